This design comes from an exercise in tuning for small area and few clock cycles per item on the open sky130 flow, not from production work. Where RTL was checked, it was by simulation tests only, not by an equivalence proof against the original. Runs are listed by start time; runs that overlapped did not see each other's results, and the first one shown may already differ from the original design. The series may have gaps, and a smaller design here may also do less where the tests do not look. No functional check of the RTL was part of run 8. Power is estimated from default activity; no workload was simulated.

==> flow/design.v <==
package escc_pkg;
  localparam int unsigned PC_W         = 5;
  localparam logic [7:0]  MAX_YEAR_OFS = 8'd136;
  localparam logic [8:0]  DAYS_PER_YR  = 9'd365;
  localparam logic [4:0]  DIV_STEPS_T  = 5'd16;
  localparam logic [4:0]  DIV_STEPS_M  = 5'd14;
  localparam logic [4:0]  DIV_STEPS_H  = 5'd11;
  localparam logic [4:0]  DIV_STEPS_D  = 5'd8;
  localparam logic [1:0] ST_OK    = 2'd0;
  localparam logic [1:0] ST_RANGE = 2'd1;
  localparam logic [1:0] ST_OVF   = 2'd2;
  localparam logic [3:0] U_NOP    = 4'd0;
  localparam logic [3:0] U_LOAD   = 4'd1;
  localparam logic [3:0] U_DIV    = 4'd2;
  localparam logic [3:0] U_SEC    = 4'd3;
  localparam logic [3:0] U_MIN    = 4'd4;
  localparam logic [3:0] U_HOUR   = 4'd5;
  localparam logic [3:0] U_YEAR   = 4'd6;
  localparam logic [3:0] U_WALK   = 4'd7;
  localparam logic [3:0] U_CHECK  = 4'd8;
  localparam logic [3:0] U_MADD   = 4'd9;
  localparam logic [3:0] U_MUL24  = 4'd10;
  localparam logic [3:0] U_MUL60M = 4'd11;
  localparam logic [3:0] U_MUL60S = 4'd12;
  localparam logic [3:0] U_OVF    = 4'd13;
  localparam logic [1:0] D_60  = 2'd0;
  localparam logic [1:0] D_24  = 2'd1;
  localparam logic [1:0] D_365 = 2'd2;
  localparam logic [2:0] C_NEXT   = 3'd0;
  localparam logic [2:0] C_ALWAYS = 3'd1;
  localparam logic [2:0] C_OP1    = 3'd2;
  localparam logic [2:0] C_LOOP   = 3'd3;
  localparam logic [2:0] C_WALK   = 3'd4;
  localparam logic [2:0] C_BAD    = 3'd5;
  localparam logic [2:0] C_MADD   = 3'd6;
  localparam logic [PC_W-1:0] P_START = 5'd0;
  localparam logic [PC_W-1:0] P_DIVS  = 5'd1;
  localparam logic [PC_W-1:0] P_SEC   = 5'd2;
  localparam logic [PC_W-1:0] P_DIVM  = 5'd3;
  localparam logic [PC_W-1:0] P_MIN   = 5'd4;
  localparam logic [PC_W-1:0] P_DIVH  = 5'd5;
  localparam logic [PC_W-1:0] P_HOUR  = 5'd6;
  localparam logic [PC_W-1:0] P_DIVD  = 5'd7;
  localparam logic [PC_W-1:0] P_YEAR  = 5'd8;
  localparam logic [PC_W-1:0] P_WALK  = 5'd9;
  localparam logic [PC_W-1:0] P_WEND  = 5'd10;
  localparam logic [PC_W-1:0] P_CAL   = 5'd11;
  localparam logic [PC_W-1:0] P_MADD  = 5'd12;
  localparam logic [PC_W-1:0] P_MUL24 = 5'd13;
  localparam logic [PC_W-1:0] P_MULM  = 5'd14;
  localparam logic [PC_W-1:0] P_MULS  = 5'd15;
  localparam logic [PC_W-1:0] P_OVF   = 5'd16;
  localparam logic [PC_W-1:0] P_FIN   = 5'd17;
  typedef struct packed {
    logic [3:0]      uop;
    logic [1:0]      divsel;
    logic [2:0]      cond;
    logic [PC_W-1:0] jump;
    logic            fin;
  } ucw_t;
  localparam int unsigned UCW_W = 4 + 2 + 3 + PC_W + 1;
  typedef struct packed {
    logic op1;
    logic loop_more;
    logic walk_ok;
    logic madd_ok;
    logic bad;
  } flags_t;
  typedef struct packed {
    logic        op;
    logic [31:0] epoch_seconds;
    logic [7:0]  in_year;
    logic [3:0]  in_month;
    logic [4:0]  in_day;
    logic [4:0]  in_hour;
    logic [5:0]  in_minute;
    logic [5:0]  in_second;
  } req_t;
  typedef struct packed {
    logic [31:0] seconds;
    logic [7:0]  year;
    logic [3:0]  month;
    logic [4:0]  day;
    logic [4:0]  hour;
    logic [5:0]  minute;
    logic [5:0]  second;
    logic [1:0]  status;
  } res_t;
  function automatic logic is_leap(input logic [7:0] y);
    is_leap = (y[1:0] == 2'd2);
  endfunction
  function automatic logic [4:0] month_days(input logic [7:0] y, input logic [3:0] m);
    logic [4:0] d;
    case (m)
      4'd1, 4'd3, 4'd5, 4'd7, 4'd8, 4'd10, 4'd12: d = 5'd31;
      4'd4, 4'd6, 4'd9, 4'd11:                    d = 5'd30;
      4'd2:    d = is_leap(y) ? 5'd29 : 5'd28;
      default: d = 5'd0;
    endcase
    month_days = d;
  endfunction
  function automatic logic [UCW_W-1:0] cw(input logic [3:0] uop, input logic [1:0] divsel,
                              input logic [2:0] cond, input logic [PC_W-1:0] jump,
                              input logic fin);
    cw = {uop, divsel, cond, jump, fin};
  endfunction
  function automatic logic [UCW_W-1:0] ucode(input logic [PC_W-1:0] addr);
    logic [UCW_W-1:0] w;
    case (addr)
      P_START: w = cw(U_LOAD,   D_60,  C_OP1,    P_CAL,   1'b0);
      P_DIVS:  w = cw(U_DIV,    D_60,  C_LOOP,   P_DIVS,  1'b0);
      P_SEC:   w = cw(U_SEC,    D_60,  C_NEXT,   P_START, 1'b0);
      P_DIVM:  w = cw(U_DIV,    D_60,  C_LOOP,   P_DIVM,  1'b0);
      P_MIN:   w = cw(U_MIN,    D_60,  C_NEXT,   P_START, 1'b0);
      P_DIVH:  w = cw(U_DIV,    D_24,  C_LOOP,   P_DIVH,  1'b0);
      P_HOUR:  w = cw(U_HOUR,   D_60,  C_NEXT,   P_START, 1'b0);
      P_DIVD:  w = cw(U_DIV,    D_365, C_LOOP,   P_DIVD,  1'b0);
      P_YEAR:  w = cw(U_YEAR,   D_60,  C_NEXT,   P_START, 1'b0);
      P_WALK:  w = cw(U_WALK,   D_60,  C_WALK,   P_WALK,  1'b0);
      P_WEND:  w = cw(U_NOP,    D_60,  C_ALWAYS, P_FIN,   1'b0);
      P_CAL:   w = cw(U_CHECK,  D_60,  C_BAD,    P_FIN,   1'b0);
      P_MADD:  w = cw(U_MADD,   D_60,  C_MADD,   P_MADD,  1'b0);
      P_MUL24: w = cw(U_MUL24,  D_60,  C_NEXT,   P_START, 1'b0);
      P_MULM:  w = cw(U_MUL60M, D_60,  C_NEXT,   P_START, 1'b0);
      P_MULS:  w = cw(U_MUL60S, D_60,  C_NEXT,   P_START, 1'b0);
      P_OVF:   w = cw(U_OVF,    D_60,  C_NEXT,   P_START, 1'b0);
      P_FIN:   w = cw(U_NOP,    D_60,  C_NEXT,   P_START, 1'b1);
      default: w = cw(U_NOP,    D_60,  C_NEXT,   P_START, 1'b1);
    endcase
    ucode = w;
  endfunction
endpackage
module escc_useq (
  input  logic            clk,
  input  logic            rst_n,
  input  logic            start,
  input  logic            hold,
  input  escc_pkg::flags_t flags,
  output escc_pkg::ucw_t  ctl,
  output logic            busy,
  output logic            done
);
  logic [escc_pkg::PC_W-1:0] pc_r, pc_nxt;
  logic                      busy_r, busy_nxt;
  escc_pkg::ucw_t            word;
  logic                      take;
  assign word = escc_pkg::ucode(pc_r);
  always_comb begin
    case (word.cond)
      escc_pkg::C_NEXT:   take = 1'b0;
      escc_pkg::C_ALWAYS: take = 1'b1;
      escc_pkg::C_OP1:    take = flags.op1;
      escc_pkg::C_LOOP:   take = flags.loop_more;
      escc_pkg::C_WALK:   take = flags.walk_ok;
      escc_pkg::C_BAD:    take = flags.bad;
      escc_pkg::C_MADD:   take = flags.madd_ok;
      default:            take = 1'b0;
    endcase
  end
  always_comb begin
    pc_nxt   = pc_r;
    busy_nxt = busy_r;
    done     = 1'b0;
    if (busy_r) begin
      if (word.fin) begin
        if (!hold) begin
          done     = 1'b1;
          busy_nxt = 1'b0;
          pc_nxt   = escc_pkg::P_START;
        end
      end else if (take) begin
        pc_nxt = word.jump;
      end else begin
        pc_nxt = pc_r + 1'b1;
      end
    end else if (start) begin
      busy_nxt = 1'b1;
      pc_nxt   = escc_pkg::P_START;
    end
  end
  always_ff @(posedge clk) begin
    if (!rst_n) begin
      pc_r   <= escc_pkg::P_START;
      busy_r <= 1'b0;
    end else begin
      pc_r   <= pc_nxt;
      busy_r <= busy_nxt;
    end
  end
  assign busy = busy_r;
  assign ctl  = busy_r ? word
                       : escc_pkg::cw(escc_pkg::U_NOP, escc_pkg::D_60, escc_pkg::C_NEXT,
                                      escc_pkg::P_START, 1'b0);
endmodule
module escc_dpath (
  input  logic             clk,
  input  escc_pkg::req_t   req,
  input  escc_pkg::ucw_t   ctl,
  output escc_pkg::flags_t flags,
  output escc_pkg::res_t   res
);
  logic [31:0] acc_r, acc_nxt;
  logic [8:0]  rem_r, rem_nxt;
  logic [4:0]  cnt_r, cnt_nxt;
  logic [5:0]  sec_r, sec_nxt;
  logic [5:0]  min_r, min_nxt;
  logic [4:0]  hour_r, hour_nxt;
  logic [7:0]  y_r, y_nxt;
  logic [3:0]  m_r, m_nxt;
  logic [8:0]  doy_r, doy_nxt;
  logic [32:0] tot_r, tot_nxt;
  logic [1:0]  st_r, st_nxt;
  logic [8:0]  dvs;
  logic [10:0] sh, d1, d2, d3, sub;
  logic [1:0]  qd;
  logic [4:0]  md_cur, md_in;
  logic [8:0]  leap_before;
  logic [8:0]  q9;
  logic        bad;
  logic [16:0] y365;
  always_comb begin
    case (ctl.divsel)
      escc_pkg::D_60:  dvs = 9'd60;
      escc_pkg::D_24:  dvs = 9'd24;
      escc_pkg::D_365: dvs = escc_pkg::DAYS_PER_YR;
      default:         dvs = 9'd60;
    endcase
    sh = {rem_r, acc_r[31:30]};
    d1 = {2'b00, dvs};
    d2 = {1'b0, dvs, 1'b0};
    d3 = d1 + d2;
    if (sh >= d3) begin
      qd  = 2'd3;
      sub = sh - d3;
    end else if (sh >= d2) begin
      qd  = 2'd2;
      sub = sh - d2;
    end else if (sh >= d1) begin
      qd  = 2'd1;
      sub = sh - d1;
    end else begin
      qd  = 2'd0;
      sub = sh;
    end
  end
  assign md_cur      = escc_pkg::month_days(y_r, m_r);
  assign md_in       = escc_pkg::month_days(req.in_year, req.in_month);
  assign q9          = {1'b0, acc_r[7:0]};
  assign leap_before = (q9 + 9'd1) >> 2;
  assign y365        = {9'b0, req.in_year} * 17'(escc_pkg::DAYS_PER_YR);
  assign bad = (req.in_year > escc_pkg::MAX_YEAR_OFS) || (req.in_month == 4'd0) ||
               (req.in_month > 4'd12) || (req.in_day == 5'd0) || (req.in_day > md_in) ||
               (req.in_hour > 5'd23) || (req.in_minute > 6'd59) || (req.in_second > 6'd59);
  assign flags.op1       = req.op;
  assign flags.loop_more = (cnt_r != 5'd1);
  assign flags.walk_ok   = (m_r < 4'd12) && (doy_r >= {4'b0, md_cur});
  assign flags.madd_ok   = (m_r < req.in_month);
  assign flags.bad       = bad;
  always_comb begin
    acc_nxt  = acc_r;
    rem_nxt  = rem_r;
    cnt_nxt  = cnt_r;
    sec_nxt  = sec_r;
    min_nxt  = min_r;
    hour_nxt = hour_r;
    y_nxt    = y_r;
    m_nxt    = m_r;
    doy_nxt  = doy_r;
    tot_nxt  = tot_r;
    st_nxt   = st_r;
    case (ctl.uop)
      escc_pkg::U_NOP: begin
      end
      escc_pkg::U_LOAD: begin
        acc_nxt = req.epoch_seconds;
        rem_nxt = 9'd0;
        cnt_nxt = escc_pkg::DIV_STEPS_T;
        st_nxt  = escc_pkg::ST_OK;
      end
      escc_pkg::U_DIV: begin
        acc_nxt = {acc_r[29:0], qd};
        rem_nxt = sub[8:0];
        cnt_nxt = cnt_r - 5'd1;
      end
      escc_pkg::U_SEC: begin
        sec_nxt = rem_r[5:0];
        acc_nxt = acc_r << (32 - 2 * escc_pkg::DIV_STEPS_M);
        rem_nxt = 9'd0;
        cnt_nxt = escc_pkg::DIV_STEPS_M;
      end
      escc_pkg::U_MIN: begin
        min_nxt = rem_r[5:0];
        acc_nxt = acc_r << (32 - 2 * escc_pkg::DIV_STEPS_H);
        rem_nxt = 9'd0;
        cnt_nxt = escc_pkg::DIV_STEPS_H;
      end
      escc_pkg::U_HOUR: begin
        hour_nxt = rem_r[4:0];
        acc_nxt  = acc_r << (32 - 2 * escc_pkg::DIV_STEPS_D);
        rem_nxt  = 9'd0;
        cnt_nxt  = escc_pkg::DIV_STEPS_D;
      end
      escc_pkg::U_YEAR: begin
        m_nxt = 4'd1;
        if (leap_before > rem_r) begin
          y_nxt   = acc_r[7:0] - 8'd1;
          doy_nxt = rem_r + escc_pkg::DAYS_PER_YR - (q9 >> 2);
        end else begin
          y_nxt   = acc_r[7:0];
          doy_nxt = rem_r - leap_before;
        end
      end
      escc_pkg::U_WALK: begin
        if (flags.walk_ok) begin
          doy_nxt = doy_r - {4'b0, md_cur};
          m_nxt   = m_r + 4'd1;
        end
      end
      escc_pkg::U_CHECK: begin
        y_nxt   = req.in_year;
        m_nxt   = 4'd1;
        st_nxt  = bad ? escc_pkg::ST_RANGE : escc_pkg::ST_OK;
        tot_nxt = 33'(y365) + 33'((9'(req.in_year) + 9'd1) >> 2) + 33'(req.in_day) - 33'd1;
      end
      escc_pkg::U_MADD: begin
        if (flags.madd_ok) begin
          tot_nxt = tot_r + 33'(md_cur);
          m_nxt   = m_r + 4'd1;
        end
      end
      escc_pkg::U_MUL24: begin
        tot_nxt = (tot_r << 4) + (tot_r << 3) + 33'(req.in_hour);
      end
      escc_pkg::U_MUL60M: begin
        tot_nxt = (tot_r << 6) - (tot_r << 2) + 33'(req.in_minute);
      end
      escc_pkg::U_MUL60S: begin
        tot_nxt = (tot_r << 6) - (tot_r << 2) + 33'(req.in_second);
      end
      escc_pkg::U_OVF: begin
        if (tot_r[32]) begin
          st_nxt = escc_pkg::ST_OVF;
        end
      end
      default: begin
      end
    endcase
  end
  always_ff @(posedge clk) begin
    acc_r  <= acc_nxt;
    rem_r  <= rem_nxt;
    cnt_r  <= cnt_nxt;
    sec_r  <= sec_nxt;
    min_r  <= min_nxt;
    hour_r <= hour_nxt;
    y_r    <= y_nxt;
    m_r    <= m_nxt;
    doy_r  <= doy_nxt;
    tot_r  <= tot_nxt;
    st_r   <= st_nxt;
  end
  always_comb begin
    res = '0;
    if (req.op) begin
      res.status = st_r;
      if (st_r == escc_pkg::ST_OK) begin
        res.seconds = tot_r[31:0];
      end
    end else begin
      res.year   = y_r;
      res.month  = m_r;
      res.day    = doy_r[4:0] + 5'd1;
      res.hour   = hour_r;
      res.minute = min_r;
      res.second = sec_r;
      res.status = escc_pkg::ST_OK;
    end
  end
endmodule
module epoch_seconds_calendar_converter (
  input  logic        clk,
  input  logic        rst_n,
  input  logic        in_valid,
  output logic        in_ready,
  input  logic        in_op,
  input  logic [31:0] in_epoch_seconds,
  input  logic [7:0]  in_year,
  input  logic [3:0]  in_month,
  input  logic [4:0]  in_day,
  input  logic [4:0]  in_hour,
  input  logic [5:0]  in_minute,
  input  logic [5:0]  in_second,
  output logic        out_valid,
  input  logic        out_ready,
  output logic [31:0] res_seconds,
  output logic [7:0]  res_year,
  output logic [3:0]  res_month,
  output logic [4:0]  res_day,
  output logic [4:0]  res_hour,
  output logic [5:0]  res_minute,
  output logic [5:0]  res_second,
  output logic [1:0]  status
);
  escc_pkg::req_t   req_r, req_nxt;
  escc_pkg::res_t   out_r, out_nxt;
  logic             out_valid_r, out_valid_nxt;
  escc_pkg::ucw_t   ctl;
  escc_pkg::flags_t flags;
  escc_pkg::res_t   res;
  logic             busy, done, hold, start;
  assign in_ready = !busy;
  assign start    = in_valid && !busy;
  assign hold     = out_valid_r && !out_ready;
  always_comb begin
    req_nxt = req_r;
    if (start) begin
      req_nxt.op            = in_op;
      req_nxt.epoch_seconds = in_epoch_seconds;
      req_nxt.in_year       = in_year;
      req_nxt.in_month      = in_month;
      req_nxt.in_day        = in_day;
      req_nxt.in_hour       = in_hour;
      req_nxt.in_minute     = in_minute;
      req_nxt.in_second     = in_second;
    end
  end
  escc_useq u_seq (
    .clk   (clk),
    .rst_n (rst_n),
    .start (start),
    .hold  (hold),
    .flags (flags),
    .ctl   (ctl),
    .busy  (busy),
    .done  (done)
  );
  escc_dpath u_dp (
    .clk   (clk),
    .req   (req_r),
    .ctl   (ctl),
    .flags (flags),
    .res   (res)
  );
  always_comb begin
    out_nxt       = out_r;
    out_valid_nxt = out_valid_r;
    if (out_valid_r && out_ready) begin
      out_valid_nxt = 1'b0;
    end
    if (done) begin
      out_nxt       = res;
      out_valid_nxt = 1'b1;
    end
  end
  always_ff @(posedge clk) begin
    if (!rst_n) begin
      out_valid_r <= 1'b0;
    end else begin
      out_valid_r <= out_valid_nxt;
    end
    req_r <= req_nxt;
    out_r <= out_nxt;
  end
  assign out_valid   = out_valid_r;
  assign res_seconds = out_r.seconds;
  assign res_year    = out_r.year;
  assign res_month   = out_r.month;
  assign res_day     = out_r.day;
  assign res_hour    = out_r.hour;
  assign res_minute  = out_r.minute;
  assign res_second  = out_r.second;
  assign status      = out_r.status;
endmodule
==> flow/run.sh <==
#!/bin/bash
# synth_recipe.tcl (not shown) runs the flow's synth.tcl, then flattens the netlist and writes it again
# the make line also repeats each setting of config.mk as NAME=value (left out here)
make -C /OpenROAD-flow-scripts/flow DESIGN_CONFIG=/design/flow/config.mk WORK_HOME=/design/flow/orfs CLKGATE_MAP_FILE= SYNTH_SCRIPT=/design/flow/synth_recipe.tcl finish
==> flow/config.mk <==
export PLATFORM = sky130hd
export DESIGN_NAME = epoch_seconds_calendar_converter
export DESIGN_NICKNAME = epoch_seconds_calendar_converter
export VERILOG_FILES = /design/flow/design.v
export SDC_FILE = /design/flow/constraint.sdc
export NUM_CORES = 4
export LEC_CHECK = 0
export CAP_MARGIN = 20
export CORE_MARGIN = 2
export CORE_UTILIZATION = 40
export SLEW_MARGIN = 20
==> flow/constraint.sdc <==
create_clock -name core_clock -period 8.0 [get_ports {clk}]
set_input_delay 1.6000 -clock core_clock [delete_from_list [all_inputs] [get_ports {clk}]]
set_output_delay 1.6000 -clock core_clock [all_outputs]
set_load 0.01 [all_outputs]
==> reports/summary.txt, run 1 <==
Vias in the first global route: 17549
Cell Area, Synth: 21800 sq um
Commonest cells post-synth: edfxtp_1, ha_1, inv_1, nand2_1, a21oi_1
Crit Path Max Fanout: 7
Max Cap Viol: 0
Worst-Margin Slew: 1.06 ns
Vert. Die Dim: 238 microns
Post-route cell area: 25300 sq um
Mapped Cells: 2230
DRT Pass-1 Iters: 8
Slew Limit Fails: 0
GRT Residual Overflow: 0
Leak Pwr: 0.0103 uW
Reg2Reg Setup Slack: 0.57 ns
GR Util met2: 33.6%
Worst rel slew slack: 28.7%
Register area share after synthesis: 36.9%
F_max: 0.135 GHz
Final WL: 61000 microns
Top cells by area, synth: edfxtp_1, ha_1, xnor2_1
Mapped Nets: 2579
I/O Buffers: 140
Initial antenna violation count: 1
Yosys warns: 3
# fillers: 5073
Placed Area: 24100 sq um
M1 GR Usage: 30.5%
Min-Delay Path Class: flop to flop
Initial Util: 40.5%
PwrDens: 263 nW/um^2
Via count: 17698
Initial drt markers: 1447
EDFF count, synth: 254
Crit path capture type: flop
Htree depth: 2
# IOs: 141
Area share of the largest cell type after synthesis: 34.9%
First-pass GRT wire length: 96300 microns
Largest net degree at the start of global routing: 70
Clock-pin slew on the worst setup and hold paths: 0.06 ns
Placed cells: 3023
Top FF cell, synth: edfxtp_1
Clk_skew: 0.0237 ns
Setup tns final: 0 ns
CP peak stage delay: 0.61 ns
Routed Antenna Nets: 0
Die footprint: 56500 sq um
Post-CTS Setup Inserts: 0
Vias per std cell: 5.73
Final Hold Viols: 0
Nets: 2716
Minimum clock period: 7.43 ns
Area Growth Syn to Fin: 15.8%
Met3 Use GR: 3.69%
Die width: 238 microns
Run status: timing/DRC/antenna clean
Gr usage total: 21.5%
Yosys top cell by area: edfxtp_1
Rows: 85
Drt wl/cell: 19.7 microns
Setup violations, final: 0
Period utilisation layout: 92.9%
Mean Syn Cell Area: 9.79 sq um
Worst-case clock buffer depth: 3
DRC Markers: 0
Root buf cell: clkbuf_16
Number of CTS-inserted buffers: 36
Most used routing layer: met2
WP data required: 8.39 ns
Type of origin of the critical path: flop
Worst Setup Slack, final: 0.570 ns
DP HPWL: 46300 microns
RSZ-0062 raised after global routing: false
Count leader, synth: edfxtp_1
Yosys reg bits: 276
Netlist cell types: 83
Total power: 6640 uW
Share of synthesized registers carrying an async set or reset: 0%
Share of layout cells above drive strength 1: 5.48%
VDD IR-drop max: 0.291 mV
WP data arrival: 7.82 ns
CTS tree: built
Slowest cell on crit path: a21oi_1
Clock latency (worst-skew pair): 0.57 ns
Setup WS pre-CTS: 0.563 ns
RD Place Congestion: 0.895
Sink Count: 276
Layout Cells excl Fill: 3088
Crit Path Class: flop to flop
Core footprint: 53900 sq um
[layout make-up]
cell class,instances,area [sq um],area share [%]
well taps,696,871,3.44
repair buffers,165,1630,6.44
inverters,221,830,3.28
diodes,1,2.50,0.00990
multi-input cells,1667,12700,50.4
clock inverters,20,189,0.747
flip-flops and latches,276,8070,31.9
clock buffers,42,945,3.74
[metrics by stage]
step                util (%)  hold slack [ns]
floorplan                  -            0.492
global placement        44.7            0.517
detailed placement      44.7            0.518
CTS                     46.8            0.528
global route            46.9            0.565
finish                  46.9            0.524
[power by group]
group	internal (uW)	leakage (uW)	switching, uW
Combinational	1380	0.00719	1700
Clock	914	0.000552	655
Sequential	1870	0.00254	123
Total	4160	0.0103	2480
[state kept, by name, indices dropped and copies added (netlist names), 2 cells and up]
register	count
out_r	68
req_r	67
u_dp.tot_r	33
u_dp.acc_r	32
u_seq.word	15
u_dp.doy_r	9
u_dp.rem_r	9
u_dp.y_r	8
u_dp.min_r	6
u_dp.sec_r	6
u_dp.cnt_r	5
u_dp.hour_r	5
u_seq.pc_r	5
u_dp.m_r	4
u_dp.st_r	2
[logic make-up after synthesis]
kind of cell               synth area share [%]
and+or+nand+nor                            14.6
AOI/OAI and AO/OA                          17.3
buffers and inverters                      4.95
adders and majority gates                  17.1
DFF                                        36.9
xor gates and xnor gates                   7.54
muxes                                      1.58
[layout by cell type, fill, tap and decap left out, types with 44 or more instances in the layout]
cell type / instances
nor2b_1: 59
inv_1: 221
nor3_1: 44
and2_1: 44
edfxtp_1: 254
o21ai_0: 91
xnor2_1: 125
ha_1: 245
a21oi_1: 127
nand2_1: 137
clkdlybuf4s50_1: 140
nor2_1: 124
a21o_1: 50
xor2_1: 63
nand3_1: 53
[repair_timing]
item                       4_1_cts  5_1_grt
hold buffers                     0        0
hold endpoints to repair         0        0
setup endpoints to repair        0        3
resized for setup                0        1
[worst max-delay path: cells and delay by family, from the launching register on]
family | cells | cell delay, ns
AOI/OAI and AO/OA | 12 | 2.96
xor gates and xnor gates | 2 | 0.46
adders and majority gates | 7 | 2.51
buffers and inverters | 4 | 0.27
DFF | 1 | 0.48
and+or+nand+nor | 3 | 0.56
[worst paths after layout]
| kind | start | end | depth (start not counted) |
|---|---|---|---|
| worst max-delay path | req_r[28]$_DFFE_PP_ | u_dp.tot_r[19]$_DFFE_PP_ | 28 |
| worst min-delay path | u_dp.sec_r[5]$_DFFE_PN_ | out_r[7]$_SDFFCE_PP0P_ | 1 |
| worst min register to register | u_dp.sec_r[5]$_DFFE_PN_ | out_r[7]$_SDFFCE_PP0P_ | 1 |
| worst max register to register | req_r[28]$_DFFE_PP_ | u_dp.tot_r[19]$_DFFE_PP_ | 28 |
[per-layer routing]
metal	wire length, microns	up-vias
met5	7	-
li1	-	8483
met1	28600	8538
met3	4200	95
met4	1470	2
met2	26600	580
Testbench counts, summed over its fixed seeds: cycles 125,222, items 3,200.
==> inputs of run 2 (changes only) <==
==> flow/design.v (replaced) <==
package escc_pkg;
  localparam logic [7:0] MAX_YEAR_OFS = 8'd136;
  localparam logic [1:0] ST_OK    = 2'd0;
  localparam logic [1:0] ST_RANGE = 2'd1;
  localparam logic [1:0] ST_OVF   = 2'd2;
  function automatic logic is_leap(input logic [7:0] y);
    is_leap = (y[1:0] == 2'd2);
  endfunction
  function automatic logic [4:0] month_days(input logic [7:0] y, input logic [3:0] m);
    logic [4:0] d;
    case (m)
      4'd1, 4'd3, 4'd5, 4'd7, 4'd8, 4'd10, 4'd12: d = 5'd31;
      4'd4, 4'd6, 4'd9, 4'd11:                    d = 5'd30;
      4'd2:    d = is_leap(y) ? 5'd29 : 5'd28;
      default: d = 5'd0;
    endcase
    month_days = d;
  endfunction
  function automatic logic [8:0] month_start(input logic [3:0] m);
    logic [8:0] s;
    case (m)
      4'd1:    s = 9'd0;
      4'd2:    s = 9'd31;
      4'd3:    s = 9'd59;
      4'd4:    s = 9'd90;
      4'd5:    s = 9'd120;
      4'd6:    s = 9'd151;
      4'd7:    s = 9'd181;
      4'd8:    s = 9'd212;
      4'd9:    s = 9'd243;
      4'd10:   s = 9'd273;
      4'd11:   s = 9'd304;
      4'd12:   s = 9'd334;
      default: s = 9'd0;
    endcase
    month_start = s;
  endfunction
endpackage
module escc_useq (
  input  logic        op,
  input  logic [31:0] epoch_seconds,
  input  logic [7:0]  year,
  input  logic [3:0]  month,
  input  logic [4:0]  day,
  input  logic [4:0]  hour,
  input  logic [5:0]  minute,
  input  logic [5:0]  second,
  output logic [32:0] data,    
  output logic        bad      
);
  logic [24:0] a;
  logic [60:0] prod;
  logic [15:0] days0;
  logic [9:0]  rem0;
  assign a     = epoch_seconds[31:7];
  assign prod  = 61'(a) * 61'd50903317;           
  assign days0 = prod[50:35];
  assign rem0  = a[9:0] - 10'(days0 * 16'd675);   
  logic        leap;
  logic [4:0]  mdays;
  logic [16:0] days1;
  logic [16:0] sod1;
  logic [33:0] total;
  assign leap  = escc_pkg::is_leap(year);
  assign mdays = escc_pkg::month_days(year, month);
  assign bad   = (year > escc_pkg::MAX_YEAR_OFS) || (month == 4'd0) || (month > 4'd12) ||
                 (day == 5'd0) || (day > mdays) || (hour > 5'd23) || (minute > 6'd59) ||
                 (second > 6'd59);
  assign days1 = 17'(year) * 17'd365 + 17'((9'(year) + 9'd1) >> 2) +
                 17'(escc_pkg::month_start(month)) + 17'(leap && (month > 4'd2)) +
                 17'(day) - 17'd1;
  assign sod1  = 17'(hour) * 17'd3600 + 17'(minute) * 17'd60 + 17'(second);
  assign total = 34'(days1) * 34'd86400 + 34'(sod1);
  assign data = op ? total[32:0] : {days0, rem0, epoch_seconds[6:0]};
endmodule
module escc_dpath (
  input  logic        op,
  input  logic [32:0] data,
  input  logic        bad,
  output logic [31:0] res_seconds,
  output logic [7:0]  res_year,
  output logic [3:0]  res_month,
  output logic [4:0]  res_day,
  output logic [4:0]  res_hour,
  output logic [5:0]  res_minute,
  output logic [5:0]  res_second,
  output logic [1:0]  status
);
  logic [15:0] days;
  logic [16:0] sod;
  assign days = data[32:17];
  assign sod  = data[16:0];
  logic [15:0] dp;
  logic [41:0] qprod;
  logic [5:0]  q4;
  logic [10:0] r;
  logic [1:0]  j;
  logic [8:0]  doy;
  logic        leap;
  logic [7:0]  year;
  assign dp    = days + 16'd365;
  assign qprod = 42'(dp) * 42'd22967;             
  assign q4    = qprod[30:25];
  assign r     = 11'(dp - 16'(q4) * 16'd1461);
  always_comb begin
    if (r >= 11'd1095)     j = 2'd3;
    else if (r >= 11'd730) j = 2'd2;
    else if (r >= 11'd365) j = 2'd1;
    else                   j = 2'd0;
  end
  assign doy  = 9'(r - 11'(j) * 11'd365);
  assign leap = (j == 2'd3);
  assign year = {q4, j} - 8'd1;
  logic [8:0] d2;
  logic       feb29;
  logic [3:0] mon;
  logic [4:0] mday;
  assign feb29 = leap && (doy == 9'd59);
  assign d2    = (leap && (doy > 9'd59)) ? doy - 9'd1 : doy;
  always_comb begin
    if      (d2 >= 9'd334) mon = 4'd12;
    else if (d2 >= 9'd304) mon = 4'd11;
    else if (d2 >= 9'd273) mon = 4'd10;
    else if (d2 >= 9'd243) mon = 4'd9;
    else if (d2 >= 9'd212) mon = 4'd8;
    else if (d2 >= 9'd181) mon = 4'd7;
    else if (d2 >= 9'd151) mon = 4'd6;
    else if (d2 >= 9'd120) mon = 4'd5;
    else if (d2 >= 9'd90)  mon = 4'd4;
    else if (d2 >= 9'd59)  mon = 4'd3;
    else if (d2 >= 9'd31)  mon = 4'd2;
    else                   mon = 4'd1;
    if (feb29) mon = 4'd2;
  end
  assign mday = feb29 ? 5'd29 : 5'(d2 - escc_pkg::month_start(mon)) + 5'd1;
  logic [32:0] hprod;
  logic [4:0]  hr;
  logic [11:0] rest;
  logic [23:0] mprod;
  logic [5:0]  mn, sc;
  assign hprod = 33'(sod[16:4]) * 33'd4661;      
  assign hr    = hprod[24:20];
  assign rest  = 12'(sod - 17'(hr) * 17'd3600);
  assign mprod = 24'(rest[11:2]) * 24'd1093;     
  assign mn    = mprod[19:14];
  assign sc    = 6'(rest - 12'(mn) * 12'd60);
  always_comb begin
    res_seconds = '0;
    res_year    = '0;
    res_month   = '0;
    res_day     = '0;
    res_hour    = '0;
    res_minute  = '0;
    res_second  = '0;
    status      = escc_pkg::ST_OK;
    if (op) begin
      if (bad)          status = escc_pkg::ST_RANGE;
      else if (data[32]) status = escc_pkg::ST_OVF;
      else              res_seconds = data[31:0];
    end else begin
      res_year   = year;
      res_month  = mon;
      res_day    = mday;
      res_hour   = hr;
      res_minute = mn;
      res_second = sc;
    end
  end
endmodule
module epoch_seconds_calendar_converter (
  input  logic        clk,
  input  logic        rst_n,
  input  logic        in_valid,
  output logic        in_ready,
  input  logic        in_op,
  input  logic [31:0] in_epoch_seconds,
  input  logic [7:0]  in_year,
  input  logic [3:0]  in_month,
  input  logic [4:0]  in_day,
  input  logic [4:0]  in_hour,
  input  logic [5:0]  in_minute,
  input  logic [5:0]  in_second,
  output logic        out_valid,
  input  logic        out_ready,
  output logic [31:0] res_seconds,
  output logic [7:0]  res_year,
  output logic [3:0]  res_month,
  output logic [4:0]  res_day,
  output logic [4:0]  res_hour,
  output logic [5:0]  res_minute,
  output logic [5:0]  res_second,
  output logic [1:0]  status
);
  logic        valid_r, op_r, bad_r;
  logic [32:0] data_r;
  logic [32:0] data_nxt;
  logic        bad_nxt;
  logic        load;
  assign load     = !valid_r || out_ready;
  assign in_ready = load;
  escc_useq u_req (
    .op            (in_op),
    .epoch_seconds (in_epoch_seconds),
    .year          (in_year),
    .month         (in_month),
    .day           (in_day),
    .hour          (in_hour),
    .minute        (in_minute),
    .second        (in_second),
    .data          (data_nxt),
    .bad           (bad_nxt)
  );
  always_ff @(posedge clk) begin
    if (!rst_n) begin
      valid_r <= 1'b0;
    end else if (load) begin
      valid_r <= in_valid;
    end
    if (load) begin
      op_r   <= in_op;
      bad_r  <= bad_nxt;
      data_r <= data_nxt;
    end
  end
  assign out_valid = valid_r;
  escc_dpath u_res (
    .op          (op_r),
    .data        (data_r),
    .bad         (bad_r),
    .res_seconds (res_seconds),
    .res_year    (res_year),
    .res_month   (res_month),
    .res_day     (res_day),
    .res_hour    (res_hour),
    .res_minute  (res_minute),
    .res_second  (res_second),
    .status      (status)
  );
endmodule
==> run 2 against run 1 <==
- now fails the layout checks on setup timing
- worst setup slack got worse by 10 ns
- synthesized cell count rose by 54%
- critical path depth rose by 49
- highest routed layer unchanged
==> reports/summary.txt, run 2 <==
Run status: complete, but fails checks (was timing/DRC/antenna clean)
SO Viols: setup timing
Final WL: 82600 microns (was 61000 microns)
WP data required: 6.40 ns (was 8.39 ns)
Mean Syn Cell Area: 9.29 sq um (was 9.79 sq um)
WP data arrival: 16.23 ns (was 7.82 ns)
Type of origin of the critical path: flop (unchanged)
Routed Antenna Nets: 0 (unchanged)
EDFF count, synth: 35 (was 254)
CTS tree: built (unchanged)
Min-Delay Path Class: flop to flop (unchanged)
Vias per std cell: 4.76 (was 5.73)
GRT Residual Overflow: 0 (unchanged)
Die footprint: 82000 sq um (was 56500 sq um)
Mapped Cells: 3431 (was 2230)
Largest delay contributor family on the critical path: adder cells (was compound AO/OA/AOI/OAI gates)
Commonest cells post-synth: inv_1, ha_1, fa_1, xnor2_1 (was edfxtp_1, ha_1, inv_1, nand2_1, a21oi_1)
Slew Limit Fails: 0 (unchanged)
# IOs: 141 (unchanged)
Worst-Margin Slew: 0.675 ns (was 1.06 ns)
Share of layout cells above drive strength 1: 30.7% (was 5.48%)
Clk_skew: 0.00887 ns (was 0.0237 ns)
Clock-pin slew on the worst setup and hold paths: 0.08 ns (was 0.06 ns)
Initial drt markers: 913 (was 1447)
Area Growth Syn to Fin: 37.9% (was 15.8%)
Htree depth: 2 (unchanged)
I/O Buffers: 140 (unchanged)
DP HPWL: 71900 microns (was 46300 microns)
Root buf cell: clkbuf_16 (unchanged)
Yosys reg bits: 36 (was 276)
Core footprint: 79000 sq um (was 53900 sq um)
Period utilisation layout: 223% (was 92.9%)
Worst-case clock buffer depth: 2 (was 3)
Number of diodes: 0 (was 1)
Commonest non-fill, non-tap cell in the layout: inv_1 (was edfxtp_1)
# fillers: 7025 (was 5073)
Top FF cell, synth: edfxtp_1 (unchanged)
Nets: 5779 (was 2716)
DRT Pass-1 Iters: 5 (was 8)
Worst rel slew slack: 55.0% (was 28.7%)
Clock latency (worst-skew pair): 0.30 ns (was 0.57 ns)
CP peak stage delay: 0.53 ns (was 0.61 ns)
Hold Buf Count CTS: 0 (unchanged)
RD Place Congestion: 0.913 (was 0.895)
Setup violations, final: 53 (was 0)
DRC Markers: 0 (unchanged)
Layout Utilization: 55.6% (was 46.9%)
F_max: 0.0561 GHz (was 0.135 GHz)
Critical path buffer and inverter count: 16 (was 4)
Worst Setup Slack, final: -9.83 ns (was 0.570 ns)
Initial Util: 40.4% (was 40.5%)
Drt wl/cell: 15.1 microns (was 19.7 microns)
Die width: 286 microns (was 238 microns)
CP dominant cell by count: fa_1
Initial antenna violation count: 3 (was 1)
Register area share after synthesis: 3.36% (was 36.9%)
Final Hold Viols: 0 (unchanged)
Cell Area, Synth: 31900 sq um (was 21800 sq um)
Crit Path Max Fanout: 6 (was 7)
RSZ-0062 raised after global routing: true (was false)
Rows: 103 (was 85)
Sink Count: 36 (was 276)
Via count: 25964 (was 17698)
Largest Register: data_r (was out_r)
Area share of the largest cell type after synthesis: 33.8% (was 34.9%)
Top cells by area, synth: ha_1, fa_1, inv_1 (was edfxtp_1, ha_1, xnor2_1)
Yosys warns: 3 (unchanged)
Largest net degree at the start of global routing: 50 (was 70)
Netlist cell types: 99 (was 83)
Hold WS: 1.12 ns (was 0.524 ns)
Number of CTS-inserted buffers: 5 (was 36)
Commonest cells after routing, fill and taps aside: inv_1, ha_1, buf_4 (was edfxtp_1, ha_1, inv_1)
Max Cap Viol: 0 (unchanged)
Mapped Nets: 4803 (was 2579)
First-pass GRT wire length: 136000 microns (was 96300 microns)
Slowest cell on crit path: fa_1 (was a21oi_1)
Count leader, synth: inv_1 (was edfxtp_1)
Crit path capture type: output pin (was flop)
Vert. Die Dim: 286 microns (was 238 microns)
Minimum clock period: 17.83 ns (was 7.43 ns)
Vias in the first global route: 27422 (was 17549)
Max reg flops: 33 (was 68)
Share of synthesized registers carrying an async set or reset: 0% (unchanged)
Yosys top cell by area: ha_1 (was edfxtp_1)
Gr usage total: 20.4% (was 21.5%)
Crit Path Class: flop to output pin (was flop to flop)
==> run 2: cell count changes after synthesis, moves of 21 or more <==
cell      change
fa_1        +406
nor2b_1      -25
ha_1        +617
edfxtp_1    -219
inv_1       +668
clkbuf_1     -40
o21ai_0      -22
xnor2_1      +45
a222oi_1     -25
dfxtp_1      -21
nand2_1      -48
a22oi_1      -30
==> run 2: path summary, 6_finish.rpt <==
path / start / slack (ns) / cells after the start / end
worst max-delay path: data_r[18]$_DFFE_PP_ / -9.83 / 77 / res_day[4]
worst min-delay path: valid_r$_SDFFE_PN0P_ / 1.12 / 2 / data_r[0]$_DFFE_PP_
worst max register to register: valid_r$_SDFFE_PN0P_ / 6.62 / 2 / data_r[8]$_DFFE_PP_
worst min register to register: valid_r$_SDFFE_PN0P_ / 1.12 / 2 / data_r[0]$_DFFE_PP_
==> run 2: timing repair <==
action                                  CTS  global route
resized for setup                       362           234
setup buffers                            78            82
pin swaps                               244           199
endpoints found under the setup margin   53            53
gates cloned                              1             0
==> run 2: kinds of logic after synthesis <==
| logic type | Yosys count | share of synthesized area, % |
|---|---|---|
| muxes | 21 | 0.734 |
| DFF | 36 | 3.36 |
| and+or+nand+nor | 483 | 7.76 |
| adders and majority gates | 1301 | 61.4 |
| xor gates and xnor gates | 233 | 6.55 |
| buffers and inverters | 921 | 10.9 |
| AOI/OAI and AO/OA | 436 | 9.31 |
==> run 2: through the flow <==
step / TNS [ns] / setup WS [ns] / instance area, sq um / instances
floorplan: -167.72 / -9.22 / 32800 / 3431
global placement: -222.05 / -9.73 / 40900 / 5331
detailed placement: -227.55 / -9.99 / 40900 / 5331
CTS: -198.44 / -9.62 / 42500 / 5406
global route: -223.29 / -10.60 / 43900 / 5458
finish: -199.41 / -9.83 / 43900 / 5458
==> run 2: per-layer routing <==
layer | vias to the layer above | global-route usage [%] | routed length, microns
met1 | 12485 | 27.6 | 37800
met2 | 350 | 35.4 | 40300
met4 | 2 | 3.69 | 1630
li1 | 13042 | - | -
met5 | - | 0 | 13
met3 | 85 | 2.27 | 2850
==> run 2: layout make-up <==
| class | instances | area [sq um] | area share (%) |
|---|---|---|---|
| tap | 1050 | 1310 | 2.99 |
| inverter | 891 | 3360 | 7.65 |
| clock inverter | 3 | 42.5 | 0.0968 |
| multi-input combinational | 2475 | 30000 | 68.3 |
| clock buffer | 5 | 125 | 0.285 |
| timing repair buffer | 998 | 8030 | 18.3 |
| sequential | 36 | 1070 | 2.44 |
==> run 2: worst register-to-register path: cells and delay by family (launching register included) <==
family | cells | cell delay, ns
buffers and inverters | 1 | 0.44
flip-flops | 1 | 0.42
AND/OR/NAND/NOR | 1 | 0.12
Testbench counts for the RTL of run 2, summed over its fixed seeds: cycles 3,208, items 3,200.
Power of run 2 is left out: the tool's default activity adds up to more than one toggle a clock period on the data nets, which glitch-free logic cannot reach.
==> inputs of run 3 (changes only) <==
==> flow/design.v (replaced) <==
package escc_pkg;
  localparam logic [7:0] MAX_YEAR_OFS = 8'd136;
  localparam logic [1:0] ST_OK    = 2'd0;
  localparam logic [1:0] ST_RANGE = 2'd1;
  localparam logic [1:0] ST_OVF   = 2'd2;
  function automatic logic is_leap(input logic [7:0] y);
    is_leap = (y[1:0] == 2'd2);
  endfunction
  function automatic logic [4:0] month_days(input logic [7:0] y, input logic [3:0] m);
    month_days = (m == 4'd2) ? (is_leap(y) ? 5'd29 : 5'd28) :
                 (m == 4'd4 || m == 4'd6 || m == 4'd9 || m == 4'd11) ? 5'd30 :
                 (m == 4'd0 || m > 4'd12) ? 5'd0 : 5'd31;
  endfunction
  function automatic logic [8:0] month_start(input logic [3:0] m);
    month_start = (m == 4'd2)  ? 9'd31  : (m == 4'd3)  ? 9'd59  : (m == 4'd4)  ? 9'd90  :
                  (m == 4'd5)  ? 9'd120 : (m == 4'd6)  ? 9'd151 : (m == 4'd7)  ? 9'd181 :
                  (m == 4'd8)  ? 9'd212 : (m == 4'd9)  ? 9'd243 : (m == 4'd10) ? 9'd273 :
                  (m == 4'd11) ? 9'd304 : (m == 4'd12) ? 9'd334 : 9'd0;
  endfunction
endpackage
module escc_add #(
  parameter int W    = 8,
  parameter int FAST = 0     
) (
  input  logic [W-1:0] a,
  input  logic [W-1:0] b,
  input  logic         ci,
  output logic [W-1:0] s
);
  if (FAST == 1) begin : g_fast
    assign s = a + b + {{(W-1){1'b0}}, ci};
  end else if (FAST == 2) begin : g_csel
    localparam int L = W / 2;
    localparam int H = W - L;
    logic [L:0] cl;
    logic [H:0] c0, c1;
    logic [H-1:0] s0, s1;
    assign cl[0] = ci;
    for (genvar i = 0; i < L; i++) begin : g_lo
      assign s[i]    = a[i] ^ b[i] ^ cl[i];
      assign cl[i+1] = (a[i] & b[i]) | (cl[i] & (a[i] ^ b[i]));
    end
    assign c0[0] = 1'b0;
    assign c1[0] = 1'b1;
    for (genvar i = 0; i < H; i++) begin : g_hi
      assign s0[i]   = a[L+i] ^ b[L+i] ^ c0[i];
      assign c0[i+1] = (a[L+i] & b[L+i]) | (c0[i] & (a[L+i] ^ b[L+i]));
      assign s1[i]   = a[L+i] ^ b[L+i] ^ c1[i];
      assign c1[i+1] = (a[L+i] & b[L+i]) | (c1[i] & (a[L+i] ^ b[L+i]));
    end
    assign s[W-1:L] = (s1 & {H{cl[L]}}) | (s0 & {H{~cl[L]}});
  end else begin : g_rca
    logic [W:0] c;
    assign c[0] = ci;
    for (genvar i = 0; i < W; i++) begin : g_bit
      assign s[i]   = a[i] ^ b[i] ^ c[i];
      assign c[i+1] = (a[i] & b[i]) | (c[i] & (a[i] ^ b[i]));
    end
  end
endmodule
module escc_csa #(
  parameter int N = 3,
  parameter int W = 8
) (
  input  logic [N*W-1:0] rows,
  output logic [W-1:0]   s,
  output logic [W-1:0]   c
);
  logic [(N-1)*W-1:0] ss, cc;
  assign ss[W-1:0] = rows[W-1:0];
  assign cc[W-1:0] = rows[2*W-1:W];
  for (genvar i = 1; i < N - 1; i++) begin : g_lvl
    logic [W-1:0] x, y, z, m;
    assign x = ss[(i-1)*W +: W];
    assign y = cc[(i-1)*W +: W];
    assign z = rows[(i+1)*W +: W];
    assign m = (x & y) | (x & z) | (y & z);
    assign ss[i*W +: W] = x ^ y ^ z;
    assign cc[i*W +: W] = {m[W-2:0], 1'b0};
  end
  assign s = ss[(N-2)*W +: W];
  assign c = cc[(N-2)*W +: W];
endmodule
module escc_sum #(
  parameter int N    = 3,
  parameter int W    = 8,
  parameter int FAST = 0,
  parameter int K    = 0
) (
  input  logic [N*W-1:0] rows,
  input  logic           ci,
  output logic [W-1:0]   s
);
  logic [W-1:0] fs, fc;
  if (K == 0) begin : g_one
    escc_csa #(.N(N), .W(W)) u_csa (.rows(rows), .s(fs), .c(fc));
  end else begin : g_two
    logic [W-1:0] s1, c1, s2, c2;
    escc_csa #(.N(K), .W(W)) u_c1 (.rows(rows[K*W-1:0]), .s(s1), .c(c1));
    if (N - K >= 2) begin : g_c2
      escc_csa #(.N(N-K), .W(W)) u_c2 (.rows(rows[N*W-1:K*W]), .s(s2), .c(c2));
      escc_csa #(.N(4), .W(W)) u_c3 (.rows({c2, s2, c1, s1}), .s(fs), .c(fc));
    end else begin : g_c1
      escc_csa #(.N(3), .W(W)) u_c3 (.rows({rows[N*W-1:K*W], c1, s1}), .s(fs), .c(fc));
    end
  end
  escc_add #(.W(W), .FAST(FAST)) u_add (.a(fs), .b(fc), .ci(ci), .s(s));
endmodule
module escc_dpath (
  input  logic        clk,
  input  logic        en,
  input  logic        op,
  input  logic [31:0] epoch_seconds,
  input  logic [7:0]  year,
  input  logic [3:0]  month,
  input  logic [4:0]  day,
  input  logic [4:0]  hour,
  input  logic [5:0]  minute,
  input  logic [5:0]  second,
  output logic [31:0] res_seconds,
  output logic [7:0]  res_year,
  output logic [3:0]  res_month,
  output logic [4:0]  res_day,
  output logic [4:0]  res_hour,
  output logic [5:0]  res_minute,
  output logic [5:0]  res_second,
  output logic [1:0]  status
);
  logic [24:0] a;
  logic [19:0] qs;
  logic [15:0] q_a;
  logic        bad_a;
  assign a = epoch_seconds[31:7];
  escc_sum #(.N(6), .W(20), .FAST(1)) u_q (
    .rows ({ {16'hffff, ~a[24:21]},
             {13'd0, a[24:18]},
             {12'd0, a[24:17]},
             {8'd0, a[24:13]},
             {3'b111, ~a[24:8]},
             {1'b0, a[24:6]} }),
    .ci   (1'b0),
    .s    (qs)
  );
  assign q_a = qs[19] ? 16'd0 : qs[18:3];    
  assign bad_a = (year > escc_pkg::MAX_YEAR_OFS) || (month == 4'd0) || (month > 4'd12) ||
                 (day == 5'd0) || (day > escc_pkg::month_days(year, month)) ||
                 (hour > 5'd23) || (minute > 6'd59) || (second > 6'd59);
  logic        op_b, bad_b;
  logic [33:0] r1;
  always_ff @(posedge clk) begin
    if (en) begin
      op_b  <= op;
      bad_b <= bad_a;
      r1    <= op ? {year, month, day, hour, minute, second}
                  : {q_a, epoch_seconds[17:0]};
    end
  end
  logic [15:0] q_b;
  logic [10:0] alo_b;
  logic [6:0]  lo_b;
  logic [10:0] nq;
  logic [10:0] rest_b;      
  logic        e_b;
  logic [7:0]  q4s;
  logic [5:0]  q4_b;
  assign q_b   = r1[33:18];
  assign alo_b = r1[17:7];
  assign lo_b  = r1[6:0];
  assign nq    = ~q_b[10:0];
  escc_sum #(.N(7), .W(11)) u_r (
    .rows ({ 11'd675,
             {nq[1:0], 9'd0},
             {nq[3:0], 7'd0},
             {nq[5:0], 5'd0},
             {nq[9:0], 1'b0},
             nq,
             alo_b }),
    .ci   (1'b0),
    .s    (rest_b)
  );
  assign e_b = (rest_b >= 11'd675);
  escc_sum #(.N(3), .W(8)) u_q4 (
    .rows ({ {4'hf, ~q_b[15:12]},
             {2'b00, q_b[15:10]},
             {1'b0, q_b[15:9]} }),
    .ci   (1'b1),
    .s    (q4s)
  );
  assign q4_b = q4s[7:2];
  logic [7:0]  y_b;
  logic [3:0]  m_b;
  logic [4:0]  d_b, h_b;
  logic [5:0]  mi_b, s_b;
  logic [8:0]  cum;
  logic [15:0] days1_b;
  logic [16:0] sod1_b;
  assign {y_b, m_b, d_b, h_b, mi_b, s_b} = r1;
  assign cum = escc_pkg::month_start(m_b) + 9'(escc_pkg::is_leap(y_b) && (m_b > 4'd2));
  escc_sum #(.N(10), .W(16), .K(5), .FAST(2)) u_days1 (
    .rows ({ 16'hffff,
             {11'd0, d_b},
             {7'd0, cum},
             {10'd0, y_b[7:2]},
             {8'd0, y_b},
             {6'd0, y_b, 2'd0},
             {5'd0, y_b, 3'd0},
             {3'd0, y_b, 5'd0},
             {2'd0, y_b, 6'd0},
             {y_b, 8'd0} }),
    .ci   (y_b[1:0] == 2'd3),
    .s    (days1_b)
  );
  escc_sum #(.N(7), .W(17)) u_sod1 (
    .rows ({ {11'd0, s_b},
             {9'h1ff, ~mi_b, 2'b11},
             {5'd0, mi_b, 6'd0},
             {8'd0, h_b, 4'd0},
             {3'd0, h_b, 9'd0},
             {2'd0, h_b, 10'd0},
             {1'd0, h_b, 11'd0} }),
    .ci   (1'b1),
    .s    (sod1_b)
  );
  logic        op_c, bad_c;
  logic [36:0] r2;
  always_ff @(posedge clk) begin
    if (en) begin
      op_c  <= op_b;
      bad_c <= bad_b;
      r2    <= op_b ? {4'd0, days1_b, sod1_b}
                    : {q_b[11:0], q4_b, rest_b, lo_b, e_b};
    end
  end
  logic [11:0] q_c;
  logic [5:0]  q4_c;
  logic [10:0] rest_c;
  logic [6:0]  lo_c;
  logic        e_c;
  logic [5:0]  nq4;
  logic [11:0] r4;
  logic [2:0]  cnt;
  logic [8:0]  tsel;
  logic [8:0]  doy_c;
  assign {q_c, q4_c, rest_c, lo_c, e_c} = r2;
  assign nq4 = ~q4_c;
  escc_sum #(.N(9), .W(12), .K(5), .FAST(2)) u_r4 (
    .rows ({ {nq4[1:0], 10'd0},
             {nq4[3:0], 8'd0},
             {nq4[4:0], 7'd0},
             {1'b1, nq4, 5'd0},
             {2'b11, nq4, 4'd0},
             {4'hf, nq4, 2'd0},
             {6'h3f, nq4},
             12'd1826,
             q_c }),
    .ci   (e_c),
    .s    (r4)
  );
  always_comb begin
    if      (r4 >= 12'd2556) begin cnt = 3'd7; tsel = 9'(2556); end
    else if (r4 >= 12'd2191) begin cnt = 3'd6; tsel = 9'(2191); end
    else if (r4 >= 12'd1826) begin cnt = 3'd5; tsel = 9'(1826); end
    else if (r4 >= 12'd1461) begin cnt = 3'd4; tsel = 9'(1461); end
    else if (r4 >= 12'd1095) begin cnt = 3'd3; tsel = 9'(1095); end
    else if (r4 >= 12'd730)  begin cnt = 3'd2; tsel = 9'(730);  end
    else if (r4 >= 12'd365)  begin cnt = 3'd1; tsel = 9'(365);  end
    else                     begin cnt = 3'd0; tsel = 9'd0;     end
  end
  assign doy_c  = r4[8:0] - tsel;
  logic [6:0]  hs;
  logic [5:0]  hh;
  logic [12:0] rs;
  logic        eh;
  logic [11:0] rsec_c;
  logic [4:0]  hour_c;
  escc_add #(.W(7)) u_hh (
    .a  (rest_c[10:4]),
    .b  ({3'd0, rest_c[10:7]}),
    .ci (1'b0),
    .s  (hs)
  );
  assign hh = hs[6:1];
  escc_sum #(.N(4), .W(13)) u_rs (
    .rows ({ {hh[0], 12'd0},
             {hh[3:0], 9'd0},
             {3'b111, ~hh, 4'hf},
             {rest_c[5:0], lo_c} }),
    .ci   (1'b1),
    .s    (rs)
  );
  assign eh     = (rs >= 13'd3600);
  assign rsec_c = eh ? 12'(rs - 13'd3600) : rs[11:0];
  assign hour_c = 5'(hh + 6'(eh) - (e_c ? 6'd24 : 6'd0));
  logic [15:0] days1_c;
  logic [16:0] sod1_c;
  logic [32:0] tot_c;
  assign days1_c = r2[32:17];
  assign sod1_c  = r2[16:0];
  escc_sum #(.N(6), .W(33), .FAST(1)) u_tot (
    .rows ({ {1'd0, days1_c, 16'd0},
             {3'd0, days1_c, 14'd0},
             {5'd0, days1_c, 12'd0},
             {9'd0, days1_c, 8'd0},
             {10'd0, days1_c, 7'd0},
             {16'd0, sod1_c} }),
    .ci   (1'b0),
    .s    (tot_c)
  );
  logic        op_d, bad_d;
  logic [34:0] r3;
  always_ff @(posedge clk) begin
    if (en) begin
      op_d  <= op_c;
      bad_d <= bad_c;
      r3    <= op_c ? {2'd0, tot_c}
                    : {q4_c, cnt, doy_c, hour_c, rsec_c};
    end
  end
  logic [5:0]  q4_d;
  logic [2:0]  cnt_d;
  logic [7:0]  yr_d;
  logic [8:0]  doy_d;
  logic        leap_d;
  logic [4:0]  hour_d;
  logic [11:0] rsec_d;
  assign {q4_d, cnt_d, doy_d, hour_d, rsec_d} = r3;
  assign yr_d   = {q4_d, 2'b00} + {5'd0, cnt_d} - 8'd1;
  assign leap_d = (cnt_d[1:0] == 2'd3);
  logic [8:0] d2;
  logic       feb29;
  logic [3:0] mon;
  logic [4:0] mday;
  assign feb29 = leap_d && (doy_d == 9'd59);
  assign d2    = (leap_d && (doy_d > 9'd59)) ? doy_d - 9'd1 : doy_d;
  always_comb begin
    if      (d2 >= 9'd334) mon = 4'd12;
    else if (d2 >= 9'd304) mon = 4'd11;
    else if (d2 >= 9'd273) mon = 4'd10;
    else if (d2 >= 9'd243) mon = 4'd9;
    else if (d2 >= 9'd212) mon = 4'd8;
    else if (d2 >= 9'd181) mon = 4'd7;
    else if (d2 >= 9'd151) mon = 4'd6;
    else if (d2 >= 9'd120) mon = 4'd5;
    else if (d2 >= 9'd90)  mon = 4'd4;
    else if (d2 >= 9'd59)  mon = 4'd3;
    else if (d2 >= 9'd31)  mon = 4'd2;
    else                   mon = 4'd1;
    if (feb29) mon = 4'd2;
  end
  assign mday = feb29 ? 5'd29 : 5'(d2[4:0] - escc_pkg::month_start(mon)) + 5'd1;
  logic [9:0]  yq;
  logic [10:0] ms;
  logic [5:0]  mn, sc;
  assign yq = rsec_d[11:2];
  escc_sum #(.N(4), .W(11)) u_mn (
    .rows ({ 11'd2,
             {8'd0, yq[9:7]},
             {4'd0, yq[9:3]},
             {yq, 1'b0} }),
    .ci   (1'b0),
    .s    (ms)
  );
  assign mn = ms[10:5];
  assign sc = 6'(rsec_d[5:0] + {mn[3:0], 2'b00});
  always_comb begin
    res_seconds = '0;
    res_year    = '0;
    res_month   = '0;
    res_day     = '0;
    res_hour    = '0;
    res_minute  = '0;
    res_second  = '0;
    status      = escc_pkg::ST_OK;
    if (op_d) begin
      if (bad_d)         status = escc_pkg::ST_RANGE;
      else if (r3[32])   status = escc_pkg::ST_OVF;
      else               res_seconds = r3[31:0];
    end else begin
      res_year   = yr_d;
      res_month  = mon;
      res_day    = mday;
      res_hour   = hour_d;
      res_minute = mn;
      res_second = sc;
    end
  end
endmodule
module epoch_seconds_calendar_converter (
  input  logic        clk,
  input  logic        rst_n,
  input  logic        in_valid,
  output logic        in_ready,
  input  logic        in_op,
  input  logic [31:0] in_epoch_seconds,
  input  logic [7:0]  in_year,
  input  logic [3:0]  in_month,
  input  logic [4:0]  in_day,
  input  logic [4:0]  in_hour,
  input  logic [5:0]  in_minute,
  input  logic [5:0]  in_second,
  output logic        out_valid,
  input  logic        out_ready,
  output logic [31:0] res_seconds,
  output logic [7:0]  res_year,
  output logic [3:0]  res_month,
  output logic [4:0]  res_day,
  output logic [4:0]  res_hour,
  output logic [5:0]  res_minute,
  output logic [5:0]  res_second,
  output logic [1:0]  status
);
  logic [2:0] valid_r;    
  logic       en;
  assign en       = !valid_r[2] || out_ready;
  assign in_ready = en;
  always_ff @(posedge clk) begin
    if (!rst_n) begin
      valid_r <= 3'b000;
    end else if (en) begin
      valid_r <= {valid_r[1:0], in_valid};
    end
  end
  assign out_valid = valid_r[2];
  escc_dpath u_dp (
    .clk           (clk),
    .en            (en),
    .op            (in_op),
    .epoch_seconds (in_epoch_seconds),
    .year          (in_year),
    .month         (in_month),
    .day           (in_day),
    .hour          (in_hour),
    .minute        (in_minute),
    .second        (in_second),
    .res_seconds   (res_seconds),
    .res_year      (res_year),
    .res_month     (res_month),
    .res_day       (res_day),
    .res_hour      (res_hour),
    .res_minute    (res_minute),
    .res_second    (res_second),
    .status        (status)
  );
endmodule
==> run 3 against run 2 <==
- the run now finishes clean
- sequential share of layout area rose by 13 points
- critical path type is now flop to flop
- clock-buffer cell count rose by 13
- non-clock buffer count fell by 840
- core utilization fell by 9.4 points
- hold slack got worse by 0.66 ns
- critical path depth fell by 43
- worst setup slack improved by 10 ns
- final area fell by 50%
- clock skew rose by 0.0012 ns
==> reports/summary.txt, run 3 <==
Cell Area, Synth: 19300 sq um (was 31900 sq um)
# fillers: 4607 (was 7025)
Number of CTS-inserted buffers: 17 (was 5)
Root buf cell: clkbuf_16 (unchanged)
RD Place Congestion: 0.902 (was 0.913)
GRT Residual Overflow: 0 (unchanged)
Crit path capture type: flop (was output pin)
Die footprint: 50100 sq um (was 82000 sq um)
Minimum clock period: 7.49 ns (was 17.83 ns)
Clock-pin slew on the worst setup and hold paths: 0.06 ns (was 0.08 ns)
Mapped Nets: 2636 (was 4803)
CP peak stage delay: 0.53 ns (about the same)
Final Hold Viols: 0 (unchanged)
Largest net degree at the start of global routing: 78 (was 50)
First-pass GRT wire length: 69800 microns (was 136000 microns)
Netlist cell types: 79 (was 99)
Core footprint: 47700 sq um (was 79000 sq um)
Crit Path Max Fanout: 5 (was 6)
Commonest non-fill, non-tap cell in the layout: inv_1 (unchanged)
Worst-case clock buffer depth: 2 (unchanged)
Slew Limit Fails: 0 (unchanged)
Clock latency (worst-skew pair): 0.44 ns (was 0.30 ns)
Max Cap Viol: 0 (unchanged)
RSZ-0062 raised after global routing: false (was true)
Max reg flops: 37 (was 33)
Run status: timing/DRC/antenna clean (was complete, but fails checks)
I/O Buffers: 140 (unchanged)
Die width: 224 microns (was 286 microns)
Vias in the first global route: 14093 (was 27422)
Rows: 80 (was 103)
Gr usage total: 17.3% (was 20.4%)
Htree depth: 4 (was 2)
Worst-Margin Slew: 1.03 ns (was 0.675 ns)
Mean Syn Cell Area: 9.68 sq um (was 9.29 sq um)
Area Growth Syn to Fin: 14.2% (was 37.9%)
# IOs: 141 (unchanged)
Register area share after synthesis: 17.7% (was 3.36%)
Via count: 13657 (was 25964)
Count leader, synth: inv_1 (unchanged)
Nets: 2766 (was 5779)
DP HPWL: 35800 microns (was 71900 microns)
WP data required: 8.19 ns (was 6.40 ns)
Number of diodes: 0 (unchanged)
Initial antenna violation count: 0 (was 3)
Top cells by area, synth: fa_1, ha_1, edfxtp_1 (was ha_1, fa_1, inv_1)
Min-Delay Path Class: flop to flop (unchanged)
Routed Antenna Nets: 0 (unchanged)
Slowest cell on crit path: fa_1 (unchanged)
CTS tree: built (unchanged)
Initial drt markers: 608 (was 913)
Vert. Die Dim: 224 microns (was 286 microns)
Initial Util: 40.5% (was 40.4%)
Commonest cells post-synth: inv_1, ha_1, fa_1, edfxtp_1, nor2_1 (was inv_1, ha_1, fa_1, xnor2_1)
Crit Path Class: flop to flop (was flop to output pin)
DRC Markers: 0 (unchanged)
Drt wl/cell: 15.2 microns (was 15.1 microns)
Vias per std cell: 4.95 (was 4.76)
Clk_skew: 0.0101 ns (was 0.00887 ns)
Commonest cells after routing, fill and taps aside: inv_1, ha_1, fa_1 (was inv_1, ha_1, buf_4)
Hold Buf Count CTS: 0 (unchanged)
Sink Count: 115 (was 36)
Yosys top cell by area: fa_1 (was ha_1)
CP dominant cell by count: fa_1 (unchanged)
Final WL: 42000 microns (was 82600 microns)
Yosys reg bits: 115 (was 36)
Layout Utilization: 46.3% (was 55.6%)
Setup violations, final: 0 (was 53)
Top FF cell, synth: edfxtp_1 (unchanged)
Type of origin of the critical path: flop (unchanged)
Yosys warns: 2 (was 3)
Top Registers: u_dp.r2: 37 flops, u_dp.r3: 35 flops, u_dp.r1: 34 flops
Largest Register: u_dp.r2 (was data_r)
Period utilisation layout: 93.6% (was 223%)
F_max: 0.134 GHz (was 0.0561 GHz)
Share of synthesized registers carrying an async set or reset: 0% (unchanged)
EDFF count, synth: 112 (was 35)
Worst rel slew slack: 31.1% (was 55.0%)
WP data arrival: 7.68 ns (was 16.23 ns)
Area share of the largest cell type after synthesis: 24.2% (was 33.8%)
Setup tns final: 0 ns (was -199.41 ns)
Mapped Cells: 1999 (was 3431)
DRT Pass-1 Iters: 5 (unchanged)
Share of layout cells above drive strength 1: 4.90% (was 30.7%)
-- run 3: metal layers --
layer | vias up | track usage, % | part of all wire (%)
met2 | 231 | 30.8 | 50
met4 | 0 | 4.19 | 1.6
met5 | - | 0 | 0
met1 | 6625 | 22.2 | 45
li1 | 6754 | - | -
met3 | 47 | 2.37 | 3.5
-- run 3: logic make-up after synthesis --
family,synth area share [%]
flip-flops,17.7
AO/OA/AOI/OAI,9.21
buffers and inverters,10.4
XOR/XNOR,4.78
adder cells (fa/ha/maj),45.7
AND/OR/NAND/NOR,9.55
multiplexers,2.71
-- run 3: final cells by class --
class	count	area (sq um)	share of cell area (%)
timing repair buffer	158	1530	6.93
tap	615	769	3.48
clock buffer	18	429	1.94
inverter	480	1800	8.16
clock inverter	14	179	0.810
sequential	115	3420	15.5
multi-input combinational	1357	14000	63.2
-- run 3: timing repair --
action	in CTS	in global routing
gates resized for setup	0	9
setup buffers	0	2
endpoints found under the setup margin	0	3
endpoints found under the hold margin	0	0
-- run 3: worst max-delay path, delay by kind of cell (launching register included) --
kind	cells	cell delay, ns
muxes	1	0.27
AOI/OAI and AO/OA	8	1.18
buffers and inverters	6	0.37
adders and majority gates	12	3.80
and+or+nand+nor	4	0.63
xor gates and xnor gates	3	0.56
DFF	1	0.40
-- run 3: final timing paths --
path,from,to,slack (ns),cells past startpoint
worst min register to register,valid_r[1]$_SDFFE_PN0P_,valid_r[2]$_SDFFE_PN0P_,0.46,2
worst max-delay path,u_dp.r2[24]$_DFFE_PP_,u_dp.r3[25]$_DFFE_PP_,0.51,34
worst max register to register,u_dp.r2[24]$_DFFE_PP_,u_dp.r3[25]$_DFFE_PP_,0.51,34
worst min-delay path,valid_r[1]$_SDFFE_PN0P_,valid_r[2]$_SDFFE_PN0P_,0.46,2
-- run 3: stage by stage --
| stage | instance area [sq um] | instances | hold slack, ns | setup slack [ns] |
|---|---|---|---|---|
| 6_report | 22100 | 2757 | 0.463 | 0.511 |
| 4_1_cts | 22000 | 2755 | 0.467 | 0.0697 |
| 3_3_place_gp | 21400 | 2723 | 0.448 | 0.380 |
| 5_1_grt | 22100 | 2757 | 0.472 | 0.00696 |
| 3_5_place_dp | 21400 | 2723 | 0.455 | 0.105 |
| 2_1_floorplan | 19300 | 1999 | 0.400 | 0.535 |
Testbench counts for the RTL of run 3, summed over its fixed seeds: cycles 3,224, items 3,200.
Power of run 3 is left out for the same reason.
==> inputs of run 4 (changes only) <==
==> flow/design.v (replaced) <==
package escc_pkg;
  localparam logic [7:0] MAX_YEAR_OFS = 8'd136;
  localparam logic [1:0] ST_OK    = 2'd0;
  localparam logic [1:0] ST_RANGE = 2'd1;
  localparam logic [1:0] ST_OVF   = 2'd2;
  function automatic logic is_leap(input logic [7:0] y);
    is_leap = (y[1:0] == 2'd2);
  endfunction
  function automatic logic [4:0] month_days(input logic [7:0] y, input logic [3:0] m);
    month_days = (m == 4'd2) ? (is_leap(y) ? 5'd29 : 5'd28) :
                 (m == 4'd4 || m == 4'd6 || m == 4'd9 || m == 4'd11) ? 5'd30 :
                 (m == 4'd0 || m > 4'd12) ? 5'd0 : 5'd31;
  endfunction
  function automatic logic [8:0] month_start(input logic [3:0] m);
    month_start = (m == 4'd2)  ? 9'd31  : (m == 4'd3)  ? 9'd59  : (m == 4'd4)  ? 9'd90  :
                  (m == 4'd5)  ? 9'd120 : (m == 4'd6)  ? 9'd151 : (m == 4'd7)  ? 9'd181 :
                  (m == 4'd8)  ? 9'd212 : (m == 4'd9)  ? 9'd243 : (m == 4'd10) ? 9'd273 :
                  (m == 4'd11) ? 9'd304 : (m == 4'd12) ? 9'd334 : 9'd0;
  endfunction
endpackage
module escc_sum_q (
  input  logic [24:0] a,
  output logic [19:0] s
);
  wire w1 = a[6] ^ ~a[8] ^ a[13];
  wire w2 = (a[6] & ~a[8]) | (a[6] & a[13]) | (~a[8] & a[13]);
  wire w3 = a[17] ^ a[18] ^ ~a[21];
  wire w4 = (a[17] & a[18]) | (a[17] & ~a[21]) | (a[18] & ~a[21]);
  wire w5 = a[7] ^ ~a[9] ^ a[14];
  wire w6 = (a[7] & ~a[9]) | (a[7] & a[14]) | (~a[9] & a[14]);
  wire w7 = a[18] ^ a[19] ^ ~a[22];
  wire w8 = (a[18] & a[19]) | (a[18] & ~a[22]) | (a[19] & ~a[22]);
  wire w9 = w2 ^ w4 ^ w5;
  wire w10 = (w2 & w4) | (w2 & w5) | (w4 & w5);
  wire w11 = a[8] ^ ~a[10] ^ a[15];
  wire w12 = (a[8] & ~a[10]) | (a[8] & a[15]) | (~a[10] & a[15]);
  wire w13 = a[19] ^ a[20] ^ ~a[23];
  wire w14 = (a[19] & a[20]) | (a[19] & ~a[23]) | (a[20] & ~a[23]);
  wire w15 = w6 ^ w8 ^ w11;
  wire w16 = (w6 & w8) | (w6 & w11) | (w8 & w11);
  wire w17 = w13 ^ w10 ^ w15;
  wire w18 = (w13 & w10) | (w13 & w15) | (w10 & w15);
  wire w19 = a[9] ^ ~a[11] ^ a[16];
  wire w20 = (a[9] & ~a[11]) | (a[9] & a[16]) | (~a[11] & a[16]);
  wire w21 = a[20] ^ a[21] ^ ~a[24];
  wire w22 = (a[20] & a[21]) | (a[20] & ~a[24]) | (a[21] & ~a[24]);
  wire w23 = w12 ^ w14 ^ w19;
  wire w24 = (w12 & w14) | (w12 & w19) | (w14 & w19);
  wire w25 = w21 ^ w16 ^ w23;
  wire w26 = (w21 & w16) | (w21 & w23) | (w16 & w23);
  wire w27 = ~a[12] ^ a[17] ^ a[21];
  wire w28 = (~a[12] & a[17]) | (~a[12] & a[21]) | (a[17] & a[21]);
  wire w29 = a[22] ^ ~a[10] ^ w20;
  wire w30 = (a[22] & ~a[10]) | (a[22] & w20) | (~a[10] & w20);
  wire w31 = w22 ^ w27 ^ w24;
  wire w32 = (w22 & w27) | (w22 & w24) | (w27 & w24);
  wire w33 = w29 ^ w26 ^ w31;
  wire w34 = (w29 & w26) | (w29 & w31) | (w26 & w31);
  wire w35 = ~a[13] ^ a[18] ^ a[22];
  wire w36 = (~a[13] & a[18]) | (~a[13] & a[22]) | (a[18] & a[22]);
  wire w37 = a[23] ^ a[10] ^ ~a[11];
  wire w38 = (a[23] & a[10]) | (a[23] & ~a[11]) | (a[10] & ~a[11]);
  wire w39 = w28 ^ w35 ^ w37;
  wire w40 = (w28 & w35) | (w28 & w37) | (w35 & w37);
  wire w41 = w30 ^ w39 ^ w32;
  wire w42 = (w30 & w39) | (w30 & w32) | (w39 & w32);
  wire w43 = ~a[14] ^ a[19] ^ a[23];
  wire w44 = (~a[14] & a[19]) | (~a[14] & a[23]) | (a[19] & a[23]);
  wire w45 = a[24] ^ a[11] ^ ~a[12];
  wire w46 = (a[24] & a[11]) | (a[24] & ~a[12]) | (a[11] & ~a[12]);
  wire w47 = w36 ^ w38 ^ w43;
  wire w48 = (w36 & w38) | (w36 & w43) | (w38 & w43);
  wire w49 = w45 ^ w40 ^ w47;
  wire w50 = (w45 & w40) | (w45 & w47) | (w40 & w47);
  wire w51 = ~a[15] ^ a[20] ^ a[24];
  wire w52 = (~a[15] & a[20]) | (~a[15] & a[24]) | (a[20] & a[24]);
  wire w53 = a[12] ^ ~a[13] ^ w44;
  wire w54 = (a[12] & ~a[13]) | (a[12] & w44) | (~a[13] & w44);
  wire w55 = w46 ^ w51 ^ w48;
  wire w56 = (w46 & w51) | (w46 & w48) | (w51 & w48);
  wire w57 = w53 ^ w50 ^ w55;
  wire w58 = (w53 & w50) | (w53 & w55) | (w50 & w55);
  wire w59 = ~a[16] ^ a[21] ^ a[13];
  wire w60 = (~a[16] & a[21]) | (~a[16] & a[13]) | (a[21] & a[13]);
  wire w61 = ~a[14] ^ w52 ^ w59;
  wire w62 = (~a[14] & w52) | (~a[14] & w59) | (w52 & w59);
  wire w63 = w54 ^ w61 ^ w56;
  wire w64 = (w54 & w61) | (w54 & w56) | (w61 & w56);
  wire w65 = ~a[17] ^ a[22] ^ a[14];
  wire w66 = (~a[17] & a[22]) | (~a[17] & a[14]) | (a[22] & a[14]);
  wire w67 = ~a[15] ^ w60 ^ w65;
  wire w68 = (~a[15] & w60) | (~a[15] & w65) | (w60 & w65);
  wire w69 = w62 ^ w67 ^ w64;
  wire w70 = (w62 & w67) | (w62 & w64) | (w67 & w64);
  wire w71 = ~a[18] ^ a[23] ^ a[15];
  wire w72 = (~a[18] & a[23]) | (~a[18] & a[15]) | (a[23] & a[15]);
  wire w73 = ~a[16] ^ w66 ^ w71;
  wire w74 = (~a[16] & w66) | (~a[16] & w71) | (w66 & w71);
  wire w75 = w68 ^ w73 ^ w70;
  wire w76 = (w68 & w73) | (w68 & w70) | (w73 & w70);
  wire w77 = ~a[19] ^ a[24] ^ a[16];
  wire w78 = (~a[19] & a[24]) | (~a[19] & a[16]) | (a[24] & a[16]);
  wire w79 = ~a[17] ^ w72 ^ w77;
  wire w80 = (~a[17] & w72) | (~a[17] & w77) | (w72 & w77);
  wire w81 = w74 ^ w79 ^ w76;
  wire w82 = (w74 & w79) | (w74 & w76) | (w79 & w76);
  wire w83 = a[20] ^ ~a[17] ^ a[18];
  wire w84 = (a[20] & ~a[17]) | (a[20] & a[18]) | (~a[17] & a[18]);
  wire w85 = w78 ^ ~w83 ^ w80;
  wire w86 = (w78 & ~w83) | (w78 & w80) | (~w83 & w80);
  wire w87 = a[21] ^ ~a[18] ^ a[19];
  wire w88 = (a[21] & ~a[18]) | (a[21] & a[19]) | (~a[18] & a[19]);
  wire w89 = w84 ^ w87 ^ ~w86;
  wire w90 = (w84 & w87) | (w84 & ~w86) | (w87 & ~w86);
  wire w91 = a[22] ^ ~a[19] ^ a[20];
  wire w92 = (a[22] & ~a[19]) | (a[22] & a[20]) | (~a[19] & a[20]);
  wire w93 = w88 ^ w91 ^ w90;
  wire w94 = (w88 & w91) | (w88 & w90) | (w91 & w90);
  wire w95 = a[23] ^ ~a[20] ^ a[21];
  wire w96 = (a[23] & ~a[20]) | (a[23] & a[21]) | (~a[20] & a[21]);
  wire w97 = w92 ^ w95 ^ w94;
  wire w98 = (w92 & w95) | (w92 & w94) | (w95 & w94);
  wire w99 = a[24] ^ ~a[21] ^ a[22];
  wire w100 = (a[24] & ~a[21]) | (a[24] & a[22]) | (~a[21] & a[22]);
  wire w101 = w96 ^ w99 ^ w98;
  wire w102 = (w96 & w99) | (w96 & w98) | (w99 & w98);
  wire w103 = a[23] ^ a[22] ^ ~w100;
  wire w104 = (a[23] & a[22]) | (a[23] & ~w100) | (a[22] & ~w100);
  wire w105 = w1 ^ w3;
  wire w106 = w1 & w3;
  wire w107 = w7 ^ w9 ^ w106;
  wire w108 = (w7 & w9) | (w7 & w106) | (w9 & w106);
  wire w109 = w17 ^ w108;
  wire w110 = w17 & w108;
  wire w111 = w18 ^ w25 ^ w110;
  wire w112 = (w18 & w25) | (w18 & w110) | (w25 & w110);
  wire w113 = w33 ^ w112;
  wire w114 = w33 & w112;
  wire w115 = w34 ^ w41 ^ w114;
  wire w116 = (w34 & w41) | (w34 & w114) | (w41 & w114);
  wire w117 = w42 ^ w49 ^ w116;
  wire w118 = (w42 & w49) | (w42 & w116) | (w49 & w116);
  wire w119 = w58 ^ w63;
  wire w120 = w58 & w63;
  wire w121 = w69 ^ w120;
  wire w122 = w69 & w120;
  wire w123 = w75 ^ w122;
  wire w124 = w75 & w122;
  wire w125 = w81 ^ w124;
  wire w126 = w81 & w124;
  wire w127 = w82 ^ w85 ^ w126;
  wire w128 = (w82 & w85) | (w82 & w126) | (w85 & w126);
  wire w129 = w89 ^ w128;
  wire w130 = ~w89 & w128;
  wire w131 = w57 ^ 1'b1;
  wire w132 = w57 & 1'b1;
  wire w133 = w58 ^ w63 ^ w132;
  wire w134 = (w58 & w63) | (w58 & w132) | (w63 & w132);
  wire w135 = w69 ^ w134;
  wire w136 = w69 & w134;
  wire w137 = w75 ^ w136;
  wire w138 = w75 & w136;
  wire w139 = w81 ^ w138;
  wire w140 = w81 & w138;
  wire w141 = w82 ^ w85 ^ w140;
  wire w142 = (w82 & w85) | (w82 & w140) | (w85 & w140);
  wire w143 = w89 ^ w142;
  wire w144 = ~w89 & w142;
  wire w145 = (w131 & w118) | (w57 & ~w118);
  wire w146 = (w133 & w118) | (w119 & ~w118);
  wire w147 = (w135 & w118) | (w121 & ~w118);
  wire w148 = (w137 & w118) | (w123 & ~w118);
  wire w149 = (w139 & w118) | (w125 & ~w118);
  wire w150 = (w141 & w118) | (w127 & ~w118);
  wire w151 = (~w143 & w118) | (~w129 & ~w118);
  wire w152 = w130 | (w144 & w118);
  wire w153 = w102 ^ w103;
  wire w154 = ~w102 & w103;
  wire w155 = w104 ^ ~a[24] ^ w154;
  wire w156 = (w104 & ~a[24]) | (w104 & w154) | (~a[24] & w154);
  wire w157 = a[24] ^ w156;
  wire w158 = w93 ^ 1'b1;
  wire w159 = ~w93 & 1'b1;
  wire w160 = w97 ^ w159;
  wire w161 = ~w97 & w159;
  wire w162 = w101 ^ w161;
  wire w163 = ~w101 & w161;
  wire w164 = ~w102 ^ w103 ^ w163;
  wire w165 = (~w102 & w103) | (~w102 & w163) | (w103 & w163);
  wire w166 = w104 ^ ~a[24] ^ w165;
  wire w167 = (w104 & ~a[24]) | (w104 & w165) | (~a[24] & w165);
  wire w168 = a[24] ^ w167;
  wire w169 = (~w158 & w152) | (~w93 & ~w152);
  wire w170 = (~w160 & w152) | (~w97 & ~w152);
  wire w171 = (~w162 & w152) | (~w101 & ~w152);
  wire w172 = (w164 & w152) | (~w153 & ~w152);
  wire w173 = (w166 & w152) | (w155 & ~w152);
  wire w174 = (~w168 & w152) | (~w157 & ~w152);
  assign s = {w174, w173, w172, w171, w170, w169, w151, w150, w149, w148, w147, w146, w145, w117, w115, w113, w111, w109, w107, w105};
endmodule
module escc_sum_r (
  input  logic [10:0] a,
  input  logic [10:0] q,
  output logic [10:0] s
);
  wire w1 = q[1] ^ q[0] ^ ~a[0];
  wire w2 = (q[1] & q[0]) | (q[1] & ~a[0]) | (q[0] & ~a[0]);
  wire w3 = ~a[2] ^ q[2] ^ q[1];
  wire w4 = (~a[2] & q[2]) | (~a[2] & q[1]) | (q[2] & q[1]);
  wire w5 = ~a[1] ^ w2 ^ w3;
  wire w6 = (~a[1] & w2) | (~a[1] & w3) | (w2 & w3);
  wire w7 = ~a[3] ^ q[3] ^ q[2];
  wire w8 = (~a[3] & q[3]) | (~a[3] & q[2]) | (q[3] & q[2]);
  wire w9 = w4 ^ w7 ^ w6;
  wire w10 = (w4 & w7) | (w4 & w6) | (w7 & w6);
  wire w11 = ~a[4] ^ q[4] ^ q[3];
  wire w12 = (~a[4] & q[4]) | (~a[4] & q[3]) | (q[4] & q[3]);
  wire w13 = w8 ^ w11 ^ w10;
  wire w14 = (w8 & w11) | (w8 & w10) | (w11 & w10);
  wire w15 = q[5] ^ q[4] ^ q[0];
  wire w16 = (q[5] & q[4]) | (q[5] & q[0]) | (q[4] & q[0]);
  wire w17 = a[5] ^ w12 ^ w15;
  wire w18 = (a[5] & w12) | (a[5] & w15) | (w12 & w15);
  wire w19 = ~a[6] ^ q[6] ^ q[5];
  wire w20 = (~a[6] & q[6]) | (~a[6] & q[5]) | (q[6] & q[5]);
  wire w21 = q[1] ^ ~a[5] ^ w16;
  wire w22 = (q[1] & ~a[5]) | (q[1] & w16) | (~a[5] & w16);
  wire w23 = w19 ^ w18 ^ w21;
  wire w24 = (w19 & w18) | (w19 & w21) | (w18 & w21);
  wire w25 = q[7] ^ q[6] ^ q[2];
  wire w26 = (q[7] & q[6]) | (q[7] & q[2]) | (q[6] & q[2]);
  wire w27 = q[0] ^ a[7] ^ w20;
  wire w28 = (q[0] & a[7]) | (q[0] & w20) | (a[7] & w20);
  wire w29 = w25 ^ w22 ^ w27;
  wire w30 = (w25 & w22) | (w25 & w27) | (w22 & w27);
  wire w31 = ~a[8] ^ q[8] ^ q[7];
  wire w32 = (~a[8] & q[8]) | (~a[8] & q[7]) | (q[8] & q[7]);
  wire w33 = q[3] ^ q[1] ^ ~a[7];
  wire w34 = (q[3] & q[1]) | (q[3] & ~a[7]) | (q[1] & ~a[7]);
  wire w35 = w26 ^ w31 ^ w33;
  wire w36 = (w26 & w31) | (w26 & w33) | (w31 & w33);
  wire w37 = w28 ^ w35 ^ w30;
  wire w38 = (w28 & w35) | (w28 & w30) | (w35 & w30);
  wire w39 = q[9] ^ q[8] ^ q[4];
  wire w40 = (q[9] & q[8]) | (q[9] & q[4]) | (q[8] & q[4]);
  wire w41 = q[2] ^ q[0] ^ a[9];
  wire w42 = (q[2] & q[0]) | (q[2] & a[9]) | (q[0] & a[9]);
  wire w43 = w32 ^ w34 ^ w39;
  wire w44 = (w32 & w34) | (w32 & w39) | (w34 & w39);
  wire w45 = w41 ^ w36 ^ w43;
  wire w46 = (w41 & w36) | (w41 & w43) | (w36 & w43);
  wire w47 = ~a[10] ^ q[10] ^ q[9];
  wire w48 = q[5] ^ q[3] ^ q[1];
  wire w49 = ~a[9] ^ w40 ^ w42;
  wire w50 = w47 ^ w48 ^ w44;
  wire w51 = w49 ^ w46 ^ w50;
  wire w52 = q[0] ^ a[0];
  wire w53 = q[0] | a[0];
  wire w54 = a[1] ^ w1 ^ w53;
  wire w55 = (a[1] & w1) | (a[1] & w53) | (w1 & w53);
  wire w56 = w5 ^ w55;
  wire w57 = w5 | w55;
  wire w58 = w9 ^ w57;
  wire w59 = w9 | w57;
  wire w60 = w13 ^ w59;
  wire w61 = w13 | w59;
  wire w62 = w14 ^ w17 ^ w61;
  wire w63 = (w14 & w17) | (w14 & w61) | (w17 & w61);
  wire w64 = w24 ^ w29;
  wire w65 = w24 | w29;
  wire w66 = w37 ^ w65;
  wire w67 = w37 | w65;
  wire w68 = w38 ^ w45 ^ w67;
  wire w69 = (w38 & w45) | (w38 & w67) | (w45 & w67);
  wire w70 = w51 ^ w69;
  wire w71 = w23 ^ 1'b1;
  wire w72 = ~w23 & 1'b1;
  wire w73 = w24 ^ w29 ^ ~w72;
  wire w74 = (w24 & w29) | (w24 & ~w72) | (w29 & ~w72);
  wire w75 = w37 ^ w74;
  wire w76 = w37 | w74;
  wire w77 = w38 ^ w45 ^ w76;
  wire w78 = (w38 & w45) | (w38 & w76) | (w45 & w76);
  wire w79 = w51 ^ w78;
  wire w80 = (~w71 & ~w63) | (~w23 & ~~w63);
  wire w81 = (~w73 & ~w63) | (w64 & ~~w63);
  wire w82 = (w75 & ~w63) | (w66 & ~~w63);
  wire w83 = (~w77 & ~w63) | (~w68 & ~~w63);
  wire w84 = (w79 & ~w63) | (w70 & ~~w63);
  assign s = {w84, w83, w82, w81, w80, ~w62, w60, w58, w56, ~w54, w52};
endmodule
module escc_sum_q4 (
  input  logic [15:0] q,
  output logic [7:0] s
);
  wire w1 = ~q[10] ^ q[12] ^ q[9];
  wire w2 = (~q[10] & q[12]) | (~q[10] & q[9]) | (q[12] & q[9]);
  wire w3 = q[10] ^ q[11] ^ ~q[13];
  wire w4 = (q[10] & q[11]) | (q[10] & ~q[13]) | (q[11] & ~q[13]);
  wire w5 = q[9] ^ ~w2 ^ w3;
  wire w6 = (q[9] & ~w2) | (q[9] & w3) | (~w2 & w3);
  wire w7 = q[11] ^ q[12] ^ ~q[14];
  wire w8 = (q[11] & q[12]) | (q[11] & ~q[14]) | (q[12] & ~q[14]);
  wire w9 = w4 ^ w7 ^ w6;
  wire w10 = (w4 & w7) | (w4 & w6) | (w7 & w6);
  wire w11 = q[12] ^ q[13] ^ ~q[15];
  wire w12 = (q[12] & q[13]) | (q[12] & ~q[15]) | (q[13] & ~q[15]);
  wire w13 = w8 ^ w11 ^ w10;
  wire w14 = (w8 & w11) | (w8 & w10) | (w11 & w10);
  wire w15 = q[14] ^ ~q[13] ^ w12;
  wire w16 = (q[14] & ~q[13]) | (q[14] & w12) | (~q[13] & w12);
  wire w17 = q[15] ^ q[13] ^ ~q[14];
  wire w18 = (q[15] & q[13]) | (q[15] & ~q[14]) | (q[13] & ~q[14]);
  wire w19 = q[14] ^ ~q[15] ^ w18;
  wire w20 = (q[14] & ~q[15]) | (q[14] & w18) | (~q[15] & w18);
  wire w21 = w14 ^ w15;
  wire w22 = w14 & w15;
  wire w23 = w16 ^ w17 ^ w22;
  wire w24 = (w16 & w17) | (w16 & w22) | (w17 & w22);
  wire w25 = w19 ^ w24;
  wire w26 = w19 & w24;
  wire w27 = w20 ^ ~q[15] ^ w26;
  assign s = {w27, w25, w23, w21, w13, w9, w5, ~w1};
endmodule
module escc_sum_days (
  input  logic [7:0] y,
  input  logic [8:0] cum,
  input  logic [4:0] dm1,
  input  logic [0:0] c0,
  output logic [15:0] s
);
  wire w1 = y[0] ^ y[2] ^ cum[0];
  wire w2 = (y[0] & y[2]) | (y[0] & cum[0]) | (y[2] & cum[0]);
  wire w3 = dm1[0] ^ c0[0] ^ w1;
  wire w4 = (dm1[0] & c0[0]) | (dm1[0] & w1) | (c0[0] & w1);
  wire w5 = y[1] ^ y[3] ^ cum[1];
  wire w6 = (y[1] & y[3]) | (y[1] & cum[1]) | (y[3] & cum[1]);
  wire w7 = dm1[1] ^ w2 ^ w5;
  wire w8 = (dm1[1] & w2) | (dm1[1] & w5) | (w2 & w5);
  wire w9 = y[2] ^ y[0] ^ y[4];
  wire w10 = (y[2] & y[0]) | (y[2] & y[4]) | (y[0] & y[4]);
  wire w11 = cum[2] ^ dm1[2] ^ w6;
  wire w12 = (cum[2] & dm1[2]) | (cum[2] & w6) | (dm1[2] & w6);
  wire w13 = w9 ^ w8 ^ w11;
  wire w14 = (w9 & w8) | (w9 & w11) | (w8 & w11);
  wire w15 = y[3] ^ y[1] ^ y[0];
  wire w16 = (y[3] & y[1]) | (y[3] & y[0]) | (y[1] & y[0]);
  wire w17 = y[5] ^ cum[3] ^ dm1[3];
  wire w18 = (y[5] & cum[3]) | (y[5] & dm1[3]) | (cum[3] & dm1[3]);
  wire w19 = w10 ^ w15 ^ w17;
  wire w20 = (w10 & w15) | (w10 & w17) | (w15 & w17);
  wire w21 = w12 ^ w19 ^ w14;
  wire w22 = (w12 & w19) | (w12 & w14) | (w19 & w14);
  wire w23 = y[4] ^ y[2] ^ y[1];
  wire w24 = (y[4] & y[2]) | (y[4] & y[1]) | (y[2] & y[1]);
  wire w25 = y[6] ^ cum[4] ^ dm1[4];
  wire w26 = (y[6] & cum[4]) | (y[6] & dm1[4]) | (cum[4] & dm1[4]);
  wire w27 = w16 ^ w18 ^ w23;
  wire w28 = (w16 & w18) | (w16 & w23) | (w18 & w23);
  wire w29 = w25 ^ w20 ^ w27;
  wire w30 = (w25 & w20) | (w25 & w27) | (w20 & w27);
  wire w31 = y[5] ^ y[3] ^ y[2];
  wire w32 = (y[5] & y[3]) | (y[5] & y[2]) | (y[3] & y[2]);
  wire w33 = y[0] ^ y[7] ^ cum[5];
  wire w34 = (y[0] & y[7]) | (y[0] & cum[5]) | (y[7] & cum[5]);
  wire w35 = w24 ^ w26 ^ w31;
  wire w36 = (w24 & w26) | (w24 & w31) | (w26 & w31);
  wire w37 = w33 ^ w28 ^ w35;
  wire w38 = (w33 & w28) | (w33 & w35) | (w28 & w35);
  wire w39 = y[6] ^ y[4] ^ y[3];
  wire w40 = (y[6] & y[4]) | (y[6] & y[3]) | (y[4] & y[3]);
  wire w41 = y[1] ^ y[0] ^ cum[6];
  wire w42 = (y[1] & y[0]) | (y[1] & cum[6]) | (y[0] & cum[6]);
  wire w43 = w32 ^ w34 ^ w39;
  wire w44 = (w32 & w34) | (w32 & w39) | (w34 & w39);
  wire w45 = w41 ^ w36 ^ w43;
  wire w46 = (w41 & w36) | (w41 & w43) | (w36 & w43);
  wire w47 = y[7] ^ y[5] ^ y[4];
  wire w48 = (y[7] & y[5]) | (y[7] & y[4]) | (y[5] & y[4]);
  wire w49 = y[2] ^ y[1] ^ cum[7];
  wire w50 = (y[2] & y[1]) | (y[2] & cum[7]) | (y[1] & cum[7]);
  wire w51 = w40 ^ w42 ^ w47;
  wire w52 = (w40 & w42) | (w40 & w47) | (w42 & w47);
  wire w53 = w49 ^ w44 ^ w51;
  wire w54 = (w49 & w44) | (w49 & w51) | (w44 & w51);
  wire w55 = y[6] ^ y[5] ^ y[3];
  wire w56 = (y[6] & y[5]) | (y[6] & y[3]) | (y[5] & y[3]);
  wire w57 = y[2] ^ y[0] ^ cum[8];
  wire w58 = (y[2] & y[0]) | (y[2] & cum[8]) | (y[0] & cum[8]);
  wire w59 = w48 ^ w50 ^ w55;
  wire w60 = (w48 & w50) | (w48 & w55) | (w50 & w55);
  wire w61 = w57 ^ w52 ^ w59;
  wire w62 = (w57 & w52) | (w57 & w59) | (w52 & w59);
  wire w63 = y[7] ^ y[6] ^ y[4];
  wire w64 = (y[7] & y[6]) | (y[7] & y[4]) | (y[6] & y[4]);
  wire w65 = y[3] ^ y[1] ^ w56;
  wire w66 = (y[3] & y[1]) | (y[3] & w56) | (y[1] & w56);
  wire w67 = w58 ^ w63 ^ w60;
  wire w68 = (w58 & w63) | (w58 & w60) | (w63 & w60);
  wire w69 = w65 ^ w62 ^ w67;
  wire w70 = (w65 & w62) | (w65 & w67) | (w62 & w67);
  wire w71 = y[7] ^ y[5] ^ y[4];
  wire w72 = (y[7] & y[5]) | (y[7] & y[4]) | (y[5] & y[4]);
  wire w73 = y[2] ^ w64 ^ w71;
  wire w74 = (y[2] & w64) | (y[2] & w71) | (w64 & w71);
  wire w75 = w66 ^ w73 ^ w68;
  wire w76 = (w66 & w73) | (w66 & w68) | (w73 & w68);
  wire w77 = y[6] ^ y[5] ^ y[3];
  wire w78 = (y[6] & y[5]) | (y[6] & y[3]) | (y[5] & y[3]);
  wire w79 = w72 ^ w77 ^ w74;
  wire w80 = (w72 & w77) | (w72 & w74) | (w77 & w74);
  wire w81 = y[7] ^ y[6] ^ y[4];
  wire w82 = (y[7] & y[6]) | (y[7] & y[4]) | (y[6] & y[4]);
  wire w83 = w78 ^ w81 ^ w80;
  wire w84 = (w78 & w81) | (w78 & w80) | (w81 & w80);
  wire w85 = y[7] ^ y[5] ^ w82;
  wire w86 = (y[7] & y[5]) | (y[7] & w82) | (y[5] & w82);
  wire w87 = w4 ^ w7;
  wire w88 = w4 & w7;
  wire w89 = w13 ^ w88;
  wire w90 = w13 & w88;
  wire w91 = w21 ^ w90;
  wire w92 = w21 & w90;
  wire w93 = w22 ^ w29 ^ w92;
  wire w94 = (w22 & w29) | (w22 & w92) | (w29 & w92);
  wire w95 = w30 ^ w37 ^ w94;
  wire w96 = (w30 & w37) | (w30 & w94) | (w37 & w94);
  wire w97 = w38 ^ w45 ^ w96;
  wire w98 = (w38 & w45) | (w38 & w96) | (w45 & w96);
  wire w99 = w46 ^ w53 ^ w98;
  wire w100 = (w46 & w53) | (w46 & w98) | (w53 & w98);
  wire w101 = w54 ^ w61;
  wire w102 = w54 & w61;
  wire w103 = w69 ^ w102;
  wire w104 = w69 & w102;
  wire w105 = w70 ^ w75 ^ w104;
  wire w106 = (w70 & w75) | (w70 & w104) | (w75 & w104);
  wire w107 = w76 ^ w79 ^ w106;
  wire w108 = (w76 & w79) | (w76 & w106) | (w79 & w106);
  wire w109 = w83 ^ w108;
  wire w110 = w83 & w108;
  wire w111 = w84 ^ w85 ^ w110;
  wire w112 = (w84 & w85) | (w84 & w110) | (w85 & w110);
  wire w113 = y[6] ^ w86 ^ w112;
  wire w114 = (y[6] & w86) | (y[6] & w112) | (w86 & w112);
  wire w115 = y[7] ^ w114;
  wire w116 = w54 ^ w61 ^ 1'b1;
  wire w117 = (w54 & w61) | (w54 & 1'b1) | (w61 & 1'b1);
  wire w118 = w69 ^ w117;
  wire w119 = w69 & w117;
  wire w120 = w70 ^ w75 ^ w119;
  wire w121 = (w70 & w75) | (w70 & w119) | (w75 & w119);
  wire w122 = w76 ^ w79 ^ w121;
  wire w123 = (w76 & w79) | (w76 & w121) | (w79 & w121);
  wire w124 = w83 ^ w123;
  wire w125 = w83 & w123;
  wire w126 = w84 ^ w85 ^ w125;
  wire w127 = (w84 & w85) | (w84 & w125) | (w85 & w125);
  wire w128 = y[6] ^ w86 ^ w127;
  wire w129 = (y[6] & w86) | (y[6] & w127) | (w86 & w127);
  wire w130 = y[7] ^ w129;
  wire w131 = (w116 & w100) | (w101 & ~w100);
  wire w132 = (w118 & w100) | (w103 & ~w100);
  wire w133 = (w120 & w100) | (w105 & ~w100);
  wire w134 = (w122 & w100) | (w107 & ~w100);
  wire w135 = (w124 & w100) | (w109 & ~w100);
  wire w136 = (w126 & w100) | (w111 & ~w100);
  wire w137 = (w128 & w100) | (w113 & ~w100);
  wire w138 = (w130 & w100) | (w115 & ~w100);
  assign s = {w138, w137, w136, w135, w134, w133, w132, w131, w99, w97, w95, w93, w91, w89, w87, w3};
endmodule
module escc_sum_sod (
  input  logic [4:0] h,
  input  logic [5:0] mi,
  input  logic [5:0] sc,
  output logic [16:0] s
);
  wire w1 = mi[1] ^ ~sc[3] ^ mi[0];
  wire w2 = (mi[1] & ~sc[3]) | (mi[1] & mi[0]) | (~sc[3] & mi[0]);
  wire w3 = h[0] ^ ~mi[2] ^ sc[4];
  wire w4 = (h[0] & ~mi[2]) | (h[0] & sc[4]) | (~mi[2] & sc[4]);
  wire w5 = h[1] ^ ~mi[3] ^ sc[5];
  wire w6 = (h[1] & ~mi[3]) | (h[1] & sc[5]) | (~mi[3] & sc[5]);
  wire w7 = h[2] ^ mi[0] ^ ~mi[4];
  wire w8 = (h[2] & mi[0]) | (h[2] & ~mi[4]) | (mi[0] & ~mi[4]);
  wire w9 = h[3] ^ mi[1] ^ ~mi[5];
  wire w10 = (h[3] & mi[1]) | (h[3] & ~mi[5]) | (mi[1] & ~mi[5]);
  wire w11 = mi[2] ^ ~h[4] ^ w10;
  wire w12 = (mi[2] & ~h[4]) | (mi[2] & w10) | (~h[4] & w10);
  wire w13 = mi[3] ^ h[4] ^ ~h[0];
  wire w14 = (mi[3] & h[4]) | (mi[3] & ~h[0]) | (h[4] & ~h[0]);
  wire w15 = h[0] ^ mi[4] ^ h[0];
  wire w16 = (h[0] & mi[4]) | (h[0] & h[0]) | (mi[4] & h[0]);
  wire w17 = ~h[1] ^ w14 ^ w15;
  wire w18 = (~h[1] & w14) | (~h[1] & w15) | (w14 & w15);
  wire w19 = h[1] ^ h[0] ^ mi[5];
  wire w20 = (h[1] & h[0]) | (h[1] & mi[5]) | (h[0] & mi[5]);
  wire w21 = h[1] ^ ~h[2] ^ w16;
  wire w22 = (h[1] & ~h[2]) | (h[1] & w16) | (~h[2] & w16);
  wire w23 = w19 ^ w18 ^ w21;
  wire w24 = (w19 & w18) | (w19 & w21) | (w18 & w21);
  wire w25 = h[2] ^ h[1] ^ h[2];
  wire w26 = (h[2] & h[1]) | (h[2] & h[2]) | (h[1] & h[2]);
  wire w27 = ~h[3] ^ w20 ^ w25;
  wire w28 = (~h[3] & w20) | (~h[3] & w25) | (w20 & w25);
  wire w29 = w22 ^ w27 ^ w24;
  wire w30 = (w22 & w27) | (w22 & w24) | (w27 & w24);
  wire w31 = h[3] ^ h[2] ^ h[3];
  wire w32 = (h[3] & h[2]) | (h[3] & h[3]) | (h[2] & h[3]);
  wire w33 = ~h[4] ^ w26 ^ w31;
  wire w34 = (~h[4] & w26) | (~h[4] & w31) | (w26 & w31);
  wire w35 = w28 ^ w33 ^ w30;
  wire w36 = (w28 & w33) | (w28 & w30) | (w33 & w30);
  wire w37 = h[3] ^ h[4] ^ ~h[4];
  wire w38 = (h[3] & h[4]) | (h[3] & ~h[4]) | (h[4] & ~h[4]);
  wire w39 = w32 ^ w37 ^ w34;
  wire w40 = (w32 & w37) | (w32 & w34) | (w37 & w34);
  wire w41 = h[4] ^ ~h[4] ^ w38;
  wire w42 = (h[4] & ~h[4]) | (h[4] & w38) | (~h[4] & w38);
  wire w43 = sc[2] ^ mi[0];
  wire w44 = sc[2] & mi[0];
  wire w45 = w1 ^ w44;
  wire w46 = ~w1 & w44;
  wire w47 = ~w2 ^ w3 ^ w46;
  wire w48 = (~w2 & w3) | (~w2 & w46) | (w3 & w46);
  wire w49 = w4 ^ w5 ^ w48;
  wire w50 = (w4 & w5) | (w4 & w48) | (w5 & w48);
  wire w51 = w6 ^ w7 ^ w50;
  wire w52 = (w6 & w7) | (w6 & w50) | (w7 & w50);
  wire w53 = w8 ^ w9 ^ w52;
  wire w54 = (w8 & w9) | (w8 & w52) | (w9 & w52);
  wire w55 = w11 ^ w54;
  wire w56 = w11 & w54;
  wire w57 = w12 ^ w13 ^ w56;
  wire w58 = (w12 & w13) | (w12 & w56) | (w13 & w56);
  wire w59 = w17 ^ w58;
  wire w60 = w17 & w58;
  wire w61 = w23 ^ w60;
  wire w62 = w23 & w60;
  wire w63 = w29 ^ w62;
  wire w64 = w29 & w62;
  wire w65 = w35 ^ w64;
  wire w66 = w35 & w64;
  wire w67 = w36 ^ w39 ^ w66;
  wire w68 = (w36 & w39) | (w36 & w66) | (w39 & w66);
  wire w69 = w40 ^ w41 ^ w68;
  wire w70 = (w40 & w41) | (w40 & w68) | (w41 & w68);
  wire w71 = w42 ^ ~h[4] ^ w70;
  assign s = {w71, w69, w67, w65, w63, w61, w59, w57, w55, w53, w51, w49, w47, ~w45, w43, sc[1], sc[0]};
endmodule
module escc_sum_r4 (
  input  logic [11:0] q,
  input  logic [5:0] q4,
  input  logic [0:0] e,
  output logic [11:0] s
);
  wire w1 = q[0] ^ e[0] ^ ~q4[0];
  wire w2 = (q[0] & e[0]) | (q[0] & ~q4[0]) | (e[0] & ~q4[0]);
  wire w3 = q4[1] ^ q[1] ^ ~w2;
  wire w4 = (q4[1] & q[1]) | (q4[1] & ~w2) | (q[1] & ~w2);
  wire w5 = ~q[2] ^ q4[2] ^ q4[0];
  wire w6 = (~q[2] & q4[2]) | (~q[2] & q4[0]) | (q4[2] & q4[0]);
  wire w7 = ~q[1] ^ w5 ^ w4;
  wire w8 = (~q[1] & w5) | (~q[1] & w4) | (w5 & w4);
  wire w9 = ~q[3] ^ q4[3] ^ q4[1];
  wire w10 = (~q[3] & q4[3]) | (~q[3] & q4[1]) | (q4[3] & q4[1]);
  wire w11 = w6 ^ w9 ^ w8;
  wire w12 = (w6 & w9) | (w6 & w8) | (w9 & w8);
  wire w13 = ~q[4] ^ q4[4] ^ q4[2];
  wire w14 = (~q[4] & q4[4]) | (~q[4] & q4[2]) | (q4[4] & q4[2]);
  wire w15 = q4[0] ^ w10 ^ w13;
  wire w16 = (q4[0] & w10) | (q4[0] & w13) | (w10 & w13);
  wire w17 = q4[5] ^ q4[3] ^ q4[1];
  wire w18 = (q4[5] & q4[3]) | (q4[5] & q4[1]) | (q4[3] & q4[1]);
  wire w19 = q4[0] ^ q[5] ^ w14;
  wire w20 = (q4[0] & q[5]) | (q4[0] & w14) | (q[5] & w14);
  wire w21 = w17 ^ w16 ^ w19;
  wire w22 = (w17 & w16) | (w17 & w19) | (w16 & w19);
  wire w23 = q4[4] ^ q4[2] ^ q4[1];
  wire w24 = (q4[4] & q4[2]) | (q4[4] & q4[1]) | (q4[2] & q4[1]);
  wire w25 = ~q[5] ^ q[6] ^ w18;
  wire w26 = (~q[5] & q[6]) | (~q[5] & w18) | (q[6] & w18);
  wire w27 = w23 ^ w20 ^ w25;
  wire w28 = (w23 & w20) | (w23 & w25) | (w20 & w25);
  wire w29 = q4[5] ^ q4[3] ^ q4[2];
  wire w30 = (q4[5] & q4[3]) | (q4[5] & q4[2]) | (q4[3] & q4[2]);
  wire w31 = q4[0] ^ ~q[6] ^ q[7];
  wire w32 = (q4[0] & ~q[6]) | (q4[0] & q[7]) | (~q[6] & q[7]);
  wire w33 = w24 ^ w29 ^ w31;
  wire w34 = (w24 & w29) | (w24 & w31) | (w29 & w31);
  wire w35 = w26 ^ w33 ^ w28;
  wire w36 = (w26 & w33) | (w26 & w28) | (w33 & w28);
  wire w37 = q4[4] ^ q4[3] ^ q4[1];
  wire w38 = (q4[4] & q4[3]) | (q4[4] & q4[1]) | (q4[3] & q4[1]);
  wire w39 = q4[0] ^ ~q[7] ^ q[8];
  wire w40 = (q4[0] & ~q[7]) | (q4[0] & q[8]) | (~q[7] & q[8]);
  wire w41 = w30 ^ w32 ^ w37;
  wire w42 = (w30 & w32) | (w30 & w37) | (w32 & w37);
  wire w43 = w39 ^ w34 ^ w41;
  wire w44 = (w39 & w34) | (w39 & w41) | (w34 & w41);
  wire w45 = ~q[9] ^ q4[5] ^ q4[4];
  wire w46 = (~q[9] & q4[5]) | (~q[9] & q4[4]) | (q4[5] & q4[4]);
  wire w47 = q4[2] ^ q4[1] ^ ~q[8];
  wire w48 = (q4[2] & q4[1]) | (q4[2] & ~q[8]) | (q4[1] & ~q[8]);
  wire w49 = w38 ^ w40 ^ w45;
  wire w50 = (w38 & w40) | (w38 & w45) | (w40 & w45);
  wire w51 = w47 ^ w42 ^ w49;
  wire w52 = (w47 & w42) | (w47 & w49) | (w42 & w49);
  wire w53 = ~q[10] ^ q4[5] ^ q4[3];
  wire w54 = (~q[10] & q4[5]) | (~q[10] & q4[3]) | (q4[5] & q4[3]);
  wire w55 = q4[2] ^ q4[0] ^ w46;
  wire w56 = (q4[2] & q4[0]) | (q4[2] & w46) | (q4[0] & w46);
  wire w57 = w48 ^ w53 ^ w50;
  wire w58 = (w48 & w53) | (w48 & w50) | (w53 & w50);
  wire w59 = w55 ^ w52 ^ w57;
  wire w60 = (w55 & w52) | (w55 & w57) | (w52 & w57);
  wire w61 = q4[4] ^ q4[3] ^ q4[1];
  wire w62 = q[11] ^ w54 ^ w61;
  wire w63 = w56 ^ w62 ^ w58;
  wire w64 = w12 ^ w15;
  wire w65 = w12 | w15;
  wire w66 = w21 ^ w65;
  wire w67 = w21 | w65;
  wire w68 = w22 ^ w27;
  wire w69 = w22 | w27;
  wire w70 = w35 ^ w69;
  wire w71 = w35 | w69;
  wire w72 = w36 ^ w43 ^ w71;
  wire w73 = (w36 & w43) | (w36 & w71) | (w43 & w71);
  wire w74 = w44 ^ w51 ^ w73;
  wire w75 = (w44 & w51) | (w44 & w73) | (w51 & w73);
  wire w76 = w59 ^ w75;
  wire w77 = w59 | w75;
  wire w78 = w60 ^ w63 ^ w77;
  wire w79 = w22 ^ w27 ^ ~1'b1;
  wire w80 = (w22 & w27) | (w22 & ~1'b1) | (w27 & ~1'b1);
  wire w81 = w35 ^ w80;
  wire w82 = w35 | w80;
  wire w83 = w36 ^ w43 ^ w82;
  wire w84 = (w36 & w43) | (w36 & w82) | (w43 & w82);
  wire w85 = w44 ^ w51 ^ w84;
  wire w86 = (w44 & w51) | (w44 & w84) | (w51 & w84);
  wire w87 = w59 ^ w86;
  wire w88 = w59 | w86;
  wire w89 = w60 ^ w63 ^ w88;
  wire w90 = (~w79 & ~w67) | (w68 & ~~w67);
  wire w91 = (w81 & ~w67) | (w70 & ~~w67);
  wire w92 = (~w83 & ~w67) | (~w72 & ~~w67);
  wire w93 = (~w85 & ~w67) | (~w74 & ~~w67);
  wire w94 = (w87 & ~w67) | (w76 & ~~w67);
  wire w95 = (~w89 & ~w67) | (~w78 & ~~w67);
  assign s = {w95, w94, w93, w92, w91, w90, w66, w64, ~w11, ~w7, ~w3, w1};
endmodule
module escc_sum_hh (
  input  logic [10:0] r,
  output logic [6:0] s
);
  wire w1 = r[4] ^ r[7];
  wire w2 = r[4] & r[7];
  wire w3 = r[5] ^ r[8] ^ w2;
  wire w4 = (r[5] & r[8]) | (r[5] & w2) | (r[8] & w2);
  wire w5 = r[6] ^ r[9] ^ w4;
  wire w6 = (r[6] & r[9]) | (r[6] & w4) | (r[9] & w4);
  wire w7 = r[7] ^ r[10] ^ w6;
  wire w8 = (r[7] & r[10]) | (r[7] & w6) | (r[10] & w6);
  wire w9 = r[8] ^ w8;
  wire w10 = r[8] & w8;
  wire w11 = r[9] ^ w10;
  wire w12 = r[9] & w10;
  wire w13 = r[10] ^ w12;
  assign s = {w13, w11, w9, w7, w5, w3, w1};
endmodule
module escc_sum_rs (
  input  logic [12:0] x,
  input  logic [5:0] h,
  output logic [12:0] s
);
  wire w1 = x[5] ^ ~h[1] ^ x[4];
  wire w2 = (x[5] & ~h[1]) | (x[5] & x[4]) | (~h[1] & x[4]);
  wire w3 = x[6] ^ ~h[2] ^ w2;
  wire w4 = (x[6] & ~h[2]) | (x[6] & w2) | (~h[2] & w2);
  wire w5 = x[7] ^ ~h[3] ^ w4;
  wire w6 = (x[7] & ~h[3]) | (x[7] & w4) | (~h[3] & w4);
  wire w7 = x[8] ^ ~h[4] ^ w6;
  wire w8 = (x[8] & ~h[4]) | (x[8] & w6) | (~h[4] & w6);
  wire w9 = h[5] ^ h[0] ^ x[9];
  wire w10 = (h[5] & h[0]) | (h[5] & x[9]) | (h[0] & x[9]);
  wire w11 = ~x[10] ^ h[1] ^ h[0];
  wire w12 = (~x[10] & h[1]) | (~x[10] & h[0]) | (h[1] & h[0]);
  wire w13 = ~x[9] ^ w10 ^ w11;
  wire w14 = (~x[9] & w10) | (~x[9] & w11) | (w10 & w11);
  wire w15 = h[2] ^ h[1] ^ h[0];
  wire w16 = (h[2] & h[1]) | (h[2] & h[0]) | (h[1] & h[0]);
  wire w17 = x[11] ^ w12 ^ w15;
  wire w18 = (x[11] & w12) | (x[11] & w15) | (w12 & w15);
  wire w19 = ~x[12] ^ h[3] ^ h[2];
  wire w20 = h[1] ^ ~x[11] ^ w16;
  wire w21 = w19 ^ w18 ^ w20;
  wire w22 = h[0] ^ x[4];
  wire w23 = h[0] | x[4];
  wire w24 = w1 ^ w23;
  wire w25 = w1 & ~w23;
  wire w26 = w3 ^ w25;
  wire w27 = w3 & w25;
  wire w28 = w8 ^ w9;
  wire w29 = w8 & ~w9;
  wire w30 = w13 ^ w29;
  wire w31 = ~w13 & w29;
  wire w32 = w14 ^ w17 ^ ~w31;
  wire w33 = (w14 & w17) | (w14 & ~w31) | (w17 & ~w31);
  wire w34 = w21 ^ w33;
  wire w35 = w5 ^ 1'b1;
  wire w36 = w5 & 1'b1;
  wire w37 = w7 ^ w36;
  wire w38 = w7 & w36;
  wire w39 = w8 ^ ~w9 ^ w38;
  wire w40 = (w8 & ~w9) | (w8 & w38) | (~w9 & w38);
  wire w41 = w13 ^ w40;
  wire w42 = ~w13 & w40;
  wire w43 = w14 ^ w17 ^ ~w42;
  wire w44 = (w14 & w17) | (w14 & ~w42) | (w17 & ~w42);
  wire w45 = w21 ^ w44;
  wire w46 = (w35 & w27) | (w5 & ~w27);
  wire w47 = (w37 & w27) | (w7 & ~w27);
  wire w48 = (w39 & w27) | (~w28 & ~w27);
  wire w49 = (~w41 & w27) | (~w30 & ~w27);
  wire w50 = (~w43 & w27) | (~w32 & ~w27);
  wire w51 = (w45 & w27) | (w34 & ~w27);
  assign s = {w51, w50, w49, w48, w47, w46, w26, ~w24, w22, x[3], x[2], x[1], x[0]};
endmodule
module escc_sum_tot (
  input  logic [15:0] days,
  input  logic [16:0] sod,
  output logic [32:0] s
);
  wire w1 = days[1] ^ days[0] ^ sod[8];
  wire w2 = (days[1] & days[0]) | (days[1] & sod[8]) | (days[0] & sod[8]);
  wire w3 = days[2] ^ days[1] ^ sod[9];
  wire w4 = (days[2] & days[1]) | (days[2] & sod[9]) | (days[1] & sod[9]);
  wire w5 = days[3] ^ days[2] ^ sod[10];
  wire w6 = (days[3] & days[2]) | (days[3] & sod[10]) | (days[2] & sod[10]);
  wire w7 = days[4] ^ days[3] ^ sod[11];
  wire w8 = (days[4] & days[3]) | (days[4] & sod[11]) | (days[3] & sod[11]);
  wire w9 = days[5] ^ days[4] ^ days[0];
  wire w10 = (days[5] & days[4]) | (days[5] & days[0]) | (days[4] & days[0]);
  wire w11 = sod[12] ^ w8 ^ w9;
  wire w12 = (sod[12] & w8) | (sod[12] & w9) | (w8 & w9);
  wire w13 = days[6] ^ days[5] ^ days[1];
  wire w14 = (days[6] & days[5]) | (days[6] & days[1]) | (days[5] & days[1]);
  wire w15 = sod[13] ^ w10 ^ w13;
  wire w16 = (sod[13] & w10) | (sod[13] & w13) | (w10 & w13);
  wire w17 = days[7] ^ days[6] ^ days[2];
  wire w18 = (days[7] & days[6]) | (days[7] & days[2]) | (days[6] & days[2]);
  wire w19 = days[0] ^ sod[14] ^ w14;
  wire w20 = (days[0] & sod[14]) | (days[0] & w14) | (sod[14] & w14);
  wire w21 = w17 ^ w16 ^ w19;
  wire w22 = (w17 & w16) | (w17 & w19) | (w16 & w19);
  wire w23 = days[8] ^ days[7] ^ days[3];
  wire w24 = (days[8] & days[7]) | (days[8] & days[3]) | (days[7] & days[3]);
  wire w25 = days[1] ^ sod[15] ^ w18;
  wire w26 = (days[1] & sod[15]) | (days[1] & w18) | (sod[15] & w18);
  wire w27 = w23 ^ w20 ^ w25;
  wire w28 = (w23 & w20) | (w23 & w25) | (w20 & w25);
  wire w29 = days[9] ^ days[8] ^ days[4];
  wire w30 = (days[9] & days[8]) | (days[9] & days[4]) | (days[8] & days[4]);
  wire w31 = days[2] ^ days[0] ^ sod[16];
  wire w32 = (days[2] & days[0]) | (days[2] & sod[16]) | (days[0] & sod[16]);
  wire w33 = w24 ^ w29 ^ w31;
  wire w34 = (w24 & w29) | (w24 & w31) | (w29 & w31);
  wire w35 = w26 ^ w33 ^ w28;
  wire w36 = (w26 & w33) | (w26 & w28) | (w33 & w28);
  wire w37 = days[10] ^ days[9] ^ days[5];
  wire w38 = (days[10] & days[9]) | (days[10] & days[5]) | (days[9] & days[5]);
  wire w39 = days[3] ^ days[1] ^ w30;
  wire w40 = (days[3] & days[1]) | (days[3] & w30) | (days[1] & w30);
  wire w41 = w32 ^ w37 ^ w34;
  wire w42 = (w32 & w37) | (w32 & w34) | (w37 & w34);
  wire w43 = w39 ^ w41 ^ w36;
  wire w44 = (w39 & w41) | (w39 & w36) | (w41 & w36);
  wire w45 = days[11] ^ days[10] ^ days[6];
  wire w46 = (days[11] & days[10]) | (days[11] & days[6]) | (days[10] & days[6]);
  wire w47 = days[4] ^ days[2] ^ w38;
  wire w48 = (days[4] & days[2]) | (days[4] & w38) | (days[2] & w38);
  wire w49 = w45 ^ w40 ^ w47;
  wire w50 = (w45 & w40) | (w45 & w47) | (w40 & w47);
  wire w51 = w42 ^ w49 ^ w44;
  wire w52 = (w42 & w49) | (w42 & w44) | (w49 & w44);
  wire w53 = days[12] ^ days[11] ^ days[7];
  wire w54 = (days[12] & days[11]) | (days[12] & days[7]) | (days[11] & days[7]);
  wire w55 = days[5] ^ days[3] ^ w46;
  wire w56 = (days[5] & days[3]) | (days[5] & w46) | (days[3] & w46);
  wire w57 = w53 ^ w48 ^ w55;
  wire w58 = (w53 & w48) | (w53 & w55) | (w48 & w55);
  wire w59 = w50 ^ w57 ^ w52;
  wire w60 = (w50 & w57) | (w50 & w52) | (w57 & w52);
  wire w61 = days[13] ^ days[12] ^ days[8];
  wire w62 = (days[13] & days[12]) | (days[13] & days[8]) | (days[12] & days[8]);
  wire w63 = days[6] ^ days[4] ^ w54;
  wire w64 = (days[6] & days[4]) | (days[6] & w54) | (days[4] & w54);
  wire w65 = w61 ^ w56 ^ w63;
  wire w66 = (w61 & w56) | (w61 & w63) | (w56 & w63);
  wire w67 = w58 ^ w65 ^ w60;
  wire w68 = (w58 & w65) | (w58 & w60) | (w65 & w60);
  wire w69 = days[14] ^ days[13] ^ days[9];
  wire w70 = (days[14] & days[13]) | (days[14] & days[9]) | (days[13] & days[9]);
  wire w71 = days[7] ^ days[5] ^ w62;
  wire w72 = (days[7] & days[5]) | (days[7] & w62) | (days[5] & w62);
  wire w73 = w69 ^ w64 ^ w71;
  wire w74 = (w69 & w64) | (w69 & w71) | (w64 & w71);
  wire w75 = w66 ^ w73 ^ w68;
  wire w76 = (w66 & w73) | (w66 & w68) | (w73 & w68);
  wire w77 = days[15] ^ days[14] ^ days[10];
  wire w78 = (days[15] & days[14]) | (days[15] & days[10]) | (days[14] & days[10]);
  wire w79 = days[8] ^ days[6] ^ w70;
  wire w80 = (days[8] & days[6]) | (days[8] & w70) | (days[6] & w70);
  wire w81 = w77 ^ w72 ^ w79;
  wire w82 = (w77 & w72) | (w77 & w79) | (w72 & w79);
  wire w83 = w74 ^ w81 ^ w76;
  wire w84 = (w74 & w81) | (w74 & w76) | (w81 & w76);
  wire w85 = days[15] ^ days[11] ^ days[9];
  wire w86 = (days[15] & days[11]) | (days[15] & days[9]) | (days[11] & days[9]);
  wire w87 = days[7] ^ w78 ^ w85;
  wire w88 = (days[7] & w78) | (days[7] & w85) | (w78 & w85);
  wire w89 = w80 ^ w87 ^ w82;
  wire w90 = (w80 & w87) | (w80 & w82) | (w87 & w82);
  wire w91 = days[12] ^ days[10] ^ days[8];
  wire w92 = (days[12] & days[10]) | (days[12] & days[8]) | (days[10] & days[8]);
  wire w93 = w86 ^ w91 ^ w88;
  wire w94 = (w86 & w91) | (w86 & w88) | (w91 & w88);
  wire w95 = days[13] ^ days[11] ^ days[9];
  wire w96 = (days[13] & days[11]) | (days[13] & days[9]) | (days[11] & days[9]);
  wire w97 = w92 ^ w95 ^ w94;
  wire w98 = (w92 & w95) | (w92 & w94) | (w95 & w94);
  wire w99 = days[14] ^ days[12] ^ days[10];
  wire w100 = (days[14] & days[12]) | (days[14] & days[10]) | (days[12] & days[10]);
  wire w101 = w96 ^ w99 ^ w98;
  wire w102 = (w96 & w99) | (w96 & w98) | (w99 & w98);
  wire w103 = days[15] ^ days[13] ^ days[11];
  wire w104 = (days[15] & days[13]) | (days[15] & days[11]) | (days[13] & days[11]);
  wire w105 = w100 ^ w103 ^ w102;
  wire w106 = (w100 & w103) | (w100 & w102) | (w103 & w102);
  wire w107 = days[14] ^ days[12] ^ w104;
  wire w108 = (days[14] & days[12]) | (days[14] & w104) | (days[12] & w104);
  wire w109 = days[15] ^ days[13] ^ w108;
  wire w110 = (days[15] & days[13]) | (days[15] & w108) | (days[13] & w108);
  wire w111 = days[0] ^ sod[7];
  wire w112 = days[0] & sod[7];
  wire w113 = w1 ^ w112;
  wire w114 = w1 & w112;
  wire w115 = w2 ^ w3 ^ w114;
  wire w116 = (w2 & w3) | (w2 & w114) | (w3 & w114);
  wire w117 = w4 ^ w5 ^ w116;
  wire w118 = (w4 & w5) | (w4 & w116) | (w5 & w116);
  wire w119 = w6 ^ w7 ^ w118;
  wire w120 = (w6 & w7) | (w6 & w118) | (w7 & w118);
  wire w121 = w11 ^ w120;
  wire w122 = w11 & w120;
  wire w123 = w12 ^ w15 ^ w122;
  wire w124 = (w12 & w15) | (w12 & w122) | (w15 & w122);
  wire w125 = w22 ^ w27;
  wire w126 = w22 & w27;
  wire w127 = w35 ^ w126;
  wire w128 = w35 & w126;
  wire w129 = w43 ^ w128;
  wire w130 = w43 & w128;
  wire w131 = w51 ^ w130;
  wire w132 = w51 & w130;
  wire w133 = w59 ^ w132;
  wire w134 = w59 & w132;
  wire w135 = w67 ^ w134;
  wire w136 = w67 & w134;
  wire w137 = w21 ^ 1'b1;
  wire w138 = w21 & 1'b1;
  wire w139 = w22 ^ w27 ^ w138;
  wire w140 = (w22 & w27) | (w22 & w138) | (w27 & w138);
  wire w141 = w35 ^ w140;
  wire w142 = w35 & w140;
  wire w143 = w43 ^ w142;
  wire w144 = w43 & w142;
  wire w145 = w51 ^ w144;
  wire w146 = w51 & w144;
  wire w147 = w59 ^ w146;
  wire w148 = w59 & w146;
  wire w149 = w67 ^ w148;
  wire w150 = w67 & w148;
  wire w151 = (w137 & w124) | (w21 & ~w124);
  wire w152 = (w139 & w124) | (w125 & ~w124);
  wire w153 = (w141 & w124) | (w127 & ~w124);
  wire w154 = (w143 & w124) | (w129 & ~w124);
  wire w155 = (w145 & w124) | (w131 & ~w124);
  wire w156 = (w147 & w124) | (w133 & ~w124);
  wire w157 = (w149 & w124) | (w135 & ~w124);
  wire w158 = w136 | (w150 & w124);
  wire w159 = w84 ^ w89;
  wire w160 = w84 & w89;
  wire w161 = w90 ^ w93 ^ w160;
  wire w162 = (w90 & w93) | (w90 & w160) | (w93 & w160);
  wire w163 = w97 ^ w162;
  wire w164 = w97 & w162;
  wire w165 = w101 ^ w164;
  wire w166 = w101 & w164;
  wire w167 = w75 ^ 1'b1;
  wire w168 = w75 & 1'b1;
  wire w169 = w83 ^ w168;
  wire w170 = w83 & w168;
  wire w171 = w84 ^ w89 ^ w170;
  wire w172 = (w84 & w89) | (w84 & w170) | (w89 & w170);
  wire w173 = w90 ^ w93 ^ w172;
  wire w174 = (w90 & w93) | (w90 & w172) | (w93 & w172);
  wire w175 = w97 ^ w174;
  wire w176 = w97 & w174;
  wire w177 = w101 ^ w176;
  wire w178 = w101 & w176;
  wire w179 = (w167 & w158) | (w75 & ~w158);
  wire w180 = (w169 & w158) | (w83 & ~w158);
  wire w181 = (w171 & w158) | (w159 & ~w158);
  wire w182 = (w173 & w158) | (w161 & ~w158);
  wire w183 = (w175 & w158) | (w163 & ~w158);
  wire w184 = (w177 & w158) | (w165 & ~w158);
  wire w185 = w166 | (w178 & w158);
  wire w186 = w106 ^ w107;
  wire w187 = w106 & w107;
  wire w188 = w109 ^ w187;
  wire w189 = w109 & w187;
  wire w190 = days[14] ^ w110 ^ w189;
  wire w191 = (days[14] & w110) | (days[14] & w189) | (w110 & w189);
  wire w192 = days[15] ^ w191;
  wire w193 = days[15] & w191;
  wire w194 = w105 ^ 1'b1;
  wire w195 = w105 & 1'b1;
  wire w196 = w106 ^ w107 ^ w195;
  wire w197 = (w106 & w107) | (w106 & w195) | (w107 & w195);
  wire w198 = w109 ^ w197;
  wire w199 = w109 & w197;
  wire w200 = days[14] ^ w110 ^ w199;
  wire w201 = (days[14] & w110) | (days[14] & w199) | (w110 & w199);
  wire w202 = days[15] ^ w201;
  wire w203 = days[15] & w201;
  wire w204 = (w194 & w185) | (w105 & ~w185);
  wire w205 = (w196 & w185) | (w186 & ~w185);
  wire w206 = (w198 & w185) | (w188 & ~w185);
  wire w207 = (w200 & w185) | (w190 & ~w185);
  wire w208 = (w202 & w185) | (w192 & ~w185);
  wire w209 = (w203 & w185) | (w193 & ~w185);
  assign s = {w209, w208, w207, w206, w205, w204, w184, w183, w182, w181, w180, w179, w157, w156, w155, w154, w153, w152, w151, w123, w121, w119, w117, w115, w113, w111, sod[6], sod[5], sod[4], sod[3], sod[2], sod[1], sod[0]};
endmodule
module escc_sum_min (
  input  logic [9:0] y,
  output logic [10:0] s
);
  wire w1 = y[4] ^ y[8] ^ ~y[0];
  wire w2 = (y[4] & y[8]) | (y[4] & ~y[0]) | (y[8] & ~y[0]);
  wire w3 = y[1] ^ y[5] ^ y[9];
  wire w4 = (y[1] & y[5]) | (y[1] & y[9]) | (y[5] & y[9]);
  wire w5 = y[0] ^ w2 ^ w3;
  wire w6 = (y[0] & w2) | (y[0] & w3) | (w2 & w3);
  wire w7 = y[2] ^ y[6] ^ w4;
  wire w8 = (y[2] & y[6]) | (y[2] & w4) | (y[6] & w4);
  wire w9 = y[3] ^ y[7] ^ w8;
  wire w10 = (y[3] & y[7]) | (y[3] & w8) | (y[7] & w8);
  wire w11 = y[4] ^ y[8] ^ w10;
  wire w12 = (y[4] & y[8]) | (y[4] & w10) | (y[8] & w10);
  wire w13 = y[5] ^ y[9] ^ w12;
  wire w14 = (y[5] & y[9]) | (y[5] & w12) | (y[9] & w12);
  wire w15 = y[3] ^ y[7];
  wire w16 = y[3] & y[7];
  wire w17 = w1 ^ w16;
  wire w18 = w1 & w16;
  wire w19 = w5 ^ w18;
  wire w20 = w5 & w18;
  wire w21 = w6 ^ w7 ^ w20;
  wire w22 = (w6 & w7) | (w6 & w20) | (w7 & w20);
  wire w23 = w9 ^ w22;
  wire w24 = w9 & w22;
  wire w25 = w11 ^ w24;
  wire w26 = w11 & w24;
  wire w27 = w13 ^ w26;
  wire w28 = w13 & w26;
  wire w29 = y[6] ^ w14 ^ w28;
  wire w30 = (y[6] & w14) | (y[6] & w28) | (w14 & w28);
  wire w31 = y[7] ^ w30;
  wire w32 = y[7] & w30;
  wire w33 = y[8] ^ w32;
  wire w34 = y[8] & w32;
  wire w35 = y[9] ^ w34;
  assign s = {w35, w33, w31, w29, w27, w25, w23, w21, w19, w17, w15};
endmodule
module escc_dpath (
  input  logic        clk,
  input  logic        en,
  input  logic        op,
  input  logic [31:0] epoch_seconds,
  input  logic [7:0]  year,
  input  logic [3:0]  month,
  input  logic [4:0]  day,
  input  logic [4:0]  hour,
  input  logic [5:0]  minute,
  input  logic [5:0]  second,
  output logic [31:0] res_seconds,
  output logic [7:0]  res_year,
  output logic [3:0]  res_month,
  output logic [4:0]  res_day,
  output logic [4:0]  res_hour,
  output logic [5:0]  res_minute,
  output logic [5:0]  res_second,
  output logic [1:0]  status
);
  logic [24:0] a;
  logic [19:0] qs;
  logic [15:0] q_a;
  logic        bad_a;
  assign a = epoch_seconds[31:7];
  escc_sum_q u_q (.a(a), .s(qs));
  assign q_a = qs[19] ? 16'd0 : qs[18:3];    
  assign bad_a = (year > escc_pkg::MAX_YEAR_OFS) || (month == 4'd0) || (month > 4'd12) ||
                 (day == 5'd0) || (day > escc_pkg::month_days(year, month)) ||
                 (hour > 5'd23) || (minute > 6'd59) || (second > 6'd59);
  logic        op_b, bad_b;
  logic [33:0] r1;
  always_ff @(posedge clk) begin
    if (en) begin
      op_b  <= op;
      bad_b <= bad_a;
      r1    <= op ? {year, month, day, hour, minute, second}
                  : {q_a, epoch_seconds[17:0]};
    end
  end
  logic [15:0] q_b;
  logic [10:0] alo_b;
  logic [6:0]  lo_b;
  logic [10:0] rest_b;      
  logic        e_b;
  logic [7:0]  q4s;
  logic [5:0]  q4_b;
  assign q_b   = r1[33:18];
  assign alo_b = r1[17:7];
  assign lo_b  = r1[6:0];
  escc_sum_r u_r (.a(alo_b), .q(q_b[10:0]), .s(rest_b));
  assign e_b = (rest_b >= 11'd675);
  escc_sum_q4 u_q4 (.q(q_b), .s(q4s));
  assign q4_b = q4s[7:2];
  logic [7:0]  y_b;
  logic [3:0]  m_b;
  logic [4:0]  d_b, h_b;
  logic [5:0]  mi_b, s_b;
  logic [8:0]  cum;
  logic [15:0] days1_b;
  logic [16:0] sod1_b;
  assign {y_b, m_b, d_b, h_b, mi_b, s_b} = r1;
  assign cum = escc_pkg::month_start(m_b) + 9'(escc_pkg::is_leap(y_b) && (m_b > 4'd2));
  escc_sum_days u_days1 (.y(y_b), .cum(cum), .dm1(d_b - 5'd1), .c0(y_b[1:0] == 2'd3), .s(days1_b));
  escc_sum_sod u_sod1 (.h(h_b), .mi(mi_b), .sc(s_b), .s(sod1_b));
  logic        op_c, bad_c;
  logic [36:0] r2;
  always_ff @(posedge clk) begin
    if (en) begin
      op_c  <= op_b;
      bad_c <= bad_b;
      r2    <= op_b ? {4'd0, days1_b, sod1_b}
                    : {q_b[11:0], q4_b, rest_b, lo_b, e_b};
    end
  end
  logic [11:0] q_c;
  logic [5:0]  q4_c;
  logic [10:0] rest_c;
  logic [6:0]  lo_c;
  logic        e_c;
  logic [11:0] r4;
  logic [2:0]  cnt;
  logic [8:0]  tsel;
  logic [8:0]  doy_c;
  assign {q_c, q4_c, rest_c, lo_c, e_c} = r2;
  escc_sum_r4 u_r4 (.q(q_c), .q4(q4_c), .e(e_c), .s(r4));
  always_comb begin
    if      (r4 >= 12'd2556) begin cnt = 3'd7; tsel = 9'(2556); end
    else if (r4 >= 12'd2191) begin cnt = 3'd6; tsel = 9'(2191); end
    else if (r4 >= 12'd1826) begin cnt = 3'd5; tsel = 9'(1826); end
    else if (r4 >= 12'd1461) begin cnt = 3'd4; tsel = 9'(1461); end
    else if (r4 >= 12'd1095) begin cnt = 3'd3; tsel = 9'(1095); end
    else if (r4 >= 12'd730)  begin cnt = 3'd2; tsel = 9'(730);  end
    else if (r4 >= 12'd365)  begin cnt = 3'd1; tsel = 9'(365);  end
    else                     begin cnt = 3'd0; tsel = 9'd0;     end
  end
  assign doy_c  = r4[8:0] - tsel;
  logic [6:0]  hs;
  logic [5:0]  hh;
  logic [12:0] rs;
  logic        eh;
  logic [11:0] rsec_c;
  logic [4:0]  hour_c;
  escc_sum_hh u_hh (.r(rest_c), .s(hs));
  assign hh = hs[6:1];
  escc_sum_rs u_rs (.x({rest_c[5:0], lo_c}), .h(hh), .s(rs));
  assign eh     = (rs >= 13'd3600);
  assign rsec_c = eh ? 12'(rs - 13'd3600) : rs[11:0];
  assign hour_c = 5'(hh + 6'(eh) - (e_c ? 6'd24 : 6'd0));
  logic [15:0] days1_c;
  logic [16:0] sod1_c;
  logic [32:0] tot_c;
  assign days1_c = r2[32:17];
  assign sod1_c  = r2[16:0];
  escc_sum_tot u_tot (.days(days1_c), .sod(sod1_c), .s(tot_c));
  logic        op_d, bad_d;
  logic [34:0] r3;
  always_ff @(posedge clk) begin
    if (en) begin
      op_d  <= op_c;
      bad_d <= bad_c;
      r3    <= op_c ? {2'd0, tot_c}
                    : {q4_c, cnt, doy_c, hour_c, rsec_c};
    end
  end
  logic [5:0]  q4_d;
  logic [2:0]  cnt_d;
  logic [7:0]  yr_d;
  logic [8:0]  doy_d;
  logic        leap_d;
  logic [4:0]  hour_d;
  logic [11:0] rsec_d;
  assign {q4_d, cnt_d, doy_d, hour_d, rsec_d} = r3;
  assign yr_d   = {q4_d, 2'b00} + {5'd0, cnt_d} - 8'd1;
  assign leap_d = (cnt_d[1:0] == 2'd3);
  logic [8:0] d2;
  logic       feb29;
  logic [3:0] mon;
  logic [4:0] mday;
  assign feb29 = leap_d && (doy_d == 9'd59);
  assign d2    = (leap_d && (doy_d > 9'd59)) ? doy_d - 9'd1 : doy_d;
  always_comb begin
    if      (d2 >= 9'd334) mon = 4'd12;
    else if (d2 >= 9'd304) mon = 4'd11;
    else if (d2 >= 9'd273) mon = 4'd10;
    else if (d2 >= 9'd243) mon = 4'd9;
    else if (d2 >= 9'd212) mon = 4'd8;
    else if (d2 >= 9'd181) mon = 4'd7;
    else if (d2 >= 9'd151) mon = 4'd6;
    else if (d2 >= 9'd120) mon = 4'd5;
    else if (d2 >= 9'd90)  mon = 4'd4;
    else if (d2 >= 9'd59)  mon = 4'd3;
    else if (d2 >= 9'd31)  mon = 4'd2;
    else                   mon = 4'd1;
    if (feb29) mon = 4'd2;
  end
  assign mday = feb29 ? 5'd29 : 5'(d2[4:0] - escc_pkg::month_start(mon)) + 5'd1;
  logic [9:0]  yq;
  logic [10:0] ms;
  logic [5:0]  mn, sc;
  assign yq = rsec_d[11:2];
  escc_sum_min u_mn (.y(yq), .s(ms));
  assign mn = ms[10:5];
  assign sc = 6'(rsec_d[5:0] + {mn[3:0], 2'b00});
  always_comb begin
    res_seconds = '0;
    res_year    = '0;
    res_month   = '0;
    res_day     = '0;
    res_hour    = '0;
    res_minute  = '0;
    res_second  = '0;
    status      = escc_pkg::ST_OK;
    if (op_d) begin
      if (bad_d)         status = escc_pkg::ST_RANGE;
      else if (r3[32])   status = escc_pkg::ST_OVF;
      else               res_seconds = r3[31:0];
    end else begin
      res_year   = yr_d;
      res_month  = mon;
      res_day    = mday;
      res_hour   = hour_d;
      res_minute = mn;
      res_second = sc;
    end
  end
endmodule
module epoch_seconds_calendar_converter (
  input  logic        clk,
  input  logic        rst_n,
  input  logic        in_valid,
  output logic        in_ready,
  input  logic        in_op,
  input  logic [31:0] in_epoch_seconds,
  input  logic [7:0]  in_year,
  input  logic [3:0]  in_month,
  input  logic [4:0]  in_day,
  input  logic [4:0]  in_hour,
  input  logic [5:0]  in_minute,
  input  logic [5:0]  in_second,
  output logic        out_valid,
  input  logic        out_ready,
  output logic [31:0] res_seconds,
  output logic [7:0]  res_year,
  output logic [3:0]  res_month,
  output logic [4:0]  res_day,
  output logic [4:0]  res_hour,
  output logic [5:0]  res_minute,
  output logic [5:0]  res_second,
  output logic [1:0]  status
);
  logic [2:0] valid_r;    
  logic       en;
  assign en       = !valid_r[2] || out_ready;
  assign in_ready = en;
  always_ff @(posedge clk) begin
    if (!rst_n) begin
      valid_r <= 3'b000;
    end else if (en) begin
      valid_r <= {valid_r[1:0], in_valid};
    end
  end
  assign out_valid = valid_r[2];
  escc_dpath u_dp (
    .clk           (clk),
    .en            (en),
    .op            (in_op),
    .epoch_seconds (in_epoch_seconds),
    .year          (in_year),
    .month         (in_month),
    .day           (in_day),
    .hour          (in_hour),
    .minute        (in_minute),
    .second        (in_second),
    .res_seconds   (res_seconds),
    .res_year      (res_year),
    .res_month     (res_month),
    .res_day       (res_day),
    .res_hour      (res_hour),
    .res_minute    (res_minute),
    .res_second    (res_second),
    .status        (status)
  );
endmodule
==> run 4 against run 3 <==
- final area decreased by 7.1%
- global-route usage up 0.45 points
- routed wire length is 5.7% lower
- maximum frequency down 0.37%
- register-to-register slack improved by 0.27 ns
- largest cell class unchanged
- flip-flop and latch count unchanged
- synthesized cell count is 13% lower
- still clean
- clock skew is 0.0055 ns higher
- critical path depth decreased by 14
- via count decreased by 11%
==> reports/summary.txt, run 4 <==
Period utilisation layout: 94.0% (was 93.6%)
CP dominant cell by count: ha_1 (was fa_1)
Mapped Nets: 2265 (was 2636)
Slowest cell on crit path: clkdlybuf4s50_1 (was fa_1)
Max Cap Viol: 0 (unchanged)
CTS tree: built (unchanged)
Root buf cell: clkbuf_16 (unchanged)
Min-Delay Path Class: flop to flop (unchanged)
Final Hold Viols: 0 (unchanged)
Netlist cell types: 88 (was 79)
Minimum clock period: 7.52 ns (was 7.49 ns)
Yosys top cell by area: fa_1 (unchanged)
Final WL: 39600 microns (was 42000 microns)
EDFF count, synth: 112 (unchanged)
Most used routing layer: met2 (unchanged)
Run status: timing/DRC/antenna clean (unchanged)
Top Registers: u_dp.r2: 37 flops, u_dp.r3: 35 flops, u_dp.r1: 34 flops (unchanged)
Rows: 77 (was 80)
Type of origin of the critical path: flop (unchanged)
Vias per std cell: 4.90 (was 4.95)
DRC Markers: 0 (unchanged)
Drt wl/cell: 16.0 microns (was 15.2 microns)
Commonest non-fill, non-tap cell in the layout: inv_1 (unchanged)
I/O Buffers: 140 (unchanged)
Slew Limit Fails: 0 (unchanged)
Area share of the largest cell type after synthesis: 33.6% (was 24.2%)
Share of synthesized registers carrying an async set or reset: 0% (unchanged)
GRT Residual Overflow: 0 (unchanged)
Commonest cells after routing, fill and taps aside: inv_1, fa_1, ha_1 (was inv_1, ha_1, fa_1)
# fillers: 4073 (was 4607)
Die footprint: 46400 sq um (was 50100 sq um)
Met3 Use GR: 2.48% (was 2.37%)
Crit Path Class: flop to output pin (was flop to flop)
Post-CTS Setup Inserts: 0 (unchanged)
Count leader, synth: inv_1 (unchanged)
Via count: 12138 (was 13657)
Initial drt markers: 627 (was 608)
Gr usage total: 17.7% (was 17.3%)
Mean Syn Cell Area: 10.3 sq um (was 9.68 sq um)
Setup violations, final: 0 (unchanged)
Crit Path Max Fanout: 14 (was 5)
Htree depth: 4 (unchanged)
R2R Path Start: u_dp.r2[24]$_DFFE_PP_ (unchanged)
Worst-path cell chain: inv_1 -> ha_1 -> and4bb_1 -> nand3_1 -> xor2_1 -> nor2_1 -> a311oi_4 -> a21boi_4 -> and2b_1 -> nor2_1 -> a31o_1 -> ha_1 -> ha_1 -> a21o_1 -> a21oi_1 -> xnor2_1 -> xnor2_1 -> a21oi_1 -> a311oi_1 -> clkdlybuf4s50_1
# IOs: 141 (unchanged)
Largest net degree at the start of global routing: 74 (was 78)
First-pass GRT wire length: 66400 microns (was 69800 microns)
Area Growth Syn to Fin: 14.7% (was 14.2%)
Mapped Cells: 1745 (was 1999)
Commonest cells post-synth: inv_1, fa_1, ha_1, edfxtp_1, nor2_1 (was inv_1, ha_1, fa_1, edfxtp_1, nor2_1)
Number of diodes: 0 (unchanged)
Top FF cell, synth: edfxtp_1 (unchanged)
CP peak stage delay: 0.60 ns (was 0.53 ns)
Number of CTS-inserted buffers: 17 (unchanged)
F_max: 0.133 GHz (was 0.134 GHz)
Setup crit start: u_dp.r3[17]$_DFFE_PP_ (was u_dp.r2[24]$_DFFE_PP_)
Worst rel slew slack: 39.6% (was 31.1%)
Yosys warns: 2 (unchanged)
Post-CTS Resized: 0 (unchanged)
WP data arrival: 5.92 ns (was 7.68 ns)
Setup tns final: 0 ns (unchanged)
Worst-case clock buffer depth: 2 (unchanged)
Core footprint: 44200 sq um (was 47700 sq um)
Worst-Margin Slew: 0.907 ns (was 1.03 ns)
Hold Startpoint: u_dp.bad_c$_DFFE_PP_ (was valid_r[1]$_SDFFE_PN0P_)
Yosys reg bits: 115 (unchanged)
Max reg flops: 37 (unchanged)
Routed Antenna Nets: 0 (unchanged)
WP data required: 6.40 ns (was 8.19 ns)
Largest Register: u_dp.r2 (unchanged)
Clk_skew: 0.0156 ns (was 0.0101 ns)
Initial antenna violation count: 0 (unchanged)
Initial Util: 40.4% (was 40.5%)
RSZ-0062 raised after global routing: false (unchanged)
Top cells by area, synth: fa_1, edfxtp_1, ha_1 (was fa_1, ha_1, edfxtp_1)
M1 GR Usage: 23.1% (was 22.2%)
Share of layout cells above drive strength 1: 5.79% (was 4.90%)
Sink Count: 115 (unchanged)
Vert. Die Dim: 215 microns (was 224 microns)
Die width: 215 microns (was 224 microns)
Clock latency (worst-skew pair): 0.43 ns (was 0.44 ns)
RD Place Congestion: 0.893 (was 0.902)
Register area share after synthesis: 19.1% (was 17.7%)
Clock-pin slew on the worst setup and hold paths: 0.06 ns (about the same)
Vias in the first global route: 12769 (was 14093)
Crit path capture type: output pin (was flop)
DP HPWL: 34200 microns (was 35800 microns)
GR Util met2: 31.2% (was 30.8%)
Nets: 2390 (was 2766)
Hold Buf Count CTS: 0 (unchanged)
DRT Pass-1 Iters: 5 (unchanged)
Cell Area, Synth: 17900 sq um (was 19300 sq um)
==> run 4: changes by cell type after synthesis, sizes merged, moves of 7 or more <==
| cell | change |
|---|---|
| ha | -183 |
| inv | -84 |
| fa | +66 |
| mux2i | +24 |
| nor2 | -19 |
| o31ai | -16 |
| nor3 | -15 |
| xor2 | -13 |
| a21o | -8 |
| a21oi | +7 |
| mux2 | +7 |
| nand2 | -7 |
==> run 4: through the flow <==
step / util [%] / instances / worst slack [ns] / hold slack, ns / area (sq um)
after floorplan: - / 1745 / 1.10 / 0.400 / 17900
after global placement: 45.1 / 2443 / 0.800 / 0.406 / 19900
after detailed placement: 45.1 / 2443 / 0.685 / 0.408 / 19900
after CTS: 46.4 / 2475 / 0.470 / 0.423 / 20500
after global routing: 46.4 / 2475 / 0.0629 / 0.433 / 20500
final: 46.4 / 2475 / 0.483 / 0.422 / 20500
==> run 4: routing by layer <==
metal  wire length, microns  vias to the layer above
met5                      0                        -
met4                    736                        0
met3                   1190                       41
met2                  20100                      230
met1                  17600                     6031
li1                       -                     5836
==> run 4: worst paths after layout <==
| kind | end | slack (ns) | depth (start not counted) |
|---|---|---|---|
| hold / removal | u_dp.bad_d$_DFFE_PP_ | 0.42 | 0 |
| setup reg to reg | u_dp.r3[29]$_DFFE_PP_ | 0.78 | 25 |
| hold reg to reg | u_dp.bad_d$_DFFE_PP_ | 0.42 | 0 |
| setup / recovery | res_day[4] | 0.48 | 20 |
==> run 4: kinds of logic (layout without fill, tap and decap cells) <==
kind of cell               count (synthesis)  count (layout)  share of synthesized area, %
adders and majority gates                450             450                          44.1
DFF                                      115             115                          19.1
AOI/OAI and AO/OA                        230             230                          8.23
buffers and inverters                    441             579                          9.41
muxes                                     80              80                          4.71
xor gates and xnor gates                  90              90                          4.49
and+or+nand+nor                          339             339                          9.97
==> run 4: critical path: cells and delay by family, from the launching register on <==
| kind | cells | cell delay [ns] |
|---|---|---|
| compound gates | 7 | 1.68 |
| simple gates | 5 | 0.81 |
| xor+xnor | 3 | 0.70 |
| flops | 1 | 0.56 |
| buf+inv | 2 | 0.76 |
| fa+ha+maj | 3 | 0.97 |
==> run 4: layout make-up <==
cell class / count / area, sq um / area share [%]
sequential: 115 / 3420 / 16.7
clock inverter: 15 / 163 / 0.793
multi-input combinational: 1189 / 12800 / 62.4
inverter: 396 / 1490 / 7.25
timing repair buffer: 151 / 1480 / 7.23
clock buffer: 17 / 425 / 2.07
tap: 592 / 741 / 3.61
Testbench counts for the RTL of run 4, summed over its fixed seeds: cycles 3,224, items 3,200.
Power of run 4 is left out for the same reason.
==> inputs of run 5 (changes only) <==
==> flow/flow/run.sh (new file) <==
#!/bin/bash
# The standard layout (bash standard.sh), with the port buffers that global placement
# inserts made from sky130_fd_sc_hd__buf_1 instead of the resizer's default pick.
# Each step's full output goes to its own log file here; ORFS keeps its per-step logs
# under orfs/logs/.
set -euo pipefail
export BUFFER_PORTS_ARGS="-buffer_cell sky130_fd_sc_hd__buf_1"
bash standard.sh synth > synth.log 2>&1
bash standard.sh "BUFFER_PORTS_ARGS=$BUFFER_PORTS_ARGS" finish > layout.log 2>&1
==> flow/standard.sh (new file) <==
#!/bin/bash
# synth_recipe.tcl (not shown) runs the flow's synth.tcl, then flattens the netlist and writes it again
# the make line also repeats each setting of config.mk as NAME=value (left out here)
make -C /OpenROAD-flow-scripts/flow DESIGN_CONFIG=/design/flow/config.mk WORK_HOME=/design/flow/orfs CLKGATE_MAP_FILE= SYNTH_SCRIPT=/design/flow/synth_recipe.tcl "${@:-finish}"
removed: flow/run.sh
==> run 5 against run 4 <==
- non-clock buffer count shrank 3
- area after synthesis unchanged
- global-route usage is essentially flat
- routed wire length fell by 0.89%
- core utilization shrank 2.0 points
- worst setup slack gained 0.32 ns
- critical endpoint unchanged
- largest cell class unchanged
==> reports/summary.txt, run 5 <==
# fillers: 4168 (was 4073)
Critical path buffer and inverter count: 2 (unchanged)
Worst-case clock buffer depth: 2 (unchanged)
Post-CTS Setup Inserts: 0 (unchanged)
Mapped Cells: 1745 (unchanged)
Crit path capture type: output pin (unchanged)
Worst-Margin Slew: 0.930 ns (was 0.907 ns)
Clk_skew: 0.0117 ns (was 0.0156 ns)
CTS tree: built (unchanged)
I/O Buffers: 140 (unchanged)
F_max: 0.139 GHz (was 0.133 GHz)
Via count: 12161 (was 12138)
Htree depth: 4 (unchanged)
Share of synthesized registers carrying an async set or reset: 0% (unchanged)
Yosys top cell by area: fa_1 (unchanged)
Commonest cells post-synth: inv_1, fa_1, ha_1, edfxtp_1, nor2_1 (unchanged)
Type of origin of the critical path: flop (unchanged)
DP HPWL: 33600 microns (was 34200 microns)
Final Hold Viols: 0 (unchanged)
Largest Register: u_dp.r2 (unchanged)
EDFF count, synth: 112 (unchanged)
Mapped Nets: 2265 (unchanged)
Initial drt markers: 762 (was 627)
Drt wl/cell: 15.9 microns (was 16.0 microns)
Setup WS pre-CTS: 0.772 ns (was 0.685 ns)
Number of diodes: 0 (unchanged)
Vias in the first global route: 12781 (was 12769)
Commonest non-fill, non-tap cell in the layout: inv_1 (unchanged)
DRT Pass-1 Iters: 5 (unchanged)
Top cells by area, synth: fa_1, edfxtp_1, ha_1 (unchanged)
Area of the multi-input gates: 12800 sq um (unchanged)
First-pass GRT wire length: 66000 microns (was 66400 microns)
Slew Limit Fails: 0 (unchanged)
WP data arrival: 5.60 ns (was 5.92 ns)
Sink Count: 115 (unchanged)
Cell Area, Synth: 17900 sq um (unchanged)
Share of layout cells above drive strength 1: 5.64% (was 5.79%)
Worst Setup Slack, final: 0.799 ns (was 0.483 ns)
Period utilisation layout: 90.0% (was 94.0%)
Sequential Area: 3420 sq um (unchanged)
Area Growth Syn to Fin: 9.68% (was 14.7%)
RSZ-0062 raised after global routing: false (unchanged)
CP peak stage delay: 0.57 ns (was 0.60 ns)
Crit path depth: 20 (unchanged)
Run status: timing/DRC/antenna clean (unchanged)
RD Place Congestion: 0.903 (was 0.893)
Hold Buf Count CTS: 0 (unchanged)
Max reg flops: 37 (unchanged)
Crit Path Class: flop to output pin (unchanged)
Largest delay contributor family on the critical path: compound AO/OA/AOI/OAI gates (unchanged)
Final WL: 39200 microns (was 39600 microns)
Yosys reg bits: 115 (unchanged)
Area share of the largest cell type after synthesis: 33.6% (unchanged)
Slowest cell on crit path: edfxtp_1 (was clkdlybuf4s50_1)
Number of CTS-inserted buffers: 17 (unchanged)
Nets: 2387 (was 2390)
Core footprint: 44200 sq um (unchanged)
Top Registers: u_dp.r2: 37 flops, u_dp.r3: 35 flops, u_dp.r1: 34 flops (unchanged)
Count leader, synth: inv_1 (unchanged)
Min-Delay Path Class: flop to flop (unchanged)
Initial antenna violation count: 0 (unchanged)
Register area share after synthesis: 19.1% (unchanged)
Top FF cell, synth: edfxtp_1 (unchanged)
Mean Syn Cell Area: 10.3 sq um (unchanged)
Reg2Reg Depth: 32 (was 25)
Initial Util: 40.4% (unchanged)
Rows: 77 (unchanged)
# IOs: 141 (unchanged)
Commonest cells after routing, fill and taps aside: inv_1, fa_1, ha_1 (unchanged)
WP data required: 6.40 ns (about the same)
Die footprint: 46400 sq um (unchanged)
Clock latency (worst-skew pair): 0.43 ns (about the same)
Minimum clock period: 7.20 ns (was 7.52 ns)
Root buf cell: clkbuf_16 (unchanged)
Crit Path Max Fanout: 12 (was 14)
Die width: 215 microns (unchanged)
Worst rel slew slack: 38.0% (was 39.6%)
Setup violations, final: 0 (unchanged)
Vias per std cell: 4.92 (was 4.90)
Clock-pin slew on the worst setup and hold paths: 0.06 ns (about the same)
Gr usage total: 17.7% (about the same)
Largest net degree at the start of global routing: 78 (was 74)
Setup tns final: 0 ns (unchanged)
GRT Residual Overflow: 0 (unchanged)
Netlist cell types: 88 (unchanged)
Routed Antenna Nets: 0 (unchanged)
Max Cap Viol: 0 (unchanged)
DRC Markers: 0 (unchanged)
Yosys warns: 2 (unchanged)
Vert. Die Dim: 215 microns (unchanged)
Hold Path Depth: 0 (unchanged)
CP dominant cell by count: ha_1 (unchanged)
Post-CTS Resized: 0 (unchanged)
Worst-path cell chain: inv_1 -> ha_1 -> and4bb_1 -> nand3_1 -> or3_1 -> and2_1 -> a311oi_4 -> a21boi_4 -> and2b_1 -> nor2_1 -> a31o_1 -> ha_1 -> ha_1 -> a21o_1 -> a21oi_1 -> xnor2_1 -> xnor2_1 -> a21oi_1 -> a311oi_1 -> buf_1 (was inv_1 -> ha_1 -> and4bb_1 -> nand3_1 -> xor2_1 -> nor2_1 -> a311oi_4 -> a21boi_4 -> and2b_1 -> nor2_1 -> a31o_1 -> ha_1 -> ha_1 -> a21o_1 -> a21oi_1 -> xnor2_1 -> xnor2_1 -> a21oi_1 -> a311oi_1 -> clkdlybuf4s50_1)
==> run 5: cell types whose count changed in the layout (fill, tap and decap cells not counted), sizes merged <==
cell / delta
buf: +136
bufinv: +1
clkbuf: +2
clkdlybuf4s50: -140
clkinv: +3
clkinvlp: +3
inv: -8
==> run 5: area by class of cell <==
class,instances,area share (%)
inverters,396,7.58
flip-flops and latches,115,17.4
clock buffers,18,2.19
multi-input cells,1189,65.2
well taps,592,3.78
clock inverters,14,0.810
repair buffers,148,2.99
==> run 5: worst paths after layout <==
kind / from / slack, ns / end
worst min-delay path: u_dp.bad_b$_DFFE_PP_ / 0.42 / u_dp.bad_c$_DFFE_PP_
worst max register to register: u_dp.r2[21]$_DFFE_PP_ / 0.84 / u_dp.r3[25]$_DFFE_PP_
worst max-delay path: u_dp.r3[18]$_DFFE_PP_ / 0.80 / res_day[4]
worst min register to register: u_dp.bad_b$_DFFE_PP_ / 0.42 / u_dp.bad_c$_DFFE_PP_
==> run 5: worst register-to-register path, delay by kind of cell (launching register included) <==
kind                       cells  cell delay, ns
AOI/OAI and AO/OA              9            1.64
muxes                          1            0.16
adders and majority gates     10            2.99
and+or+nand+nor                2            0.21
buffers and inverters          6            0.66
xor gates and xnor gates       4            0.61
DFF                            1            0.61
==> run 5: routing by layer <==
metal / part of all wire [%] / track usage, % / vias up
met1: 45 / 23.8 / 6046
li1: - / - / 5826
met4: 1.5 / 4.11 / 0
met3: 3.4 / 2.49 / 39
met2: 50 / 30.4 / 250
met5: 0 / 0 / -
==> run 5: per-stage QoR <==
| step | hold slack [ns] | area (sq um) | std cells | util (%) |
|---|---|---|---|---|
| detailed placement | 0.408 | 19000 | 2440 | 43.0 |
| global placement | 0.406 | 19000 | 2440 | 43.0 |
| finish | 0.424 | 19600 | 2472 | 44.4 |
| global route | 0.454 | 19600 | 2472 | 44.4 |
| floorplan | 0.400 | 17900 | 1745 | - |
| CTS | 0.422 | 19600 | 2472 | 44.4 |
==> run 5: cells by family (layout without fill, tap and decap cells) <==
logic type,Yosys count,after routing,synth area share (%)
AO/OA/AOI/OAI,230,230,8.23
XOR/XNOR,90,90,4.49
adder cells (fa/ha/maj),450,450,44.1
buffers and inverters,441,576,9.41
flip-flops,115,115,19.1
multiplexers,80,80,4.71
AND/OR/NAND/NOR,339,339,9.97
Power of run 5 is left out for the same reason.
==> inputs of run 6 (changes only) <==
--- a/flow/design.v
+++ b/flow/design.v
@@ -140,63 +140,57 @@
   wire w116 = (w34 & w41) | (w34 & w114) | (w41 & w114);
   wire w117 = w42 ^ w49 ^ w116;
   wire w118 = (w42 & w49) | (w42 & w116) | (w49 & w116);
-  wire w119 = w58 ^ w63;
-  wire w120 = w58 & w63;
-  wire w121 = w69 ^ w120;
-  wire w122 = w69 & w120;
-  wire w123 = w75 ^ w122;
-  wire w124 = w75 & w122;
-  wire w125 = w81 ^ w124;
-  wire w126 = w81 & w124;
-  wire w127 = w82 ^ w85 ^ w126;
-  wire w128 = (w82 & w85) | (w82 & w126) | (w85 & w126);
-  wire w129 = w89 ^ w128;
-  wire w130 = ~w89 & w128;
-  wire w131 = w57 ^ 1'b1;
-  wire w132 = w57 & 1'b1;
-  wire w133 = w58 ^ w63 ^ w132;
-  wire w134 = (w58 & w63) | (w58 & w132) | (w63 & w132);
-  wire w135 = w69 ^ w134;
-  wire w136 = w69 & w134;
-  wire w137 = w75 ^ w136;
-  wire w138 = w75 & w136;
-  wire w139 = w81 ^ w138;
-  wire w140 = w81 & w138;
-  wire w141 = w82 ^ w85 ^ w140;
-  wire w142 = (w82 & w85) | (w82 & w140) | (w85 & w140);
-  wire w143 = w89 ^ w142;
-  wire w144 = ~w89 & w142;
-  wire w145 = (w131 & w118) | (w57 & ~w118);
-  wire w146 = (w133 & w118) | (w119 & ~w118);
-  wire w147 = (w135 & w118) | (w121 & ~w118);
-  wire w148 = (w137 & w118) | (w123 & ~w118);
-  wire w149 = (w139 & w118) | (w125 & ~w118);
-  wire w150 = (w141 & w118) | (w127 & ~w118);
-  wire w151 = (~w143 & w118) | (~w129 & ~w118);
-  wire w152 = w130 | (w144 & w118);
-  wire w153 = w102 ^ w103;
-  wire w154 = ~w102 & w103;
-  wire w155 = w104 ^ ~a[24] ^ w154;
-  wire w156 = (w104 & ~a[24]) | (w104 & w154) | (~a[24] & w154);
-  wire w157 = a[24] ^ w156;
-  wire w158 = w93 ^ 1'b1;
-  wire w159 = ~w93 & 1'b1;
-  wire w160 = w97 ^ w159;
-  wire w161 = ~w97 & w159;
-  wire w162 = w101 ^ w161;
-  wire w163 = ~w101 & w161;
-  wire w164 = ~w102 ^ w103 ^ w163;
-  wire w165 = (~w102 & w103) | (~w102 & w163) | (w103 & w163);
-  wire w166 = w104 ^ ~a[24] ^ w165;
-  wire w167 = (w104 & ~a[24]) | (w104 & w165) | (~a[24] & w165);
-  wire w168 = a[24] ^ w167;
-  wire w169 = (~w158 & w152) | (~w93 & ~w152);
-  wire w170 = (~w160 & w152) | (~w97 & ~w152);
-  wire w171 = (~w162 & w152) | (~w101 & ~w152);
-  wire w172 = (w164 & w152) | (~w153 & ~w152);
-  wire w173 = (w166 & w152) | (w155 & ~w152);
-  wire w174 = (~w168 & w152) | (~w157 & ~w152);
-  assign s = {w174, w173, w172, w171, w170, w169, w151, w150, w149, w148, w147, w146, w145, w117, w115, w113, w111, w109, w107, w105};
+  wire w119 = w57 ^ w118;
+  wire w120 = w57 & w118;
+  wire w121 = w58 ^ w63 ^ w120;
+  wire w122 = (w58 & w63) | (w58 & w120) | (w63 & w120);
+  wire w123 = w69 ^ w122;
+  wire w124 = w69 & w122;
+  wire w125 = w82 ^ w85;
+  wire w126 = w82 & w85;
+  wire w127 = w89 ^ w126;
+  wire w128 = ~w89 & w126;
+  wire w129 = w93 ^ w128;
+  wire w130 = ~w93 & w128;
+  wire w131 = w97 ^ w130;
+  wire w132 = ~w97 & w130;
+  wire w133 = w101 ^ w132;
+  wire w134 = ~w101 & w132;
+  wire w135 = ~w102 ^ w103 ^ w134;
+  wire w136 = (~w102 & w103) | (~w102 & w134) | (w103 & w134);
+  wire w137 = w104 ^ ~a[24] ^ w136;
+  wire w138 = (w104 & ~a[24]) | (w104 & w136) | (~a[24] & w136);
+  wire w139 = a[24] ^ w138;
+  wire w140 = w75 ^ 1'b1;
+  wire w141 = w75 & 1'b1;
+  wire w142 = w81 ^ w141;
+  wire w143 = w81 & w141;
+  wire w144 = w82 ^ w85 ^ w143;
+  wire w145 = (w82 & w85) | (w82 & w143) | (w85 & w143);
+  wire w146 = w89 ^ w145;
+  wire w147 = ~w89 & w145;
+  wire w148 = w93 ^ w147;
+  wire w149 = ~w93 & w147;
+  wire w150 = w97 ^ w149;
+  wire w151 = ~w97 & w149;
+  wire w152 = w101 ^ w151;
+  wire w153 = ~w101 & w151;
+  wire w154 = ~w102 ^ w103 ^ w153;
+  wire w155 = (~w102 & w103) | (~w102 & w153) | (w103 & w153);
+  wire w156 = w104 ^ ~a[24] ^ w155;
+  wire w157 = (w104 & ~a[24]) | (w104 & w155) | (~a[24] & w155);
+  wire w158 = a[24] ^ w157;
+  wire w159 = (w140 & w124) | (w75 & ~w124);
+  wire w160 = (w142 & w124) | (w81 & ~w124);
+  wire w161 = (w144 & w124) | (w125 & ~w124);
+  wire w162 = (~w146 & w124) | (~w127 & ~w124);
+  wire w163 = (~w148 & w124) | (~w129 & ~w124);
+  wire w164 = (~w150 & w124) | (~w131 & ~w124);
+  wire w165 = (~w152 & w124) | (~w133 & ~w124);
+  wire w166 = (w154 & w124) | (w135 & ~w124);
+  wire w167 = (w156 & w124) | (w137 & ~w124);
+  wire w168 = (~w158 & w124) | (~w139 & ~w124);
+  assign s = {w168, w167, w166, w165, w164, w163, w162, w161, w160, w159, w123, w121, w119, w117, w115, w113, w111, w109, w107, w105};
 endmodule
 module escc_sum_r (
   input  logic [10:0] a,
@@ -266,28 +260,16 @@
   wire w61 = w13 | w59;
   wire w62 = w14 ^ w17 ^ w61;
   wire w63 = (w14 & w17) | (w14 & w61) | (w17 & w61);
-  wire w64 = w24 ^ w29;
-  wire w65 = w24 | w29;
-  wire w66 = w37 ^ w65;
-  wire w67 = w37 | w65;
-  wire w68 = w38 ^ w45 ^ w67;
-  wire w69 = (w38 & w45) | (w38 & w67) | (w45 & w67);
-  wire w70 = w51 ^ w69;
-  wire w71 = w23 ^ 1'b1;
-  wire w72 = ~w23 & 1'b1;
-  wire w73 = w24 ^ w29 ^ ~w72;
-  wire w74 = (w24 & w29) | (w24 & ~w72) | (w29 & ~w72);
-  wire w75 = w37 ^ w74;
-  wire w76 = w37 | w74;
-  wire w77 = w38 ^ w45 ^ w76;
-  wire w78 = (w38 & w45) | (w38 & w76) | (w45 & w76);
-  wire w79 = w51 ^ w78;
-  wire w80 = (~w71 & ~w63) | (~w23 & ~~w63);
-  wire w81 = (~w73 & ~w63) | (w64 & ~~w63);
-  wire w82 = (w75 & ~w63) | (w66 & ~~w63);
-  wire w83 = (~w77 & ~w63) | (~w68 & ~~w63);
-  wire w84 = (w79 & ~w63) | (w70 & ~~w63);
-  assign s = {w84, w83, w82, w81, w80, ~w62, w60, w58, w56, ~w54, w52};
+  wire w64 = w23 ^ w63;
+  wire w65 = w23 | w63;
+  wire w66 = w24 ^ w29 ^ w65;
+  wire w67 = (w24 & w29) | (w24 & w65) | (w29 & w65);
+  wire w68 = w37 ^ w67;
+  wire w69 = w37 | w67;
+  wire w70 = w38 ^ w45 ^ w69;
+  wire w71 = (w38 & w45) | (w38 & w69) | (w45 & w69);
+  wire w72 = w51 ^ w71;
+  assign s = {w72, ~w70, w68, ~w66, w64, ~w62, w60, w58, w56, ~w54, w52};
 endmodule
 module escc_sum_q4 (
   input  logic [15:0] q,
@@ -429,12 +411,12 @@
   wire w98 = (w38 & w45) | (w38 & w96) | (w45 & w96);
   wire w99 = w46 ^ w53 ^ w98;
   wire w100 = (w46 & w53) | (w46 & w98) | (w53 & w98);
-  wire w101 = w54 ^ w61;
-  wire w102 = w54 & w61;
+  wire w101 = w54 ^ w61 ^ w100;
+  wire w102 = (w54 & w61) | (w54 & w100) | (w61 & w100);
   wire w103 = w69 ^ w102;
   wire w104 = w69 & w102;
-  wire w105 = w70 ^ w75 ^ w104;
-  wire w106 = (w70 & w75) | (w70 & w104) | (w75 & w104);
+  wire w105 = w70 ^ w75;
+  wire w106 = w70 & w75;
   wire w107 = w76 ^ w79 ^ w106;
   wire w108 = (w76 & w79) | (w76 & w106) | (w79 & w106);
   wire w109 = w83 ^ w108;
@@ -444,30 +426,24 @@
   wire w113 = y[6] ^ w86 ^ w112;
   wire w114 = (y[6] & w86) | (y[6] & w112) | (w86 & w112);
   wire w115 = y[7] ^ w114;
-  wire w116 = w54 ^ w61 ^ 1'b1;
-  wire w117 = (w54 & w61) | (w54 & 1'b1) | (w61 & 1'b1);
-  wire w118 = w69 ^ w117;
-  wire w119 = w69 & w117;
-  wire w120 = w70 ^ w75 ^ w119;
-  wire w121 = (w70 & w75) | (w70 & w119) | (w75 & w119);
-  wire w122 = w76 ^ w79 ^ w121;
-  wire w123 = (w76 & w79) | (w76 & w121) | (w79 & w121);
-  wire w124 = w83 ^ w123;
-  wire w125 = w83 & w123;
-  wire w126 = w84 ^ w85 ^ w125;
-  wire w127 = (w84 & w85) | (w84 & w125) | (w85 & w125);
-  wire w128 = y[6] ^ w86 ^ w127;
-  wire w129 = (y[6] & w86) | (y[6] & w127) | (w86 & w127);
-  wire w130 = y[7] ^ w129;
-  wire w131 = (w116 & w100) | (w101 & ~w100);
-  wire w132 = (w118 & w100) | (w103 & ~w100);
-  wire w133 = (w120 & w100) | (w105 & ~w100);
-  wire w134 = (w122 & w100) | (w107 & ~w100);
-  wire w135 = (w124 & w100) | (w109 & ~w100);
-  wire w136 = (w126 & w100) | (w111 & ~w100);
-  wire w137 = (w128 & w100) | (w113 & ~w100);
-  wire w138 = (w130 & w100) | (w115 & ~w100);
-  assign s = {w138, w137, w136, w135, w134, w133, w132, w131, w99, w97, w95, w93, w91, w89, w87, w3};
+  wire w116 = w70 ^ w75 ^ 1'b1;
+  wire w117 = (w70 & w75) | (w70 & 1'b1) | (w75 & 1'b1);
+  wire w118 = w76 ^ w79 ^ w117;
+  wire w119 = (w76 & w79) | (w76 & w117) | (w79 & w117);
+  wire w120 = w83 ^ w119;
+  wire w121 = w83 & w119;
+  wire w122 = w84 ^ w85 ^ w121;
+  wire w123 = (w84 & w85) | (w84 & w121) | (w85 & w121);
+  wire w124 = y[6] ^ w86 ^ w123;
+  wire w125 = (y[6] & w86) | (y[6] & w123) | (w86 & w123);
+  wire w126 = y[7] ^ w125;
+  wire w127 = (w116 & w104) | (w105 & ~w104);
+  wire w128 = (w118 & w104) | (w107 & ~w104);
+  wire w129 = (w120 & w104) | (w109 & ~w104);
+  wire w130 = (w122 & w104) | (w111 & ~w104);
+  wire w131 = (w124 & w104) | (w113 & ~w104);
+  wire w132 = (w126 & w104) | (w115 & ~w104);
+  assign s = {w132, w131, w130, w129, w128, w127, w103, w101, w99, w97, w95, w93, w91, w89, w87, w3};
 endmodule
 module escc_sum_sod (
   input  logic [4:0] h,
@@ -621,8 +597,8 @@
   wire w65 = w12 | w15;
   wire w66 = w21 ^ w65;
   wire w67 = w21 | w65;
-  wire w68 = w22 ^ w27;
-  wire w69 = w22 | w27;
+  wire w68 = w22 ^ w27 ^ w67;
+  wire w69 = (w22 & w27) | (w22 & w67) | (w27 & w67);
   wire w70 = w35 ^ w69;
   wire w71 = w35 | w69;
   wire w72 = w36 ^ w43 ^ w71;
@@ -632,24 +608,7 @@
   wire w76 = w59 ^ w75;
   wire w77 = w59 | w75;
   wire w78 = w60 ^ w63 ^ w77;
-  wire w79 = w22 ^ w27 ^ ~1'b1;
-  wire w80 = (w22 & w27) | (w22 & ~1'b1) | (w27 & ~1'b1);
-  wire w81 = w35 ^ w80;
-  wire w82 = w35 | w80;
-  wire w83 = w36 ^ w43 ^ w82;
-  wire w84 = (w36 & w43) | (w36 & w82) | (w43 & w82);
-  wire w85 = w44 ^ w51 ^ w84;
-  wire w86 = (w44 & w51) | (w44 & w84) | (w51 & w84);
-  wire w87 = w59 ^ w86;
-  wire w88 = w59 | w86;
-  wire w89 = w60 ^ w63 ^ w88;
-  wire w90 = (~w79 & ~w67) | (w68 & ~~w67);
-  wire w91 = (w81 & ~w67) | (w70 & ~~w67);
-  wire w92 = (~w83 & ~w67) | (~w72 & ~~w67);
-  wire w93 = (~w85 & ~w67) | (~w74 & ~~w67);
-  wire w94 = (w87 & ~w67) | (w76 & ~~w67);
-  wire w95 = (~w89 & ~w67) | (~w78 & ~~w67);
-  assign s = {w95, w94, w93, w92, w91, w90, w66, w64, ~w11, ~w7, ~w3, w1};
+  assign s = {~w78, w76, ~w74, ~w72, w70, ~w68, w66, w64, ~w11, ~w7, ~w3, w1};
 endmodule
 module escc_sum_hh (
   input  logic [10:0] r,
@@ -702,31 +661,18 @@
   wire w25 = w1 & ~w23;
   wire w26 = w3 ^ w25;
   wire w27 = w3 & w25;
-  wire w28 = w8 ^ w9;
-  wire w29 = w8 & ~w9;
-  wire w30 = w13 ^ w29;
-  wire w31 = ~w13 & w29;
-  wire w32 = w14 ^ w17 ^ ~w31;
-  wire w33 = (w14 & w17) | (w14 & ~w31) | (w17 & ~w31);
-  wire w34 = w21 ^ w33;
-  wire w35 = w5 ^ 1'b1;
-  wire w36 = w5 & 1'b1;
-  wire w37 = w7 ^ w36;
-  wire w38 = w7 & w36;
-  wire w39 = w8 ^ ~w9 ^ w38;
-  wire w40 = (w8 & ~w9) | (w8 & w38) | (~w9 & w38);
-  wire w41 = w13 ^ w40;
-  wire w42 = ~w13 & w40;
-  wire w43 = w14 ^ w17 ^ ~w42;
-  wire w44 = (w14 & w17) | (w14 & ~w42) | (w17 & ~w42);
-  wire w45 = w21 ^ w44;
-  wire w46 = (w35 & w27) | (w5 & ~w27);
-  wire w47 = (w37 & w27) | (w7 & ~w27);
-  wire w48 = (w39 & w27) | (~w28 & ~w27);
-  wire w49 = (~w41 & w27) | (~w30 & ~w27);
-  wire w50 = (~w43 & w27) | (~w32 & ~w27);
-  wire w51 = (w45 & w27) | (w34 & ~w27);
-  assign s = {w51, w50, w49, w48, w47, w46, w26, ~w24, w22, x[3], x[2], x[1], x[0]};
+  wire w28 = w5 ^ w27;
+  wire w29 = w5 & w27;
+  wire w30 = w7 ^ w29;
+  wire w31 = w7 & w29;
+  wire w32 = w8 ^ ~w9 ^ w31;
+  wire w33 = (w8 & ~w9) | (w8 & w31) | (~w9 & w31);
+  wire w34 = w13 ^ w33;
+  wire w35 = ~w13 & w33;
+  wire w36 = w14 ^ w17 ^ ~w35;
+  wire w37 = (w14 & w17) | (w14 & ~w35) | (w17 & ~w35);
+  wire w38 = w21 ^ w37;
+  assign s = {w38, ~w36, ~w34, w32, w30, w28, w26, ~w24, w22, x[3], x[2], x[1], x[0]};
 endmodule
 module escc_sum_tot (
   input  logic [15:0] days,
@@ -857,92 +803,73 @@
   wire w122 = w11 & w120;
   wire w123 = w12 ^ w15 ^ w122;
   wire w124 = (w12 & w15) | (w12 & w122) | (w15 & w122);
-  wire w125 = w22 ^ w27;
-  wire w126 = w22 & w27;
-  wire w127 = w35 ^ w126;
-  wire w128 = w35 & w126;
-  wire w129 = w43 ^ w128;
-  wire w130 = w43 & w128;
-  wire w131 = w51 ^ w130;
-  wire w132 = w51 & w130;
-  wire w133 = w59 ^ w132;
-  wire w134 = w59 & w132;
-  wire w135 = w67 ^ w134;
-  wire w136 = w67 & w134;
-  wire w137 = w21 ^ 1'b1;
-  wire w138 = w21 & 1'b1;
-  wire w139 = w22 ^ w27 ^ w138;
-  wire w140 = (w22 & w27) | (w22 & w138) | (w27 & w138);
-  wire w141 = w35 ^ w140;
-  wire w142 = w35 & w140;
-  wire w143 = w43 ^ w142;
-  wire w144 = w43 & w142;
-  wire w145 = w51 ^ w144;
-  wire w146 = w51 & w144;
-  wire w147 = w59 ^ w146;
-  wire w148 = w59 & w146;
-  wire w149 = w67 ^ w148;
-  wire w150 = w67 & w148;
-  wire w151 = (w137 & w124) | (w21 & ~w124);
-  wire w152 = (w139 & w124) | (w125 & ~w124);
-  wire w153 = (w141 & w124) | (w127 & ~w124);
-  wire w154 = (w143 & w124) | (w129 & ~w124);
-  wire w155 = (w145 & w124) | (w131 & ~w124);
-  wire w156 = (w147 & w124) | (w133 & ~w124);
-  wire w157 = (w149 & w124) | (w135 & ~w124);
-  wire w158 = w136 | (w150 & w124);
-  wire w159 = w84 ^ w89;
-  wire w160 = w84 & w89;
-  wire w161 = w90 ^ w93 ^ w160;
-  wire w162 = (w90 & w93) | (w90 & w160) | (w93 & w160);
-  wire w163 = w97 ^ w162;
-  wire w164 = w97 & w162;
-  wire w165 = w101 ^ w164;
-  wire w166 = w101 & w164;
-  wire w167 = w75 ^ 1'b1;
-  wire w168 = w75 & 1'b1;
-  wire w169 = w83 ^ w168;
-  wire w170 = w83 & w168;
-  wire w171 = w84 ^ w89 ^ w170;
-  wire w172 = (w84 & w89) | (w84 & w170) | (w89 & w170);
-  wire w173 = w90 ^ w93 ^ w172;
-  wire w174 = (w90 & w93) | (w90 & w172) | (w93 & w172);
-  wire w175 = w97 ^ w174;
-  wire w176 = w97 & w174;
-  wire w177 = w101 ^ w176;
-  wire w178 = w101 & w176;
-  wire w179 = (w167 & w158) | (w75 & ~w158);
-  wire w180 = (w169 & w158) | (w83 & ~w158);
-  wire w181 = (w171 & w158) | (w159 & ~w158);
-  wire w182 = (w173 & w158) | (w161 & ~w158);
-  wire w183 = (w175 & w158) | (w163 & ~w158);
-  wire w184 = (w177 & w158) | (w165 & ~w158);
-  wire w185 = w166 | (w178 & w158);
-  wire w186 = w106 ^ w107;
-  wire w187 = w106 & w107;
-  wire w188 = w109 ^ w187;
-  wire w189 = w109 & w187;
-  wire w190 = days[14] ^ w110 ^ w189;
-  wire w191 = (days[14] & w110) | (days[14] & w189) | (w110 & w189);
-  wire w192 = days[15] ^ w191;
-  wire w193 = days[15] & w191;
-  wire w194 = w105 ^ 1'b1;
-  wire w195 = w105 & 1'b1;
-  wire w196 = w106 ^ w107 ^ w195;
-  wire w197 = (w106 & w107) | (w106 & w195) | (w107 & w195);
-  wire w198 = w109 ^ w197;
-  wire w199 = w109 & w197;
-  wire w200 = days[14] ^ w110 ^ w199;
-  wire w201 = (days[14] & w110) | (days[14] & w199) | (w110 & w199);
-  wire w202 = days[15] ^ w201;
-  wire w203 = days[15] & w201;
-  wire w204 = (w194 & w185) | (w105 & ~w185);
-  wire w205 = (w196 & w185) | (w186 & ~w185);
-  wire w206 = (w198 & w185) | (w188 & ~w185);
-  wire w207 = (w200 & w185) | (w190 & ~w185);
-  wire w208 = (w202 & w185) | (w192 & ~w185);
-  wire w209 = (w203 & w185) | (w193 & ~w185);
-  assign s = {w209, w208, w207, w206, w205, w204, w184, w183, w182, w181, w180, w179, w157, w156, w155, w154, w153, w152, w151, w123, w121, w119, w117, w115, w113, w111, sod[6], sod[5], sod[4], sod[3], sod[2], sod[1], sod[0]};
+  wire w125 = w21 ^ w124;
+  wire w126 = w21 & w124;
+  wire w127 = w22 ^ w27 ^ w126;
+  wire w128 = (w22 & w27) | (w22 & w126) | (w27 & w126);
+  wire w129 = w84 ^ w89;
+  wire w130 = w84 & w89;
+  wire w131 = w90 ^ w93 ^ w130;
+  wire w132 = (w90 & w93) | (w90 & w130) | (w93 & w130);
+  wire w133 = w35 ^ 1'b1;
+  wire w134 = w35 & 1'b1;
+  wire w135 = w43 ^ w134;
+  wire w136 = w43 & w134;
+  wire w137 = w51 ^ w136;
+  wire w138 = w51 & w136;
+  wire w139 = w59 ^ w138;
+  wire w140 = w59 & w138;
+  wire w141 = w67 ^ w140;
+  wire w142 = w67 & w140;
+  wire w143 = w75 ^ w142;
+  wire w144 = w75 & w142;
+  wire w145 = w83 ^ w144;
+  wire w146 = w83 & w144;
+  wire w147 = w84 ^ w89 ^ w146;
+  wire w148 = (w84 & w89) | (w84 & w146) | (w89 & w146);
+  wire w149 = w90 ^ w93 ^ w148;
+  wire w150 = (w90 & w93) | (w90 & w148) | (w93 & w148);
+  wire w151 = (w133 & w128) | (w35 & ~w128);
+  wire w152 = (w135 & w128) | (w43 & ~w128);
+  wire w153 = (w137 & w128) | (w51 & ~w128);
+  wire w154 = (w139 & w128) | (w59 & ~w128);
+  wire w155 = (w141 & w128) | (w67 & ~w128);
+  wire w156 = (w143 & w128) | (w75 & ~w128);
+  wire w157 = (w145 & w128) | (w83 & ~w128);
+  wire w158 = (w147 & w128) | (w129 & ~w128);
+  wire w159 = (w149 & w128) | (w131 & ~w128);
+  wire w160 = w132 | (w150 & w128);
+  wire w161 = w106 ^ w107;
+  wire w162 = w106 & w107;
+  wire w163 = w109 ^ w162;
+  wire w164 = w109 & w162;
+  wire w165 = days[14] ^ w110 ^ w164;
+  wire w166 = (days[14] & w110) | (days[14] & w164) | (w110 & w164);
+  wire w167 = days[15] ^ w166;
+  wire w168 = days[15] & w166;
+  wire w169 = w97 ^ 1'b1;
+  wire w170 = w97 & 1'b1;
+  wire w171 = w101 ^ w170;
+  wire w172 = w101 & w170;
+  wire w173 = w105 ^ w172;
+  wire w174 = w105 & w172;
+  wire w175 = w106 ^ w107 ^ w174;
+  wire w176 = (w106 & w107) | (w106 & w174) | (w107 & w174);
+  wire w177 = w109 ^ w176;
+  wire w178 = w109 & w176;
+  wire w179 = days[14] ^ w110 ^ w178;
+  wire w180 = (days[14] & w110) | (days[14] & w178) | (w110 & w178);
+  wire w181 = days[15] ^ w180;
+  wire w182 = days[15] & w180;
+  wire w183 = (w169 & w160) | (w97 & ~w160);
+  wire w184 = (w171 & w160) | (w101 & ~w160);
+  wire w185 = (w173 & w160) | (w105 & ~w160);
+  wire w186 = (w175 & w160) | (w161 & ~w160);
+  wire w187 = (w177 & w160) | (w163 & ~w160);
+  wire w188 = (w179 & w160) | (w165 & ~w160);
+  wire w189 = (w181 & w160) | (w167 & ~w160);
+  wire w190 = (w182 & w160) | (w168 & ~w160);
+  assign s = {w190, w189, w188, w187, w186, w185, w184, w183, w159, w158, w157, w156, w155, w154, w153, w152, w151, w127, w125, w123, w121, w119, w117, w115, w113, w111, sod[6], sod[5], sod[4], sod[3], sod[2], sod[1], sod[0]};
 endmodule
 module escc_sum_min (
   input  logic [9:0] y,
==> run 6 against run 5 <==
- still clean on timing, DRC and antenna
- worst setup slack worse by 0.34 ns
- synthesized cell count is 5.0% lower
- critical path depth is 12 higher
- hold slack worse by 0.0067 ns
- non-clock buffer count is 6 higher
- routed wire length is 2.6% lower
- die area is 4.0% lower
==> reports/summary.txt, run 6 <==
Yosys reg bits: 115 (unchanged)
Worst rel slew slack: 36.7% (was 38.0%)
DRC Markers: 0 (unchanged)
Crit path capture type: flop (was output pin)
Minimum clock period: 7.54 ns (was 7.20 ns)
Run status: timing/DRC/antenna clean (unchanged)
GRT Residual Overflow: 0 (unchanged)
Vias in the first global route: 12095 (was 12781)
Post-CTS Resized: 0 (unchanged)
Final WL: 38200 microns (was 39200 microns)
Via count: 11493 (was 12161)
Min-Delay Path Class: flop to flop (unchanged)
Cell Area, Synth: 17200 sq um (was 17900 sq um)
Vias per std cell: 4.92 (about the same)
Die footprint: 44600 sq um (was 46400 sq um)
Max Cap Viol: 0 (unchanged)
EDFF count, synth: 112 (unchanged)
Vert. Die Dim: 211 microns (was 215 microns)
Register area share after synthesis: 20.0% (was 19.1%)
Worst-Margin Slew: 0.945 ns (was 0.930 ns)
CP dominant cell by count: fa_1 (was ha_1)
Area Growth Syn to Fin: 10.2% (was 9.68%)
First-pass GRT wire length: 62900 microns (was 66000 microns)
Clk_skew: 0.0128 ns (was 0.0117 ns)
Mapped Cells: 1657 (was 1745)
Nets: 2285 (was 2387)
Slowest cell on crit path: edfxtp_1 (unchanged)
Die width: 211 microns (was 215 microns)
Worst-case clock buffer depth: 2 (unchanged)
Period utilisation layout: 94.3% (was 90.0%)
Clock latency (worst-skew pair): 0.42 ns (was 0.43 ns)
Top Registers: u_dp.r2: 37 flops, u_dp.r3: 35 flops, u_dp.r1: 34 flops (unchanged)
Hold Buf Count CTS: 0 (unchanged)
Commonest non-fill, non-tap cell in the layout: inv_1 (unchanged)
Commonest cells post-synth: inv_1, fa_1, ha_1, edfxtp_1, nor2_1 (unchanged)
Share of synthesized registers carrying an async set or reset: 0% (unchanged)
Rows: 75 (was 77)
Yosys top cell by area: fa_1 (unchanged)
RSZ-0062 raised after global routing: false (unchanged)
Initial antenna violation count: 0 (unchanged)
Drt wl/cell: 16.4 microns (was 15.9 microns)
Top cells by area, synth: fa_1, edfxtp_1, ha_1 (unchanged)
Initial Util: 40.7% (was 40.4%)
Number of diodes: 0 (unchanged)
# fillers: 4008 (was 4168)
Largest net degree at the start of global routing: 78 (unchanged)
Max reg flops: 37 (unchanged)
Area share of the largest cell type after synthesis: 34.5% (was 33.6%)
DRT Pass-1 Iters: 5 (unchanged)
Clock-pin slew on the worst setup and hold paths: 0.06 ns (about the same)
Final Hold Viols: 0 (unchanged)
Setup violations, final: 0 (unchanged)
Largest Register: u_dp.r2 (unchanged)
# IOs: 141 (unchanged)
Root buf cell: clkbuf_16 (unchanged)
Yosys warns: 2 (unchanged)
Slew Limit Fails: 0 (unchanged)
Netlist cell types: 75 (was 88)
WP data required: 8.14 ns (was 6.40 ns)
Initial drt markers: 647 (was 762)
RD Place Congestion: 0.887 (was 0.903)
CTS tree: built (unchanged)
Type of origin of the critical path: flop (unchanged)
Count leader, synth: inv_1 (unchanged)
Mean Syn Cell Area: 10.4 sq um (was 10.3 sq um)
Crit Path Class: flop to flop (was flop to output pin)
Number of CTS-inserted buffers: 17 (unchanged)
Share of layout cells above drive strength 1: 5.96% (was 5.64%)
Crit Path Max Fanout: 9 (was 12)
WP data arrival: 7.68 ns (was 5.60 ns)
F_max: 0.133 GHz (was 0.139 GHz)
Post-CTS Setup Inserts: 0 (unchanged)
DP HPWL: 32500 microns (was 33600 microns)
Top FF cell, synth: edfxtp_1 (unchanged)
Mapped Nets: 2159 (was 2265)
Htree depth: 4 (unchanged)
Core footprint: 42100 sq um (was 44200 sq um)
Setup tns final: 0 ns (unchanged)
CP peak stage delay: 0.51 ns (was 0.57 ns)
Commonest cells after routing, fill and taps aside: inv_1, fa_1, buf_1 (was inv_1, fa_1, ha_1)
Routed Antenna Nets: 0 (unchanged)
Gr usage total: 18.0% (was 17.7%)
I/O Buffers: 140 (unchanged)
Sink Count: 115 (unchanged)
run 6: critical path, delay by kind of cell (launching register included):
kind	cells	cell delay [ns]
AOI/OAI and AO/OA	8	1.66
xor gates and xnor gates	5	0.87
adders and majority gates	11	3.15
buffers and inverters	6	0.81
DFF	1	0.51
and+or+nand+nor	2	0.26
run 6: final timing paths:
check	from	to	slack, ns	cells after the start
max	u_dp.r2[20]$_DFFE_PP_	u_dp.r3[25]$_DFFE_PP_	0.46	32
min	u_dp.bad_c$_DFFE_PP_	u_dp.bad_d$_DFFE_PP_	0.42	0
min reg2reg	u_dp.bad_c$_DFFE_PP_	u_dp.bad_d$_DFFE_PP_	0.42	0
max reg2reg	u_dp.r2[20]$_DFFE_PP_	u_dp.r3[25]$_DFFE_PP_	0.46	32
run 6: per-stage QoR:
stage	std cells	hold WS, ns	area [sq um]	setup slack (ns)	util, %
3_5_place_dp	2303	0.406	18300	0.262	43.4
3_3_place_gp	2303	0.408	18300	0.346	43.4
4_1_cts	2335	0.419	18900	0.429	44.9
5_1_grt	2335	0.439	18900	0.0460	44.9
2_1_floorplan	1657	0.400	17200	0.669	-
6_report	2335	0.417	18900	0.459	44.9
run 6: kinds of logic after synthesis:
group,synth area share (%)
xor+xnor,4.39
compound gates,8.86
buf+inv,9.34
mux,3.75
flops,20.0
fa+ha+maj,44.5
simple gates,9.20
run 6: layout make-up:
class	instances	area, sq um	share of cell area [%]
multi-input combinational	1119	12100	64.2
tap	539	674	3.57
timing repair buffer	154	632	3.34
clock buffer	21	450	2.38
inverter	376	1410	7.48
sequential	115	3420	18.1
clock inverter	11	176	0.933
run 6: per-layer routing:
layer | vias up | part of all wire (%) | routed length, microns | GRT usage, %
met5 | - | 0 | 0 | 0
met4 | 0 | 1.5 | 561 | 3.93
met3 | 36 | 3.5 | 1320 | 2.20
met2 | 223 | 51 | 19400 | 31.7
met1 | 5693 | 44 | 16900 | 23.6
li1 | 5541 | - | - | -
Testbench counts for the RTL of run 6, summed over its fixed seeds: cycles 3,224, items 3,200.
Power of run 6 is left out for the same reason.
==> inputs of run 7 (changes only) <==
==> flow/flow/run.sh (replaced) <==
#!/bin/bash
# The standard layout (bash standard.sh) with two changes:
#  - synthesis skips the ABC pass inside Yosys's generic synth script (SYNTH_ARGS=-noabc),
#    so the full adders that extract_fa finds keep the polarity the RTL gives them
#    (the final technology mapping by ABC still runs);
#  - the port buffers that global placement inserts are sky130_fd_sc_hd__buf_1.
# Each step's full output goes to its own log file here; ORFS keeps its per-step logs
# under orfs/logs/.
set -euo pipefail
export BUFFER_PORTS_ARGS="-buffer_cell sky130_fd_sc_hd__buf_1"
bash standard.sh "SYNTH_ARGS=-noabc" synth > synth.log 2>&1
bash standard.sh "SYNTH_ARGS=-noabc" "BUFFER_PORTS_ARGS=$BUFFER_PORTS_ARGS" finish > layout.log 2>&1
==> run 7 against run 6 <==
- still clean on timing, DRC and antenna
- final area decreased by 2.0%
- core utilization increased by 0.19 points
- via count decreased by 4.9%
- area after synthesis decreased by 2.4%
- critical path depth decreased by 9
- maximum frequency increased by 1.5%
- critical endpoint is now u_dp.r1[33]$_DFFE_PP_
- highest routed layer unchanged
==> reports/summary.txt, run 7 <==
Yosys warns: 2 (unchanged)
Crit Path Class: primary input to flop (was flop to flop)
Gr usage total: 17.5% (was 18.0%)
RD Place Congestion: 0.896 (was 0.887)
Layout Cells excl Fill: 2203 (was 2335)
Reg2Reg Setup Slack: 0.67 ns (was 0.46 ns)
Mapped Nets: 2024 (was 2159)
Hold WS: 0.445 ns (was 0.417 ns)
Yosys reg bits: 115 (unchanged)
CTS tree: built (unchanged)
I/O Buffers: 140 (unchanged)
Top cells by area, synth: fa_1, edfxtp_1, ha_1 (unchanged)
Register area share after synthesis: 20.4% (was 20.0%)
Share of layout cells above drive strength 1: 7.24% (was 5.96%)
Die footprint: 43500 sq um (was 44600 sq um)
# IOs: 141 (unchanged)
Final Hold Viols: 0 (unchanged)
Vert. Die Dim: 209 microns (was 211 microns)
Area share of the largest cell type after synthesis: 35.6% (was 34.5%)
Core footprint: 41100 sq um (was 42100 sq um)
Max Cap Viol: 0 (unchanged)
Commonest cells after routing, fill and taps aside: fa_1, inv_1, ha_1 (was inv_1, fa_1, buf_1)
Worst rel slew slack: 33.8% (was 36.7%)
Reg2reg end: u_dp.r3[25]$_DFFE_PP_ (unchanged)
Die width: 209 microns (was 211 microns)
Drt wl/cell: 15.9 microns (was 16.4 microns)
Met3 wire length: 935 microns (was 1320 microns)
Minimum clock period: 7.43 ns (was 7.54 ns)
Top Registers: u_dp.r2: 37 flops, u_dp.r3: 35 flops, u_dp.r1: 34 flops (unchanged)
Yosys top cell by area: fa_1 (unchanged)
Sink Count: 115 (unchanged)
Number of diodes: 0 (unchanged)
WP data arrival: 7.72 ns (was 7.68 ns)
Met2 WL: 17500 microns (was 19400 microns)
Share of synthesized registers carrying an async set or reset: 0% (unchanged)
Routed Antenna Nets: 0 (unchanged)
Met1 WL: 16000 microns (was 16900 microns)
Rows: 74 (was 75)
Via count: 10925 (was 11493)
Initial drt markers: 532 (was 647)
Vias in the first global route: 12142 (was 12095)
Nets: 2168 (was 2285)
Top sig layer: met4 (unchanged)
Cell Area, Synth: 16700 sq um (was 17200 sq um)
Initial Util: 40.7% (about the same)
WP data required: 8.30 ns (was 8.14 ns)
Commonest cells post-synth: fa_1, inv_1, ha_1, edfxtp_1, nor2_1 (was inv_1, fa_1, ha_1, edfxtp_1, nor2_1)
Setup tns final: 0 ns (unchanged)
Period utilisation layout: 92.8% (was 94.3%)
Htree depth: 4 (unchanged)
F_max: 0.135 GHz (was 0.133 GHz)
Largest Register: u_dp.r2 (unchanged)
Hold Path Depth: 0 (unchanged)
Run status: timing/DRC/antenna clean (unchanged)
Max reg flops: 37 (unchanged)
EDFF count, synth: 112 (unchanged)
Clock-pin slew on the worst setup and hold paths: 0.06 ns (about the same)
Mapped Cells: 1514 (was 1657)
Slew Limit Fails: 0 (unchanged)
R2R Path Start: u_dp.r2[22]$_DFFE_PP_ (was u_dp.r2[20]$_DFFE_PP_)
Netlist cell types: 92 (was 75)
GRT Residual Overflow: 0 (unchanged)
Final WL: 35000 microns (was 38200 microns)
First-pass GRT wire length: 60600 microns (was 62900 microns)
Hold Startpoint: u_dp.bad_b$_DFFE_PP_ (was u_dp.bad_c$_DFFE_PP_)
Root buf cell: clkbuf_16 (unchanged)
DRC Markers: 0 (unchanged)
RSZ-0062 raised after global routing: false (unchanged)
DP HPWL: 29400 microns (was 32500 microns)
Top FF cell, synth: edfxtp_1 (unchanged)
Placed cells: 2169 (was 2303)
Initial antenna violation count: 0 (unchanged)
Crit path capture type: flop (unchanged)
Type of origin of the critical path: primary input (was flop)
Clock latency (worst-skew pair): 0.43 ns (was 0.42 ns)
Min-Delay Path Class: flop to flop (unchanged)
Worst-Margin Slew: 0.993 ns (was 0.945 ns)
Vias per std cell: 4.96 (was 4.92)
Commonest non-fill, non-tap cell in the layout: fa_1 (was inv_1)
Number of CTS-inserted buffers: 17 (unchanged)
Mean Syn Cell Area: 11.1 sq um (was 10.4 sq um)
Count leader, synth: fa_1 (was inv_1)
Area Growth Syn to Fin: 10.7% (was 10.2%)
Worst-case clock buffer depth: 2 (unchanged)
Clk_skew: 0.0120 ns (was 0.0128 ns)
Reg2Reg Depth: 18 (was 32)
DRT Pass-1 Iters: 5 (unchanged)
Hold endpoint: u_dp.bad_c$_DFFE_PP_ (was u_dp.bad_d$_DFFE_PP_)
Largest net degree at the start of global routing: 76 (was 78)
Setup violations, final: 0 (unchanged)
Layout Utilization: 45.1% (was 44.9%)
Crit Path Max Fanout: 9 (unchanged)
==> run 7: cell types whose count changed after synthesis, moves of 4 or more <==
cell	before	now
nor4_1	5	1
clkbuf_1	37	27
inv_1	376	253
and3_1	6	2
nor2b_1	29	36
and2_1	35	40
xnor2_1	65	55
nor2_1	79	71
mux2i_1	26	31
a22o_1	5	9
nand2_1	76	70
ha_1	135	141
a21o_1	13	9
a21oi_1	70	54
==> run 7: how the worst max path moves through the flow <==
| stage | start | to | slack (ns) | cells past startpoint |
|---|---|---|---|---|
| 6_report | in_epoch_seconds[30] | u_dp.r1[33]$_DFFE_PP_ | 0.57 | 23 |
| 5_1_grt | u_dp.r2[0]$_DFFE_PP_ | u_dp.r3[24]$_DFFE_PP_ | 0.04 | 35 |
| 4_1_cts | u_dp.r2[29]$_DFFE_PP_ | u_dp.r3[24]$_DFFE_PP_ | 0.36 | 31 |
| 3_5_place_dp | in_epoch_seconds[30] | u_dp.r1[22]$_DFFE_PP_ | -0.05 | 23 |
| 3_3_place_gp | in_epoch_seconds[30] | u_dp.r1[18]$_DFFE_PP_ | 0.13 | 23 |
| 2_1_floorplan | in_epoch_seconds[26] | u_dp.r1[18]$_DFFE_PP_ | 0.58 | 23 |
==> run 7: repair_timing <==
item,in CTS,in global routing
resized for setup,0,4
endpoints found under the hold margin,0,0
setup buffers,0,2
setup endpoints to repair,0,4
hold buffers,0,0
==> run 7: logic make-up after synthesis <==
logic type                 count (synthesis)  synth area share [%]
adders and majority gates                440                  46.2
and+or+nand+nor                          309                  9.75
buffers and inverters                    292                  6.77
AOI/OAI and AO/OA                        218                  8.63
DFF                                      115                  20.4
xor gates and xnor gates                  75                  4.01
muxes                                     65                  4.14
==> run 7: critical path, stage by stage <==
cell and delay (ns):
buf_1 0.19, inv_1 0.11, fa_1 0.49, inv_1 0.05
fa_1 0.40, fa_1 0.43, fa_1 0.42, fa_1 0.42
fa_1 0.42, fa_1 0.54, ha_1 0.18, fa_1 0.17
ha_1 0.14, ha_1 0.15, ha_1 0.16, ha_1 0.14
inv_1 0.05, fa_1 0.37, fa_1 0.37, mux2i_1 0.17
xnor2_1 0.16, nor2b_2 0.39, a22o_1 0.20
==> run 7: per-stage QoR <==
step | setup WS [ns] | area [sq um]
after floorplan | 0.580 | 16700
after global placement | 0.131 | 17900
after detailed placement | -0.0459 | 17900
after CTS | 0.358 | 18500
after global routing | 0.0373 | 18500
final | 0.574 | 18500
==> run 7: area by class of cell <==
class                   instances  area (sq um)
clock buffers                  19           433
clock inverters                13           133
fillers                      3878         22600
inverters                     254           953
multi-input cells            1107         12200
flip-flops and latches        115          3420
well taps                     532           666
repair buffers                163           699
==> run 7: metal layers <==
| metal | global-route usage (%) | up-vias |
|---|---|---|
| li1 | - | 5264 |
| met1 | 23.0 | 5468 |
| met2 | 30.6 | 159 |
| met3 | 2.09 | 34 |
| met4 | 4.46 | 0 |
| met5 | 0 | - |
Power of run 7 is left out for the same reason.
==> inputs of run 8 (changes only) <==
--- a/flow/design.v
+++ b/flow/design.v
@@ -17,6 +17,18 @@
                   (m == 4'd8)  ? 9'd212 : (m == 4'd9)  ? 9'd243 : (m == 4'd10) ? 9'd273 :
                   (m == 4'd11) ? 9'd304 : (m == 4'd12) ? 9'd334 : 9'd0;
   endfunction
+  function automatic logic [4:0] month_cut(input logic [3:0] hi);
+    month_cut = (hi == 4'd1) ? 5'd27 : (hi == 4'd2) ? 5'd26 : (hi == 4'd3) ? 5'd24 :
+                (hi == 4'd4) ? 5'd23 : (hi == 4'd5) ? 5'd21 : (hi == 4'd6) ? 5'd20 :
+                (hi == 4'd7) ? 5'd19 : (hi == 4'd8) ? 5'd17 : (hi == 4'd9) ? 5'd16 :
+                (hi == 4'd10) ? 5'd14 : 5'd31;
+  endfunction
+  function automatic logic [4:0] month_off(input logic [3:0] mi);
+    month_off = (mi == 4'd0) ? 5'd1  : (mi == 4'd1) ? 5'd2  : (mi == 4'd2) ? 5'd6  :
+                (mi == 4'd3) ? 5'd7  : (mi == 4'd4) ? 5'd9  : (mi == 4'd5) ? 5'd10 :
+                (mi == 4'd6) ? 5'd12 : (mi == 4'd7) ? 5'd13 : (mi == 4'd8) ? 5'd14 :
+                (mi == 4'd9) ? 5'd16 : (mi == 4'd10) ? 5'd17 : 5'd19;
+  endfunction
 endpackage
 module escc_sum_q (
   input  logic [24:0] a,
@@ -1047,28 +1059,18 @@
   assign {q4_d, cnt_d, doy_d, hour_d, rsec_d} = r3;
   assign yr_d   = {q4_d, 2'b00} + {5'd0, cnt_d} - 8'd1;
   assign leap_d = (cnt_d[1:0] == 2'd3);
-  logic [8:0] d2;
-  logic       feb29;
-  logic [3:0] mon;
+  logic [3:0] hi, mi, mon;
+  logic [4:0] lo, cut;
+  logic       later, past;
   logic [4:0] mday;
-  assign feb29 = leap_d && (doy_d == 9'd59);
-  assign d2    = (leap_d && (doy_d > 9'd59)) ? doy_d - 9'd1 : doy_d;
-  always_comb begin
-    if      (d2 >= 9'd334) mon = 4'd12;
-    else if (d2 >= 9'd304) mon = 4'd11;
-    else if (d2 >= 9'd273) mon = 4'd10;
-    else if (d2 >= 9'd243) mon = 4'd9;
-    else if (d2 >= 9'd212) mon = 4'd8;
-    else if (d2 >= 9'd181) mon = 4'd7;
-    else if (d2 >= 9'd151) mon = 4'd6;
-    else if (d2 >= 9'd120) mon = 4'd5;
-    else if (d2 >= 9'd90)  mon = 4'd4;
-    else if (d2 >= 9'd59)  mon = 4'd3;
-    else if (d2 >= 9'd31)  mon = 4'd2;
-    else                   mon = 4'd1;
-    if (feb29) mon = 4'd2;
-  end
-  assign mday = feb29 ? 5'd29 : 5'(d2[4:0] - escc_pkg::month_start(mon)) + 5'd1;
+  assign hi    = doy_d[8:5];
+  assign lo    = doy_d[4:0];
+  assign cut   = escc_pkg::month_cut(hi);
+  assign later = leap_d && (hi != 4'd0);
+  assign past = later ? (lo > cut) : (lo >= cut);
+  assign mi    = hi + {3'd0, past};
+  assign mon   = mi + 4'd1;
+  assign mday  = lo + escc_pkg::month_off(mi) - {4'd0, leap_d && (mi >= 4'd2)};
   logic [9:0]  yq;
   logic [10:0] ms;
   logic [5:0]  mn, sc;
--- a/flow/config.mk
+++ b/flow/config.mk
@@ -8,4 +8,5 @@
 export CAP_MARGIN = 20
 export CORE_MARGIN = 2
 export CORE_UTILIZATION = 40
+export CTS_BUF_LIST = sky130_fd_sc_hd__clkbuf_8
 export SLEW_MARGIN = 20
==> run 8 against run 7 <==
- critical path type unchanged
- die area shrank 1.2%
- core utilization is 0.68 points lower
- sequential share of layout area is 0.41 points higher
- first-iteration DRC count shrank 19%
- worst setup slack got worse by 0.028 ns
- area after synthesis down 1.3%
- non-clock buffer count is 4 lower
- via count decreased by 3.2%
- still clean on timing, DRC and antenna
- highest routed layer unchanged
==> reports/summary.txt, run 8 <==
Share of layout cells above drive strength 1: 6.58% (was 7.24%)
Yosys warns: 2 (unchanged)
Reg2Reg Setup Slack: 0.64 ns (was 0.67 ns)
Nets: 2137 (was 2168)
Register area share after synthesis: 20.7% (was 20.4%)
Via count: 10579 (was 10925)
RD Place Congestion: 0.857 (was 0.896)
Post-CTS Setup Inserts: 0 (unchanged)
Commonest cells post-synth: fa_1, inv_1, ha_1, edfxtp_1, nor2_1 (unchanged)
Worst-Margin Slew: 0.970 ns (was 0.993 ns)
Setup violations, final: 0 (unchanged)
Largest Register: u_dp.r2 (unchanged)
Area of the multi-input gates: 12000 sq um (was 12200 sq um)
# IOs: 141 (unchanged)
Clock latency (worst-skew pair): 0.48 ns (was 0.43 ns)
Number of diodes: 0 (unchanged)
Setup tns final: 0 ns (unchanged)
Gr usage total: 16.7% (was 17.5%)
Netlist cell types: 75 (was 92)
Run status: timing/DRC/antenna clean (unchanged)
Drt wl/cell: 15.7 microns (was 15.9 microns)
GRT Residual Overflow: 0 (unchanged)
Vias per std cell: 4.90 (was 4.96)
Vias in the first global route: 11494 (was 12142)
CP Capture Point: u_dp.r1[22]$_DFFE_PP_ (was u_dp.r1[33]$_DFFE_PP_)
Clock-pin slew on the worst setup and hold paths: 0.07 ns (was 0.06 ns)
# fillers: 3854 (was 3878)
Largest delay contributor family on the critical path: adder cells (unchanged)
Initial drt markers: 430 (was 532)
Final Hold Viols: 0 (unchanged)
Htree depth: 4 (unchanged)
Commonest cells after routing, fill and taps aside: fa_1, inv_1, ha_1 (unchanged)
WP data arrival: 7.79 ns (was 7.72 ns)
Slowest cell on crit path: fa_1 (unchanged)
Mean Syn Cell Area: 11.2 sq um (was 11.1 sq um)
Max Cap Viol: 0 (unchanged)
Yosys reg bits: 115 (unchanged)
EDFF count, synth: 112 (unchanged)
Reg2reg end: u_dp.r2[32]$_DFFE_PP_ (was u_dp.r3[25]$_DFFE_PP_)
Type of origin of the critical path: primary input (unchanged)
Area Growth Syn to Fin: 9.64% (was 10.7%)
Vert. Die Dim: 207 microns (was 209 microns)
Worst-case clock buffer depth: 2 (unchanged)
Mapped Nets: 1999 (was 2024)
Setup crit start: in_epoch_seconds[30] (unchanged)
Share of synthesized registers carrying an async set or reset: 0% (unchanged)
Clk_skew: 0.0195 ns (was 0.0120 ns)
Core footprint: 40800 sq um (was 41100 sq um)
Area share of the largest cell type after synthesis: 36.1% (was 35.6%)
Reg2Reg Depth: 22 (was 18)
Worst rel slew slack: 35.1% (was 33.8%)
Final WL: 33900 microns (was 35000 microns)
Period utilisation layout: 93.2% (was 92.8%)
First-pass GRT wire length: 57800 microns (was 60600 microns)
DP HPWL: 28400 microns (was 29400 microns)
F_max: 0.134 GHz (was 0.135 GHz)
Slew Limit Fails: 0 (unchanged)
Initial Util: 40.5% (was 40.7%)
Sink Count: 115 (unchanged)
Routed Antenna Nets: 0 (unchanged)
CP peak stage delay: 0.54 ns (about the same)
Count leader, synth: fa_1 (unchanged)
Top cells by area, synth: fa_1, edfxtp_1, ha_1 (unchanged)
CP dominant cell by count: fa_1 (unchanged)
Hold Buf Count CTS: 0 (unchanged)
Worst-path cell chain: buf_1 -> inv_1 -> fa_1 -> inv_1 -> fa_1 -> fa_1 -> fa_1 -> fa_1 -> fa_1 -> fa_1 -> ha_1 -> fa_1 -> ha_1 -> ha_1 -> ha_1 -> ha_1 -> inv_1 -> fa_1 -> fa_1 -> mux2i_1 -> xnor2_1 -> nor2b_1 -> a22o_1 (was buf_1 -> inv_1 -> fa_1 -> inv_1 -> fa_1 -> fa_1 -> fa_1 -> fa_1 -> fa_1 -> fa_1 -> ha_1 -> fa_1 -> ha_1 -> ha_1 -> ha_1 -> ha_1 -> inv_1 -> fa_1 -> fa_1 -> mux2i_1 -> xnor2_1 -> nor2b_2 -> a22o_1)
Crit path capture type: flop (unchanged)
WP data required: 8.33 ns (was 8.30 ns)
Cell Area, Synth: 16500 sq um (was 16700 sq um)
Post-CTS Resized: 0 (unchanged)
Number of CTS-inserted buffers: 17 (unchanged)
Mapped Cells: 1476 (was 1514)
I/O Buffers: 140 (unchanged)
Crit path depth: 23 (unchanged)
Die width: 207 microns (was 209 microns)
Minimum clock period: 7.45 ns (was 7.43 ns)
Largest net degree at the start of global routing: 76 (unchanged)
CTS tree: built (unchanged)
DRT Pass-1 Iters: 5 (unchanged)
Crit Path Class: primary input to flop (unchanged)
RSZ-0062 raised after global routing: false (unchanged)
Max reg flops: 37 (unchanged)
DRC Markers: 0 (unchanged)
Initial antenna violation count: 1 (was 0)
Sequential Area: 3420 sq um (unchanged)
Die footprint: 43000 sq um (was 43500 sq um)
Crit Path Max Fanout: 9 (unchanged)
Yosys top cell by area: fa_1 (unchanged)
Critical path buffer and inverter count: 4 (unchanged)
Rows: 74 (unchanged)
Root buf cell: clkbuf_8 (was clkbuf_16)
R2R Path Start: u_dp.r1[24]$_DFFE_PP_ (was u_dp.r2[22]$_DFFE_PP_)
Top Registers: u_dp.r2: 37 flops, u_dp.r3: 35 flops, u_dp.r1: 34 flops (unchanged)
Commonest non-fill, non-tap cell in the layout: fa_1 (unchanged)
Min-Delay Path Class: flop to flop (unchanged)
Top FF cell, synth: edfxtp_1 (unchanged)
==> run 8: cell types whose count changed in the layout (fill, tap and decap cells not counted), sizes merged, moves of 5 or more <==
cell	change
a211oi	-5
and2	-6
o21a	+8
a21oi	-5
ha	+13
nand2	-5
inv	+14
o21ai	-14
nand4	-8
o211ai	-7
==> run 8: logic make-up after synthesis <==
| kind of cell | after synthesis | share of synthesized area (%) |
|---|---|---|
| muxes | 68 | 4.38 |
| and+or+nand+nor | 269 | 8.04 |
| buffers and inverters | 303 | 6.92 |
| DFF | 115 | 20.7 |
| adders and majority gates | 453 | 47.8 |
| AOI/OAI and AO/OA | 191 | 7.80 |
| xor gates and xnor gates | 77 | 4.35 |
==> run 8: layout make-up <==
type / count / area share, %
sequential: 115 / 18.9
clock inverter: 15 / 0.815
tap: 532 / 3.67
inverter: 263 / 5.45
multi-input combinational: 1058 / 66.1
clock buffer: 17 / 1.29
timing repair buffer: 159 / 3.80
==> run 8: layer usage <==
metal / wire length (microns) / track usage [%]
met2: 17200 / 29.3
met3: 1230 / 2.83
met4: 490 / 3.84
met5: 0 / 0
met1: 14900 / 21.6
==> run 8: metrics by stage <==
stage          cell area (sq um)  util [%]  setup slack (ns)  hold WS [ns]  instances
6_report                   18100      44.4             0.545         0.421       2159
4_1_cts                    18100      44.3             0.566         0.420       2158
2_1_floorplan              16500         -             0.580         0.400       1476
5_1_grt                    18100      44.4             0.152         0.422       2159
3_3_place_gp               17700      43.4             0.163         0.407       2126
3_5_place_dp               17700      43.4            0.0567         0.409       2126
==> run 8: worst min-delay path by stage <==
stage / start / endpoint / slack [ns] / depth (start not counted)
4_1_cts: u_dp.bad_c$_DFFE_PP_ / u_dp.bad_d$_DFFE_PP_ / 0.42 / 0
5_1_grt: u_dp.bad_c$_DFFE_PP_ / u_dp.bad_d$_DFFE_PP_ / 0.42 / 0
2_1_floorplan: u_dp.bad_b$_DFFE_PP_ / u_dp.bad_c$_DFFE_PP_ / 0.40 / 0
3_3_place_gp: u_dp.bad_c$_DFFE_PP_ / u_dp.bad_d$_DFFE_PP_ / 0.41 / 0
6_report: u_dp.bad_c$_DFFE_PP_ / u_dp.bad_d$_DFFE_PP_ / 0.42 / 0
3_5_place_dp: u_dp.bad_c$_DFFE_PP_ / u_dp.bad_d$_DFFE_PP_ / 0.41 / 0
Power of run 8 is left out for the same reason.
==> inputs of run 9 (changes only) <==
--- a/flow/design.v
+++ b/flow/design.v
@@ -321,16 +321,17 @@
   input  logic [8:0] cum,
   input  logic [4:0] dm1,
   input  logic [0:0] c0,
+  input  logic [0:0] c1,
   output logic [15:0] s
 );
   wire w1 = y[0] ^ y[2] ^ cum[0];
   wire w2 = (y[0] & y[2]) | (y[0] & cum[0]) | (y[2] & cum[0]);
-  wire w3 = dm1[0] ^ c0[0] ^ w1;
-  wire w4 = (dm1[0] & c0[0]) | (dm1[0] & w1) | (c0[0] & w1);
+  wire w3 = dm1[0] ^ c0[0] ^ c1[0];
+  wire w4 = (dm1[0] & c0[0]) | (dm1[0] & c1[0]) | (c0[0] & c1[0]);
   wire w5 = y[1] ^ y[3] ^ cum[1];
   wire w6 = (y[1] & y[3]) | (y[1] & cum[1]) | (y[3] & cum[1]);
-  wire w7 = dm1[1] ^ w2 ^ w5;
-  wire w8 = (dm1[1] & w2) | (dm1[1] & w5) | (w2 & w5);
+  wire w7 = dm1[1] ^ w2 ^ w4;
+  wire w8 = (dm1[1] & w2) | (dm1[1] & w4) | (w2 & w4);
   wire w9 = y[2] ^ y[0] ^ y[4];
   wire w10 = (y[2] & y[0]) | (y[2] & y[4]) | (y[0] & y[4]);
   wire w11 = cum[2] ^ dm1[2] ^ w6;
@@ -409,53 +410,55 @@
   wire w84 = (w78 & w81) | (w78 & w80) | (w81 & w80);
   wire w85 = y[7] ^ y[5] ^ w82;
   wire w86 = (y[7] & y[5]) | (y[7] & w82) | (y[5] & w82);
-  wire w87 = w4 ^ w7;
-  wire w88 = w4 & w7;
-  wire w89 = w13 ^ w88;
-  wire w90 = w13 & w88;
-  wire w91 = w21 ^ w90;
-  wire w92 = w21 & w90;
-  wire w93 = w22 ^ w29 ^ w92;
-  wire w94 = (w22 & w29) | (w22 & w92) | (w29 & w92);
-  wire w95 = w30 ^ w37 ^ w94;
-  wire w96 = (w30 & w37) | (w30 & w94) | (w37 & w94);
-  wire w97 = w38 ^ w45 ^ w96;
-  wire w98 = (w38 & w45) | (w38 & w96) | (w45 & w96);
-  wire w99 = w46 ^ w53 ^ w98;
-  wire w100 = (w46 & w53) | (w46 & w98) | (w53 & w98);
-  wire w101 = w54 ^ w61 ^ w100;
-  wire w102 = (w54 & w61) | (w54 & w100) | (w61 & w100);
-  wire w103 = w69 ^ w102;
-  wire w104 = w69 & w102;
-  wire w105 = w70 ^ w75;
-  wire w106 = w70 & w75;
-  wire w107 = w76 ^ w79 ^ w106;
-  wire w108 = (w76 & w79) | (w76 & w106) | (w79 & w106);
-  wire w109 = w83 ^ w108;
-  wire w110 = w83 & w108;
-  wire w111 = w84 ^ w85 ^ w110;
-  wire w112 = (w84 & w85) | (w84 & w110) | (w85 & w110);
-  wire w113 = y[6] ^ w86 ^ w112;
-  wire w114 = (y[6] & w86) | (y[6] & w112) | (w86 & w112);
-  wire w115 = y[7] ^ w114;
-  wire w116 = w70 ^ w75 ^ 1'b1;
-  wire w117 = (w70 & w75) | (w70 & 1'b1) | (w75 & 1'b1);
-  wire w118 = w76 ^ w79 ^ w117;
-  wire w119 = (w76 & w79) | (w76 & w117) | (w79 & w117);
-  wire w120 = w83 ^ w119;
-  wire w121 = w83 & w119;
-  wire w122 = w84 ^ w85 ^ w121;
-  wire w123 = (w84 & w85) | (w84 & w121) | (w85 & w121);
-  wire w124 = y[6] ^ w86 ^ w123;
-  wire w125 = (y[6] & w86) | (y[6] & w123) | (w86 & w123);
-  wire w126 = y[7] ^ w125;
-  wire w127 = (w116 & w104) | (w105 & ~w104);
-  wire w128 = (w118 & w104) | (w107 & ~w104);
-  wire w129 = (w120 & w104) | (w109 & ~w104);
-  wire w130 = (w122 & w104) | (w111 & ~w104);
-  wire w131 = (w124 & w104) | (w113 & ~w104);
-  wire w132 = (w126 & w104) | (w115 & ~w104);
-  assign s = {w132, w131, w130, w129, w128, w127, w103, w101, w99, w97, w95, w93, w91, w89, w87, w3};
+  wire w87 = w1 ^ w3;
+  wire w88 = w1 & w3;
+  wire w89 = w5 ^ w7 ^ w88;
+  wire w90 = (w5 & w7) | (w5 & w88) | (w7 & w88);
+  wire w91 = w13 ^ w90;
+  wire w92 = w13 & w90;
+  wire w93 = w21 ^ w92;
+  wire w94 = w21 & w92;
+  wire w95 = w22 ^ w29 ^ w94;
+  wire w96 = (w22 & w29) | (w22 & w94) | (w29 & w94);
+  wire w97 = w30 ^ w37 ^ w96;
+  wire w98 = (w30 & w37) | (w30 & w96) | (w37 & w96);
+  wire w99 = w38 ^ w45 ^ w98;
+  wire w100 = (w38 & w45) | (w38 & w98) | (w45 & w98);
+  wire w101 = w46 ^ w53 ^ w100;
+  wire w102 = (w46 & w53) | (w46 & w100) | (w53 & w100);
+  wire w103 = w54 ^ w61 ^ w102;
+  wire w104 = (w54 & w61) | (w54 & w102) | (w61 & w102);
+  wire w105 = w69 ^ w104;
+  wire w106 = w69 & w104;
+  wire w107 = w70 ^ w75;
+  wire w108 = w70 & w75;
+  wire w109 = w76 ^ w79 ^ w108;
+  wire w110 = (w76 & w79) | (w76 & w108) | (w79 & w108);
+  wire w111 = w83 ^ w110;
+  wire w112 = w83 & w110;
+  wire w113 = w84 ^ w85 ^ w112;
+  wire w114 = (w84 & w85) | (w84 & w112) | (w85 & w112);
+  wire w115 = y[6] ^ w86 ^ w114;
+  wire w116 = (y[6] & w86) | (y[6] & w114) | (w86 & w114);
+  wire w117 = y[7] ^ w116;
+  wire w118 = w70 ^ w75 ^ 1'b1;
+  wire w119 = (w70 & w75) | (w70 & 1'b1) | (w75 & 1'b1);
+  wire w120 = w76 ^ w79 ^ w119;
+  wire w121 = (w76 & w79) | (w76 & w119) | (w79 & w119);
+  wire w122 = w83 ^ w121;
+  wire w123 = w83 & w121;
+  wire w124 = w84 ^ w85 ^ w123;
+  wire w125 = (w84 & w85) | (w84 & w123) | (w85 & w123);
+  wire w126 = y[6] ^ w86 ^ w125;
+  wire w127 = (y[6] & w86) | (y[6] & w125) | (w86 & w125);
+  wire w128 = y[7] ^ w127;
+  wire w129 = (w118 & w106) | (w107 & ~w106);
+  wire w130 = (w120 & w106) | (w109 & ~w106);
+  wire w131 = (w122 & w106) | (w111 & ~w106);
+  wire w132 = (w124 & w106) | (w113 & ~w106);
+  wire w133 = (w126 & w106) | (w115 & ~w106);
+  wire w134 = (w128 & w106) | (w117 & ~w106);
+  assign s = {w134, w133, w132, w131, w130, w129, w105, w103, w101, w99, w97, w95, w93, w91, w89, w87};
 endmodule
 module escc_sum_sod (
   input  logic [4:0] h,
@@ -951,8 +954,13 @@
   assign a = epoch_seconds[31:7];
   escc_sum_q u_q (.a(a), .s(qs));
   assign q_a = qs[19] ? 16'd0 : qs[18:3];    
+  logic feb, short_m;
+  assign feb     = (month == 4'd2);
+  assign short_m = feb || (month == 4'd4) || (month == 4'd6) || (month == 4'd9) ||
+                   (month == 4'd11);
   assign bad_a = (year > escc_pkg::MAX_YEAR_OFS) || (month == 4'd0) || (month > 4'd12) ||
-                 (day == 5'd0) || (day > escc_pkg::month_days(year, month)) ||
+                 (day == 5'd0) || ((day == 5'd31) && short_m) || ((day == 5'd30) && feb) ||
+                 ((day == 5'd29) && feb && !escc_pkg::is_leap(year)) ||
                  (hour > 5'd23) || (minute > 6'd59) || (second > 6'd59);
   logic        op_b, bad_b;
   logic [33:0] r1;
@@ -986,17 +994,17 @@
   logic [15:0] days1_b;
   logic [16:0] sod1_b;
   assign {y_b, m_b, d_b, h_b, mi_b, s_b} = r1;
-  assign cum = escc_pkg::month_start(m_b) + 9'(escc_pkg::is_leap(y_b) && (m_b > 4'd2));
-  escc_sum_days u_days1 (.y(y_b), .cum(cum), .dm1(d_b - 5'd1), .c0(y_b[1:0] == 2'd3), .s(days1_b));
+  assign cum = escc_pkg::month_start(m_b);
+  escc_sum_days u_days1 (.y(y_b), .cum(cum), .dm1(d_b - 5'd1), .c0(y_b[1:0] == 2'd3),
+                         .c1(escc_pkg::is_leap(y_b) && (m_b > 4'd2)), .s(days1_b));
   escc_sum_sod u_sod1 (.h(h_b), .mi(mi_b), .sc(s_b), .s(sod1_b));
-  logic        op_c, bad_c;
-  logic [36:0] r2;
+  logic        op_c;
+  logic [36:0] r2, r2_op0;
+  assign r2_op0 = {q_b[11:0], q4_b, rest_b, lo_b, e_b};
   always_ff @(posedge clk) begin
     if (en) begin
-      op_c  <= op_b;
-      bad_c <= bad_b;
-      r2    <= op_b ? {4'd0, days1_b, sod1_b}
-                    : {q_b[11:0], q4_b, rest_b, lo_b, e_b};
+      op_c <= op_b;
+      r2   <= {r2_op0[36:34], op_b ? {bad_b, days1_b, sod1_b} : r2_op0[33:0]};
     end
   end
   logic [11:0] q_c;
@@ -1033,20 +1041,21 @@
   assign eh     = (rs >= 13'd3600);
   assign rsec_c = eh ? 12'(rs - 13'd3600) : rs[11:0];
   assign hour_c = 5'(hh + 6'(eh) - (e_c ? 6'd24 : 6'd0));
+  logic        bad_c;
   logic [15:0] days1_c;
   logic [16:0] sod1_c;
   logic [32:0] tot_c;
+  assign bad_c   = r2[33];
   assign days1_c = r2[32:17];
   assign sod1_c  = r2[16:0];
   escc_sum_tot u_tot (.days(days1_c), .sod(sod1_c), .s(tot_c));
-  logic        op_d, bad_d;
-  logic [34:0] r3;
+  logic        op_d;
+  logic [34:0] r3, r3_op0;
+  assign r3_op0 = {q4_c, cnt, doy_c, hour_c, rsec_c};
   always_ff @(posedge clk) begin
     if (en) begin
-      op_d  <= op_c;
-      bad_d <= bad_c;
-      r3    <= op_c ? {2'd0, tot_c}
-                    : {q4_c, cnt, doy_c, hour_c, rsec_c};
+      op_d <= op_c;
+      r3   <= {r3_op0[34], op_c ? {bad_c, tot_c} : r3_op0[33:0]};
     end
   end
   logic [5:0]  q4_d;
@@ -1088,7 +1097,7 @@
     res_second  = '0;
     status      = escc_pkg::ST_OK;
     if (op_d) begin
-      if (bad_d)         status = escc_pkg::ST_RANGE;
+      if (r3[33])        status = escc_pkg::ST_RANGE;
       else if (r3[32])   status = escc_pkg::ST_OVF;
       else               res_seconds = r3[31:0];
     end else begin
==> run 9 against run 8 <==
- cell count shrank 1.7%
- register-to-register slack about the same
- hold slack improved by 0.062 ns
- largest cell class unchanged
==> reports/summary.txt, run 9 <==
Run status: timing/DRC/antenna clean (unchanged)
Worst-Margin Slew: 0.934 ns (was 0.970 ns)
Mean Syn Cell Area: 11.2 sq um (about the same)
Vias per std cell: 4.86 (was 4.90)
Register area share after synthesis: 20.8% (was 20.7%)
EDFF count, synth: 110 (was 112)
Initial Util: 40.5% (about the same)
Drt wl/cell: 15.5 microns (was 15.7 microns)
Minimum clock period: 7.44 ns (was 7.45 ns)
Type of origin of the critical path: primary input (unchanged)
Top Registers: u_dp.r2: 37 flops, u_dp.r3: 35 flops, u_dp.r1: 34 flops (unchanged)
Max Cap Viol: 0 (unchanged)
Post-CTS Setup Inserts: 0 (unchanged)
Final Hold Viols: 0 (unchanged)
Share of layout cells above drive strength 1: 6.01% (was 6.58%)
DP HPWL: 27800 microns (was 28400 microns)
GRT Residual Overflow: 0 (unchanged)
Setup tns final: 0 ns (unchanged)
Post-CTS Resized: 0 (unchanged)
Initial antenna violation count: 0 (was 1)
Cell Area, Synth: 16100 sq um (was 16500 sq um)
Area share of the largest cell type after synthesis: 37.1% (was 36.1%)
Yosys reg bits: 113 (was 115)
Die width: 205 microns (was 207 microns)
Root buf cell: clkbuf_8 (unchanged)
Setup violations, final: 0 (unchanged)
Area Growth Syn to Fin: 9.57% (was 9.64%)
Largest Register: u_dp.r2 (unchanged)
Vert. Die Dim: 205 microns (was 207 microns)
Routed Antenna Nets: 0 (unchanged)
Mapped Cells: 1445 (was 1476)
Commonest non-fill, non-tap cell in the layout: fa_1 (unchanged)
Hold Buf Count CTS: 0 (unchanged)
Netlist cell types: 62 (was 75)
Number of CTS-inserted buffers: 17 (unchanged)
RD Place Congestion: 0.871 (was 0.857)
Via count: 10311 (was 10579)
Crit Path Max Fanout: 9 (unchanged)
Largest net degree at the start of global routing: 75 (was 76)
Final WL: 32900 microns (was 33900 microns)
Mapped Nets: 1962 (was 1999)
Core footprint: 39800 sq um (was 40800 sq um)
Clock latency (worst-skew pair): 0.47 ns (was 0.48 ns)
# IOs: 141 (unchanged)
Clk_skew: 0.0197 ns (was 0.0195 ns)
Gr usage total: 17.0% (was 16.7%)
Clock-pin slew on the worst setup and hold paths: 0.08 ns (was 0.07 ns)
Crit path capture type: flop (unchanged)
CP dominant cell by count: fa_1 (unchanged)
First-pass GRT wire length: 55900 microns (was 57800 microns)
Htree depth: 4 (unchanged)
DRC Markers: 0 (unchanged)
Number of diodes: 0 (unchanged)
Worst-case clock buffer depth: 2 (unchanged)
Count leader, synth: fa_1 (unchanged)
Commonest cells post-synth: fa_1, inv_1, ha_1, edfxtp_1, nor2_1 (unchanged)
CP peak stage delay: 0.54 ns (about the same)
Sink Count: 113 (was 115)
F_max: 0.134 GHz (about the same)
Vias in the first global route: 11216 (was 11494)
I/O Buffers: 140 (unchanged)
CTS tree: built (unchanged)
Top cells by area, synth: fa_1, edfxtp_1, ha_1 (unchanged)
Nets: 2101 (was 2137)
Die footprint: 42000 sq um (was 43000 sq um)
Worst-path cell chain: buf_1 -> inv_1 -> fa_1 -> inv_1 -> fa_1 -> fa_1 -> fa_1 -> fa_1 -> fa_1 -> fa_1 -> ha_1 -> fa_1 -> ha_1 -> ha_1 -> ha_1 -> ha_1 -> inv_1 -> fa_1 -> fa_1 -> mux2i_1 -> xnor2_1 -> nor2b_1 -> a22o_1 (unchanged)
WP data required: 8.33 ns (about the same)
Crit Path Class: primary input to flop (unchanged)
DRT Pass-1 Iters: 5 (unchanged)
Min-Delay Path Class: flop to flop (unchanged)
Yosys warns: 2 (unchanged)
WP data arrival: 7.78 ns (was 7.79 ns)
Share of synthesized registers carrying an async set or reset: 0% (unchanged)
Commonest cells after routing, fill and taps aside: fa_1, inv_1, ha_1 (unchanged)
Slowest cell on crit path: fa_1 (unchanged)
Rows: 73 (was 74)
Yosys top cell by area: fa_1 (unchanged)
RSZ-0062 raised after global routing: false (unchanged)
Max reg flops: 37 (unchanged)
Initial drt markers: 451 (was 430)
Period utilisation layout: 93.1% (was 93.2%)
Slew Limit Fails: 0 (unchanged)
# fillers: 3808 (was 3854)
Worst rel slew slack: 37.5% (was 35.1%)
Top FF cell, synth: edfxtp_1 (unchanged)
## run 9: final cells by class
type | count | area, sq um | area share (%)
clock buffers | 17 | 234 | 1.32
clock inverters | 15 | 160 | 0.905
flip-flops and latches | 113 | 3360 | 19.0
repair buffers | 155 | 647 | 3.66
multi-input cells | 1034 | 11600 | 65.8
well taps | 525 | 657 | 3.71
inverters | 263 | 987 | 5.58
## run 9: final timing paths
kind	slack, ns	to	cells after the start	startpoint
max	0.56	u_dp.r1[22]$_DFFE_PP_	23	in_epoch_seconds[30]
min	0.48	valid_r[2]$_SDFFE_PN0P_	2	valid_r[1]$_SDFFE_PN0P_
max reg2reg	0.65	u_dp.r3[25]$_DFFE_PP_	17	u_dp.r2[18]$_DFFE_PP_
min reg2reg	0.48	valid_r[2]$_SDFFE_PN0P_	2	valid_r[1]$_SDFFE_PN0P_
## run 9: cell families (layout without fill, tap and decap cells)
| kind of cell | count (synthesis) | count (layout) | synth area share (%) |
|---|---|---|---|
| xor+xnor | 76 | 76 | 4.26 |
| mux | 65 | 65 | 4.29 |
| buf+inv | 298 | 450 | 7.11 |
| compound gates | 182 | 182 | 6.97 |
| fa+ha+maj | 446 | 446 | 48.5 |
| simple gates | 265 | 265 | 8.08 |
| flops | 113 | 113 | 20.8 |
## run 9: critical path: cells and delay by family
kind,cells,cell delay [ns]
AO/OA/AOI/OAI,1,0.23
XOR/XNOR,1,0.15
buffers and inverters,4,0.35
multiplexers,1,0.19
AND/OR/NAND/NOR,1,0.53
adder cells (fa/ha/maj),15,4.73
## run 9: per-layer routing
| metal | global-route usage (%) | part of all wire, % |
|---|---|---|
| met5 | 0 | 0 |
| met1 | 22.0 | 45 |
| met4 | 4.19 | 1.3 |
| met3 | 2.20 | 3.4 |
| met2 | 30.1 | 50 |
## run 9: stage by stage
| step | area, sq um | setup slack, ns | instances | hold WS (ns) | util, % |
|---|---|---|---|---|---|
| floorplan | 16100 | 0.581 | 1445 | 0.424 | - |
| global placement | 17300 | 0.107 | 2089 | 0.458 | 43.4 |
| detailed placement | 17300 | 0.0153 | 2089 | 0.463 | 43.4 |
| CTS | 17700 | 0.537 | 2121 | 0.482 | 44.4 |
| global route | 17700 | 0.155 | 2122 | 0.517 | 44.4 |
| finish | 17700 | 0.555 | 2122 | 0.483 | 44.4 |
Testbench counts for the RTL of run 9, summed over its fixed seeds: cycles 3,224, items 3,200.
Power of run 9 is left out for the same reason.
==> inputs of run 10 (changes only) <==
--- a/flow/design.v
+++ b/flow/design.v
@@ -430,35 +430,26 @@
   wire w104 = (w54 & w61) | (w54 & w102) | (w61 & w102);
   wire w105 = w69 ^ w104;
   wire w106 = w69 & w104;
-  wire w107 = w70 ^ w75;
-  wire w108 = w70 & w75;
+  wire w107 = w70 ^ w75 ^ w106;
+  wire w108 = (w70 & w75) | (w70 & w106) | (w75 & w106);
   wire w109 = w76 ^ w79 ^ w108;
   wire w110 = (w76 & w79) | (w76 & w108) | (w79 & w108);
   wire w111 = w83 ^ w110;
   wire w112 = w83 & w110;
-  wire w113 = w84 ^ w85 ^ w112;
-  wire w114 = (w84 & w85) | (w84 & w112) | (w85 & w112);
+  wire w113 = w84 ^ w85;
+  wire w114 = w84 & w85;
   wire w115 = y[6] ^ w86 ^ w114;
   wire w116 = (y[6] & w86) | (y[6] & w114) | (w86 & w114);
   wire w117 = y[7] ^ w116;
-  wire w118 = w70 ^ w75 ^ 1'b1;
-  wire w119 = (w70 & w75) | (w70 & 1'b1) | (w75 & 1'b1);
-  wire w120 = w76 ^ w79 ^ w119;
-  wire w121 = (w76 & w79) | (w76 & w119) | (w79 & w119);
-  wire w122 = w83 ^ w121;
-  wire w123 = w83 & w121;
-  wire w124 = w84 ^ w85 ^ w123;
-  wire w125 = (w84 & w85) | (w84 & w123) | (w85 & w123);
-  wire w126 = y[6] ^ w86 ^ w125;
-  wire w127 = (y[6] & w86) | (y[6] & w125) | (w86 & w125);
-  wire w128 = y[7] ^ w127;
-  wire w129 = (w118 & w106) | (w107 & ~w106);
-  wire w130 = (w120 & w106) | (w109 & ~w106);
-  wire w131 = (w122 & w106) | (w111 & ~w106);
-  wire w132 = (w124 & w106) | (w113 & ~w106);
-  wire w133 = (w126 & w106) | (w115 & ~w106);
-  wire w134 = (w128 & w106) | (w117 & ~w106);
-  assign s = {w134, w133, w132, w131, w130, w129, w105, w103, w101, w99, w97, w95, w93, w91, w89, w87};
+  wire w118 = w84 ^ w85 ^ 1'b1;
+  wire w119 = (w84 & w85) | (w84 & 1'b1) | (w85 & 1'b1);
+  wire w120 = y[6] ^ w86 ^ w119;
+  wire w121 = (y[6] & w86) | (y[6] & w119) | (w86 & w119);
+  wire w122 = y[7] ^ w121;
+  wire w123 = (w118 & w112) | (w113 & ~w112);
+  wire w124 = (w120 & w112) | (w115 & ~w112);
+  wire w125 = (w122 & w112) | (w117 & ~w112);
+  assign s = {w125, w124, w123, w111, w109, w107, w105, w103, w101, w99, w97, w95, w93, w91, w89, w87};
 endmodule
 module escc_sum_sod (
   input  logic [4:0] h,
--- a/flow/config.mk
+++ b/flow/config.mk
@@ -9,4 +9,6 @@
 export CORE_MARGIN = 2
 export CORE_UTILIZATION = 40
 export CTS_BUF_LIST = sky130_fd_sc_hd__clkbuf_8
+export CTS_CLUSTER_DIAMETER = 100
+export CTS_CLUSTER_SIZE = 30
 export SLEW_MARGIN = 20
==> run 10 against run 9 <==
- cell count is 0.71% lower
- routed wire length shrank 0.63%
- sequential share of layout area about the same
- hold slack got worse by 0.017 ns
- critical path depth is the same
- area after synthesis decreased by 0.49%
- non-clock buffer count increased by 4
- clock-buffer cell count unchanged
- via count is 1.5% lower
- maximum frequency fell by 1.6%
- global-route usage about the same
==> reports/summary.txt, run 10 <==
Run status: timing/DRC/antenna clean (unchanged)
DRT Pass-1 Iters: 4 (was 5)
Placed cells: 2074 (was 2089)
Initial Util: 40.4% (was 40.5%)
Slew Limit Fails: 0 (unchanged)
CTS tree: built (unchanged)
Die footprint: 41800 sq um (was 42000 sq um)
Netlist cell types: 68 (was 62)
Yosys warns: 2 (unchanged)
# fillers: 3789 (was 3808)
Sink Count: 113 (unchanged)
Largest net degree at the start of global routing: 75 (unchanged)
Yosys top cell by area: fa_1 (unchanged)
EDFF count, synth: 110 (unchanged)
# IOs: 141 (unchanged)
Gr usage total: 17.0% (about the same)
Crit path capture type: flop (unchanged)
Worst-case clock buffer depth: 2 (unchanged)
I/O Buffers: 140 (unchanged)
Vias in the first global route: 11411 (was 11216)
Mean Syn Cell Area: 11.3 sq um (was 11.2 sq um)
Commonest non-fill, non-tap cell in the layout: fa_1 (unchanged)
Drt wl/cell: 15.5 microns (about the same)
Mapped Nets: 1939 (was 1962)
WP data arrival: 7.90 ns (was 7.78 ns)
Area Growth Syn to Fin: 9.87% (was 9.57%)
Post-CTS Setup Inserts: 0 (unchanged)
Minimum clock period: 7.57 ns (was 7.44 ns)
RD Place Congestion: 0.894 (was 0.871)
Number of CTS-inserted buffers: 17 (unchanged)
Top FF cell, synth: edfxtp_1 (unchanged)
Post-CTS Resized: 0 (unchanged)
M1 GR Usage: 21.2% (was 22.0%)
Mapped Cells: 1425 (was 1445)
Final Hold Viols: 0 (unchanged)
Worst-path cell chain: buf_1 -> inv_1 -> fa_1 -> inv_1 -> fa_1 -> fa_1 -> fa_1 -> fa_1 -> fa_1 -> fa_1 -> ha_1 -> fa_1 -> ha_1 -> ha_1 -> ha_1 -> ha_1 -> inv_1 -> fa_1 -> fa_1 -> mux2i_1 -> xnor2_1 -> nor2b_1 -> a22o_1 (unchanged)
Register area share after synthesis: 20.9% (was 20.8%)
Commonest cells post-synth: fa_1, inv_1, ha_1, edfxtp_1, nand2_1 (was fa_1, inv_1, ha_1, edfxtp_1, nor2_1)
Largest Register: u_dp.r2 (unchanged)
Share of synthesized registers carrying an async set or reset: 0% (unchanged)
Setup violations, final: 0 (unchanged)
First-pass GRT wire length: 56100 microns (was 55900 microns)
Yosys reg bits: 113 (unchanged)
Initial drt markers: 456 (was 451)
Layout Cells excl Fill: 2107 (was 2122)
Vias per std cell: 4.82 (was 4.86)
Core footprint: 39700 sq um (was 39800 sq um)
Slowest cell on crit path: fa_1 (unchanged)
Min-Delay Path Class: flop to flop (unchanged)
Nets: 2083 (was 2101)
Hold WS: 0.466 ns (was 0.483 ns)
Final WL: 32700 microns (was 32900 microns)
CP dominant cell by count: fa_1 (unchanged)
Clock-pin slew on the worst setup and hold paths: 0.09 ns (was 0.08 ns)
Sequential Area: 3360 sq um (unchanged)
Number of diodes: 0 (unchanged)
Crit Path Class: primary input to flop (unchanged)
Crit Path Max Fanout: 9 (unchanged)
Period utilisation layout: 94.6% (was 93.1%)
Top cells by area, synth: fa_1, edfxtp_1, ha_1 (unchanged)
Die width: 204 microns (was 205 microns)
GRT Residual Overflow: 0 (unchanged)
Count leader, synth: fa_1 (unchanged)
WP data required: 8.33 ns (about the same)
Initial antenna violation count: 0 (unchanged)
DP HPWL: 27700 microns (was 27800 microns)
DRC Markers: 0 (unchanged)
GR Util met2: 31.2% (was 30.1%)
Worst-Margin Slew: 0.930 ns (was 0.934 ns)
Htree depth: 4 (unchanged)
Root buf cell: clkbuf_8 (unchanged)
Clock latency (worst-skew pair): 0.46 ns (was 0.47 ns)
Top Registers: u_dp.r2: 37 flops, u_dp.r3: 35 flops, u_dp.r1: 34 flops (unchanged)
Rows: 73 (unchanged)
Max reg flops: 37 (unchanged)
Share of layout cells above drive strength 1: 6.57% (was 6.01%)
CP peak stage delay: 0.55 ns (was 0.54 ns)
Hold Buf Count CTS: 0 (unchanged)
Max Cap Viol: 0 (unchanged)
Clk_skew: 0.0194 ns (was 0.0197 ns)
Routed Antenna Nets: 0 (unchanged)
Area share of the largest cell type after synthesis: 37.0% (was 37.1%)
Vert. Die Dim: 204 microns (was 205 microns)
Cell Area, Synth: 16100 sq um (about the same)
Commonest cells after routing, fill and taps aside: fa_1, inv_1, ha_1 (unchanged)
Area of the multi-input gates: 11600 sq um (about the same)
F_max: 0.132 GHz (was 0.134 GHz)
Most used routing layer: met2 (unchanged)
Worst rel slew slack: 37.8% (was 37.5%)
Met3 Use GR: 2.46% (was 2.20%)
RSZ-0062 raised after global routing: false (unchanged)
Via count: 10154 (was 10311)
Type of origin of the critical path: primary input (unchanged)
[run 10: cell types whose count changed after synthesis, sizes merged, moves of 4 or more]
cell / previous run / this run
and2b: 4 / 0
nand2b: 7 / 11
buf: 5 / 9
a21oi: 53 / 49
nor2: 73 / 62
nand2: 69 / 64
clkbuf: 30 / 25
[run 10: stage by stage]
step	cell area, sq um	setup TNS [ns]	util (%)	setup slack, ns
after floorplan	16100	0	-	0.581
after global placement	17200	0	43.4	0.0592
after detailed placement	17200	-0.158	43.4	-0.0303
after CTS	17600	0	44.4	0.439
after global routing	17700	0	44.4	0.0939
final	17700	0	44.4	0.431
[run 10: logic make-up (layout without fill, tap and decap cells)]
| family | count (synthesis) | in the layout | synth area share, % |
|---|---|---|---|
| adder cells (fa/ha/maj) | 444 | 444 | 48.4 |
| flip-flops | 113 | 113 | 20.9 |
| AND/OR/NAND/NOR | 253 | 253 | 7.86 |
| buffers and inverters | 298 | 455 | 7.07 |
| XOR/XNOR | 75 | 75 | 4.31 |
| multiplexers | 66 | 66 | 4.38 |
| AO/OA/AOI/OAI | 176 | 176 | 7.00 |
[run 10: cell type report]
type                            count  area share, %
Timing Repair Buffer              159           3.83
Inverter                          264           5.61
Clock inverter                     15          0.879
Sequential cell                   113           19.1
Clock buffer                       17           1.33
Multi-Input combinational cell   1014           65.6
Tap cell                          525           3.72
[run 10: worst max-delay path: cells and delay by family]
| family | cells | cell delay (ns) |
|---|---|---|
| mux | 1 | 0.17 |
| fa+ha+maj | 15 | 4.83 |
| simple gates | 1 | 0.55 |
| compound gates | 1 | 0.21 |
| xor+xnor | 1 | 0.16 |
| buf+inv | 4 | 0.38 |
[run 10: layer usage]
| metal | vias to the layer above | wire, microns |
|---|---|---|
| met3 | 24 | 1160 |
| met4 | 0 | 362 |
| met5 | - | 0 |
| li1 | 4879 | - |
| met1 | 5073 | 14200 |
| met2 | 178 | 17000 |
[run 10: final timing paths]
path / from / end / slack (ns) / cells after the start
worst min-delay path: valid_r[1]$_SDFFE_PN0P_ / valid_r[2]$_SDFFE_PN0P_ / 0.47 / 2
worst max-delay path: in_epoch_seconds[30] / u_dp.r1[18]$_DFFE_PP_ / 0.43 / 23
worst max register to register: u_dp.r1[22]$_DFFE_PP_ / u_dp.r2[32]$_DFFE_PP_ / 0.55 / 24
worst min register to register: valid_r[1]$_SDFFE_PN0P_ / valid_r[2]$_SDFFE_PN0P_ / 0.47 / 2
Testbench counts for the RTL of run 10, summed over its fixed seeds: cycles 3,224, items 3,200.
Power of run 10 is left out for the same reason.
==> inputs of run 11 (changes only) <==
==> flow/flow/run.sh (replaced) <==
#!/bin/bash
# The standard layout (bash standard.sh) with these changes:
#  - synthesis skips the ABC pass inside Yosys's generic synth script (SYNTH_ARGS=-noabc),
#    so the full adders that extract_fa finds keep the polarity the RTL gives them
#    (the final technology mapping by ABC still runs);
#  - the port buffers that global placement inserts are sky130_fd_sc_hd__buf_1;
#  - clock tree synthesis uses sky130_fd_sc_hd__clkbuf_8 and adds no dummy loads.
# Each step's full output goes to its own log file here; ORFS keeps its per-step logs
# under orfs/logs/.
set -euo pipefail
export BUFFER_PORTS_ARGS="-buffer_cell sky130_fd_sc_hd__buf_1"
export CTS_ARGS="-sink_clustering_enable -repair_clock_nets -buf_list sky130_fd_sc_hd__clkbuf_8 -dont_use_dummy_load"
bash standard.sh "SYNTH_ARGS=-noabc" synth > synth.log 2>&1
bash standard.sh "SYNTH_ARGS=-noabc" "BUFFER_PORTS_ARGS=$BUFFER_PORTS_ARGS" "CTS_ARGS=$CTS_ARGS" \
  finish > layout.log 2>&1
--- a/flow/config.mk
+++ b/flow/config.mk
@@ -9,6 +9,4 @@
 export CORE_MARGIN = 2
 export CORE_UTILIZATION = 40
 export CTS_BUF_LIST = sky130_fd_sc_hd__clkbuf_8
-export CTS_CLUSTER_DIAMETER = 100
-export CTS_CLUSTER_SIZE = 30
 export SLEW_MARGIN = 20
==> run 11 against run 10 <==
- synthesized cell count is the same
- global-route usage hardly changed
- maximum frequency fell by 0.24%
- register-to-register slack hardly changed
- highest routed layer unchanged
==> reports/summary.txt, run 11 <==
Setup violations, final: 0 (unchanged)
Initial Util: 40.4% (unchanged)
Clock-pin slew on the worst setup and hold paths: 0.07 ns (was 0.09 ns)
Final Hold Viols: 0 (unchanged)
Mean Syn Cell Area: 11.3 sq um (unchanged)
Mapped Nets: 1939 (unchanged)
Min-Delay Path Class: flop to flop (unchanged)
Die footprint: 41800 sq um (unchanged)
Area share of the largest cell type after synthesis: 37.0% (unchanged)
Die width: 204 microns (unchanged)
Yosys top cell by area: fa_1 (unchanged)
Vias per std cell: 4.84 (was 4.82)
Count leader, synth: fa_1 (unchanged)
WP data required: 8.30 ns (was 8.33 ns)
Top sig layer: met4 (unchanged)
Top Registers: u_dp.r2: 37 flops, u_dp.r3: 35 flops, u_dp.r1: 34 flops (unchanged)
Met1 WL: 14000 microns (was 14200 microns)
Sink Count: 113 (unchanged)
Share of synthesized registers carrying an async set or reset: 0% (unchanged)
Max Cap Viol: 0 (unchanged)
Type of origin of the critical path: primary input (unchanged)
Number of CTS-inserted buffers: 17 (unchanged)
Slew Limit Fails: 0 (unchanged)
Clock latency (worst-skew pair): 0.45 ns (was 0.46 ns)
Minimum clock period: 7.59 ns (was 7.57 ns)
Layout Utilization: 44.0% (was 44.4%)
Post-CTS Resized: 0 (unchanged)
Netlist cell types: 68 (unchanged)
Run status: timing/DRC/antenna clean (unchanged)
Crit Path Class: primary input to flop (unchanged)
GRT Residual Overflow: 0 (unchanged)
Via count: 10131 (was 10154)
Commonest non-fill, non-tap cell in the layout: fa_1 (unchanged)
Max reg flops: 37 (unchanged)
Register area share after synthesis: 20.9% (unchanged)
Gr usage total: 17.0% (about the same)
Top cells by area, synth: fa_1, edfxtp_1, ha_1 (unchanged)
Initial drt markers: 453 (was 456)
Nets: 2083 (unchanged)
Crit Path Max Fanout: 9 (unchanged)
# IOs: 141 (unchanged)
F_max: 0.132 GHz (about the same)
Slowest cell on crit path: fa_1 (unchanged)
Post-CTS Setup Inserts: 0 (unchanged)
Commonest cells post-synth: fa_1, inv_1, ha_1, edfxtp_1, nand2_1 (unchanged)
# fillers: 3810 (was 3789)
Setup WS pre-CTS: -0.0303 ns (unchanged)
Area Growth Syn to Fin: 8.90% (was 9.87%)
Largest delay contributor family on the critical path: adder cells (unchanged)
Vert. Die Dim: 204 microns (unchanged)
Vias in the first global route: 11373 (was 11411)
Yosys warns: 2 (unchanged)
Clk_skew: 0.0251 ns (was 0.0194 ns)
Met2 WL: 16900 microns (was 17000 microns)
Commonest cells after routing, fill and taps aside: fa_1, inv_1, ha_1 (unchanged)
Largest net degree at the start of global routing: 75 (unchanged)
Worst-case clock buffer depth: 2 (unchanged)
Number of diodes: 0 (unchanged)
RD Place Congestion: 0.894 (unchanged)
Root buf cell: clkbuf_8 (unchanged)
CP peak stage delay: 0.55 ns (about the same)
Mapped Cells: 1425 (unchanged)
Routed Antenna Nets: 0 (unchanged)
Final WL: 32500 microns (was 32700 microns)
Layout Cells excl Fill: 2092 (was 2107)
Worst Setup Slack, final: 0.412 ns (was 0.431 ns)
Rows: 73 (unchanged)
Worst-path cell chain: buf_1 -> inv_1 -> fa_1 -> inv_1 -> fa_1 -> fa_1 -> fa_1 -> fa_1 -> fa_1 -> fa_1 -> ha_1 -> fa_1 -> ha_1 -> ha_1 -> ha_1 -> ha_1 -> inv_1 -> fa_1 -> fa_1 -> mux2i_1 -> xnor2_1 -> nor2b_1 -> a22o_1 (unchanged)
WP data arrival: 7.89 ns (was 7.90 ns)
Worst rel slew slack: 37.8% (about the same)
Crit path capture type: flop (unchanged)
Share of layout cells above drive strength 1: 5.74% (was 6.57%)
EDFF count, synth: 110 (unchanged)
Largest Register: u_dp.r2 (unchanged)
Drt wl/cell: 15.5 microns (about the same)
CP dominant cell by count: fa_1 (unchanged)
Period utilisation layout: 94.8% (was 94.6%)
DRC Markers: 0 (unchanged)
Met3 wire length: 1170 microns (was 1160 microns)
Initial antenna violation count: 0 (unchanged)
Worst-Margin Slew: 0.930 ns (about the same)
Yosys reg bits: 113 (unchanged)
Core footprint: 39700 sq um (unchanged)
First-pass GRT wire length: 55900 microns (was 56100 microns)
CTS tree: built (unchanged)
Critical path buffer and inverter count: 4 (unchanged)
Htree depth: 4 (unchanged)
Placed cells: 2074 (unchanged)
RSZ-0062 raised after global routing: false (unchanged)
Top FF cell, synth: edfxtp_1 (unchanged)
DRT Pass-1 Iters: 4 (unchanged)
Hold Buf Count CTS: 0 (unchanged)
Cell Area, Synth: 16100 sq um (unchanged)
DP HPWL: 27700 microns (unchanged)
I/O Buffers: 140 (unchanged)
-- run 11: cell type report --
class / instances / area, sq um / share of cell area, %
clock buffer: 17 / 234 / 1.34
tap: 525 / 657 / 3.75
inverter: 264 / 991 / 5.66
sequential: 113 / 3360 / 19.2
timing repair buffer: 159 / 677 / 3.87
multi-input combinational: 1014 / 11600 / 66.2
-- run 11: kinds of logic after synthesis --
family	after synthesis	synth area share, %
AND/OR/NAND/NOR	253	7.86
XOR/XNOR	75	4.31
flip-flops	113	20.9
AO/OA/AOI/OAI	176	7.00
multiplexers	66	4.38
adder cells (fa/ha/maj)	444	48.4
buffers and inverters	298	7.07
-- run 11: stage by stage --
stage	instance area [sq um]	TNS, ns	hold slack (ns)
CTS	17500	0	0.469
global route	17500	0	0.495
global placement	17200	0	0.446
floorplan	16100	0	0.424
detailed placement	17200	-0.158	0.465
finish	17500	0	0.463
-- run 11: path summary, 6_finish.rpt --
kind / startpoint / to / cells after the start / slack (ns)
max: in_epoch_seconds[30] / u_dp.r1[18]$_DFFE_PP_ / 23 / 0.41
min: valid_r[1]$_SDFFE_PN0P_ / valid_r[2]$_SDFFE_PN0P_ / 2 / 0.46
max reg2reg: u_dp.r1[22]$_DFFE_PP_ / u_dp.r2[32]$_DFFE_PP_ / 24 / 0.55
min reg2reg: valid_r[1]$_SDFFE_PN0P_ / valid_r[2]$_SDFFE_PN0P_ / 2 / 0.46
-- run 11: worst register-to-register path, stage by stage, from the launching register on --
cell,delay (ns)
edfxtp_1,0.49
inv_1,0.19
ha_1,0.27
nor2_1,0.16
nor2_1,0.06
a21oi_1,0.15
o21ai_0,0.15
fa_1,0.47
fa_1,0.43
fa_1,0.47
fa_1,0.47
ha_1,0.22
fa_1,0.39
fa_1,0.40
fa_1,0.39
fa_1,0.39
fa_1,0.38
ha_1,0.21
fa_1,0.37
fa_1,0.37
ha_1,0.24
mux2i_1,0.14
xnor2_1,0.13
nand2_1,0.08
o21ai_0,0.13
-- run 11: per-layer routing --
metal	vias to the layer above	track usage, %
li1	4859	-
met1	5062	21.1
met2	180	31.1
met3	30	2.52
met4	0	3.70
met5	-	0
Power of run 11 is left out for the same reason.
==> inputs of run 12 (changes only) <==
--- a/flow/design.v
+++ b/flow/design.v
@@ -32,289 +32,264 @@
 endpackage
 module escc_sum_q (
   input  logic [24:0] a,
-  output logic [19:0] s
+  output logic [18:0] s
 );
-  wire w1 = a[6] ^ ~a[8] ^ a[13];
-  wire w2 = (a[6] & ~a[8]) | (a[6] & a[13]) | (~a[8] & a[13]);
-  wire w3 = a[17] ^ a[18] ^ ~a[21];
-  wire w4 = (a[17] & a[18]) | (a[17] & ~a[21]) | (a[18] & ~a[21]);
-  wire w5 = a[7] ^ ~a[9] ^ a[14];
-  wire w6 = (a[7] & ~a[9]) | (a[7] & a[14]) | (~a[9] & a[14]);
-  wire w7 = a[18] ^ a[19] ^ ~a[22];
-  wire w8 = (a[18] & a[19]) | (a[18] & ~a[22]) | (a[19] & ~a[22]);
-  wire w9 = w2 ^ w4 ^ w5;
-  wire w10 = (w2 & w4) | (w2 & w5) | (w4 & w5);
-  wire w11 = a[8] ^ ~a[10] ^ a[15];
-  wire w12 = (a[8] & ~a[10]) | (a[8] & a[15]) | (~a[10] & a[15]);
-  wire w13 = a[19] ^ a[20] ^ ~a[23];
-  wire w14 = (a[19] & a[20]) | (a[19] & ~a[23]) | (a[20] & ~a[23]);
-  wire w15 = w6 ^ w8 ^ w11;
-  wire w16 = (w6 & w8) | (w6 & w11) | (w8 & w11);
-  wire w17 = w13 ^ w10 ^ w15;
-  wire w18 = (w13 & w10) | (w13 & w15) | (w10 & w15);
-  wire w19 = a[9] ^ ~a[11] ^ a[16];
-  wire w20 = (a[9] & ~a[11]) | (a[9] & a[16]) | (~a[11] & a[16]);
-  wire w21 = a[20] ^ a[21] ^ ~a[24];
-  wire w22 = (a[20] & a[21]) | (a[20] & ~a[24]) | (a[21] & ~a[24]);
-  wire w23 = w12 ^ w14 ^ w19;
-  wire w24 = (w12 & w14) | (w12 & w19) | (w14 & w19);
-  wire w25 = w21 ^ w16 ^ w23;
-  wire w26 = (w21 & w16) | (w21 & w23) | (w16 & w23);
-  wire w27 = ~a[12] ^ a[17] ^ a[21];
-  wire w28 = (~a[12] & a[17]) | (~a[12] & a[21]) | (a[17] & a[21]);
-  wire w29 = a[22] ^ ~a[10] ^ w20;
-  wire w30 = (a[22] & ~a[10]) | (a[22] & w20) | (~a[10] & w20);
-  wire w31 = w22 ^ w27 ^ w24;
-  wire w32 = (w22 & w27) | (w22 & w24) | (w27 & w24);
-  wire w33 = w29 ^ w26 ^ w31;
-  wire w34 = (w29 & w26) | (w29 & w31) | (w26 & w31);
-  wire w35 = ~a[13] ^ a[18] ^ a[22];
-  wire w36 = (~a[13] & a[18]) | (~a[13] & a[22]) | (a[18] & a[22]);
-  wire w37 = a[23] ^ a[10] ^ ~a[11];
-  wire w38 = (a[23] & a[10]) | (a[23] & ~a[11]) | (a[10] & ~a[11]);
-  wire w39 = w28 ^ w35 ^ w37;
-  wire w40 = (w28 & w35) | (w28 & w37) | (w35 & w37);
-  wire w41 = w30 ^ w39 ^ w32;
-  wire w42 = (w30 & w39) | (w30 & w32) | (w39 & w32);
-  wire w43 = ~a[14] ^ a[19] ^ a[23];
-  wire w44 = (~a[14] & a[19]) | (~a[14] & a[23]) | (a[19] & a[23]);
-  wire w45 = a[24] ^ a[11] ^ ~a[12];
-  wire w46 = (a[24] & a[11]) | (a[24] & ~a[12]) | (a[11] & ~a[12]);
-  wire w47 = w36 ^ w38 ^ w43;
-  wire w48 = (w36 & w38) | (w36 & w43) | (w38 & w43);
-  wire w49 = w45 ^ w40 ^ w47;
-  wire w50 = (w45 & w40) | (w45 & w47) | (w40 & w47);
-  wire w51 = ~a[15] ^ a[20] ^ a[24];
-  wire w52 = (~a[15] & a[20]) | (~a[15] & a[24]) | (a[20] & a[24]);
-  wire w53 = a[12] ^ ~a[13] ^ w44;
-  wire w54 = (a[12] & ~a[13]) | (a[12] & w44) | (~a[13] & w44);
-  wire w55 = w46 ^ w51 ^ w48;
-  wire w56 = (w46 & w51) | (w46 & w48) | (w51 & w48);
-  wire w57 = w53 ^ w50 ^ w55;
-  wire w58 = (w53 & w50) | (w53 & w55) | (w50 & w55);
-  wire w59 = ~a[16] ^ a[21] ^ a[13];
-  wire w60 = (~a[16] & a[21]) | (~a[16] & a[13]) | (a[21] & a[13]);
-  wire w61 = ~a[14] ^ w52 ^ w59;
-  wire w62 = (~a[14] & w52) | (~a[14] & w59) | (w52 & w59);
-  wire w63 = w54 ^ w61 ^ w56;
-  wire w64 = (w54 & w61) | (w54 & w56) | (w61 & w56);
-  wire w65 = ~a[17] ^ a[22] ^ a[14];
-  wire w66 = (~a[17] & a[22]) | (~a[17] & a[14]) | (a[22] & a[14]);
-  wire w67 = ~a[15] ^ w60 ^ w65;
-  wire w68 = (~a[15] & w60) | (~a[15] & w65) | (w60 & w65);
-  wire w69 = w62 ^ w67 ^ w64;
-  wire w70 = (w62 & w67) | (w62 & w64) | (w67 & w64);
-  wire w71 = ~a[18] ^ a[23] ^ a[15];
-  wire w72 = (~a[18] & a[23]) | (~a[18] & a[15]) | (a[23] & a[15]);
-  wire w73 = ~a[16] ^ w66 ^ w71;
-  wire w74 = (~a[16] & w66) | (~a[16] & w71) | (w66 & w71);
-  wire w75 = w68 ^ w73 ^ w70;
-  wire w76 = (w68 & w73) | (w68 & w70) | (w73 & w70);
-  wire w77 = ~a[19] ^ a[24] ^ a[16];
-  wire w78 = (~a[19] & a[24]) | (~a[19] & a[16]) | (a[24] & a[16]);
-  wire w79 = ~a[17] ^ w72 ^ w77;
-  wire w80 = (~a[17] & w72) | (~a[17] & w77) | (w72 & w77);
-  wire w81 = w74 ^ w79 ^ w76;
-  wire w82 = (w74 & w79) | (w74 & w76) | (w79 & w76);
-  wire w83 = a[20] ^ ~a[17] ^ a[18];
-  wire w84 = (a[20] & ~a[17]) | (a[20] & a[18]) | (~a[17] & a[18]);
-  wire w85 = w78 ^ ~w83 ^ w80;
-  wire w86 = (w78 & ~w83) | (w78 & w80) | (~w83 & w80);
-  wire w87 = a[21] ^ ~a[18] ^ a[19];
-  wire w88 = (a[21] & ~a[18]) | (a[21] & a[19]) | (~a[18] & a[19]);
-  wire w89 = w84 ^ w87 ^ ~w86;
-  wire w90 = (w84 & w87) | (w84 & ~w86) | (w87 & ~w86);
-  wire w91 = a[22] ^ ~a[19] ^ a[20];
-  wire w92 = (a[22] & ~a[19]) | (a[22] & a[20]) | (~a[19] & a[20]);
-  wire w93 = w88 ^ w91 ^ w90;
-  wire w94 = (w88 & w91) | (w88 & w90) | (w91 & w90);
-  wire w95 = a[23] ^ ~a[20] ^ a[21];
-  wire w96 = (a[23] & ~a[20]) | (a[23] & a[21]) | (~a[20] & a[21]);
-  wire w97 = w92 ^ w95 ^ w94;
-  wire w98 = (w92 & w95) | (w92 & w94) | (w95 & w94);
-  wire w99 = a[24] ^ ~a[21] ^ a[22];
-  wire w100 = (a[24] & ~a[21]) | (a[24] & a[22]) | (~a[21] & a[22]);
-  wire w101 = w96 ^ w99 ^ w98;
-  wire w102 = (w96 & w99) | (w96 & w98) | (w99 & w98);
-  wire w103 = a[23] ^ a[22] ^ ~w100;
-  wire w104 = (a[23] & a[22]) | (a[23] & ~w100) | (a[22] & ~w100);
-  wire w105 = w1 ^ w3;
-  wire w106 = w1 & w3;
-  wire w107 = w7 ^ w9 ^ w106;
-  wire w108 = (w7 & w9) | (w7 & w106) | (w9 & w106);
-  wire w109 = w17 ^ w108;
-  wire w110 = w17 & w108;
-  wire w111 = w18 ^ w25 ^ w110;
-  wire w112 = (w18 & w25) | (w18 & w110) | (w25 & w110);
-  wire w113 = w33 ^ w112;
-  wire w114 = w33 & w112;
-  wire w115 = w34 ^ w41 ^ w114;
-  wire w116 = (w34 & w41) | (w34 & w114) | (w41 & w114);
-  wire w117 = w42 ^ w49 ^ w116;
-  wire w118 = (w42 & w49) | (w42 & w116) | (w49 & w116);
-  wire w119 = w57 ^ w118;
-  wire w120 = w57 & w118;
-  wire w121 = w58 ^ w63 ^ w120;
-  wire w122 = (w58 & w63) | (w58 & w120) | (w63 & w120);
-  wire w123 = w69 ^ w122;
-  wire w124 = w69 & w122;
-  wire w125 = w82 ^ w85;
-  wire w126 = w82 & w85;
-  wire w127 = w89 ^ w126;
-  wire w128 = ~w89 & w126;
-  wire w129 = w93 ^ w128;
-  wire w130 = ~w93 & w128;
-  wire w131 = w97 ^ w130;
-  wire w132 = ~w97 & w130;
-  wire w133 = w101 ^ w132;
-  wire w134 = ~w101 & w132;
-  wire w135 = ~w102 ^ w103 ^ w134;
-  wire w136 = (~w102 & w103) | (~w102 & w134) | (w103 & w134);
-  wire w137 = w104 ^ ~a[24] ^ w136;
-  wire w138 = (w104 & ~a[24]) | (w104 & w136) | (~a[24] & w136);
-  wire w139 = a[24] ^ w138;
-  wire w140 = w75 ^ 1'b1;
-  wire w141 = w75 & 1'b1;
-  wire w142 = w81 ^ w141;
-  wire w143 = w81 & w141;
-  wire w144 = w82 ^ w85 ^ w143;
-  wire w145 = (w82 & w85) | (w82 & w143) | (w85 & w143);
-  wire w146 = w89 ^ w145;
-  wire w147 = ~w89 & w145;
-  wire w148 = w93 ^ w147;
-  wire w149 = ~w93 & w147;
-  wire w150 = w97 ^ w149;
-  wire w151 = ~w97 & w149;
-  wire w152 = w101 ^ w151;
-  wire w153 = ~w101 & w151;
-  wire w154 = ~w102 ^ w103 ^ w153;
-  wire w155 = (~w102 & w103) | (~w102 & w153) | (w103 & w153);
-  wire w156 = w104 ^ ~a[24] ^ w155;
-  wire w157 = (w104 & ~a[24]) | (w104 & w155) | (~a[24] & w155);
-  wire w158 = a[24] ^ w157;
-  wire w159 = (w140 & w124) | (w75 & ~w124);
-  wire w160 = (w142 & w124) | (w81 & ~w124);
-  wire w161 = (w144 & w124) | (w125 & ~w124);
-  wire w162 = (~w146 & w124) | (~w127 & ~w124);
-  wire w163 = (~w148 & w124) | (~w129 & ~w124);
-  wire w164 = (~w150 & w124) | (~w131 & ~w124);
-  wire w165 = (~w152 & w124) | (~w133 & ~w124);
-  wire w166 = (w154 & w124) | (w135 & ~w124);
-  wire w167 = (w156 & w124) | (w137 & ~w124);
-  wire w168 = (~w158 & w124) | (~w139 & ~w124);
-  assign s = {w168, w167, w166, w165, w164, w163, w162, w161, w160, w159, w123, w121, w119, w117, w115, w113, w111, w109, w107, w105};
+  wire w1 = a[7] ^ a[8] ^ a[13];
+  wire w2 = (a[7] & a[8]) | (a[7] & a[13]) | (a[8] & a[13]);
+  wire w3 = a[17] ^ a[19] ^ a[20];
+  wire w4 = (a[17] & a[19]) | (a[17] & a[20]) | (a[19] & a[20]);
+  wire w5 = a[21] ^ w1 ^ w3;
+  wire w6 = (a[21] & w1) | (a[21] & w3) | (w1 & w3);
+  wire w7 = a[8] ^ a[9] ^ a[14];
+  wire w8 = (a[8] & a[9]) | (a[8] & a[14]) | (a[9] & a[14]);
+  wire w9 = a[18] ^ a[20] ^ a[21];
+  wire w10 = (a[18] & a[20]) | (a[18] & a[21]) | (a[20] & a[21]);
+  wire w11 = a[22] ^ w2 ^ w4;
+  wire w12 = (a[22] & w2) | (a[22] & w4) | (w2 & w4);
+  wire w13 = w7 ^ w9 ^ w6;
+  wire w14 = (w7 & w9) | (w7 & w6) | (w9 & w6);
+  wire w15 = a[9] ^ a[10] ^ a[15];
+  wire w16 = (a[9] & a[10]) | (a[9] & a[15]) | (a[10] & a[15]);
+  wire w17 = a[19] ^ a[21] ^ a[22];
+  wire w18 = (a[19] & a[21]) | (a[19] & a[22]) | (a[21] & a[22]);
+  wire w19 = a[23] ^ w8 ^ w10;
+  wire w20 = (a[23] & w8) | (a[23] & w10) | (w8 & w10);
+  wire w21 = w15 ^ w17 ^ w12;
+  wire w22 = (w15 & w17) | (w15 & w12) | (w17 & w12);
+  wire w23 = w19 ^ w14 ^ w21;
+  wire w24 = (w19 & w14) | (w19 & w21) | (w14 & w21);
+  wire w25 = a[10] ^ a[11] ^ a[16];
+  wire w26 = (a[10] & a[11]) | (a[10] & a[16]) | (a[11] & a[16]);
+  wire w27 = a[20] ^ a[22] ^ a[23];
+  wire w28 = (a[20] & a[22]) | (a[20] & a[23]) | (a[22] & a[23]);
+  wire w29 = a[24] ^ w16 ^ w18;
+  wire w30 = (a[24] & w16) | (a[24] & w18) | (w16 & w18);
+  wire w31 = w25 ^ w27 ^ w20;
+  wire w32 = (w25 & w27) | (w25 & w20) | (w27 & w20);
+  wire w33 = w29 ^ w22 ^ w31;
+  wire w34 = (w29 & w22) | (w29 & w31) | (w22 & w31);
+  wire w35 = a[11] ^ a[12] ^ a[17];
+  wire w36 = (a[11] & a[12]) | (a[11] & a[17]) | (a[12] & a[17]);
+  wire w37 = a[21] ^ a[23] ^ a[24];
+  wire w38 = (a[21] & a[23]) | (a[21] & a[24]) | (a[23] & a[24]);
+  wire w39 = w26 ^ w28 ^ w35;
+  wire w40 = (w26 & w28) | (w26 & w35) | (w28 & w35);
+  wire w41 = w37 ^ w30 ^ w39;
+  wire w42 = (w37 & w30) | (w37 & w39) | (w30 & w39);
+  wire w43 = w32 ^ w41 ^ w34;
+  wire w44 = (w32 & w41) | (w32 & w34) | (w41 & w34);
+  wire w45 = a[12] ^ a[13] ^ a[18];
+  wire w46 = (a[12] & a[13]) | (a[12] & a[18]) | (a[13] & a[18]);
+  wire w47 = a[22] ^ a[24] ^ w36;
+  wire w48 = (a[22] & a[24]) | (a[22] & w36) | (a[24] & w36);
+  wire w49 = w38 ^ w45 ^ w40;
+  wire w50 = (w38 & w45) | (w38 & w40) | (w45 & w40);
+  wire w51 = w47 ^ w42 ^ w49;
+  wire w52 = (w47 & w42) | (w47 & w49) | (w42 & w49);
+  wire w53 = a[13] ^ a[14] ^ a[19];
+  wire w54 = (a[13] & a[14]) | (a[13] & a[19]) | (a[14] & a[19]);
+  wire w55 = a[23] ^ w46 ^ w53;
+  wire w56 = (a[23] & w46) | (a[23] & w53) | (w46 & w53);
+  wire w57 = w48 ^ w55 ^ w50;
+  wire w58 = (w48 & w55) | (w48 & w50) | (w55 & w50);
+  wire w59 = a[14] ^ a[15] ^ a[20];
+  wire w60 = (a[14] & a[15]) | (a[14] & a[20]) | (a[15] & a[20]);
+  wire w61 = a[24] ^ w54 ^ w59;
+  wire w62 = (a[24] & w54) | (a[24] & w59) | (w54 & w59);
+  wire w63 = w56 ^ w61 ^ w58;
+  wire w64 = (w56 & w61) | (w56 & w58) | (w61 & w58);
+  wire w65 = a[15] ^ a[16] ^ a[21];
+  wire w66 = (a[15] & a[16]) | (a[15] & a[21]) | (a[16] & a[21]);
+  wire w67 = w60 ^ w65 ^ w62;
+  wire w68 = (w60 & w65) | (w60 & w62) | (w65 & w62);
+  wire w69 = a[16] ^ a[17] ^ a[22];
+  wire w70 = (a[16] & a[17]) | (a[16] & a[22]) | (a[17] & a[22]);
+  wire w71 = w66 ^ w69 ^ w68;
+  wire w72 = (w66 & w69) | (w66 & w68) | (w69 & w68);
+  wire w73 = a[17] ^ a[18] ^ a[23];
+  wire w74 = (a[17] & a[18]) | (a[17] & a[23]) | (a[18] & a[23]);
+  wire w75 = w70 ^ w73 ^ w72;
+  wire w76 = (w70 & w73) | (w70 & w72) | (w73 & w72);
+  wire w77 = a[18] ^ a[19] ^ a[24];
+  wire w78 = (a[18] & a[19]) | (a[18] & a[24]) | (a[19] & a[24]);
+  wire w79 = w74 ^ w77 ^ w76;
+  wire w80 = (w74 & w77) | (w74 & w76) | (w77 & w76);
+  wire w81 = a[19] ^ a[20] ^ w78;
+  wire w82 = (a[19] & a[20]) | (a[19] & w78) | (a[20] & w78);
+  wire w83 = a[20] ^ a[21] ^ w82;
+  wire w84 = (a[20] & a[21]) | (a[20] & w82) | (a[21] & w82);
+  wire w85 = a[21] ^ a[22] ^ w84;
+  wire w86 = (a[21] & a[22]) | (a[21] & w84) | (a[22] & w84);
+  wire w87 = a[22] ^ a[23] ^ w86;
+  wire w88 = (a[22] & a[23]) | (a[22] & w86) | (a[23] & w86);
+  wire w89 = a[23] ^ a[24] ^ w88;
+  wire w90 = (a[23] & a[24]) | (a[23] & w88) | (a[24] & w88);
+  wire w91 = w11 ^ w13;
+  wire w92 = w11 & w13;
+  wire w93 = w23 ^ w92;
+  wire w94 = w23 & w92;
+  wire w95 = w24 ^ w33 ^ w94;
+  wire w96 = (w24 & w33) | (w24 & w94) | (w33 & w94);
+  wire w97 = w43 ^ w96;
+  wire w98 = w43 & w96;
+  wire w99 = w44 ^ w51 ^ w98;
+  wire w100 = (w44 & w51) | (w44 & w98) | (w51 & w98);
+  wire w101 = w52 ^ w57 ^ w100;
+  wire w102 = (w52 & w57) | (w52 & w100) | (w57 & w100);
+  wire w103 = w63 ^ w102;
+  wire w104 = w63 & w102;
+  wire w105 = w64 ^ w67 ^ w104;
+  wire w106 = (w64 & w67) | (w64 & w104) | (w67 & w104);
+  wire w107 = w71 ^ w106;
+  wire w108 = w71 & w106;
+  wire w109 = w80 ^ w81;
+  wire w110 = w80 & w81;
+  wire w111 = w83 ^ w110;
+  wire w112 = w83 & w110;
+  wire w113 = w85 ^ w112;
+  wire w114 = w85 & w112;
+  wire w115 = w87 ^ w114;
+  wire w116 = w87 & w114;
+  wire w117 = w89 ^ w116;
+  wire w118 = w89 & w116;
+  wire w119 = a[24] ^ w90 ^ w118;
+  wire w120 = (a[24] & w90) | (a[24] & w118) | (w90 & w118);
+  wire w121 = w75 ^ 1'b1;
+  wire w122 = w75 & 1'b1;
+  wire w123 = w79 ^ w122;
+  wire w124 = w79 & w122;
+  wire w125 = w80 ^ w81 ^ w124;
+  wire w126 = (w80 & w81) | (w80 & w124) | (w81 & w124);
+  wire w127 = w83 ^ w126;
+  wire w128 = w83 & w126;
+  wire w129 = w85 ^ w128;
+  wire w130 = w85 & w128;
+  wire w131 = w87 ^ w130;
+  wire w132 = w87 & w130;
+  wire w133 = w89 ^ w132;
+  wire w134 = w89 & w132;
+  wire w135 = a[24] ^ w90 ^ w134;
+  wire w136 = (a[24] & w90) | (a[24] & w134) | (w90 & w134);
+  wire w137 = (w121 & w108) | (w75 & ~w108);
+  wire w138 = (w123 & w108) | (w79 & ~w108);
+  wire w139 = (w125 & w108) | (w109 & ~w108);
+  wire w140 = (w127 & w108) | (w111 & ~w108);
+  wire w141 = (w129 & w108) | (w113 & ~w108);
+  wire w142 = (w131 & w108) | (w115 & ~w108);
+  wire w143 = (w133 & w108) | (w117 & ~w108);
+  wire w144 = (w135 & w108) | (w119 & ~w108);
+  wire w145 = (w136 & w108) | (w120 & ~w108);
+  assign s = {w145, w144, w143, w142, w141, w140, w139, w138, w137, w107, w105, w103, w101, w99, w97, w95, w93, w91, w5};
 endmodule
 module escc_sum_r (
   input  logic [10:0] a,
-  input  logic [10:0] q,
+  input  logic [10:0] nq,
   output logic [10:0] s
 );
-  wire w1 = q[1] ^ q[0] ^ ~a[0];
-  wire w2 = (q[1] & q[0]) | (q[1] & ~a[0]) | (q[0] & ~a[0]);
-  wire w3 = ~a[2] ^ q[2] ^ q[1];
-  wire w4 = (~a[2] & q[2]) | (~a[2] & q[1]) | (q[2] & q[1]);
-  wire w5 = ~a[1] ^ w2 ^ w3;
-  wire w6 = (~a[1] & w2) | (~a[1] & w3) | (w2 & w3);
-  wire w7 = ~a[3] ^ q[3] ^ q[2];
-  wire w8 = (~a[3] & q[3]) | (~a[3] & q[2]) | (q[3] & q[2]);
+  wire w1 = nq[1] ^ nq[0] ^ a[0];
+  wire w2 = (nq[1] & nq[0]) | (nq[1] & a[0]) | (nq[0] & a[0]);
+  wire w3 = a[2] ^ nq[2] ^ nq[1];
+  wire w4 = (a[2] & nq[2]) | (a[2] & nq[1]) | (nq[2] & nq[1]);
+  wire w5 = a[1] ^ w2 ^ w3;
+  wire w6 = (a[1] & w2) | (a[1] & w3) | (w2 & w3);
+  wire w7 = a[3] ^ nq[3] ^ nq[2];
+  wire w8 = (a[3] & nq[3]) | (a[3] & nq[2]) | (nq[3] & nq[2]);
   wire w9 = w4 ^ w7 ^ w6;
   wire w10 = (w4 & w7) | (w4 & w6) | (w7 & w6);
-  wire w11 = ~a[4] ^ q[4] ^ q[3];
-  wire w12 = (~a[4] & q[4]) | (~a[4] & q[3]) | (q[4] & q[3]);
+  wire w11 = a[4] ^ nq[4] ^ nq[3];
+  wire w12 = (a[4] & nq[4]) | (a[4] & nq[3]) | (nq[4] & nq[3]);
   wire w13 = w8 ^ w11 ^ w10;
   wire w14 = (w8 & w11) | (w8 & w10) | (w11 & w10);
-  wire w15 = q[5] ^ q[4] ^ q[0];
-  wire w16 = (q[5] & q[4]) | (q[5] & q[0]) | (q[4] & q[0]);
-  wire w17 = a[5] ^ w12 ^ w15;
-  wire w18 = (a[5] & w12) | (a[5] & w15) | (w12 & w15);
-  wire w19 = ~a[6] ^ q[6] ^ q[5];
-  wire w20 = (~a[6] & q[6]) | (~a[6] & q[5]) | (q[6] & q[5]);
-  wire w21 = q[1] ^ ~a[5] ^ w16;
-  wire w22 = (q[1] & ~a[5]) | (q[1] & w16) | (~a[5] & w16);
+  wire w15 = nq[5] ^ nq[4] ^ nq[0];
+  wire w16 = (nq[5] & nq[4]) | (nq[5] & nq[0]) | (nq[4] & nq[0]);
+  wire w17 = ~a[5] ^ w12 ^ w15;
+  wire w18 = (~a[5] & w12) | (~a[5] & w15) | (w12 & w15);
+  wire w19 = a[6] ^ nq[6] ^ nq[5];
+  wire w20 = (a[6] & nq[6]) | (a[6] & nq[5]) | (nq[6] & nq[5]);
+  wire w21 = nq[1] ^ a[5] ^ w16;
+  wire w22 = (nq[1] & a[5]) | (nq[1] & w16) | (a[5] & w16);
   wire w23 = w19 ^ w18 ^ w21;
   wire w24 = (w19 & w18) | (w19 & w21) | (w18 & w21);
-  wire w25 = q[7] ^ q[6] ^ q[2];
-  wire w26 = (q[7] & q[6]) | (q[7] & q[2]) | (q[6] & q[2]);
-  wire w27 = q[0] ^ a[7] ^ w20;
-  wire w28 = (q[0] & a[7]) | (q[0] & w20) | (a[7] & w20);
+  wire w25 = nq[7] ^ nq[6] ^ nq[2];
+  wire w26 = (nq[7] & nq[6]) | (nq[7] & nq[2]) | (nq[6] & nq[2]);
+  wire w27 = nq[0] ^ ~a[7] ^ w20;
+  wire w28 = (nq[0] & ~a[7]) | (nq[0] & w20) | (~a[7] & w20);
   wire w29 = w25 ^ w22 ^ w27;
   wire w30 = (w25 & w22) | (w25 & w27) | (w22 & w27);
-  wire w31 = ~a[8] ^ q[8] ^ q[7];
-  wire w32 = (~a[8] & q[8]) | (~a[8] & q[7]) | (q[8] & q[7]);
-  wire w33 = q[3] ^ q[1] ^ ~a[7];
-  wire w34 = (q[3] & q[1]) | (q[3] & ~a[7]) | (q[1] & ~a[7]);
+  wire w31 = a[8] ^ nq[8] ^ nq[7];
+  wire w32 = (a[8] & nq[8]) | (a[8] & nq[7]) | (nq[8] & nq[7]);
+  wire w33 = nq[3] ^ nq[1] ^ a[7];
+  wire w34 = (nq[3] & nq[1]) | (nq[3] & a[7]) | (nq[1] & a[7]);
   wire w35 = w26 ^ w31 ^ w33;
   wire w36 = (w26 & w31) | (w26 & w33) | (w31 & w33);
   wire w37 = w28 ^ w35 ^ w30;
   wire w38 = (w28 & w35) | (w28 & w30) | (w35 & w30);
-  wire w39 = q[9] ^ q[8] ^ q[4];
-  wire w40 = (q[9] & q[8]) | (q[9] & q[4]) | (q[8] & q[4]);
-  wire w41 = q[2] ^ q[0] ^ a[9];
-  wire w42 = (q[2] & q[0]) | (q[2] & a[9]) | (q[0] & a[9]);
+  wire w39 = nq[9] ^ nq[8] ^ nq[4];
+  wire w40 = (nq[9] & nq[8]) | (nq[9] & nq[4]) | (nq[8] & nq[4]);
+  wire w41 = nq[2] ^ nq[0] ^ ~a[9];
+  wire w42 = (nq[2] & nq[0]) | (nq[2] & ~a[9]) | (nq[0] & ~a[9]);
   wire w43 = w32 ^ w34 ^ w39;
   wire w44 = (w32 & w34) | (w32 & w39) | (w34 & w39);
   wire w45 = w41 ^ w36 ^ w43;
   wire w46 = (w41 & w36) | (w41 & w43) | (w36 & w43);
-  wire w47 = ~a[10] ^ q[10] ^ q[9];
-  wire w48 = q[5] ^ q[3] ^ q[1];
-  wire w49 = ~a[9] ^ w40 ^ w42;
+  wire w47 = a[10] ^ nq[10] ^ nq[9];
+  wire w48 = nq[5] ^ nq[3] ^ nq[1];
+  wire w49 = a[9] ^ w40 ^ w42;
   wire w50 = w47 ^ w48 ^ w44;
   wire w51 = w49 ^ w46 ^ w50;
-  wire w52 = q[0] ^ a[0];
-  wire w53 = q[0] | a[0];
-  wire w54 = a[1] ^ w1 ^ w53;
-  wire w55 = (a[1] & w1) | (a[1] & w53) | (w1 & w53);
+  wire w52 = nq[0] ^ a[0];
+  wire w53 = nq[0] & ~a[0];
+  wire w54 = ~a[1] ^ w1 ^ w53;
+  wire w55 = (~a[1] & w1) | (~a[1] & w53) | (w1 & w53);
   wire w56 = w5 ^ w55;
-  wire w57 = w5 | w55;
+  wire w57 = w5 & w55;
   wire w58 = w9 ^ w57;
-  wire w59 = w9 | w57;
+  wire w59 = w9 & w57;
   wire w60 = w13 ^ w59;
-  wire w61 = w13 | w59;
+  wire w61 = w13 & w59;
   wire w62 = w14 ^ w17 ^ w61;
   wire w63 = (w14 & w17) | (w14 & w61) | (w17 & w61);
   wire w64 = w23 ^ w63;
-  wire w65 = w23 | w63;
+  wire w65 = w23 & w63;
   wire w66 = w24 ^ w29 ^ w65;
   wire w67 = (w24 & w29) | (w24 & w65) | (w29 & w65);
   wire w68 = w37 ^ w67;
-  wire w69 = w37 | w67;
+  wire w69 = w37 & w67;
   wire w70 = w38 ^ w45 ^ w69;
   wire w71 = (w38 & w45) | (w38 & w69) | (w45 & w69);
   wire w72 = w51 ^ w71;
-  assign s = {w72, ~w70, w68, ~w66, w64, ~w62, w60, w58, w56, ~w54, w52};
+  assign s = {w72, w70, w68, w66, w64, w62, w60, w58, w56, w54, ~w52};
 endmodule
 module escc_sum_q4 (
-  input  logic [15:0] q,
+  input  logic [15:0] nq,
   output logic [7:0] s
 );
-  wire w1 = ~q[10] ^ q[12] ^ q[9];
-  wire w2 = (~q[10] & q[12]) | (~q[10] & q[9]) | (q[12] & q[9]);
-  wire w3 = q[10] ^ q[11] ^ ~q[13];
-  wire w4 = (q[10] & q[11]) | (q[10] & ~q[13]) | (q[11] & ~q[13]);
-  wire w5 = q[9] ^ ~w2 ^ w3;
-  wire w6 = (q[9] & ~w2) | (q[9] & w3) | (~w2 & w3);
-  wire w7 = q[11] ^ q[12] ^ ~q[14];
-  wire w8 = (q[11] & q[12]) | (q[11] & ~q[14]) | (q[12] & ~q[14]);
+  wire w1 = ~nq[10] ^ nq[12] ^ nq[9];
+  wire w2 = (~nq[10] & nq[12]) | (~nq[10] & nq[9]) | (nq[12] & nq[9]);
+  wire w3 = nq[10] ^ nq[11] ^ ~nq[13];
+  wire w4 = (nq[10] & nq[11]) | (nq[10] & ~nq[13]) | (nq[11] & ~nq[13]);
+  wire w5 = nq[9] ^ ~w2 ^ w3;
+  wire w6 = (nq[9] & ~w2) | (nq[9] & w3) | (~w2 & w3);
+  wire w7 = nq[11] ^ nq[12] ^ ~nq[14];
+  wire w8 = (nq[11] & nq[12]) | (nq[11] & ~nq[14]) | (nq[12] & ~nq[14]);
   wire w9 = w4 ^ w7 ^ w6;
   wire w10 = (w4 & w7) | (w4 & w6) | (w7 & w6);
-  wire w11 = q[12] ^ q[13] ^ ~q[15];
-  wire w12 = (q[12] & q[13]) | (q[12] & ~q[15]) | (q[13] & ~q[15]);
+  wire w11 = nq[12] ^ nq[13] ^ ~nq[15];
+  wire w12 = (nq[12] & nq[13]) | (nq[12] & ~nq[15]) | (nq[13] & ~nq[15]);
   wire w13 = w8 ^ w11 ^ w10;
   wire w14 = (w8 & w11) | (w8 & w10) | (w11 & w10);
-  wire w15 = q[14] ^ ~q[13] ^ w12;
-  wire w16 = (q[14] & ~q[13]) | (q[14] & w12) | (~q[13] & w12);
-  wire w17 = q[15] ^ q[13] ^ ~q[14];
-  wire w18 = (q[15] & q[13]) | (q[15] & ~q[14]) | (q[13] & ~q[14]);
-  wire w19 = q[14] ^ ~q[15] ^ w18;
-  wire w20 = (q[14] & ~q[15]) | (q[14] & w18) | (~q[15] & w18);
-  wire w21 = w14 ^ w15;
-  wire w22 = w14 & w15;
-  wire w23 = w16 ^ w17 ^ w22;
-  wire w24 = (w16 & w17) | (w16 & w22) | (w17 & w22);
-  wire w25 = w19 ^ w24;
-  wire w26 = w19 & w24;
-  wire w27 = w20 ^ ~q[15] ^ w26;
-  assign s = {w27, w25, w23, w21, w13, w9, w5, ~w1};
+  wire w15 = nq[13] ^ nq[14] ^ w12;
+  wire w16 = (nq[13] & nq[14]) | (nq[13] & w12) | (nq[14] & w12);
+  wire w17 = nq[14] ^ nq[15] ^ w16;
+  wire w18 = (nq[14] & nq[15]) | (nq[14] & w16) | (nq[15] & w16);
+  wire w19 = w14 ^ w15;
+  wire w20 = w14 & w15;
+  wire w21 = w17 ^ w20;
+  wire w22 = w17 & w20;
+  wire w23 = w18 ^ ~nq[15] ^ w22;
+  wire w24 = (w18 & ~nq[15]) | (w18 & w22) | (~nq[15] & w22);
+  wire w25 = nq[15] ^ w24;
+  assign s = {w25, w23, w21, w19, w13, w9, w5, ~w1};
 endmodule
 module escc_sum_days (
   input  logic [7:0] y,
@@ -532,89 +507,89 @@
 endmodule
 module escc_sum_r4 (
   input  logic [11:0] q,
-  input  logic [5:0] q4,
+  input  logic [5:0] nq4,
   input  logic [0:0] e,
   output logic [11:0] s
 );
-  wire w1 = q[0] ^ e[0] ^ ~q4[0];
-  wire w2 = (q[0] & e[0]) | (q[0] & ~q4[0]) | (e[0] & ~q4[0]);
-  wire w3 = q4[1] ^ q[1] ^ ~w2;
-  wire w4 = (q4[1] & q[1]) | (q4[1] & ~w2) | (q[1] & ~w2);
-  wire w5 = ~q[2] ^ q4[2] ^ q4[0];
-  wire w6 = (~q[2] & q4[2]) | (~q[2] & q4[0]) | (q4[2] & q4[0]);
-  wire w7 = ~q[1] ^ w5 ^ w4;
-  wire w8 = (~q[1] & w5) | (~q[1] & w4) | (w5 & w4);
-  wire w9 = ~q[3] ^ q4[3] ^ q4[1];
-  wire w10 = (~q[3] & q4[3]) | (~q[3] & q4[1]) | (q4[3] & q4[1]);
+  wire w1 = q[0] ^ e[0] ^ nq4[0];
+  wire w2 = (q[0] & e[0]) | (q[0] & nq4[0]) | (e[0] & nq4[0]);
+  wire w3 = nq4[1] ^ ~q[1] ^ w2;
+  wire w4 = (nq4[1] & ~q[1]) | (nq4[1] & w2) | (~q[1] & w2);
+  wire w5 = q[2] ^ nq4[2] ^ nq4[0];
+  wire w6 = (q[2] & nq4[2]) | (q[2] & nq4[0]) | (nq4[2] & nq4[0]);
+  wire w7 = q[1] ^ w5 ^ w4;
+  wire w8 = (q[1] & w5) | (q[1] & w4) | (w5 & w4);
+  wire w9 = q[3] ^ nq4[3] ^ nq4[1];
+  wire w10 = (q[3] & nq4[3]) | (q[3] & nq4[1]) | (nq4[3] & nq4[1]);
   wire w11 = w6 ^ w9 ^ w8;
   wire w12 = (w6 & w9) | (w6 & w8) | (w9 & w8);
-  wire w13 = ~q[4] ^ q4[4] ^ q4[2];
-  wire w14 = (~q[4] & q4[4]) | (~q[4] & q4[2]) | (q4[4] & q4[2]);
-  wire w15 = q4[0] ^ w10 ^ w13;
-  wire w16 = (q4[0] & w10) | (q4[0] & w13) | (w10 & w13);
-  wire w17 = q4[5] ^ q4[3] ^ q4[1];
-  wire w18 = (q4[5] & q4[3]) | (q4[5] & q4[1]) | (q4[3] & q4[1]);
-  wire w19 = q4[0] ^ q[5] ^ w14;
-  wire w20 = (q4[0] & q[5]) | (q4[0] & w14) | (q[5] & w14);
+  wire w13 = q[4] ^ nq4[4] ^ nq4[2];
+  wire w14 = (q[4] & nq4[4]) | (q[4] & nq4[2]) | (nq4[4] & nq4[2]);
+  wire w15 = nq4[0] ^ w10 ^ w13;
+  wire w16 = (nq4[0] & w10) | (nq4[0] & w13) | (w10 & w13);
+  wire w17 = nq4[5] ^ nq4[3] ^ nq4[1];
+  wire w18 = (nq4[5] & nq4[3]) | (nq4[5] & nq4[1]) | (nq4[3] & nq4[1]);
+  wire w19 = nq4[0] ^ ~q[5] ^ w14;
+  wire w20 = (nq4[0] & ~q[5]) | (nq4[0] & w14) | (~q[5] & w14);
   wire w21 = w17 ^ w16 ^ w19;
   wire w22 = (w17 & w16) | (w17 & w19) | (w16 & w19);
-  wire w23 = q4[4] ^ q4[2] ^ q4[1];
-  wire w24 = (q4[4] & q4[2]) | (q4[4] & q4[1]) | (q4[2] & q4[1]);
-  wire w25 = ~q[5] ^ q[6] ^ w18;
-  wire w26 = (~q[5] & q[6]) | (~q[5] & w18) | (q[6] & w18);
+  wire w23 = nq4[4] ^ nq4[2] ^ nq4[1];
+  wire w24 = (nq4[4] & nq4[2]) | (nq4[4] & nq4[1]) | (nq4[2] & nq4[1]);
+  wire w25 = q[5] ^ ~q[6] ^ w18;
+  wire w26 = (q[5] & ~q[6]) | (q[5] & w18) | (~q[6] & w18);
   wire w27 = w23 ^ w20 ^ w25;
   wire w28 = (w23 & w20) | (w23 & w25) | (w20 & w25);
-  wire w29 = q4[5] ^ q4[3] ^ q4[2];
-  wire w30 = (q4[5] & q4[3]) | (q4[5] & q4[2]) | (q4[3] & q4[2]);
-  wire w31 = q4[0] ^ ~q[6] ^ q[7];
-  wire w32 = (q4[0] & ~q[6]) | (q4[0] & q[7]) | (~q[6] & q[7]);
+  wire w29 = nq4[5] ^ nq4[3] ^ nq4[2];
+  wire w30 = (nq4[5] & nq4[3]) | (nq4[5] & nq4[2]) | (nq4[3] & nq4[2]);
+  wire w31 = nq4[0] ^ q[6] ^ ~q[7];
+  wire w32 = (nq4[0] & q[6]) | (nq4[0] & ~q[7]) | (q[6] & ~q[7]);
   wire w33 = w24 ^ w29 ^ w31;
   wire w34 = (w24 & w29) | (w24 & w31) | (w29 & w31);
   wire w35 = w26 ^ w33 ^ w28;
   wire w36 = (w26 & w33) | (w26 & w28) | (w33 & w28);
-  wire w37 = q4[4] ^ q4[3] ^ q4[1];
-  wire w38 = (q4[4] & q4[3]) | (q4[4] & q4[1]) | (q4[3] & q4[1]);
-  wire w39 = q4[0] ^ ~q[7] ^ q[8];
-  wire w40 = (q4[0] & ~q[7]) | (q4[0] & q[8]) | (~q[7] & q[8]);
+  wire w37 = nq4[4] ^ nq4[3] ^ nq4[1];
+  wire w38 = (nq4[4] & nq4[3]) | (nq4[4] & nq4[1]) | (nq4[3] & nq4[1]);
+  wire w39 = nq4[0] ^ q[7] ^ ~q[8];
+  wire w40 = (nq4[0] & q[7]) | (nq4[0] & ~q[8]) | (q[7] & ~q[8]);
   wire w41 = w30 ^ w32 ^ w37;
   wire w42 = (w30 & w32) | (w30 & w37) | (w32 & w37);
   wire w43 = w39 ^ w34 ^ w41;
   wire w44 = (w39 & w34) | (w39 & w41) | (w34 & w41);
-  wire w45 = ~q[9] ^ q4[5] ^ q4[4];
-  wire w46 = (~q[9] & q4[5]) | (~q[9] & q4[4]) | (q4[5] & q4[4]);
-  wire w47 = q4[2] ^ q4[1] ^ ~q[8];
-  wire w48 = (q4[2] & q4[1]) | (q4[2] & ~q[8]) | (q4[1] & ~q[8]);
+  wire w45 = q[9] ^ nq4[5] ^ nq4[4];
+  wire w46 = (q[9] & nq4[5]) | (q[9] & nq4[4]) | (nq4[5] & nq4[4]);
+  wire w47 = nq4[2] ^ nq4[1] ^ q[8];
+  wire w48 = (nq4[2] & nq4[1]) | (nq4[2] & q[8]) | (nq4[1] & q[8]);
   wire w49 = w38 ^ w40 ^ w45;
   wire w50 = (w38 & w40) | (w38 & w45) | (w40 & w45);
   wire w51 = w47 ^ w42 ^ w49;
   wire w52 = (w47 & w42) | (w47 & w49) | (w42 & w49);
-  wire w53 = ~q[10] ^ q4[5] ^ q4[3];
-  wire w54 = (~q[10] & q4[5]) | (~q[10] & q4[3]) | (q4[5] & q4[3]);
-  wire w55 = q4[2] ^ q4[0] ^ w46;
-  wire w56 = (q4[2] & q4[0]) | (q4[2] & w46) | (q4[0] & w46);
+  wire w53 = q[10] ^ nq4[5] ^ nq4[3];
+  wire w54 = (q[10] & nq4[5]) | (q[10] & nq4[3]) | (nq4[5] & nq4[3]);
+  wire w55 = nq4[2] ^ nq4[0] ^ w46;
+  wire w56 = (nq4[2] & nq4[0]) | (nq4[2] & w46) | (nq4[0] & w46);
   wire w57 = w48 ^ w53 ^ w50;
   wire w58 = (w48 & w53) | (w48 & w50) | (w53 & w50);
   wire w59 = w55 ^ w52 ^ w57;
   wire w60 = (w55 & w52) | (w55 & w57) | (w52 & w57);
-  wire w61 = q4[4] ^ q4[3] ^ q4[1];
-  wire w62 = q[11] ^ w54 ^ w61;
+  wire w61 = nq4[4] ^ nq4[3] ^ nq4[1];
+  wire w62 = ~q[11] ^ w54 ^ w61;
   wire w63 = w56 ^ w62 ^ w58;
   wire w64 = w12 ^ w15;
-  wire w65 = w12 | w15;
+  wire w65 = w12 & w15;
   wire w66 = w21 ^ w65;
-  wire w67 = w21 | w65;
+  wire w67 = w21 & w65;
   wire w68 = w22 ^ w27 ^ w67;
   wire w69 = (w22 & w27) | (w22 & w67) | (w27 & w67);
   wire w70 = w35 ^ w69;
-  wire w71 = w35 | w69;
+  wire w71 = w35 & w69;
   wire w72 = w36 ^ w43 ^ w71;
   wire w73 = (w36 & w43) | (w36 & w71) | (w43 & w71);
   wire w74 = w44 ^ w51 ^ w73;
   wire w75 = (w44 & w51) | (w44 & w73) | (w51 & w73);
   wire w76 = w59 ^ w75;
-  wire w77 = w59 | w75;
+  wire w77 = w59 & w75;
   wire w78 = w60 ^ w63 ^ w77;
-  assign s = {~w78, w76, ~w74, ~w72, w70, ~w68, w66, w64, ~w11, ~w7, ~w3, w1};
+  assign s = {w78, w76, w74, w72, w70, w68, w66, w64, w11, w7, w3, w1};
 endmodule
 module escc_sum_hh (
   input  logic [10:0] r,
@@ -640,45 +615,34 @@
   input  logic [5:0] h,
   output logic [12:0] s
 );
-  wire w1 = x[5] ^ ~h[1] ^ x[4];
-  wire w2 = (x[5] & ~h[1]) | (x[5] & x[4]) | (~h[1] & x[4]);
-  wire w3 = x[6] ^ ~h[2] ^ w2;
-  wire w4 = (x[6] & ~h[2]) | (x[6] & w2) | (~h[2] & w2);
-  wire w5 = x[7] ^ ~h[3] ^ w4;
-  wire w6 = (x[7] & ~h[3]) | (x[7] & w4) | (~h[3] & w4);
-  wire w7 = x[8] ^ ~h[4] ^ w6;
-  wire w8 = (x[8] & ~h[4]) | (x[8] & w6) | (~h[4] & w6);
-  wire w9 = h[5] ^ h[0] ^ x[9];
-  wire w10 = (h[5] & h[0]) | (h[5] & x[9]) | (h[0] & x[9]);
-  wire w11 = ~x[10] ^ h[1] ^ h[0];
-  wire w12 = (~x[10] & h[1]) | (~x[10] & h[0]) | (h[1] & h[0]);
-  wire w13 = ~x[9] ^ w10 ^ w11;
-  wire w14 = (~x[9] & w10) | (~x[9] & w11) | (w10 & w11);
-  wire w15 = h[2] ^ h[1] ^ h[0];
-  wire w16 = (h[2] & h[1]) | (h[2] & h[0]) | (h[1] & h[0]);
-  wire w17 = x[11] ^ w12 ^ w15;
-  wire w18 = (x[11] & w12) | (x[11] & w15) | (w12 & w15);
-  wire w19 = ~x[12] ^ h[3] ^ h[2];
-  wire w20 = h[1] ^ ~x[11] ^ w16;
-  wire w21 = w19 ^ w18 ^ w20;
-  wire w22 = h[0] ^ x[4];
-  wire w23 = h[0] | x[4];
-  wire w24 = w1 ^ w23;
-  wire w25 = w1 & ~w23;
-  wire w26 = w3 ^ w25;
-  wire w27 = w3 & w25;
-  wire w28 = w5 ^ w27;
-  wire w29 = w5 & w27;
-  wire w30 = w7 ^ w29;
-  wire w31 = w7 & w29;
-  wire w32 = w8 ^ ~w9 ^ w31;
-  wire w33 = (w8 & ~w9) | (w8 & w31) | (~w9 & w31);
-  wire w34 = w13 ^ w33;
-  wire w35 = ~w13 & w33;
-  wire w36 = w14 ^ w17 ^ ~w35;
-  wire w37 = (w14 & w17) | (w14 & ~w35) | (w17 & ~w35);
-  wire w38 = w21 ^ w37;
-  assign s = {w38, ~w36, ~w34, w32, w30, w28, w26, ~w24, w22, x[3], x[2], x[1], x[0]};
+  wire w1 = ~x[9] ^ h[5] ^ h[0];
+  wire w2 = (~x[9] & h[5]) | (~x[9] & h[0]) | (h[5] & h[0]);
+  wire w3 = ~x[10] ^ h[1] ^ h[0];
+  wire w4 = (~x[10] & h[1]) | (~x[10] & h[0]) | (h[1] & h[0]);
+  wire w5 = ~x[11] ^ h[2] ^ h[1];
+  wire w6 = (~x[11] & h[2]) | (~x[11] & h[1]) | (h[2] & h[1]);
+  wire w7 = h[0] ^ w4 ^ w5;
+  wire w8 = (h[0] & w4) | (h[0] & w5) | (w4 & w5);
+  wire w9 = ~x[12] ^ h[3] ^ h[2];
+  wire w10 = h[1] ^ w6 ^ w9;
+  wire w11 = x[4] ^ h[0];
+  wire w12 = ~x[4] & h[0];
+  wire w13 = ~x[5] ^ h[1] ^ w12;
+  wire w14 = (~x[5] & h[1]) | (~x[5] & w12) | (h[1] & w12);
+  wire w15 = ~x[6] ^ h[2] ^ w14;
+  wire w16 = (~x[6] & h[2]) | (~x[6] & w14) | (h[2] & w14);
+  wire w17 = ~x[7] ^ h[3] ^ w16;
+  wire w18 = (~x[7] & h[3]) | (~x[7] & w16) | (h[3] & w16);
+  wire w19 = ~x[8] ^ h[4] ^ w18;
+  wire w20 = (~x[8] & h[4]) | (~x[8] & w18) | (h[4] & w18);
+  wire w21 = w1 ^ w20;
+  wire w22 = w1 & w20;
+  wire w23 = w2 ^ w3 ^ w22;
+  wire w24 = (w2 & w3) | (w2 & w22) | (w3 & w22);
+  wire w25 = w7 ^ w24;
+  wire w26 = w7 & w24;
+  wire w27 = w8 ^ w10 ^ w26;
+  assign s = {w27, w25, w23, w21, w19, w17, w15, w13, ~w11, ~x[3], ~x[2], ~x[1], ~x[0]};
 endmodule
 module escc_sum_tot (
   input  logic [15:0] days,
@@ -939,12 +903,12 @@
   output logic [1:0]  status
 );
   logic [24:0] a;
-  logic [19:0] qs;
+  logic [18:0] qs;
   logic [15:0] q_a;
   logic        bad_a;
   assign a = epoch_seconds[31:7];
   escc_sum_q u_q (.a(a), .s(qs));
-  assign q_a = qs[19] ? 16'd0 : qs[18:3];    
+  assign q_a = qs[18:3];
   logic feb, short_m;
   assign feb     = (month == 4'd2);
   assign short_m = feb || (month == 4'd4) || (month == 4'd6) || (month == 4'd9) ||
@@ -960,23 +924,24 @@
       op_b  <= op;
       bad_b <= bad_a;
       r1    <= op ? {year, month, day, hour, minute, second}
-                  : {q_a, epoch_seconds[17:0]};
+                  : {~q_a, epoch_seconds[17:0]};
     end
   end
-  logic [15:0] q_b;
+  logic [15:0] q_b, nq_b;    
   logic [10:0] alo_b;
   logic [6:0]  lo_b;
   logic [10:0] rest_b;      
   logic        e_b;
   logic [7:0]  q4s;
-  logic [5:0]  q4_b;
-  assign q_b   = r1[33:18];
+  logic [5:0]  nq4_b;
+  assign nq_b  = r1[33:18];
+  assign q_b   = ~nq_b;
   assign alo_b = r1[17:7];
   assign lo_b  = r1[6:0];
-  escc_sum_r u_r (.a(alo_b), .q(q_b[10:0]), .s(rest_b));
+  escc_sum_r u_r (.a(alo_b), .nq(nq_b[10:0]), .s(rest_b));
   assign e_b = (rest_b >= 11'd675);
-  escc_sum_q4 u_q4 (.q(q_b), .s(q4s));
-  assign q4_b = q4s[7:2];
+  escc_sum_q4 u_q4 (.nq(nq_b), .s(q4s));
+  assign nq4_b = q4s[7:2];
   logic [7:0]  y_b;
   logic [3:0]  m_b;
   logic [4:0]  d_b, h_b;
@@ -991,7 +956,7 @@
   escc_sum_sod u_sod1 (.h(h_b), .mi(mi_b), .sc(s_b), .s(sod1_b));
   logic        op_c;
   logic [36:0] r2, r2_op0;
-  assign r2_op0 = {q_b[11:0], q4_b, rest_b, lo_b, e_b};
+  assign r2_op0 = {q_b[11:0], nq4_b, rest_b, lo_b, e_b};
   always_ff @(posedge clk) begin
     if (en) begin
       op_c <= op_b;
@@ -999,7 +964,7 @@
     end
   end
   logic [11:0] q_c;
-  logic [5:0]  q4_c;
+  logic [5:0]  nq4_c;
   logic [10:0] rest_c;
   logic [6:0]  lo_c;
   logic        e_c;
@@ -1007,8 +972,8 @@
   logic [2:0]  cnt;
   logic [8:0]  tsel;
   logic [8:0]  doy_c;
-  assign {q_c, q4_c, rest_c, lo_c, e_c} = r2;
-  escc_sum_r4 u_r4 (.q(q_c), .q4(q4_c), .e(e_c), .s(r4));
+  assign {q_c, nq4_c, rest_c, lo_c, e_c} = r2;
+  escc_sum_r4 u_r4 (.q(q_c), .nq4(nq4_c), .e(e_c), .s(r4));
   always_comb begin
     if      (r4 >= 12'd2556) begin cnt = 3'd7; tsel = 9'(2556); end
     else if (r4 >= 12'd2191) begin cnt = 3'd6; tsel = 9'(2191); end
@@ -1022,13 +987,14 @@
   assign doy_c  = r4[8:0] - tsel;
   logic [6:0]  hs;
   logic [5:0]  hh;
-  logic [12:0] rs;
+  logic [12:0] rs, nrs;
   logic        eh;
   logic [11:0] rsec_c;
   logic [4:0]  hour_c;
   escc_sum_hh u_hh (.r(rest_c), .s(hs));
   assign hh = hs[6:1];
-  escc_sum_rs u_rs (.x({rest_c[5:0], lo_c}), .h(hh), .s(rs));
+  escc_sum_rs u_rs (.x({rest_c[5:0], lo_c}), .h(hh), .s(nrs));
+  assign rs = ~nrs;
   assign eh     = (rs >= 13'd3600);
   assign rsec_c = eh ? 12'(rs - 13'd3600) : rs[11:0];
   assign hour_c = 5'(hh + 6'(eh) - (e_c ? 6'd24 : 6'd0));
@@ -1042,22 +1008,22 @@
   escc_sum_tot u_tot (.days(days1_c), .sod(sod1_c), .s(tot_c));
   logic        op_d;
   logic [34:0] r3, r3_op0;
-  assign r3_op0 = {q4_c, cnt, doy_c, hour_c, rsec_c};
+  assign r3_op0 = {nq4_c, cnt, doy_c, hour_c, rsec_c};
   always_ff @(posedge clk) begin
     if (en) begin
       op_d <= op_c;
       r3   <= {r3_op0[34], op_c ? {bad_c, tot_c} : r3_op0[33:0]};
     end
   end
-  logic [5:0]  q4_d;
+  logic [5:0]  nq4_d;
   logic [2:0]  cnt_d;
   logic [7:0]  yr_d;
   logic [8:0]  doy_d;
   logic        leap_d;
   logic [4:0]  hour_d;
   logic [11:0] rsec_d;
-  assign {q4_d, cnt_d, doy_d, hour_d, rsec_d} = r3;
-  assign yr_d   = {q4_d, 2'b00} + {5'd0, cnt_d} - 8'd1;
+  assign {nq4_d, cnt_d, doy_d, hour_d, rsec_d} = r3;
+  assign yr_d   = {~nq4_d, 2'b00} + {5'd0, cnt_d} - 8'd1;
   assign leap_d = (cnt_d[1:0] == 2'd3);
   logic [3:0] hi, mi, mon;
   logic [4:0] lo, cut;
==> run 12 against run 11 <==
- flip-flop and latch count stayed put
- core utilization rose by 0.51 points
- maximum frequency shrank 0.27%
- critical path depth grew 3
- critical endpoint is now u_dp.r2[32]$_DFFE_PP_
- synthesized cell count fell by 9.3%
==> reports/summary.txt, run 12 <==
Run status: timing/DRC/antenna clean (unchanged)
Worst-case clock buffer depth: 2 (unchanged)
Drt wl/cell: 15.9 microns (was 15.5 microns)
Count leader, synth: fa_1 (unchanged)
Mapped Nets: 1790 (was 1939)
Initial Util: 40.7% (was 40.4%)
Cell Area, Synth: 15300 sq um (was 16100 sq um)
Via count: 9579 (was 10131)
Htree depth: 4 (unchanged)
Main combinational cell family by area after synthesis: adder cells (unchanged)
Setup WS pre-CTS: 0.255 ns (was -0.0303 ns)
Met3 wire length: 942 microns (was 1170 microns)
Setup violations, final: 0 (unchanged)
Final Hold Viols: 0 (unchanged)
Clock-pin slew on the worst setup and hold paths: 0.07 ns (about the same)
Share of layout cells above drive strength 1: 7.37% (was 5.74%)
Setup tns final: 0 ns (unchanged)
Largest Register: u_dp.r2 (unchanged)
Number of diodes: 0 (unchanged)
Clk_skew: 0.0238 ns (was 0.0251 ns)
Max Cap Viol: 0 (unchanged)
Simple logic cell fraction of the synthesized area: 8.02% (was 7.86%)
Minimum clock period: 7.61 ns (was 7.59 ns)
# IOs: 141 (unchanged)
I/O Buffers: 140 (unchanged)
Vias in the first global route: 10313 (was 11373)
Type of origin of the critical path: flop (was primary input)
WP data required: 8.18 ns (was 8.30 ns)
Worst-Margin Slew: 0.980 ns (was 0.930 ns)
Yosys top cell by area: fa_1 (unchanged)
Commonest non-fill, non-tap cell in the layout: fa_1 (unchanged)
DP HPWL: 25700 microns (was 27700 microns)
Top sig layer: met4 (unchanged)
Routed Antenna Nets: 0 (unchanged)
Mean Syn Cell Area: 11.8 sq um (was 11.3 sq um)
Area Growth Syn to Fin: 9.51% (was 8.90%)
Crit path capture type: flop (unchanged)
Commonest cells post-synth: fa_1, inv_1, ha_1, edfxtp_1, nand2_1 (unchanged)
Post-synthesis mux area share: 5.57% (was 4.38%)
Slowest cell on crit path: fa_1 (unchanged)
Largest net degree at the start of global routing: 75 (unchanged)
WP data arrival: 7.78 ns (was 7.89 ns)
Vert. Die Dim: 200 microns (was 204 microns)
Min-Delay Path Class: flop to flop (unchanged)
Vias per std cell: 4.91 (was 4.84)
Die footprint: 39900 sq um (was 41800 sq um)
Area share of xor/xnor cells in the synthesized design: 4.28% (was 4.31%)
Top cells by area, synth: fa_1, edfxtp_1, ha_1 (unchanged)
CP dominant cell by count: fa_1 (unchanged)
Worst rel slew slack: 34.5% (was 37.8%)
Max reg flops: 37 (unchanged)
Yosys warns: 2 (unchanged)
RD Place Congestion: 0.873 (was 0.894)
DRT Pass-1 Iters: 5 (was 4)
Die width: 200 microns (was 204 microns)
Top FF cell, synth: edfxtp_1 (unchanged)
Share of synthesized registers carrying an async set or reset: 0% (unchanged)
Area share of the largest cell type after synthesis: 37.0% (about the same)
Met2 WL: 15500 microns (was 16900 microns)
Gr usage total: 16.8% (was 17.0%)
Crit Path Max Fanout: 11 (was 9)
CTS tree: built (unchanged)
CP peak stage delay: 0.49 ns (was 0.55 ns)
Slew Limit Fails: 0 (unchanged)
Rows: 71 (was 73)
Commonest cells after routing, fill and taps aside: fa_1, inv_1, ha_1 (unchanged)
Largest delay contributor family on the critical path: adder cells (unchanged)
GRT Residual Overflow: 0 (unchanged)
RSZ-0062 raised after global routing: false (unchanged)
Adder-Cell Fraction of Synth Area: 48.7% (was 48.4%)
Worst Setup Slack, final: 0.392 ns (was 0.412 ns)
Netlist cell types: 64 (was 68)
Nets: 1937 (was 2083)
Core footprint: 37700 sq um (was 39700 sq um)
Clock latency (worst-skew pair): 0.44 ns (was 0.45 ns)
Number of CTS-inserted buffers: 17 (unchanged)
Top Registers: u_dp.r2: 37 flops, u_dp.r3: 35 flops, u_dp.r1: 34 flops (unchanged)
Final WL: 31000 microns (was 32500 microns)
First-pass GRT wire length: 52600 microns (was 55900 microns)
Initial antenna violation count: 0 (unchanged)
Post-synthesis compound-gate area fraction: 6.78% (was 7.00%)
Met1 WL: 14200 microns (was 14000 microns)
F_max: 0.131 GHz (was 0.132 GHz)
Critical path buffer and inverter count: 1 (was 4)
Root buf cell: clkbuf_8 (unchanged)
Crit Path Class: flop to flop (was primary input to flop)
Mapped Cells: 1293 (was 1425)
Register area share after synthesis: 22.0% (was 20.9%)
DRC Markers: 0 (unchanged)
Sink Count: 113 (unchanged)
Period utilisation layout: 95.1% (was 94.8%)
EDFF count, synth: 110 (unchanged)
Yosys reg bits: 113 (unchanged)
Initial drt markers: 441 (was 453)
[run 12: cell types whose count changed after synthesis, moves of 5 or more]
cell,previous run,this run
a21oi_1,48,43
nand2b_1,11,6
mux2_2,35,50
a22o_1,9,0
fa_1,297,283
xnor2_1,54,47
inv_1,263,153
[run 12: cell type report]
type                       count  area [sq um]
timing repair buffer         165           714
sequential                   113          3360
multi-input combinational    990         11300
fill                        3601         20900
clock buffer                  17           234
inverter                     153           574
tap                          511           639
[run 12: final timing paths]
kind / depth (start not counted) / slack, ns / start / endpoint
setup reg to reg: 26 / 0.39 / u_dp.r1[22]$_DFFE_PP_ / u_dp.r2[32]$_DFFE_PP_
hold / removal: 2 / 0.46 / valid_r[1]$_SDFFE_PN0P_ / valid_r[2]$_SDFFE_PN0P_
setup / recovery: 26 / 0.39 / u_dp.r1[22]$_DFFE_PP_ / u_dp.r2[32]$_DFFE_PP_
hold reg to reg: 2 / 0.46 / valid_r[1]$_SDFFE_PN0P_ / valid_r[2]$_SDFFE_PN0P_
[run 12: cell families after synthesis]
| logic type | count (synthesis) |
|---|---|
| adders and majority gates | 427 |
| DFF | 113 |
| buffers and inverters | 190 |
| and+or+nand+nor | 247 |
| AOI/OAI and AO/OA | 167 |
| muxes | 79 |
| xor gates and xnor gates | 70 |
[run 12: what timing repair did]
action,4_1_cts,5_1_grt
hold buffers,0,0
endpoints found under the setup margin,0,1
setup buffers,0,7
resized for setup,0,0
[run 12: metrics by stage]
stage / utilization (%) / cells / area [sq um] / hold WS, ns
final: 44.5 / 1949 / 16800 / 0.457
after global placement: 43.8 / 1925 / 16500 / 0.448
after CTS: 44.4 / 1942 / 16700 / 0.464
after floorplan: - / 1293 / 15300 / 0.434
after global routing: 44.5 / 1949 / 16800 / 0.526
after detailed placement: 43.8 / 1925 / 16500 / 0.461
[run 12: per-layer routing]
metal	GRT usage, %	up-vias
met3	2.04	14
met1	22.7	4789
met2	29.3	197
met5	0	-
li1	-	4579
met4	3.02	0
[run 12: worst register-to-register path: stages, from the launching register on]
cell and delay (ns):
edfxtp_1 0.47, inv_1 0.12, ha_1 0.34, nand2_1 0.16, o22a_1 0.15, a21oi_1 0.06, o21a_1 0.20, o22ai_1 0.12
nand2_1 0.10, fa_1 0.45, fa_1 0.49, fa_1 0.40, fa_1 0.46, ha_1 0.23, fa_1 0.38, fa_1 0.40
fa_1 0.40, fa_1 0.39, fa_1 0.38, ha_1 0.20, fa_1 0.38, fa_1 0.37, ha_1 0.24, mux2i_1 0.21
xnor2_1 0.09, nand2_1 0.08, o21ai_0 0.08
Testbench counts for the RTL of run 12, summed over its fixed seeds: cycles 3,224, items 3,200.
Power of run 12 is left out for the same reason.
==> inputs of run 13 (changes only) <==
--- a/flow/design.v
+++ b/flow/design.v
@@ -264,32 +264,34 @@
   input  logic [15:0] nq,
   output logic [7:0] s
 );
-  wire w1 = ~nq[10] ^ nq[12] ^ nq[9];
-  wire w2 = (~nq[10] & nq[12]) | (~nq[10] & nq[9]) | (nq[12] & nq[9]);
-  wire w3 = nq[10] ^ nq[11] ^ ~nq[13];
-  wire w4 = (nq[10] & nq[11]) | (nq[10] & ~nq[13]) | (nq[11] & ~nq[13]);
-  wire w5 = nq[9] ^ ~w2 ^ w3;
-  wire w6 = (nq[9] & ~w2) | (nq[9] & w3) | (~w2 & w3);
-  wire w7 = nq[11] ^ nq[12] ^ ~nq[14];
-  wire w8 = (nq[11] & nq[12]) | (nq[11] & ~nq[14]) | (nq[12] & ~nq[14]);
-  wire w9 = w4 ^ w7 ^ w6;
-  wire w10 = (w4 & w7) | (w4 & w6) | (w7 & w6);
-  wire w11 = nq[12] ^ nq[13] ^ ~nq[15];
-  wire w12 = (nq[12] & nq[13]) | (nq[12] & ~nq[15]) | (nq[13] & ~nq[15]);
-  wire w13 = w8 ^ w11 ^ w10;
-  wire w14 = (w8 & w11) | (w8 & w10) | (w11 & w10);
-  wire w15 = nq[13] ^ nq[14] ^ w12;
-  wire w16 = (nq[13] & nq[14]) | (nq[13] & w12) | (nq[14] & w12);
-  wire w17 = nq[14] ^ nq[15] ^ w16;
-  wire w18 = (nq[14] & nq[15]) | (nq[14] & w16) | (nq[15] & w16);
-  wire w19 = w14 ^ w15;
-  wire w20 = w14 & w15;
-  wire w21 = w17 ^ w20;
-  wire w22 = w17 & w20;
-  wire w23 = w18 ^ ~nq[15] ^ w22;
-  wire w24 = (w18 & ~nq[15]) | (w18 & w22) | (~nq[15] & w22);
-  wire w25 = nq[15] ^ w24;
-  assign s = {w25, w23, w21, w19, w13, w9, w5, ~w1};
+  wire w1 = nq[9] ^ nq[11] ^ nq[12];
+  wire w2 = (nq[9] & nq[11]) | (nq[9] & nq[12]) | (nq[11] & nq[12]);
+  wire w3 = nq[10] ^ nq[12] ^ nq[13];
+  wire w4 = (nq[10] & nq[12]) | (nq[10] & nq[13]) | (nq[12] & nq[13]);
+  wire w5 = nq[11] ^ nq[13] ^ nq[14];
+  wire w6 = (nq[11] & nq[13]) | (nq[11] & nq[14]) | (nq[13] & nq[14]);
+  wire w7 = nq[12] ^ nq[14] ^ nq[15];
+  wire w8 = (nq[12] & nq[14]) | (nq[12] & nq[15]) | (nq[14] & nq[15]);
+  wire w9 = nq[15] ^ ~nq[13] ^ w8;
+  wire w10 = (nq[15] & ~nq[13]) | (nq[15] & w8) | (~nq[13] & w8);
+  wire w11 = nq[14] ^ nq[13] ^ w10;
+  wire w12 = (nq[14] & nq[13]) | (nq[14] & w10) | (nq[13] & w10);
+  wire w13 = nq[15] ^ w1;
+  wire w14 = nq[15] & w1;
+  wire w15 = w2 ^ w3 ^ w14;
+  wire w16 = (w2 & w3) | (w2 & w14) | (w3 & w14);
+  wire w17 = w4 ^ w5 ^ w16;
+  wire w18 = (w4 & w5) | (w4 & w16) | (w5 & w16);
+  wire w19 = w6 ^ w7 ^ w18;
+  wire w20 = (w6 & w7) | (w6 & w18) | (w7 & w18);
+  wire w21 = w9 ^ w20;
+  wire w22 = w9 & w20;
+  wire w23 = w11 ^ w22;
+  wire w24 = w11 & w22;
+  wire w25 = w12 ^ ~nq[15] ^ w24;
+  wire w26 = (w12 & ~nq[15]) | (w12 & w24) | (~nq[15] & w24);
+  wire w27 = nq[15] ^ w26;
+  assign s = {w27, w25, w23, w21, w19, w17, w15, w13};
 endmodule
 module escc_sum_days (
   input  logic [7:0] y,
==> run 13 against run 12 <==
- cell count shrank 1.2%
- still clean
- clock skew shrank 0.0015 ns
- hold slack gained 0.020 ns
- highest routed layer unchanged
- maximum frequency shrank 0.88%
- flip-flop and latch count is the same
- global-route usage is essentially flat
- largest cell class unchanged
==> reports/summary.txt, run 13 <==
Routed Antenna Nets: 0 (unchanged)
Minimum clock period: 7.68 ns (was 7.61 ns)
Final Hold Viols: 0 (unchanged)
Share of layout cells above drive strength 1: 7.28% (was 7.37%)
Top FF cell, synth: edfxtp_1 (unchanged)
Mapped Nets: 1771 (was 1790)
I/O Buffers: 140 (unchanged)
Placed cells: 1905 (was 1925)
DRT Pass-1 Iters: 5 (unchanged)
Setup crit start: u_dp.r1[22]$_DFFE_PP_ (unchanged)
Number of diodes: 0 (unchanged)
DP HPWL: 25500 microns (was 25700 microns)
Reg2Reg Depth: 26 (unchanged)
Share of synthesized registers carrying an async set or reset: 0% (unchanged)
Yosys top cell by area: fa_1 (unchanged)
Vert. Die Dim: 199 microns (was 200 microns)
Largest net degree at the start of global routing: 75 (unchanged)
Worst-Margin Slew: 0.952 ns (was 0.980 ns)
Die width: 199 microns (was 200 microns)
F_max: 0.130 GHz (was 0.131 GHz)
Layout Utilization: 44.3% (was 44.5%)
Hold Path Depth: 2 (unchanged)
Placed Area: 16400 sq um (was 16500 sq um)
Core footprint: 37600 sq um (was 37700 sq um)
RSZ-0062 raised after global routing: false (unchanged)
Type of origin of the critical path: flop (unchanged)
Post-route cell area: 16700 sq um (was 16800 sq um)
Mean Syn Cell Area: 11.9 sq um (was 11.8 sq um)
Final WL: 30900 microns (was 31000 microns)
Crit Path Class: flop to flop (unchanged)
Min-Delay Path Class: flop to flop (unchanged)
Netlist cell types: 64 (unchanged)
Slew Limit Fails: 0 (unchanged)
# IOs: 141 (unchanged)
Clock latency (worst-skew pair): 0.45 ns (was 0.44 ns)
Clock-pin slew on the worst setup and hold paths: 0.07 ns (about the same)
Via count: 9524 (was 9579)
Hold Startpoint: valid_r[1]$_SDFFE_PN0P_ (unchanged)
Nets: 1912 (was 1937)
Top Registers: u_dp.r2: 37 flops, u_dp.r3: 35 flops, u_dp.r1: 34 flops (unchanged)
Sink Count: 113 (unchanged)
Cell Area, Synth: 15200 sq um (was 15300 sq um)
Layout Cells excl Fill: 1926 (was 1949)
WP data arrival: 7.86 ns (was 7.78 ns)
Count leader, synth: fa_1 (unchanged)
R2R Path Start: u_dp.r1[22]$_DFFE_PP_ (unchanged)
EDFF count, synth: 110 (unchanged)
Commonest non-fill, non-tap cell in the layout: fa_1 (unchanged)
Root buf cell: clkbuf_8 (unchanged)
Commonest cells after routing, fill and taps aside: fa_1, inv_1, ha_1 (unchanged)
Rows: 71 (unchanged)
Register area share after synthesis: 22.1% (was 22.0%)
Yosys reg bits: 113 (unchanged)
Hold Buf Count CTS: 0 (unchanged)
First-pass GRT wire length: 51900 microns (was 52600 microns)
Initial antenna violation count: 0 (unchanged)
Gr usage total: 16.8% (about the same)
Htree depth: 4 (unchanged)
DRC Markers: 0 (unchanged)
Crit path capture type: flop (unchanged)
Number of CTS-inserted buffers: 17 (unchanged)
Top cells by area, synth: fa_1, edfxtp_1, ha_1 (unchanged)
Worst rel slew slack: 36.3% (was 34.5%)
Initial Util: 40.5% (was 40.7%)
Period utilisation layout: 95.9% (was 95.1%)
Crit Path Max Fanout: 5 (was 11)
Die footprint: 39700 sq um (was 39900 sq um)
Run status: timing/DRC/antenna clean (unchanged)
Drt wl/cell: 16.0 microns (was 15.9 microns)
Vias in the first global route: 10363 (was 10313)
Yosys warns: 2 (unchanged)
Setup tns final: 0 ns (unchanged)
Commonest cells post-synth: fa_1, inv_1, ha_1, edfxtp_1, nand2_1 (unchanged)
Max reg flops: 37 (unchanged)
Largest Register: u_dp.r2 (unchanged)
Area share of the largest cell type after synthesis: 36.9% (was 37.0%)
Vias per std cell: 4.94 (was 4.91)
WP data required: 8.19 ns (was 8.18 ns)
Mapped Cells: 1276 (was 1293)
Clk_skew: 0.0223 ns (was 0.0238 ns)
CTS tree: built (unchanged)
Setup violations, final: 0 (unchanged)
Max Cap Viol: 0 (unchanged)
RD Place Congestion: 0.854 (was 0.873)
Area Growth Syn to Fin: 9.35% (was 9.51%)
Worst-case clock buffer depth: 2 (unchanged)
GRT Residual Overflow: 0 (unchanged)
Initial drt markers: 606 (was 441)
run 13: through the flow:
step	hold slack [ns]	setup slack, ns
2_1_floorplan	0.424	0.544
3_3_place_gp	0.449	0.429
3_5_place_dp	0.463	0.300
4_1_cts	0.480	0.274
5_1_grt	0.517	0.0108
6_report	0.477	0.324
run 13: cell families after synthesis:
kind of cell	after synthesis	share of synthesized area (%)
mux	85	6.02
compound gates	158	6.57
simple gates	236	7.68
fa+ha+maj	425	48.7
xor+xnor	71	4.23
flops	113	22.1
buf+inv	188	4.69
run 13: worst max-delay path, stage by stage (launching register included):
cell and delay (ns):
edfxtp_1 0.44, ha_2 0.25, or2_1 0.28, o21ai_2 0.24, nand3_2 0.12, a222oi_1 0.39
a2bb2oi_1 0.19, o22ai_1 0.09, nand2_1 0.11, fa_1 0.20, fa_1 0.43, fa_1 0.40
fa_1 0.47, ha_1 0.22, fa_1 0.38, fa_1 0.39, fa_1 0.38, fa_1 0.39
fa_1 0.40, ha_1 0.21, fa_1 0.38, fa_1 0.38, ha_1 0.24, mux2i_1 0.14
xnor2_1 0.12, nand2_1 0.08, o21ai_0 0.07
run 13: cell type report:
class	instances	area (sq um)
Clock buffer	17	234
Sequential cell	113	3360
Fill cell	3543	20900
Inverter	152	571
Tap cell	511	639
Timing Repair Buffer	158	669
Multi-Input combinational cell	975	11200
run 13: routing by layer:
metal	track usage [%]	wire length, microns	vias up
met1	22.0	14100	4776
met3	2.19	1080	25
met4	4.06	404	0
li1	-	-	4533
met5	0	0	-
met2	29.5	15300	190
run 13: path summary, 6_finish.rpt:
kind                             endpoint  slack (ns)
setup reg to reg    u_dp.r2[32]$_DFFE_PP_        0.32
hold / removal    valid_r[2]$_SDFFE_PN0P_        0.48
hold reg to reg   valid_r[2]$_SDFFE_PN0P_        0.48
setup / recovery    u_dp.r2[32]$_DFFE_PP_        0.32
run 13: repair_timing:
action,4_1_cts,5_1_grt
setup endpoints to repair,0,2
setup buffers,0,3
gates resized for setup,0,5
Testbench counts for the RTL of run 13, summed over its fixed seeds: cycles 3,224, items 3,200.
Power of run 13 is left out for the same reason.
==> inputs of run 14 (changes only) <==
==> flow/flow/run.sh (replaced) <==
#!/bin/bash
# The standard layout (bash standard.sh) with these changes:
#  - synthesis skips the ABC pass inside Yosys's generic synth script (SYNTH_ARGS=-noabc),
#    so the full adders that extract_fa finds keep the polarity the RTL gives them
#    (the final technology mapping by ABC still runs);
#  - the port buffers that global placement inserts are sky130_fd_sc_hd__buf_1;
#  - clock tree synthesis uses sky130_fd_sc_hd__clkbuf_4 and adds no dummy loads.
# Each step's full output goes to its own log file here; ORFS keeps its per-step logs
# under orfs/logs/.
set -euo pipefail
export BUFFER_PORTS_ARGS="-buffer_cell sky130_fd_sc_hd__buf_1"
export CTS_ARGS="-sink_clustering_enable -repair_clock_nets -buf_list sky130_fd_sc_hd__clkbuf_4 -dont_use_dummy_load"
bash standard.sh "SYNTH_ARGS=-noabc" synth > synth.log 2>&1
bash standard.sh "SYNTH_ARGS=-noabc" "BUFFER_PORTS_ARGS=$BUFFER_PORTS_ARGS" "CTS_ARGS=$CTS_ARGS" \
  finish > layout.log 2>&1
--- a/flow/config.mk
+++ b/flow/config.mk
@@ -8,5 +8,5 @@
 export CAP_MARGIN = 20
 export CORE_MARGIN = 2
 export CORE_UTILIZATION = 40
-export CTS_BUF_LIST = sky130_fd_sc_hd__clkbuf_8
+export CTS_BUF_LIST = sky130_fd_sc_hd__clkbuf_4
 export SLEW_MARGIN = 20
==> run 14 against run 13 <==
- flip-flop and latch count unchanged
- register-to-register slack about the same
- critical path type unchanged
- worst setup slack worse by 0.013 ns
- hold slack better by 0.019 ns
- highest routed layer unchanged
- final area down 0.62%
==> reports/summary.txt, run 14 <==
Setup WS pre-CTS: 0.300 ns (unchanged)
Initial Util: 40.5% (unchanged)
GRT Residual Overflow: 0 (unchanged)
Max reg flops: 37 (unchanged)
Rows: 71 (unchanged)
Clock latency (worst-skew pair): 0.54 ns (was 0.45 ns)
Mapped Cells: 1276 (unchanged)
Crit Path Class: flop to flop (unchanged)
Mapped Nets: 1771 (unchanged)
Vert. Die Dim: 199 microns (unchanged)
Crit Path Max Fanout: 5 (unchanged)
Initial drt markers: 596 (was 606)
Core footprint: 37600 sq um (unchanged)
Top FF cell, synth: edfxtp_1 (unchanged)
WP data required: 8.27 ns (was 8.19 ns)
Routed Antenna Nets: 0 (unchanged)
Nets: 1912 (unchanged)
Clk_skew: 0.0392 ns (was 0.0223 ns)
Top Registers: u_dp.r2: 37 flops, u_dp.r3: 35 flops, u_dp.r1: 34 flops (unchanged)
Min-Delay Path Class: flop to flop (unchanged)
First-pass GRT wire length: 52000 microns (was 51900 microns)
Hold Path Depth: 2 (unchanged)
Max Cap Viol: 0 (unchanged)
Initial antenna violation count: 1 (was 0)
Final WL: 30900 microns (about the same)
Period utilisation layout: 96.1% (was 95.9%)
Crit path capture type: flop (unchanged)
Root buf cell: clkbuf_4 (was clkbuf_8)
Yosys top cell by area: fa_1 (unchanged)
Share of synthesized registers carrying an async set or reset: 0% (unchanged)
F_max: 0.130 GHz (about the same)
Gr usage total: 16.8% (unchanged)
Worst-case clock buffer depth: 2 (unchanged)
Hold endpoint: valid_r[2]$_SDFFE_PN0P_ (unchanged)
Reg2reg end: u_dp.r2[32]$_DFFE_PP_ (unchanged)
Run status: timing/DRC/antenna clean (unchanged)
Setup tns final: 0 ns (unchanged)
CTS tree: built (unchanged)
R2R Path Start: u_dp.r1[22]$_DFFE_PP_ (unchanged)
Hold Startpoint: valid_r[1]$_SDFFE_PN0P_ (unchanged)
Cell Area, Synth: 15200 sq um (unchanged)
Count leader, synth: fa_1 (unchanged)
WP data arrival: 7.96 ns (was 7.86 ns)
Type of origin of the critical path: flop (unchanged)
Commonest cells after routing, fill and taps aside: fa_1, inv_1, ha_1 (unchanged)
Minimum clock period: 7.69 ns (was 7.68 ns)
# IOs: 141 (unchanged)
DP HPWL: 25500 microns (unchanged)
Htree depth: 4 (unchanged)
Die width: 199 microns (unchanged)
Yosys reg bits: 113 (unchanged)
Setup violations, final: 0 (unchanged)
RSZ-0062 raised after global routing: false (unchanged)
DRT Pass-1 Iters: 6 (was 5)
Area share of the largest cell type after synthesis: 36.9% (unchanged)
Vias in the first global route: 10350 (was 10363)
Reg2Reg Depth: 26 (unchanged)
Share of layout cells above drive strength 1: 7.28% (unchanged)
Hold Buf Count CTS: 0 (unchanged)
Slew Limit Fails: 0 (unchanged)
Via count: 9565 (was 9524)
Mean Syn Cell Area: 11.9 sq um (unchanged)
EDFF count, synth: 110 (unchanged)
Netlist cell types: 64 (unchanged)
Register area share after synthesis: 22.1% (unchanged)
Sink Count: 113 (unchanged)
RD Place Congestion: 0.854 (unchanged)
Clock-pin slew on the worst setup and hold paths: 0.11 ns (was 0.07 ns)
Area Growth Syn to Fin: 8.67% (was 9.35%)
Final Hold Viols: 0 (unchanged)
Number of CTS-inserted buffers: 17 (unchanged)
Commonest cells post-synth: fa_1, inv_1, ha_1, edfxtp_1, nand2_1 (unchanged)
Top cells by area, synth: fa_1, edfxtp_1, ha_1 (unchanged)
Vias per std cell: 4.96 (was 4.94)
Worst rel slew slack: 36.3% (unchanged)
Worst Setup Slack, final: 0.312 ns (was 0.324 ns)
Reg2Reg Setup Slack: 0.31 ns (was 0.32 ns)
# fillers: 3547 (was 3543)
Worst-Margin Slew: 0.952 ns (about the same)
Drt wl/cell: 16.1 microns (was 16.0 microns)
I/O Buffers: 140 (unchanged)
Commonest non-fill, non-tap cell in the layout: fa_1 (unchanged)
Largest net degree at the start of global routing: 75 (unchanged)
Largest Register: u_dp.r2 (unchanged)
Die footprint: 39700 sq um (unchanged)
DRC Markers: 0 (unchanged)
Yosys warns: 2 (unchanged)
[run 14: cell families after synthesis]
kind of cell / synth area share [%]
fa+ha+maj: 48.7
simple gates: 7.68
buf+inv: 4.69
compound gates: 6.57
flops: 22.1
mux: 6.02
xor+xnor: 4.23
[run 14: how the worst max path moves through the flow]
stage	slack (ns)	to	cells after the start	from
2_1_floorplan	0.54	u_dp.r3[26]$_DFFE_PP_	17	u_dp.r2[22]$_DFFE_PP_
3_3_place_gp	0.43	u_dp.r2[32]$_DFFE_PP_	27	u_dp.r1[22]$_DFFE_PP_
3_5_place_dp	0.30	u_dp.r2[32]$_DFFE_PP_	27	u_dp.r1[22]$_DFFE_PP_
4_1_cts	0.27	u_dp.r2[32]$_DFFE_PP_	27	u_dp.r1[22]$_DFFE_PP_
5_1_grt	0.0008	u_dp.r2[32]$_DFFE_PP_	27	u_dp.r1[22]$_DFFE_PP_
6_report	0.31	u_dp.r2[32]$_DFFE_PP_	26	u_dp.r1[22]$_DFFE_PP_
[run 14: repair_timing]
action                                  CTS  global route
hold endpoints to repair                  0             0
setup buffers                             0             3
endpoints found under the setup margin    0             2
resized for setup                         0             5
[run 14: area by class of cell]
class / instances / area (sq um) / area share [%]
Tap cell: 511 / 639 / 3.86
Timing Repair Buffer: 158 / 669 / 4.04
Antenna cell: 1 / 2.50 / 0.0151
Multi-Input combinational cell: 975 / 11200 / 67.5
Sequential cell: 113 / 3360 / 20.3
Clock buffer: 17 / 128 / 0.771
Inverter: 152 / 571 / 3.45
[run 14: through the flow]
stage          util, %  cell area, sq um  hold slack (ns)  cells
3_5_place_dp      43.6             16400            0.463   1905
3_3_place_gp      43.6             16400            0.449   1905
6_report          44.1             16600            0.496   1927
2_1_floorplan        -             15200            0.424   1276
4_1_cts           43.9             16500            0.497   1922
5_1_grt           44.1             16600            0.531   1927
[run 14: worst max-delay path: stages (launching register included)]
cell and delay [ns]:
edfxtp_1 0.45, ha_2 0.25, or2_1 0.28, o21ai_2 0.24, nand3_2 0.13, a222oi_1 0.40, a2bb2oi_1 0.19, o22ai_1 0.09
nand2_1 0.11, fa_1 0.20, fa_1 0.43, fa_1 0.40, fa_1 0.48, ha_1 0.22, fa_1 0.38, fa_1 0.39
fa_1 0.38, fa_1 0.39, fa_1 0.40, ha_1 0.21, fa_1 0.38, fa_1 0.38, ha_1 0.24, mux2i_1 0.14
xnor2_1 0.12, nand2_1 0.08, o21ai_0 0.07
[run 14: layer usage]
metal | vias up | GRT usage [%] | wire length, microns
met5 | - | 0 | 0
met4 | 0 | 4.01 | 384
met3 | 25 | 2.13 | 1110
met2 | 199 | 29.4 | 15300
met1 | 4805 | 22.1 | 14100
li1 | 4536 | - | -
Power of run 14 is left out for the same reason.
==> inputs of run 15 (changes only) <==
--- a/flow/design.v
+++ b/flow/design.v
@@ -301,76 +301,76 @@
   input  logic [0:0] c1,
   output logic [15:0] s
 );
-  wire w1 = y[0] ^ y[2] ^ cum[0];
-  wire w2 = (y[0] & y[2]) | (y[0] & cum[0]) | (y[2] & cum[0]);
-  wire w3 = dm1[0] ^ c0[0] ^ c1[0];
-  wire w4 = (dm1[0] & c0[0]) | (dm1[0] & c1[0]) | (c0[0] & c1[0]);
-  wire w5 = y[1] ^ y[3] ^ cum[1];
-  wire w6 = (y[1] & y[3]) | (y[1] & cum[1]) | (y[3] & cum[1]);
-  wire w7 = dm1[1] ^ w2 ^ w4;
-  wire w8 = (dm1[1] & w2) | (dm1[1] & w4) | (w2 & w4);
+  wire w1 = y[0] ^ y[2] ^ c0[0];
+  wire w2 = (y[0] & y[2]) | (y[0] & c0[0]) | (y[2] & c0[0]);
+  wire w3 = dm1[0] ^ c1[0] ^ w1;
+  wire w4 = (dm1[0] & c1[0]) | (dm1[0] & w1) | (c1[0] & w1);
+  wire w5 = y[1] ^ y[3] ^ dm1[1];
+  wire w6 = (y[1] & y[3]) | (y[1] & dm1[1]) | (y[3] & dm1[1]);
+  wire w7 = w2 ^ w4 ^ w5;
+  wire w8 = (w2 & w4) | (w2 & w5) | (w4 & w5);
   wire w9 = y[2] ^ y[0] ^ y[4];
   wire w10 = (y[2] & y[0]) | (y[2] & y[4]) | (y[0] & y[4]);
-  wire w11 = cum[2] ^ dm1[2] ^ w6;
-  wire w12 = (cum[2] & dm1[2]) | (cum[2] & w6) | (dm1[2] & w6);
-  wire w13 = w9 ^ w8 ^ w11;
-  wire w14 = (w9 & w8) | (w9 & w11) | (w8 & w11);
+  wire w11 = w9 ^ dm1[2] ^ w6;
+  wire w12 = (w9 & dm1[2]) | (w9 & w6) | (dm1[2] & w6);
+  wire w13 = cum[2] ^ w8 ^ w11;
+  wire w14 = (cum[2] & w8) | (cum[2] & w11) | (w8 & w11);
   wire w15 = y[3] ^ y[1] ^ y[0];
   wire w16 = (y[3] & y[1]) | (y[3] & y[0]) | (y[1] & y[0]);
-  wire w17 = y[5] ^ cum[3] ^ dm1[3];
-  wire w18 = (y[5] & cum[3]) | (y[5] & dm1[3]) | (cum[3] & dm1[3]);
-  wire w19 = w10 ^ w15 ^ w17;
-  wire w20 = (w10 & w15) | (w10 & w17) | (w15 & w17);
-  wire w21 = w12 ^ w19 ^ w14;
-  wire w22 = (w12 & w19) | (w12 & w14) | (w19 & w14);
+  wire w17 = y[5] ^ w10 ^ w15;
+  wire w18 = (y[5] & w10) | (y[5] & w15) | (w10 & w15);
+  wire w19 = dm1[3] ^ w17 ^ cum[3];
+  wire w20 = (dm1[3] & w17) | (dm1[3] & cum[3]) | (w17 & cum[3]);
+  wire w21 = w12 ^ w14 ^ w19;
+  wire w22 = (w12 & w14) | (w12 & w19) | (w14 & w19);
   wire w23 = y[4] ^ y[2] ^ y[1];
   wire w24 = (y[4] & y[2]) | (y[4] & y[1]) | (y[2] & y[1]);
-  wire w25 = y[6] ^ cum[4] ^ dm1[4];
-  wire w26 = (y[6] & cum[4]) | (y[6] & dm1[4]) | (cum[4] & dm1[4]);
-  wire w27 = w16 ^ w18 ^ w23;
-  wire w28 = (w16 & w18) | (w16 & w23) | (w18 & w23);
-  wire w29 = w25 ^ w20 ^ w27;
-  wire w30 = (w25 & w20) | (w25 & w27) | (w20 & w27);
+  wire w25 = y[6] ^ w16 ^ w23;
+  wire w26 = (y[6] & w16) | (y[6] & w23) | (w16 & w23);
+  wire w27 = dm1[4] ^ w18 ^ w25;
+  wire w28 = (dm1[4] & w18) | (dm1[4] & w25) | (w18 & w25);
+  wire w29 = w27 ^ cum[4] ^ w20;
+  wire w30 = (w27 & cum[4]) | (w27 & w20) | (cum[4] & w20);
   wire w31 = y[5] ^ y[3] ^ y[2];
   wire w32 = (y[5] & y[3]) | (y[5] & y[2]) | (y[3] & y[2]);
-  wire w33 = y[0] ^ y[7] ^ cum[5];
-  wire w34 = (y[0] & y[7]) | (y[0] & cum[5]) | (y[7] & cum[5]);
-  wire w35 = w24 ^ w26 ^ w31;
-  wire w36 = (w24 & w26) | (w24 & w31) | (w26 & w31);
-  wire w37 = w33 ^ w28 ^ w35;
-  wire w38 = (w33 & w28) | (w33 & w35) | (w28 & w35);
+  wire w33 = y[0] ^ y[7] ^ w24;
+  wire w34 = (y[0] & y[7]) | (y[0] & w24) | (y[7] & w24);
+  wire w35 = w31 ^ w26 ^ w33;
+  wire w36 = (w31 & w26) | (w31 & w33) | (w26 & w33);
+  wire w37 = w28 ^ w35 ^ cum[5];
+  wire w38 = (w28 & w35) | (w28 & cum[5]) | (w35 & cum[5]);
   wire w39 = y[6] ^ y[4] ^ y[3];
   wire w40 = (y[6] & y[4]) | (y[6] & y[3]) | (y[4] & y[3]);
-  wire w41 = y[1] ^ y[0] ^ cum[6];
-  wire w42 = (y[1] & y[0]) | (y[1] & cum[6]) | (y[0] & cum[6]);
-  wire w43 = w32 ^ w34 ^ w39;
-  wire w44 = (w32 & w34) | (w32 & w39) | (w34 & w39);
-  wire w45 = w41 ^ w36 ^ w43;
-  wire w46 = (w41 & w36) | (w41 & w43) | (w36 & w43);
+  wire w41 = y[1] ^ y[0] ^ w32;
+  wire w42 = (y[1] & y[0]) | (y[1] & w32) | (y[0] & w32);
+  wire w43 = w39 ^ w34 ^ w41;
+  wire w44 = (w39 & w34) | (w39 & w41) | (w34 & w41);
+  wire w45 = w36 ^ w43 ^ cum[6];
+  wire w46 = (w36 & w43) | (w36 & cum[6]) | (w43 & cum[6]);
   wire w47 = y[7] ^ y[5] ^ y[4];
   wire w48 = (y[7] & y[5]) | (y[7] & y[4]) | (y[5] & y[4]);
-  wire w49 = y[2] ^ y[1] ^ cum[7];
-  wire w50 = (y[2] & y[1]) | (y[2] & cum[7]) | (y[1] & cum[7]);
-  wire w51 = w40 ^ w42 ^ w47;
-  wire w52 = (w40 & w42) | (w40 & w47) | (w42 & w47);
-  wire w53 = w49 ^ w44 ^ w51;
-  wire w54 = (w49 & w44) | (w49 & w51) | (w44 & w51);
+  wire w49 = y[2] ^ y[1] ^ w40;
+  wire w50 = (y[2] & y[1]) | (y[2] & w40) | (y[1] & w40);
+  wire w51 = w47 ^ w42 ^ w49;
+  wire w52 = (w47 & w42) | (w47 & w49) | (w42 & w49);
+  wire w53 = w44 ^ w51 ^ cum[7];
+  wire w54 = (w44 & w51) | (w44 & cum[7]) | (w51 & cum[7]);
   wire w55 = y[6] ^ y[5] ^ y[3];
   wire w56 = (y[6] & y[5]) | (y[6] & y[3]) | (y[5] & y[3]);
-  wire w57 = y[2] ^ y[0] ^ cum[8];
-  wire w58 = (y[2] & y[0]) | (y[2] & cum[8]) | (y[0] & cum[8]);
-  wire w59 = w48 ^ w50 ^ w55;
-  wire w60 = (w48 & w50) | (w48 & w55) | (w50 & w55);
-  wire w61 = w57 ^ w52 ^ w59;
-  wire w62 = (w57 & w52) | (w57 & w59) | (w52 & w59);
+  wire w57 = y[2] ^ y[0] ^ w48;
+  wire w58 = (y[2] & y[0]) | (y[2] & w48) | (y[0] & w48);
+  wire w59 = w55 ^ w50 ^ w57;
+  wire w60 = (w55 & w50) | (w55 & w57) | (w50 & w57);
+  wire w61 = w52 ^ w59 ^ cum[8];
+  wire w62 = (w52 & w59) | (w52 & cum[8]) | (w59 & cum[8]);
   wire w63 = y[7] ^ y[6] ^ y[4];
   wire w64 = (y[7] & y[6]) | (y[7] & y[4]) | (y[6] & y[4]);
   wire w65 = y[3] ^ y[1] ^ w56;
   wire w66 = (y[3] & y[1]) | (y[3] & w56) | (y[1] & w56);
-  wire w67 = w58 ^ w63 ^ w60;
-  wire w68 = (w58 & w63) | (w58 & w60) | (w63 & w60);
-  wire w69 = w65 ^ w62 ^ w67;
-  wire w70 = (w65 & w62) | (w65 & w67) | (w62 & w67);
+  wire w67 = w63 ^ w58 ^ w65;
+  wire w68 = (w63 & w58) | (w63 & w65) | (w58 & w65);
+  wire w69 = w60 ^ w67 ^ w62;
+  wire w70 = (w60 & w67) | (w60 & w62) | (w67 & w62);
   wire w71 = y[7] ^ y[5] ^ y[4];
   wire w72 = (y[7] & y[5]) | (y[7] & y[4]) | (y[5] & y[4]);
   wire w73 = y[2] ^ w64 ^ w71;
@@ -387,10 +387,10 @@
   wire w84 = (w78 & w81) | (w78 & w80) | (w81 & w80);
   wire w85 = y[7] ^ y[5] ^ w82;
   wire w86 = (y[7] & y[5]) | (y[7] & w82) | (y[5] & w82);
-  wire w87 = w1 ^ w3;
-  wire w88 = w1 & w3;
-  wire w89 = w5 ^ w7 ^ w88;
-  wire w90 = (w5 & w7) | (w5 & w88) | (w7 & w88);
+  wire w87 = cum[0] ^ w3;
+  wire w88 = cum[0] & w3;
+  wire w89 = cum[1] ^ w7 ^ w88;
+  wire w90 = (cum[1] & w7) | (cum[1] & w88) | (w7 & w88);
   wire w91 = w13 ^ w90;
   wire w92 = w13 & w90;
   wire w93 = w21 ^ w92;
@@ -884,6 +884,93 @@
   wire w35 = y[9] ^ w34;
   assign s = {w35, w33, w31, w29, w27, w25, w23, w21, w19, w17, w15};
 endmodule
+module escc_sum_hour (
+  input  logic [5:0] hh,
+  input  logic [0:0] eh,
+  input  logic [0:0] e,
+  output logic [4:0] s
+);
+  wire w1 = hh[4] ^ ~e[0] ^ hh[3];
+  wire w2 = hh[0] ^ eh[0];
+  wire w3 = hh[0] & eh[0];
+  wire w4 = hh[1] ^ w3;
+  wire w5 = hh[1] & w3;
+  wire w6 = hh[2] ^ w5;
+  wire w7 = hh[2] & w5;
+  wire w8 = e[0] ^ hh[3] ^ ~w7;
+  wire w9 = (e[0] & hh[3]) | (e[0] & ~w7) | (hh[3] & ~w7);
+  wire w10 = w1 ^ w9;
+  assign s = {~w10, ~w8, w6, w4, w2};
+endmodule
+module escc_sum_year (
+  input  logic [5:0] nq4,
+  input  logic [2:0] cnt,
+  output logic [7:0] s
+);
+  wire w1 = cnt[2] ^ cnt[1] ^ nq4[0];
+  wire w2 = (cnt[2] & cnt[1]) | (cnt[2] & nq4[0]) | (cnt[1] & nq4[0]);
+  wire w3 = ~nq4[0] ^ nq4[1] ^ w2;
+  wire w4 = (~nq4[0] & nq4[1]) | (~nq4[0] & w2) | (nq4[1] & w2);
+  wire w5 = ~nq4[1] ^ nq4[2] ^ w4;
+  wire w6 = (~nq4[1] & nq4[2]) | (~nq4[1] & w4) | (nq4[2] & w4);
+  wire w7 = ~nq4[2] ^ nq4[3] ^ w6;
+  wire w8 = (~nq4[2] & nq4[3]) | (~nq4[2] & w6) | (nq4[3] & w6);
+  wire w9 = ~nq4[3] ^ nq4[4] ^ w8;
+  wire w10 = (~nq4[3] & nq4[4]) | (~nq4[3] & w8) | (nq4[4] & w8);
+  wire w11 = ~nq4[4] ^ nq4[5] ^ w10;
+  wire w12 = cnt[0] ^ cnt[1];
+  wire w13 = cnt[0] & ~cnt[1];
+  wire w14 = w1 ^ w13;
+  wire w15 = w1 & w13;
+  wire w16 = w3 ^ w15;
+  wire w17 = w3 & w15;
+  wire w18 = w5 ^ w17;
+  wire w19 = w5 & w17;
+  wire w20 = w7 ^ w19;
+  wire w21 = w7 & w19;
+  wire w22 = w9 ^ w21;
+  wire w23 = w9 & w21;
+  wire w24 = w11 ^ w23;
+  assign s = {w24, w22, w20, w18, w16, w14, ~w12, ~cnt[0]};
+endmodule
+module escc_sum_sec (
+  input  logic [5:0] rs,
+  input  logic [3:0] mn,
+  output logic [5:0] s
+);
+  wire w1 = rs[2] ^ mn[0];
+  wire w2 = rs[2] & mn[0];
+  wire w3 = rs[3] ^ mn[1] ^ w2;
+  wire w4 = (rs[3] & mn[1]) | (rs[3] & w2) | (mn[1] & w2);
+  wire w5 = rs[4] ^ mn[2] ^ w4;
+  wire w6 = (rs[4] & mn[2]) | (rs[4] & w4) | (mn[2] & w4);
+  wire w7 = rs[5] ^ mn[3] ^ w6;
+  assign s = {w7, w5, w3, w1, rs[1], rs[0]};
+endmodule
+module escc_sum_day (
+  input  logic [4:0] lo,
+  input  logic [4:0] off,
+  input  logic [0:0] la,
+  output logic [4:0] s
+);
+  wire w1 = ~off[0] ^ la[0] ^ lo[0];
+  wire w2 = (~off[0] & la[0]) | (~off[0] & lo[0]) | (la[0] & lo[0]);
+  wire w3 = off[1] ^ lo[0] ^ ~lo[1];
+  wire w4 = (off[1] & lo[0]) | (off[1] & ~lo[1]) | (lo[0] & ~lo[1]);
+  wire w5 = off[2] ^ lo[1] ^ ~lo[2];
+  wire w6 = (off[2] & lo[1]) | (off[2] & ~lo[2]) | (lo[1] & ~lo[2]);
+  wire w7 = off[3] ^ lo[2] ^ ~lo[3];
+  wire w8 = (off[3] & lo[2]) | (off[3] & ~lo[3]) | (lo[2] & ~lo[3]);
+  wire w9 = off[4] ^ lo[3] ^ ~lo[4];
+  wire w10 = w2 ^ w3;
+  wire w11 = ~w2 & w3;
+  wire w12 = w4 ^ w5 ^ w11;
+  wire w13 = (w4 & w5) | (w4 & w11) | (w5 & w11);
+  wire w14 = w6 ^ w7 ^ w13;
+  wire w15 = (w6 & w7) | (w6 & w13) | (w7 & w13);
+  wire w16 = w8 ^ w9 ^ w15;
+  assign s = {w16, w14, w12, ~w10, ~w1};
+endmodule
 module escc_dpath (
   input  logic        clk,
   input  logic        en,
@@ -999,7 +1086,7 @@
   assign rs = ~nrs;
   assign eh     = (rs >= 13'd3600);
   assign rsec_c = eh ? 12'(rs - 13'd3600) : rs[11:0];
-  assign hour_c = 5'(hh + 6'(eh) - (e_c ? 6'd24 : 6'd0));
+  escc_sum_hour u_hour (.hh(hh), .eh(eh), .e(e_c), .s(hour_c));
   logic        bad_c;
   logic [15:0] days1_c;
   logic [16:0] sod1_c;
@@ -1025,7 +1112,7 @@
   logic [4:0]  hour_d;
   logic [11:0] rsec_d;
   assign {nq4_d, cnt_d, doy_d, hour_d, rsec_d} = r3;
-  assign yr_d   = {~nq4_d, 2'b00} + {5'd0, cnt_d} - 8'd1;
+  escc_sum_year u_year (.nq4(nq4_d), .cnt(cnt_d), .s(yr_d));
   assign leap_d = (cnt_d[1:0] == 2'd3);
   logic [3:0] hi, mi, mon;
   logic [4:0] lo, cut;
@@ -1038,14 +1125,14 @@
   assign past = later ? (lo > cut) : (lo >= cut);
   assign mi    = hi + {3'd0, past};
   assign mon   = mi + 4'd1;
-  assign mday  = lo + escc_pkg::month_off(mi) - {4'd0, leap_d && (mi >= 4'd2)};
+  escc_sum_day u_day (.lo(lo), .off(escc_pkg::month_off(mi)), .la(leap_d && (mi >= 4'd2)), .s(mday));
   logic [9:0]  yq;
   logic [10:0] ms;
   logic [5:0]  mn, sc;
   assign yq = rsec_d[11:2];
   escc_sum_min u_mn (.y(yq), .s(ms));
   assign mn = ms[10:5];
-  assign sc = 6'(rsec_d[5:0] + {mn[3:0], 2'b00});
+  escc_sum_sec u_sec (.rs(rsec_d[5:0]), .mn(mn[3:0]), .s(sc));
   always_comb begin
     res_seconds = '0;
     res_year    = '0;
==> run 15 against run 14 <==
- synthesized cell count fell by 0.94%
- hold slack worse by 0.033 ns
- still clean
- non-clock buffer count is 4 lower
- die area decreased by 0.47%
- highest routed layer unchanged
- core utilization shrank 0.23 points
- cell count down 0.83%
==> reports/summary.txt, run 15 <==
Sink Count: 113 (unchanged)
Clock latency (worst-skew pair): 0.53 ns (was 0.54 ns)
Run status: timing/DRC/antenna clean (unchanged)
Root buf cell: clkbuf_4 (unchanged)
Area of the multi-input gates: 11100 sq um (was 11200 sq um)
F_max: 0.134 GHz (was 0.130 GHz)
Vias per std cell: 4.85 (was 4.96)
Drt wl/cell: 15.9 microns (was 16.1 microns)
Worst-case clock buffer depth: 2 (unchanged)
Reg2Reg Setup Slack: 0.79 ns (was 0.31 ns)
Via count: 9264 (was 9565)
Cell Area, Synth: 15200 sq um (about the same)
WP data arrival: 5.86 ns (was 7.96 ns)
Yosys warns: 2 (unchanged)
DP HPWL: 25400 microns (was 25500 microns)
Yosys reg bits: 113 (unchanged)
RD Place Congestion: 0.847 (was 0.854)
Initial Util: 40.4% (was 40.5%)
Post-CTS Setup Inserts: 0 (unchanged)
Hold Buf Count CTS: 0 (unchanged)
Setup WS pre-CTS: 0.788 ns (was 0.300 ns)
DRC Markers: 0 (unchanged)
Initial drt markers: 385 (was 596)
Max reg flops: 37 (unchanged)
Max Cap Viol: 0 (unchanged)
First-pass GRT wire length: 51900 microns (was 52000 microns)
Worst rel slew slack: 36.3% (about the same)
Worst-Margin Slew: 0.956 ns (was 0.952 ns)
Gr usage total: 16.8% (about the same)
Top cells by area, synth: fa_1, edfxtp_1, ha_1 (unchanged)
Die footprint: 39500 sq um (was 39700 sq um)
Placed cells: 1893 (was 1905)
Core footprint: 37500 sq um (was 37600 sq um)
Vert. Die Dim: 199 microns (about the same)
Minimum clock period: 7.46 ns (was 7.69 ns)
Layout Cells excl Fill: 1911 (was 1927)
Commonest cells after routing, fill and taps aside: fa_1, inv_1, buf_1 (was fa_1, inv_1, ha_1)
Share of synthesized registers carrying an async set or reset: 0% (unchanged)
Setup crit start: u_dp.r3[23]$_DFFE_PP_ (was u_dp.r1[22]$_DFFE_PP_)
DRT Pass-1 Iters: 6 (unchanged)
Yosys top cell by area: fa_1 (unchanged)
R2R Path Start: u_dp.r2[18]$_DFFE_PP_ (was u_dp.r1[22]$_DFFE_PP_)
Commonest non-fill, non-tap cell in the layout: fa_1 (unchanged)
Top FF cell, synth: edfxtp_1 (unchanged)
CTS tree: built (unchanged)
Area share of the largest cell type after synthesis: 38.6% (was 36.9%)
Hold WS: 0.463 ns (was 0.496 ns)
RSZ-0062 raised after global routing: false (unchanged)
Die width: 199 microns (about the same)
Netlist cell types: 58 (was 64)
Area Growth Syn to Fin: 8.37% (was 8.67%)
Final Hold Viols: 0 (unchanged)
Number of CTS-inserted buffers: 17 (unchanged)
Count leader, synth: fa_1 (unchanged)
# fillers: 3589 (was 3547)
Commonest cells post-synth: fa_1, inv_1, ha_1, edfxtp_1, nand2_1 (unchanged)
GRT Residual Overflow: 0 (unchanged)
Crit Path Class: flop to output pin (was flop to flop)
Setup violations, final: 0 (unchanged)
Setup tns final: 0 ns (unchanged)
WP data required: 6.40 ns (was 8.27 ns)
EDFF count, synth: 110 (unchanged)
Mapped Cells: 1264 (was 1276)
Clock-pin slew on the worst setup and hold paths: 0.10 ns (was 0.11 ns)
Reg2reg end: u_dp.r3[26]$_DFFE_PP_ (was u_dp.r2[32]$_DFFE_PP_)
Crit Path Max Fanout: 11 (was 5)
Mean Syn Cell Area: 12.0 sq um (was 11.9 sq um)
Top Registers: u_dp.r2: 37 flops, u_dp.r3: 35 flops, u_dp.r1: 34 flops (unchanged)
Type of origin of the critical path: flop (unchanged)
Period utilisation layout: 93.3% (was 96.1%)
Min-Delay Path Class: flop to flop (unchanged)
Share of layout cells above drive strength 1: 7.01% (was 7.28%)
Register area share after synthesis: 22.2% (was 22.1%)
Worst Setup Slack, final: 0.537 ns (was 0.312 ns)
Initial antenna violation count: 1 (unchanged)
Sequential Area: 3360 sq um (unchanged)
Largest Register: u_dp.r2 (unchanged)
Crit path capture type: output pin (was flop)
# IOs: 141 (unchanged)
CP Capture Point: res_day[4] (was u_dp.r2[32]$_DFFE_PP_)
Slew Limit Fails: 0 (unchanged)
Nets: 1893 (was 1912)
Rows: 71 (unchanged)
Htree depth: 4 (unchanged)
Routed Antenna Nets: 0 (unchanged)
I/O Buffers: 140 (unchanged)
Mapped Nets: 1756 (was 1771)
Final WL: 30400 microns (was 30900 microns)
Largest net degree at the start of global routing: 75 (unchanged)
Reg2Reg Depth: 17 (was 26)
Vias in the first global route: 10125 (was 10350)
Clk_skew: 0.0451 ns (was 0.0392 ns)
## run 15: changes by cell type in the layout (fill, tap and decap cells not counted), sizes merged, moves of 5 or more
cell / previous run / this run
o21ai: 53 / 58
ha: 143 / 129
o21bai: 7 / 2
nor2: 55 / 60
fa: 281 / 292
nor2b: 28 / 40
nor3: 13 / 20
xnor2: 53 / 46
a21o: 7 / 1
## run 15: worst max-delay path, cell delays in order, from the launching register on
cell	delay, ns
edfxtp_1	0.56
nand2_1	0.12
a221oi_1	0.29
ha_1	0.30
a21oi_1	0.13
nor2b_1	0.05
o21ai_0	0.19
a32oi_1	0.09
ha_1	0.23
ha_1	0.37
inv_1	0.13
ha_1	0.25
nor3_1	0.08
o21ai_0	0.17
o31ai_1	0.12
fa_1	0.55
inv_1	0.04
ha_1	0.19
fa_1	0.38
fa_1	0.39
xnor2_1	0.20
xnor2_1	0.09
and3_1	0.18
nor3_1	0.12
buf_1	0.17
## run 15: metrics by stage
step | cell area [sq um] | utilization [%]
finish | 16400 | 43.8
global route | 16400 | 43.8
floorplan | 15200 | -
global placement | 16300 | 43.5
detailed placement | 16300 | 43.5
CTS | 16400 | 43.8
## run 15: kinds of logic after synthesis
family	Yosys count	share of synthesized area, %
AOI/OAI and AO/OA	144	5.82
xor gates and xnor gates	62	3.73
adders and majority gates	422	49.3
buffers and inverters	185	4.66
DFF	113	22.2
muxes	83	5.92
and+or+nand+nor	255	8.43
## run 15: worst min-delay path by stage
stage,start,endpoint,slack (ns),cells past startpoint
2_1_floorplan,u_dp.op_c$_DFFE_PP_,u_dp.op_d$_DFFE_PP_,0.42,0
3_3_place_gp,valid_r[1]$_SDFFE_PN0P_,valid_r[2]$_SDFFE_PN0P_,0.45,2
3_5_place_dp,valid_r[1]$_SDFFE_PN0P_,valid_r[2]$_SDFFE_PN0P_,0.45,2
4_1_cts,valid_r[1]$_SDFFE_PN0P_,valid_r[2]$_SDFFE_PN0P_,0.47,2
5_1_grt,valid_r[1]$_SDFFE_PN0P_,valid_r[2]$_SDFFE_PN0P_,0.53,2
6_report,valid_r[1]$_SDFFE_PN0P_,valid_r[2]$_SDFFE_PN0P_,0.46,2
## run 15: layer usage
layer | vias up | GRT usage, % | wire length, microns
met3 | 11 | 2.03 | 874
met2 | 165 | 29.3 | 15000
met1 | 4643 | 22.5 | 14200
li1 | 4445 | - | -
met4 | 0 | 3.45 | 268
met5 | - | 0 | 0
## run 15: area by class of cell
class                           count  area share (%)
Tap cell                          511            3.89
Antenna cell                        1          0.0152
Sequential cell                   113            20.5
Clock buffer                       17           0.777
Multi-Input combinational cell    966            67.6
Inverter                          149            3.40
Timing Repair Buffer              154            3.85
## run 15: repair_timing
action / in CTS / in global routing
resized for setup: 0 / 1
hold endpoints to repair: 0 / 0
setup endpoints to repair: 0 / 1
Testbench counts for the RTL of run 15, summed over its fixed seeds: cycles 3,224, items 3,200.
Power of run 15 is left out for the same reason.
==> inputs of run 16 (changes only) <==
==> flow/flow/run.sh (replaced) <==
#!/bin/bash
# The standard layout (bash standard.sh) with these changes:
#  - synthesis skips the ABC pass inside Yosys's generic synth script (SYNTH_ARGS=-noabc),
#    so the full adders that extract_fa finds keep the polarity the RTL gives them
#    (the final technology mapping by ABC still runs);
#  - the port buffers that global placement inserts are sky130_fd_sc_hd__buf_1;
#  - clock tree synthesis uses sky130_fd_sc_hd__clkbuf_8 and adds no dummy loads.
# Each step's full output goes to its own log file here; ORFS keeps its per-step logs
# under orfs/logs/.
set -euo pipefail
export BUFFER_PORTS_ARGS="-buffer_cell sky130_fd_sc_hd__buf_1"
export CTS_ARGS="-sink_clustering_enable -repair_clock_nets -buf_list sky130_fd_sc_hd__clkbuf_8 -dont_use_dummy_load"
bash standard.sh "SYNTH_ARGS=-noabc" synth > synth.log 2>&1
bash standard.sh "SYNTH_ARGS=-noabc" "BUFFER_PORTS_ARGS=$BUFFER_PORTS_ARGS" "CTS_ARGS=$CTS_ARGS" \
  finish > layout.log 2>&1
--- a/flow/config.mk
+++ b/flow/config.mk
@@ -8,5 +8,5 @@
 export CAP_MARGIN = 20
 export CORE_MARGIN = 2
 export CORE_UTILIZATION = 40
-export CTS_BUF_LIST = sky130_fd_sc_hd__clkbuf_4
+export CTS_BUF_LIST = sky130_fd_sc_hd__clkbuf_8
 export SLEW_MARGIN = 20
==> run 16 against run 15 <==
- die area unchanged
- core utilization grew 0.28 points
- register-to-register slack about the same
- critical endpoint unchanged
==> reports/summary.txt, run 16 <==
Crit Path Max Fanout: 11 (unchanged)
EDFF count, synth: 110 (unchanged)
Largest Register: u_dp.r2 (unchanged)
Drt wl/cell: 15.9 microns (about the same)
Area share of the largest cell type after synthesis: 38.6% (unchanged)
Core footprint: 37500 sq um (unchanged)
# IOs: 141 (unchanged)
Initial drt markers: 399 (was 385)
Max reg flops: 37 (unchanged)
Rows: 71 (unchanged)
RSZ-0062 raised after global routing: false (unchanged)
Post-route cell area: 16500 sq um (was 16400 sq um)
Worst-Margin Slew: 0.954 ns (was 0.956 ns)
WP data arrival: 5.79 ns (was 5.86 ns)
F_max: 0.135 GHz (was 0.134 GHz)
R2R Path Start: u_dp.r2[18]$_DFFE_PP_ (unchanged)
Layout Cells excl Fill: 1911 (unchanged)
Minimum clock period: 7.39 ns (was 7.46 ns)
Sink Count: 113 (unchanged)
Hold Buf Count CTS: 0 (unchanged)
CP peak stage delay: 0.55 ns (was 0.56 ns)
Placed cells: 1893 (unchanged)
Worst Setup Slack, final: 0.613 ns (was 0.537 ns)
Run status: timing/DRC/antenna clean (unchanged)
Vias in the first global route: 10124 (was 10125)
Register area share after synthesis: 22.2% (unchanged)
Share of layout cells above drive strength 1: 7.01% (unchanged)
Die footprint: 39500 sq um (unchanged)
Clock latency (worst-skew pair): 0.44 ns (was 0.53 ns)
Die width: 199 microns (unchanged)
Count leader, synth: fa_1 (unchanged)
Yosys warns: 2 (unchanged)
Setup crit start: u_dp.r3[23]$_DFFE_PP_ (unchanged)
WP data required: 6.40 ns (about the same)
Setup tns final: 0 ns (unchanged)
Final Hold Viols: 0 (unchanged)
Initial antenna violation count: 1 (unchanged)
Post-CTS Setup Inserts: 0 (unchanged)
Clock-pin slew on the worst setup and hold paths: 0.07 ns (was 0.10 ns)
Vias per std cell: 4.85 (about the same)
Setup WS pre-CTS: 0.788 ns (unchanged)
Worst rel slew slack: 36.4% (was 36.3%)
Gr usage total: 16.7% (was 16.8%)
DP HPWL: 25400 microns (unchanged)
Share of synthesized registers carrying an async set or reset: 0% (unchanged)
Initial Util: 40.4% (unchanged)
Area Growth Syn to Fin: 9.07% (was 8.37%)
Top FF cell, synth: edfxtp_1 (unchanged)
Worst-case clock buffer depth: 2 (unchanged)
Crit path capture type: output pin (unchanged)
Max Cap Viol: 0 (unchanged)
Hold Path Depth: 2 (unchanged)
Period utilisation layout: 92.3% (was 93.3%)
Yosys reg bits: 113 (unchanged)
Sequential Area: 3360 sq um (unchanged)
Top Registers: u_dp.r2: 37 flops, u_dp.r3: 35 flops, u_dp.r1: 34 flops (unchanged)
Top cells by area, synth: fa_1, edfxtp_1, ha_1 (unchanged)
Hold Startpoint: valid_r[1]$_SDFFE_PN0P_ (unchanged)
Type of origin of the critical path: flop (unchanged)
Via count: 9259 (was 9264)
CP dominant cell by count: ha_1 (unchanged)
Commonest non-fill, non-tap cell in the layout: fa_1 (unchanged)
Final WL: 30400 microns (about the same)
Reg2Reg Depth: 17 (unchanged)
DRC Markers: 0 (unchanged)
Number of CTS-inserted buffers: 17 (unchanged)
Clk_skew: 0.0269 ns (was 0.0451 ns)
Htree depth: 4 (unchanged)
Commonest cells post-synth: fa_1, inv_1, ha_1, edfxtp_1, nand2_1 (unchanged)
GRT Residual Overflow: 0 (unchanged)
Vert. Die Dim: 199 microns (unchanged)
# fillers: 3574 (was 3589)
Cell Area, Synth: 15200 sq um (unchanged)
Min-Delay Path Class: flop to flop (unchanged)
Setup violations, final: 0 (unchanged)
Mapped Nets: 1756 (unchanged)
I/O Buffers: 140 (unchanged)
Nets: 1893 (unchanged)
CTS tree: built (unchanged)
Mapped Cells: 1264 (unchanged)
Routed Antenna Nets: 0 (unchanged)
Placed Area: 16300 sq um (unchanged)
Root buf cell: clkbuf_8 (was clkbuf_4)
Slowest cell on crit path: edfxtp_1 (unchanged)
Mean Syn Cell Area: 12.0 sq um (unchanged)
RD Place Congestion: 0.847 (unchanged)
Worst-path cell chain: nand2_1 -> a221oi_1 -> ha_1 -> a21oi_1 -> nor2b_1 -> o21ai_0 -> a32oi_1 -> ha_1 -> ha_1 -> inv_1 -> ha_1 -> nor3_1 -> o21ai_0 -> o31ai_1 -> fa_1 -> inv_1 -> ha_1 -> fa_1 -> fa_1 -> xnor2_1 -> xnor2_1 -> and3_1 -> nor3_1 -> buf_1 (unchanged)
Crit Path Class: flop to output pin (unchanged)
Slew Limit Fails: 0 (unchanged)
Area of the multi-input gates: 11100 sq um (unchanged)
Yosys top cell by area: fa_1 (unchanged)
DRT Pass-1 Iters: 5 (was 6)
Largest net degree at the start of global routing: 75 (unchanged)
Netlist cell types: 58 (unchanged)
Commonest cells after routing, fill and taps aside: fa_1, inv_1, buf_1 (unchanged)
First-pass GRT wire length: 51700 microns (was 51900 microns)
[run 16: cell counts after synthesis]
Identical to the previous run, type by type.
[run 16: final timing paths]
| check | to | slack [ns] |
|---|---|---|
| max | res_day[4] | 0.61 |
| min | valid_r[2]$_SDFFE_PN0P_ | 0.46 |
| max reg2reg | u_dp.r3[26]$_DFFE_PP_ | 0.80 |
| min reg2reg | valid_r[2]$_SDFFE_PN0P_ | 0.46 |
[run 16: routing by layer]
| metal | share of wire, % | GRT usage [%] |
|---|---|---|
| met1 | 46 | 22.4 |
| met2 | 49 | 29.0 |
| met3 | 3.2 | 2.10 |
| met4 | 1.4 | 4.12 |
| met5 | 0 | 0 |
[run 16: cell families after synthesis]
kind of cell / after synthesis / synth area share, %
buf+inv: 185 / 4.66
compound gates: 144 / 5.82
flops: 113 / 22.2
mux: 83 / 5.92
xor+xnor: 62 / 3.73
simple gates: 255 / 8.43
fa+ha+maj: 422 / 49.3
[run 16: repair_timing]
item | 4_1_cts | 5_1_grt
gates resized for setup | 0 | 1
endpoints found under the setup margin | 0 | 1
hold endpoints to repair | 0 | 0
[run 16: layout make-up]
type / count / share of cell area [%]
multi-input combinational: 966 / 67.2
sequential: 113 / 20.3
tap: 511 / 3.87
timing repair buffer: 154 / 3.82
inverter: 149 / 3.38
clock buffer: 17 / 1.41
antenna: 1 / 0.0151
[run 16: stage by stage]
step                hold WS, ns  utilization (%)
floorplan                 0.421                -
global placement          0.449             43.5
detailed placement        0.454             43.5
CTS                       0.465             44.1
global route              0.527             44.1
finish                    0.459             44.1
[run 16: critical path, delay by kind of cell, from the launching register on]
kind | cells | cell delay, ns
adder cells (fa/ha/maj) | 8 | 2.66
flip-flops | 1 | 0.55
AO/OA/AOI/OAI | 6 | 0.99
buffers and inverters | 3 | 0.34
XOR/XNOR | 2 | 0.29
AND/OR/NAND/NOR | 5 | 0.55
Power of run 16 is left out for the same reason.
==> inputs of run 17 (changes only) <==
==> flow/flow/run.sh (replaced) <==
#!/bin/bash
# The standard layout (bash standard.sh) with these changes:
#  - synthesis skips the ABC pass inside Yosys's generic synth script (SYNTH_ARGS=-noabc),
#    so the full adders that extract_fa finds keep the polarity the RTL gives them
#    (the final technology mapping by ABC still runs);
#  - the port buffers that global placement inserts are sky130_fd_sc_hd__buf_1;
#  - clock tree synthesis uses sky130_fd_sc_hd__clkbuf_4 and _8 and adds no dummy loads.
# Each step's full output goes to its own log file here; ORFS keeps its per-step logs
# under orfs/logs/.
set -euo pipefail
export BUFFER_PORTS_ARGS="-buffer_cell sky130_fd_sc_hd__buf_1"
export CTS_ARGS="-sink_clustering_enable -repair_clock_nets -buf_list {sky130_fd_sc_hd__clkbuf_4 sky130_fd_sc_hd__clkbuf_8} -dont_use_dummy_load"
bash standard.sh "SYNTH_ARGS=-noabc" synth > synth.log 2>&1
bash standard.sh "SYNTH_ARGS=-noabc" "BUFFER_PORTS_ARGS=$BUFFER_PORTS_ARGS" "CTS_ARGS=$CTS_ARGS" \
  finish > layout.log 2>&1
--- a/flow/config.mk
+++ b/flow/config.mk
@@ -8,5 +8,5 @@
 export CAP_MARGIN = 20
 export CORE_MARGIN = 2
 export CORE_UTILIZATION = 40
-export CTS_BUF_LIST = sky130_fd_sc_hd__clkbuf_8
+export CTS_BUF_LIST = sky130_fd_sc_hd__clkbuf_4 sky130_fd_sc_hd__clkbuf_8
 export SLEW_MARGIN = 20
==> run 17 against run 16 <==
- non-clock buffer count is the same
- hold slack unchanged
- synthesized cell count stayed put
- critical path type unchanged
- clock-buffer cell count unchanged
- clock skew unchanged
- worst setup slack unchanged
- highest routed layer unchanged
- maximum frequency is the same
- area after synthesis did not move
- first-iteration DRC count unchanged
- via count stayed put
- still clean
==> reports/summary.txt, run 17 <==
Placed Area: 16300 sq um (unchanged)
Worst-path cell chain: nand2_1 -> a221oi_1 -> ha_1 -> a21oi_1 -> nor2b_1 -> o21ai_0 -> a32oi_1 -> ha_1 -> ha_1 -> inv_1 -> ha_1 -> nor3_1 -> o21ai_0 -> o31ai_1 -> fa_1 -> inv_1 -> ha_1 -> fa_1 -> fa_1 -> xnor2_1 -> xnor2_1 -> and3_1 -> nor3_1 -> buf_1 (unchanged)
Mapped Cells: 1264 (unchanged)
Clk_skew: 0.0269 ns (unchanged)
Minimum clock period: 7.39 ns (unchanged)
Die width: 199 microns (unchanged)
Hold Buf Count CTS: 0 (unchanged)
Initial drt markers: 399 (unchanged)
Worst-case clock buffer depth: 2 (unchanged)
Max reg flops: 37 (unchanged)
Vias in the first global route: 10124 (unchanged)
RD Place Congestion: 0.847 (unchanged)
Slowest cell on crit path: edfxtp_1 (unchanged)
Max Cap Viol: 0 (unchanged)
Drt wl/cell: 15.9 microns (unchanged)
Gr usage total: 16.7% (unchanged)
Crit Path Class: flop to output pin (unchanged)
Setup violations, final: 0 (unchanged)
Final Hold Viols: 0 (unchanged)
Worst rel slew slack: 36.4% (unchanged)
Core footprint: 37500 sq um (unchanged)
Period utilisation layout: 92.3% (unchanged)
CP peak stage delay: 0.55 ns (about the same)
Commonest cells after routing, fill and taps aside: fa_1, inv_1, buf_1 (unchanged)
Min-Delay Path Class: flop to flop (unchanged)
Area Growth Syn to Fin: 9.07% (unchanged)
Post-route cell area: 16500 sq um (unchanged)
Rows: 71 (unchanged)
Root buf cell: clkbuf_8 (unchanged)
Count leader, synth: fa_1 (unchanged)
WP data arrival: 5.79 ns (about the same)
Type of origin of the critical path: flop (unchanged)
Initial Util: 40.4% (unchanged)
RSZ-0062 raised after global routing: false (unchanged)
Cell Area, Synth: 15200 sq um (unchanged)
Vias per std cell: 4.85 (unchanged)
Number of CTS-inserted buffers: 17 (unchanged)
Yosys reg bits: 113 (unchanged)
Netlist cell types: 58 (unchanged)
Final WL: 30400 microns (unchanged)
Initial antenna violation count: 1 (unchanged)
Via count: 9259 (unchanged)
Mean Syn Cell Area: 12.0 sq um (unchanged)
Register area share after synthesis: 22.2% (unchanged)
Run status: timing/DRC/antenna clean (unchanged)
Htree depth: 4 (unchanged)
# IOs: 141 (unchanged)
I/O Buffers: 140 (unchanged)
DP HPWL: 25400 microns (unchanged)
Top Registers: u_dp.r2: 37 flops, u_dp.r3: 35 flops, u_dp.r1: 34 flops (unchanged)
Worst-Margin Slew: 0.954 ns (unchanged)
Clock-pin slew on the worst setup and hold paths: 0.07 ns (about the same)
Commonest cells post-synth: fa_1, inv_1, ha_1, edfxtp_1, nand2_1 (unchanged)
Crit path capture type: output pin (unchanged)
Mapped Nets: 1756 (unchanged)
EDFF count, synth: 110 (unchanged)
Share of synthesized registers carrying an async set or reset: 0% (unchanged)
CP dominant cell by count: ha_1 (unchanged)
DRC Markers: 0 (unchanged)
Slew Limit Fails: 0 (unchanged)
Routed Antenna Nets: 0 (unchanged)
Clock latency (worst-skew pair): 0.44 ns (about the same)
Setup tns final: 0 ns (unchanged)
F_max: 0.135 GHz (unchanged)
First-pass GRT wire length: 51700 microns (unchanged)
Commonest non-fill, non-tap cell in the layout: fa_1 (unchanged)
Largest net degree at the start of global routing: 75 (unchanged)
Crit Path Max Fanout: 11 (unchanged)
Die footprint: 39500 sq um (unchanged)
WP data required: 6.40 ns (about the same)
Sink Count: 113 (unchanged)
Yosys top cell by area: fa_1 (unchanged)
Largest Register: u_dp.r2 (unchanged)
Yosys warns: 2 (unchanged)
Nets: 1893 (unchanged)
DRT Pass-1 Iters: 5 (unchanged)
GRT Residual Overflow: 0 (unchanged)
Vert. Die Dim: 199 microns (unchanged)
Top cells by area, synth: fa_1, edfxtp_1, ha_1 (unchanged)
Area share of the largest cell type after synthesis: 38.6% (unchanged)
Top FF cell, synth: edfxtp_1 (unchanged)
CTS tree: built (unchanged)
Share of layout cells above drive strength 1: 7.01% (unchanged)
==> run 17: area by class of cell <==
type	instances	area, sq um
Sequential cell	113	3360
Clock buffer	17	234
Tap cell	511	639
Multi-Input combinational cell	966	11100
Timing Repair Buffer	154	632
Inverter	149	559
Fill cell	3574	21000
Antenna cell	1	2.50
==> run 17: layer usage <==
metal  GRT usage, %  share of wire [%]  wire length, microns  vias to the layer above
met3           2.10                3.2                   962                       18
met4           4.12                1.4                   416                        0
met5              0                  0                     0                        -
met2           29.0                 49                 14900                      173
li1               -                  -                     -                     4438
met1           22.4                 46                 14100                     4630
==> run 17: cells by family after synthesis <==
family | synth area share, %
AOI/OAI and AO/OA | 5.82
xor gates and xnor gates | 3.73
adders and majority gates | 49.3
buffers and inverters | 4.66
DFF | 22.2
muxes | 5.92
and+or+nand+nor | 8.43
==> run 17: repair_timing <==
action                                 CTS  global route
endpoints found under the hold margin    0             0
setup endpoints to repair                0             1
resized for setup                        0             1
setup buffers                            0             0
==> run 17: final timing paths <==
check / to / startpoint / slack [ns] / cells past startpoint
worst min register to register: valid_r[2]$_SDFFE_PN0P_ / valid_r[1]$_SDFFE_PN0P_ / 0.46 / 2
worst max register to register: u_dp.r3[26]$_DFFE_PP_ / u_dp.r2[18]$_DFFE_PP_ / 0.80 / 17
worst max-delay path: res_day[4] / u_dp.r3[23]$_DFFE_PP_ / 0.61 / 24
worst min-delay path: valid_r[2]$_SDFFE_PN0P_ / valid_r[1]$_SDFFE_PN0P_ / 0.46 / 2
==> run 17: worst max-delay path, delay by kind of cell, from the launching register on <==
kind	cells	cell delay (ns)
buffers and inverters	3	0.34
AO/OA/AOI/OAI	6	0.99
flip-flops	1	0.55
AND/OR/NAND/NOR	5	0.55
XOR/XNOR	2	0.29
adder cells (fa/ha/maj)	8	2.66
==> run 17: stage by stage <==
| stage | util [%] | worst slack [ns] | hold slack, ns | std cells |
|---|---|---|---|---|
| 2_1_floorplan | - | 0.548 | 0.421 | 1264 |
| 3_3_place_gp | 43.5 | 0.898 | 0.449 | 1893 |
| 3_5_place_dp | 43.5 | 0.788 | 0.454 | 1893 |
| 4_1_cts | 44.1 | 0.513 | 0.465 | 1910 |
| 5_1_grt | 44.1 | 0.158 | 0.527 | 1910 |
| 6_report | 44.1 | 0.613 | 0.459 | 1911 |
Power of run 17 is left out for the same reason.
==> inputs of run 18 (changes only) <==
--- a/flow/design.v
+++ b/flow/design.v
@@ -154,32 +154,23 @@
   wire w118 = w89 & w116;
   wire w119 = a[24] ^ w90 ^ w118;
   wire w120 = (a[24] & w90) | (a[24] & w118) | (w90 & w118);
-  wire w121 = w75 ^ 1'b1;
-  wire w122 = w75 & 1'b1;
-  wire w123 = w79 ^ w122;
-  wire w124 = w79 & w122;
-  wire w125 = w80 ^ w81 ^ w124;
-  wire w126 = (w80 & w81) | (w80 & w124) | (w81 & w124);
-  wire w127 = w83 ^ w126;
-  wire w128 = w83 & w126;
-  wire w129 = w85 ^ w128;
-  wire w130 = w85 & w128;
-  wire w131 = w87 ^ w130;
-  wire w132 = w87 & w130;
-  wire w133 = w89 ^ w132;
-  wire w134 = w89 & w132;
-  wire w135 = a[24] ^ w90 ^ w134;
-  wire w136 = (a[24] & w90) | (a[24] & w134) | (w90 & w134);
-  wire w137 = (w121 & w108) | (w75 & ~w108);
-  wire w138 = (w123 & w108) | (w79 & ~w108);
-  wire w139 = (w125 & w108) | (w109 & ~w108);
-  wire w140 = (w127 & w108) | (w111 & ~w108);
-  wire w141 = (w129 & w108) | (w113 & ~w108);
-  wire w142 = (w131 & w108) | (w115 & ~w108);
-  wire w143 = (w133 & w108) | (w117 & ~w108);
-  wire w144 = (w135 & w108) | (w119 & ~w108);
-  wire w145 = (w136 & w108) | (w120 & ~w108);
-  assign s = {w145, w144, w143, w142, w141, w140, w139, w138, w137, w107, w105, w103, w101, w99, w97, w95, w93, w91, w5};
+  wire w121 = w75 ^ w108;
+  wire w122 = w79 ^ (w108 & w75);
+  wire w123 = w75 & w79;
+  wire w124 = w109 ^ (w108 & w123);
+  wire w125 = w123 & w109;
+  wire w126 = w111 ^ (w108 & w125);
+  wire w127 = w125 & w111;
+  wire w128 = w113 ^ (w108 & w127);
+  wire w129 = w127 & w113;
+  wire w130 = w115 ^ (w108 & w129);
+  wire w131 = w129 & w115;
+  wire w132 = w117 ^ (w108 & w131);
+  wire w133 = w131 & w117;
+  wire w134 = w119 ^ (w108 & w133);
+  wire w135 = w133 & w119;
+  wire w136 = w120 ^ (w108 & w135);
+  assign s = {w136, w134, w132, w130, w128, w126, w124, w122, w121, w107, w105, w103, w101, w99, w97, w95, w93, w91, w5};
 endmodule
 module escc_sum_r (
   input  logic [10:0] a,
@@ -418,15 +409,11 @@
   wire w115 = y[6] ^ w86 ^ w114;
   wire w116 = (y[6] & w86) | (y[6] & w114) | (w86 & w114);
   wire w117 = y[7] ^ w116;
-  wire w118 = w84 ^ w85 ^ 1'b1;
-  wire w119 = (w84 & w85) | (w84 & 1'b1) | (w85 & 1'b1);
-  wire w120 = y[6] ^ w86 ^ w119;
-  wire w121 = (y[6] & w86) | (y[6] & w119) | (w86 & w119);
-  wire w122 = y[7] ^ w121;
-  wire w123 = (w118 & w112) | (w113 & ~w112);
-  wire w124 = (w120 & w112) | (w115 & ~w112);
-  wire w125 = (w122 & w112) | (w117 & ~w112);
-  assign s = {w125, w124, w123, w111, w109, w107, w105, w103, w101, w99, w97, w95, w93, w91, w89, w87};
+  wire w118 = w113 ^ w112;
+  wire w119 = w115 ^ (w112 & w113);
+  wire w120 = w113 & w115;
+  wire w121 = w117 ^ (w112 & w120);
+  assign s = {w121, w119, w118, w111, w109, w107, w105, w103, w101, w99, w97, w95, w93, w91, w89, w87};
 endmodule
 module escc_sum_sod (
   input  logic [4:0] h,
@@ -783,65 +770,47 @@
   wire w130 = w84 & w89;
   wire w131 = w90 ^ w93 ^ w130;
   wire w132 = (w90 & w93) | (w90 & w130) | (w93 & w130);
-  wire w133 = w35 ^ 1'b1;
-  wire w134 = w35 & 1'b1;
-  wire w135 = w43 ^ w134;
-  wire w136 = w43 & w134;
-  wire w137 = w51 ^ w136;
-  wire w138 = w51 & w136;
-  wire w139 = w59 ^ w138;
-  wire w140 = w59 & w138;
-  wire w141 = w67 ^ w140;
-  wire w142 = w67 & w140;
-  wire w143 = w75 ^ w142;
-  wire w144 = w75 & w142;
-  wire w145 = w83 ^ w144;
-  wire w146 = w83 & w144;
-  wire w147 = w84 ^ w89 ^ w146;
-  wire w148 = (w84 & w89) | (w84 & w146) | (w89 & w146);
-  wire w149 = w90 ^ w93 ^ w148;
-  wire w150 = (w90 & w93) | (w90 & w148) | (w93 & w148);
-  wire w151 = (w133 & w128) | (w35 & ~w128);
-  wire w152 = (w135 & w128) | (w43 & ~w128);
-  wire w153 = (w137 & w128) | (w51 & ~w128);
-  wire w154 = (w139 & w128) | (w59 & ~w128);
-  wire w155 = (w141 & w128) | (w67 & ~w128);
-  wire w156 = (w143 & w128) | (w75 & ~w128);
-  wire w157 = (w145 & w128) | (w83 & ~w128);
-  wire w158 = (w147 & w128) | (w129 & ~w128);
-  wire w159 = (w149 & w128) | (w131 & ~w128);
-  wire w160 = w132 | (w150 & w128);
-  wire w161 = w106 ^ w107;
-  wire w162 = w106 & w107;
-  wire w163 = w109 ^ w162;
-  wire w164 = w109 & w162;
-  wire w165 = days[14] ^ w110 ^ w164;
-  wire w166 = (days[14] & w110) | (days[14] & w164) | (w110 & w164);
-  wire w167 = days[15] ^ w166;
-  wire w168 = days[15] & w166;
-  wire w169 = w97 ^ 1'b1;
-  wire w170 = w97 & 1'b1;
-  wire w171 = w101 ^ w170;
-  wire w172 = w101 & w170;
-  wire w173 = w105 ^ w172;
-  wire w174 = w105 & w172;
-  wire w175 = w106 ^ w107 ^ w174;
-  wire w176 = (w106 & w107) | (w106 & w174) | (w107 & w174);
-  wire w177 = w109 ^ w176;
-  wire w178 = w109 & w176;
-  wire w179 = days[14] ^ w110 ^ w178;
-  wire w180 = (days[14] & w110) | (days[14] & w178) | (w110 & w178);
-  wire w181 = days[15] ^ w180;
-  wire w182 = days[15] & w180;
-  wire w183 = (w169 & w160) | (w97 & ~w160);
-  wire w184 = (w171 & w160) | (w101 & ~w160);
-  wire w185 = (w173 & w160) | (w105 & ~w160);
-  wire w186 = (w175 & w160) | (w161 & ~w160);
-  wire w187 = (w177 & w160) | (w163 & ~w160);
-  wire w188 = (w179 & w160) | (w165 & ~w160);
-  wire w189 = (w181 & w160) | (w167 & ~w160);
-  wire w190 = (w182 & w160) | (w168 & ~w160);
-  assign s = {w190, w189, w188, w187, w186, w185, w184, w183, w159, w158, w157, w156, w155, w154, w153, w152, w151, w127, w125, w123, w121, w119, w117, w115, w113, w111, sod[6], sod[5], sod[4], sod[3], sod[2], sod[1], sod[0]};
+  wire w133 = w35 ^ w128;
+  wire w134 = w43 ^ (w128 & w35);
+  wire w135 = w35 & w43;
+  wire w136 = w51 ^ (w128 & w135);
+  wire w137 = w135 & w51;
+  wire w138 = w59 ^ (w128 & w137);
+  wire w139 = w137 & w59;
+  wire w140 = w67 ^ (w128 & w139);
+  wire w141 = w139 & w67;
+  wire w142 = w75 ^ (w128 & w141);
+  wire w143 = w141 & w75;
+  wire w144 = w83 ^ (w128 & w143);
+  wire w145 = w143 & w83;
+  wire w146 = w129 ^ (w128 & w145);
+  wire w147 = w145 & w129;
+  wire w148 = w131 ^ (w128 & w147);
+  wire w149 = w147 & w131;
+  wire w150 = w132 | (w128 & w149);
+  wire w151 = w106 ^ w107;
+  wire w152 = w106 & w107;
+  wire w153 = w109 ^ w152;
+  wire w154 = w109 & w152;
+  wire w155 = days[14] ^ w110 ^ w154;
+  wire w156 = (days[14] & w110) | (days[14] & w154) | (w110 & w154);
+  wire w157 = days[15] ^ w156;
+  wire w158 = days[15] & w156;
+  wire w159 = w97 ^ w150;
+  wire w160 = w101 ^ (w150 & w97);
+  wire w161 = w97 & w101;
+  wire w162 = w105 ^ (w150 & w161);
+  wire w163 = w161 & w105;
+  wire w164 = w151 ^ (w150 & w163);
+  wire w165 = w163 & w151;
+  wire w166 = w153 ^ (w150 & w165);
+  wire w167 = w165 & w153;
+  wire w168 = w155 ^ (w150 & w167);
+  wire w169 = w167 & w155;
+  wire w170 = w157 ^ (w150 & w169);
+  wire w171 = w169 & w157;
+  wire w172 = w158 ^ (w150 & w171);
+  assign s = {w172, w170, w168, w166, w164, w162, w160, w159, w148, w146, w144, w142, w140, w138, w136, w134, w133, w127, w125, w123, w121, w119, w117, w115, w113, w111, sod[6], sod[5], sod[4], sod[3], sod[2], sod[1], sod[0]};
 endmodule
 module escc_sum_min (
   input  logic [9:0] y,
==> flow/flow/run.sh (replaced) <==
#!/bin/bash
# The standard layout (bash standard.sh) with these changes:
#  - synthesis skips the ABC pass inside Yosys's generic synth script (SYNTH_ARGS=-noabc),
#    so the full adders that extract_fa finds keep the polarity the RTL gives them
#    (the final technology mapping by ABC still runs);
#  - the port buffers that global placement inserts are sky130_fd_sc_hd__buf_1;
#  - clock tree synthesis uses sky130_fd_sc_hd__clkbuf_4 and adds no dummy loads.
# Each step's full output goes to its own log file here; ORFS keeps its per-step logs
# under orfs/logs/.
set -euo pipefail
export BUFFER_PORTS_ARGS="-buffer_cell sky130_fd_sc_hd__buf_1"
export CTS_ARGS="-sink_clustering_enable -repair_clock_nets -buf_list sky130_fd_sc_hd__clkbuf_4 -dont_use_dummy_load"
bash standard.sh "SYNTH_ARGS=-noabc" synth > synth.log 2>&1
bash standard.sh "SYNTH_ARGS=-noabc" "BUFFER_PORTS_ARGS=$BUFFER_PORTS_ARGS" "CTS_ARGS=$CTS_ARGS" \
  finish > layout.log 2>&1
--- a/flow/config.mk
+++ b/flow/config.mk
@@ -8,5 +8,5 @@
 export CAP_MARGIN = 20
 export CORE_MARGIN = 2
 export CORE_UTILIZATION = 40
-export CTS_BUF_LIST = sky130_fd_sc_hd__clkbuf_4 sky130_fd_sc_hd__clkbuf_8
+export CTS_BUF_LIST = sky130_fd_sc_hd__clkbuf_4
 export SLEW_MARGIN = 20
==> run 18 against run 17 <==
- still clean
- worst setup slack got worse by 0.054 ns
- first-iteration DRC count is 12% lower
- synthesized cell count is 1.3% lower
- final area fell by 2.8%
- register-to-register slack got worse by 0.14 ns
- area after synthesis is 2.1% lower
- hold slack improved by 0.014 ns
- cell count is 2.9% lower
- clock-buffer cell count is the same
- maximum frequency is 0.73% lower
- die area is 2.0% lower
- critical path type unchanged
==> reports/summary.txt, run 18 <==
# fillers: 3482 (was 3574)
Core footprint: 36600 sq um (was 37500 sq um)
Sink Count: 113 (unchanged)
DP HPWL: 24900 microns (was 25400 microns)
Via count: 9223 (was 9259)
Type of origin of the critical path: flop (unchanged)
Worst rel slew slack: 33.3% (was 36.4%)
RSZ-0062 raised after global routing: false (unchanged)
Clk_skew: 0.0515 ns (was 0.0269 ns)
Routed Antenna Nets: 0 (unchanged)
Top Registers: u_dp.r2: 37 flops, u_dp.r3: 35 flops, u_dp.r1: 34 flops (unchanged)
Crit path capture type: output pin (unchanged)
Setup tns final: 0 ns (unchanged)
Count leader, synth: fa_1 (unchanged)
Mapped Nets: 1716 (was 1756)
Largest Register: u_dp.r2 (unchanged)
Reg2Reg Setup Slack: 0.66 ns (was 0.80 ns)
Hold WS: 0.473 ns (was 0.459 ns)
WP data required: 6.40 ns (about the same)
GRT Residual Overflow: 0 (unchanged)
Initial Util: 40.6% (was 40.4%)
Yosys warns: 2 (unchanged)
Commonest cells post-synth: fa_1, inv_1, ha_1, edfxtp_1, nand2_1 (unchanged)
Clock-pin slew on the worst setup and hold paths: 0.10 ns (was 0.07 ns)
F_max: 0.134 GHz (was 0.135 GHz)
Reg2Reg Depth: 28 (was 17)
Max Cap Viol: 0 (unchanged)
Post-CTS Setup Inserts: 0 (unchanged)
Min-Delay Path Class: flop to flop (unchanged)
RD Place Congestion: 0.896 (was 0.847)
Vias in the first global route: 9967 (was 10124)
Yosys reg bits: 113 (unchanged)
Hold endpoint: valid_r[2]$_SDFFE_PN0P_ (unchanged)
Vias per std cell: 4.97 (was 4.85)
Period utilisation layout: 93.0% (was 92.3%)
Mean Syn Cell Area: 11.9 sq um (was 12.0 sq um)
Die footprint: 38700 sq um (was 39500 sq um)
Final Hold Viols: 0 (unchanged)
Crit Path Class: flop to output pin (unchanged)
Post-CTS Resized: 0 (unchanged)
Largest net degree at the start of global routing: 74 (was 75)
Top FF cell, synth: edfxtp_1 (unchanged)
Worst Setup Slack, final: 0.559 ns (was 0.613 ns)
DRT Pass-1 Iters: 4 (was 5)
# IOs: 141 (unchanged)
Yosys top cell by area: fa_1 (unchanged)
Drt wl/cell: 16.1 microns (was 15.9 microns)
Vert. Die Dim: 197 microns (was 199 microns)
Hold Startpoint: valid_r[1]$_SDFFE_PN0P_ (unchanged)
Setup WS pre-CTS: 0.659 ns (was 0.788 ns)
Nets: 1857 (was 1893)
Register area share after synthesis: 22.6% (was 22.2%)
Hold Path Depth: 2 (unchanged)
Minimum clock period: 7.44 ns (was 7.39 ns)
Clock latency (worst-skew pair): 0.56 ns (was 0.44 ns)
Slew Limit Fails: 0 (unchanged)
DRC Markers: 0 (unchanged)
Commonest non-fill, non-tap cell in the layout: fa_1 (unchanged)
Met3 Use GR: 2.40% (was 2.10%)
Hold Buf Count CTS: 0 (unchanged)
R2R Path Start: u_dp.r2[0]$_DFFE_PP_ (was u_dp.r2[18]$_DFFE_PP_)
Setup crit start: u_dp.r3[22]$_DFFE_PP_ (was u_dp.r3[23]$_DFFE_PP_)
Root buf cell: clkbuf_4 (was clkbuf_8)
Initial antenna violation count: 2 (was 1)
Area share of the largest cell type after synthesis: 38.4% (was 38.6%)
Final WL: 29900 microns (was 30400 microns)
Mapped Cells: 1247 (was 1264)
Max reg flops: 37 (unchanged)
GR Util met2: 29.0% (about the same)
Initial drt markers: 351 (was 399)
I/O Buffers: 140 (unchanged)
Reg2reg end: u_dp.r3[25]$_DFFE_PP_ (was u_dp.r3[26]$_DFFE_PP_)
Worst-case clock buffer depth: 2 (unchanged)
Htree depth: 4 (unchanged)
Top cells by area, synth: fa_1, edfxtp_1, ha_1 (unchanged)
Setup violations, final: 0 (unchanged)
Worst-Margin Slew: 1.00 ns (was 0.954 ns)
Number of CTS-inserted buffers: 17 (unchanged)
Run status: timing/DRC/antenna clean (unchanged)
Die width: 197 microns (was 199 microns)
Share of layout cells above drive strength 1: 6.57% (was 7.01%)
Crit Path Max Fanout: 9 (was 11)
EDFF count, synth: 110 (unchanged)
Post-route cell area: 16100 sq um (was 16500 sq um)
Placed Area: 15900 sq um (was 16300 sq um)
M1 GR Usage: 22.1% (was 22.4%)
Cell Area, Synth: 14800 sq um (was 15200 sq um)
Share of synthesized registers carrying an async set or reset: 0% (unchanged)
Area Growth Syn to Fin: 8.28% (was 9.07%)
Gr usage total: 16.6% (was 16.7%)
Rows: 70 (was 71)
First-pass GRT wire length: 50500 microns (was 51700 microns)
Netlist cell types: 66 (was 58)
Most used routing layer: met2 (unchanged)
Commonest cells after routing, fill and taps aside: fa_1, inv_1, buf_1 (unchanged)
WP data arrival: 5.84 ns (was 5.79 ns)
CTS tree: built (unchanged)
==> run 18: worst max-delay path: stages (launching register included) <==
cell	delay (ns)
edfxtp_1	0.54
xor2_1	0.21
a21oi_1	0.14
o21ai_0	0.08
ha_1	0.29
nand4_1	0.12
a21oi_1	0.14
nor2_1	0.05
a32oi_1	0.18
ha_1	0.20
ha_1	0.20
xor2_1	0.50
o21ai_0	0.15
a21oi_1	0.18
o221ai_1	0.18
fa_1	0.46
ha_1	0.22
fa_1	0.39
fa_1	0.38
xnor2_1	0.14
xnor2_1	0.21
xnor2_1	0.15
nor2_1	0.05
buf_1	0.14
==> run 18: worst max-delay path by stage <==
stage / end / cells past startpoint / slack, ns
6_report: res_day[4] / 23 / 0.56
5_1_grt: res_day[4] / 24 / 0.00005
4_1_cts: res_day[4] / 24 / 0.45
2_1_floorplan: u_dp.r3[25]$_DFFE_PP_ / 28 / 0.91
3_3_place_gp: u_dp.r1[33]$_DFFE_PP_ / 20 / 0.73
3_5_place_dp: u_dp.r3[25]$_DFFE_PP_ / 28 / 0.66
==> run 18: logic make-up (layout without fill, tap and decap cells) <==
family / Yosys count / in the layout / share of synthesized area [%]
DFF: 113 / 113 / 22.6
AOI/OAI and AO/OA: 147 / 147 / 6.27
muxes: 53 / 53 / 3.94
other: 0 / 2 / 0
and+or+nand+nor: 272 / 272 / 9.23
xor gates and xnor gates: 86 / 86 / 5.36
adders and majority gates: 399 / 399 / 48.0
buffers and inverters: 177 / 316 / 4.53
==> run 18: area by class of cell <==
cell class / instances / area [sq um] / area share (%)
sequential: 113 / 3360 / 20.9
timing repair buffer: 154 / 632 / 3.93
antenna: 2 / 5.00 / 0.0311
multi-input combinational: 957 / 10800 / 67.3
clock buffer: 17 / 128 / 0.794
inverter: 145 / 546 / 3.39
tap: 468 / 586 / 3.64
==> run 18: stage by stage <==
stage	utilization, %	std cells
6_report	43.9	1856
5_1_grt	43.9	1856
4_1_cts	43.9	1852
3_5_place_dp	43.5	1835
3_3_place_gp	43.5	1835
2_1_floorplan	-	1247
==> run 18: layer usage <==
metal | vias to the layer above | wire length (microns)
met5 | - | 0
li1 | 4404 | -
met2 | 200 | 14700
met1 | 4605 | 14000
met4 | 0 | 241
met3 | 14 | 960
Testbench counts for the RTL of run 18, summed over its fixed seeds: cycles 3,224, items 3,200.
Power of run 18 is left out for the same reason.
==> inputs of run 19 (changes only) <==
==> flow/flow/run.sh (replaced) <==
#!/bin/bash
# The standard layout (bash standard.sh) with these changes:
#  - synthesis skips the ABC pass inside Yosys's generic synth script (SYNTH_ARGS=-noabc),
#    so the full adders that extract_fa finds keep the polarity the RTL gives them
#    (the final technology mapping by ABC still runs);
#  - the port buffers that global placement inserts are sky130_fd_sc_hd__buf_1;
#  - clock tree synthesis uses sky130_fd_sc_hd__clkbuf_8 and adds no dummy loads.
# Each step's full output goes to its own log file here; ORFS keeps its per-step logs
# under orfs/logs/.
set -euo pipefail
export BUFFER_PORTS_ARGS="-buffer_cell sky130_fd_sc_hd__buf_1"
export CTS_ARGS="-sink_clustering_enable -repair_clock_nets -buf_list sky130_fd_sc_hd__clkbuf_8 -dont_use_dummy_load"
bash standard.sh "SYNTH_ARGS=-noabc" synth > synth.log 2>&1
bash standard.sh "SYNTH_ARGS=-noabc" "BUFFER_PORTS_ARGS=$BUFFER_PORTS_ARGS" "CTS_ARGS=$CTS_ARGS" \
  finish > layout.log 2>&1
--- a/flow/config.mk
+++ b/flow/config.mk
@@ -8,5 +8,5 @@
 export CAP_MARGIN = 20
 export CORE_MARGIN = 2
 export CORE_UTILIZATION = 40
-export CTS_BUF_LIST = sky130_fd_sc_hd__clkbuf_4
+export CTS_BUF_LIST = sky130_fd_sc_hd__clkbuf_8
 export SLEW_MARGIN = 20
==> run 19 against run 18 <==
- critical path depth rose by 1
- hold slack got worse by 0.0044 ns
- clock-buffer cell count unchanged
- first-iteration DRC count up 6.0%
- core utilization up 0.24 points
- area after synthesis did not move
- cell count decreased by 0.22%
- via count fell by 0.37%
- synthesized cell count unchanged
- maximum frequency grew 1.3%
- critical path type unchanged
- critical endpoint unchanged
- largest cell class unchanged
==> reports/summary.txt, run 19 <==
Setup tns final: 0 ns (unchanged)
# IOs: 141 (unchanged)
Rows: 70 (unchanged)
Worst-case clock buffer depth: 2 (unchanged)
DRT Pass-1 Iters: 4 (unchanged)
Clock-pin slew on the worst setup and hold paths: 0.07 ns (was 0.10 ns)
Final Hold Viols: 0 (unchanged)
Register area share after synthesis: 22.6% (unchanged)
Die footprint: 38700 sq um (unchanged)
Number of diodes: 0 (was 2)
Crit path capture type: output pin (unchanged)
Worst rel slew slack: 33.3% (about the same)
Slowest cell on crit path: edfxtp_1 (unchanged)
Vias in the first global route: 9958 (was 9967)
Htree depth: 4 (unchanged)
Reg2reg end: u_dp.r3[25]$_DFFE_PP_ (unchanged)
Mapped Cells: 1247 (unchanged)
Sink Count: 113 (unchanged)
Min-Delay Path Class: flop to flop (unchanged)
Top cells by area, synth: fa_1, edfxtp_1, ha_1 (unchanged)
Vert. Die Dim: 197 microns (unchanged)
Root buf cell: clkbuf_8 (was clkbuf_4)
Post-CTS Resized: 0 (unchanged)
Commonest non-fill, non-tap cell in the layout: fa_1 (unchanged)
Max Cap Viol: 0 (unchanged)
Setup WS pre-CTS: 0.659 ns (unchanged)
Number of CTS-inserted buffers: 17 (unchanged)
EDFF count, synth: 110 (unchanged)
Share of synthesized registers carrying an async set or reset: 0% (unchanged)
Area Growth Syn to Fin: 8.86% (was 8.28%)
Crit Path Max Fanout: 12 (was 9)
Area of the multi-input gates: 10800 sq um (unchanged)
Slew Limit Fails: 0 (unchanged)
Initial Util: 40.6% (unchanged)
First-pass GRT wire length: 50300 microns (was 50500 microns)
Gr usage total: 16.6% (about the same)
Setup crit start: u_dp.r3[25]$_DFFE_PP_ (was u_dp.r3[22]$_DFFE_PP_)
DRC Markers: 0 (unchanged)
F_max: 0.136 GHz (was 0.134 GHz)
Sequential Area: 3360 sq um (unchanged)
R2R Path Start: u_dp.r2[25]$_DFFE_PP_ (was u_dp.r2[0]$_DFFE_PP_)
Netlist cell types: 66 (unchanged)
Reg2Reg Setup Slack: 0.68 ns (was 0.66 ns)
Initial antenna violation count: 0 (was 2)
Routed Antenna Nets: 0 (unchanged)
WP data arrival: 5.75 ns (was 5.84 ns)
Top FF cell, synth: edfxtp_1 (unchanged)
Run status: timing/DRC/antenna clean (unchanged)
WP data required: 6.40 ns (about the same)
Drt wl/cell: 16.1 microns (about the same)
Final WL: 29800 microns (was 29900 microns)
Type of origin of the critical path: flop (unchanged)
Max reg flops: 37 (unchanged)
Top Registers: u_dp.r2: 37 flops, u_dp.r3: 35 flops, u_dp.r1: 34 flops (unchanged)
Worst-path cell chain: nor3_1 -> a221oi_1 -> ha_1 -> a21oi_1 -> nor2b_1 -> o21ai_0 -> a32oi_1 -> ha_1 -> ha_1 -> inv_1 -> ha_1 -> nor3_1 -> o21ai_0 -> o41ai_1 -> fa_1 -> inv_1 -> ha_1 -> fa_1 -> fa_1 -> xnor2_1 -> xnor2_1 -> xnor2_1 -> nor2_1 -> buf_1 (was xor2_1 -> a21oi_1 -> o21ai_0 -> ha_1 -> nand4_1 -> a21oi_1 -> nor2_1 -> a32oi_1 -> ha_1 -> ha_1 -> xor2_1 -> o21ai_0 -> a21oi_1 -> o221ai_1 -> fa_1 -> ha_1 -> fa_1 -> fa_1 -> xnor2_1 -> xnor2_1 -> xnor2_1 -> nor2_1 -> buf_1)
Commonest cells post-synth: fa_1, inv_1, ha_1, edfxtp_1, nand2_1 (unchanged)
Minimum clock period: 7.35 ns (was 7.44 ns)
Largest Register: u_dp.r2 (unchanged)
RD Place Congestion: 0.896 (unchanged)
Yosys reg bits: 113 (unchanged)
Worst-Margin Slew: 1.00 ns (about the same)
Area share of the largest cell type after synthesis: 38.4% (unchanged)
Commonest cells after routing, fill and taps aside: fa_1, inv_1, buf_1 (unchanged)
Setup violations, final: 0 (unchanged)
Post-CTS Setup Inserts: 0 (unchanged)
Share of layout cells above drive strength 1: 6.43% (was 6.57%)
DP HPWL: 24900 microns (unchanged)
Die width: 197 microns (unchanged)
Via count: 9189 (was 9223)
CP peak stage delay: 0.61 ns (was 0.54 ns)
RSZ-0062 raised after global routing: false (unchanged)
Critical path buffer and inverter count: 3 (was 1)
Cell Area, Synth: 14800 sq um (unchanged)
Clock latency (worst-skew pair): 0.46 ns (was 0.56 ns)
Core footprint: 36600 sq um (unchanged)
Nets: 1855 (was 1857)
Hold Buf Count CTS: 0 (unchanged)
Vias per std cell: 4.96 (was 4.97)
Reg2Reg Depth: 28 (unchanged)
Count leader, synth: fa_1 (unchanged)
Yosys warns: 2 (unchanged)
Mapped Nets: 1716 (unchanged)
Yosys top cell by area: fa_1 (unchanged)
Worst Setup Slack, final: 0.654 ns (was 0.559 ns)
Largest delay contributor family on the critical path: adder cells (unchanged)
Largest net degree at the start of global routing: 74 (unchanged)
CTS tree: built (unchanged)
Crit Path Class: flop to output pin (unchanged)
CP dominant cell by count: ha_1 (unchanged)
Period utilisation layout: 91.8% (was 93.0%)
GRT Residual Overflow: 0 (unchanged)
I/O Buffers: 140 (unchanged)
Hold endpoint: valid_r[2]$_SDFFE_PN0P_ (unchanged)
Mean Syn Cell Area: 11.9 sq um (unchanged)
# fillers: 3467 (was 3482)
Hold Path Depth: 2 (unchanged)
Initial drt markers: 372 (was 351)
Hold Startpoint: valid_r[1]$_SDFFE_PN0P_ (unchanged)
Clk_skew: 0.0278 ns (was 0.0515 ns)
-- run 19: cell count changes in the layout (fill, tap and decap cells not counted), sizes merged --
cell   before  now
buf       153  151
diode       2    0
-- run 19: logic make-up (layout without fill, tap and decap cells) --
kind of cell    Yosys count  count (layout)  share of synthesized area [%]
fa+ha+maj               399             399                           48.0
simple gates            272             272                           9.23
buf+inv                 177             314                           4.53
compound gates          147             147                           6.27
flops                   113             113                           22.6
xor+xnor                 86              86                           5.36
mux                      53              53                           3.94
-- run 19: final cells by class --
cell class              instances  share of cell area, %
well taps                     468                   3.62
clock buffers                  17                   1.45
multi-input cells             957                   66.9
repair buffers                152                   3.82
inverters                     145                   3.37
flip-flops and latches        113                   20.8
-- run 19: metal layers --
| layer | part of all wire [%] | up-vias | routed length (microns) | GRT usage [%] |
|---|---|---|---|---|
| li1 | - | 4401 | - | - |
| met1 | 47 | 4572 | 13900 | 22.0 |
| met2 | 49 | 195 | 14600 | 29.0 |
| met3 | 3.5 | 21 | 1040 | 2.24 |
| met4 | 1.0 | 0 | 297 | 3.76 |
| met5 | 0 | - | 0 | 0 |
-- run 19: worst min-delay path, stage by stage, from the launching register on --
cell,delay [ns]
dfxtp_1,0.31
inv_1,0.04
a21boi_0,0.06
-- run 19: worst max path at each step --
stage / endpoint / slack, ns / cells past startpoint
final: res_day[4] / 0.65 / 24
after global routing: res_day[4] / 0.10 / 23
after CTS: res_day[4] / 0.57 / 24
after detailed placement: u_dp.r3[25]$_DFFE_PP_ / 0.66 / 28
after global placement: u_dp.r1[33]$_DFFE_PP_ / 0.73 / 20
after floorplan: u_dp.r3[25]$_DFFE_PP_ / 0.91 / 28
-- run 19: metrics by stage --
stage / hold slack, ns / instances / instance area, sq um / utilization, %
final: 0.468 / 1852 / 16200 / 44.2
after global routing: 0.515 / 1852 / 16200 / 44.2
after CTS: 0.475 / 1852 / 16200 / 44.2
after detailed placement: 0.455 / 1835 / 15900 / 43.5
after global placement: 0.450 / 1835 / 15900 / 43.5
after floorplan: 0.434 / 1247 / 14800 / -
Power of run 19 is left out for the same reason.
==> inputs of run 20 (changes only) <==
--- a/flow/design.v
+++ b/flow/design.v
@@ -1091,10 +1091,11 @@
   assign lo    = doy_d[4:0];
   assign cut   = escc_pkg::month_cut(hi);
   assign later = leap_d && (hi != 4'd0);
-  assign past = later ? (lo > cut) : (lo >= cut);
+  assign past  = later ? (lo > cut) : (lo >= cut);
   assign mi    = hi + {3'd0, past};
   assign mon   = mi + 4'd1;
-  escc_sum_day u_day (.lo(lo), .off(escc_pkg::month_off(mi)), .la(leap_d && (mi >= 4'd2)), .s(mday));
+  escc_sum_day u_day (.lo(lo), .off(escc_pkg::month_off(mi)), .la(leap_d && (mi >= 4'd2)),
+                      .s(mday));
   logic [9:0]  yq;
   logic [10:0] ms;
   logic [5:0]  mn, sc;
==> flow/flow/run.sh (replaced) <==
#!/bin/bash
# The standard layout (bash standard.sh) with these changes:
#  - synthesis skips the ABC pass inside Yosys's generic synth script (SYNTH_ARGS=-noabc),
#    so the full adders that extract_fa finds keep the polarity the RTL gives them
#    (the final technology mapping by ABC still runs);
#  - the port buffers that global placement inserts are sky130_fd_sc_hd__buf_1;
#  - clock tree synthesis uses sky130_fd_sc_hd__clkbuf_4 and adds no dummy loads.
# Each step's full output goes to its own log file here; ORFS keeps its per-step logs
# under orfs/logs/.
set -euo pipefail
export BUFFER_PORTS_ARGS="-buffer_cell sky130_fd_sc_hd__buf_1"
export CTS_ARGS="-sink_clustering_enable -repair_clock_nets -buf_list sky130_fd_sc_hd__clkbuf_4 -dont_use_dummy_load"
bash standard.sh "SYNTH_ARGS=-noabc" synth > synth.log 2>&1
bash standard.sh "SYNTH_ARGS=-noabc" "BUFFER_PORTS_ARGS=$BUFFER_PORTS_ARGS" "CTS_ARGS=$CTS_ARGS" \
  finish > layout.log 2>&1
--- a/flow/config.mk
+++ b/flow/config.mk
@@ -8,5 +8,5 @@
 export CAP_MARGIN = 20
 export CORE_MARGIN = 2
 export CORE_UTILIZATION = 40
-export CTS_BUF_LIST = sky130_fd_sc_hd__clkbuf_8
+export CTS_BUF_LIST = sky130_fd_sc_hd__clkbuf_4
 export SLEW_MARGIN = 20
==> run 20 against run 19 <==
- critical path depth fell by 1
- clock-buffer cell count unchanged
- final area fell by 0.53%
- register-to-register slack worse by 0.02 ns
- area after synthesis did not move
- global-route usage barely moved
- still clean on timing, DRC and antenna
- maximum frequency fell by 1.3%
- largest cell class unchanged
- cell count increased by 0.22%
- clock skew grew 0.024 ns
- highest routed layer unchanged
- core utilization is 0.24 points lower
==> reports/summary.txt, run 20 <==
Run status: timing/DRC/antenna clean (unchanged)
Crit Path Class: flop to output pin (unchanged)
Top FF cell, synth: edfxtp_1 (unchanged)
Final Hold Viols: 0 (unchanged)
Initial Util: 40.6% (unchanged)
Initial antenna violation count: 2 (was 0)
Htree depth: 4 (unchanged)
First-pass GRT wire length: 50500 microns (was 50300 microns)
Commonest cells after routing, fill and taps aside: fa_1, inv_1, buf_1 (unchanged)
Core footprint: 36600 sq um (unchanged)
Share of layout cells above drive strength 1: 6.57% (was 6.43%)
RSZ-0062 raised after global routing: false (unchanged)
Clk_skew: 0.0515 ns (was 0.0278 ns)
Area Growth Syn to Fin: 8.28% (was 8.86%)
Routed Antenna Nets: 0 (unchanged)
Nets: 1857 (was 1855)
Setup violations, final: 0 (unchanged)
RD Place Congestion: 0.896 (unchanged)
Register area share after synthesis: 22.6% (unchanged)
Minimum clock period: 7.44 ns (was 7.35 ns)
Type of origin of the critical path: flop (unchanged)
Vias per std cell: 4.97 (was 4.96)
R2R Path Start: u_dp.r2[0]$_DFFE_PP_ (was u_dp.r2[25]$_DFFE_PP_)
# fillers: 3482 (was 3467)
Crit Path Max Fanout: 9 (was 12)
Placed cells: 1835 (unchanged)
I/O Buffers: 140 (unchanged)
Top Registers: u_dp.r2: 37 flops, u_dp.r3: 35 flops, u_dp.r1: 34 flops (unchanged)
DRT Pass-1 Iters: 4 (unchanged)
Largest net degree at the start of global routing: 74 (unchanged)
Gr usage total: 16.6% (about the same)
EDFF count, synth: 110 (unchanged)
Hold Startpoint: valid_r[1]$_SDFFE_PN0P_ (unchanged)
Netlist cell types: 66 (unchanged)
Drt wl/cell: 16.1 microns (about the same)
Vert. Die Dim: 197 microns (unchanged)
DRC Markers: 0 (unchanged)
Worst-case clock buffer depth: 2 (unchanged)
Initial drt markers: 351 (was 372)
Worst-Margin Slew: 1.00 ns (about the same)
Mean Syn Cell Area: 11.9 sq um (unchanged)
Setup tns final: 0 ns (unchanged)
Clock-pin slew on the worst setup and hold paths: 0.10 ns (was 0.07 ns)
Layout Cells excl Fill: 1856 (was 1852)
Worst rel slew slack: 33.3% (about the same)
Min-Delay Path Class: flop to flop (unchanged)
Number of CTS-inserted buffers: 17 (unchanged)
Via count: 9223 (was 9189)
Share of synthesized registers carrying an async set or reset: 0% (unchanged)
Die footprint: 38700 sq um (unchanged)
Sink Count: 113 (unchanged)
Root buf cell: clkbuf_4 (was clkbuf_8)
Max Cap Viol: 0 (unchanged)
Mapped Nets: 1716 (unchanged)
GRT Residual Overflow: 0 (unchanged)
Largest Register: u_dp.r2 (unchanged)
# IOs: 141 (unchanged)
Die width: 197 microns (unchanged)
Crit path capture type: output pin (unchanged)
Clock latency (worst-skew pair): 0.56 ns (was 0.46 ns)
Count leader, synth: fa_1 (unchanged)
Max reg flops: 37 (unchanged)
Final WL: 29900 microns (was 29800 microns)
Mapped Cells: 1247 (unchanged)
Yosys top cell by area: fa_1 (unchanged)
Slew Limit Fails: 0 (unchanged)
Area share of the largest cell type after synthesis: 38.4% (unchanged)
Yosys warns: 2 (unchanged)
Period utilisation layout: 93.0% (was 91.8%)
Cell Area, Synth: 14800 sq um (unchanged)
Top cells by area, synth: fa_1, edfxtp_1, ha_1 (unchanged)
WP data arrival: 5.84 ns (was 5.75 ns)
Commonest cells post-synth: fa_1, inv_1, ha_1, edfxtp_1, nand2_1 (unchanged)
Setup crit start: u_dp.r3[22]$_DFFE_PP_ (was u_dp.r3[25]$_DFFE_PP_)
DP HPWL: 24900 microns (unchanged)
Rows: 70 (unchanged)
Yosys reg bits: 113 (unchanged)
CTS tree: built (unchanged)
WP data required: 6.40 ns (about the same)
Vias in the first global route: 9967 (was 9958)
Commonest non-fill, non-tap cell in the layout: fa_1 (unchanged)
F_max: 0.134 GHz (was 0.136 GHz)
[run 20: cell types whose count changed in the layout (fill, tap and decap cells not counted)]
cell | before | now
clkbuf_4 | 0 | 17
diode_2 | 0 | 2
buf_4 | 12 | 14
clkbuf_8 | 17 | 0
[run 20: through the flow]
| step | cell area, sq um | hold WS [ns] | setup slack, ns | util [%] |
|---|---|---|---|---|
| 3_3_place_gp | 15900 | 0.450 | 0.730 | 43.5 |
| 6_report | 16100 | 0.473 | 0.559 | 43.9 |
| 4_1_cts | 16100 | 0.481 | 0.455 | 43.9 |
| 5_1_grt | 16100 | 0.521 | 0.0000493 | 43.9 |
| 3_5_place_dp | 15900 | 0.455 | 0.659 | 43.5 |
| 2_1_floorplan | 14800 | 0.434 | 0.908 | - |
[run 20: final cells by class]
cell class	instances	area, sq um	share of cell area (%)
Tap cell	468	586	3.64
Multi-Input combinational cell	957	10800	67.3
Antenna cell	2	5.00	0.0311
Clock buffer	17	128	0.794
Inverter	145	546	3.39
Sequential cell	113	3360	20.9
Timing Repair Buffer	154	632	3.93
[run 20: final timing paths]
check | endpoint | slack (ns) | cells after the start
min reg2reg | valid_r[2]$_SDFFE_PN0P_ | 0.47 | 2
min | valid_r[2]$_SDFFE_PN0P_ | 0.47 | 2
max | res_day[4] | 0.56 | 23
max reg2reg | u_dp.r3[25]$_DFFE_PP_ | 0.66 | 28
[run 20: critical path, cell delays in order, from the launching register on]
cell and delay, ns:
edfxtp_1 0.54, xor2_1 0.21, a21oi_1 0.14, o21ai_0 0.08, ha_1 0.29, nand4_1 0.12, a21oi_1 0.14, nor2_1 0.05
a32oi_1 0.18, ha_1 0.20, ha_1 0.20, xor2_1 0.50, o21ai_0 0.15, a21oi_1 0.18, o221ai_1 0.18, fa_1 0.46
ha_1 0.22, fa_1 0.39, fa_1 0.38, xnor2_1 0.14, xnor2_1 0.21, xnor2_1 0.15, nor2_1 0.05, buf_1 0.14
[run 20: per-layer routing]
layer  part of all wire (%)  vias to the layer above  global-route usage (%)
li1                       -                     4404                       -
met1                     47                     4605                    22.1
met2                     49                      200                    29.0
met3                    3.2                       14                    2.40
met4                   0.81                        0                    3.09
met5                      0                        -                       0
[run 20: what timing repair did]
action,in CTS,in global routing
hold buffers,0,0
endpoints found under the hold margin,0,0
setup buffers,0,2
setup endpoints to repair,0,1
resized for setup,0,0
[run 20: cells by family (layout without fill, tap and decap cells)]
group	after synthesis	in the layout	share of synthesized area [%]
AOI/OAI and AO/OA	147	147	6.27
buffers and inverters	177	316	4.53
xor gates and xnor gates	86	86	5.36
adders and majority gates	399	399	48.0
other	0	2	0
and+or+nand+nor	272	272	9.23
DFF	113	113	22.6
muxes	53	53	3.94
Testbench counts for the RTL of run 20, summed over its fixed seeds: cycles 3,224, items 3,200.
Power of run 20 is left out for the same reason.

## what the ideal ports hide
No port has a modelled driver above. Below, the same layouts with a new extraction and two added sets of constraints. Step 1, drivers: a clkbuf_16 drives clk and a buf_2 each remaining input, both assumed. Step 2 also shifts input and output timing later by t, the mid clock arrival at the registers, as if the neighbouring blocks saw the same clock. Three values: ideal ports, drivers, drivers and shift; two values: the first two.
| run | shift t [ns] | slack for setup (ns) | hold WS [ns] | worst setup path at the end |
|---|---|---|---|---|
| run 1 | 0.613 | 0.570 / 0.570 / 0.570 | 0.524 / 0.524 / 0.524 | register to register |
| run 2 | 0.340 | -9.827 / -9.871 / -9.531 | 1.122 / 1.122 / 1.122 | register to output |
| run 3 | 0.492 | 0.511 / 0.489 / 0.511 | 0.463 / 0.463 / 0.463 | register to register |
| run 4 | 0.476 | 0.483 / 0.432 / 0.700 | 0.422 / 0.422 / 0.422 | input to register |
| run 5 | 0.478 | 0.799 / 0.747 / 0.837 | 0.424 / 0.424 / 0.424 | register to register |
| run 6 | 0.465 | 0.459 / 0.459 / 0.308 | 0.417 / 0.417 / 0.417 | input to register |
| run 7 | 0.479 | 0.574 / 0.600 / 0.121 | 0.445 / 0.445 / 0.445 | input to register |
| run 8 | 0.517 | 0.545 / 0.570 / 0.053 | 0.421 / 0.421 / 0.421 | input to register |
| run 9 | 0.502 | 0.555 / 0.579 / 0.077 | 0.483 / 0.483 / 0.483 | input to register |
| run 10 | 0.499 | 0.431 / 0.453 / -0.046 | 0.466 / 0.466 / 0.466 | input to register |
| run 11 | 0.477 | 0.412 / 0.430 / -0.046 | 0.463 / 0.463 / 0.463 | input to register |
| run 12 | 0.474 | 0.392 / 0.392 / 0.392 | 0.457 / 0.457 / 0.457 | register to register |
| run 13 | 0.483 | 0.324 / 0.324 / 0.324 | 0.477 / 0.477 / 0.477 | register to register |
| run 14 | 0.569 | 0.312 / 0.312 / 0.312 | 0.496 / 0.496 / 0.496 | register to register |
| run 15 | 0.551 | 0.537 / 0.492 / 0.789 | 0.463 / 0.463 / 0.463 | register to register |
| run 16 | 0.470 | 0.613 / 0.572 / 0.801 | 0.459 / 0.459 / 0.459 | register to register |
| run 17 | 0.470 | 0.613 / 0.572 / 0.801 | 0.459 / 0.459 / 0.459 | register to register |
| run 18 | 0.576 | 0.559 / 0.513 / 0.656 | 0.473 / 0.473 / 0.473 | register to register |
| run 19 | 0.487 | 0.654 / 0.609 / 0.681 | 0.468 / 0.468 / 0.468 | register to register |
| run 20 | 0.576 | 0.559 / 0.513 / 0.656 | 0.473 / 0.473 / 0.473 | register to register |
With both steps, setup timing fails in run 10 and run 11, where it was met with ideal ports. The setup slack of run 8, which loses most, moves by +0.025 ns with the drivers and by -0.492 ns with both steps.
